Source: an optimization exercise on an open RTL-to-GDS flow (aim: small area, a short achievable clock period and few clock cycles). Production flows keep margins and buffers that such runs may drop.
In this exercise RTL edits were held to simulation tests only and were not proved equivalent to the original.
Order is by start time. A run may have started before the one above it ended, and the first run may already hold edits.
Some runs may be left out. An edit can pass the tests and still lose a function that they never use.

<file path="flow/run.sh">
#!/bin/bash
# synth_recipe.tcl (not shown) runs the flow's synth.tcl, then flattens the netlist and writes it again
# the make line also repeats each setting of config.mk as NAME=value (left out here)
make -C /OpenROAD-flow-scripts/flow DESIGN_CONFIG=/design/flow/config.mk WORK_HOME=/design/flow/orfs CLKGATE_MAP_FILE= SYNTH_SCRIPT=/design/flow/synth_recipe.tcl finish
</file>
<file path="flow/config.mk">
export PLATFORM = sky130hd
export DESIGN_NAME = rsa_modexp
export DESIGN_NICKNAME = rsa_modexp
export VERILOG_FILES = /design/flow/design.v
export SDC_FILE = /design/flow/constraint.sdc
export NUM_CORES = 4
export LEC_CHECK = 0
export ABC_CLOCK_PERIOD_IN_PS = 2500
export CAP_MARGIN = 20
export CORE_MARGIN = 2
export CORE_UTILIZATION = 45
export SETUP_SLACK_MARGIN = 5
export SLEW_MARGIN = 20
</file>
<file path="flow/constraint.sdc">
create_clock -name core_clock -period 10.5 [get_ports {clk}]
set_input_delay 2.1000 -clock core_clock [delete_from_list [all_inputs] [get_ports {clk}]]
set_output_delay 2.1000 -clock core_clock [all_outputs]
set_load 0.01 [all_outputs]
</file>
<file path="flow/design.v">
package rsa_pkg;
  localparam int ONE = 1;
endpackage
import rsa_pkg::*;
module rsa_modexp
#(
  parameter  int W   = 32,
  localparam int OPW = 2 * W
) (
  input  logic           clk,
  input  logic           rst_n,
  input  logic           start,
  input  logic [OPW-1:0] n,
  input  logic [OPW-1:0] exp,
  input  logic [OPW-1:0] msg,
  output logic [OPW-1:0] result,
  output logic           busy,
  output logic           done,
  output logic           err
);
  localparam int K    = 2;                   
  localparam int ITER = (66 + K - 1) / K;    
  localparam int RB   = K * ITER;            
  localparam int AW   = OPW + 1;             
  localparam int SW   = OPW + 2;             
  localparam int XW   = OPW + 3;             
  localparam int IW   = OPW + 4;             
  localparam logic [3:0] ST_IDLE  = 4'd0;
  localparam logic [3:0] ST_CHECK = 4'd1;
  localparam logic [3:0] ST_CONV  = 4'd2;
  localparam logic [3:0] ST_MM    = 4'd3;
  localparam logic [3:0] ST_MMEND = 4'd4;
  localparam logic [3:0] ST_FIX   = 4'd5;
  localparam logic [3:0] ST_FBS   = 4'd6;
  localparam logic [3:0] ST_FB1   = 4'd7;
  localparam logic [3:0] ST_FB2   = 4'd8;
  localparam logic [3:0] ST_FB3   = 4'd9;
  localparam logic [1:0] OP_SQR = 2'd0;
  localparam logic [1:0] OP_MUL = 2'd1;
  localparam logic [1:0] OP_FIN = 2'd2;
  logic [3:0]     r_state;
  logic           r_busy;
  logic           r_done;
  logic           r_err;
  logic [AW-1:0]  r_a;         
  logic [OPW-1:0] r_n;
  logic [OPW-1:0] r_e;
  logic [SW-1:0]  r_s;
  logic [SW-1:0]  r_c;
  logic [OPW-1:0] r_m;         
  logic [K-1:0]   r_d;         
  logic [6:0]     r_cnt;
  logic [6:0]     r_bc;        
  logic [1:0]     r_op;
  logic           r_mulpend;
  logic           r_lead;
  logic [1:0]     r_sub;
  logic [3:0]     w_state;
  logic           w_busy;
  logic           w_done;
  logic           w_err;
  logic [AW-1:0]  w_a;
  logic [OPW-1:0] w_n;
  logic [OPW-1:0] w_e;
  logic [SW-1:0]  w_s;
  logic [SW-1:0]  w_c;
  logic [OPW-1:0] w_m;
  logic [K-1:0]   w_d;
  logic [6:0]     w_cnt;
  logic [6:0]     w_bc;
  logic [1:0]     w_op;
  logic           w_mulpend;
  logic           w_lead;
  logic [1:0]     w_sub;
  wire odd = r_n[0];
  logic [XW-1:0] cpa_x;
  logic [XW-1:0] cpa_y;
  logic          cpa_ci;
  logic [XW:0]   cpa_sum;
  logic          cpa_ge;       
  logic [XW-1:0] cpa_sel;      
  wire fb_bit = r_d[r_sub];
  always_comb begin
    cpa_x  = {1'b0, r_s};
    cpa_y  = ~{3'b000, r_n};
    cpa_ci = 1'b1;
    case (r_state)
      ST_CONV:  cpa_x = {r_s, 1'b0};
      ST_MMEND: begin
        cpa_y  = {1'b0, r_c};
        cpa_ci = 1'b0;
      end
      ST_FB1: begin
        cpa_x  = {r_s, 1'b0};
        cpa_y  = fb_bit ? {2'b00, r_a} : '0;
        cpa_ci = 1'b0;
      end
      default: ;
    endcase
  end
  assign cpa_sum = {1'b0, cpa_x} + {1'b0, cpa_y} + {{XW{1'b0}}, cpa_ci};
  assign cpa_ge  = cpa_sum[XW];
  assign cpa_sel = cpa_ge ? cpa_sum[XW-1:0] : cpa_x;
  logic [SW-1:0] mm_s;
  logic [SW-1:0] mm_c;
  always_comb begin
    logic [IW-1:0] s, c, p, r, s1, c1, s2, c2;
    logic          q;
    s = IW'(r_s);
    c = IW'(r_c);
    for (int j = 0; j < K; j++) begin
      p  = r_d[j] ? IW'(r_a) : '0;
      s1 = s ^ c ^ p;
      c1 = ((s & c) | (s & p) | (c & p)) << 1;
      q  = s1[0];
      r  = q ? IW'(r_n) : '0;
      s2 = s1 ^ c1 ^ r;
      c2 = (s1 & c1) | (s1 & r) | (c1 & r);
      s  = s2 >> 1;
      c  = c2;
    end
    mm_s = s[SW-1:0];
    mm_c = c[SW-1:0];
  end
  logic [RB-1:0] ya;
  logic [RB-1:0] ym;
  assign ya = RB'(r_a);
  assign ym = RB'(r_m);
  function automatic logic [K-1:0] chunk(input logic [RB-1:0] v, input logic [6:0] idx);
    chunk = v[idx*K +: K];
  endfunction
  logic [6:0]   nidx;
  logic [K-1:0] mm_next_d;
  logic [K-1:0] fb_next_d;
  assign nidx      = r_cnt + 7'd1;
  always_comb begin
    case (r_op)
      OP_SQR:  mm_next_d = (nidx < 7'(ITER)) ? chunk(ya, nidx) : '0;
      OP_MUL:  mm_next_d = (nidx < 7'(ITER)) ? chunk(ym, nidx) : '0;
      default: mm_next_d = '0;
    endcase
  end
  assign fb_next_d = (r_op == OP_SQR) ? chunk(ya, r_cnt - 7'd1) : chunk(ym, r_cnt - 7'd1);
  wire e_zero  = (r_e == '0);
  wire n_small = (r_n[OPW-1:1] == '0);
  always_comb begin
    logic [AW-1:0] newa;
    w_state   = r_state;
    w_busy    = r_busy;
    w_done    = 1'b0;
    w_err     = r_err;
    w_a       = r_a;
    w_n       = r_n;
    w_e       = r_e;
    w_s       = r_s;
    w_c       = r_c;
    w_m       = r_m;
    w_d       = r_d;
    w_cnt     = r_cnt;
    w_bc      = r_bc;
    w_op      = r_op;
    w_mulpend = r_mulpend;
    w_lead    = r_lead;
    w_sub     = r_sub;
    newa      = r_a;
    case (r_state)
      ST_IDLE: begin
        w_n = n;
        w_e = exp;
        w_s = SW'(msg);
        if (start) begin
          w_state = ST_CHECK;
          w_busy  = 1'b1;
        end
      end
      ST_CHECK: begin
        if (n_small || cpa_ge) begin
          w_a     = '0;
          w_err   = 1'b1;
          w_state = ST_IDLE;
          w_busy  = 1'b0;
          w_done  = 1'b1;
        end else if (e_zero) begin
          w_a     = AW'(1);
          w_err   = 1'b0;
          w_state = ST_IDLE;
          w_busy  = 1'b0;
          w_done  = 1'b1;
        end else begin
          w_err   = 1'b0;
          w_cnt   = 7'(RB - 1);
          w_bc    = 7'd64;
          w_lead  = 1'b0;
          w_state = ST_CONV;
        end
      end
      ST_CONV: begin
        if (odd) w_s = cpa_sel[SW-1:0];
        if (!r_lead) begin
          w_e  = {r_e[OPW-2:0], 1'b0};
          w_bc = r_bc - 7'd1;
          if (r_e[OPW-1]) w_lead = 1'b1;
        end
        w_cnt = r_cnt - 7'd1;
        if (r_cnt == '0) begin
          newa = odd ? AW'(cpa_sel[SW-1:0]) : AW'(r_s);
          w_m  = newa[OPW-1:0];
          w_a  = newa;
        end
      end
      ST_MM: begin
        w_s   = mm_s;
        w_c   = mm_c;
        w_d   = mm_next_d;
        w_cnt = r_cnt + 7'd1;
        if (r_cnt == 7'(ITER - 1)) w_state = ST_MMEND;
      end
      ST_MMEND: begin
        newa = cpa_sum[AW-1:0];
        w_a  = newa;
        if (r_op == OP_FIN) begin
          w_s     = cpa_sum[SW-1:0];
          w_state = ST_FIX;
        end else if (r_op == OP_SQR && r_mulpend) begin
          w_op      = OP_MUL;
          w_mulpend = 1'b0;
          w_d       = r_m[K-1:0];
          w_s       = '0;
          w_c       = '0;
          w_cnt     = '0;
          w_state   = ST_MM;
        end
      end
      ST_FIX: begin
        if (cpa_ge) w_a = '0;
        w_state = ST_IDLE;
        w_busy  = 1'b0;
        w_done  = 1'b1;
      end
      ST_FBS: begin
        w_s     = '0;
        w_d     = (r_op == OP_SQR) ? chunk(ya, 7'(ITER - 1)) : chunk(ym, 7'(ITER - 1));
        w_cnt   = 7'(ITER - 1);
        w_sub   = 2'(K - 1);
        w_state = ST_FB1;
      end
      ST_FB1: begin
        w_s     = cpa_sum[SW-1:0];
        w_state = ST_FB2;
      end
      ST_FB2: begin
        w_s = cpa_sel[SW-1:0];
        if (r_sub == '0 && r_cnt != '0) w_d = fb_next_d;
        w_state = ST_FB3;
      end
      ST_FB3: begin
        w_s     = cpa_sel[SW-1:0];
        w_state = ST_FB1;
        if (r_sub == '0) begin
          w_cnt = r_cnt - 7'd1;
          w_sub = 2'(K - 1);
          if (r_cnt == '0) begin
            newa = AW'(cpa_sel[SW-1:0]);
            w_a  = newa;
            if (r_op == OP_SQR && r_mulpend) begin
              w_op      = OP_MUL;
              w_mulpend = 1'b0;
              w_state   = ST_FBS;
            end
          end
        end else begin
          w_sub = r_sub - 2'd1;
        end
      end
      default: begin
        w_state = ST_IDLE;
        w_busy  = 1'b0;
      end
    endcase
    if ((r_state == ST_CONV && r_cnt == '0) ||
        (r_state == ST_MMEND && r_op != OP_FIN && !(r_op == OP_SQR && r_mulpend)) ||
        (r_state == ST_FB3 && r_sub == '0 && r_cnt == '0 && !(r_op == OP_SQR && r_mulpend))) begin
      if (r_bc == '0) begin
        if (odd) begin
          w_op    = OP_FIN;
          w_d     = K'(1);
          w_s     = '0;
          w_c     = '0;
          w_cnt   = '0;
          w_state = ST_MM;
        end else begin
          w_state = ST_IDLE;
          w_busy  = 1'b0;
          w_done  = 1'b1;
        end
      end else begin
        w_e       = {r_e[OPW-2:0], 1'b0};
        w_bc      = r_bc - 7'd1;
        w_mulpend = r_e[OPW-1];
        w_op      = OP_SQR;
        if (odd) begin
          w_d     = newa[K-1:0];
          w_s     = '0;
          w_c     = '0;
          w_cnt   = '0;
          w_state = ST_MM;
        end else begin
          w_state = ST_FBS;
        end
      end
    end
  end
  always_ff @(posedge clk or negedge rst_n) begin
    if (!rst_n) begin
      r_state <= ST_IDLE;
      r_busy  <= 1'b0;
      r_done  <= 1'b0;
      r_err   <= 1'b0;
      r_a     <= '0;
    end else begin
      r_state <= w_state;
      r_busy  <= w_busy;
      r_done  <= w_done;
      r_err   <= w_err;
      r_a     <= w_a;
    end
  end
  always_ff @(posedge clk) begin
    r_n       <= w_n;
    r_e       <= w_e;
    r_s       <= w_s;
    r_c       <= w_c;
    r_m       <= w_m;
    r_d       <= w_d;
    r_cnt     <= w_cnt;
    r_bc      <= w_bc;
    r_op      <= w_op;
    r_mulpend <= w_mulpend;
    r_lead    <= w_lead;
    r_sub     <= w_sub;
  end
  assign busy   = r_busy;
  assign done   = r_done;
  assign result = r_a[OPW-1:0];
  assign err    = r_err;
endmodule
</file>
==> results.py, run 1 <==
metrics = {
    "status": {
        "status": "no timing/DRC/antenna violations",
    },
    "detailed_routing": {
        "vias": 34110,
        "viasPerCell": 6.566,
        "drcViolationCount": 0,
        "drt_wl_total_um": 146200,
        "route.detailed.wl_per_inst_um": 28.14,
        "first_iter_violations": 4622,
        "first_pass_iters": 9,
        "drtAntennaViolNets": 0,
    },
    "final_layout": {
        "mostFrequentLayoutCell": "nand2_1",
        "syn2layout_area_growth_pct": 15.61,
        "most-common-layout-cells": "441 x nand2_1, 322 x inv_1, 294 x o21ai_0",
        "layout-drive-gt1-share": 0.1168,
        "nets": 4621,
        "regArea_sq_um": 10050,
        "num_antenna_cells": 0,
        "fillers": 7561,
        "multi_input_comb_area_sq_um": 24140,
    },
    "sta": {
        "maxSlewViolCount": 0,
        "tns_ns": 0,
        "rsz0062_at_grt": "true",
        "max_freq_mhz": 183.9,
        "skew_ns": 0.03077,
        "relSlewSlack": 0.2468,
        "setup_viol": 0,
        "hold_viol": 0,
        "min_period_ns": 5.438,
        "fin_crit_sh": 0.5179,
        "tightest_slew_ns": 1.126,
    },
    "floorplan": {
        "ios": 262,
        "start_util": 0.4537,
        "core-area_sq_um": 80420,
        "dieHeight_um": 288.7,
        "rows": 104,
        "die_w_um": 288.7,
        "die_area_sq_um": 83370,
    },
    "clocking": {
        "cts.clk_slew.worst_paths_ns": 0.06,
        "cts_tree": "built",
        "worstSkewPairLatency_ns": 0.65,
        "clockRootBuffer": "clkbuf_16",
        "holdBufCountCts": 0,
        "clockBufferDepth": 3,
        "cts.htree.levels": 2,
        "cts_sinks": 418,
        "cts_made_buffers": 54,
    },
    "logic_synthesis": {
        "synth-main-ff-cell": "dfxtp_1",
        "netlist_instances": 4027,
        "yosysTopAreaCell": "fa_1",
        "synth-edff-count": 131,
        "syn_area_per_cell_sq_um": 9.060,
        "synthArstFlopShare": 0.1722,
        "synth_top_area_frac": 0.1421,
        "ys_types": 97,
        "synth_seq_area_share": 0.2752,
        "synth_warnings": 1,
        "syn-cell-area_sq_um": 36480,
        "ys_seq_elements": 418,
        "ys_top_cells_by_area": "fa_1 14%, dfxtp_1 12%, edfxtp_1 11%",
    },
    "grt": {
        "grt_pass1_vias": 32730,
        "globalRouteOverflowTotal": 0,
        "grt_start_max_net_pins": 149,
        "grt_antenna_before_repair": 3,
        "grt_usage": 0.3386,
        "grt_pass1_wl_um": 213200,
    },
    "place": {
        "place_congestion": 1.017,
        "numPortBuffers": 261,
        "hpwl_um": 100200,
    },
    "setup_path": {
        "crit_type": "reg -> reg",
        "crit_required_ns": 11.00,
        "critPathMaxFanout": 45,
        "critPathLaunchType": "register",
        "arrival_ns": 5.94,
        "crit_path_end_kind": "register",
    },
    "min_path": {
        "min_path_type": "reg -> reg",
    },
    "job": {
        "cap_violations": 0,
    },
}
## synth_stat cells (38+ instances only)
master / instances
fa_1: 259
clkbuf_1: 214
a21oi_1: 179
buf_4: 66
mux4_2: 82
mux2_2: 56
nand3_1: 41
and2_1: 147
o21ai_0: 301
nor4_1: 38
ha_1: 77
buf_2: 43
nor2_1: 232
edfxtp_1: 131
a22oi_1: 202
a221o_1: 112
nand4_1: 39
nor3_1: 40
nor2b_1: 78
nand2_1: 446
dfxtp_1: 215
dfrtp_1: 72
a221oi_1: 71
inv_1: 324
## cell type report
type / instances / share of cell area
Sequential cell: 418 / 0.2383
Tap cell: 1060 / 0.03144
Multi-Input combinational cell: 2932 / 0.5723
Inverter: 324 / 0.02889
Timing Repair Buffer: 360 / 0.08632
Clock buffer: 74 / 0.03720
Clock inverter: 27 / 0.005517
## final timing paths
path | start | endpoint | slack [ns] | cells past startpoint
setup / recovery | r_state[1]$_DFFE_PN0P_ | r_a[31]$_DFFE_PN0P_ | 5.06 | 16
max in group asynchronous | rst_n | r_a[19]$_DFFE_PN0P_ | 7.89 | 2
setup reg to reg | r_state[1]$_DFFE_PN0P_ | r_a[31]$_DFFE_PN0P_ | 5.06 | 16
hold reg to reg | r_e[23]$_DFF_P_ | r_e[24]$_DFF_P_ | 0.48 | 2
hold / removal | r_e[23]$_DFF_P_ | r_e[24]$_DFF_P_ | 0.48 | 2
min in group asynchronous | rst_n | r_a[53]$_DFFE_PN0P_ | 1.50 | 1
## timing repair
| action | in CTS | in global routing |
|---|---|---|
| endpoints found under the hold margin | 0 | 0 |
| cloned | 2 | 5 |
| resized for setup | 68 | 46 |
| setup buffers | 19 | 17 |
| endpoints found under the setup margin | 216 | 179 |
| pin swaps | 10 | 10 |
## metal layers
metal / routed length, um / global-route usage / up-vias
li1: - / - / 14720
met1: 59480 / 0.4695 / 16930
met2: 64290 / 0.5167 / 2065
met3: 15250 / 0.06295 / 398
met4: 7156 / 0.1491 / 2
met5: 8 / 0 / -
## logic make-up after synthesis
kind of cell | share of synthesized area
compound gates | 0.2354
simple gates | 0.1491
buf+inv | 0.07905
flops | 0.2752
fa+ha+maj | 0.1685
mux | 0.07905
xor+xnor | 0.01368
## registers in the layout (all words and copies together) (netlist names)
signal / cells
r_m: 64
r_err: 1
r_e: 64
r_d: 2
r_cnt: 7
r_sub: 2
r_mulpend: 1
r_lead: 1
r_state: 4
r_bc: 7
r_a: 65
r_s: 66
r_c: 66
r_done: 1
r_busy: 1
r_n: 64
r_op: 2
## stage by stage
| stage | hold WS (ns) | utilization | cell area, sq um | setup WS (ns) | std cells |
|---|---|---|---|---|---|
| 6_report | 0.4762 | 0.5245 | 42180 | 5.062 | 5195 |
| 5_1_grt | 0.4973 | 0.5245 | 42180 | 4.940 | 5195 |
| 4_1_cts | 0.4820 | 0.5189 | 41730 | 5.020 | 5173 |
| 3_5_place_dp | 0.4700 | 0.4903 | 39430 | 3.041 | 5051 |
| 3_3_place_gp | 0.4606 | 0.4903 | 39430 | 3.277 | 5051 |
| 2_1_floorplan | 0.4430 | - | 36480 | 5.468 | 4027 |
## critical path: stages (launching register included)
cell and delay, ns:
dfrtp_2 0.63, nor2b_1 0.39, o21ai_4 0.18, buf_12 0.21, mux2_2 0.39, ha_1 0.46
and4_4 0.30, nand3_4 0.10, or4_4 0.59, a21o_4 0.24, a21boi_4 0.12, buf_4 0.34
o21ai_2 0.12, a31o_4 0.36, buf_8 0.28, a222oi_1 0.34, o31ai_1 0.13
Testbench counts, summed over its fixed seeds: cycles 168,916.
Power of run 1 is not shown: default switching activity piles up to over one toggle a cycle in this logic, so the estimate is an artifact.
==> run 2, diff against run 1 <==
==> flow/design.v (replaced) <==
package rsa_pkg;
  localparam int ONE = 1;
endpackage
import rsa_pkg::*;
module rsa_modexp
#(
  parameter  int W   = 32,
  localparam int OPW = 2 * W
) (
  input  logic           clk,
  input  logic           rst_n,
  input  logic           start,
  input  logic [OPW-1:0] n,
  input  logic [OPW-1:0] exp,
  input  logic [OPW-1:0] msg,
  output logic [OPW-1:0] result,
  output logic           busy,
  output logic           done,
  output logic           err
);
  localparam int K    = 4;                   
  localparam int ITER = (66 + K - 1) / K;    
  localparam int RB   = K * ITER;            
  localparam int AW   = OPW + 1;             
  localparam int SW   = OPW + 2;             
  localparam int XW   = OPW + 3;             
  localparam int IW   = OPW + 4;             
  localparam int S_IDLE  = 0;
  localparam int S_CHK1  = 1;
  localparam int S_CHK2  = 2;
  localparam int S_CONV  = 3;
  localparam int S_CONVF = 4;
  localparam int S_MM    = 5;
  localparam int S_MMEND = 6;
  localparam int S_FIX   = 7;
  localparam int S_FBS   = 8;
  localparam int S_FBA   = 9;
  localparam int S_FBB   = 10;
  localparam int S_FBC   = 11;
  localparam int S_FBD   = 12;
  localparam int NS      = 13;
  localparam logic [1:0] OP_SQR = 2'd0;
  localparam logic [1:0] OP_MUL = 2'd1;
  localparam logic [1:0] OP_FIN = 2'd2;
  logic [NS-1:0]  r_st;
  logic           r_busy;
  logic           r_done;
  logic           r_err;
  logic [AW-1:0]  r_a;         
  logic [OPW-1:0] r_n;
  logic [OPW-1:0] r_e;
  logic [SW-1:0]  r_s;
  logic [SW-1:0]  r_c;
  logic [AW-1:0]  r_m;         
  logic [K-1:0]   r_d;         
  logic [6:0]     r_cnt;
  logic [6:0]     r_bc;        
  logic [1:0]     r_op;
  logic           r_mulpend;
  logic           r_lead;
  logic [1:0]     r_sub;
  logic           r_ge;
  logic [NS-1:0]  w_st;
  logic           w_busy;
  logic           w_done;
  logic           w_err;
  logic [AW-1:0]  w_a;
  logic [OPW-1:0] w_n;
  logic [OPW-1:0] w_e;
  logic [SW-1:0]  w_s;
  logic [SW-1:0]  w_c;
  logic [AW-1:0]  w_m;
  logic [K-1:0]   w_d;
  logic [6:0]     w_cnt;
  logic [6:0]     w_bc;
  logic [1:0]     w_op;
  logic           w_mulpend;
  logic           w_lead;
  logic [1:0]     w_sub;
  wire odd = r_n[0];
  wire sgn = r_s[SW-1];
  logic [XW-1:0] cpa_x;
  logic [XW-1:0] cpa_y;
  logic          cpa_ci;
  logic [XW:0]   cpa_sum;
  logic          y_sub;        
  logic          y_add;        
  logic          fb_bit;
  assign fb_bit = r_d[r_sub];
  always_comb begin
    if (r_st[S_CONV] || r_st[S_FBA])
      cpa_x = {r_s, 1'b0};
    else if (r_st[S_CONVF] || r_st[S_FBC] || r_st[S_FBD])
      cpa_x = {r_s[SW-1], r_s};
    else
      cpa_x = {1'b0, r_s};
    y_sub = r_st[S_CHK1] || r_st[S_FBB] || ((r_st[S_CONV] || r_st[S_FBC]) && !sgn);
    y_add = ((r_st[S_CONV] || r_st[S_FBC] || r_st[S_FBD]) && sgn) || (r_st[S_CONVF] && odd);
    cpa_y = ({XW{y_sub}} & ~{3'b000, r_n})
          | ({XW{y_add}} & {3'b000, r_n})
          | ({XW{r_st[S_MMEND]}} & {1'b0, r_c})
          | ({XW{r_st[S_FBA] && fb_bit}} & {2'b00, r_a});
    cpa_ci = y_sub;
  end
  assign cpa_sum = {1'b0, cpa_x} + {1'b0, cpa_y} + {{XW{1'b0}}, cpa_ci};
  logic [SW-1:0] mm_s;
  logic [SW-1:0] mm_c;
  always_comb begin
    logic [IW-1:0] s, c, p, r, s1, c1, s2, c2;
    logic          q;
    s = IW'(r_s);
    c = IW'(r_c);
    for (int j = 0; j < K; j++) begin
      p  = r_d[j] ? IW'(r_a) : '0;
      s1 = s ^ c ^ p;
      c1 = ((s & c) | (s & p) | (c & p)) << 1;
      q  = s1[0];
      r  = q ? IW'(r_n) : '0;
      s2 = s1 ^ c1 ^ r;
      c2 = (s1 & c1) | (s1 & r) | (c1 & r);
      s  = s2 >> 1;
      c  = c2;
    end
    mm_s = s[SW-1:0];
    mm_c = c[SW-1:0];
  end
  logic [RB-1:0] ya;
  logic [RB-1:0] ym;
  assign ya = RB'(r_a);
  assign ym = RB'(r_m);
  function automatic logic [K-1:0] chunk(input logic [RB-1:0] v, input logic [6:0] idx);
    chunk = v[idx*K +: K];
  endfunction
  logic [6:0]   nidx;
  logic [K-1:0] mm_next_d;
  logic [K-1:0] fb_next_d;
  assign nidx = r_cnt + 7'd1;
  always_comb begin
    case (r_op)
      OP_SQR:  mm_next_d = (nidx < 7'(ITER)) ? chunk(ya, nidx) : '0;
      OP_MUL:  mm_next_d = (nidx < 7'(ITER)) ? chunk(ym, nidx) : '0;
      default: mm_next_d = '0;
    endcase
  end
  assign fb_next_d = (r_op == OP_SQR) ? chunk(ya, r_cnt - 7'd1) : chunk(ym, r_cnt - 7'd1);
  wire e_zero  = (r_e == '0);
  wire n_small = (r_n[OPW-1:1] == '0);
  wire a_eq_n  = (r_a == {1'b0, r_n});
  always_comb begin
    logic [AW-1:0] newa;
    logic          pick;
    w_st      = '0;
    w_busy    = r_busy;
    w_done    = 1'b0;
    w_err     = r_err;
    w_a       = r_a;
    w_n       = r_n;
    w_e       = r_e;
    w_s       = r_s;
    w_c       = r_c;
    w_m       = r_m;
    w_d       = r_d;
    w_cnt     = r_cnt;
    w_bc      = r_bc;
    w_op      = r_op;
    w_mulpend = r_mulpend;
    w_lead    = r_lead;
    w_sub     = r_sub;
    newa      = cpa_sum[AW-1:0];
    pick      = 1'b0;
    if (r_st[S_IDLE]) begin
      w_n = n;
      w_e = exp;
      w_s = SW'(msg);
      if (start) begin
        w_st[S_CHK1] = 1'b1;
        w_busy       = 1'b1;
      end else begin
        w_st[S_IDLE] = 1'b1;
      end
    end
    if (r_st[S_CHK1]) w_st[S_CHK2] = 1'b1;
    if (r_st[S_CHK2]) begin
      if (n_small || r_ge) begin
        w_a          = '0;
        w_err        = 1'b1;
        w_st[S_IDLE] = 1'b1;
        w_busy       = 1'b0;
        w_done       = 1'b1;
      end else if (e_zero) begin
        w_a          = AW'(1);
        w_err        = 1'b0;
        w_st[S_IDLE] = 1'b1;
        w_busy       = 1'b0;
        w_done       = 1'b1;
      end else begin
        w_err        = 1'b0;
        w_cnt        = 7'(RB - 1);
        w_bc         = 7'd64;
        w_lead       = 1'b0;
        w_st[S_CONV] = 1'b1;
      end
    end
    if (r_st[S_CONV]) begin
      if (odd) w_s = cpa_sum[SW-1:0];
      if (!r_lead) begin
        w_e  = {r_e[OPW-2:0], 1'b0};
        w_bc = r_bc - 7'd1;
        if (r_e[OPW-1]) w_lead = 1'b1;
      end
      w_cnt = r_cnt - 7'd1;
      if (r_cnt == '0) w_st[S_CONVF] = 1'b1;
      else             w_st[S_CONV]  = 1'b1;
    end
    if (r_st[S_CONVF]) begin
      w_m  = newa;
      w_a  = newa;
      pick = 1'b1;
    end
    if (r_st[S_MM]) begin
      w_s   = mm_s;
      w_c   = mm_c;
      w_d   = mm_next_d;
      w_cnt = r_cnt + 7'd1;
      if (r_cnt == 7'(ITER - 1)) w_st[S_MMEND] = 1'b1;
      else                       w_st[S_MM]    = 1'b1;
    end
    if (r_st[S_MMEND]) begin
      w_a = newa;
      if (r_op == OP_FIN) begin
        w_st[S_FIX] = 1'b1;
      end else if (r_op == OP_SQR && r_mulpend) begin
        w_op       = OP_MUL;
        w_mulpend  = 1'b0;
        w_d        = r_m[K-1:0];
        w_s        = '0;
        w_c        = '0;
        w_cnt      = '0;
        w_st[S_MM] = 1'b1;
      end else begin
        pick = 1'b1;
      end
    end
    if (r_st[S_FIX]) begin
      if (a_eq_n) w_a = '0;
      w_st[S_IDLE] = 1'b1;
      w_busy       = 1'b0;
      w_done       = 1'b1;
    end
    if (r_st[S_FBS]) begin
      w_s         = '0;
      w_d         = (r_op == OP_SQR) ? chunk(ya, 7'(ITER - 1)) : chunk(ym, 7'(ITER - 1));
      w_cnt       = 7'(ITER - 1);
      w_sub       = 2'(K - 1);
      w_st[S_FBA] = 1'b1;
    end
    if (r_st[S_FBA]) begin
      w_s         = cpa_sum[SW-1:0];
      w_st[S_FBB] = 1'b1;
    end
    if (r_st[S_FBB]) begin
      w_s         = cpa_sum[SW-1:0];
      w_st[S_FBC] = 1'b1;
    end
    if (r_st[S_FBC]) begin
      w_s         = cpa_sum[SW-1:0];
      w_st[S_FBD] = 1'b1;
    end
    if (r_st[S_FBD]) begin
      w_s = cpa_sum[SW-1:0];
      if (r_sub == '0) begin
        if (r_cnt == '0) begin
          w_a = newa;
          if (r_op == OP_SQR && r_mulpend) begin
            w_op        = OP_MUL;
            w_mulpend   = 1'b0;
            w_st[S_FBS] = 1'b1;
          end else begin
            pick = 1'b1;
          end
        end else begin
          w_d         = fb_next_d;
          w_cnt       = r_cnt - 7'd1;
          w_sub       = 2'(K - 1);
          w_st[S_FBA] = 1'b1;
        end
      end else begin
        w_sub       = r_sub - 2'd1;
        w_st[S_FBA] = 1'b1;
      end
    end
    if (pick) begin
      if (r_bc == '0) begin
        if (odd) begin
          w_op       = OP_FIN;
          w_d        = K'(1);
          w_s        = '0;
          w_c        = '0;
          w_cnt      = '0;
          w_st[S_MM] = 1'b1;
        end else begin
          w_st[S_IDLE] = 1'b1;
          w_busy       = 1'b0;
          w_done       = 1'b1;
        end
      end else begin
        w_e       = {r_e[OPW-2:0], 1'b0};
        w_bc      = r_bc - 7'd1;
        w_mulpend = r_e[OPW-1];
        w_op      = OP_SQR;
        if (odd) begin
          w_d        = newa[K-1:0];
          w_s        = '0;
          w_c        = '0;
          w_cnt      = '0;
          w_st[S_MM] = 1'b1;
        end else begin
          w_st[S_FBS] = 1'b1;
        end
      end
    end
    if (r_st == '0) begin
      w_st[S_IDLE] = 1'b1;
      w_busy       = 1'b0;
    end
  end
  always_ff @(posedge clk or negedge rst_n) begin
    if (!rst_n) begin
      r_st    <= NS'(1);
      r_busy  <= 1'b0;
      r_done  <= 1'b0;
      r_err   <= 1'b0;
      r_a     <= '0;
    end else begin
      r_st    <= w_st;
      r_busy  <= w_busy;
      r_done  <= w_done;
      r_err   <= w_err;
      r_a     <= w_a;
    end
  end
  always_ff @(posedge clk) begin
    r_n       <= w_n;
    r_e       <= w_e;
    r_s       <= w_s;
    r_c       <= w_c;
    r_m       <= w_m;
    r_d       <= w_d;
    r_cnt     <= w_cnt;
    r_bc      <= w_bc;
    r_op      <= w_op;
    r_mulpend <= w_mulpend;
    r_lead    <= w_lead;
    r_sub     <= w_sub;
    r_ge      <= cpa_sum[XW];
  end
  assign busy   = r_busy;
  assign done   = r_done;
  assign result = r_a[OPW-1:0];
  assign err    = r_err;
endmodule
==> results.py, run 2 <==
metrics = {
    "detailed_routing": {
        "first_iter_violations": 3307,
        "highest_layer": "met5",
        "route.detailed.wl_per_inst_um": 26.85,
        "wl_met3_um": 12890,
        "first_pass_iters": 7,
        "drcViolationCount": 0,
        "dr_wl_met2_um": 67240,
        "drtAntennaViolNets": 0,
        "viasPerCell": 6.156,
        "drt_wl_total_um": 146100,
        "wirelength_met1_um": 59270,
        "vias": 33500,
    },
    "setup_path": {
        "crit_required_ns": 11.05,
        "critPathLaunchType": "register",
        "crit_path_end_kind": "register",
        "critPathMaxFanout": 5,
        "crit_type": "reg -> reg",
        "arrival_ns": 7.00,
    },
    "sta": {
        "setup_viol": 0,
        "min_period_ns": 6.452,
        "hold_viol": 0,
        "skew_ns": 0.06975,
        "tightest_slew_ns": 1.130,
        "fin_crit_sh": 0.6145,
        "max_freq_mhz": 155.0,
        "relSlewSlack": 0.2465,
        "tns_ns": 0,
        "fin_ws_ns": 4.048,
        "rsz0062_at_grt": "true",
        "maxSlewViolCount": 0,
    },
    "floorplan": {
        "die_area_sq_um": 93790,
        "start_util": 0.4553,
        "ios": 262,
        "rows": 110,
        "core-area_sq_um": 90290,
        "die_w_um": 306.3,
        "dieHeight_um": 306.3,
    },
    "logic_synthesis": {
        "ys_seq_elements": 431,
        "syn-cell-area_sq_um": 41110,
        "ys_types": 79,
        "synth_warnings": 1,
        "synth.most_common_cell": "fa_1",
        "synth-main-ff-cell": "dfxtp_1",
        "yosysTopAreaCell": "fa_1",
        "synthArstFlopShare": 0.1879,
        "syn_area_per_cell_sq_um": 9.814,
        "synth-edff-count": 129,
        "synth_top_area_frac": 0.2518,
        "synth_common_cells": "517 x fa_1, 489 x nand2_1, 272 x clkbuf_1",
        "synth_seq_area_share": 0.2512,
        "netlist_instances": 4189,
        "ys_top_cells_by_area": "fa_1 25%, dfxtp_1 11%, edfxtp_1 9.4%",
    },
    "grt": {
        "grt_pass1_wl_um": 218400,
        "grt_usage": 0.3070,
        "grt_pass1_vias": 33850,
        "grt_start_max_net_pins": 136,
        "globalRouteOverflowTotal": 0,
        "grt_antenna_before_repair": 10,
    },
    "clocking": {
        "cts_tree": "built",
        "cts.clk_slew.worst_paths_ns": 0.06,
        "cts_sinks": 431,
        "cts_made_buffers": 56,
        "holdBufCountCts": 0,
        "clockRootBuffer": "clkbuf_16",
        "clockBufferDepth": 3,
        "worstSkewPairLatency_ns": 0.71,
        "cts.htree.levels": 2,
    },
    "final_layout": {
        "layoutNonFillerInstCount": 5442,
        "layout-drive-gt1-share": 0.1391,
        "fillers": 8303,
        "reg_top3": "r_c x66, r_s x66",
        "syn2layout_area_growth_pct": 16.29,
        "mostFrequentLayoutCell": "nand2_1",
        "most-common-layout-cells": "484 x nand2_1, 471 x fa_1, 260 x clkdlybuf4s50_1",
        "nets": 5002,
    },
    "job": {
        "cap_violations": 0,
    },
    "min_path": {
        "min_path_type": "reg -> reg",
    },
    "status": {
        "status": "no timing/DRC/antenna violations",
    },
    "place": {
        "post-place-ws_ns": 2.628,
        "numPortBuffers": 261,
        "placed_cells": 5268,
        "place_congestion": 0.9916,
        "hpwl_um": 100400,
    },
}
-- run 2: changes by cell type in the layout (fill, tap and decap cells not counted), moves of 42 or more --
| cell | change |
|---|---|
| a211oi_2 | +42 |
| a21oi_1 | +57 |
| a221o_1 | -44 |
| a221oi_1 | -59 |
| a22oi_1 | -177 |
| and2_1 | -60 |
| fa_1 | +215 |
| fa_2 | +42 |
| inv_1 | -126 |
| mux2i_1 | +98 |
| nand2_1 | +43 |
| nand2b_1 | +222 |
| nor2b_1 | -63 |
| o21ai_0 | -114 |
-- run 2: worst max-delay path: stages (launching register included) --
cell	delay, ns
dfrtp_2	0.43
nand2_2	0.08
fa_2	0.46
nand2b_4	0.16
fa_1	0.52
fa_2	0.48
nand2b_4	0.17
fa_1	0.54
fa_2	0.45
nand2b_4	0.16
fa_1	0.55
fa_4	0.67
buf_12	0.19
buf_12	0.15
buf_12	0.13
buf_4	0.13
nand2b_4	0.13
fa_2	0.55
a21oi_1	0.06
o21ai_1	0.18
a21oi_1	0.09
-- run 2: cells by family (layout without fill, tap and decap cells) --
| logic type | count (synthesis) | after routing | share of synthesized area |
|---|---|---|---|
| flops | 431 | 431 | 0.2512 |
| buf+inv | 604 | 667 | 0.06230 |
| mux | 284 | 284 | 0.09581 |
| fa+ha+maj | 598 | 598 | 0.2764 |
| compound gates | 889 | 889 | 0.1385 |
| other cells | 0 | 10 | 0 |
| simple gates | 1257 | 1261 | 0.1489 |
| xor+xnor | 126 | 126 | 0.02684 |
-- run 2: path summary, 6_finish.rpt --
kind                                    from                end  slack (ns)  depth (start not counted)
setup / recovery            r_a[0]$_DFF_PN0_    r_s[32]$_DFF_P_        4.05                         20
hold / removal             r_st[1]$_DFF_PN0_  r_st[2]$_DFF_PN0_        0.41                          0
setup reg to reg            r_a[0]$_DFF_PN0_    r_s[32]$_DFF_P_        4.05                         20
hold reg to reg            r_st[1]$_DFF_PN0_  r_st[2]$_DFF_PN0_        0.41                          0
max in group asynchronous              rst_n  r_a[49]$_DFF_PN0_        7.97                          2
min in group asynchronous              rst_n  r_st[1]$_DFF_PN0_        1.39                          1
-- run 2: cell type report --
cell class	instances	area, sq um	share of cell area
Multi-Input combinational cell	3158	29350	0.6140
Sequential cell	431	10360	0.2167
Timing Repair Buffer	363	3914	0.08187
Clock buffer	75	1598	0.03342
Tap cell	1176	1471	0.03078
Inverter	199	747.0	0.01563
Clock inverter	30	341.6	0.007145
Antenna cell	10	25.02	0.0005235
-- run 2: repair_timing --
action,in CTS,in global routing
resized for setup,140,111
setup endpoints to repair,203,180
pin swaps,82,82
setup buffers,28,13
cloned,11,7
hold endpoints to repair,0,0
-- run 2: per-layer routing --
metal	vias up	global-route usage
met5	-	0
met4	8	0.1212
met3	334	0.05910
met2	1496	0.4906
met1	17180	0.4124
li1	14480	-
-- run 2: per-stage QoR --
step	instance area, sq um	hold WS, ns	utilization
floorplan	41330	0.3519	-
global placement	43990	0.3770	0.4872
detailed placement	43990	0.3726	0.4872
CTS	47120	0.4105	0.5219
global route	47790	0.4237	0.5294
finish	47810	0.4109	0.5295
Testbench counts for the RTL of run 2, summed over its fixed seeds: cycles 91,764.
Power of run 2 is left out for the same reason.
==> run 3, diff against run 2 <==
--- a/flow/design.v
+++ b/flow/design.v
@@ -18,7 +18,7 @@
   output logic           done,
   output logic           err
 );
-  localparam int K    = 4;                   
+  localparam int K    = 3;                   
   localparam int ITER = (66 + K - 1) / K;    
   localparam int RB   = K * ITER;            
   localparam int AW   = OPW + 1;             
==> results.py, run 3 <==
metrics = {
    "setup_path": {
        "critical_path.cell_chain": "and2_1 -> fa_2 -> buf_12 -> nand2_1 -> fa_1 -> fa_2 -> buf_12 -> nand2b_1 -> fa_1 -> fa_2 -> buf_12 -> buf_12 -> nand2b_1 -> fa_1 -> a2bb2oi_1 -> o2bb2ai_1 -> a22oi_1 -> nor2_1",
        "critPathTopFamily": "adder cells",
        "crit-reg2reg-capture": "r_s[0]$_DFF_P_",
        "crit_type": "reg -> reg",
        "cpPeakStageDelay_ns": 0.57,
        "worstRegToRegCells": 18,
        "critPathLaunchType": "register",
        "path_common_cell": "buf_12",
        "crit_path_end_kind": "register",
        "slowest_stage": "fa_2",
        "worst-path-buf-inv": 4,
        "rrSetupSlack_ns": 5.13,
        "cp_num_cells": 18,
        "critPathMaxFanout": 6,
        "crit_required_ns": 11.01,
        "reg2reg_from": "r_a[0]$_DFF_PN0_",
        "arrival_ns": 5.88,
    },
    "logic_synthesis": {
        "netlist_instances": 3938,
        "ys_types": 90,
        "synth_seq_area_share": 0.2737,
        "synth.most_common_cell": "nand2_1",
        "synth_warnings": 1,
        "synth-edff-count": 129,
        "syn-cell-area_sq_um": 37650,
        "ys_top_cells_by_area": "fa_1 21%, dfxtp_1 12%, edfxtp_1 10%",
        "synth-main-ff-cell": "dfxtp_1",
        "yosysTopAreaCell": "fa_1",
        "synth_top_area_frac": 0.2063,
        "syn_area_per_cell_sq_um": 9.562,
        "ys_seq_elements": 430,
        "synth_common_cells": "565 x nand2_1, 388 x fa_1, 266 x o21ai_0",
        "synthArstFlopShare": 0.1884,
    },
    "detailed_routing": {
        "route.detailed.wl_per_inst_um": 26.06,
        "vias": 31100,
        "drtAntennaViolNets": 0,
        "drcViolationCount": 0,
        "first_iter_violations": 3086,
        "viasPerCell": 6.097,
        "first_pass_iters": 6,
        "drt_wl_total_um": 132900,
    },
    "place": {
        "place_congestion": 0.9740,
        "place_area_sq_um": 40390,
        "hpwl_um": 91410,
        "numPortBuffers": 261,
        "post-place-ws_ns": 3.213,
    },
    "sta": {
        "tns_ns": 0,
        "relSlewSlack": 0.2317,
        "fin_ws_ns": 5.128,
        "rsz0062_at_grt": "true",
        "hold_viol": 0,
        "max_freq_mhz": 186.1,
        "tightest_slew_ns": 1.150,
        "fin_crit_sh": 0.5116,
        "setup_viol": 0,
        "maxSlewViolCount": 0,
        "min_period_ns": 5.372,
        "holdWs_ns": 0.4516,
        "skew_ns": 0.04658,
    },
    "clocking": {
        "clockRootBuffer": "clkbuf_16",
        "cts_made_buffers": 56,
        "cts.clk_slew.worst_paths_ns": 0.06,
        "cts.htree.levels": 2,
        "clockBufferDepth": 3,
        "worstSkewPairLatency_ns": 0.67,
        "cts_sinks": 430,
        "cts_tree": "built",
    },
    "min_path": {
        "min_path_type": "reg -> reg",
        "whs_path_depth": 0,
        "hp-start": "r_st[1]$_DFF_PN0_",
        "min_to": "r_st[2]$_DFF_PN0_",
    },
    "floorplan": {
        "die_w_um": 293.3,
        "rows": 106,
        "start_util": 0.4521,
        "die_area_sq_um": 86010,
        "core-area_sq_um": 83290,
        "ios": 262,
        "dieHeight_um": 293.3,
    },
    "final_layout": {
        "most-common-layout-cells": "561 x nand2_1, 385 x fa_1, 263 x o21ai_0",
        "nets": 4634,
        "fillers": 7672,
        "layout-drive-gt1-share": 0.09953,
        "mostFrequentLayoutCell": "nand2_1",
        "reg_top3": "r_c x66, r_s x66",
        "design_area_sq_um": 43220,
        "syn2layout_area_growth_pct": 14.77,
    },
    "job": {
        "cap_violations": 0,
    },
    "grt": {
        "grt_start_max_net_pins": 134,
        "grt_antenna_before_repair": 3,
        "grt_pass1_wl_um": 196400,
        "grtUsageMet1": 0.4093,
        "globalRouteOverflowTotal": 0,
        "grt_usage": 0.3008,
        "met2_usage": 0.4953,
        "gr-usage-met3": 0.04448,
        "grt_most_used_layer": "met2",
        "grt_pass1_vias": 30840,
    },
    "status": {
        "status": "no timing/DRC/antenna violations",
    },
}
==> run 3: cell families (layout without fill, tap and decap cells) <==
family	after synthesis	count (layout)	synth area share
and+or+nand+nor	1201	1203	0.1488
xor gates and xnor gates	141	141	0.03300
adders and majority gates	467	467	0.2325
AOI/OAI and AO/OA	874	875	0.1517
buffers and inverters	552	630	0.06273
muxes	273	273	0.09752
other	0	1	0
DFF	430	430	0.2737
==> run 3: layer usage <==
layer  share of wire  wire length, um
met4           0.037             4923
met5        0.000075               10
met1            0.42            55300
met2            0.47            62550
met3           0.076            10130
==> run 3: timing repair <==
item	CTS	global route
gates cloned	6	7
setup endpoints to repair	213	76
pin swaps	5	14
gates resized for setup	24	21
hold buffers	0	0
setup buffers	15	12
==> run 3: per-stage QoR <==
stage / instances / util
finish: 5100 / 0.5189
global route: 5099 / 0.5188
CTS: 5079 / 0.5148
detailed placement: 4953 / 0.4849
global placement: 4953 / 0.4849
floorplan: 3938 / -
==> run 3: worst max-delay path by stage <==
stage	slack (ns)	startpoint	to
after floorplan	5.00	r_a[0]$_DFF_PN0_	r_s[56]$_DFF_P_
after global placement	3.35	r_a[0]$_DFF_PN0_	r_s[56]$_DFF_P_
after detailed placement	3.21	r_a[0]$_DFF_PN0_	r_s[56]$_DFF_P_
after CTS	5.01	r_a[0]$_DFF_PN0_	r_s[62]$_DFF_P_
after global routing	4.98	r_a[0]$_DFF_PN0_	r_s[61]$_DFF_P_
final	5.13	r_a[0]$_DFF_PN0_	r_s[0]$_DFF_P_
==> run 3: final cells by class <==
type                    count  area (sq um)  share of cell area
multi-input cells        2959         25190              0.5830
diodes                      1         2.502          0.00005791
well taps                1080          1351             0.03127
repair inverters            2         11.26           0.0002606
repair buffers            343          3610             0.08353
clock buffers              73          1642             0.03799
flip-flops and latches    430         10330              0.2390
clock inverters            32         386.6            0.008946
inverters                 180         689.4             0.01595
Testbench counts for the RTL of run 3, summed over its fixed seeds: cycles 115,826.
Power of run 3 is left out for the same reason.
==> run 4, diff against run 3 <==
==> flow/flow/run.sh (new file) <==
#!/bin/bash
# Standard ORFS layout with a larger setup repair margin; the SDC and clock
# period are the standard flow's, unchanged. make's full output goes to flow_make.log.
set -euo pipefail
bash standard.sh SETUP_SLACK_MARGIN=7 finish > flow_make.log 2>&1
==> flow/standard.sh (new file) <==
#!/bin/bash
# synth_recipe.tcl (not shown) runs the flow's synth.tcl, then flattens the netlist and writes it again
# the make line also repeats each setting of config.mk as NAME=value (left out here)
make -C /OpenROAD-flow-scripts/flow DESIGN_CONFIG=/design/flow/config.mk WORK_HOME=/design/flow/orfs CLKGATE_MAP_FILE= SYNTH_SCRIPT=/design/flow/synth_recipe.tcl "${@:-finish}"
--- a/flow/config.mk
+++ b/flow/config.mk
@@ -5,9 +5,7 @@
 export SDC_FILE = /design/flow/constraint.sdc
 export NUM_CORES = 4
 export LEC_CHECK = 0
-export ABC_CLOCK_PERIOD_IN_PS = 2500
 export CAP_MARGIN = 20
 export CORE_MARGIN = 2
 export CORE_UTILIZATION = 45
-export SETUP_SLACK_MARGIN = 5
 export SLEW_MARGIN = 20
removed: flow/run.sh
==> results.py, run 4 <==
metrics = {
    "grt": {
        "grt_start_max_net_pins": 101,
        "grt_antenna_before_repair": 5,
        "grt_pass1_vias": 33160,
        "grt_pass1_wl_um": 218200,
        "grt_usage": 0.3388,
        "globalRouteOverflowTotal": 0,
    },
    "detailed_routing": {
        "drcViolationCount": 0,
        "first_pass_iters": 5,
        "route.detailed.wl_per_inst_um": 27.53,
        "wl_met3_um": 14450,
        "dr_wl_met2_um": 68400,
        "first_iter_violations": 3435,
        "viasPerCell": 6.242,
        "wirelength_met1_um": 58320,
        "vias": 33830,
        "drt_wl_total_um": 149200,
        "drtAntennaViolNets": 0,
        "highest_layer": "met5",
    },
    "floorplan": {
        "dieHeight_um": 293.3,
        "die_area_sq_um": 86010,
        "die_w_um": 293.3,
        "start_util": 0.4521,
        "rows": 106,
        "ios": 262,
        "core-area_sq_um": 83290,
    },
    "logic_synthesis": {
        "ys_types": 90,
        "synthArstFlopShare": 0.1884,
        "synth_warnings": 1,
        "ys_seq_elements": 430,
        "synth_seq_area_share": 0.2737,
        "netlist_instances": 3938,
        "synth_common_cells": "565 x nand2_1, 388 x fa_1, 266 x o21ai_0",
        "synth-main-ff-cell": "dfxtp_1",
        "syn_area_per_cell_sq_um": 9.562,
        "synth.most_common_cell": "nand2_1",
        "synth_top_area_frac": 0.2063,
        "yosysTopAreaCell": "fa_1",
        "ys_top_cells_by_area": "fa_1 21%, dfxtp_1 12%, edfxtp_1 10%",
        "syn-cell-area_sq_um": 37650,
        "synth-edff-count": 129,
    },
    "setup_path": {
        "cp_num_cells": 15,
        "crit_required_ns": 11.09,
        "crit_path_end_kind": "register",
        "crit-reg2reg-capture": "r_s[1]$_DFF_P_",
        "worstRegToRegCells": 15,
        "slowest_stage": "fa_4",
        "critPathMaxFanout": 36,
        "reg2reg_from": "r_a[0]$_DFF_PN0_",
        "critPathTopFamily": "adder cells",
        "arrival_ns": 6.02,
        "crit_type": "reg -> reg",
        "critPathLaunchType": "register",
        "rrSetupSlack_ns": 5.08,
        "cpPeakStageDelay_ns": 0.81,
        "critical_path.cell_chain": "and2_4 -> fa_4 -> buf_4 -> buf_4 -> nand2_1 -> fa_2 -> nand2b_4 -> fa_1 -> fa_2 -> buf_6 -> nand2b_1 -> fa_1 -> a221oi_2 -> o21ai_0 -> a21oi_1",
        "worst-path-buf-inv": 3,
    },
    "sta": {
        "setup_viol": 0,
        "maxSlewViolCount": 0,
        "max_freq_mhz": 184.4,
        "hold_viol": 0,
        "min_period_ns": 5.423,
        "fin_crit_sh": 0.5165,
        "relSlewSlack": 0.2588,
        "rsz0062_at_grt": "true",
        "tightest_slew_ns": 1.112,
        "tns_ns": 0,
        "skew_ns": 0.04033,
    },
    "place": {
        "place_area_sq_um": 40920,
        "numPortBuffers": 261,
        "place_congestion": 0.9745,
        "hpwl_um": 93580,
    },
    "final_layout": {
        "nets": 4948,
        "layout-drive-gt1-share": 0.2682,
        "design_area_sq_um": 49030,
        "syn2layout_area_growth_pct": 30.21,
        "most-common-layout-cells": "548 x nand2_1, 363 x fa_1, 216 x dfxtp_1",
        "mostFrequentLayoutCell": "nand2_1",
        "fillers": 7065,
        "reg_top3": "r_c x66, r_s x66",
    },
    "clocking": {
        "holdBufCountCts": 0,
        "clockRootBuffer": "clkbuf_16",
        "clockBufferDepth": 3,
        "cts.clk_slew.worst_paths_ns": 0.06,
        "cts_made_buffers": 55,
        "cts_sinks": 430,
        "cts_tree": "built",
        "cts.htree.levels": 2,
        "worstSkewPairLatency_ns": 0.67,
    },
    "min_path": {
        "min_to": "r_bc[5]$_DFF_P_",
        "whs_path_depth": 1,
        "min_path_type": "reg -> reg",
        "hp-start": "r_bc[5]$_DFF_P_",
    },
    "job": {
        "cap_violations": 0,
    },
    "status": {
        "status": "no timing/DRC/antenna violations",
    },
}
## run 4: cell count changes in the layout (fill, tap and decap cells not counted), moves of 22 or more
cell and delta:
fa_1 -22, a21oi_1 -33, o21ai_0 -53, xnor2_1 -33
buf_4 +148, clkdlybuf4s50_1 -67, ha_1 -47, buf_6 +178
dfrtp_1 -62, dfrtp_2 +60, ha_4 +31, o21ai_1 +35
## run 4: stage by stage
| step | util | setup WS (ns) | hold slack [ns] | std cells |
|---|---|---|---|---|
| floorplan | - | 5.130 | 0.3764 | 3938 |
| global placement | 0.4913 | 4.034 | 0.4424 | 4956 |
| detailed placement | 0.4913 | 3.895 | 0.4299 | 4956 |
| CTS | 0.5673 | 5.095 | 0.4606 | 5321 |
| global route | 0.5885 | 4.975 | 0.4808 | 5413 |
| finish | 0.5887 | 5.077 | 0.4587 | 5419 |
## run 4: cells by family (layout without fill, tap and decap cells)
group	after synthesis	after routing	share of synthesized area
XOR/XNOR	141	141	0.03300
AND/OR/NAND/NOR	1201	1208	0.1488
buffers and inverters	552	939	0.06273
multiplexers	273	273	0.09752
flip-flops	430	430	0.2737
other	0	7	0
adder cells (fa/ha/maj)	467	467	0.2325
AO/OA/AOI/OAI	874	874	0.1517
## run 4: area by class of cell
cell class	instances	area [sq um]	area share
clock inverters	34	379.1	0.007732
flip-flops and latches	430	10410	0.2124
clock buffers	69	1521	0.03103
well taps	1080	1351	0.02756
diodes	7	17.52	0.0003573
repair inverters	1	6.256	0.0001276
multi-input cells	2963	27880	0.5687
repair buffers	655	6764	0.1380
inverters	180	694.4	0.01416
## run 4: worst max path at each step
stage | from | endpoint | slack (ns)
3_3_place_gp | r_a[0]$_DFF_PN0_ | r_s[44]$_DFF_P_ | 4.03
3_5_place_dp | r_a[0]$_DFF_PN0_ | r_s[56]$_DFF_P_ | 3.90
4_1_cts | r_a[0]$_DFF_PN0_ | r_s[56]$_DFF_P_ | 5.09
2_1_floorplan | r_a[0]$_DFF_PN0_ | r_s[56]$_DFF_P_ | 5.13
5_1_grt | r_a[0]$_DFF_PN0_ | r_s[56]$_DFF_P_ | 4.97
6_report | r_a[0]$_DFF_PN0_ | r_s[1]$_DFF_P_ | 5.08
## run 4: metal layers
metal | vias to the layer above | global-route usage
li1 | 14420 | -
met1 | 17030 | 0.4510
met2 | 1964 | 0.5422
met3 | 406 | 0.06150
met4 | 2 | 0.1490
met5 | - | 0
## run 4: timing repair
item	4_1_cts	5_1_grt
pin swaps	119	137
endpoints found under the setup margin	403	393
hold endpoints to repair	0	0
gates cloned	15	6
resized for setup	774	240
setup buffers	247	85
## run 4: worst register-to-register path, cell delays in order (launching register included)
cell,delay (ns)
dfrtp_2,0.41
and2_4,0.14
fa_4,0.81
buf_4,0.16
buf_4,0.32
nand2_1,0.16
fa_2,0.62
nand2b_4,0.14
fa_1,0.44
fa_2,0.63
buf_6,0.31
nand2b_1,0.20
fa_1,0.42
a221oi_2,0.31
o21ai_0,0.13
a21oi_1,0.16
Power of run 4 is left out for the same reason.
==> run 5, diff against run 4 <==
--- a/flow/design.v
+++ b/flow/design.v
@@ -18,7 +18,7 @@
   output logic           done,
   output logic           err
 );
-  localparam int K    = 3;                   
+  localparam int K    = 2;                   
   localparam int ITER = (66 + K - 1) / K;    
   localparam int RB   = K * ITER;            
   localparam int AW   = OPW + 1;             
==> results.py, run 5 <==
metrics = {
    "floorplan": {
        "start_util": 0.4534,
        "dieHeight_um": 277.4,
        "core-area_sq_um": 74200,
        "die_w_um": 277.4,
        "die_area_sq_um": 76960,
        "ios": 262,
        "rows": 100,
    },
    "min_path": {
        "min_path_type": "reg -> reg",
        "min_to": "r_lead$_DFF_P_",
        "hp-start": "r_lead$_DFF_P_",
        "whs_path_depth": 1,
    },
    "detailed_routing": {
        "vias": 31180,
        "first_iter_violations": 3224,
        "drt_wl_total_um": 142000,
        "viasPerCell": 6.440,
        "drtAntennaViolNets": 0,
        "first_pass_iters": 6,
        "route.detailed.wl_per_inst_um": 29.34,
        "drcViolationCount": 0,
    },
    "sta": {
        "setup_viol": 0,
        "tns_ns": 0,
        "hold_viol": 0,
        "maxSlewViolCount": 0,
        "max_freq_mhz": 219.2,
        "skew_ns": 0.02234,
        "relSlewSlack": 0.1969,
        "min_period_ns": 4.563,
        "fin_crit_sh": 0.4346,
        "rsz0062_at_grt": "true",
        "tightest_slew_ns": 1.203,
    },
    "clocking": {
        "cts_made_buffers": 54,
        "holdBufCountCts": 0,
        "cts_sinks": 429,
        "cts_tree": "built",
        "cts.htree.levels": 2,
        "cts.clk_slew.worst_paths_ns": 0.06,
        "clockRootBuffer": "clkbuf_16",
        "clockBufferDepth": 3,
        "worstSkewPairLatency_ns": 0.65,
    },
    "setup_path": {
        "rrSetupSlack_ns": 5.94,
        "critPathMaxFanout": 8,
        "slowest_stage": "ha_2",
        "reg2reg_from": "r_st[11]$_DFF_PN0_",
        "arrival_ns": 5.14,
        "crit-reg2reg-capture": "r_a[61]$_DFF_PN0_",
        "critPathLaunchType": "register",
        "crit_path_end_kind": "register",
        "startpoint": "r_st[11]$_DFF_PN0_",
        "worstRegToRegCells": 18,
        "critical_path.cell_chain": "nor3_4 -> nor2_2 -> a21oi_4 -> buf_12 -> buf_12 -> buf_16 -> a21oi_1 -> a221o_1 -> ha_2 -> and2_2 -> nor2b_4 -> and3_4 -> o211ai_1 -> buf_4 -> a211o_1 -> and3b_2 -> o31ai_4 -> a22o_1",
        "worst-path-buf-inv": 4,
        "crit_type": "reg -> reg",
        "path_common_cell": "buf_12",
        "cpPeakStageDelay_ns": 0.51,
        "crit_required_ns": 11.08,
        "critPathTopFamily": "compound AO/OA/AOI/OAI gates",
    },
    "place": {
        "numPortBuffers": 261,
        "placed_cells": 4449,
        "hpwl_um": 88200,
        "place_congestion": 0.9998,
    },
    "final_layout": {
        "layout-drive-gt1-share": 0.3051,
        "layoutNonFillerInstCount": 4841,
        "mostFrequentLayoutCell": "nand2_1",
        "fillers": 6097,
        "nets": 4352,
        "reg_top3": "r_c x66, r_s x66",
        "syn2layout_area_growth_pct": 33.08,
        "most-common-layout-cells": "327 x nand2_1, 238 x nor2_1, 227 x buf_4",
    },
    "logic_synthesis": {
        "ys_top_cells_by_area": "fa_1 15%, dfxtp_1 13%, edfxtp_1 12%",
        "synth-main-ff-cell": "dfxtp_1",
        "synth_top_area_frac": 0.1541,
        "synthArstFlopShare": 0.1888,
        "synth_warnings": 1,
        "ys_seq_elements": 429,
        "synth_common_cells": "345 x nand2_1, 260 x a21oi_1, 259 x fa_1",
        "synth.most_common_cell": "nand2_1",
        "yosysTopAreaCell": "fa_1",
        "synth-edff-count": 129,
        "ys_types": 84,
        "netlist_instances": 3469,
        "syn-cell-area_sq_um": 33640,
        "syn_area_per_cell_sq_um": 9.697,
        "synth_seq_area_share": 0.3058,
    },
    "grt": {
        "grt_pass1_vias": 31280,
        "grt_start_max_net_pins": 69,
        "grt_antenna_before_repair": 5,
        "grt_pass1_wl_um": 207900,
        "globalRouteOverflowTotal": 0,
        "grt_usage": 0.3601,
    },
    "status": {
        "status": "no timing/DRC/antenna violations",
    },
    "job": {
        "cap_violations": 0,
    },
}
-- run 5: changes by cell type after synthesis, moves of 55 or more --
| cell | previous run | this run |
|---|---|---|
| o22ai_1 | 6 | 69 |
| nand2_1 | 565 | 345 |
| a21oi_1 | 205 | 260 |
| fa_1 | 388 | 259 |
| nand2b_1 | 136 | 70 |
| o21ai_0 | 266 | 154 |
| nor2_1 | 177 | 253 |
-- run 5: worst max-delay path by stage --
stage                        endpoint  cells past startpoint
CTS                 r_m[62]$_DFFE_PP_                     20
global route          r_s[42]$_DFF_P_                     18
finish              r_a[61]$_DFF_PN0_                     18
detailed placement  r_m[57]$_DFFE_PP_                     13
global placement    r_m[57]$_DFFE_PP_                     15
floorplan           r_m[62]$_DFFE_PP_                     15
-- run 5: what timing repair did --
action	CTS	global route
setup buffers	199	64
gates resized for setup	560	256
gates cloned	22	2
pin swaps	195	206
setup endpoints to repair	410	331
-- run 5: per-layer routing --
| metal | vias to the layer above | GRT usage | part of all wire |
|---|---|---|---|
| met5 | - | 0 | 0.00011 |
| met4 | 2 | 0.1899 | 0.060 |
| met3 | 499 | 0.09458 | 0.11 |
| met2 | 1906 | 0.5577 | 0.45 |
| met1 | 15660 | 0.4626 | 0.38 |
| li1 | 13110 | - | - |
-- run 5: worst register-to-register path, delay by kind of cell (launching register included) --
family	cells	cell delay (ns)
DFF	1	0.44
adders and majority gates	1	0.51
AOI/OAI and AO/OA	7	1.52
buffers and inverters	4	0.62
and+or+nand+nor	6	1.43
-- run 5: logic make-up after synthesis --
group                      Yosys count  synth area share
xor gates and xnor gates           122           0.03221
adders and majority gates          334            0.1820
muxes                              284            0.1178
AOI/OAI and AO/OA                  878            0.1691
buffers and inverters              483           0.06383
DFF                                429            0.3058
and+or+nand+nor                    939            0.1293
-- run 5: area by class of cell --
class / count / area [sq um] / area share
inverter: 193 / 739.5 / 0.01652
sequential: 429 / 10400 / 0.2322
tap: 969 / 1212 / 0.02708
antenna: 4 / 10.01 / 0.0002236
clock buffer: 73 / 1504 / 0.03360
timing repair buffer: 581 / 5844 / 0.1306
multi-input combinational: 2564 / 24800 / 0.5540
clock inverter: 28 / 259.0 / 0.005786
-- run 5: per-stage QoR --
stage	instance area, sq um	hold WS (ns)	worst slack (ns)	utilization
after global placement	37170	0.4382	4.710	0.5010
after CTS	42970	0.4504	6.088	0.5791
after floorplan	34590	0.3764	6.422	-
after detailed placement	37170	0.4424	4.660	0.5010
final	44770	0.4512	5.937	0.6034
after global routing	44760	0.4746	5.895	0.6032
Testbench counts for the RTL of run 5, summed over its fixed seeds: cycles 169,044.
Power of run 5 is left out for the same reason.
==> run 6, diff against run 5 <==
--- a/flow/design.v
+++ b/flow/design.v
@@ -18,7 +18,7 @@
   output logic           done,
   output logic           err
 );
-  localparam int K    = 2;                   
+  localparam int K    = 4;                   
   localparam int ITER = (66 + K - 1) / K;    
   localparam int RB   = K * ITER;            
   localparam int AW   = OPW + 1;             
@@ -38,7 +38,8 @@
   localparam int S_FBB   = 10;
   localparam int S_FBC   = 11;
   localparam int S_FBD   = 12;
-  localparam int NS      = 13;
+  localparam int S_BNC   = 13;
+  localparam int NS      = 14;
   localparam logic [1:0] OP_SQR = 2'd0;
   localparam logic [1:0] OP_MUL = 2'd1;
   localparam logic [1:0] OP_FIN = 2'd2;
@@ -58,8 +59,11 @@
   logic [1:0]     r_op;
   logic           r_mulpend;
   logic           r_lead;
-  logic [1:0]     r_sub;
+  logic [2:0]     r_sub;
   logic           r_ge;
+  logic [SW-1:0]  r_bn;        
+  logic           k_x2, k_xsx, k_yc, k_ya, k_sub, k_sgn, k_addn, k_add;
+  logic           w_x2, w_xsx, w_yc, w_ya, w_sub_, w_sgn, w_addn, w_add;
   logic [NS-1:0]  w_st;
   logic           w_busy;
   logic           w_done;
@@ -76,7 +80,8 @@
   logic [1:0]     w_op;
   logic           w_mulpend;
   logic           w_lead;
-  logic [1:0]     w_sub;
+  logic [2:0]     w_sub;
+  logic [SW-1:0]  w_bn;
   wire odd = r_n[0];
   wire sgn = r_s[SW-1];
   logic [XW-1:0] cpa_x;
@@ -88,38 +93,47 @@
   logic          fb_bit;
   assign fb_bit = r_d[r_sub];
   always_comb begin
-    if (r_st[S_CONV] || r_st[S_FBA])
+    if (k_x2)
       cpa_x = {r_s, 1'b0};
-    else if (r_st[S_CONVF] || r_st[S_FBC] || r_st[S_FBD])
-      cpa_x = {r_s[SW-1], r_s};
     else
-      cpa_x = {1'b0, r_s};
-    y_sub = r_st[S_CHK1] || r_st[S_FBB] || ((r_st[S_CONV] || r_st[S_FBC]) && !sgn);
-    y_add = ((r_st[S_CONV] || r_st[S_FBC] || r_st[S_FBD]) && sgn) || (r_st[S_CONVF] && odd);
+      cpa_x = {k_xsx & r_s[SW-1], r_s};
+    y_sub = k_sub || (k_sgn && !sgn);
+    y_add = ((k_sgn || k_addn) && sgn) || k_add;
     cpa_y = ({XW{y_sub}} & ~{3'b000, r_n})
           | ({XW{y_add}} & {3'b000, r_n})
-          | ({XW{r_st[S_MMEND]}} & {1'b0, r_c})
-          | ({XW{r_st[S_FBA] && fb_bit}} & {2'b00, r_a});
+          | ({XW{k_yc}} & {1'b0, r_c})
+          | ({XW{k_ya && fb_bit}} & {2'b00, r_a});
     cpa_ci = y_sub;
   end
   assign cpa_sum = {1'b0, cpa_x} + {1'b0, cpa_y} + {{XW{1'b0}}, cpa_ci};
   logic [SW-1:0] mm_s;
   logic [SW-1:0] mm_c;
+  logic [K-1:0] mm_q;
   always_comb begin
-    logic [IW-1:0] s, c, p, r, s1, c1, s2, c2;
+    logic [K-1:0] t, p;
+    t = r_s[K-1:0] + r_c[K-1:0];
+    for (int j = 0; j < K; j++) begin
+      mm_q[j] = t[0] ^ (r_d[j] & r_a[0]);
+      p = ({K{r_d[j] & !mm_q[j]}} & r_a[K-1:0])
+        | ({K{!r_d[j] & mm_q[j]}} & r_n[K-1:0])
+        | ({K{r_d[j] & mm_q[j]}}  & r_bn[K-1:0]);
+      t = (t + p) >> 1;
+    end
+  end
+  always_comb begin
+    logic [IW-1:0] s, c, p, s1, c1;
     logic          q;
     s = IW'(r_s);
     c = IW'(r_c);
     for (int j = 0; j < K; j++) begin
-      p  = r_d[j] ? IW'(r_a) : '0;
+      q  = mm_q[j];
+      p  = ({IW{r_d[j] & !q}} & IW'(r_a))
+         | ({IW{!r_d[j] & q}} & IW'(r_n))
+         | ({IW{r_d[j] & q}}  & IW'(r_bn));
       s1 = s ^ c ^ p;
-      c1 = ((s & c) | (s & p) | (c & p)) << 1;
-      q  = s1[0];
-      r  = q ? IW'(r_n) : '0;
-      s2 = s1 ^ c1 ^ r;
-      c2 = (s1 & c1) | (s1 & r) | (c1 & r);
-      s  = s2 >> 1;
-      c  = c2;
+      c1 = (s & c) | (s & p) | (c & p);
+      s  = s1 >> 1;
+      c  = c1;
     end
     mm_s = s[SW-1:0];
     mm_c = c[SW-1:0];
@@ -166,6 +180,7 @@
     w_mulpend = r_mulpend;
     w_lead    = r_lead;
     w_sub     = r_sub;
+    w_bn      = r_bn;
     newa      = cpa_sum[AW-1:0];
     pick      = 1'b0;
     if (r_st[S_IDLE]) begin
@@ -215,8 +230,16 @@
     if (r_st[S_CONVF]) begin
       w_m  = newa;
       w_a  = newa;
+      w_s  = cpa_sum[SW-1:0];
       pick = 1'b1;
     end
+    if (r_st[S_BNC]) begin
+      w_bn       = cpa_sum[SW-1:0];
+      w_s        = '0;
+      w_c        = '0;
+      w_cnt      = '0;
+      w_st[S_MM] = 1'b1;
+    end
     if (r_st[S_MM]) begin
       w_s   = mm_s;
       w_c   = mm_c;
@@ -227,16 +250,14 @@
     end
     if (r_st[S_MMEND]) begin
       w_a = newa;
+      w_s = cpa_sum[SW-1:0];
       if (r_op == OP_FIN) begin
         w_st[S_FIX] = 1'b1;
       end else if (r_op == OP_SQR && r_mulpend) begin
-        w_op       = OP_MUL;
-        w_mulpend  = 1'b0;
-        w_d        = r_m[K-1:0];
-        w_s        = '0;
-        w_c        = '0;
-        w_cnt      = '0;
-        w_st[S_MM] = 1'b1;
+        w_op        = OP_MUL;
+        w_mulpend   = 1'b0;
+        w_d         = r_m[K-1:0];
+        w_st[S_BNC] = 1'b1;
       end else begin
         pick = 1'b1;
       end
@@ -251,7 +272,7 @@
       w_s         = '0;
       w_d         = (r_op == OP_SQR) ? chunk(ya, 7'(ITER - 1)) : chunk(ym, 7'(ITER - 1));
       w_cnt       = 7'(ITER - 1);
-      w_sub       = 2'(K - 1);
+      w_sub       = 3'(K - 1);
       w_st[S_FBA] = 1'b1;
     end
     if (r_st[S_FBA]) begin
@@ -281,23 +302,20 @@
         end else begin
           w_d         = fb_next_d;
           w_cnt       = r_cnt - 7'd1;
-          w_sub       = 2'(K - 1);
+          w_sub       = 3'(K - 1);
           w_st[S_FBA] = 1'b1;
         end
       end else begin
-        w_sub       = r_sub - 2'd1;
+        w_sub       = r_sub - 3'd1;
         w_st[S_FBA] = 1'b1;
       end
     end
     if (pick) begin
       if (r_bc == '0) begin
         if (odd) begin
-          w_op       = OP_FIN;
-          w_d        = K'(1);
-          w_s        = '0;
-          w_c        = '0;
-          w_cnt      = '0;
-          w_st[S_MM] = 1'b1;
+          w_op        = OP_FIN;
+          w_d         = K'(1);
+          w_st[S_BNC] = 1'b1;
         end else begin
           w_st[S_IDLE] = 1'b1;
           w_busy       = 1'b0;
@@ -309,11 +327,8 @@
         w_mulpend = r_e[OPW-1];
         w_op      = OP_SQR;
         if (odd) begin
-          w_d        = newa[K-1:0];
-          w_s        = '0;
-          w_c        = '0;
-          w_cnt      = '0;
-          w_st[S_MM] = 1'b1;
+          w_d         = newa[K-1:0];
+          w_st[S_BNC] = 1'b1;
         end else begin
           w_st[S_FBS] = 1'b1;
         end
@@ -323,6 +338,14 @@
       w_st[S_IDLE] = 1'b1;
       w_busy       = 1'b0;
     end
+    w_x2   = w_st[S_CONV] | w_st[S_FBA];
+    w_xsx  = w_st[S_CONVF] | w_st[S_FBC] | w_st[S_FBD];
+    w_yc   = w_st[S_MMEND];
+    w_ya   = w_st[S_FBA];
+    w_sub_ = w_st[S_CHK1] | w_st[S_FBB];
+    w_sgn  = w_st[S_CONV] | w_st[S_FBC];
+    w_addn = w_st[S_FBD];
+    w_add  = (w_st[S_CONVF] & odd) | w_st[S_BNC];
   end
   always_ff @(posedge clk or negedge rst_n) begin
     if (!rst_n) begin
@@ -353,6 +376,28 @@
     r_lead    <= w_lead;
     r_sub     <= w_sub;
     r_ge      <= cpa_sum[XW];
+    r_bn      <= w_bn;
+  end
+  always_ff @(posedge clk or negedge rst_n) begin
+    if (!rst_n) begin
+      k_x2   <= 1'b0;
+      k_xsx  <= 1'b0;
+      k_yc   <= 1'b0;
+      k_ya   <= 1'b0;
+      k_sub  <= 1'b0;
+      k_sgn  <= 1'b0;
+      k_addn <= 1'b0;
+      k_add  <= 1'b0;
+    end else begin
+      k_x2   <= w_x2;
+      k_xsx  <= w_xsx;
+      k_yc   <= w_yc;
+      k_ya   <= w_ya;
+      k_sub  <= w_sub_;
+      k_sgn  <= w_sgn;
+      k_addn <= w_addn;
+      k_add  <= w_add;
+    end
   end
   assign busy   = r_busy;
   assign done   = r_done;
==> flow/run.sh (new file) <==
#!/bin/bash
# synth_recipe.tcl (not shown) runs the flow's synth.tcl, then flattens the netlist and writes it again
# the make line also repeats each setting of config.mk as NAME=value (left out here)
make -C /OpenROAD-flow-scripts/flow DESIGN_CONFIG=/design/flow/config.mk WORK_HOME=/design/flow/orfs CLKGATE_MAP_FILE= SYNTH_SCRIPT=/design/flow/synth_recipe.tcl finish
--- a/flow/config.mk
+++ b/flow/config.mk
@@ -5,7 +5,9 @@
 export SDC_FILE = /design/flow/constraint.sdc
 export NUM_CORES = 4
 export LEC_CHECK = 0
+export ABC_CLOCK_PERIOD_IN_PS = 2500
 export CAP_MARGIN = 20
 export CORE_MARGIN = 2
 export CORE_UTILIZATION = 45
+export SETUP_SLACK_MARGIN = 5
 export SLEW_MARGIN = 20
removed: flow/flow/run.sh
removed: flow/standard.sh
==> results.py, run 6 <==
metrics = {
    "clocking": {
        "cts.htree.levels": 3,
        "clockBufferDepth": 3,
        "worstSkewPairLatency_ns": 0.64,
        "cts_tree": "built",
        "cts_made_buffers": 67,
        "cts.clk_slew.worst_paths_ns": 0.06,
        "clockRootBuffer": "clkbuf_16",
        "cts_sinks": 504,
    },
    "floorplan": {
        "ios": 262,
        "die_area_sq_um": 93610,
        "core-area_sq_um": 90150,
        "die_w_um": 306.0,
        "start_util": 0.4551,
        "rows": 110,
        "dieHeight_um": 306.0,
    },
    "setup_path": {
        "crit_required_ns": 11.02,
        "cpPeakStageDelay_ns": 0.71,
        "slowest_stage": "fa_2",
        "crit_path_end_kind": "register",
        "critPathMaxFanout": 5,
        "critPathLaunchType": "register",
        "arrival_ns": 7.21,
        "crit_type": "reg -> reg",
    },
    "final_layout": {
        "mostFrequentLayoutCell": "nand2_1",
        "multi_input_comb_area_sq_um": 25440,
        "nets": 4799,
        "syn2layout_area_growth_pct": 15.88,
        "regArea_sq_um": 13170,
        "reg_top3": "r_bn x66, r_c x66, r_s x66",
        "num_antenna_cells": 0,
        "layout-drive-gt1-share": 0.1404,
        "fillers": 8143,
        "most-common-layout-cells": "366 x nand2_1, 315 x inv_1, 313 x mux2i_1",
    },
    "sta": {
        "maxSlewViolCount": 0,
        "min_period_ns": 6.688,
        "max_freq_mhz": 149.5,
        "setup_viol": 0,
        "tightest_slew_ns": 1.196,
        "fin_crit_sh": 0.6369,
        "hold_viol": 0,
        "skew_ns": 0.03031,
        "fin_ws_ns": 3.812,
        "relSlewSlack": 0.1919,
        "tns_ns": 0,
        "rsz0062_at_grt": "true",
    },
    "min_path": {
        "min_path_type": "reg -> reg",
    },
    "logic_synthesis": {
        "synthArstFlopShare": 0.1726,
        "synth_top_area_frac": 0.1910,
        "synth-main-ff-cell": "edfxtp_1",
        "synth_seq_area_share": 0.3202,
        "synth-edff-count": 261,
        "netlist_instances": 4263,
        "yosysTopAreaCell": "edfxtp_1",
        "syn-cell-area_sq_um": 41030,
        "synth.most_common_cell": "nand2_1",
        "ys_top_cells_by_area": "edfxtp_1 19%, fa_1 13%, mux2i_1 7.8%",
        "synth_common_cells": "369 x nand2_1, 348 x clkbuf_1, 320 x mux2i_1",
        "synth_warnings": 1,
        "ys_types": 81,
        "ys_seq_elements": 504,
        "syn_area_per_cell_sq_um": 9.625,
    },
    "grt": {
        "grt_antenna_before_repair": 0,
        "globalRouteOverflowTotal": 0,
        "grt_usage": 0.3284,
        "grt_pass1_vias": 34110,
        "grt_pass1_wl_um": 229800,
        "grt_start_max_net_pins": 128,
    },
    "status": {
        "status": "no timing/DRC/antenna violations",
    },
    "place": {
        "numPortBuffers": 261,
        "post-place-ws_ns": 1.718,
        "place_congestion": 1.012,
        "hpwl_um": 107400,
    },
    "detailed_routing": {
        "route.detailed.wl_per_inst_um": 28.35,
        "drcViolationCount": 0,
        "viasPerCell": 6.337,
        "first_iter_violations": 3806,
        "vias": 34800,
        "drtAntennaViolNets": 0,
        "first_pass_iters": 6,
        "drt_wl_total_um": 155700,
    },
    "job": {
        "cap_violations": 0,
    },
}
run 6: cell types whose count changed in the layout (fill, tap and decap cells not counted), sizes merged, moves of 39 or more:
cell           before  now
mux2i             138  320
dlygate4sd2        43    0
inv               193  328
mux2               66  126
a22o               44  135
dfxtp             219  156
clkdlybuf4s50     193  260
o21ai             196  336
buf               326  116
o22ai              69   16
a211oi             75   16
edfxtp            129  261
nand2b             70   18
a21oi             260  299
run 6: cell type report:
type	count	share of cell area
Clock inverter	30	0.006974
Multi-Input combinational cell	2988	0.5352
Inverter	323	0.02553
Clock buffer	93	0.04055
Timing Repair Buffer	378	0.08387
Tap cell	1176	0.03095
Sequential cell	504	0.2770
run 6: timing repair:
action | 4_1_cts | 5_1_grt
gates resized for setup | 116 | 69
pin swaps | 90 | 27
cloned | 15 | 0
hold buffers | 0 | 0
endpoints found under the setup margin | 260 | 182
setup buffers | 35 | 10
run 6: per-stage QoR:
stage | area (sq um) | hold slack [ns] | std cells | utilization
after floorplan | 41200 | 0.3549 | 4263 | -
after global placement | 43870 | 0.3823 | 5308 | 0.4867
after detailed placement | 43900 | 0.3793 | 5309 | 0.4870
after CTS | 47250 | 0.3936 | 5482 | 0.5242
after global routing | 47540 | 0.3964 | 5492 | 0.5274
final | 47540 | 0.3875 | 5492 | 0.5274
run 6: cells by family (layout without fill, tap and decap cells):
kind of cell / Yosys count / count (layout) / synth area share
AOI/OAI and AO/OA: 1031 / 1032 / 0.1595
xor gates and xnor gates: 124 / 124 / 0.02681
adders and majority gates: 348 / 348 / 0.1537
buffers and inverters: 775 / 824 / 0.07715
DFF: 504 / 504 / 0.3202
muxes: 527 / 527 / 0.1571
and+or+nand+nor: 954 / 957 / 0.1055
run 6: final timing paths:
check / startpoint / endpoint / slack [ns] / cells after the start
setup / recovery: r_c[0]$_SDFFCE_PN0P_ / r_s[33]$_DFF_P_ / 3.81 / 30
hold / removal: r_st[1]$_DFF_PN0_ / r_st[2]$_DFF_PN0_ / 0.39 / 0
setup reg to reg: r_c[0]$_SDFFCE_PN0P_ / r_s[33]$_DFF_P_ / 3.81 / 30
hold reg to reg: r_st[1]$_DFF_PN0_ / r_st[2]$_DFF_PN0_ / 0.39 / 0
max in group asynchronous: rst_n / r_a[0]$_DFF_PN0_ / 7.81 / 2
min in group asynchronous: rst_n / r_done$_DFF_PN0_ / 1.48 / 1
run 6: layer usage:
layer,global-route usage,wire (um),up-vias
met4,0.1561,8127,0
li1,-,-,15050
met2,0.5181,70770,1943
met5,0,0,-
met3,0.06110,14850,428
met1,0.4370,61930,17380
run 6: critical path: cells and delay by family (launching register included):
family / cells / cell delay (ns)
xor gates and xnor gates: 5 / 0.92
muxes: 2 / 0.45
and+or+nand+nor: 3 / 0.38
DFF: 1 / 0.43
adders and majority gates: 5 / 2.37
AOI/OAI and AO/OA: 6 / 1.01
buffers and inverters: 9 / 1.03
Testbench counts for the RTL of run 6, summed over its fixed seeds: cycles 96,602.
Power of run 6 is left out for the same reason.
==> run 7, diff against run 6 <==
--- a/flow/design.v
+++ b/flow/design.v
@@ -18,7 +18,7 @@
   output logic           done,
   output logic           err
 );
-  localparam int K    = 4;                   
+  localparam int K    = 3;                   
   localparam int ITER = (66 + K - 1) / K;    
   localparam int RB   = K * ITER;            
   localparam int AW   = OPW + 1;             
==> results.py, run 7 <==
metrics = {
    "sta": {
        "skew_ns": 0.05130,
        "tns_ns": 0,
        "rsz0062_at_grt": "true",
        "max_freq_mhz": 182.2,
        "relSlewSlack": 0.1710,
        "min_period_ns": 5.489,
        "tightest_slew_ns": 1.238,
        "maxSlewViolCount": 0,
        "hold_viol": 0,
        "setup_viol": 0,
        "fin_crit_sh": 0.5228,
    },
    "clocking": {
        "holdBufCountCts": 0,
        "clockRootBuffer": "clkbuf_16",
        "cts_made_buffers": 61,
        "worstSkewPairLatency_ns": 0.69,
        "cts.htree.levels": 2,
        "cts.clk_slew.worst_paths_ns": 0.06,
        "cts_sinks": 503,
        "clockBufferDepth": 3,
        "cts_tree": "built",
    },
    "logic_synthesis": {
        "syn_area_per_cell_sq_um": 10.77,
        "synth_seq_area_share": 0.3539,
        "yosysTopAreaCell": "edfxtp_1",
        "syn-cell-area_sq_um": 37070,
        "netlist_instances": 3443,
        "ys_seq_elements": 503,
        "synth-main-ff-cell": "edfxtp_1",
        "ys_top_cells_by_area": "edfxtp_1 21%, fa_1 11%, dfxtp_1 8.4%",
        "synth_warnings": 1,
        "ys_types": 91,
        "synth-edff-count": 261,
        "synth_top_area_frac": 0.2114,
        "synth_common_cells": "318 x nand2_1, 274 x a22o_1, 267 x clkbuf_1",
        "synth.most_common_cell": "nand2_1",
        "synthArstFlopShare": 0.1730,
    },
    "status": {
        "status": "no timing/DRC/antenna violations",
    },
    "final_layout": {
        "syn2layout_area_growth_pct": 15.67,
        "design_area_sq_um": 42880,
        "layout-drive-gt1-share": 0.1594,
        "nets": 3928,
        "most-common-layout-cells": "317 x nand2_1, 271 x a22o_1, 261 x edfxtp_1",
        "reg_top3": "r_bn x66, r_c x66, r_s x66",
        "layoutNonFillerInstCount": 4585,
        "fillers": 7166,
        "mostFrequentLayoutCell": "nand2_1",
    },
    "detailed_routing": {
        "first_iter_violations": 2806,
        "vias": 30030,
        "route.detailed.wl_per_inst_um": 29.37,
        "drtAntennaViolNets": 0,
        "first_pass_iters": 5,
        "drcViolationCount": 0,
        "viasPerCell": 6.550,
        "drt_wl_total_um": 134700,
    },
    "setup_path": {
        "slowest_stage": "fa_2",
        "crit_path_end_kind": "register",
        "critical_path.cell_chain": "ha_4 -> xor2_4 -> mux2_4 -> a22o_4 -> fa_2 -> xor2_4 -> mux2_4 -> a22o_4 -> xor2_4 -> xnor2_4 -> xor2_4 -> buf_12 -> buf_12 -> mux2_1 -> a22o_1 -> fa_1 -> nand2_1 -> o21ai_0 -> a22o_1",
        "reg2reg_from": "r_c[0]$_SDFFCE_PN0P_",
        "startpoint": "r_c[0]$_SDFFCE_PN0P_",
        "path_common_cell": "xor2_4",
        "crit_type": "reg -> reg",
        "arrival_ns": 6.04,
        "critPathLaunchType": "register",
        "cpPeakStageDelay_ns": 0.67,
        "crit_required_ns": 11.05,
        "critPathMaxFanout": 11,
    },
    "grt": {
        "grt_usage": 0.3097,
        "grt_pass1_vias": 30690,
        "globalRouteOverflowTotal": 0,
        "grt_pass1_wl_um": 199900,
        "grt_antenna_before_repair": 3,
        "grt_start_max_net_pins": 133,
    },
    "min_path": {
        "min_path_type": "reg -> reg",
        "hp-start": "r_st[1]$_DFF_PN0_",
    },
    "place": {
        "hpwl_um": 90120,
        "placed_cells": 4428,
        "place_congestion": 0.9555,
        "numPortBuffers": 261,
        "place_area_sq_um": 39760,
    },
    "job": {
        "cap_violations": 0,
    },
    "floorplan": {
        "rows": 105,
        "die_area_sq_um": 84690,
        "die_w_um": 291.0,
        "ios": 262,
        "start_util": 0.4529,
        "dieHeight_um": 291.0,
        "core-area_sq_um": 81850,
    },
}
==> run 7: changes by cell type in the layout (fill, tap and decap cells not counted), moves of 49 or more <==
cell     previous run  this run
o21ai_1           128        20
mux2_2            123       193
inv_1             315        47
fa_2               61         2
nor2_1            276        84
a21oi_1           287       122
mux2i_1           313       144
nand2_1           366       317
a22o_1            135       271
==> run 7: stage by stage <==
step,setup WS (ns),utilization,hold WS [ns]
detailed placement,2.533,0.4858,0.3625
global route,4.876,0.5239,0.4048
finish,5.011,0.5239,0.3925
CTS,5.001,0.5190,0.3911
global placement,2.630,0.4857,0.3726
floorplan,5.017,-,0.3549
==> run 7: path summary, 6_finish.rpt <==
kind / endpoint / slack [ns] / cells past startpoint
worst min-delay path: r_st[2]$_DFF_PN0_ / 0.39 / 0
worst max-delay path: r_s[19]$_DFF_P_ / 5.01 / 19
worst min register to register: r_st[2]$_DFF_PN0_ / 0.39 / 0
max in group asynchronous: r_st[5]$_DFF_PN0_ / 7.86 / 2
min in group asynchronous: r_done$_DFF_PN0_ / 1.44 / 1
worst max register to register: r_s[19]$_DFF_P_ / 5.01 / 19
==> run 7: critical path, delay by kind of cell (launching register included) <==
| family | cells | cell delay, ns |
|---|---|---|
| adder cells (fa/ha/maj) | 3 | 1.51 |
| XOR/XNOR | 5 | 1.00 |
| multiplexers | 3 | 0.99 |
| AO/OA/AOI/OAI | 5 | 0.97 |
| flip-flops | 1 | 0.45 |
| buffers and inverters | 2 | 0.39 |
| AND/OR/NAND/NOR | 1 | 0.08 |
==> run 7: metal layers <==
metal | vias to the layer above | global-route usage | routed length, um
li1 | 12800 | - | -
met1 | 15210 | 0.3945 | 52630
met2 | 1641 | 0.5139 | 63840
met3 | 381 | 0.06101 | 12010
met4 | 2 | 0.1311 | 6185
met5 | - | 0 | 13
==> run 7: cell type report <==
cell class | instances | area (sq um) | area share
antenna | 2 | 5.005 | 0.0001167
inverter | 49 | 185.2 | 0.004319
multi-input combinational | 2510 | 22580 | 0.5267
tap | 1070 | 1339 | 0.03122
clock inverter | 27 | 395.4 | 0.009221
sequential | 503 | 13140 | 0.3065
clock buffer | 89 | 1792 | 0.04178
timing repair buffer | 335 | 3438 | 0.08018
==> run 7: repair_timing <==
| action | in CTS | in global routing |
|---|---|---|
| gates resized for setup | 37 | 72 |
| setup endpoints to repair | 281 | 164 |
| setup buffers | 21 | 5 |
| gates cloned | 8 | 4 |
| pin swaps | 9 | 24 |
==> run 7: logic make-up (layout without fill, tap and decap cells) <==
logic type / Yosys count / after routing / share of synthesized area
xor+xnor: 146 / 147 / 0.03490
other cells: 0 / 2 / 0
buf+inv: 436 / 500 / 0.05231
mux: 471 / 471 / 0.1608
fa+ha+maj: 278 / 278 / 0.1334
flops: 503 / 503 / 0.3539
compound gates: 903 / 904 / 0.1744
simple gates: 706 / 710 / 0.09035
Testbench counts for the RTL of run 7, summed over its fixed seeds: cycles 120,664.
Power of run 7 is left out for the same reason.
==> run 8, diff against run 7 <==
==> flow/design.v (replaced) <==
package rsa_pkg;
  localparam int ONE = 1;
endpackage
import rsa_pkg::*;
module rsa_modexp
#(
  parameter  int W   = 32,
  localparam int OPW = 2 * W
) (
  input  logic           clk,
  input  logic           rst_n,
  input  logic           start,
  input  logic [OPW-1:0] n,
  input  logic [OPW-1:0] exp,
  input  logic [OPW-1:0] msg,
  output logic [OPW-1:0] result,
  output logic           busy,
  output logic           done,
  output logic           err
);
  localparam int K    = 4;                       
  localparam int ITER = (66 + K - 1) / K + 1;    
  localparam int RD   = K * ITER;                
  localparam int RB   = K * (ITER - 1);          
  localparam int NG   = (K + 1) / 2;             
  localparam int AW   = OPW + 1;                 
  localparam int SW   = OPW + K + 3;             
  localparam int TW   = SW + K + 2;              
  localparam int XW   = OPW + 3;                 
  localparam int NW   = OPW + 2;                 
  localparam int S_IDLE  = 0;
  localparam int S_CHK1  = 1;
  localparam int S_CHK2  = 2;
  localparam int S_CONV  = 3;
  localparam int S_CONVF = 4;
  localparam int S_MM    = 5;
  localparam int S_MMEND = 6;
  localparam int S_FIX   = 7;
  localparam int S_FBS   = 8;
  localparam int S_FBA   = 9;
  localparam int S_FBB   = 10;
  localparam int S_FBC   = 11;
  localparam int S_FBD   = 12;
  localparam int NS      = 13;
  localparam logic [1:0] OP_SQR = 2'd0;
  localparam logic [1:0] OP_MUL = 2'd1;
  localparam logic [1:0] OP_FIN = 2'd2;
  logic [NS-1:0]  r_st;
  logic           r_busy;
  logic           r_done;
  logic           r_err;
  logic [AW-1:0]  r_a;         
  logic           k_x2, k_xsx, k_xn, k_yc, k_ya, k_sub, k_sgn, k_addn, k_add;
  logic [OPW-1:0] r_n;
  logic [NW-1:0]  r_n3;        
  logic [K-1:0]   r_mq;        
  logic [OPW-1:0] r_e;
  logic [SW-1:0]  r_s;
  logic [SW-1:0]  r_c;
  logic [2*K-1:0] r_l;         
  logic [AW-1:0]  r_m;         
  logic [K-1:0]   r_d;         
  logic [6:0]     r_cnt;
  logic [6:0]     r_bc;        
  logic [1:0]     r_op;
  logic           r_mulpend;
  logic           r_lead;
  logic [2:0]     r_sub;
  logic           r_ge;
  logic [NS-1:0]  w_st;
  logic           w_busy;
  logic           w_done;
  logic           w_err;
  logic [AW-1:0]  w_a;
  logic [OPW-1:0] w_n;
  logic [OPW-1:0] w_e;
  logic [SW-1:0]  w_s;
  logic [SW-1:0]  w_c;
  logic [AW-1:0]  w_m;
  logic [K-1:0]   w_d;
  logic [6:0]     w_cnt;
  logic [6:0]     w_bc;
  logic [1:0]     w_op;
  logic           w_mulpend;
  logic           w_lead;
  logic [2:0]     w_sub;
  logic           w_x2, w_xsx, w_xn, w_yc, w_ya, w_sub_, w_sgn, w_addn, w_add;
  logic           clr;         
  logic           s_cpa;       
  wire odd = r_n[0];
  wire sgn = r_s[OPW+1];
  wire cin = |r_l;
  logic [XW-1:0] cpa_x;
  logic [XW-1:0] cpa_y;
  logic          cpa_ci;
  logic [XW+1:0] cpa_ext;
  logic [XW:0]   cpa_sum;
  logic          y_sub;        
  logic          y_add;        
  always_comb begin
    if (k_x2)
      cpa_x = {r_s[OPW+1:0], 1'b0};
    else if (k_xn)
      cpa_x = {2'b00, r_n, 1'b0};
    else
      cpa_x = {k_xsx & r_s[OPW+1], r_s[OPW+1:0]};
    y_sub  = k_sub || (k_sgn && !sgn);
    y_add  = ((k_sgn || k_addn) && sgn) || k_add;
    cpa_y  = ({XW{y_sub}} & ~{3'b000, r_n})
           | ({XW{y_add}} & {3'b000, r_n})
           | ({XW{k_yc}} & r_c[XW-1:0])
           | ({XW{k_ya}} & {2'b00, r_a});
    cpa_ci = y_sub || (k_yc && cin);
  end
  assign cpa_ext = {1'b0, cpa_x, 1'b1} + {1'b0, cpa_y, cpa_ci};
  assign cpa_sum = cpa_ext[XW+1:1];
  function automatic logic [2*TW-1:0] fa(input logic [TW-1:0] a, input logic [TW-1:0] b,
                                         input logic [TW-1:0] c);
    fa = {(a & b) | (a & c) | (b & c), a ^ b ^ c};    
  endfunction
  logic [K-1:0]  mm_q;
  logic [SW-1:0] mm_s;
  logic [SW-1:0] mm_c;
  logic [2*K-1:0] mm_l;
  always_comb begin
    logic [K-1:0]  t;
    logic [TW-1:0] y [K];
    logic [TW-1:0] qr [NG];
    logic [TW-1:0] r0, r1, r2, r3, r4, r5, u0, u1;
    logic [2*TW-1:0] f;
    logic [1:0]    g;
    t    = r_s[K-1:0] + r_c[K-1:0] + K'(cin);
    mm_q = K'(t * r_mq);
    for (int j = 0; j < K; j++)
      y[j] = r_d[j] ? (TW'(r_a) << (K + j)) : '0;
    y[0][0] = cin;
    for (int h = 0; h < NG; h++) begin
      g = (2 * h + 1 < K) ? mm_q[2*h +: 2] : {1'b0, mm_q[2*h]};
      case (g)
        2'd0:    qr[h] = '0;
        2'd1:    qr[h] = TW'(r_n) << (2 * h);
        2'd2:    qr[h] = TW'(r_n) << (2 * h + 1);
        default: qr[h] = TW'(r_n3) << (2 * h);
      endcase
    end
    r0 = TW'(r_s);
    r1 = TW'(r_c);
    if (K == 3) begin
      f = fa(r0, r1, y[0]);            r0 = f[TW-1:0]; r1 = f[2*TW-1:TW] << 1;
      f = fa(r0, y[1], y[2]);          r0 = f[TW-1:0]; r2 = f[2*TW-1:TW] << 1;
      f = fa(r0, r1, r2);              u0 = f[TW-1:0]; u1 = f[2*TW-1:TW] << 1;
    end else if (K == 4) begin
      f = fa(r0, r1, y[0]);            r0 = f[TW-1:0]; r1 = f[2*TW-1:TW] << 1;
      f = fa(y[1], y[2], y[3]);        r2 = f[TW-1:0]; r3 = f[2*TW-1:TW] << 1;
      f = fa(r0, r1, r2);              r0 = f[TW-1:0]; r1 = f[2*TW-1:TW] << 1;
      f = fa(r0, r1, r3);              u0 = f[TW-1:0]; u1 = f[2*TW-1:TW] << 1;
    end else begin  
      f = fa(r0, r1, y[0]);            r0 = f[TW-1:0]; r1 = f[2*TW-1:TW] << 1;
      f = fa(y[1], y[2], y[3]);        r2 = f[TW-1:0]; r3 = f[2*TW-1:TW] << 1;
      f = fa(r0, r1, r2);              r0 = f[TW-1:0]; r1 = f[2*TW-1:TW] << 1;
      f = fa(r3, y[4], r0);            r2 = f[TW-1:0]; r3 = f[2*TW-1:TW] << 1;
      f = fa(r1, r2, r3);              u0 = f[TW-1:0]; u1 = f[2*TW-1:TW] << 1;
    end
    if (NG == 2) begin
      f = fa(u0, u1, qr[0]);           r0 = f[TW-1:0]; r1 = f[2*TW-1:TW] << 1;
      f = fa(r0, r1, qr[1]);           u0 = f[TW-1:0]; u1 = f[2*TW-1:TW] << 1;
    end else begin  
      f = fa(u0, u1, qr[0]);           r0 = f[TW-1:0]; r1 = f[2*TW-1:TW] << 1;
      f = fa(r0, r1, qr[1]);           r0 = f[TW-1:0]; r1 = f[2*TW-1:TW] << 1;
      f = fa(r0, r1, qr[2]);           u0 = f[TW-1:0]; u1 = f[2*TW-1:TW] << 1;
    end
    mm_s = u0[K +: SW];
    mm_c = u1[K +: SW];
    mm_l = {u1[K-1:0], u0[K-1:0]};
  end
  function automatic logic [K-1:0] neg_inv(input logic [K-1:0] nn);
    logic [K-1:0] x;
    x = nn;                               
    for (int i = 0; i < 3; i++)
      x = K'(x * (K'(2) - K'(nn * x)));
    neg_inv = K'(-x);
  endfunction
  logic [RD-1:0] ya;
  logic [RD-1:0] ym;
  assign ya = RD'(r_a);
  assign ym = RD'(r_m);
  function automatic logic [K-1:0] chunk(input logic [RD-1:0] v, input logic [6:0] idx);
    chunk = v[idx*K +: K];
  endfunction
  logic [6:0]   nidx;
  logic [K-1:0] mm_next_d;
  logic [K-1:0] fb_next_d;
  assign nidx = r_cnt + 7'd1;
  always_comb begin
    case (r_op)
      OP_SQR:  mm_next_d = (nidx < 7'(ITER)) ? chunk(ya, nidx) : '0;
      OP_MUL:  mm_next_d = (nidx < 7'(ITER)) ? chunk(ym, nidx) : '0;
      default: mm_next_d = '0;
    endcase
  end
  assign fb_next_d = (r_op == OP_SQR) ? chunk(ya, r_cnt - 7'd1) : chunk(ym, r_cnt - 7'd1);
  wire e_zero  = (r_e == '0);
  wire n_small = (r_n[OPW-1:1] == '0);
  wire a_eq_n  = (r_a == {1'b0, r_n});
  always_comb begin
    logic [AW-1:0] newa;
    logic          pick;
    w_st      = '0;
    w_busy    = r_busy;
    w_done    = 1'b0;
    w_err     = r_err;
    w_a       = r_a;
    w_n       = r_n;
    w_e       = r_e;
    w_s       = r_s;
    w_m       = r_m;
    w_d       = r_d;
    w_cnt     = r_cnt;
    w_bc      = r_bc;
    w_op      = r_op;
    w_mulpend = r_mulpend;
    w_lead    = r_lead;
    w_sub     = r_sub;
    newa      = cpa_sum[AW-1:0];
    pick      = 1'b0;
    clr       = 1'b0;
    s_cpa     = 1'b0;
    if (r_st[S_IDLE]) begin
      w_n = n;
      w_e = exp;
      w_s = SW'(msg);
      if (start) begin
        w_st[S_CHK1] = 1'b1;
        w_busy       = 1'b1;
      end else begin
        w_st[S_IDLE] = 1'b1;
      end
    end
    if (r_st[S_CHK1]) w_st[S_CHK2] = 1'b1;
    if (r_st[S_CHK2]) begin
      if (n_small || r_ge) begin
        w_a          = '0;
        w_err        = 1'b1;
        w_st[S_IDLE] = 1'b1;
        w_busy       = 1'b0;
        w_done       = 1'b1;
      end else if (e_zero) begin
        w_a          = AW'(1);
        w_err        = 1'b0;
        w_st[S_IDLE] = 1'b1;
        w_busy       = 1'b0;
        w_done       = 1'b1;
      end else begin
        w_err        = 1'b0;
        w_cnt        = 7'(RB - 1);
        w_bc         = 7'd64;
        w_lead       = 1'b0;
        w_st[S_CONV] = 1'b1;
      end
    end
    if (r_st[S_CONV]) begin
      if (odd) s_cpa = 1'b1;
      if (!r_lead) begin
        w_e  = {r_e[OPW-2:0], 1'b0};
        w_bc = r_bc - 7'd1;
        if (r_e[OPW-1]) w_lead = 1'b1;
      end
      w_cnt = r_cnt - 7'd1;
      if (r_cnt == '0) w_st[S_CONVF] = 1'b1;
      else             w_st[S_CONV]  = 1'b1;
    end
    if (r_st[S_CONVF]) begin
      w_m  = newa;
      w_a  = newa;
      pick = 1'b1;
    end
    if (r_st[S_MM]) begin
      w_d   = mm_next_d;
      w_cnt = r_cnt + 7'd1;
      if (r_cnt == 7'(ITER - 1)) w_st[S_MMEND] = 1'b1;
      else                       w_st[S_MM]    = 1'b1;
    end
    if (r_st[S_MMEND]) begin
      w_a = newa;
      if (r_op == OP_FIN) begin
        w_st[S_FIX] = 1'b1;
      end else if (r_op == OP_SQR && r_mulpend) begin
        w_op       = OP_MUL;
        w_mulpend  = 1'b0;
        w_d        = r_m[K-1:0];
        w_cnt      = '0;
        clr        = 1'b1;
        w_st[S_MM] = 1'b1;
      end else begin
        pick = 1'b1;
      end
    end
    if (r_st[S_FIX]) begin
      if (a_eq_n) w_a = '0;
      w_st[S_IDLE] = 1'b1;
      w_busy       = 1'b0;
      w_done       = 1'b1;
    end
    if (r_st[S_FBS]) begin
      w_s         = '0;
      w_d         = (r_op == OP_SQR) ? chunk(ya, 7'(ITER - 1)) : chunk(ym, 7'(ITER - 1));
      w_cnt       = 7'(ITER - 1);
      w_sub       = 3'(K - 1);
      w_st[S_FBA] = 1'b1;
    end
    if (r_st[S_FBA]) begin
      s_cpa       = 1'b1;
      w_st[S_FBB] = 1'b1;
    end
    if (r_st[S_FBB]) begin
      s_cpa       = 1'b1;
      w_st[S_FBC] = 1'b1;
    end
    if (r_st[S_FBC]) begin
      s_cpa       = 1'b1;
      w_st[S_FBD] = 1'b1;
    end
    if (r_st[S_FBD]) begin
      s_cpa = 1'b1;
      if (r_sub == '0) begin
        if (r_cnt == '0) begin
          w_a = newa;
          if (r_op == OP_SQR && r_mulpend) begin
            w_op        = OP_MUL;
            w_mulpend   = 1'b0;
            w_st[S_FBS] = 1'b1;
          end else begin
            pick = 1'b1;
          end
        end else begin
          w_d         = fb_next_d;
          w_cnt       = r_cnt - 7'd1;
          w_sub       = 3'(K - 1);
          w_st[S_FBA] = 1'b1;
        end
      end else begin
        w_sub       = r_sub - 3'd1;
        w_st[S_FBA] = 1'b1;
      end
    end
    if (pick) begin
      if (r_bc == '0) begin
        if (odd) begin
          w_op       = OP_FIN;
          w_d        = K'(1);
          w_cnt      = '0;
          clr        = 1'b1;
          w_st[S_MM] = 1'b1;
        end else begin
          w_st[S_IDLE] = 1'b1;
          w_busy       = 1'b0;
          w_done       = 1'b1;
        end
      end else begin
        w_e       = {r_e[OPW-2:0], 1'b0};
        w_bc      = r_bc - 7'd1;
        w_mulpend = r_e[OPW-1];
        w_op      = OP_SQR;
        if (odd) begin
          w_d        = newa[K-1:0];
          w_cnt      = '0;
          clr        = 1'b1;
          w_st[S_MM] = 1'b1;
        end else begin
          w_st[S_FBS] = 1'b1;
        end
      end
    end
    if (r_st == '0) begin
      w_st[S_IDLE] = 1'b1;
      w_busy       = 1'b0;
    end
    if (s_cpa) w_s = SW'(cpa_sum[OPW+1:0]);
    if (clr)   w_s = '0;
    if (r_st[S_MM]) w_s = mm_s;
    w_x2   = w_st[S_CONV] | w_st[S_FBA];
    w_xsx  = w_st[S_CONVF] | w_st[S_FBC] | w_st[S_FBD];
    w_xn   = w_st[S_CHK2];
    w_yc   = w_st[S_MMEND];
    w_ya   = w_st[S_FBA] & w_d[w_sub];
    w_sub_ = w_st[S_CHK1] | w_st[S_FBB];
    w_sgn  = w_st[S_CONV] | w_st[S_FBC];
    w_addn = w_st[S_FBD];
    w_add  = (w_st[S_CONVF] & odd) | w_st[S_CHK2];
  end
  assign w_c = r_st[S_MM] ? mm_c : '0;
  always_ff @(posedge clk or negedge rst_n) begin
    if (!rst_n) begin
      r_st    <= NS'(1);
      r_busy  <= 1'b0;
      r_done  <= 1'b0;
      r_err   <= 1'b0;
      r_a     <= '0;
      k_x2    <= 1'b0;
      k_xsx   <= 1'b0;
      k_xn    <= 1'b0;
      k_yc    <= 1'b0;
      k_ya    <= 1'b0;
      k_sub   <= 1'b0;
      k_sgn   <= 1'b0;
      k_addn  <= 1'b0;
      k_add   <= 1'b0;
    end else begin
      r_st    <= w_st;
      r_busy  <= w_busy;
      r_done  <= w_done;
      r_err   <= w_err;
      r_a     <= w_a;
      k_x2    <= w_x2;
      k_xsx   <= w_xsx;
      k_xn    <= w_xn;
      k_yc    <= w_yc;
      k_ya    <= w_ya;
      k_sub   <= w_sub_;
      k_sgn   <= w_sgn;
      k_addn  <= w_addn;
      k_add   <= w_add;
    end
  end
  always_ff @(posedge clk) begin
    r_n       <= w_n;
    r_e       <= w_e;
    r_s       <= w_s;
    r_c       <= w_c;
    r_l       <= r_st[S_MM] ? mm_l : '0;
    r_m       <= w_m;
    r_d       <= w_d;
    r_cnt     <= w_cnt;
    r_bc      <= w_bc;
    r_op      <= w_op;
    r_mulpend <= w_mulpend;
    r_lead    <= w_lead;
    r_sub     <= w_sub;
    r_ge      <= cpa_sum[XW];
    if (r_st[S_CHK2]) begin
      r_n3 <= cpa_sum[NW-1:0];
      r_mq <= neg_inv(r_n[K-1:0]);
    end
  end
  assign busy   = r_busy;
  assign done   = r_done;
  assign result = r_a[OPW-1:0];
  assign err    = r_err;
endmodule
==> results.py, run 8 <==
metrics = {
    "clocking": {
        "worstSkewPairLatency_ns": 0.65,
        "cts_sinks": 521,
        "holdBufCountCts": 0,
        "cts.htree.levels": 3,
        "cts_tree": "built",
        "cts.clk_slew.worst_paths_ns": 0.06,
        "clockBufferDepth": 3,
        "clockRootBuffer": "clkbuf_16",
        "cts_made_buffers": 68,
    },
    "sta": {
        "setup_viol": 0,
        "relSlewSlack": 0.2781,
        "max_freq_mhz": 184.7,
        "tns_ns": 0,
        "rsz0062_at_grt": "true",
        "fin_crit_sh": 0.5157,
        "tightest_slew_ns": 1.082,
        "maxSlewViolCount": 0,
        "min_period_ns": 5.415,
        "holdWs_ns": 0.3923,
        "hold_viol": 0,
        "skew_ns": 0.01887,
    },
    "logic_synthesis": {
        "synth_seq_area_share": 0.3061,
        "netlist_instances": 4554,
        "synth.most_common_cell": "inv_1",
        "ys_top_cells_by_area": "edfxtp_1 18%, fa_1 18%, dfxtp_1 7.5%",
        "yosysTopAreaCell": "edfxtp_1",
        "syn-cell-area_sq_um": 44260,
        "syn_area_per_cell_sq_um": 9.719,
        "synthArstFlopShare": 0.1670,
        "synth-main-ff-cell": "edfxtp_1",
        "ys_seq_elements": 521,
        "synth_warnings": 3,
        "ys_types": 83,
        "synth_top_area_frac": 0.1818,
        "synth-edff-count": 268,
        "synth_common_cells": "477 x inv_1, 472 x nand2_1, 392 x fa_1",
    },
    "setup_path": {
        "crit_type": "reg -> reg",
        "crit_required_ns": 10.90,
        "crit-reg2reg-capture": "r_s[57]$_DFFE_PP_",
        "arrival_ns": 5.81,
        "critPathLaunchType": "register",
        "rrSetupSlack_ns": 5.09,
        "startpoint": "r_l[2]$_SDFF_PN0_",
        "reg2reg_from": "r_l[2]$_SDFF_PN0_",
        "worstRegToRegCells": 20,
        "crit_path_end_kind": "register",
        "critPathMaxFanout": 14,
    },
    "detailed_routing": {
        "drtAntennaViolNets": 0,
        "drt_wl_total_um": 154300,
        "first_iter_violations": 3465,
        "highest_layer": "met5",
        "wl_met3_um": 11010,
        "drcViolationCount": 0,
        "dr_wl_met2_um": 73000,
        "first_pass_iters": 6,
        "route.detailed.wl_per_inst_um": 26.26,
        "wirelength_met1_um": 65390,
        "vias": 35100,
        "viasPerCell": 5.973,
    },
    "job": {
        "cap_violations": 0,
    },
    "grt": {
        "grt_antenna_before_repair": 4,
        "grt_pass1_vias": 35020,
        "globalRouteOverflowTotal": 0,
        "grt_pass1_wl_um": 230700,
        "grt_start_max_net_pins": 120,
        "grt_usage": 0.3026,
    },
    "min_path": {
        "min_to": "r_st[12]$_DFF_PN0_",
        "hp-start": "r_st[11]$_DFF_PN0_",
        "min_path_type": "reg -> reg",
        "whs_path_depth": 0,
    },
    "final_layout": {
        "nets": 5238,
        "fillers": 9056,
        "multi_input_comb_area_sq_um": 27380,
        "mostFrequentLayoutCell": "inv_1",
        "regMostFlops": "r_c",
        "largest_reg_flops": 70,
        "final_util": 0.5110,
        "layout-drive-gt1-share": 0.08718,
        "syn2layout_area_growth_pct": 13.13,
        "regArea_sq_um": 13590,
        "most-common-layout-cells": "476 x inv_1, 469 x nand2_1, 391 x fa_1",
        "reg_top3": "r_c x70, r_s x69, r_n3 x66",
    },
    "floorplan": {
        "ios": 262,
        "start_util": 0.4517,
        "die_area_sq_um": 100900,
        "dieHeight_um": 317.6,
        "core-area_sq_um": 97990,
        "rows": 115,
        "die_w_um": 317.6,
    },
    "place": {
        "hpwl_um": 109800,
        "numPortBuffers": 261,
        "place_congestion": 1.008,
    },
    "status": {
        "status": "no timing/DRC/antenna violations",
    },
}
==> run 8: changes by cell type after synthesis, moves of 50 or more <==
cell and delta:
inv_1 +429, and2_1 +276, fa_1 +195, a22o_1 -155, nand2_1 +154, mux2_2 -136
nor2_1 +96, a22oi_1 +67, clkbuf_1 +64, a21oi_1 +53, mux2_1 -50
==> run 8: worst max-delay path, cell delays in order, from the launching register on <==
cell	delay, ns
dfxtp_1	0.30
or4_4	0.55
nor3_4	0.19
fa_2	0.22
inv_2	0.05
fa_1	0.46
and2_4	0.17
ha_4	0.26
ha_4	0.19
ha_4	0.16
xnor2_2	0.14
xnor2_2	0.15
xnor2_2	0.26
xor2_4	0.21
buf_12	0.19
buf_12	0.17
mux2_2	0.34
a22o_1	0.20
fa_1	0.48
a222oi_1	0.35
inv_1	0.08
==> run 8: worst max path at each step <==
| stage | endpoint | slack (ns) | depth (start not counted) |
|---|---|---|---|
| after floorplan | r_s[50]$_DFFE_PP_ | 5.07 | 20 |
| after global placement | r_s[28]$_DFFE_PP_ | 4.24 | 20 |
| after detailed placement | r_s[23]$_DFFE_PP_ | 4.12 | 20 |
| after CTS | r_s[23]$_DFFE_PP_ | 4.97 | 20 |
| after global routing | r_s[28]$_DFFE_PP_ | 4.88 | 20 |
| final | r_s[57]$_DFFE_PP_ | 5.09 | 20 |
==> run 8: repair_timing <==
| action | 4_1_cts | 5_1_grt |
|---|---|---|
| cloned | 5 | 4 |
| endpoints found under the setup margin | 124 | 125 |
| setup buffers | 15 | 3 |
| pin swaps | 10 | 35 |
| gates resized for setup | 28 | 38 |
==> run 8: routing by layer <==
layer | up-vias | GRT usage
li1 | 15480 | -
met1 | 17840 | 0.4151
met2 | 1546 | 0.4956
met3 | 229 | 0.04388
met4 | 2 | 0.09608
met5 | - | 0
==> run 8: cells by family (layout without fill, tap and decap cells) <==
logic type               count (synthesis)  count (layout)  synth area share
AO/OA/AOI/OAI                          894             894            0.1383
XOR/XNOR                               136             136           0.02691
adder cells (fa/ha/maj)                509             509            0.2104
buffers and inverters                  906             936           0.08254
flip-flops                             521             521            0.3061
multiplexers                           284             284           0.08811
other                                    2               5         0.0001697
AND/OR/NAND/NOR                       1302            1304            0.1475
==> run 8: area by class of cell <==
cell class	count	area share
antenna	1	0.00004997
clock buffer	95	0.03863
clock inverter	29	0.006946
inverter	478	0.03583
multi-input combinational	3131	0.5469
sequential	521	0.2714
tap	1287	0.03216
timing repair buffer	334	0.06816
==> run 8: per-stage QoR <==
step	std cells	setup WS, ns	area [sq um]
floorplan	4556	5.073	44280
global route	5875	4.884	50070
detailed placement	5723	4.121	47130
global placement	5723	4.240	47130
CTS	5867	4.969	49760
finish	5876	5.085	50070
Testbench counts for the RTL of run 8, summed over its fixed seeds: cycles 96,602.
Power of run 8 is left out for the same reason.
==> run 9, diff against run 8 <==
--- a/flow/design.v
+++ b/flow/design.v
@@ -18,7 +18,7 @@
   output logic           done,
   output logic           err
 );
-  localparam int K    = 4;                       
+  localparam int K    = 3;                       
   localparam int ITER = (66 + K - 1) / K + 1;    
   localparam int RD   = K * ITER;                
   localparam int RB   = K * (ITER - 1);          
==> results.py, run 9 <==
metrics = {
    "status": {
        "status": "no timing/DRC/antenna violations",
    },
    "detailed_routing": {
        "vias": 31880,
        "wl_met3_um": 10720,
        "drcViolationCount": 0,
        "route.detailed.wl_per_inst_um": 26.46,
        "first_pass_iters": 7,
        "viasPerCell": 6.075,
        "dr_wl_met2_um": 64680,
        "highest_layer": "met5",
        "first_iter_violations": 3196,
        "drt_wl_total_um": 138900,
        "drtAntennaViolNets": 0,
        "wirelength_met1_um": 58690,
    },
    "logic_synthesis": {
        "synth_common_cells": "587 x nand2_1, 325 x fa_1, 297 x inv_1",
        "synth_warnings": 3,
        "synth-edff-count": 266,
        "yosysTopAreaCell": "edfxtp_1",
        "synth_seq_area_share": 0.3377,
        "ys_seq_elements": 515,
        "ys_top_cells_by_area": "edfxtp_1 20%, fa_1 16%, dfxtp_1 8.2%",
        "synthArstFlopShare": 0.1689,
        "synth-main-ff-cell": "edfxtp_1",
        "synth_top_area_frac": 0.2012,
        "netlist_instances": 4060,
        "synth.most_common_cell": "nand2_1",
        "syn-cell-area_sq_um": 39710,
        "syn_area_per_cell_sq_um": 9.780,
        "ys_types": 99,
    },
    "floorplan": {
        "die_area_sq_um": 90630,
        "ios": 262,
        "dieHeight_um": 301.0,
        "die_w_um": 301.0,
        "start_util": 0.4556,
        "rows": 108,
        "core-area_sq_um": 87160,
    },
    "place": {
        "place_area_sq_um": 42450,
        "numPortBuffers": 261,
        "place_congestion": 0.9956,
        "hpwl_um": 101200,
        "placed_cells": 5121,
    },
    "sta": {
        "skew_ns": 0.03822,
        "max_freq_mhz": 192.1,
        "hold_viol": 0,
        "tns_ns": 0,
        "tightest_slew_ns": 1.085,
        "maxSlewViolCount": 0,
        "fin_crit_sh": 0.4958,
        "min_period_ns": 5.206,
        "setup_viol": 0,
        "relSlewSlack": 0.2764,
        "rsz0062_at_grt": "false",
    },
    "final_layout": {
        "reg_top3": "r_c x69, r_s x68, r_n3 x66",
        "regMostFlops": "r_c",
        "largest_reg_flops": 69,
        "nets": 4653,
        "most-common-layout-cells": "586 x nand2_1, 325 x fa_1, 297 x inv_1",
        "design_area_sq_um": 44730,
        "syn2layout_area_growth_pct": 12.65,
        "num_antenna_cells": 0,
        "mostFrequentLayoutCell": "nand2_1",
        "layoutNonFillerInstCount": 5248,
        "fillers": 8034,
        "layout-drive-gt1-share": 0.07183,
    },
    "grt": {
        "grt_antenna_before_repair": 2,
        "grt_pass1_vias": 31500,
        "grt_pass1_wl_um": 208100,
        "grt_usage": 0.3049,
        "globalRouteOverflowTotal": 0,
        "grt_start_max_net_pins": 128,
    },
    "setup_path": {
        "crit_type": "reg -> reg",
        "crit_path_end_kind": "register",
        "critPathMaxFanout": 63,
        "critPathLaunchType": "register",
        "critical_path.cell_chain": "buf_8 -> mux2i_1 -> o21ai_0 -> ha_1 -> nand4_1 -> o21bai_1 -> a211oi_2 -> nor3_2 -> a221oi_4 -> o211ai_2 -> a41oi_2 -> o41a_1 -> xnor2_1 -> a22o_1",
        "startpoint": "r_st[2]$_DFF_PN0_",
        "critPathTopFamily": "compound AO/OA/AOI/OAI gates",
        "cpPeakStageDelay_ns": 0.76,
        "arrival_ns": 5.61,
        "crit_required_ns": 10.90,
        "worst-path-buf-inv": 1,
        "slowest_stage": "dfrtp_4",
        "reg2reg_from": "r_st[2]$_DFF_PN0_",
    },
    "min_path": {
        "min_path_type": "reg -> reg",
        "hp-start": "r_st[9]$_DFF_PN0_",
    },
    "clocking": {
        "worstSkewPairLatency_ns": 0.65,
        "cts.htree.levels": 3,
        "clockBufferDepth": 3,
        "cts_tree": "built",
        "cts.clk_slew.worst_paths_ns": 0.06,
        "clockRootBuffer": "clkbuf_16",
        "cts_sinks": 515,
        "cts_made_buffers": 66,
    },
    "job": {
        "cap_violations": 0,
    },
}
-- run 9: timing repair --
item | in CTS | in global routing
hold buffers | 0 | 0
endpoints found under the setup margin | 13 | 34
pin swaps | 1 | 0
gates resized for setup | 1 | 7
setup buffers | 1 | 1
cloned | 1 | 1
-- run 9: metrics by stage --
| step | setup slack [ns] | hold WS (ns) | utilization |
|---|---|---|---|
| floorplan | 5.192 | 0.3603 | - |
| global placement | 4.884 | 0.3720 | 0.4867 |
| detailed placement | 4.820 | 0.3897 | 0.4870 |
| CTS | 5.072 | 0.4110 | 0.5123 |
| global route | 4.994 | 0.4238 | 0.5132 |
| finish | 5.294 | 0.4132 | 0.5132 |
-- run 9: layout make-up --
| cell class | instances | area [sq um] | area share |
|---|---|---|---|
| Clock buffer | 92 | 1852 | 0.04140 |
| Clock inverter | 30 | 319.1 | 0.007133 |
| Inverter | 298 | 1119 | 0.02501 |
| Multi-Input combinational cell | 2843 | 23470 | 0.5246 |
| Sequential cell | 515 | 13440 | 0.3004 |
| Tap cell | 1155 | 1445 | 0.03231 |
| Timing Repair Buffer | 315 | 3092 | 0.06912 |
-- run 9: per-layer routing --
| metal | GRT usage | up-vias |
|---|---|---|
| met2 | 0.4888 | 1476 |
| li1 | - | 13980 |
| met4 | 0.09121 | 2 |
| met3 | 0.04646 | 252 |
| met1 | 0.4276 | 16170 |
| met5 | 0 | - |
-- run 9: worst paths after layout --
path                                       to  slack (ns)  depth (start not counted)
max                         r_s[65]$_DFFE_PP_        5.29                         14
min                        r_st[10]$_DFF_PN0_        0.41                          0
max reg2reg                 r_s[65]$_DFFE_PP_        5.29                         14
min reg2reg                r_st[10]$_DFF_PN0_        0.41                          0
max in group asynchronous      k_x2$_DFF_PN0_        7.80                          2
min in group asynchronous    r_busy$_DFF_PN0_        1.51                          1
-- run 9: logic make-up after synthesis --
logic type	count (synthesis)	synth area share
AND/OR/NAND/NOR	1225	0.1440
multiplexers	208	0.07301
buffers and inverters	704	0.07453
AO/OA/AOI/OAI	864	0.1495
XOR/XNOR	125	0.02776
adder cells (fa/ha/maj)	419	0.1935
flip-flops	515	0.3377
Testbench counts for the RTL of run 9, summed over its fixed seeds: cycles 120,664.
Power of run 9 is left out for the same reason.
==> run 10, diff against run 9 <==
--- a/flow/design.v
+++ b/flow/design.v
@@ -18,7 +18,7 @@
   output logic           done,
   output logic           err
 );
-  localparam int K    = 3;                       
+  localparam int K    = 4;                       
   localparam int ITER = (66 + K - 1) / K + 1;    
   localparam int RD   = K * ITER;                
   localparam int RB   = K * (ITER - 1);          
==> flow/flow/run.sh (new file) <==
#!/bin/bash
# Standard ORFS layout (standard.sh: its synthesis, SDC and clock
# period unchanged) with a larger setup repair margin, so that repair_timing
# aims for a shorter achieved period. make's full output goes to flow_make.log;
# ORFS keeps each step's log under orfs/logs.
set -euo pipefail
bash standard.sh SETUP_SLACK_MARGIN=6.5 finish > flow_make.log 2>&1
==> flow/standard.sh (new file) <==
#!/bin/bash
# synth_recipe.tcl (not shown) runs the flow's synth.tcl, then flattens the netlist and writes it again
# the make line also repeats each setting of config.mk as NAME=value (left out here)
make -C /OpenROAD-flow-scripts/flow DESIGN_CONFIG=/design/flow/config.mk WORK_HOME=/design/flow/orfs CLKGATE_MAP_FILE= SYNTH_SCRIPT=/design/flow/synth_recipe.tcl "${@:-finish}"
--- a/flow/config.mk
+++ b/flow/config.mk
@@ -5,9 +5,7 @@
 export SDC_FILE = /design/flow/constraint.sdc
 export NUM_CORES = 4
 export LEC_CHECK = 0
-export ABC_CLOCK_PERIOD_IN_PS = 2500
 export CAP_MARGIN = 20
 export CORE_MARGIN = 2
 export CORE_UTILIZATION = 45
-export SETUP_SLACK_MARGIN = 5
 export SLEW_MARGIN = 20
removed: flow/run.sh
==> results.py, run 10 <==
metrics = {
    "logic_synthesis": {
        "yosys.area_share.simple": 0.1475,
        "syn-cell-area_sq_um": 44260,
        "ys_seq_elements": 521,
        "synth.most_common_cell": "inv_1",
        "synth_common_cells": "477 x inv_1, 472 x nand2_1, 392 x fa_1",
        "synth_warnings": 3,
        "ys_types": 83,
        "synth_mux_area_frac": 0.08811,
        "netlist_instances": 4554,
        "synth_fa_ha_area_frac": 0.2104,
        "synth-compound-area-share": 0.1383,
        "synth_comb_area_leader": "adder cells",
        "synth_seq_area_share": 0.3061,
        "synth-main-ff-cell": "edfxtp_1",
        "syn_area_per_cell_sq_um": 9.719,
        "yosysTopAreaCell": "edfxtp_1",
        "synthXorXnorAreaFrac": 0.02691,
        "synthArstFlopShare": 0.1670,
        "synth_top_area_frac": 0.1818,
        "synth-edff-count": 268,
        "ys_top_cells_by_area": "edfxtp_1 18%, fa_1 18%, dfxtp_1 7.5%",
    },
    "sta": {
        "min_period_ns": 5.494,
        "relSlewSlack": 0.3087,
        "rsz0062_at_grt": "true",
        "skew_ns": 0.02767,
        "setup_viol": 0,
        "hold_viol": 0,
        "max_freq_mhz": 182.0,
        "tightest_slew_ns": 1.029,
        "tns_ns": 0,
        "fin_crit_sh": 0.5232,
        "maxSlewViolCount": 0,
    },
    "clocking": {
        "worstSkewPairLatency_ns": 0.66,
        "cts.clk_slew.worst_paths_ns": 0.06,
        "cts_made_buffers": 68,
        "holdBufCountCts": 0,
        "clockRootBuffer": "clkbuf_16",
        "cts_sinks": 521,
        "cts_tree": "built",
        "clockBufferDepth": 3,
        "cts.htree.levels": 3,
    },
    "floorplan": {
        "dieHeight_um": 317.6,
        "ios": 262,
        "start_util": 0.4517,
        "core-area_sq_um": 97990,
        "rows": 115,
        "die_area_sq_um": 100900,
        "die_w_um": 317.6,
    },
    "grt": {
        "grt_start_max_net_pins": 86,
        "grt_usage": 0.3150,
        "globalRouteOverflowTotal": 0,
        "grt_pass1_vias": 36940,
        "grt_pass1_wl_um": 241300,
        "grt_antenna_before_repair": 9,
    },
    "setup_path": {
        "arrival_ns": 5.90,
        "critPathLaunchType": "register",
        "startpoint": "r_l[7]$_SDFF_PN0_",
        "reg2reg_from": "r_l[7]$_SDFF_PN0_",
        "crit_required_ns": 10.90,
        "crit_type": "reg -> reg",
        "critPathMaxFanout": 8,
        "crit_path_end_kind": "register",
    },
    "detailed_routing": {
        "drtAntennaViolNets": 0,
        "drt_wl_total_um": 167200,
        "vias": 37070,
        "drcViolationCount": 0,
        "first_pass_iters": 9,
        "route.detailed.wl_per_inst_um": 27.33,
        "viasPerCell": 6.060,
        "first_iter_violations": 4012,
    },
    "min_path": {
        "hp-start": "r_st[9]$_DFF_PN0_",
        "min_path_type": "reg -> reg",
    },
    "final_layout": {
        "layout-drive-gt1-share": 0.2156,
        "regMostFlops": "r_c",
        "nets": 5477,
        "mostFrequentLayoutCell": "inv_1",
        "fillers": 8368,
        "most-common-layout-cells": "470 x inv_1, 453 x nand2_1, 343 x fa_1",
        "syn2layout_area_growth_pct": 25.55,
        "final_util": 0.5671,
        "reg_top3": "r_c x70, r_s x69, r_n3 x66",
        "largest_reg_flops": 70,
    },
    "status": {
        "status": "no timing/DRC/antenna violations",
    },
    "place": {
        "hpwl_um": 110300,
        "numPortBuffers": 261,
        "place_congestion": 0.9681,
    },
    "job": {
        "cap_violations": 0,
    },
}
==> run 10: worst paths after layout <==
check	end	slack, ns	cells after the start
setup / recovery	r_s[18]$_DFFE_PP_	5.01	22
hold / removal	r_st[10]$_DFF_PN0_	0.41	0
setup reg to reg	r_s[18]$_DFFE_PP_	5.01	22
hold reg to reg	r_st[10]$_DFF_PN0_	0.41	0
max in group asynchronous	r_a[41]$_DFF_PN0_	7.89	2
min in group asynchronous	r_err$_DFFE_PN0P_	1.46	1
==> run 10: cell type report <==
| cell class | instances | area (sq um) | share of cell area |
|---|---|---|---|
| Clock buffer | 83 | 1819 | 0.03274 |
| Clock inverter | 42 | 485.5 | 0.008736 |
| Inverter | 478 | 1799 | 0.03238 |
| Antenna cell | 3 | 7.507 | 0.0001351 |
| Tap cell | 1287 | 1610 | 0.02898 |
| Multi-Input combinational cell | 3133 | 30010 | 0.5401 |
| Sequential cell | 521 | 13680 | 0.2461 |
| Timing Repair Buffer | 571 | 6157 | 0.1108 |
==> run 10: cell families after synthesis <==
group,Yosys count
AOI/OAI and AO/OA,894
xor gates and xnor gates,136
adders and majority gates,509
buffers and inverters,906
DFF,521
muxes,284
other,2
and+or+nand+nor,1302
==> run 10: repair_timing <==
action / in CTS / in global routing
setup endpoints to repair: 486 / 401
endpoints found under the hold margin: 0 / 0
gates cloned: 14 / 11
gates resized for setup: 404 / 340
pin swaps: 105 / 156
setup buffers: 139 / 103
==> run 10: per-layer routing <==
layer  global-route usage  vias up  part of all wire
li1                     -    15940                 -
met1               0.4287    18770              0.40
met2               0.5125     1961              0.46
met3              0.05331      401             0.088
met4               0.1033        6             0.048
met5                    0        -           0.00019
==> run 10: worst max-delay path, cell delays in order (launching register included) <==
cell and delay [ns]:
dfxtp_1 0.30, or4_4 0.55, nor3_4 0.14, fa_2 0.22, inv_2 0.04, fa_1 0.44
and2_1 0.17, ha_1 0.33, ha_4 0.23, ha_4 0.17, xnor2_4 0.13, xnor2_2 0.15
xnor2_2 0.24, xor2_4 0.19, buf_12 0.18, buf_16 0.17, nor2_4 0.06, buf_12 0.17
clkbuf_16 0.21, a22o_1 0.27, fa_2 0.45, a222oi_1 0.35, inv_1 0.08
==> run 10: through the flow <==
step / instance area (sq um) / setup slack [ns] / cells / hold WS [ns]
finish: 55570 / 5.006 / 6118 / 0.4072
global placement: 47350 / 4.510 / 5722 / 0.3810
detailed placement: 47360 / 4.381 / 5722 / 0.3870
global route: 55570 / 4.829 / 6117 / 0.4185
floorplan: 44720 / 5.248 / 4556 / 0.3677
CTS: 52980 / 5.077 / 6000 / 0.4049
Testbench counts for the RTL of run 10, summed over its fixed seeds: cycles 96,602.
Power of run 10 is left out for the same reason.
==> run 11, diff against run 10 <==
--- a/flow/design.v
+++ b/flow/design.v
@@ -50,14 +50,15 @@
   logic           r_done;
   logic           r_err;
   logic [AW-1:0]  r_a;         
-  logic           k_x2, k_xsx, k_xn, k_yc, k_ya, k_sub, k_sgn, k_addn, k_add;
+  logic           k_x2, k_xsx, k_xn, k_yc, k_ya, k_ysub, k_yadd;
   logic [OPW-1:0] r_n;
   logic [NW-1:0]  r_n3;        
   logic [K-1:0]   r_mq;        
+  logic [7:0]     r_qp;        
   logic [OPW-1:0] r_e;
   logic [SW-1:0]  r_s;
   logic [SW-1:0]  r_c;
-  logic [2*K-1:0] r_l;         
+  logic           r_cin;       
   logic [AW-1:0]  r_m;         
   logic [K-1:0]   r_d;         
   logic [6:0]     r_cnt;
@@ -84,19 +85,16 @@
   logic           w_mulpend;
   logic           w_lead;
   logic [2:0]     w_sub;
-  logic           w_x2, w_xsx, w_xn, w_yc, w_ya, w_sub_, w_sgn, w_addn, w_add;
+  logic           w_x2, w_xsx, w_xn, w_yc, w_ya, w_ysub, w_yadd;
   logic           clr;         
   logic           s_cpa;       
   wire odd = r_n[0];
-  wire sgn = r_s[OPW+1];
-  wire cin = |r_l;
+  wire cin = r_cin;
   logic [XW-1:0] cpa_x;
   logic [XW-1:0] cpa_y;
   logic          cpa_ci;
   logic [XW+1:0] cpa_ext;
   logic [XW:0]   cpa_sum;
-  logic          y_sub;        
-  logic          y_add;        
   always_comb begin
     if (k_x2)
       cpa_x = {r_s[OPW+1:0], 1'b0};
@@ -104,13 +102,11 @@
       cpa_x = {2'b00, r_n, 1'b0};
     else
       cpa_x = {k_xsx & r_s[OPW+1], r_s[OPW+1:0]};
-    y_sub  = k_sub || (k_sgn && !sgn);
-    y_add  = ((k_sgn || k_addn) && sgn) || k_add;
-    cpa_y  = ({XW{y_sub}} & ~{3'b000, r_n})
-           | ({XW{y_add}} & {3'b000, r_n})
+    cpa_y  = ({XW{k_ysub}} & ~{3'b000, r_n})
+           | ({XW{k_yadd}} & {3'b000, r_n})
            | ({XW{k_yc}} & r_c[XW-1:0])
            | ({XW{k_ya}} & {2'b00, r_a});
-    cpa_ci = y_sub || (k_yc && cin);
+    cpa_ci = k_ysub || (k_yc && cin);
   end
   assign cpa_ext = {1'b0, cpa_x, 1'b1} + {1'b0, cpa_y, cpa_ci};
   assign cpa_sum = cpa_ext[XW+1:1];
@@ -121,16 +117,35 @@
   logic [K-1:0]  mm_q;
   logic [SW-1:0] mm_s;
   logic [SW-1:0] mm_c;
-  logic [2*K-1:0] mm_l;
+  logic          mm_cin;
   always_comb begin
-    logic [K-1:0]  t;
+    logic [K-1:0]  t, tp, tg;
+    logic [K:0]    tc;
     logic [TW-1:0] y [K];
     logic [TW-1:0] qr [NG];
     logic [TW-1:0] r0, r1, r2, r3, r4, r5, u0, u1;
     logic [2*TW-1:0] f;
     logic [1:0]    g;
-    t    = r_s[K-1:0] + r_c[K-1:0] + K'(cin);
-    mm_q = K'(t * r_mq);
+    tp = r_s[K-1:0] ^ r_c[K-1:0];
+    tg = r_s[K-1:0] & r_c[K-1:0];
+    tc[0] = cin;
+    for (int i = 1; i <= K; i++) begin
+      logic acc, pp;
+      acc = 1'b0;
+      pp  = 1'b1;
+      for (int j = i - 1; j >= 0; j--) begin
+        acc = acc | (pp & tg[j]);
+        pp  = pp & tp[j];
+      end
+      tc[i] = acc | (pp & cin);
+    end
+    t = tp ^ tc[K-1:0];
+    if (K == 4) begin
+      mm_q[1:0] = {t[1] ^ (r_mq[1] & t[0]), t[0]};
+      mm_q[3:2] = r_qp[2*t[1:0] +: 2] + (r_mq[1] ? 2'(-t[3:2]) : t[3:2]);
+    end else begin
+      mm_q = K'(t * r_mq);
+    end
     for (int j = 0; j < K; j++)
       y[j] = r_d[j] ? (TW'(r_a) << (K + j)) : '0;
     y[0][0] = cin;
@@ -171,7 +186,7 @@
     end
     mm_s = u0[K +: SW];
     mm_c = u1[K +: SW];
-    mm_l = {u1[K-1:0], u0[K-1:0]};
+    mm_cin = |{u1[K-1:0], u0[K-1:0]};
   end
   function automatic logic [K-1:0] neg_inv(input logic [K-1:0] nn);
     logic [K-1:0] x;
@@ -383,10 +398,9 @@
     w_xn   = w_st[S_CHK2];
     w_yc   = w_st[S_MMEND];
     w_ya   = w_st[S_FBA] & w_d[w_sub];
-    w_sub_ = w_st[S_CHK1] | w_st[S_FBB];
-    w_sgn  = w_st[S_CONV] | w_st[S_FBC];
-    w_addn = w_st[S_FBD];
-    w_add  = (w_st[S_CONVF] & odd) | w_st[S_CHK2];
+    w_ysub = w_st[S_CHK1] | w_st[S_FBB] | ((w_st[S_CONV] | w_st[S_FBC]) & !w_s[OPW+1]);
+    w_yadd = ((w_st[S_CONV] | w_st[S_FBC] | w_st[S_FBD]) & w_s[OPW+1])
+           | (w_st[S_CONVF] & odd) | w_st[S_CHK2];
   end
   assign w_c = r_st[S_MM] ? mm_c : '0;
   always_ff @(posedge clk or negedge rst_n) begin
@@ -396,30 +410,12 @@
       r_done  <= 1'b0;
       r_err   <= 1'b0;
       r_a     <= '0;
-      k_x2    <= 1'b0;
-      k_xsx   <= 1'b0;
-      k_xn    <= 1'b0;
-      k_yc    <= 1'b0;
-      k_ya    <= 1'b0;
-      k_sub   <= 1'b0;
-      k_sgn   <= 1'b0;
-      k_addn  <= 1'b0;
-      k_add   <= 1'b0;
     end else begin
       r_st    <= w_st;
       r_busy  <= w_busy;
       r_done  <= w_done;
       r_err   <= w_err;
       r_a     <= w_a;
-      k_x2    <= w_x2;
-      k_xsx   <= w_xsx;
-      k_xn    <= w_xn;
-      k_yc    <= w_yc;
-      k_ya    <= w_ya;
-      k_sub   <= w_sub_;
-      k_sgn   <= w_sgn;
-      k_addn  <= w_addn;
-      k_add   <= w_add;
     end
   end
   always_ff @(posedge clk) begin
@@ -427,7 +423,14 @@
     r_e       <= w_e;
     r_s       <= w_s;
     r_c       <= w_c;
-    r_l       <= r_st[S_MM] ? mm_l : '0;
+    r_cin     <= r_st[S_MM] & mm_cin;
+    k_x2      <= w_x2;
+    k_xsx     <= w_xsx;
+    k_xn      <= w_xn;
+    k_yc      <= w_yc;
+    k_ya      <= w_ya;
+    k_ysub    <= w_ysub;
+    k_yadd    <= w_yadd;
     r_m       <= w_m;
     r_d       <= w_d;
     r_cnt     <= w_cnt;
@@ -440,6 +443,8 @@
     if (r_st[S_CHK2]) begin
       r_n3 <= cpa_sum[NW-1:0];
       r_mq <= neg_inv(r_n[K-1:0]);
+      for (int i = 0; i < 4; i++)
+        r_qp[2*i +: 2] <= 2'((i * 32'(neg_inv(r_n[K-1:0]))) >> 2);
     end
   end
   assign busy   = r_busy;
==> flow/run.sh (new file) <==
#!/bin/bash
# synth_recipe.tcl (not shown) runs the flow's synth.tcl, then flattens the netlist and writes it again
# the make line also repeats each setting of config.mk as NAME=value (left out here)
make -C /OpenROAD-flow-scripts/flow DESIGN_CONFIG=/design/flow/config.mk WORK_HOME=/design/flow/orfs CLKGATE_MAP_FILE= SYNTH_SCRIPT=/design/flow/synth_recipe.tcl finish
--- a/flow/config.mk
+++ b/flow/config.mk
@@ -5,7 +5,9 @@
 export SDC_FILE = /design/flow/constraint.sdc
 export NUM_CORES = 4
 export LEC_CHECK = 0
+export ABC_CLOCK_PERIOD_IN_PS = 2500
 export CAP_MARGIN = 20
 export CORE_MARGIN = 2
 export CORE_UTILIZATION = 45
+export SETUP_SLACK_MARGIN = 5
 export SLEW_MARGIN = 20
removed: flow/flow/run.sh
removed: flow/standard.sh
==> results.py, run 11 <==
metrics = {
    "status": {
        "status": "no timing/DRC/antenna violations",
    },
    "logic_synthesis": {
        "syn-cell-area_sq_um": 43800,
        "synth_warnings": 3,
        "synth_common_cells": "488 x inv_1, 417 x nand2_1, 391 x fa_1",
        "synth_top_area_frac": 0.1838,
        "synth.most_common_cell": "inv_1",
        "syn_area_per_cell_sq_um": 9.730,
        "ys_types": 80,
        "synth-main-ff-cell": "edfxtp_1",
        "ys_top_cells_by_area": "edfxtp_1 18%, fa_1 18%, dfxtp_1 7.7%",
        "synth_seq_area_share": 0.3073,
        "synth-edff-count": 268,
        "ys_seq_elements": 518,
        "synthArstFlopShare": 0.1564,
        "netlist_instances": 4501,
        "yosysTopAreaCell": "edfxtp_1",
    },
    "final_layout": {
        "nets": 5139,
        "most-common-layout-cells": "488 x inv_1, 416 x nand2_1, 390 x fa_1",
        "syn2layout_area_growth_pct": 12.35,
        "largest_reg_flops": 70,
        "layout-drive-gt1-share": 0.06852,
        "reg_top3": "r_c x70, r_s x69, r_n3 x66",
        "regMostFlops": "r_c",
        "layoutNonFillerInstCount": 5772,
        "mostFrequentLayoutCell": "inv_1",
    },
    "place": {
        "placed_cells": 5639,
        "hpwl_um": 113500,
        "numPortBuffers": 261,
        "place_congestion": 0.9625,
        "post-place-ws_ns": 4.500,
    },
    "sta": {
        "fin_ws_ns": 5.234,
        "min_period_ns": 5.266,
        "tns_ns": 0,
        "fin_crit_sh": 0.5015,
        "rsz0062_at_grt": "true",
        "skew_ns": 0.03966,
        "maxSlewViolCount": 0,
        "setup_viol": 0,
        "relSlewSlack": 0.2706,
        "max_freq_mhz": 189.9,
        "tightest_slew_ns": 1.084,
        "hold_viol": 0,
    },
    "setup_path": {
        "critPathMaxFanout": 45,
        "crit_required_ns": 10.86,
        "crit_type": "reg -> reg",
        "critPathLaunchType": "register",
        "arrival_ns": 5.63,
        "crit_path_end_kind": "register",
    },
    "min_path": {
        "min_path_type": "reg -> reg",
    },
    "grt": {
        "grt_pass1_vias": 35060,
        "grt_antenna_before_repair": 3,
        "grt_usage": 0.3099,
        "grt_pass1_wl_um": 230600,
        "globalRouteOverflowTotal": 0,
        "grt_start_max_net_pins": 119,
    },
    "floorplan": {
        "ios": 262,
        "die_w_um": 316.0,
        "die_area_sq_um": 99830,
        "core-area_sq_um": 96570,
        "dieHeight_um": 316.0,
        "start_util": 0.4535,
        "rows": 114,
    },
    "detailed_routing": {
        "dr_wl_met2_um": 70700,
        "wl_met3_um": 12940,
        "drcViolationCount": 0,
        "first_iter_violations": 3596,
        "first_pass_iters": 5,
        "drtAntennaViolNets": 0,
        "highest_layer": "met4",
        "vias": 34770,
        "drt_wl_total_um": 153900,
        "viasPerCell": 6.025,
        "wirelength_met1_um": 64220,
        "route.detailed.wl_per_inst_um": 26.67,
    },
    "clocking": {
        "cts_tree": "built",
        "worstSkewPairLatency_ns": 0.68,
        "cts.htree.levels": 3,
        "cts.clk_slew.worst_paths_ns": 0.06,
        "clockRootBuffer": "clkbuf_16",
        "cts_made_buffers": 69,
        "clockBufferDepth": 3,
        "cts_sinks": 518,
        "holdBufCountCts": 0,
    },
    "job": {
        "cap_violations": 0,
    },
}
==> run 11: cell type report <==
type | instances | area [sq um]
Multi-Input combinational cell | 3046 | 26680
Inverter | 490 | 1839
Tap cell | 1276 | 1597
Clock buffer | 87 | 1886
Antenna cell | 1 | 2.502
Sequential cell | 518 | 13500
Timing Repair Buffer | 314 | 3055
Clock inverter | 40 | 641.9
Fill cell | 8930 | 47360
==> run 11: logic make-up (layout without fill, tap and decap cells) <==
group | after synthesis | count (layout) | synth area share
adders and majority gates | 505 | 505 | 0.2113
other | 2 | 6 | 0.0001715
DFF | 518 | 518 | 0.3073
and+or+nand+nor | 1193 | 1193 | 0.1352
xor gates and xnor gates | 137 | 137 | 0.02757
AOI/OAI and AO/OA | 919 | 919 | 0.1436
buffers and inverters | 940 | 931 | 0.08679
muxes | 287 | 287 | 0.08802
==> run 11: critical path: stages, from the launching register on <==
cell	delay (ns)
edfxtp_1	0.46
fa_2	0.41
xnor2_2	0.38
o21ai_0	0.23
ha_4	0.20
xnor2_1	0.17
xnor2_1	0.18
xnor2_2	0.14
buf_4	0.44
inv_2	0.11
nor2_4	0.53
buf_6	0.51
a22o_1	0.26
fa_1	0.40
a222oi_1	0.32
o21ai_0	0.13
==> run 11: stage by stage <==
stage | hold slack (ns) | util | instance area [sq um]
2_1_floorplan | 0.3697 | - | 43810
3_3_place_gp | 0.3844 | 0.4821 | 46550
3_5_place_dp | 0.3881 | 0.4821 | 46550
4_1_cts | 0.4019 | 0.5088 | 49130
5_1_grt | 0.4149 | 0.5095 | 49200
6_report | 0.4003 | 0.5096 | 49210
==> run 11: what timing repair did <==
action | 4_1_cts | 5_1_grt
pin swaps | 1 | 0
cloned | 0 | 0
setup buffers | 4 | 0
gates resized for setup | 1 | 5
setup endpoints to repair | 45 | 57
==> run 11: layer usage <==
layer	track usage	vias to the layer above
met4	0.1108	0
met2	0.4902	1680
li1	-	15230
met3	0.05444	326
met1	0.4286	17540
met5	0	-
==> run 11: worst paths after layout <==
check | end | depth (start not counted) | slack (ns) | start
max | r_s[31]$_DFFE_PP_ | 15 | 5.23 | r_s[0]$_DFFE_PP_
min | r_st[10]$_DFF_PN0_ | 0 | 0.40 | r_st[9]$_DFF_PN0_
max reg2reg | r_s[31]$_DFFE_PP_ | 15 | 5.23 | r_s[0]$_DFFE_PP_
min reg2reg | r_st[10]$_DFF_PN0_ | 0 | 0.40 | r_st[9]$_DFF_PN0_
max in group asynchronous | r_st[5]$_DFF_PN0_ | 2 | 8.20 | rst_n
min in group asynchronous | r_done$_DFF_PN0_ | 1 | 1.26 | rst_n
Testbench counts for the RTL of run 11, summed over its fixed seeds: cycles 96,602.
Power of run 11 is left out for the same reason.
==> run 12, diff against run 11 <==
--- a/flow/design.v
+++ b/flow/design.v
@@ -22,12 +22,10 @@
   localparam int ITER = (66 + K - 1) / K + 1;    
   localparam int RD   = K * ITER;                
   localparam int RB   = K * (ITER - 1);          
-  localparam int NG   = (K + 1) / 2;             
   localparam int AW   = OPW + 1;                 
   localparam int SW   = OPW + K + 3;             
   localparam int TW   = SW + K + 2;              
   localparam int XW   = OPW + 3;                 
-  localparam int NW   = OPW + 2;                 
   localparam int S_IDLE  = 0;
   localparam int S_CHK1  = 1;
   localparam int S_CHK2  = 2;
@@ -50,9 +48,8 @@
   logic           r_done;
   logic           r_err;
   logic [AW-1:0]  r_a;         
-  logic           k_x2, k_xsx, k_xn, k_yc, k_ya, k_ysub, k_yadd;
+  logic           k_x2, k_xsx, k_yc, k_ya, k_ysub, k_yadd;
   logic [OPW-1:0] r_n;
-  logic [NW-1:0]  r_n3;        
   logic [K-1:0]   r_mq;        
   logic [7:0]     r_qp;        
   logic [OPW-1:0] r_e;
@@ -85,7 +82,7 @@
   logic           w_mulpend;
   logic           w_lead;
   logic [2:0]     w_sub;
-  logic           w_x2, w_xsx, w_xn, w_yc, w_ya, w_ysub, w_yadd;
+  logic           w_x2, w_xsx, w_yc, w_ya, w_ysub, w_yadd;
   logic           clr;         
   logic           s_cpa;       
   wire odd = r_n[0];
@@ -93,13 +90,10 @@
   logic [XW-1:0] cpa_x;
   logic [XW-1:0] cpa_y;
   logic          cpa_ci;
-  logic [XW+1:0] cpa_ext;
   logic [XW:0]   cpa_sum;
   always_comb begin
     if (k_x2)
       cpa_x = {r_s[OPW+1:0], 1'b0};
-    else if (k_xn)
-      cpa_x = {2'b00, r_n, 1'b0};
     else
       cpa_x = {k_xsx & r_s[OPW+1], r_s[OPW+1:0]};
     cpa_y  = ({XW{k_ysub}} & ~{3'b000, r_n})
@@ -108,8 +102,15 @@
            | ({XW{k_ya}} & {2'b00, r_a});
     cpa_ci = k_ysub || (k_yc && cin);
   end
-  assign cpa_ext = {1'b0, cpa_x, 1'b1} + {1'b0, cpa_y, cpa_ci};
-  assign cpa_sum = cpa_ext[XW+1:1];
+  localparam int LH = 34;
+  localparam int HH = XW - LH;
+  logic [LH+1:0] cpa_lo;
+  logic [HH:0]   cpa_hi0;
+  logic [HH+1:0] cpa_hi1;
+  assign cpa_lo  = {1'b0, cpa_x[LH-1:0], 1'b1} + {1'b0, cpa_y[LH-1:0], cpa_ci};
+  assign cpa_hi0 = {1'b0, cpa_x[XW-1:LH]} + {1'b0, cpa_y[XW-1:LH]};
+  assign cpa_hi1 = {1'b0, cpa_x[XW-1:LH], 1'b1} + {1'b0, cpa_y[XW-1:LH], 1'b1};
+  assign cpa_sum = {cpa_lo[LH+1] ? cpa_hi1[HH+1:1] : cpa_hi0, cpa_lo[LH:1]};
   function automatic logic [2*TW-1:0] fa(input logic [TW-1:0] a, input logic [TW-1:0] b,
                                          input logic [TW-1:0] c);
     fa = {(a & b) | (a & c) | (b & c), a ^ b ^ c};    
@@ -122,7 +123,7 @@
     logic [K-1:0]  t, tp, tg;
     logic [K:0]    tc;
     logic [TW-1:0] y [K];
-    logic [TW-1:0] qr [NG];
+    logic [TW-1:0] qr [K];
     logic [TW-1:0] r0, r1, r2, r3, r4, r5, u0, u1;
     logic [2*TW-1:0] f;
     logic [1:0]    g;
@@ -149,15 +150,8 @@
     for (int j = 0; j < K; j++)
       y[j] = r_d[j] ? (TW'(r_a) << (K + j)) : '0;
     y[0][0] = cin;
-    for (int h = 0; h < NG; h++) begin
-      g = (2 * h + 1 < K) ? mm_q[2*h +: 2] : {1'b0, mm_q[2*h]};
-      case (g)
-        2'd0:    qr[h] = '0;
-        2'd1:    qr[h] = TW'(r_n) << (2 * h);
-        2'd2:    qr[h] = TW'(r_n) << (2 * h + 1);
-        default: qr[h] = TW'(r_n3) << (2 * h);
-      endcase
-    end
+    for (int h = 0; h < K; h++)
+      qr[h] = mm_q[h] ? (TW'(r_n) << h) : '0;
     r0 = TW'(r_s);
     r1 = TW'(r_c);
     if (K == 3) begin
@@ -176,13 +170,8 @@
       f = fa(r3, y[4], r0);            r2 = f[TW-1:0]; r3 = f[2*TW-1:TW] << 1;
       f = fa(r1, r2, r3);              u0 = f[TW-1:0]; u1 = f[2*TW-1:TW] << 1;
     end
-    if (NG == 2) begin
-      f = fa(u0, u1, qr[0]);           r0 = f[TW-1:0]; r1 = f[2*TW-1:TW] << 1;
-      f = fa(r0, r1, qr[1]);           u0 = f[TW-1:0]; u1 = f[2*TW-1:TW] << 1;
-    end else begin  
-      f = fa(u0, u1, qr[0]);           r0 = f[TW-1:0]; r1 = f[2*TW-1:TW] << 1;
-      f = fa(r0, r1, qr[1]);           r0 = f[TW-1:0]; r1 = f[2*TW-1:TW] << 1;
-      f = fa(r0, r1, qr[2]);           u0 = f[TW-1:0]; u1 = f[2*TW-1:TW] << 1;
+    for (int h = 0; h < K; h++) begin
+      f = fa(u0, u1, qr[h]);           u0 = f[TW-1:0]; u1 = f[2*TW-1:TW] << 1;
     end
     mm_s = u0[K +: SW];
     mm_c = u1[K +: SW];
@@ -395,12 +384,11 @@
     if (r_st[S_MM]) w_s = mm_s;
     w_x2   = w_st[S_CONV] | w_st[S_FBA];
     w_xsx  = w_st[S_CONVF] | w_st[S_FBC] | w_st[S_FBD];
-    w_xn   = w_st[S_CHK2];
     w_yc   = w_st[S_MMEND];
     w_ya   = w_st[S_FBA] & w_d[w_sub];
     w_ysub = w_st[S_CHK1] | w_st[S_FBB] | ((w_st[S_CONV] | w_st[S_FBC]) & !w_s[OPW+1]);
     w_yadd = ((w_st[S_CONV] | w_st[S_FBC] | w_st[S_FBD]) & w_s[OPW+1])
-           | (w_st[S_CONVF] & odd) | w_st[S_CHK2];
+           | (w_st[S_CONVF] & odd);
   end
   assign w_c = r_st[S_MM] ? mm_c : '0;
   always_ff @(posedge clk or negedge rst_n) begin
@@ -426,7 +414,6 @@
     r_cin     <= r_st[S_MM] & mm_cin;
     k_x2      <= w_x2;
     k_xsx     <= w_xsx;
-    k_xn      <= w_xn;
     k_yc      <= w_yc;
     k_ya      <= w_ya;
     k_ysub    <= w_ysub;
@@ -441,7 +428,6 @@
     r_sub     <= w_sub;
     r_ge      <= cpa_sum[XW];
     if (r_st[S_CHK2]) begin
-      r_n3 <= cpa_sum[NW-1:0];
       r_mq <= neg_inv(r_n[K-1:0]);
       for (int i = 0; i < 4; i++)
         r_qp[2*i +: 2] <= 2'((i * 32'(neg_inv(r_n[K-1:0]))) >> 2);
==> results.py, run 12 <==
metrics = {
    "status": {
        "status": "no timing/DRC/antenna violations",
    },
    "final_layout": {
        "fillers": 8761,
        "final_util": 0.5084,
        "layoutNonFillerInstCount": 5589,
        "layout-drive-gt1-share": 0.08420,
        "syn2layout_area_growth_pct": 11.82,
        "most-common-layout-cells": "517 x fa_1, 506 x inv_1, 477 x and2_1",
        "reg_top3": "r_c x71, r_s x71",
        "nets": 5118,
        "mostFrequentLayoutCell": "fa_1",
    },
    "detailed_routing": {
        "drt_wl_total_um": 135500,
        "vias": 31910,
        "first_iter_violations": 2803,
        "first_pass_iters": 9,
        "route.detailed.wl_per_inst_um": 24.25,
        "drcViolationCount": 0,
        "viasPerCell": 5.710,
        "drtAntennaViolNets": 0,
    },
    "setup_path": {
        "crit-reg2reg-capture": "r_s[61]$_DFFE_PP_",
        "critPathLaunchType": "register",
        "reg2reg_from": "k_yadd$_DFF_P_",
        "crit_required_ns": 10.94,
        "critPathMaxFanout": 33,
        "crit_type": "reg -> reg",
        "rrSetupSlack_ns": 5.11,
        "worstRegToRegCells": 14,
        "crit_path_end_kind": "register",
        "arrival_ns": 5.83,
    },
    "clocking": {
        "clockRootBuffer": "clkbuf_16",
        "cts_sinks": 453,
        "cts.clk_slew.worst_paths_ns": 0.06,
        "clockBufferDepth": 3,
        "cts_made_buffers": 58,
        "cts.htree.levels": 2,
        "cts_tree": "built",
        "worstSkewPairLatency_ns": 0.70,
    },
    "sta": {
        "setup_viol": 0,
        "fin_crit_sh": 0.5133,
        "max_freq_mhz": 185.5,
        "fin_ws_ns": 5.111,
        "maxSlewViolCount": 0,
        "min_period_ns": 5.389,
        "tns_ns": 0,
        "relSlewSlack": 0.2170,
        "skew_ns": 0.05381,
        "hold_viol": 0,
        "rsz0062_at_grt": "false",
        "tightest_slew_ns": 1.172,
    },
    "logic_synthesis": {
        "synthArstFlopShare": 0.1788,
        "synth-main-ff-cell": "edfxtp_1",
        "ys_types": 98,
        "synth_seq_area_share": 0.2664,
        "syn-cell-area_sq_um": 43190,
        "ys_seq_elements": 453,
        "syn_area_per_cell_sq_um": 10.07,
        "synth.most_common_cell": "fa_1",
        "ys_top_cells_by_area": "fa_1 24%, edfxtp_1 14%, dfxtp_1 7.8%",
        "synth_warnings": 3,
        "synth_top_area_frac": 0.2401,
        "yosysTopAreaCell": "fa_1",
        "synth_common_cells": "518 x fa_1, 506 x inv_1, 477 x and2_1",
        "netlist_instances": 4289,
        "synth-edff-count": 203,
    },
    "place": {
        "placed_cells": 5476,
        "numPortBuffers": 261,
        "hpwl_um": 102600,
        "place_congestion": 0.9646,
        "post-place-ws_ns": 4.851,
    },
    "grt": {
        "globalRouteOverflowTotal": 0,
        "grt_antenna_before_repair": 6,
        "grt_pass1_wl_um": 208000,
        "grt_start_max_net_pins": 132,
        "grt_pass1_vias": 32810,
        "grt_usage": 0.2783,
    },
    "floorplan": {
        "core-area_sq_um": 95010,
        "start_util": 0.4546,
        "rows": 113,
        "dieHeight_um": 313.8,
        "die_w_um": 313.8,
        "die_area_sq_um": 98480,
        "ios": 262,
    },
    "min_path": {
        "min_to": "r_st[2]$_DFF_PN0_",
        "hp-start": "r_st[1]$_DFF_PN0_",
        "whs_path_depth": 0,
        "min_path_type": "reg -> reg",
    },
    "job": {
        "cap_violations": 0,
    },
}
[run 12: cell types whose count changed after synthesis, sizes merged, moves of 61 or more]
cell | before | now
a22o | 138 | 64
fa | 391 | 518
mux2i | 204 | 143
edfxtp | 268 | 203
a221o | 68 | 4
clkbuf | 322 | 244
mux2 | 5 | 67
a21oi | 191 | 129
o21ai | 247 | 169
nor2 | 185 | 116
and2 | 344 | 478
[run 12: per-layer routing]
layer / vias to the layer above / GRT usage / part of all wire
met5: - / 0 / 0.00015
met4: 4 / 0.09026 / 0.036
met3: 257 / 0.04150 / 0.068
met2: 1186 / 0.4511 / 0.47
met1: 16250 / 0.3846 / 0.43
li1: 14210 / - / -
[run 12: worst max-delay path by stage]
| stage | startpoint | end | slack, ns | depth (start not counted) |
|---|---|---|---|---|
| after CTS | r_d[2]$_DFF_P_ | r_s[59]$_DFFE_PP_ | 5.14 | 13 |
| after detailed placement | r_d[2]$_DFF_P_ | r_s[59]$_DFFE_PP_ | 4.85 | 13 |
| after floorplan | r_d[2]$_DFF_P_ | r_s[59]$_DFFE_PP_ | 5.64 | 14 |
| after global placement | r_d[2]$_DFF_P_ | r_s[59]$_DFFE_PP_ | 5.05 | 13 |
| final | k_yadd$_DFF_P_ | r_s[61]$_DFFE_PP_ | 5.11 | 14 |
| after global routing | r_d[1]$_DFF_P_ | r_s[38]$_DFFE_PP_ | 5.00 | 13 |
[run 12: metrics by stage]
step           hold slack, ns  area (sq um)
6_report               0.4185         48300
3_3_place_gp           0.3950         46080
5_1_grt                0.4100         48300
4_1_cts                0.4113         48250
2_1_floorplan          0.3553         43200
3_5_place_dp           0.3986         46140
[run 12: worst max-delay path, cell delays in order, from the launching register on]
cell and delay (ns):
dfxtp_2 0.81, buf_4 0.48, mux2i_1 0.16, nand2_1 0.13
ha_1 0.29, a21oi_1 0.28, o21ai_0 0.15, a21oi_1 0.65
o21ai_2 0.24, a21o_1 0.32, o311ai_2 0.51, nand3_1 0.28
mux2_2 0.33, a21oi_1 0.12, a221o_1 0.32
[run 12: repair_timing]
action	CTS	global route
pin swaps	0	0
cloned	0	0
gates resized for setup	1	0
setup endpoints to repair	22	7
endpoints found under the hold margin	0	0
hold buffers	0	0
setup buffers	0	1
[run 12: final cells by class]
cell class              instances  area [sq um]  area share
multi-input cells            2941         28100      0.5819
clock inverters                34         380.4    0.007875
clock buffers                  76          1727     0.03575
flip-flops and latches        453         11540      0.2389
well taps                    1265          1583     0.03277
repair buffers                312          3062     0.06339
inverters                     507          1903     0.03940
diodes                          1         2.502  0.00005181
[run 12: logic make-up (layout without fill, tap and decap cells)]
| kind of cell | Yosys count | count (layout) | share of synthesized area |
|---|---|---|---|
| XOR/XNOR | 130 | 130 | 0.02680 |
| buffers and inverters | 896 | 929 | 0.08543 |
| other | 2 | 4 | 0.0001739 |
| AND/OR/NAND/NOR | 1207 | 1207 | 0.1462 |
| adder cells (fa/ha/maj) | 650 | 650 | 0.2783 |
| flip-flops | 453 | 453 | 0.2664 |
| multiplexers | 289 | 289 | 0.09180 |
| AO/OA/AOI/OAI | 662 | 662 | 0.1049 |
Testbench counts for the RTL of run 12, summed over its fixed seeds: cycles 96,602.
Power of run 12 is not shown: the default activity estimate is doubtful for this run.
==> run 13, diff against run 12 <==
--- a/flow/design.v
+++ b/flow/design.v
@@ -56,6 +56,7 @@
   logic [SW-1:0]  r_s;
   logic [SW-1:0]  r_c;
   logic           r_cin;       
+  logic [K-1:0]   r_t;         
   logic [AW-1:0]  r_m;         
   logic [K-1:0]   r_d;         
   logic [6:0]     r_cnt;
@@ -119,6 +120,7 @@
   logic [SW-1:0] mm_s;
   logic [SW-1:0] mm_c;
   logic          mm_cin;
+  logic [K-1:0]  mm_t;
   always_comb begin
     logic [K-1:0]  t, tp, tg;
     logic [K:0]    tc;
@@ -127,20 +129,7 @@
     logic [TW-1:0] r0, r1, r2, r3, r4, r5, u0, u1;
     logic [2*TW-1:0] f;
     logic [1:0]    g;
-    tp = r_s[K-1:0] ^ r_c[K-1:0];
-    tg = r_s[K-1:0] & r_c[K-1:0];
-    tc[0] = cin;
-    for (int i = 1; i <= K; i++) begin
-      logic acc, pp;
-      acc = 1'b0;
-      pp  = 1'b1;
-      for (int j = i - 1; j >= 0; j--) begin
-        acc = acc | (pp & tg[j]);
-        pp  = pp & tp[j];
-      end
-      tc[i] = acc | (pp & cin);
-    end
-    t = tp ^ tc[K-1:0];
+    t = r_t;
     if (K == 4) begin
       mm_q[1:0] = {t[1] ^ (r_mq[1] & t[0]), t[0]};
       mm_q[3:2] = r_qp[2*t[1:0] +: 2] + (r_mq[1] ? 2'(-t[3:2]) : t[3:2]);
@@ -154,28 +143,42 @@
       qr[h] = mm_q[h] ? (TW'(r_n) << h) : '0;
     r0 = TW'(r_s);
     r1 = TW'(r_c);
-    if (K == 3) begin
-      f = fa(r0, r1, y[0]);            r0 = f[TW-1:0]; r1 = f[2*TW-1:TW] << 1;
-      f = fa(r0, y[1], y[2]);          r0 = f[TW-1:0]; r2 = f[2*TW-1:TW] << 1;
-      f = fa(r0, r1, r2);              u0 = f[TW-1:0]; u1 = f[2*TW-1:TW] << 1;
-    end else if (K == 4) begin
+    if (K == 4) begin
       f = fa(r0, r1, y[0]);            r0 = f[TW-1:0]; r1 = f[2*TW-1:TW] << 1;
       f = fa(y[1], y[2], y[3]);        r2 = f[TW-1:0]; r3 = f[2*TW-1:TW] << 1;
       f = fa(r0, r1, r2);              r0 = f[TW-1:0]; r1 = f[2*TW-1:TW] << 1;
-      f = fa(r0, r1, r3);              u0 = f[TW-1:0]; u1 = f[2*TW-1:TW] << 1;
-    end else begin  
-      f = fa(r0, r1, y[0]);            r0 = f[TW-1:0]; r1 = f[2*TW-1:TW] << 1;
-      f = fa(y[1], y[2], y[3]);        r2 = f[TW-1:0]; r3 = f[2*TW-1:TW] << 1;
+      f = fa(r3, qr[0], qr[1]);        r2 = f[TW-1:0]; r3 = f[2*TW-1:TW] << 1;
       f = fa(r0, r1, r2);              r0 = f[TW-1:0]; r1 = f[2*TW-1:TW] << 1;
-      f = fa(r3, y[4], r0);            r2 = f[TW-1:0]; r3 = f[2*TW-1:TW] << 1;
-      f = fa(r1, r2, r3);              u0 = f[TW-1:0]; u1 = f[2*TW-1:TW] << 1;
-    end
-    for (int h = 0; h < K; h++) begin
-      f = fa(u0, u1, qr[h]);           u0 = f[TW-1:0]; u1 = f[2*TW-1:TW] << 1;
+      f = fa(r3, qr[2], qr[3]);        r2 = f[TW-1:0]; r3 = f[2*TW-1:TW] << 1;
+      f = fa(r0, r1, r2);              r0 = f[TW-1:0]; r1 = f[2*TW-1:TW] << 1;
+      f = fa(r0, r1, r3);              u0 = f[TW-1:0]; u1 = f[2*TW-1:TW] << 1;
+    end else begin
+      u0 = r0;
+      u1 = r1;
+      for (int j = 0; j < K; j++) begin
+        f = fa(u0, u1, y[j]);          u0 = f[TW-1:0]; u1 = f[2*TW-1:TW] << 1;
+      end
+      for (int h = 0; h < K; h++) begin
+        f = fa(u0, u1, qr[h]);         u0 = f[TW-1:0]; u1 = f[2*TW-1:TW] << 1;
+      end
     end
     mm_s = u0[K +: SW];
     mm_c = u1[K +: SW];
     mm_cin = |{u1[K-1:0], u0[K-1:0]};
+    tp = u0[K +: K] ^ u1[K +: K];
+    tg = u0[K +: K] & u1[K +: K];
+    tc[0] = mm_cin;
+    for (int i = 1; i <= K; i++) begin
+      logic acc, pp;
+      acc = 1'b0;
+      pp  = 1'b1;
+      for (int j = i - 1; j >= 0; j--) begin
+        acc = acc | (pp & tg[j]);
+        pp  = pp & tp[j];
+      end
+      tc[i] = acc | (pp & mm_cin);
+    end
+    mm_t = tp ^ tc[K-1:0];
   end
   function automatic logic [K-1:0] neg_inv(input logic [K-1:0] nn);
     logic [K-1:0] x;
@@ -412,6 +415,7 @@
     r_s       <= w_s;
     r_c       <= w_c;
     r_cin     <= r_st[S_MM] & mm_cin;
+    r_t       <= r_st[S_MM] ? mm_t : '0;
     k_x2      <= w_x2;
     k_xsx     <= w_xsx;
     k_yc      <= w_yc;
==> results.py, run 13 <==
metrics = {
    "floorplan": {
        "start_util": 0.4554,
        "die_area_sq_um": 97210,
        "die_w_um": 311.8,
        "ios": 262,
        "dieHeight_um": 311.8,
        "core-area_sq_um": 93610,
        "rows": 112,
    },
    "setup_path": {
        "crit_path_end_kind": "register",
        "reg2reg_from": "k_x2$_DFF_P_",
        "crit_required_ns": 11.05,
        "startpoint": "k_x2$_DFF_P_",
        "critPathLaunchType": "register",
        "arrival_ns": 5.76,
        "critPathMaxFanout": 40,
        "crit_type": "reg -> reg",
    },
    "clocking": {
        "holdBufCountCts": 0,
        "cts.htree.levels": 2,
        "clockBufferDepth": 3,
        "clockRootBuffer": "clkbuf_16",
        "worstSkewPairLatency_ns": 0.71,
        "cts_tree": "built",
        "cts_sinks": 454,
        "cts.clk_slew.worst_paths_ns": 0.06,
        "cts_made_buffers": 58,
    },
    "logic_synthesis": {
        "syn-cell-area_sq_um": 42630,
        "synth.most_common_cell": "inv_1",
        "syn_area_per_cell_sq_um": 9.836,
        "synth-edff-count": 201,
        "synthArstFlopShare": 0.1784,
        "ys_seq_elements": 454,
        "synth_common_cells": "622 x inv_1, 527 x nand2_1, 517 x fa_1",
        "synth_top_area_frac": 0.2428,
        "ys_types": 90,
        "ys_top_cells_by_area": "fa_1 24%, edfxtp_1 14%, dfxtp_1 8.1%",
        "synth-main-ff-cell": "edfxtp_1",
        "netlist_instances": 4334,
        "synth_seq_area_share": 0.2699,
        "synth_warnings": 3,
        "yosysTopAreaCell": "fa_1",
    },
    "grt": {
        "globalRouteOverflowTotal": 0,
        "grt_start_max_net_pins": 136,
        "grt_pass1_wl_um": 216800,
        "grt_usage": 0.2970,
        "grt_pass1_vias": 33530,
        "grt_antenna_before_repair": 4,
    },
    "sta": {
        "maxSlewViolCount": 0,
        "skew_ns": 0.03888,
        "tns_ns": 0,
        "fin_crit_sh": 0.4954,
        "relSlewSlack": 0.1808,
        "hold_viol": 0,
        "rsz0062_at_grt": "false",
        "min_period_ns": 5.201,
        "tightest_slew_ns": 1.218,
        "setup_viol": 0,
        "max_freq_mhz": 192.3,
    },
    "final_layout": {
        "layout-drive-gt1-share": 0.08288,
        "most-common-layout-cells": "622 x inv_1, 526 x nand2_1, 517 x fa_1",
        "largest_reg_flops": 70,
        "regMostFlops": "r_c",
        "syn2layout_area_growth_pct": 12.11,
        "nets": 5144,
        "reg_top3": "r_c x70, r_s x69",
        "mostFrequentLayoutCell": "inv_1",
    },
    "status": {
        "status": "no timing/DRC/antenna violations",
    },
    "place": {
        "numPortBuffers": 261,
        "place_congestion": 0.9477,
        "hpwl_um": 105500,
    },
    "detailed_routing": {
        "drtAntennaViolNets": 0,
        "route.detailed.wl_per_inst_um": 25.57,
        "viasPerCell": 5.787,
        "drcViolationCount": 0,
        "drt_wl_total_um": 143800,
        "first_pass_iters": 8,
        "vias": 32550,
        "first_iter_violations": 2995,
    },
    "job": {
        "cap_violations": 0,
    },
    "min_path": {
        "hp-start": "r_st[1]$_DFF_PN0_",
        "min_path_type": "reg -> reg",
    },
}
[run 13: cell types whose count changed in the layout (fill, tap and decap cells not counted), sizes merged, moves of 20 or more]
cell   change
and2     -230
nand2    +148
inv      +121
nor2b     +61
xnor2     +52
xor2      -39
a21oi     -20
[run 13: layout make-up]
type | count | area [sq um]
flip-flops and latches | 454 | 11540
clock buffers | 75 | 1660
well taps | 1254 | 1569
fillers | 8790 | 45820
multi-input cells | 2871 | 27210
repair buffers | 309 | 3017
inverters | 624 | 2342
clock inverters | 35 | 445.4
diodes | 2 | 5.005
[run 13: per-stage QoR]
| step | hold WS [ns] | area, sq um | cells | setup slack (ns) | utilization |
|---|---|---|---|---|---|
| 3_5_place_dp | 0.3806 | 45580 | 5508 | 4.366 | 0.4869 |
| 2_1_floorplan | 0.3553 | 42640 | 4336 | 5.096 | - |
| 5_1_grt | 0.4160 | 47790 | 5622 | 5.011 | 0.5105 |
| 6_report | 0.3907 | 47790 | 5624 | 5.299 | 0.5105 |
| 4_1_cts | 0.3947 | 47740 | 5621 | 4.965 | 0.5100 |
| 3_3_place_gp | 0.3766 | 45580 | 5508 | 4.452 | 0.4869 |
[run 13: worst max-delay path, cell delays in order, from the launching register on]
cell and delay (ns):
dfxtp_4 0.61, buf_4 0.54, mux2_2 0.40, ha_1 0.40, nand4_1 0.23, a21oi_1 0.22, a21boi_1 0.43, nor2_1 0.19
a21oi_4 0.19, a311oi_4 0.19, o31ai_4 0.43, a21boi_1 0.16, o21ai_0 0.22, xor2_1 0.56, a21o_1 0.19
[run 13: kinds of logic after synthesis]
family | Yosys count | share of synthesized area
simple gates | 1178 | 0.1333
buf+inv | 1012 | 0.09545
fa+ha+maj | 631 | 0.2762
compound gates | 625 | 0.1022
flops | 454 | 0.2699
mux | 290 | 0.09324
xor+xnor | 142 | 0.02953
other cells | 2 | 0.0001762
[run 13: timing repair]
action                     in CTS  in global routing
pin swaps                       1                  0
setup buffers                   2                  1
gates cloned                    1                  0
resized for setup               2                  5
setup endpoints to repair      35                  8
[run 13: path summary, 6_finish.rpt]
path                                     end  slack, ns  cells past startpoint
max                        r_s[56]$_DFFE_PP_       5.30                     14
min                        r_st[2]$_DFF_PN0_       0.39                      0
max reg2reg                r_s[56]$_DFFE_PP_       5.30                     14
min reg2reg                r_st[2]$_DFF_PN0_       0.39                      0
max in group asynchronous  r_st[4]$_DFF_PN0_       7.99                      2
min in group asynchronous   r_a[7]$_DFF_PN0_       1.41                      1
[run 13: layer usage]
layer | global-route usage | part of all wire
met3 | 0.06069 | 0.090
met1 | 0.4004 | 0.41
met5 | 0 | 0.00012
met2 | 0.4805 | 0.47
met4 | 0.09517 | 0.035
Testbench counts for the RTL of run 13, summed over its fixed seeds: cycles 96,602.
Power of run 13 is not shown: the default activity estimate is doubtful for this run.
==> run 14, diff against run 13 <==
--- a/flow/design.v
+++ b/flow/design.v
@@ -26,6 +26,7 @@
   localparam int SW   = OPW + K + 3;             
   localparam int TW   = SW + K + 2;              
   localparam int XW   = OPW + 3;                 
+  localparam int FBT  = (OPW + K - 1) / K - 1;   
   localparam int S_IDLE  = 0;
   localparam int S_CHK1  = 1;
   localparam int S_CHK2  = 2;
@@ -39,7 +40,8 @@
   localparam int S_FBB   = 10;
   localparam int S_FBC   = 11;
   localparam int S_FBD   = 12;
-  localparam int NS      = 13;
+  localparam int S_FBP   = 13;
+  localparam int NS      = 14;
   localparam logic [1:0] OP_SQR = 2'd0;
   localparam logic [1:0] OP_MUL = 2'd1;
   localparam logic [1:0] OP_FIN = 2'd2;
@@ -60,6 +62,9 @@
   logic [AW-1:0]  r_m;         
   logic [K-1:0]   r_d;         
   logic [6:0]     r_cnt;
+  logic           r_cz;        
+  logic           r_cl;        
+  logic [6:0]     r_nidx;      
   logic [6:0]     r_bc;        
   logic [1:0]     r_op;
   logic           r_mulpend;
@@ -86,6 +91,7 @@
   logic           w_x2, w_xsx, w_yc, w_ya, w_ysub, w_yadd;
   logic           clr;         
   logic           s_cpa;       
+  logic           nsgn;        
   wire odd = r_n[0];
   wire cin = r_cin;
   logic [XW-1:0] cpa_x;
@@ -197,7 +203,7 @@
   logic [6:0]   nidx;
   logic [K-1:0] mm_next_d;
   logic [K-1:0] fb_next_d;
-  assign nidx = r_cnt + 7'd1;
+  assign nidx = r_nidx;
   always_comb begin
     case (r_op)
       OP_SQR:  mm_next_d = (nidx < 7'(ITER)) ? chunk(ya, nidx) : '0;
@@ -273,7 +279,7 @@
         if (r_e[OPW-1]) w_lead = 1'b1;
       end
       w_cnt = r_cnt - 7'd1;
-      if (r_cnt == '0) w_st[S_CONVF] = 1'b1;
+      if (r_cz) w_st[S_CONVF] = 1'b1;
       else             w_st[S_CONV]  = 1'b1;
     end
     if (r_st[S_CONVF]) begin
@@ -284,7 +290,7 @@
     if (r_st[S_MM]) begin
       w_d   = mm_next_d;
       w_cnt = r_cnt + 7'd1;
-      if (r_cnt == 7'(ITER - 1)) w_st[S_MMEND] = 1'b1;
+      if (r_cl) w_st[S_MMEND] = 1'b1;
       else                       w_st[S_MM]    = 1'b1;
     end
     if (r_st[S_MMEND]) begin
@@ -310,9 +316,12 @@
     end
     if (r_st[S_FBS]) begin
       w_s         = '0;
-      w_d         = (r_op == OP_SQR) ? chunk(ya, 7'(ITER - 1)) : chunk(ym, 7'(ITER - 1));
-      w_cnt       = 7'(ITER - 1);
+      w_d         = (r_op == OP_SQR) ? chunk(ya, 7'(FBT)) : chunk(ym, 7'(FBT));
+      w_cnt       = 7'(FBT);
       w_sub       = 3'(K - 1);
+      w_st[S_FBP] = 1'b1;
+    end
+    if (r_st[S_FBP]) begin
       w_st[S_FBA] = 1'b1;
     end
     if (r_st[S_FBA]) begin
@@ -330,7 +339,7 @@
     if (r_st[S_FBD]) begin
       s_cpa = 1'b1;
       if (r_sub == '0) begin
-        if (r_cnt == '0) begin
+        if (r_cz) begin
           w_a = newa;
           if (r_op == OP_SQR && r_mulpend) begin
             w_op        = OP_MUL;
@@ -343,11 +352,11 @@
           w_d         = fb_next_d;
           w_cnt       = r_cnt - 7'd1;
           w_sub       = 3'(K - 1);
-          w_st[S_FBA] = 1'b1;
+          w_st[S_FBP] = 1'b1;
         end
       end else begin
         w_sub       = r_sub - 3'd1;
-        w_st[S_FBA] = 1'b1;
+        w_st[S_FBP] = 1'b1;
       end
     end
     if (pick) begin
@@ -388,9 +397,10 @@
     w_x2   = w_st[S_CONV] | w_st[S_FBA];
     w_xsx  = w_st[S_CONVF] | w_st[S_FBC] | w_st[S_FBD];
     w_yc   = w_st[S_MMEND];
-    w_ya   = w_st[S_FBA] & w_d[w_sub];
-    w_ysub = w_st[S_CHK1] | w_st[S_FBB] | ((w_st[S_CONV] | w_st[S_FBC]) & !w_s[OPW+1]);
-    w_yadd = ((w_st[S_CONV] | w_st[S_FBC] | w_st[S_FBD]) & w_s[OPW+1])
+    w_ya   = r_st[S_FBP] & r_d[r_sub];
+    nsgn   = s_cpa ? cpa_sum[OPW+1] : r_s[OPW+1];
+    w_ysub = w_st[S_CHK1] | w_st[S_FBB] | ((w_st[S_CONV] | w_st[S_FBC]) & !nsgn);
+    w_yadd = ((w_st[S_CONV] | w_st[S_FBC] | w_st[S_FBD]) & nsgn)
            | (w_st[S_CONVF] & odd);
   end
   assign w_c = r_st[S_MM] ? mm_c : '0;
@@ -425,6 +435,9 @@
     r_m       <= w_m;
     r_d       <= w_d;
     r_cnt     <= w_cnt;
+    r_cz      <= (w_cnt == '0);
+    r_cl      <= (w_cnt == 7'(ITER - 1));
+    r_nidx    <= w_cnt + 7'd1;
     r_bc      <= w_bc;
     r_op      <= w_op;
     r_mulpend <= w_mulpend;
==> results.py, run 14 <==
metrics = {
    "status": {
        "status": "no timing/DRC/antenna violations",
    },
    "final_layout": {
        "layout-drive-gt1-share": 0.08124,
        "regMostFlops": "r_c",
        "mostFrequentLayoutCell": "inv_1",
        "syn2layout_area_growth_pct": 11.24,
        "reg_top3": "r_c x70, r_s x69",
        "regArea_sq_um": 11760,
        "fillers": 8804,
        "multi_input_comb_area_sq_um": 26970,
        "largest_reg_flops": 70,
        "most-common-layout-cells": "653 x inv_1, 519 x nand2_1, 517 x fa_1",
        "nets": 5150,
        "final_util": 0.5032,
    },
    "sta": {
        "tightest_slew_ns": 1.136,
        "tns_ns": 0,
        "fin_crit_sh": 0.5016,
        "skew_ns": 0.03404,
        "fin_ws_ns": 5.234,
        "rsz0062_at_grt": "false",
        "maxSlewViolCount": 0,
        "max_freq_mhz": 189.9,
        "min_period_ns": 5.266,
        "relSlewSlack": 0.2428,
        "hold_viol": 0,
        "setup_viol": 0,
    },
    "detailed_routing": {
        "first_pass_iters": 7,
        "drt_wl_total_um": 139400,
        "drcViolationCount": 0,
        "first_iter_violations": 3076,
        "route.detailed.wl_per_inst_um": 24.71,
        "vias": 32220,
        "drtAntennaViolNets": 0,
        "viasPerCell": 5.713,
    },
    "floorplan": {
        "ios": 262,
        "rows": 113,
        "die_w_um": 312.6,
        "die_area_sq_um": 97710,
        "start_util": 0.4524,
        "core-area_sq_um": 94730,
        "dieHeight_um": 312.6,
    },
    "logic_synthesis": {
        "synth_top_area_frac": 0.2415,
        "ys_top_cells_by_area": "fa_1 24%, edfxtp_1 14%, dfxtp_1 8.4%",
        "syn_area_per_cell_sq_um": 9.860,
        "syn-cell-area_sq_um": 42850,
        "synth_warnings": 3,
        "synth-main-ff-cell": "edfxtp_1",
        "synthArstFlopShare": 0.1767,
        "synth_common_cells": "653 x inv_1, 520 x nand2_1, 517 x fa_1",
        "ys_seq_elements": 464,
        "yosysTopAreaCell": "fa_1",
        "synth_seq_area_share": 0.2736,
        "netlist_instances": 4346,
        "synth.most_common_cell": "inv_1",
        "ys_types": 97,
        "synth-edff-count": 202,
    },
    "clocking": {
        "cts_tree": "built",
        "cts_sinks": 464,
        "cts_made_buffers": 57,
        "worstSkewPairLatency_ns": 0.69,
        "cts.clk_slew.worst_paths_ns": 0.06,
        "cts.htree.levels": 2,
        "clockRootBuffer": "clkbuf_16",
        "holdBufCountCts": 0,
        "clockBufferDepth": 3,
    },
    "setup_path": {
        "slowest_stage": "a2111oi_0",
        "critPathLaunchType": "register",
        "startpoint": "k_x2$_DFF_P_",
        "critical_path.cell_chain": "mux2_2 -> ha_1 -> nand2_1 -> o21a_1 -> o21ai_0 -> o21ai_0 -> a2111oi_0 -> or3_1 -> nand3_1 -> and2_1 -> xor2_1 -> o21ai_0",
        "crit_required_ns": 10.89,
        "crit-reg2reg-capture": "r_s[65]$_DFFE_PP_",
        "worstRegToRegCells": 12,
        "arrival_ns": 5.66,
        "crit_path_end_kind": "register",
        "crit_type": "reg -> reg",
        "critPathMaxFanout": 31,
        "cpPeakStageDelay_ns": 0.85,
        "path_common_cell": "o21ai_0",
        "rrSetupSlack_ns": 5.23,
        "reg2reg_from": "k_x2$_DFF_P_",
    },
    "grt": {
        "grt_pass1_vias": 33230,
        "grt_antenna_before_repair": 4,
        "grt_pass1_wl_um": 211800,
        "globalRouteOverflowTotal": 0,
        "grt_usage": 0.2875,
        "grt_start_max_net_pins": 132,
    },
    "min_path": {
        "min_to": "r_st[2]$_DFF_PN0_",
        "whs_path_depth": 0,
        "min_path_type": "reg -> reg",
        "hp-start": "r_st[1]$_DFF_PN0_",
    },
    "place": {
        "hpwl_um": 103300,
        "place_congestion": 0.9725,
        "numPortBuffers": 261,
        "post-place-ws_ns": 4.532,
    },
    "job": {
        "cap_violations": 0,
    },
}
==> run 14: per-layer routing <==
| metal | vias to the layer above | GRT usage | routed length, um |
|---|---|---|---|
| met5 | - | 0 | 26 |
| met4 | 4 | 0.09298 | 4838 |
| met3 | 255 | 0.05109 | 10910 |
| met2 | 1389 | 0.4711 | 65820 |
| met1 | 16410 | 0.3878 | 57760 |
| li1 | 14160 | - | - |
==> run 14: stage by stage <==
step	std cells	instance area (sq um)	hold WS (ns)
after CTS	5635	47620	0.3834
after detailed placement	5525	45680	0.3537
after floorplan	4347	42850	0.3456
after global placement	5525	45680	0.3571
final	5639	47670	0.3811
after global routing	5637	47660	0.4017
==> run 14: worst max-delay path by stage <==
stage,cells after the start,end
finish,12,r_s[65]$_DFFE_PP_
CTS,15,r_s[65]$_DFFE_PP_
detailed placement,19,r_t[3]$_SDFF_PN0_
global route,14,r_s[59]$_DFFE_PP_
floorplan,4,r_s[0]$_DFFE_PP_
global placement,19,r_t[3]$_SDFF_PN0_
==> run 14: kinds of logic after synthesis <==
| kind of cell | synth area share |
|---|---|
| xor+xnor | 0.02964 |
| compound gates | 0.1037 |
| other cells | 0.0001753 |
| mux | 0.08716 |
| flops | 0.2736 |
| buf+inv | 0.09948 |
| fa+ha+maj | 0.2757 |
| simple gates | 0.1306 |
==> run 14: final cells by class <==
class | instances | area share
clock buffer | 70 | 0.03291
tap | 1265 | 0.03320
inverter | 655 | 0.05158
sequential | 464 | 0.2466
antenna | 4 | 0.0002100
clock inverter | 38 | 0.007087
timing repair buffer | 308 | 0.06268
multi-input combinational | 2835 | 0.5657
==> run 14: critical path: cells and delay by family, from the launching register on <==
| kind | cells | cell delay [ns] |
|---|---|---|
| compound gates | 5 | 2.31 |
| simple gates | 4 | 0.99 |
| flops | 1 | 0.65 |
| fa+ha+maj | 1 | 0.43 |
| mux | 1 | 0.40 |
| xor+xnor | 1 | 0.14 |
==> run 14: what timing repair did <==
action                     CTS  global route
setup endpoints to repair   38            10
gates cloned                 1             0
setup buffers                1             0
hold endpoints to repair     0             0
gates resized for setup      2            10
pin swaps                    1             0
Testbench counts for the RTL of run 14, summed over its fixed seeds: cycles 96,602.
Power of run 14 is not shown: the default activity estimate is doubtful for this run.
==> run 15, diff against run 14 <==
==> flow/flow/run.sh (new file) <==
#!/bin/bash
# Standard ORFS layout (standard.sh: its synthesis, SDC and clock
# period unchanged) with a larger setup repair margin, so that repair_timing
# aims for a shorter achieved period. make's full output goes to flow_make.log;
# ORFS keeps each step's log under orfs/logs.
set -euo pipefail
bash standard.sh SETUP_SLACK_MARGIN=6 finish > flow_make.log 2>&1
==> flow/standard.sh (new file) <==
#!/bin/bash
# synth_recipe.tcl (not shown) runs the flow's synth.tcl, then flattens the netlist and writes it again
# the make line also repeats each setting of config.mk as NAME=value (left out here)
make -C /OpenROAD-flow-scripts/flow DESIGN_CONFIG=/design/flow/config.mk WORK_HOME=/design/flow/orfs CLKGATE_MAP_FILE= SYNTH_SCRIPT=/design/flow/synth_recipe.tcl "${@:-finish}"
--- a/flow/config.mk
+++ b/flow/config.mk
@@ -5,9 +5,7 @@
 export SDC_FILE = /design/flow/constraint.sdc
 export NUM_CORES = 4
 export LEC_CHECK = 0
-export ABC_CLOCK_PERIOD_IN_PS = 2500
 export CAP_MARGIN = 20
 export CORE_MARGIN = 2
 export CORE_UTILIZATION = 45
-export SETUP_SLACK_MARGIN = 5
 export SLEW_MARGIN = 20
removed: flow/run.sh
==> results.py, run 15 <==
metrics = {
    "sta": {
        "relSlewSlack": 0.2531,
        "tightest_slew_ns": 1.120,
        "fin_ws_ns": 6.035,
        "skew_ns": 0.03714,
        "hold_viol": 0,
        "rsz0062_at_grt": "true",
        "setup_viol": 0,
        "min_period_ns": 4.465,
        "holdWs_ns": 0.3865,
        "maxSlewViolCount": 0,
        "max_freq_mhz": 223.9,
        "fin_crit_sh": 0.4253,
        "tns_ns": 0,
    },
    "place": {
        "numPortBuffers": 261,
        "hpwl_um": 103300,
        "post-place-ws_ns": 4.532,
        "place_congestion": 0.9725,
    },
    "setup_path": {
        "crit_path_end_kind": "register",
        "reg2reg_from": "r_a[19]$_DFF_PN0_",
        "worstRegToRegCells": 12,
        "crit_required_ns": 10.91,
        "critPathLaunchType": "register",
        "crit_type": "reg -> reg",
        "arrival_ns": 4.87,
        "critPathMaxFanout": 8,
        "crit-reg2reg-capture": "r_s[19]$_DFFE_PP_",
        "endpoint": "r_s[19]$_DFFE_PP_",
        "rrSetupSlack_ns": 6.03,
        "startpoint": "r_a[19]$_DFF_PN0_",
    },
    "logic_synthesis": {
        "ys_top_cells_by_area": "fa_1 24%, edfxtp_1 14%, dfxtp_1 8.4%",
        "synth-main-ff-cell": "edfxtp_1",
        "synthArstFlopShare": 0.1767,
        "ys_types": 97,
        "synth_common_cells": "653 x inv_1, 520 x nand2_1, 517 x fa_1",
        "syn-cell-area_sq_um": 42850,
        "synth-edff-count": 202,
        "synth_top_area_frac": 0.2415,
        "ys_seq_elements": 464,
        "synth_seq_area_share": 0.2736,
        "syn_area_per_cell_sq_um": 9.860,
        "synth_warnings": 3,
        "synth.most_common_cell": "inv_1",
        "yosysTopAreaCell": "fa_1",
        "netlist_instances": 4346,
    },
    "final_layout": {
        "reg_top3": "r_c x70, r_s x69",
        "largest_reg_flops": 70,
        "final_util": 0.5130,
        "nets": 5203,
        "layout-drive-gt1-share": 0.09699,
        "multi_input_comb_area_sq_um": 27040,
        "regArea_sq_um": 11780,
        "mostFrequentLayoutCell": "inv_1",
        "most-common-layout-cells": "652 x inv_1, 519 x nand2_1, 516 x fa_1",
        "fillers": 8710,
        "regMostFlops": "r_c",
        "syn2layout_area_growth_pct": 13.41,
    },
    "clocking": {
        "cts_sinks": 464,
        "holdBufCountCts": 0,
        "clockRootBuffer": "clkbuf_16",
        "clockBufferDepth": 3,
        "cts_tree": "built",
        "cts_made_buffers": 57,
        "cts.clk_slew.worst_paths_ns": 0.06,
        "worstSkewPairLatency_ns": 0.70,
        "cts.htree.levels": 2,
    },
    "detailed_routing": {
        "viasPerCell": 5.779,
        "route.detailed.wl_per_inst_um": 26.04,
        "drcViolationCount": 0,
        "vias": 32900,
        "drtAntennaViolNets": 0,
        "drt_wl_total_um": 148300,
        "first_pass_iters": 8,
        "first_iter_violations": 3468,
    },
    "floorplan": {
        "die_area_sq_um": 97710,
        "start_util": 0.4524,
        "die_w_um": 312.6,
        "dieHeight_um": 312.6,
        "rows": 113,
        "core-area_sq_um": 94730,
        "ios": 262,
    },
    "grt": {
        "grt_start_max_net_pins": 132,
        "grt_pass1_vias": 33490,
        "globalRouteOverflowTotal": 0,
        "grt_usage": 0.2980,
        "grt_antenna_before_repair": 3,
        "grt_pass1_wl_um": 217500,
    },
    "min_path": {
        "min_path_type": "reg -> reg",
    },
    "job": {
        "cap_violations": 0,
    },
    "status": {
        "status": "no timing/DRC/antenna violations",
    },
}
-- run 15: changes by cell type in the layout (fill, tap and decap cells not counted), moves of 6 or more --
cell / previous run / this run
dfxtp_4: 4 / 11
buf_4: 43 / 67
dfrtp_2: 1 / 7
buf_12: 0 / 14
dfxtp_2: 9 / 2
dfrtp_1: 79 / 73
-- run 15: timing repair --
action,CTS,global route
resized for setup,43,33
endpoints found under the hold margin,0,0
setup buffers,21,25
endpoints found under the setup margin,206,124
pin swaps,4,15
cloned,5,4
-- run 15: worst max-delay path, stage by stage, from the launching register on --
cell	delay, ns
dfrtp_1	0.39
buf_4	0.26
inv_1	0.17
nor2_1	0.44
fa_1	0.52
inv_1	0.08
fa_1	0.43
fa_1	0.47
fa_1	0.50
inv_1	0.05
fa_1	0.43
a222oi_1	0.37
inv_1	0.09
-- run 15: how the worst min path moves through the flow --
| stage | from | end | slack, ns | depth (start not counted) |
|---|---|---|---|---|
| floorplan | r_st[1]$_DFF_PN0_ | r_st[2]$_DFF_PN0_ | 0.35 | 0 |
| global placement | r_st[1]$_DFF_PN0_ | r_st[2]$_DFF_PN0_ | 0.36 | 0 |
| detailed placement | r_st[1]$_DFF_PN0_ | r_st[2]$_DFF_PN0_ | 0.35 | 0 |
| CTS | r_st[1]$_DFF_PN0_ | r_st[2]$_DFF_PN0_ | 0.38 | 0 |
| global route | r_st[1]$_DFF_PN0_ | r_st[2]$_DFF_PN0_ | 0.40 | 0 |
| finish | r_st[1]$_DFF_PN0_ | r_st[2]$_DFF_PN0_ | 0.39 | 0 |
-- run 15: kinds of logic (layout without fill, tap and decap cells) --
kind of cell             Yosys count  after routing  share of synthesized area
XOR/XNOR                         145            146                    0.02964
multiplexers                     279            279                    0.08716
adder cells (fa/ha/maj)          634            634                     0.2757
AO/OA/AOI/OAI                    622            622                     0.1037
buffers and inverters           1049           1124                    0.09948
other                              2              9                  0.0001753
AND/OR/NAND/NOR                 1151           1151                     0.1306
flip-flops                       464            464                     0.2736
-- run 15: layout make-up --
type,instances,share of cell area
inverter,655,0.05064
timing repair buffer,361,0.07847
sequential,464,0.2425
tap,1265,0.03257
clock buffer,70,0.03229
antenna,6,0.0003090
multi-input combinational,2835,0.5563
clock inverter,38,0.006951
-- run 15: metal layers --
| metal | track usage | routed length, um |
|---|---|---|
| met4 | 0.1103 | 5964 |
| met1 | 0.3972 | 59390 |
| met5 | 0 | 29 |
| met2 | 0.4826 | 69380 |
| met3 | 0.05959 | 13530 |
-- run 15: stage by stage --
step,cell area [sq um],instances
floorplan,42850,4347
global placement,45680,5525
detailed placement,45680,5525
CTS,48150,5659
global route,48580,5688
finish,48600,5694
Power of run 15 is not shown: the default activity estimate is doubtful for this run.
==> run 16, diff against run 15 <==
--- a/flow/design.v
+++ b/flow/design.v
@@ -23,8 +23,8 @@
   localparam int RD   = K * ITER;                
   localparam int RB   = K * (ITER - 1);          
   localparam int AW   = OPW + 1;                 
-  localparam int SW   = OPW + K + 3;             
-  localparam int TW   = SW + K + 2;              
+  localparam int SW   = OPW + K + 2;             
+  localparam int TW   = SW + K;                  
   localparam int XW   = OPW + 3;                 
   localparam int FBT  = (OPW + K - 1) / K - 1;   
   localparam int S_IDLE  = 0;
@@ -202,16 +202,16 @@
   endfunction
   logic [6:0]   nidx;
   logic [K-1:0] mm_next_d;
-  logic [K-1:0] fb_next_d;
+  logic [K-1:0] nx_d;
   assign nidx = r_nidx;
   always_comb begin
     case (r_op)
-      OP_SQR:  mm_next_d = (nidx < 7'(ITER)) ? chunk(ya, nidx) : '0;
-      OP_MUL:  mm_next_d = (nidx < 7'(ITER)) ? chunk(ym, nidx) : '0;
+      OP_SQR,
+      OP_MUL:  mm_next_d = (nidx < 7'(ITER)) ? nx_d : '0;
       default: mm_next_d = '0;
     endcase
   end
-  assign fb_next_d = (r_op == OP_SQR) ? chunk(ya, r_cnt - 7'd1) : chunk(ym, r_cnt - 7'd1);
+  assign nx_d = (r_op == OP_SQR) ? chunk(ya, nidx) : chunk(ym, nidx);
   wire e_zero  = (r_e == '0);
   wire n_small = (r_n[OPW-1:1] == '0);
   wire a_eq_n  = (r_a == {1'b0, r_n});
@@ -349,7 +349,7 @@
             pick = 1'b1;
           end
         end else begin
-          w_d         = fb_next_d;
+          w_d         = nx_d;
           w_cnt       = r_cnt - 7'd1;
           w_sub       = 3'(K - 1);
           w_st[S_FBP] = 1'b1;
@@ -437,7 +437,7 @@
     r_cnt     <= w_cnt;
     r_cz      <= (w_cnt == '0);
     r_cl      <= (w_cnt == 7'(ITER - 1));
-    r_nidx    <= w_cnt + 7'd1;
+    r_nidx    <= w_st[S_MM] ? w_cnt + 7'd1 : w_cnt - 7'd1;
     r_bc      <= w_bc;
     r_op      <= w_op;
     r_mulpend <= w_mulpend;
==> flow/run.sh (new file) <==
#!/bin/bash
# synth_recipe.tcl (not shown) runs the flow's synth.tcl, then flattens the netlist and writes it again
# the make line also repeats each setting of config.mk as NAME=value (left out here)
make -C /OpenROAD-flow-scripts/flow DESIGN_CONFIG=/design/flow/config.mk WORK_HOME=/design/flow/orfs CLKGATE_MAP_FILE= SYNTH_SCRIPT=/design/flow/synth_recipe.tcl finish
--- a/flow/config.mk
+++ b/flow/config.mk
@@ -5,7 +5,9 @@
 export SDC_FILE = /design/flow/constraint.sdc
 export NUM_CORES = 4
 export LEC_CHECK = 0
+export ABC_CLOCK_PERIOD_IN_PS = 2500
 export CAP_MARGIN = 20
 export CORE_MARGIN = 2
 export CORE_UTILIZATION = 45
+export SETUP_SLACK_MARGIN = 5
 export SLEW_MARGIN = 20
removed: flow/flow/run.sh
removed: flow/standard.sh
==> results.py, run 16 <==
metrics = {
    "logic_synthesis": {
        "synth.most_common_cell": "inv_1",
        "synth_seq_area_share": 0.2784,
        "syn-cell-area_sq_um": 42210,
        "ys_top_cells_by_area": "fa_1 25%, edfxtp_1 14%, dfxtp_1 8.5%",
        "synth-main-ff-cell": "edfxtp_1",
        "syn_area_per_cell_sq_um": 9.636,
        "synth_warnings": 3,
        "ys_seq_elements": 465,
        "synth-edff-count": 203,
        "synthArstFlopShare": 0.1763,
        "yosysTopAreaCell": "fa_1",
        "synth_common_cells": "641 x inv_1, 547 x nand2_1, 518 x fa_1",
        "netlist_instances": 4381,
        "synth_top_area_frac": 0.2457,
        "ys_types": 92,
    },
    "clocking": {
        "cts_tree": "built",
        "holdBufCountCts": 0,
        "cts_made_buffers": 58,
        "clockBufferDepth": 3,
        "post_cts_buffers": 0,
        "clockRootBuffer": "clkbuf_16",
        "worstSkewPairLatency_ns": 0.69,
        "cts.clk_slew.worst_paths_ns": 0.06,
        "cts.htree.levels": 2,
        "cts_sinks": 465,
    },
    "place": {
        "numPortBuffers": 261,
        "place_congestion": 0.9809,
        "hpwl_um": 101300,
    },
    "final_layout": {
        "most-common-layout-cells": "641 x inv_1, 547 x nand2_1, 518 x fa_1",
        "regMostFlops": "r_c",
        "reg_top3": "r_c x70, r_s x69",
        "largest_reg_flops": 70,
        "syn2layout_area_growth_pct": 11.77,
        "layout-drive-gt1-share": 0.06807,
        "nets": 5204,
        "mostFrequentLayoutCell": "inv_1",
    },
    "floorplan": {
        "die_area_sq_um": 96280,
        "ios": 262,
        "core-area_sq_um": 93190,
        "rows": 112,
        "start_util": 0.4530,
        "dieHeight_um": 310.3,
        "die_w_um": 310.3,
    },
    "sta": {
        "tightest_slew_ns": 1.302,
        "tns_ns": 0,
        "min_period_ns": 5.380,
        "fin_crit_sh": 0.5124,
        "rsz0062_at_grt": "true",
        "setup_viol": 0,
        "relSlewSlack": 0.1239,
        "hold_viol": 0,
        "maxSlewViolCount": 0,
        "skew_ns": 0.02719,
        "max_freq_mhz": 185.9,
    },
    "setup_path": {
        "slowest_stage": "nor4_1",
        "worstRegToRegCells": 15,
        "cpPeakStageDelay_ns": 1.08,
        "crit_required_ns": 11.06,
        "crit-reg2reg-capture": "r_nidx[6]$_DFF_P_",
        "critical_path.cell_chain": "nor4_1 -> nand4_1 -> nor4_1 -> or4b_2 -> a311oi_1 -> a211oi_1 -> nor3_1 -> or3_1 -> inv_1 -> ha_1 -> a21oi_1 -> o21bai_1 -> a21oi_1 -> xnor2_1 -> xnor2_1",
        "crit_type": "reg -> reg",
        "endpoint": "r_nidx[6]$_DFF_P_",
        "reg2reg_from": "r_n[13]$_DFFE_PP_",
        "rrSetupSlack_ns": 5.12,
        "critPathLaunchType": "register",
        "startpoint": "r_n[13]$_DFFE_PP_",
        "arrival_ns": 5.94,
        "critPathMaxFanout": 8,
        "crit_path_end_kind": "register",
    },
    "grt": {
        "grt_start_max_net_pins": 132,
        "gr-usage-met3": 0.04557,
        "grt_usage": 0.2896,
        "grt_antenna_before_repair": 2,
        "grt_pass1_wl_um": 207500,
        "grt_most_used_layer": "met2",
        "grt_pass1_vias": 32790,
        "grtUsageMet1": 0.3898,
        "met2_usage": 0.4811,
        "globalRouteOverflowTotal": 0,
    },
    "min_path": {
        "min_path_type": "reg -> reg",
    },
    "detailed_routing": {
        "drt_wl_total_um": 137900,
        "drcViolationCount": 0,
        "route.detailed.wl_per_inst_um": 24.29,
        "first_iter_violations": 2633,
        "drtAntennaViolNets": 0,
        "vias": 31920,
        "first_pass_iters": 6,
        "viasPerCell": 5.622,
    },
    "status": {
        "status": "no timing/DRC/antenna violations",
    },
    "job": {
        "cap_violations": 0,
    },
}
run 16: cell types whose count changed after synthesis, moves of 15 or more:
cell,delta
a21oi_1,+41
a222oi_1,-19
buf_2,-16
nor2_1,+28
a22oi_1,-15
mux4_2,-34
xnor2_1,-19
o21ai_0,+24
nand2_1,+27
run 16: how the worst min path moves through the flow:
stage	startpoint	end	slack, ns	cells past startpoint
detailed placement	r_st[1]$_DFF_PN0_	r_st[2]$_DFF_PN0_	0.35	0
global placement	r_st[1]$_DFF_PN0_	r_st[2]$_DFF_PN0_	0.35	0
floorplan	r_st[1]$_DFF_PN0_	r_st[2]$_DFF_PN0_	0.35	0
CTS	r_st[1]$_DFF_PN0_	r_st[2]$_DFF_PN0_	0.37	0
global route	r_st[1]$_DFF_PN0_	r_st[2]$_DFF_PN0_	0.39	0
finish	r_st[1]$_DFF_PN0_	r_st[2]$_DFF_PN0_	0.37	0
run 16: timing repair:
item,in CTS,in global routing
pin swaps,0,0
gates resized for setup,4,7
setup endpoints to repair,43,6
run 16: logic make-up after synthesis:
kind of cell	after synthesis	synth area share
multiplexers	249	0.07158
XOR/XNOR	136	0.02822
AND/OR/NAND/NOR	1235	0.1418
other	2	0.0001779
flip-flops	465	0.2784
buffers and inverters	1019	0.09808
adder cells (fa/ha/maj)	637	0.2809
AO/OA/AOI/OAI	638	0.1009
run 16: critical path, delay by kind of cell (launching register included):
family                   cells  cell delay (ns)
AND/OR/NAND/NOR              6             3.04
flip-flops                   1             0.65
adder cells (fa/ha/maj)      1             0.26
buffers and inverters        1             0.10
AO/OA/AOI/OAI                5             0.91
XOR/XNOR                     2             0.28
run 16: metal layers:
layer  up-vias  wire length (um)
met5         -                 0
met4         0              4560
met3       216              9169
met2      1099             66260
met1     16400             57920
li1      14200                 -
run 16: layout make-up:
type                       instances  area, sq um
antenna                            1        2.502
clock buffer                      81         1680
clock inverter                    29        296.5
fill                            8745        46010
inverter                         642         2410
multi-input combinational       2898        26450
sequential                       465        11790
tap                             1254         1569
timing repair buffer             307         2992
run 16: stage by stage:
| step | utilization | area (sq um) | worst slack (ns) | cells | hold slack (ns) |
|---|---|---|---|---|---|
| detailed placement | 0.4844 | 45140 | 4.417 | 5566 | 0.3528 |
| global placement | 0.4844 | 45140 | 4.455 | 5566 | 0.3527 |
| CTS | 0.5058 | 47140 | 5.010 | 5676 | 0.3662 |
| finish | 0.5063 | 47180 | 5.120 | 5677 | 0.3734 |
| floorplan | - | 42220 | 5.738 | 4382 | 0.3456 |
| global route | 0.5063 | 47180 | 4.877 | 5676 | 0.3867 |
Testbench counts for the RTL of run 16, summed over its fixed seeds: cycles 96,602.
Power of run 16 is not shown: the default activity estimate is doubtful for this run.
==> run 17, diff against run 16 <==
--- a/flow/design.v
+++ b/flow/design.v
@@ -59,6 +59,7 @@
   logic [SW-1:0]  r_c;
   logic           r_cin;       
   logic [K-1:0]   r_t;         
+  logic [1:0]     r_nq;        
   logic [AW-1:0]  r_m;         
   logic [K-1:0]   r_d;         
   logic [6:0]     r_cnt;
@@ -137,7 +138,7 @@
     logic [1:0]    g;
     t = r_t;
     if (K == 4) begin
-      mm_q[1:0] = {t[1] ^ (r_mq[1] & t[0]), t[0]};
+      mm_q[1:0] = t[1:0];
       mm_q[3:2] = r_qp[2*t[1:0] +: 2] + (r_mq[1] ? 2'(-t[3:2]) : t[3:2]);
     end else begin
       mm_q = K'(t * r_mq);
@@ -146,7 +147,10 @@
       y[j] = r_d[j] ? (TW'(r_a) << (K + j)) : '0;
     y[0][0] = cin;
     for (int h = 0; h < K; h++)
-      qr[h] = mm_q[h] ? (TW'(r_n) << h) : '0;
+      if (K == 4 && h < 2)
+        qr[h] = r_nq[h] ? '0 : (TW'(r_n) << h);
+      else
+        qr[h] = mm_q[h] ? (TW'(r_n) << h) : '0;
     r0 = TW'(r_s);
     r1 = TW'(r_c);
     if (K == 4) begin
@@ -425,7 +429,11 @@
     r_s       <= w_s;
     r_c       <= w_c;
     r_cin     <= r_st[S_MM] & mm_cin;
-    r_t       <= r_st[S_MM] ? mm_t : '0;
+    r_nq      <= r_st[S_MM] ? ~{mm_t[1] ^ (r_mq[1] & mm_t[0]), mm_t[0]} : '1;
+    if (K == 4)
+      r_t     <= r_st[S_MM] ? {mm_t[3:2], mm_t[1] ^ (r_mq[1] & mm_t[0]), mm_t[0]} : '0;
+    else
+      r_t     <= r_st[S_MM] ? mm_t : '0;
     k_x2      <= w_x2;
     k_xsx     <= w_xsx;
     k_yc      <= w_yc;
@@ -447,7 +455,7 @@
     if (r_st[S_CHK2]) begin
       r_mq <= neg_inv(r_n[K-1:0]);
       for (int i = 0; i < 4; i++)
-        r_qp[2*i +: 2] <= 2'((i * 32'(neg_inv(r_n[K-1:0]))) >> 2);
+        r_qp[2*i +: 2] <= 2'(((((i * 32'(neg_inv(r_n[K-1:0]))) % 4) * 32'(neg_inv(r_n[K-1:0]))) % 16) >> 2);
     end
   end
   assign busy   = r_busy;
==> results.py, run 17 <==
metrics = {
    "status": {
        "status": "no timing/DRC/antenna violations",
    },
    "logic_synthesis": {
        "syn_area_per_cell_sq_um": 9.744,
        "yosysTopAreaCell": "fa_1",
        "syn-cell-area_sq_um": 41780,
        "ys_seq_elements": 467,
        "synth.most_common_cell": "inv_1",
        "synth-main-ff-cell": "edfxtp_1",
        "synth-edff-count": 203,
        "synth_common_cells": "642 x inv_1, 518 x fa_1, 506 x nand2_1",
        "ys_top_cells_by_area": "fa_1 25%, edfxtp_1 15%, dfxtp_1 8.7%",
        "synth_top_area_frac": 0.2482,
        "synth_seq_area_share": 0.2822,
        "synthArstFlopShare": 0.1756,
        "synth_warnings": 3,
        "ys_types": 75,
        "netlist_instances": 4288,
    },
    "place": {
        "hpwl_um": 97360,
        "numPortBuffers": 261,
        "place_congestion": 0.9085,
    },
    "final_layout": {
        "reg_top3": "r_c x70, r_s x69",
        "most-common-layout-cells": "642 x inv_1, 518 x fa_1, 506 x nand2_1",
        "nets": 5104,
        "regArea_sq_um": 11820,
        "mostFrequentLayoutCell": "inv_1",
        "regMostFlops": "r_c",
        "multi_input_comb_area_sq_um": 25940,
        "layout-drive-gt1-share": 0.06786,
        "syn2layout_area_growth_pct": 11.56,
        "fillers": 8517,
        "num_antenna_cells": 0,
        "largest_reg_flops": 70,
    },
    "clocking": {
        "cts_made_buffers": 59,
        "cts.clk_slew.worst_paths_ns": 0.06,
        "post_cts_buffers": 0,
        "clockRootBuffer": "clkbuf_16",
        "cts.htree.levels": 2,
        "clockBufferDepth": 3,
        "worstSkewPairLatency_ns": 0.66,
        "cts_tree": "built",
        "cts_sinks": 467,
    },
    "sta": {
        "max_freq_mhz": 196.5,
        "tns_ns": 0,
        "maxSlewViolCount": 0,
        "fin_crit_sh": 0.4846,
        "skew_ns": 0.02317,
        "relSlewSlack": 0.3143,
        "tightest_slew_ns": 1.029,
        "setup_viol": 0,
        "rsz0062_at_grt": "false",
        "hold_viol": 0,
        "min_period_ns": 5.088,
    },
    "grt": {
        "grt_pass1_vias": 31820,
        "grt_usage": 0.2781,
        "globalRouteOverflowTotal": 0,
        "grt_start_max_net_pins": 107,
        "grt_antenna_before_repair": 0,
        "grt_pass1_wl_um": 199900,
    },
    "detailed_routing": {
        "drt_wl_total_um": 130600,
        "drcViolationCount": 0,
        "viasPerCell": 5.594,
        "first_pass_iters": 6,
        "route.detailed.wl_per_inst_um": 23.49,
        "first_iter_violations": 2781,
        "vias": 31110,
        "drtAntennaViolNets": 0,
    },
    "setup_path": {
        "critical_path.cell_chain": "buf_4 -> mux2i_1 -> nand2_1 -> ha_1 -> a211oi_1 -> nand2_1 -> a2111oi_0 -> a211oi_1 -> o21ai_0 -> a311oi_1 -> o21a_1 -> o21a_1 -> mux2_2 -> nor2_1 -> o21ai_0",
        "critPathMaxFanout": 64,
        "worst-path-buf-inv": 1,
        "crit_type": "reg -> reg",
        "crit_path_end_kind": "register",
        "cpPeakStageDelay_ns": 0.78,
        "startpoint": "k_yadd$_DFF_P_",
        "reg2reg_from": "k_yadd$_DFF_P_",
        "slowest_stage": "a2111oi_0",
        "critPathTopFamily": "compound AO/OA/AOI/OAI gates",
        "critPathLaunchType": "register",
        "crit_required_ns": 10.86,
        "arrival_ns": 5.44,
    },
    "floorplan": {
        "die_area_sq_um": 95300,
        "dieHeight_um": 308.7,
        "start_util": 0.4551,
        "die_w_um": 308.7,
        "rows": 111,
        "core-area_sq_um": 91800,
        "ios": 262,
    },
    "job": {
        "cap_violations": 0,
    },
    "min_path": {
        "min_path_type": "reg -> reg",
        "hp-start": "r_st[1]$_DFF_PN0_",
    },
}
-- run 17: cell types whose count changed in the layout (fill, tap and decap cells not counted), sizes merged, moves of 16 or more --
cell	previous run	this run
a21oi	138	109
a222oi	28	45
and2	255	190
nand2	547	506
nor2	150	134
nor2b	60	128
o21ai	159	140
-- run 17: layout make-up --
| class | instances | area share |
|---|---|---|
| clock buffer | 75 | 0.03538 |
| clock inverter | 33 | 0.006443 |
| inverter | 642 | 0.05170 |
| multi-input combinational | 2797 | 0.5566 |
| sequential | 467 | 0.2536 |
| tap | 1243 | 0.03337 |
| timing repair buffer | 304 | 0.06292 |
-- run 17: through the flow --
stage	area, sq um	setup slack, ns	hold WS, ns	cells	utilization
2_1_floorplan	41790	5.730	0.3456	4289	-
3_3_place_gp	44650	5.504	0.3660	5453	0.4864
3_5_place_dp	44650	5.460	0.3611	5453	0.4864
4_1_cts	46600	5.401	0.3824	5561	0.5076
5_1_grt	46610	5.044	0.3937	5561	0.5077
6_report	46610	5.412	0.3830	5561	0.5077
-- run 17: path summary, 6_finish.rpt --
path	end	slack, ns	depth (start not counted)
worst max-delay path	r_s[33]$_DFFE_PP_	5.41	15
worst min-delay path	r_st[2]$_DFF_PN0_	0.38	0
worst max register to register	r_s[33]$_DFFE_PP_	5.41	15
worst min register to register	r_st[2]$_DFF_PN0_	0.38	0
max in group asynchronous	r_st[4]$_DFF_PN0_	7.88	2
min in group asynchronous	r_done$_DFF_PN0_	1.31	1
-- run 17: routing by layer --
layer	share of wire	track usage	vias to the layer above
met5	0	0	-
li1	-	-	13840
met3	0.077	0.05412	187
met2	0.47	0.4472	1143
met4	0.025	0.07136	0
met1	0.43	0.3863	15940
-- run 17: repair_timing --
item                       4_1_cts  5_1_grt
setup endpoints to repair        0        2
hold buffers                     0        0
hold endpoints to repair         0        0
resized for setup                0        1
-- run 17: kinds of logic (layout without fill, tap and decap cells) --
logic type,after synthesis,count (layout),synth area share
AO/OA/AOI/OAI,595,595,0.09745
XOR/XNOR,150,150,0.03162
adder cells (fa/ha/maj),638,638,0.2841
buffers and inverters,1025,1054,0.09897
flip-flops,467,467,0.2822
multiplexers,245,245,0.07097
other,2,3,0.0001797
AND/OR/NAND/NOR,1166,1166,0.1344
Testbench counts for the RTL of run 17, summed over its fixed seeds: cycles 96,602.
Power of run 17 is not shown: the default activity estimate is doubtful for this run.
==> run 18, diff against run 17 <==
==> flow/flow/run.sh (new file) <==
#!/bin/bash
# Standard ORFS layout (standard.sh: its synthesis, SDC and clock
# period unchanged) with a larger setup repair margin, so that repair_timing
# aims for a shorter achieved period. make's full output goes to flow_make.log;
# ORFS keeps each step's log under orfs/logs.
set -euo pipefail
bash standard.sh SETUP_SLACK_MARGIN=6.5 finish > flow_make.log 2>&1
==> flow/standard.sh (new file) <==
#!/bin/bash
# synth_recipe.tcl (not shown) runs the flow's synth.tcl, then flattens the netlist and writes it again
# the make line also repeats each setting of config.mk as NAME=value (left out here)
make -C /OpenROAD-flow-scripts/flow DESIGN_CONFIG=/design/flow/config.mk WORK_HOME=/design/flow/orfs CLKGATE_MAP_FILE= SYNTH_SCRIPT=/design/flow/synth_recipe.tcl "${@:-finish}"
--- a/flow/config.mk
+++ b/flow/config.mk
@@ -5,9 +5,7 @@
 export SDC_FILE = /design/flow/constraint.sdc
 export NUM_CORES = 4
 export LEC_CHECK = 0
-export ABC_CLOCK_PERIOD_IN_PS = 2500
 export CAP_MARGIN = 20
 export CORE_MARGIN = 2
 export CORE_UTILIZATION = 45
-export SETUP_SLACK_MARGIN = 5
 export SLEW_MARGIN = 20
removed: flow/run.sh
==> results.py, run 18 <==
metrics = {
    "grt": {
        "grt_usage": 0.3220,
        "globalRouteOverflowTotal": 0,
        "grt_start_max_net_pins": 128,
        "grt_pass1_wl_um": 225100,
        "grt_antenna_before_repair": 6,
        "grt_pass1_vias": 33520,
    },
    "logic_synthesis": {
        "synth-main-ff-cell": "edfxtp_1",
        "synth-edff-count": 203,
        "synthArstFlopShare": 0.1756,
        "ys_seq_elements": 467,
        "ys_top_cells_by_area": "fa_1 25%, edfxtp_1 15%, dfxtp_1 8.7%",
        "synth_seq_area_share": 0.2822,
        "synth_common_cells": "642 x inv_1, 518 x fa_1, 506 x nand2_1",
        "synth_warnings": 3,
        "yosysTopAreaCell": "fa_1",
        "netlist_instances": 4288,
        "synth_top_area_frac": 0.2482,
        "syn-cell-area_sq_um": 41780,
        "synth.most_common_cell": "inv_1",
        "syn_area_per_cell_sq_um": 9.744,
        "ys_types": 75,
    },
    "place": {
        "place_congestion": 0.9479,
        "hpwl_um": 98560,
        "numPortBuffers": 261,
    },
    "clocking": {
        "cts_made_buffers": 58,
        "cts_sinks": 467,
        "cts.clk_slew.worst_paths_ns": 0.06,
        "cts.htree.levels": 2,
        "clockRootBuffer": "clkbuf_16",
        "clockBufferDepth": 3,
        "cts_tree": "built",
        "worstSkewPairLatency_ns": 0.69,
    },
    "final_layout": {
        "reg_top3": "r_c x70, r_s x69",
        "syn2layout_area_growth_pct": 23.75,
        "largest_reg_flops": 70,
        "regMostFlops": "r_c",
        "nets": 5348,
        "mostFrequentLayoutCell": "inv_1",
        "layout-drive-gt1-share": 0.1798,
        "multi_input_comb_area_sq_um": 27510,
        "fillers": 7995,
        "regArea_sq_um": 11920,
        "num_antenna_cells": 0,
        "most-common-layout-cells": "626 x inv_1, 496 x fa_1, 475 x nand2_1",
    },
    "sta": {
        "tightest_slew_ns": 1.259,
        "maxSlewViolCount": 0,
        "max_freq_mhz": 235.9,
        "setup_viol": 0,
        "relSlewSlack": 0.1601,
        "min_period_ns": 4.240,
        "skew_ns": 0.06298,
        "fin_crit_sh": 0.4038,
        "tns_ns": 0,
        "hold_viol": 0,
        "rsz0062_at_grt": "true",
    },
    "setup_path": {
        "reg2reg_from": "k_x2$_DFF_P_",
        "crit-reg2reg-capture": "r_s[58]$_DFFE_PP_",
        "crit_required_ns": 10.92,
        "critPathLaunchType": "register",
        "critPathMaxFanout": 6,
        "arrival_ns": 4.66,
        "worstRegToRegCells": 16,
        "crit_path_end_kind": "register",
        "crit_type": "reg -> reg",
        "rrSetupSlack_ns": 6.26,
    },
    "detailed_routing": {
        "viasPerCell": 5.843,
        "drcViolationCount": 0,
        "drt_wl_total_um": 157600,
        "first_iter_violations": 4004,
        "vias": 33940,
        "route.detailed.wl_per_inst_um": 27.13,
        "first_pass_iters": 6,
        "drtAntennaViolNets": 0,
    },
    "job": {
        "cap_violations": 0,
    },
    "floorplan": {
        "start_util": 0.4551,
        "rows": 111,
        "die_w_um": 308.7,
        "die_area_sq_um": 95300,
        "core-area_sq_um": 91800,
        "ios": 262,
        "dieHeight_um": 308.7,
    },
    "min_path": {
        "whs_path_depth": 0,
        "min_to": "r_st[2]$_DFF_PN0_",
        "min_path_type": "reg -> reg",
        "hp-start": "r_st[1]$_DFF_PN0_",
    },
    "status": {
        "status": "no timing/DRC/antenna violations",
    },
}
run 18: changes by cell type in the layout (fill, tap and decap cells not counted), sizes merged:
cell / delta
bufbuf: +3
inv: -2
clkinv: +7
clkbuf: +5
nor2: +1
buf: +232
clkdlybuf4s50: -19
dlymetal6s2s: +1
clkinvlp: +1
dlygate4sd2: +18
run 18: worst max path at each step:
stage | startpoint | to | slack, ns | cells past startpoint
after global routing | r_qp[6]$_DFFE_PP_ | r_nq[1]$_SDFF_PN1_ | 6.02 | 18
after floorplan | r_qp[6]$_DFFE_PP_ | r_t[3]$_SDFF_PN0_ | 6.48 | 19
after global placement | k_ya$_DFF_P_ | r_s[33]$_DFFE_PP_ | 5.48 | 17
after detailed placement | k_ya$_DFF_P_ | r_s[33]$_DFFE_PP_ | 5.46 | 17
final | k_x2$_DFF_P_ | r_s[58]$_DFFE_PP_ | 6.26 | 16
after CTS | r_qp[6]$_DFFE_PP_ | r_nq[1]$_SDFF_PN1_ | 6.25 | 18
run 18: critical path: stages, from the launching register on:
cell      delay (ns)
dfxtp_4         0.41
buf_12          0.12
buf_16          0.16
mux2_4          0.33
ha_4            0.25
a21o_1          0.18
o21bai_4        0.19
a221oi_4        0.36
a31oi_4         0.16
or3_4           0.39
o211ai_4        0.24
a21oi_4         0.12
o31a_1          0.40
o21bai_2        0.19
xor2_2          0.12
a222oi_1        0.30
inv_1           0.10
run 18: area by class of cell:
| cell class | count | area share |
|---|---|---|
| multi-input combinational | 2798 | 0.5321 |
| inverter | 642 | 0.04661 |
| timing repair buffer | 548 | 0.1217 |
| tap | 1243 | 0.03008 |
| clock inverter | 39 | 0.007623 |
| clock buffer | 71 | 0.03141 |
| sequential | 467 | 0.2305 |
run 18: cell families (layout without fill, tap and decap cells):
group,count (synthesis),count (layout),synth area share
muxes,245,245,0.07097
AOI/OAI and AO/OA,595,595,0.09745
and+or+nand+nor,1166,1167,0.1344
other,2,3,0.0001797
buffers and inverters,1025,1300,0.09897
adders and majority gates,638,638,0.2841
xor gates and xnor gates,150,150,0.03162
DFF,467,467,0.2822
run 18: layer usage:
layer,wire (um),up-vias,GRT usage
met5,13,-,0
met4,7578,2,0.1266
met3,18770,412,0.08071
met2,70110,1997,0.5000
met1,61080,17200,0.4332
li1,-,14330,-
run 18: through the flow:
stage,worst slack [ns],hold WS [ns],cell area [sq um],instances,utilization
5_1_grt,6.022,0.3879,51700,5808,0.5632
2_1_floorplan,6.475,0.3456,41890,4289,-
6_report,6.260,0.3774,51700,5808,0.5632
4_1_cts,6.248,0.3762,49790,5708,0.5424
3_3_place_gp,5.478,0.3681,44670,5451,0.4866
3_5_place_dp,5.462,0.3626,44670,5451,0.4866
run 18: repair_timing:
| item | in CTS | in global routing |
|---|---|---|
| resized for setup | 305 | 197 |
| cloned | 26 | 10 |
| setup buffers | 121 | 90 |
| hold endpoints to repair | 0 | 0 |
| pin swaps | 121 | 247 |
| endpoints found under the setup margin | 305 | 143 |
| hold buffers | 0 | 0 |
Power of run 18 is not shown: the default activity estimate is doubtful for this run.
==> run 19, diff against run 18 <==
--- a/flow/flow/run.sh
+++ b/flow/flow/run.sh
@@ -4,4 +4,4 @@
 # aims for a shorter achieved period. make's full output goes to flow_make.log;
 # ORFS keeps each step's log under orfs/logs.
 set -euo pipefail
-bash standard.sh SETUP_SLACK_MARGIN=6.5 finish > flow_make.log 2>&1
+bash standard.sh SETUP_SLACK_MARGIN=7 finish > flow_make.log 2>&1
==> results.py, run 19 <==
metrics = {
    "detailed_routing": {
        "drtAntennaViolNets": 0,
        "first_iter_violations": 3840,
        "drt_wl_total_um": 164700,
        "viasPerCell": 5.798,
        "vias": 35580,
        "route.detailed.wl_per_inst_um": 26.84,
        "drcViolationCount": 0,
        "first_pass_iters": 8,
    },
    "floorplan": {
        "ios": 262,
        "rows": 111,
        "die_w_um": 308.7,
        "start_util": 0.4551,
        "dieHeight_um": 308.7,
        "core-area_sq_um": 91800,
        "die_area_sq_um": 95300,
    },
    "min_path": {
        "min_path_type": "reg -> reg",
    },
    "grt": {
        "grt_start_max_net_pins": 131,
        "grtUsageMet1": 0.4384,
        "grt_pass1_wl_um": 238900,
        "grt_usage": 0.3421,
        "grt_most_used_layer": "met2",
        "grt_antenna_before_repair": 8,
        "met2_usage": 0.5337,
        "grt_pass1_vias": 35890,
        "globalRouteOverflowTotal": 0,
        "gr-usage-met3": 0.08756,
    },
    "final_layout": {
        "multi_input_comb_area_sq_um": 29160,
        "regMostFlops": "r_c",
        "most-common-layout-cells": "561 x inv_1, 408 x nand2_1, 408 x fa_1",
        "design_area_sq_um": 56760,
        "reg_top3": "r_c x70, r_s x69",
        "largest_reg_flops": 70,
        "syn2layout_area_growth_pct": 35.84,
        "mostFrequentLayoutCell": "inv_1",
        "nets": 5673,
        "layoutNonFillerInstCount": 6136,
        "regArea_sq_um": 11930,
        "layout-drive-gt1-share": 0.3231,
        "fillers": 7323,
    },
    "place": {
        "placed_cells": 5451,
        "numPortBuffers": 261,
        "place_congestion": 0.9445,
        "hpwl_um": 97910,
        "place_area_sq_um": 45070,
    },
    "logic_synthesis": {
        "yosysTopAreaCell": "fa_1",
        "synth_top_area_frac": 0.2482,
        "synth-main-ff-cell": "edfxtp_1",
        "netlist_instances": 4288,
        "ys_top_cells_by_area": "fa_1 25%, edfxtp_1 15%, dfxtp_1 8.7%",
        "syn_area_per_cell_sq_um": 9.744,
        "syn-cell-area_sq_um": 41780,
        "synth_warnings": 3,
        "ys_seq_elements": 467,
        "synth_common_cells": "642 x inv_1, 518 x fa_1, 506 x nand2_1",
        "synthArstFlopShare": 0.1756,
        "ys_types": 75,
        "synth-edff-count": 203,
        "synth.most_common_cell": "inv_1",
        "synth_seq_area_share": 0.2822,
    },
    "clocking": {
        "cts_made_buffers": 58,
        "worstSkewPairLatency_ns": 0.69,
        "cts.clk_slew.worst_paths_ns": 0.07,
        "clockBufferDepth": 3,
        "cts_sinks": 467,
        "clockRootBuffer": "clkbuf_16",
        "cts.htree.levels": 2,
        "holdBufCountCts": 0,
        "cts_tree": "built",
    },
    "setup_path": {
        "critPathLaunchType": "register",
        "critPathMaxFanout": 5,
        "crit_path_end_kind": "register",
        "cpPeakStageDelay_ns": 0.42,
        "arrival_ns": 4.74,
        "crit_required_ns": 10.91,
        "slowest_stage": "or3_4",
        "crit_type": "reg -> reg",
        "critical_path.cell_chain": "buf_12 -> buf_12 -> mux2_4 -> ha_4 -> a21o_1 -> o21bai_4 -> a221oi_2 -> buf_4 -> a31oi_4 -> or3_4 -> o211ai_4 -> a21oi_4 -> o31a_1 -> buf_6 -> o31ai_2 -> a21oi_2 -> xnor2_2 -> a21o_1",
    },
    "sta": {
        "holdWs_ns": 0.3769,
        "skew_ns": 0.03618,
        "tightest_slew_ns": 1.138,
        "max_freq_mhz": 231.0,
        "hold_viol": 0,
        "fin_crit_sh": 0.4122,
        "relSlewSlack": 0.2411,
        "rsz0062_at_grt": "true",
        "setup_viol": 0,
        "maxSlewViolCount": 0,
        "min_period_ns": 4.329,
        "tns_ns": 0,
    },
    "status": {
        "status": "no timing/DRC/antenna violations",
    },
    "job": {
        "cap_violations": 0,
    },
}
run 19: critical path: cells and delay by family, from the launching register on:
family                     cells  cell delay [ns]
AOI/OAI and AO/OA             10             1.91
buffers and inverters          4             0.61
and+or+nand+nor                1             0.42
DFF                            1             0.39
muxes                          1             0.31
adders and majority gates      1             0.22
xor gates and xnor gates       1             0.19
run 19: timing repair:
item / in CTS / in global routing
pin swaps: 328 / 214
setup buffers: 410 / 122
endpoints found under the setup margin: 467 / 349
gates cloned: 38 / 2
gates resized for setup: 1020 / 327
run 19: path summary, 6_finish.rpt:
| kind | from | end | slack [ns] | cells after the start |
|---|---|---|---|---|
| max in group asynchronous | rst_n | r_a[36]$_DFF_PN0_ | 7.87 | 2 |
| hold reg to reg | r_st[1]$_DFF_PN0_ | r_st[2]$_DFF_PN0_ | 0.38 | 0 |
| hold / removal | r_st[1]$_DFF_PN0_ | r_st[2]$_DFF_PN0_ | 0.38 | 0 |
| min in group asynchronous | rst_n | r_busy$_DFF_PN0_ | 1.41 | 1 |
| setup / recovery | k_x2$_DFF_P_ | r_s[62]$_DFFE_PP_ | 6.17 | 18 |
| setup reg to reg | k_x2$_DFF_P_ | r_s[62]$_DFFE_PP_ | 6.17 | 18 |
run 19: routing by layer:
layer / routed length [um] / up-vias / part of all wire
li1: - / 15020 / -
met1: 60920 / 17920 / 0.37
met2: 73940 / 2112 / 0.45
met3: 19130 / 522 / 0.12
met4: 10640 / 10 / 0.065
met5: 69 / - / 0.00042
run 19: area by class of cell:
type | instances | share of cell area
Multi-Input combinational cell | 2801 | 0.5138
Sequential cell | 467 | 0.2102
Timing Repair Buffer | 870 | 0.1699
Inverter | 642 | 0.04246
Clock buffer | 85 | 0.03062
Tap cell | 1243 | 0.02740
Clock inverter | 25 | 0.005445
Antenna cell | 3 | 0.0001323
run 19: logic make-up after synthesis:
logic type | share of synthesized area
multiplexers | 0.07097
XOR/XNOR | 0.03162
adder cells (fa/ha/maj) | 0.2841
AO/OA/AOI/OAI | 0.09745
AND/OR/NAND/NOR | 0.1344
other | 0.0001797
buffers and inverters | 0.09897
flip-flops | 0.2822
run 19: through the flow:
step                utilization  setup WS [ns]
finish                   0.6182          6.171
global route             0.6182          6.048
CTS                      0.5959          6.237
detailed placement       0.4909          5.435
global placement         0.4909          5.528
floorplan                     -          6.548
Power of run 19 is not shown: the default activity estimate is doubtful for this run.
==> run 20, diff against run 19 <==
--- a/flow/design.v
+++ b/flow/design.v
@@ -216,8 +216,9 @@
     endcase
   end
   assign nx_d = (r_op == OP_SQR) ? chunk(ya, nidx) : chunk(ym, nidx);
-  wire e_zero  = (r_e == '0);
-  wire n_small = (r_n[OPW-1:1] == '0);
+  logic r_ezero, r_nsmall;
+  wire e_zero  = r_ezero;
+  wire n_small = r_nsmall;
   wire a_eq_n  = (r_a == {1'b0, r_n});
   always_comb begin
     logic [AW-1:0] newa;
@@ -452,6 +453,8 @@
     r_lead    <= w_lead;
     r_sub     <= w_sub;
     r_ge      <= cpa_sum[XW];
+    r_ezero   <= (r_e == '0);
+    r_nsmall  <= (r_n[OPW-1:1] == '0);
     if (r_st[S_CHK2]) begin
       r_mq <= neg_inv(r_n[K-1:0]);
       for (int i = 0; i < 4; i++)
--- a/flow/flow/run.sh
+++ b/flow/flow/run.sh
@@ -4,4 +4,4 @@
 # aims for a shorter achieved period. make's full output goes to flow_make.log;
 # ORFS keeps each step's log under orfs/logs.
 set -euo pipefail
-bash standard.sh SETUP_SLACK_MARGIN=7 finish > flow_make.log 2>&1
+bash standard.sh SETUP_SLACK_MARGIN=6 finish > flow_make.log 2>&1
--- a/flow/config.mk
+++ b/flow/config.mk
@@ -7,5 +7,5 @@
 export LEC_CHECK = 0
 export CAP_MARGIN = 20
 export CORE_MARGIN = 2
-export CORE_UTILIZATION = 45
+export CORE_UTILIZATION = 55
 export SLEW_MARGIN = 20
==> results.py, run 20 <==
metrics = {
    "status": {
        "status": "no timing/DRC/antenna violations",
    },
    "setup_path": {
        "arrival_ns": 4.89,
        "critPathLaunchType": "register",
        "crit-reg2reg-capture": "r_s[64]$_DFFE_PP_",
        "reg2reg_from": "k_x2$_DFF_P_",
        "endpoint": "r_s[64]$_DFFE_PP_",
        "crit_path_end_kind": "register",
        "rrSetupSlack_ns": 6.04,
        "critPathMaxFanout": 6,
        "crit_type": "reg -> reg",
        "startpoint": "k_x2$_DFF_P_",
        "worstRegToRegCells": 15,
        "crit_required_ns": 10.93,
    },
    "sta": {
        "holdWs_ns": 0.3900,
        "tightest_slew_ns": 1.036,
        "setup_viol": 0,
        "rsz0062_at_grt": "true",
        "min_period_ns": 4.462,
        "hold_viol": 0,
        "tns_ns": 0,
        "max_freq_mhz": 224.1,
        "relSlewSlack": 0.3092,
        "maxSlewViolCount": 0,
        "skew_ns": 0.04089,
        "fin_crit_sh": 0.4249,
    },
    "logic_synthesis": {
        "netlist_instances": 4333,
        "ys_types": 81,
        "synth_top_area_frac": 0.2456,
        "ys_seq_elements": 469,
        "synth-edff-count": 203,
        "ys_top_cells_by_area": "fa_1 25%, edfxtp_1 14%, dfxtp_1 8.7%",
        "synth_seq_area_share": 0.2803,
        "synthArstFlopShare": 0.1748,
        "syn_area_per_cell_sq_um": 9.743,
        "synth-main-ff-cell": "edfxtp_1",
        "yosysTopAreaCell": "fa_1",
        "synth.most_common_cell": "inv_1",
        "synth_common_cells": "621 x inv_1, 528 x nand2_1, 518 x fa_1",
        "synth_warnings": 3,
        "syn-cell-area_sq_um": 42220,
    },
    "detailed_routing": {
        "drt_wl_total_um": 139900,
        "first_pass_iters": 6,
        "viasPerCell": 5.933,
        "drtAntennaViolNets": 0,
        "drcViolationCount": 0,
        "first_iter_violations": 3121,
        "vias": 32370,
        "route.detailed.wl_per_inst_um": 25.64,
    },
    "final_layout": {
        "reg_top3": "r_c x70, r_s x69",
        "syn2layout_area_growth_pct": 14.64,
        "layout-drive-gt1-share": 0.09944,
        "nets": 5208,
        "regArea_sq_um": 11890,
        "multi_input_comb_area_sq_um": 26960,
        "fillers": 6359,
        "regMostFlops": "r_c",
        "design_area_sq_um": 48400,
        "mostFrequentLayoutCell": "inv_1",
        "most-common-layout-cells": "620 x inv_1, 526 x nand2_1, 517 x fa_1",
        "largest_reg_flops": 70,
        "layoutNonFillerInstCount": 5456,
    },
    "clocking": {
        "cts_made_buffers": 58,
        "cts.clk_slew.worst_paths_ns": 0.06,
        "cts_tree": "built",
        "clockBufferDepth": 3,
        "worstSkewPairLatency_ns": 0.67,
        "clockRootBuffer": "clkbuf_16",
        "cts.htree.levels": 2,
        "cts_sinks": 469,
    },
    "min_path": {
        "min_path_type": "reg -> reg",
        "whs_path_depth": 0,
    },
    "floorplan": {
        "core-area_sq_um": 75950,
        "dieHeight_um": 281.1,
        "die_area_sq_um": 78990,
        "ios": 262,
        "die_w_um": 281.1,
        "rows": 101,
        "start_util": 0.5559,
    },
    "grt": {
        "globalRouteOverflowTotal": 0,
        "grt_start_max_net_pins": 105,
        "grt_pass1_vias": 32730,
        "grt_usage": 0.3524,
        "grt_antenna_before_repair": 2,
        "grt_pass1_wl_um": 207000,
    },
    "job": {
        "cap_violations": 0,
    },
    "place": {
        "hpwl_um": 99190,
        "placed_cells": 5278,
        "place_congestion": 0.9409,
        "place_area_sq_um": 44820,
        "numPortBuffers": 261,
    },
}
[run 20: how the worst min path moves through the flow]
stage,slack (ns),start,endpoint
after floorplan,0.35,r_st[1]$_DFF_PN0_,r_st[2]$_DFF_PN0_
after global placement,0.36,r_st[1]$_DFF_PN0_,r_st[2]$_DFF_PN0_
after detailed placement,0.36,r_st[1]$_DFF_PN0_,r_st[2]$_DFF_PN0_
after CTS,0.40,r_st[9]$_DFF_PN0_,r_st[10]$_DFF_PN0_
after global routing,0.41,r_st[1]$_DFF_PN0_,r_st[2]$_DFF_PN0_
final,0.39,r_st[1]$_DFF_PN0_,r_st[2]$_DFF_PN0_
[run 20: cells by family after synthesis]
family	share of synthesized area
AOI/OAI and AO/OA	0.1012
adders and majority gates	0.2812
DFF	0.2803
and+or+nand+nor	0.1379
buffers and inverters	0.09739
other	0.0001779
muxes	0.07074
xor gates and xnor gates	0.03106
[run 20: what timing repair did]
action	4_1_cts	5_1_grt
pin swaps	9	41
setup endpoints to repair	127	64
resized for setup	70	79
gates cloned	3	2
setup buffers	18	44
hold buffers	0	0
[run 20: metrics by stage]
step,setup slack (ns),util
2_1_floorplan,6.030,-
3_3_place_gp,5.168,0.5901
3_5_place_dp,5.101,0.5901
4_1_cts,5.965,0.6255
5_1_grt,5.915,0.6372
6_report,6.038,0.6372
[run 20: cell type report]
class                           count  area share
Clock buffer                       80     0.03446
Tap cell                         1030     0.02663
Inverter                          621     0.04816
Multi-Input combinational cell   2848      0.5571
Sequential cell                   469      0.2457
Timing Repair Buffer              377     0.07968
Antenna cell                        1  0.00005171
Clock inverter                     30    0.008247
[run 20: layer usage]
layer,track usage,routed length (um),vias to the layer above
met2,0.5608,64240,1460
met3,0.05744,11870,331
met1,0.4874,57470,16420
li1,-,-,14160
met5,0,17,-
met4,0.1297,6267,2
[run 20: critical path, cell delays in order, from the launching register on]
cell       delay (ns)
dfxtp_4          0.42
buf_12           0.15
buf_4            0.14
mux2_2           0.36
ha_4             0.30
nand4_1          0.15
or4_4            0.45
a2111oi_4        0.38
o22a_4           0.25
o21ai_2          0.06
a21o_1           0.24
or3_4            0.37
a221oi_4         0.38
a311oi_2         0.17
xnor2_2          0.18
a22o_1           0.18
Testbench counts for the RTL of run 20, summed over its fixed seeds: cycles 96,602.
Power of run 20 is not shown: the default activity estimate is doubtful for this run.
==> run 21, diff against run 20 <==
--- a/flow/flow/run.sh
+++ b/flow/flow/run.sh
@@ -4,4 +4,4 @@
 # aims for a shorter achieved period. make's full output goes to flow_make.log;
 # ORFS keeps each step's log under orfs/logs.
 set -euo pipefail
-bash standard.sh SETUP_SLACK_MARGIN=6 finish > flow_make.log 2>&1
+bash standard.sh SETUP_SLACK_MARGIN=6.5 finish > flow_make.log 2>&1
==> results.py, run 21 <==
metrics = {
    "setup_path": {
        "endpoint": "r_s[62]$_DFFE_PP_",
        "crit_required_ns": 10.89,
        "worstRegToRegCells": 17,
        "critPathMaxFanout": 6,
        "crit_type": "reg -> reg",
        "critPathLaunchType": "register",
        "arrival_ns": 4.81,
        "startpoint": "k_x2$_DFF_P_",
        "crit-reg2reg-capture": "r_s[62]$_DFFE_PP_",
        "rrSetupSlack_ns": 6.08,
        "reg2reg_from": "k_x2$_DFF_P_",
        "crit_path_end_kind": "register",
    },
    "final_layout": {
        "regArea_sq_um": 11960,
        "layout-drive-gt1-share": 0.1675,
        "mostFrequentLayoutCell": "inv_1",
        "regMostFlops": "r_c",
        "nets": 5334,
        "syn2layout_area_growth_pct": 20.70,
        "most-common-layout-cells": "599 x inv_1, 501 x fa_1, 492 x nand2_1",
        "multi_input_comb_area_sq_um": 27790,
        "reg_top3": "r_c x70, r_s x69",
        "fillers": 6047,
        "largest_reg_flops": 70,
    },
    "floorplan": {
        "die_area_sq_um": 78990,
        "core-area_sq_um": 75950,
        "dieHeight_um": 281.1,
        "rows": 101,
        "start_util": 0.5559,
        "die_w_um": 281.1,
        "ios": 262,
    },
    "grt": {
        "met2_usage": 0.5873,
        "grtUsageMet1": 0.5009,
        "globalRouteOverflowTotal": 0,
        "grt_pass1_vias": 33580,
        "grt_most_used_layer": "met2",
        "grt_antenna_before_repair": 6,
        "gr-usage-met3": 0.07482,
        "grt_start_max_net_pins": 110,
        "grt_usage": 0.3737,
        "grt_pass1_wl_um": 216600,
    },
    "detailed_routing": {
        "drt_wl_total_um": 149600,
        "first_iter_violations": 3417,
        "vias": 33760,
        "route.detailed.wl_per_inst_um": 26.81,
        "drtAntennaViolNets": 0,
        "drcViolationCount": 0,
        "viasPerCell": 6.049,
        "first_pass_iters": 10,
    },
    "sta": {
        "fin_ws_ns": 6.083,
        "skew_ns": 0.03311,
        "min_period_ns": 4.417,
        "max_freq_mhz": 226.4,
        "tns_ns": 0,
        "maxSlewViolCount": 0,
        "fin_crit_sh": 0.4207,
        "hold_viol": 0,
        "relSlewSlack": 0.1602,
        "rsz0062_at_grt": "true",
        "setup_viol": 0,
        "tightest_slew_ns": 1.248,
        "holdWs_ns": 0.3758,
    },
    "clocking": {
        "clockBufferDepth": 3,
        "cts_sinks": 469,
        "clockRootBuffer": "clkbuf_16",
        "cts_tree": "built",
        "worstSkewPairLatency_ns": 0.65,
        "cts.clk_slew.worst_paths_ns": 0.06,
        "cts_made_buffers": 57,
        "holdBufCountCts": 0,
        "cts.htree.levels": 2,
    },
    "logic_synthesis": {
        "synth-main-ff-cell": "edfxtp_1",
        "synthArstFlopShare": 0.1748,
        "synth_common_cells": "621 x inv_1, 528 x nand2_1, 518 x fa_1",
        "syn-cell-area_sq_um": 42220,
        "synth-edff-count": 203,
        "synth_seq_area_share": 0.2803,
        "synth_warnings": 3,
        "syn_area_per_cell_sq_um": 9.743,
        "synth.most_common_cell": "inv_1",
        "ys_top_cells_by_area": "fa_1 25%, edfxtp_1 14%, dfxtp_1 8.7%",
        "ys_seq_elements": 469,
        "netlist_instances": 4333,
        "synth_top_area_frac": 0.2456,
        "ys_types": 81,
        "yosysTopAreaCell": "fa_1",
    },
    "min_path": {
        "min_path_type": "reg -> reg",
    },
    "place": {
        "place_congestion": 0.9326,
        "hpwl_um": 96880,
        "numPortBuffers": 261,
        "post-place-ws_ns": 5.379,
    },
    "job": {
        "cap_violations": 0,
    },
    "status": {
        "status": "no timing/DRC/antenna violations",
    },
}
[run 21: changes by cell type in the layout (fill, tap and decap cells not counted), moves of 21 or more]
cell / change
buf_12: +31
inv_1: -21
buf_6: +23
dfrtp_2: +55
buf_4: +51
dfrtp_1: -55
nand2_1: -34
o21ai_0: -27
inv_2: +21
[run 21: area by class of cell]
type,count,area share
multi-input cells,2849,0.5454
flip-flops and latches,469,0.2346
repair buffers,503,0.1110
inverters,621,0.04574
clock buffers,85,0.03450
well taps,1030,0.02529
clock inverters,23,0.003388
diodes,1,0.00004911
[run 21: metal layers]
metal	vias up	wire length [um]
li1	14410	-
met3	448	15000
met4	6	8856
met1	17010	57980
met2	1889	67760
met5	-	33
[run 21: repair_timing]
| item | 4_1_cts | 5_1_grt |
|---|---|---|
| endpoints found under the setup margin | 372 | 236 |
| endpoints found under the hold margin | 0 | 0 |
| gates resized for setup | 250 | 201 |
| cloned | 19 | 2 |
| setup buffers | 92 | 78 |
| pin swaps | 111 | 177 |
[run 21: per-stage QoR]
stage / util / cell area [sq um] / instances
after floorplan: - / 42540 / 4334
after global placement: 0.5926 / 45010 / 5281
after detailed placement: 0.5926 / 45010 / 5281
after CTS: 0.6496 / 49340 / 5500
after global routing: 0.6709 / 50960 / 5580
final: 0.6709 / 50960 / 5581
[run 21: worst min-delay path by stage]
stage | from | to | slack, ns | depth (start not counted)
4_1_cts | r_st[1]$_DFF_PN0_ | r_st[2]$_DFF_PN0_ | 0.38 | 0
3_5_place_dp | r_st[1]$_DFF_PN0_ | r_st[2]$_DFF_PN0_ | 0.36 | 0
5_1_grt | r_st[1]$_DFF_PN0_ | r_st[2]$_DFF_PN0_ | 0.39 | 0
6_report | r_st[1]$_DFF_PN0_ | r_st[2]$_DFF_PN0_ | 0.38 | 0
3_3_place_gp | r_st[1]$_DFF_PN0_ | r_st[2]$_DFF_PN0_ | 0.37 | 0
2_1_floorplan | r_st[1]$_DFF_PN0_ | r_st[2]$_DFF_PN0_ | 0.35 | 0
[run 21: worst max-delay path, cell delays in order (launching register included)]
cell	delay (ns)
dfxtp_4	0.38
buf_12	0.13
buf_12	0.16
mux2_4	0.32
ha_4	0.27
nand4_1	0.13
or4_4	0.56
a2111oi_4	0.41
o22a_4	0.25
o21ai_2	0.06
a21o_1	0.22
buf_4	0.16
buf_6	0.13
a21oi_4	0.23
a21oi_4	0.14
o41ai_4	0.24
xor2_1	0.16
a21o_1	0.20
[run 21: cells by family after synthesis]
kind of cell,Yosys count,synth area share
other cells,2,0.0001779
flops,469,0.2803
xor+xnor,148,0.03106
compound gates,629,0.1012
mux,248,0.07074
simple gates,1182,0.1379
fa+ha+maj,638,0.2812
buf+inv,1017,0.09739
Power of run 21 is not shown: the default activity estimate is doubtful for this run.
==> run 22, diff against run 21 <==
--- a/flow/design.v
+++ b/flow/design.v
@@ -18,7 +18,7 @@
   output logic           done,
   output logic           err
 );
-  localparam int K    = 4;                       
+  localparam int K    = 5;                       
   localparam int ITER = (66 + K - 1) / K + 1;    
   localparam int RD   = K * ITER;                
   localparam int RB   = K * (ITER - 1);          
@@ -53,7 +53,7 @@
   logic           k_x2, k_xsx, k_yc, k_ya, k_ysub, k_yadd;
   logic [OPW-1:0] r_n;
   logic [K-1:0]   r_mq;        
-  logic [7:0]     r_qp;        
+  logic [4*(K-2)-1:0] r_qp;    
   logic [OPW-1:0] r_e;
   logic [SW-1:0]  r_s;
   logic [SW-1:0]  r_c;
@@ -137,9 +137,9 @@
     logic [2*TW-1:0] f;
     logic [1:0]    g;
     t = r_t;
-    if (K == 4) begin
-      mm_q[1:0] = t[1:0];
-      mm_q[3:2] = r_qp[2*t[1:0] +: 2] + (r_mq[1] ? 2'(-t[3:2]) : t[3:2]);
+    if (K >= 4) begin
+      mm_q[1:0]   = t[1:0];
+      mm_q[K-1:2] = r_qp[(K-2)*t[1:0] +: (K-2)] + (K-2)'(t[K-1:2] * r_mq[K-3:0]);
     end else begin
       mm_q = K'(t * r_mq);
     end
@@ -147,7 +147,7 @@
       y[j] = r_d[j] ? (TW'(r_a) << (K + j)) : '0;
     y[0][0] = cin;
     for (int h = 0; h < K; h++)
-      if (K == 4 && h < 2)
+      if (K >= 4 && h < 2)
         qr[h] = r_nq[h] ? '0 : (TW'(r_n) << h);
       else
         qr[h] = mm_q[h] ? (TW'(r_n) << h) : '0;
@@ -162,6 +162,17 @@
       f = fa(r3, qr[2], qr[3]);        r2 = f[TW-1:0]; r3 = f[2*TW-1:TW] << 1;
       f = fa(r0, r1, r2);              r0 = f[TW-1:0]; r1 = f[2*TW-1:TW] << 1;
       f = fa(r0, r1, r3);              u0 = f[TW-1:0]; u1 = f[2*TW-1:TW] << 1;
+    end else if (K == 5) begin
+      f = fa(r0, r1, y[0]);            r0 = f[TW-1:0]; r1 = f[2*TW-1:TW] << 1;
+      f = fa(y[1], y[2], y[3]);        r2 = f[TW-1:0]; r3 = f[2*TW-1:TW] << 1;
+      f = fa(r0, r1, r2);              r0 = f[TW-1:0]; r1 = f[2*TW-1:TW] << 1;
+      f = fa(r3, y[4], qr[0]);         r2 = f[TW-1:0]; r3 = f[2*TW-1:TW] << 1;
+      f = fa(r0, r1, r2);              r0 = f[TW-1:0]; r1 = f[2*TW-1:TW] << 1;
+      f = fa(r3, qr[1], qr[2]);        r2 = f[TW-1:0]; r3 = f[2*TW-1:TW] << 1;
+      f = fa(r0, r1, r2);              r0 = f[TW-1:0]; r1 = f[2*TW-1:TW] << 1;
+      f = fa(r3, qr[3], qr[4]);        r2 = f[TW-1:0]; r3 = f[2*TW-1:TW] << 1;
+      f = fa(r0, r1, r2);              r0 = f[TW-1:0]; r1 = f[2*TW-1:TW] << 1;
+      f = fa(r0, r1, r3);              u0 = f[TW-1:0]; u1 = f[2*TW-1:TW] << 1;
     end else begin
       u0 = r0;
       u1 = r1;
@@ -190,12 +201,17 @@
     end
     mm_t = tp ^ tc[K-1:0];
   end
-  function automatic logic [K-1:0] neg_inv(input logic [K-1:0] nn);
-    logic [K-1:0] x;
+  function automatic logic [K-1:0] neg_inv_c(input int nn);
+    int x;
     x = nn;                               
     for (int i = 0; i < 3; i++)
-      x = K'(x * (K'(2) - K'(nn * x)));
-    neg_inv = K'(-x);
+      x = (x * (2 - nn * x)) % (1 << K);
+    neg_inv_c = K'(-x);
+  endfunction
+  function automatic logic [K-1:0] neg_inv(input logic [K-1:0] nn);
+    neg_inv = '0;
+    for (int v = 0; v < (1 << (K - 1)); v++)
+      if (nn[K-1:1] == (K-1)'(v)) neg_inv = neg_inv_c(2 * v + 1);
   endfunction
   logic [RD-1:0] ya;
   logic [RD-1:0] ym;
@@ -431,8 +447,8 @@
     r_c       <= w_c;
     r_cin     <= r_st[S_MM] & mm_cin;
     r_nq      <= r_st[S_MM] ? ~{mm_t[1] ^ (r_mq[1] & mm_t[0]), mm_t[0]} : '1;
-    if (K == 4)
-      r_t     <= r_st[S_MM] ? {mm_t[3:2], mm_t[1] ^ (r_mq[1] & mm_t[0]), mm_t[0]} : '0;
+    if (K >= 4)
+      r_t     <= r_st[S_MM] ? {mm_t[K-1:2], mm_t[1] ^ (r_mq[1] & mm_t[0]), mm_t[0]} : '0;
     else
       r_t     <= r_st[S_MM] ? mm_t : '0;
     k_x2      <= w_x2;
@@ -455,10 +471,11 @@
     r_ge      <= cpa_sum[XW];
     r_ezero   <= (r_e == '0);
     r_nsmall  <= (r_n[OPW-1:1] == '0);
-    if (r_st[S_CHK2]) begin
+    if (r_st[S_CHK1])
       r_mq <= neg_inv(r_n[K-1:0]);
+    if (r_st[S_CHK2]) begin
       for (int i = 0; i < 4; i++)
-        r_qp[2*i +: 2] <= 2'(((((i * 32'(neg_inv(r_n[K-1:0]))) % 4) * 32'(neg_inv(r_n[K-1:0]))) % 16) >> 2);
+        r_qp[(K-2)*i +: (K-2)] <= (K-2)'(((((i * 32'(r_mq)) % 4) * 32'(r_mq)) % (1 << K)) >> 2);
     end
   end
   assign busy   = r_busy;
--- a/flow/flow/run.sh
+++ b/flow/flow/run.sh
@@ -4,4 +4,4 @@
 # aims for a shorter achieved period. make's full output goes to flow_make.log;
 # ORFS keeps each step's log under orfs/logs.
 set -euo pipefail
-bash standard.sh SETUP_SLACK_MARGIN=6.5 finish > flow_make.log 2>&1
+bash standard.sh SETUP_SLACK_MARGIN=6 finish > flow_make.log 2>&1
==> results.py, run 22 <==
metrics = {
    "sta": {
        "max_freq_mhz": 196.9,
        "tightest_slew_ns": 1.016,
        "hold_viol": 0,
        "setup_viol": 0,
        "maxSlewViolCount": 0,
        "skew_ns": 0.02835,
        "tns_ns": 0,
        "fin_ws_ns": 5.420,
        "fin_crit_sh": 0.4838,
        "rsz0062_at_grt": "true",
        "min_period_ns": 5.080,
        "relSlewSlack": 0.3225,
    },
    "clocking": {
        "holdBufCountCts": 0,
        "clockBufferDepth": 3,
        "cts_sinks": 481,
        "cts_made_buffers": 58,
        "cts.htree.levels": 2,
        "worstSkewPairLatency_ns": 0.67,
        "cts_tree": "built",
        "cts.clk_slew.worst_paths_ns": 0.06,
        "clockRootBuffer": "clkbuf_16",
    },
    "final_layout": {
        "syn2layout_area_growth_pct": 12.73,
        "most-common-layout-cells": "644 x inv_1, 636 x fa_1, 515 x nand2_1",
        "mostFrequentLayoutCell": "inv_1",
        "final_util": 0.6250,
        "fillers": 7128,
        "largest_reg_flops": 71,
        "nets": 5831,
        "layout-drive-gt1-share": 0.08796,
        "regMostFlops": "r_c",
        "design_area_sq_um": 53140,
        "reg_top3": "r_c x71, r_s x70",
    },
    "setup_path": {
        "crit_required_ns": 10.90,
        "startpoint": "r_qp[4]$_DFFE_PP_",
        "arrival_ns": 5.48,
        "reg2reg_from": "r_qp[4]$_DFFE_PP_",
        "worstRegToRegCells": 20,
        "crit-reg2reg-capture": "r_s[15]$_DFFE_PP_",
        "crit_path_end_kind": "register",
        "critPathLaunchType": "register",
        "crit_type": "reg -> reg",
        "endpoint": "r_s[15]$_DFFE_PP_",
        "critPathMaxFanout": 8,
        "rrSetupSlack_ns": 5.42,
    },
    "grt": {
        "grt_pass1_vias": 36980,
        "grt_usage": 0.3494,
        "grt_start_max_net_pins": 108,
        "grt_antenna_before_repair": 5,
        "grt_pass1_wl_um": 233000,
        "globalRouteOverflowTotal": 0,
    },
    "logic_synthesis": {
        "ys_types": 94,
        "synth-edff-count": 212,
        "synth_top_area_frac": 0.2740,
        "syn-cell-area_sq_um": 47130,
        "synth-main-ff-cell": "edfxtp_1",
        "yosysTopAreaCell": "fa_1",
        "netlist_instances": 4857,
        "synth_warnings": 3,
        "syn_area_per_cell_sq_um": 9.704,
        "synth.most_common_cell": "inv_1",
        "synth_seq_area_share": 0.2580,
        "synth_common_cells": "651 x inv_1, 645 x fa_1, 522 x nand2_1",
        "ys_top_cells_by_area": "fa_1 27%, edfxtp_1 14%, dfxtp_1 7.9%",
        "ys_seq_elements": 481,
        "synthArstFlopShare": 0.1705,
    },
    "floorplan": {
        "start_util": 0.5544,
        "dieHeight_um": 296.7,
        "rows": 107,
        "die_w_um": 296.7,
        "ios": 262,
        "die_area_sq_um": 88050,
        "core-area_sq_um": 85010,
    },
    "detailed_routing": {
        "drcViolationCount": 0,
        "first_pass_iters": 8,
        "route.detailed.wl_per_inst_um": 25.76,
        "drt_wl_total_um": 156000,
        "drtAntennaViolNets": 0,
        "vias": 36100,
        "viasPerCell": 5.961,
        "first_iter_violations": 3302,
    },
    "place": {
        "place_congestion": 0.9511,
        "numPortBuffers": 261,
        "post-place-ws_ns": 4.278,
        "place_area_sq_um": 49750,
        "hpwl_um": 110100,
    },
    "status": {
        "status": "no timing/DRC/antenna violations",
    },
    "min_path": {
        "min_path_type": "reg -> reg",
    },
    "job": {
        "cap_violations": 0,
    },
}
## run 22: what timing repair did
item	CTS	global route
pin swaps	31	81
setup buffers	23	30
resized for setup	53	76
endpoints found under the setup margin	273	242
gates cloned	3	4
## run 22: area by class of cell
type,instances,area [sq um],share of cell area
tap,1144,1431,0.02694
inverter,652,2447,0.04606
clock buffer,72,1598,0.03007
timing repair buffer,363,3884,0.07309
multi-input combinational,3294,31120,0.5856
sequential,481,12210,0.2298
antenna,12,30.03,0.0005651
clock inverter,38,415.4,0.007818
## run 22: worst min-delay path by stage
stage	from	to	cells after the start
global placement	r_st[11]$_DFF_PN0_	r_st[12]$_DFF_PN0_	0
finish	r_st[13]$_DFF_PN0_	r_st[9]$_DFF_PN0_	0
detailed placement	r_st[13]$_DFF_PN0_	r_st[9]$_DFF_PN0_	0
CTS	r_st[13]$_DFF_PN0_	r_st[9]$_DFF_PN0_	0
floorplan	r_st[9]$_DFF_PN0_	r_st[10]$_DFF_PN0_	0
global route	r_st[13]$_DFF_PN0_	r_st[9]$_DFF_PN0_	0
## run 22: worst max-delay path, cell delays in order (launching register included)
cell	delay, ns
edfxtp_1	0.36
mux2_4	0.27
a22o_1	0.27
ha_4	0.23
ha_4	0.17
xor2_4	0.15
xnor2_2	0.15
xnor2_2	0.26
xnor2_4	0.17
buf_4	0.16
buf_12	0.10
buf_12	0.14
buf_4	0.14
buf_16	0.16
nand2_1	0.10
fa_1	0.53
fa_1	0.55
inv_1	0.05
fa_1	0.45
a22o_1	0.25
a21o_1	0.15
## run 22: cells by family (layout without fill, tap and decap cells)
group	after synthesis	count (layout)	share of synthesized area
and+or+nand+nor	1429	1429	0.1504
buffers and inverters	1082	1125	0.09179
adders and majority gates	786	786	0.3114
AOI/OAI and AO/OA	681	681	0.09798
DFF	481	481	0.2581
muxes	247	247	0.06230
xor gates and xnor gates	150	150	0.02803
other	1	13	0.00007956
## run 22: metrics by stage
step / hold WS [ns] / std cells
floorplan: 0.3752 / 4857
global placement: 0.4118 / 5874
detailed placement: 0.4144 / 5874
CTS: 0.4183 / 6010
global route: 0.4192 / 6046
finish: 0.4126 / 6056
## run 22: layer usage
layer	share of wire	GRT usage	up-vias
met5	0	0	-
met4	0.036	0.1164	0
met3	0.085	0.04886	291
met2	0.47	0.5709	1643
met1	0.41	0.4816	18420
li1	-	-	15740
Testbench counts for the RTL of run 22, summed over its fixed seeds: cycles 82,216.
Power of run 22 is not shown: the default activity estimate is doubtful for this run.
==> run 23, diff against run 22 <==
==> flow/design.v: back to that of run 20 <==
--- a/flow/config.mk
+++ b/flow/config.mk
@@ -7,5 +7,5 @@
 export LEC_CHECK = 0
 export CAP_MARGIN = 20
 export CORE_MARGIN = 2
-export CORE_UTILIZATION = 55
+export CORE_UTILIZATION = 65
 export SLEW_MARGIN = 20
==> results.py, run 23 <==
metrics = {
    "detailed_routing": {
        "viasPerCell": 6.267,
        "route.detailed.wl_per_inst_um": 25.66,
        "vias": 32970,
        "drt_wl_total_um": 135000,
        "drcViolationCount": 0,
        "first_iter_violations": 3536,
        "drtAntennaViolNets": 0,
        "first_pass_iters": 9,
    },
    "min_path": {
        "min_path_type": "reg -> reg",
    },
    "floorplan": {
        "ios": 262,
        "die_w_um": 258.9,
        "die_area_sq_um": 67000,
        "core-area_sq_um": 64350,
        "dieHeight_um": 258.9,
        "start_util": 0.6561,
        "rows": 93,
    },
    "clocking": {
        "clockBufferDepth": 3,
        "cts_sinks": 469,
        "clockRootBuffer": "clkbuf_16",
        "worstSkewPairLatency_ns": 0.66,
        "cts.htree.levels": 2,
        "cts.clk_slew.worst_paths_ns": 0.06,
        "holdBufCountCts": 0,
        "cts_tree": "built",
        "cts_made_buffers": 55,
    },
    "grt": {
        "globalRouteOverflowTotal": 0,
        "grt_pass1_vias": 33160,
        "grt_start_max_net_pins": 134,
        "grt_usage": 0.4042,
        "grt_pass1_wl_um": 202600,
        "grt_antenna_before_repair": 2,
    },
    "sta": {
        "max_freq_mhz": 223.6,
        "setup_viol": 0,
        "tns_ns": 0,
        "hold_viol": 0,
        "tightest_slew_ns": 1.186,
        "min_period_ns": 4.472,
        "relSlewSlack": 0.2092,
        "fin_crit_sh": 0.4259,
        "maxSlewViolCount": 0,
        "rsz0062_at_grt": "true",
        "skew_ns": 0.02616,
    },
    "logic_synthesis": {
        "syn_area_per_cell_sq_um": 9.743,
        "synth.most_common_cell": "inv_1",
        "synth_common_cells": "621 x inv_1, 528 x nand2_1, 518 x fa_1",
        "netlist_instances": 4333,
        "yosysTopAreaCell": "fa_1",
        "ys_types": 81,
        "synth-main-ff-cell": "edfxtp_1",
        "syn-cell-area_sq_um": 42220,
        "ys_top_cells_by_area": "fa_1 25%, edfxtp_1 14%, dfxtp_1 8.7%",
        "synth_top_area_frac": 0.2456,
        "synth-edff-count": 203,
        "synth_warnings": 3,
        "ys_seq_elements": 469,
        "synthArstFlopShare": 0.1748,
        "synth_seq_area_share": 0.2803,
    },
    "setup_path": {
        "arrival_ns": 4.84,
        "critPathMaxFanout": 41,
        "crit_required_ns": 10.87,
        "rrSetupSlack_ns": 6.03,
        "crit_type": "reg -> reg",
        "crit_path_end_kind": "register",
        "critPathLaunchType": "register",
    },
    "final_layout": {
        "nets": 5192,
        "layout-drive-gt1-share": 0.09283,
        "syn2layout_area_growth_pct": 12.92,
        "num_antenna_cells": 0,
        "most-common-layout-cells": "618 x inv_1, 527 x nand2_1, 517 x fa_1",
        "largest_reg_flops": 70,
        "mostFrequentLayoutCell": "inv_1",
        "regMostFlops": "r_c",
        "reg_top3": "r_c x70, r_s x69",
    },
    "job": {
        "cap_violations": 0,
    },
    "place": {
        "hpwl_um": 93880,
        "place_congestion": 0.9779,
        "numPortBuffers": 261,
    },
    "status": {
        "status": "no timing/DRC/antenna violations",
    },
}
==> run 23: changes by cell type after synthesis, moves of 30 or more <==
cell and delta:
fa_1 -127, nor2_1 -107, a21oi_1 -93, and2_1 -90, o21ai_0 +76, nand2b_1 -66
nor2b_1 +66, clkbuf_1 -43, nand3_1 -43, inv_1 -30
==> run 23: repair_timing <==
item / in CTS / in global routing
gates resized for setup: 51 / 79
endpoints found under the setup margin: 137 / 97
cloned: 3 / 1
setup buffers: 10 / 43
pin swaps: 7 / 38
==> run 23: path summary, 6_finish.rpt <==
path                                   startpoint                end  cells past startpoint
worst max-delay path               r_d[3]$_DFF_P_  r_s[33]$_DFFE_PP_                     10
worst min-delay path            r_st[1]$_DFF_PN0_  r_st[2]$_DFF_PN0_                      0
worst max register to register     r_d[3]$_DFF_P_  r_s[33]$_DFFE_PP_                     10
worst min register to register  r_st[1]$_DFF_PN0_  r_st[2]$_DFF_PN0_                      0
max in group asynchronous                   rst_n  r_st[4]$_DFF_PN0_                      2
min in group asynchronous                   rst_n   r_done$_DFF_PN0_                      1
==> run 23: layer usage <==
layer	wire length [um]	track usage	part of all wire	up-vias
met2	62080	0.6388	0.46	1999
li1	-	-	-	14100
met3	14890	0.08842	0.11	449
met5	13	0	0.000096	-
met4	7553	0.1893	0.056	2
met1	50450	0.5355	0.37	16420
==> run 23: cells by family after synthesis <==
family,count (synthesis),share of synthesized area
adders and majority gates,638,0.2812
other,2,0.0001779
DFF,469,0.2803
AOI/OAI and AO/OA,629,0.1012
buffers and inverters,1017,0.09739
and+or+nand+nor,1182,0.1379
xor gates and xnor gates,148,0.03106
muxes,248,0.07074
==> run 23: final cells by class <==
type | instances | area (sq um)
inverters | 621 | 2331
fillers | 4676 | 16680
clock inverters | 29 | 340.3
repair buffers | 364 | 3669
clock buffers | 75 | 1575
flip-flops and latches | 469 | 11890
well taps | 855 | 1070
multi-input cells | 2848 | 26800
==> run 23: through the flow <==
| stage | instance area (sq um) | utilization | setup WS [ns] | hold slack (ns) | instances |
|---|---|---|---|---|---|
| global placement | 44580 | 0.6928 | 5.189 | 0.3609 | 5100 |
| finish | 47670 | 0.7408 | 6.028 | 0.3785 | 5261 |
| CTS | 46940 | 0.7295 | 5.962 | 0.3787 | 5217 |
| global route | 47670 | 0.7408 | 5.803 | 0.3922 | 5261 |
| floorplan | 42240 | - | 6.030 | 0.3549 | 4334 |
| detailed placement | 44580 | 0.6929 | 5.115 | 0.3646 | 5100 |
==> run 23: worst max-delay path: stages (launching register included) <==
cell	delay, ns
dfxtp_4	0.60
buf_12	0.26
nand2_1	0.13
fa_1	0.54
fa_1	0.57
fa_1	0.44
fa_1	0.50
inv_1	0.05
fa_1	0.50
a222oi_1	0.35
o21ai_0	0.16
Testbench counts for the RTL of run 23, summed over its fixed seeds: cycles 96,602.
Power of run 23 is not shown: the default activity estimate is doubtful for this run.
==> run 24, diff against run 23 <==
--- a/flow/config.mk
+++ b/flow/config.mk
@@ -7,5 +7,5 @@
 export LEC_CHECK = 0
 export CAP_MARGIN = 20
 export CORE_MARGIN = 2
-export CORE_UTILIZATION = 65
+export CORE_UTILIZATION = 75
 export SLEW_MARGIN = 20
==> results.py, run 24 <==
metrics = {
    "grt": {
        "globalRouteOverflowTotal": 0,
        "grt_pass1_vias": 35900,
        "grt_usage": 0.4824,
        "grt_pass1_wl_um": 208100,
        "grt_antenna_before_repair": 4,
        "grt_start_max_net_pins": 134,
    },
    "sta": {
        "min_period_ns": 4.625,
        "setup_viol": 0,
        "hold_viol": 0,
        "skew_ns": 0.02250,
        "max_freq_mhz": 216.2,
        "rsz0062_at_grt": "true",
        "tns_ns": 0,
        "relSlewSlack": 0.1905,
        "maxSlewViolCount": 0,
        "fin_crit_sh": 0.4405,
        "fin_ws_ns": 5.875,
        "tightest_slew_ns": 1.207,
        "holdWs_ns": 0.3708,
    },
    "clocking": {
        "cts.htree.levels": 2,
        "cts_tree": "built",
        "cts.clk_slew.worst_paths_ns": 0.07,
        "cts_sinks": 469,
        "clockRootBuffer": "clkbuf_16",
        "cts_made_buffers": 54,
        "clockBufferDepth": 3,
        "worstSkewPairLatency_ns": 0.65,
    },
    "job": {
        "cap_violations": 0,
    },
    "place": {
        "hpwl_um": 93200,
        "numPortBuffers": 261,
        "post-place-ws_ns": 5.273,
        "place_congestion": 1.002,
    },
    "detailed_routing": {
        "drcViolationCount": 0,
        "vias": 35040,
        "drtAntennaViolNets": 0,
        "route.detailed.wl_per_inst_um": 27.80,
        "drt_wl_total_um": 143600,
        "viasPerCell": 6.782,
        "first_pass_iters": 7,
        "first_iter_violations": 4506,
    },
    "final_layout": {
        "regMostFlops": "r_c",
        "reg_top3": "r_c x70, r_s x69",
        "largest_reg_flops": 70,
        "mostFrequentLayoutCell": "inv_1",
        "nets": 5202,
        "layout-drive-gt1-share": 0.09921,
        "syn2layout_area_growth_pct": 13.53,
        "most-common-layout-cells": "620 x inv_1, 524 x nand2_1, 517 x fa_1",
    },
    "logic_synthesis": {
        "synthArstFlopShare": 0.1748,
        "syn-cell-area_sq_um": 42220,
        "synth.most_common_cell": "inv_1",
        "synth_seq_area_share": 0.2803,
        "synth_top_area_frac": 0.2456,
        "synth-main-ff-cell": "edfxtp_1",
        "synth_warnings": 3,
        "syn_area_per_cell_sq_um": 9.743,
        "yosysTopAreaCell": "fa_1",
        "synth_common_cells": "621 x inv_1, 528 x nand2_1, 518 x fa_1",
        "ys_seq_elements": 469,
        "ys_types": 81,
        "synth-edff-count": 203,
        "netlist_instances": 4333,
        "ys_top_cells_by_area": "fa_1 25%, edfxtp_1 14%, dfxtp_1 8.7%",
    },
    "floorplan": {
        "rows": 86,
        "start_util": 0.7618,
        "die_area_sq_um": 58200,
        "core-area_sq_um": 55420,
        "die_w_um": 241.3,
        "ios": 262,
        "dieHeight_um": 241.3,
    },
    "min_path": {
        "min_path_type": "reg -> reg",
    },
    "setup_path": {
        "critPathLaunchType": "register",
        "arrival_ns": 5.07,
        "crit_type": "reg -> reg",
        "crit_path_end_kind": "register",
        "crit_required_ns": 10.95,
        "critPathMaxFanout": 24,
    },
    "status": {
        "status": "no timing/DRC/antenna violations",
    },
}
## run 24: cell count changes in the layout (fill, tap and decap cells not counted), sizes merged
cell	change
dlymetal6s2s	+1
buf	+5
clkinv	-2
bufinv	+1
inv	+3
clkbuf	-2
diode	+4
bufbuf	+3
## run 24: through the flow
step / cell area, sq um / util / instances
floorplan: 42240 / - / 4334
global placement: 44410 / 0.8014 / 4989
detailed placement: 44410 / 0.8014 / 4989
CTS: 46830 / 0.8451 / 5105
global route: 47920 / 0.8647 / 5163
finish: 47930 / 0.8649 / 5167
## run 24: critical path, cell delays in order (launching register included)
cell and delay, ns:
dfxtp_1 0.44, inv_1 0.11, ha_1 0.25, nor2b_1 0.18, and3_1 0.26, a21oi_1 0.18, o21bai_1 0.17, nand2_1 0.33
nand3_1 0.75, nor2_4 0.92, buf_4 0.51, a222oi_1 0.15, o21ai_0 0.15
## run 24: worst paths after layout
path                       slack (ns)                 to              start  cells past startpoint
max in group asynchronous        7.75  r_st[5]$_DFF_PN0_              rst_n                      2
hold / removal                   0.37  r_st[2]$_DFF_PN0_  r_st[1]$_DFF_PN0_                      0
setup reg to reg                 5.87  r_s[33]$_DFFE_PP_   r_sub[0]$_DFF_P_                     12
min in group asynchronous        1.37   r_done$_DFF_PN0_              rst_n                      1
hold reg to reg                  0.37  r_st[2]$_DFF_PN0_  r_st[1]$_DFF_PN0_                      0
setup / recovery                 5.87  r_s[33]$_DFFE_PP_   r_sub[0]$_DFF_P_                     12
## run 24: final cells by class
| class | instances | area [sq um] |
|---|---|---|
| antenna | 4 | 10.01 |
| clock buffer | 71 | 1499 |
| clock inverter | 31 | 391.6 |
| fill | 2814 | 7486 |
| inverter | 621 | 2331 |
| multi-input combinational | 2848 | 26980 |
| sequential | 469 | 11890 |
| tap | 748 | 935.9 |
| timing repair buffer | 375 | 3894 |
## run 24: kinds of logic after synthesis
kind of cell	Yosys count	share of synthesized area
and+or+nand+nor	1182	0.1379
DFF	469	0.2803
buffers and inverters	1017	0.09739
other	2	0.0001779
xor gates and xnor gates	148	0.03106
adders and majority gates	638	0.2812
muxes	248	0.07074
AOI/OAI and AO/OA	629	0.1012
## run 24: per-layer routing
layer,share of wire,vias up,GRT usage
li1,-,14130,-
met1,0.33,16850,0.5944
met2,0.44,3199,0.7242
met3,0.15,866,0.1692
met4,0.081,4,0.3174
met5,0.00057,-,0.007576
## run 24: timing repair
| item | 4_1_cts | 5_1_grt |
|---|---|---|
| setup endpoints to repair | 140 | 110 |
| setup buffers | 10 | 52 |
| pin swaps | 8 | 51 |
| hold buffers | 0 | 0 |
| gates resized for setup | 65 | 108 |
| cloned | 4 | 6 |
Power of run 24 is not shown: the default activity estimate is doubtful for this run.
==> run 25, diff against run 24 <==
--- a/flow/design.v
+++ b/flow/design.v
@@ -110,7 +110,7 @@
            | ({XW{k_ya}} & {2'b00, r_a});
     cpa_ci = k_ysub || (k_yc && cin);
   end
-  localparam int LH = 34;
+  localparam int LH = 32;
   localparam int HH = XW - LH;
   logic [LH+1:0] cpa_lo;
   logic [HH:0]   cpa_hi0;
--- a/flow/config.mk
+++ b/flow/config.mk
@@ -7,5 +7,5 @@
 export LEC_CHECK = 0
 export CAP_MARGIN = 20
 export CORE_MARGIN = 2
-export CORE_UTILIZATION = 75
+export CORE_UTILIZATION = 65
 export SLEW_MARGIN = 20
==> results.py, run 25 <==
metrics = {
    "logic_synthesis": {
        "synth-main-ff-cell": "edfxtp_1",
        "syn_area_per_cell_sq_um": 9.776,
        "ys_types": 85,
        "synthArstFlopShare": 0.1748,
        "synth_common_cells": "650 x inv_1, 523 x nand2_1, 518 x fa_1",
        "synth.most_common_cell": "inv_1",
        "synth_warnings": 3,
        "ys_top_cells_by_area": "fa_1 25%, edfxtp_1 15%, dfxtp_1 8.8%",
        "syn-cell-area_sq_um": 42000,
        "yosysTopAreaCell": "fa_1",
        "synth_top_area_frac": 0.2469,
        "netlist_instances": 4296,
        "ys_seq_elements": 469,
        "synth-edff-count": 203,
        "synth_seq_area_share": 0.2818,
    },
    "floorplan": {
        "die_w_um": 258.2,
        "dieHeight_um": 258.2,
        "core-area_sq_um": 64120,
        "ios": 262,
        "start_util": 0.6550,
        "die_area_sq_um": 66660,
        "rows": 93,
    },
    "sta": {
        "rsz0062_at_grt": "true",
        "relSlewSlack": 0.2790,
        "max_freq_mhz": 219.7,
        "fin_crit_sh": 0.4335,
        "tightest_slew_ns": 1.072,
        "tns_ns": 0,
        "maxSlewViolCount": 0,
        "setup_viol": 0,
        "min_period_ns": 4.551,
        "hold_viol": 0,
        "skew_ns": 0.02782,
    },
    "clocking": {
        "clockRootBuffer": "clkbuf_16",
        "worstSkewPairLatency_ns": 0.65,
        "cts.clk_slew.worst_paths_ns": 0.07,
        "cts_tree": "built",
        "cts_sinks": 469,
        "holdBufCountCts": 0,
        "clockBufferDepth": 3,
        "cts_made_buffers": 56,
        "cts.htree.levels": 2,
    },
    "min_path": {
        "whs_path_depth": 0,
        "min_path_type": "reg -> reg",
    },
    "final_layout": {
        "regMostFlops": "r_c",
        "mostFrequentLayoutCell": "inv_1",
        "design_area_sq_um": 46940,
        "most-common-layout-cells": "649 x inv_1, 523 x nand2_1, 518 x fa_1",
        "layout-drive-gt1-share": 0.07666,
        "layoutNonFillerInstCount": 5226,
        "largest_reg_flops": 70,
        "syn2layout_area_growth_pct": 11.76,
        "reg_top3": "r_c x70, r_s x69",
        "fillers": 4780,
        "nets": 5155,
    },
    "setup_path": {
        "worstRegToRegCells": 8,
        "critPathMaxFanout": 34,
        "crit_path_end_kind": "register",
        "crit_required_ns": 11.02,
        "worst-path-buf-inv": 1,
        "crit_type": "reg -> reg",
        "critical_path.cell_chain": "xor2_1 -> nor4_1 -> nand4_1 -> nor4_1 -> and2_1 -> nor2_4 -> buf_4 -> a22o_1",
        "critPathTopFamily": "simple AND/OR/NAND/NOR gates",
        "slowest_stage": "nor4_1",
        "arrival_ns": 5.07,
        "cpPeakStageDelay_ns": 0.86,
        "cp_num_cells": 8,
        "critPathLaunchType": "register",
        "path_common_cell": "nor4_1",
    },
    "job": {
        "cap_violations": 0,
    },
    "grt": {
        "grt_start_max_net_pins": 131,
        "grt_antenna_before_repair": 4,
        "grt_pass1_wl_um": 200700,
        "grt_usage": 0.3979,
        "globalRouteOverflowTotal": 0,
        "grt_pass1_vias": 33510,
    },
    "place": {
        "placed_cells": 5083,
        "numPortBuffers": 261,
        "hpwl_um": 95110,
        "place_area_sq_um": 44380,
        "place_congestion": 1.002,
    },
    "detailed_routing": {
        "first_iter_violations": 3677,
        "drt_wl_total_um": 134200,
        "first_pass_iters": 9,
        "route.detailed.wl_per_inst_um": 25.68,
        "viasPerCell": 6.268,
        "vias": 32750,
        "drcViolationCount": 0,
        "drtAntennaViolNets": 0,
    },
    "status": {
        "status": "no timing/DRC/antenna violations",
    },
}
## run 25: cell families after synthesis
logic type | share of synthesized area
AND/OR/NAND/NOR | 0.1319
buffers and inverters | 0.09826
adder cells (fa/ha/maj) | 0.2827
AO/OA/AOI/OAI | 0.1044
flip-flops | 0.2818
multiplexers | 0.07144
XOR/XNOR | 0.02938
other | 0.0001788
## run 25: layout make-up
cell class              instances  area, sq um  share of cell area
multi-input cells            2810        26230              0.5588
flip-flops and latches        469        11890              0.2533
clock inverters                26        362.8            0.007731
well taps                     855         1070             0.02279
diodes                          1        2.502          0.00005332
repair buffers                333         3362             0.07163
clock buffers                  80         1573             0.03351
inverters                     652         2451             0.05222
## run 25: metrics by stage
stage	setup slack, ns	utilization	hold WS [ns]
floorplan	6.293	-	0.3549
global placement	5.582	0.6921	0.3854
detailed placement	5.513	0.6922	0.3787
CTS	5.969	0.7249	0.3985
global route	5.860	0.7320	0.4114
finish	5.949	0.7320	0.3952
## run 25: repair_timing
item	in CTS	in global routing
endpoints found under the setup margin	99	67
gates resized for setup	22	35
gates cloned	0	2
setup buffers	5	29
endpoints found under the hold margin	0	0
pin swaps	1	8
## run 25: routing by layer
| layer | routed length, um | share of wire | vias up | track usage |
|---|---|---|---|---|
| li1 | - | - | 14020 | - |
| met1 | 50540 | 0.38 | 16410 | 0.5368 |
| met2 | 62340 | 0.46 | 1941 | 0.6394 |
| met3 | 14660 | 0.11 | 391 | 0.07852 |
| met4 | 6691 | 0.050 | 0 | 0.1567 |
| met5 | 0 | 0 | - | 0 |
## run 25: worst paths after layout
| kind | startpoint | to | slack, ns |
|---|---|---|---|
| setup / recovery | r_a[16]$_DFF_PN0_ | r_a[52]$_DFF_PN0_ | 5.95 |
| hold / removal | r_st[1]$_DFF_PN0_ | r_st[2]$_DFF_PN0_ | 0.40 |
| setup reg to reg | r_a[16]$_DFF_PN0_ | r_a[52]$_DFF_PN0_ | 5.95 |
| hold reg to reg | r_st[1]$_DFF_PN0_ | r_st[2]$_DFF_PN0_ | 0.40 |
| max in group asynchronous | rst_n | r_a[1]$_DFF_PN0_ | 7.69 |
| min in group asynchronous | rst_n | r_err$_DFFE_PN0P_ | 1.38 |
Testbench counts for the RTL of run 25, summed over its fixed seeds: cycles 96,602.
Power of run 25 is not shown: the default activity estimate is doubtful for this run.
==> run 26, diff against run 25 <==
--- a/flow/design.v
+++ b/flow/design.v
@@ -110,7 +110,7 @@
            | ({XW{k_ya}} & {2'b00, r_a});
     cpa_ci = k_ysub || (k_yc && cin);
   end
-  localparam int LH = 32;
+  localparam int LH = 34;
   localparam int HH = XW - LH;
   logic [LH+1:0] cpa_lo;
   logic [HH:0]   cpa_hi0;
==> flow/flow/run.sh (replaced) <==
#!/bin/bash
# Standard ORFS layout (standard.sh: its synthesis, SDC and clock
# period unchanged) with a larger setup repair margin, so that repair_timing
# aims for a shorter achieved period, and with buf_2 cells as the port
# buffers (every input and output port still gets one). make's full output
# goes to flow_make.log; ORFS keeps each step's log under orfs/logs.
set -euo pipefail
bash standard.sh SETUP_SLACK_MARGIN=6 "BUFFER_PORTS_ARGS=-buffer_cell sky130_fd_sc_hd__buf_2" finish > flow_make.log 2>&1
==> results.py, run 26 <==
metrics = {
    "status": {
        "status": "no timing/DRC/antenna violations",
    },
    "clocking": {
        "cts_made_buffers": 56,
        "holdBufCountCts": 0,
        "clockRootBuffer": "clkbuf_16",
        "clockBufferDepth": 3,
        "cts.clk_slew.worst_paths_ns": 0.06,
        "cts_tree": "built",
        "cts_sinks": 469,
        "cts.htree.levels": 2,
        "worstSkewPairLatency_ns": 0.65,
    },
    "floorplan": {
        "start_util": 0.6561,
        "rows": 93,
        "die_w_um": 258.9,
        "core-area_sq_um": 64350,
        "die_area_sq_um": 67000,
        "dieHeight_um": 258.9,
        "ios": 262,
    },
    "setup_path": {
        "endpoint": "r_s[64]$_DFFE_PP_",
        "crit_type": "reg -> reg",
        "worstRegToRegCells": 15,
        "crit_path_end_kind": "register",
        "rrSetupSlack_ns": 6.04,
        "critPathMaxFanout": 5,
        "crit-reg2reg-capture": "r_s[64]$_DFFE_PP_",
        "critPathLaunchType": "register",
        "arrival_ns": 4.86,
        "crit_required_ns": 10.91,
        "startpoint": "k_x2$_DFF_P_",
        "reg2reg_from": "k_x2$_DFF_P_",
    },
    "sta": {
        "skew_ns": 0.03219,
        "tightest_slew_ns": 1.116,
        "maxSlewViolCount": 0,
        "relSlewSlack": 0.2558,
        "hold_viol": 0,
        "fin_crit_sh": 0.4243,
        "setup_viol": 0,
        "tns_ns": 0,
        "max_freq_mhz": 224.5,
        "rsz0062_at_grt": "true",
        "min_period_ns": 4.455,
    },
    "place": {
        "numPortBuffers": 261,
        "place_congestion": 1.001,
        "hpwl_um": 95260,
    },
    "final_layout": {
        "largest_reg_flops": 70,
        "layout-drive-gt1-share": 0.1519,
        "nets": 5197,
        "most-common-layout-cells": "619 x inv_1, 526 x nand2_1, 518 x fa_1",
        "regMostFlops": "r_c",
        "syn2layout_area_growth_pct": 9.754,
        "reg_top3": "r_c x70, r_s x69",
        "mostFrequentLayoutCell": "inv_1",
    },
    "logic_synthesis": {
        "ys_types": 81,
        "synth_top_area_frac": 0.2456,
        "netlist_instances": 4333,
        "ys_top_cells_by_area": "fa_1 25%, edfxtp_1 14%, dfxtp_1 8.7%",
        "synth_common_cells": "621 x inv_1, 528 x nand2_1, 518 x fa_1",
        "synth.most_common_cell": "inv_1",
        "syn-cell-area_sq_um": 42220,
        "synth_warnings": 3,
        "synth_seq_area_share": 0.2803,
        "yosysTopAreaCell": "fa_1",
        "syn_area_per_cell_sq_um": 9.743,
        "synthArstFlopShare": 0.1748,
        "synth-edff-count": 203,
        "synth-main-ff-cell": "edfxtp_1",
        "ys_seq_elements": 469,
    },
    "grt": {
        "globalRouteOverflowTotal": 0,
        "grt_pass1_vias": 33030,
        "grt_start_max_net_pins": 134,
        "grt_usage": 0.4037,
        "grt_pass1_wl_um": 202900,
        "grt_antenna_before_repair": 6,
    },
    "detailed_routing": {
        "drtAntennaViolNets": 0,
        "drcViolationCount": 0,
        "first_iter_violations": 3753,
        "viasPerCell": 6.258,
        "first_pass_iters": 9,
        "vias": 32990,
        "route.detailed.wl_per_inst_um": 25.44,
        "drt_wl_total_um": 134100,
    },
    "min_path": {
        "min_path_type": "reg -> reg",
    },
    "job": {
        "cap_violations": 0,
    },
}
## run 26: changes by cell type in the layout (fill, tap and decap cells not counted), moves of 19 or more
cell and change:
a222oi_1 -19, buf_2 +260, buf_4 +31, clkdlybuf4s50_1 -260, inv_1 -30, nor2_1 -34
nor2b_1 +33, o21ai_0 +25
## run 26: timing repair
item	CTS	global route
gates resized for setup	53	74
setup buffers	22	36
pin swaps	10	37
cloned	3	1
setup endpoints to repair	118	73
## run 26: metrics by stage
stage	cells	hold WS (ns)	util	instance area, sq um	setup slack (ns)
2_1_floorplan	4334	0.3549	-	42240	6.030
3_3_place_gp	5099	0.3595	0.6724	43270	5.322
3_5_place_dp	5099	0.3642	0.6725	43280	5.227
4_1_cts	5230	0.3829	0.7104	45720	5.992
5_1_grt	5269	0.4049	0.7200	46330	5.932
6_report	5271	0.3878	0.7201	46330	6.045
## run 26: cell families (layout without fill, tap and decap cells)
logic type / after synthesis / after routing / synth area share
AOI/OAI and AO/OA: 629 / 629 / 0.1012
xor gates and xnor gates: 148 / 148 / 0.03106
adders and majority gates: 638 / 638 / 0.2812
buffers and inverters: 1017 / 1095 / 0.09739
DFF: 469 / 469 / 0.2803
muxes: 248 / 248 / 0.07074
other: 2 / 7 / 0.0001779
and+or+nand+nor: 1182 / 1182 / 0.1379
## run 26: per-layer routing
metal | vias to the layer above | global-route usage | share of wire
met5 | - | 0 | 0
met4 | 0 | 0.1758 | 0.047
met3 | 391 | 0.07590 | 0.11
met2 | 1972 | 0.6385 | 0.46
met1 | 16510 | 0.5481 | 0.38
li1 | 14110 | - | -
## run 26: worst min-delay path by stage
stage | startpoint | end | slack (ns) | cells past startpoint
floorplan | r_st[1]$_DFF_PN0_ | r_st[2]$_DFF_PN0_ | 0.35 | 0
global placement | r_st[1]$_DFF_PN0_ | r_st[2]$_DFF_PN0_ | 0.36 | 0
detailed placement | r_st[1]$_DFF_PN0_ | r_st[2]$_DFF_PN0_ | 0.36 | 0
CTS | r_st[1]$_DFF_PN0_ | r_st[2]$_DFF_PN0_ | 0.38 | 0
global route | r_st[1]$_DFF_PN0_ | r_st[2]$_DFF_PN0_ | 0.40 | 0
finish | r_st[1]$_DFF_PN0_ | r_st[2]$_DFF_PN0_ | 0.39 | 0
## run 26: critical path: stages (launching register included)
cell       delay [ns]
dfxtp_4          0.41
buf_8            0.15
buf_6            0.12
mux2_4           0.32
ha_4             0.28
nand4_1          0.17
or4_4            0.53
a2111oi_4        0.38
o22a_2           0.29
o21ai_2          0.07
a21o_1           0.20
or3_4            0.35
a221oi_4         0.38
a311oi_2         0.18
xnor2_2          0.18
a22o_1           0.20
## run 26: layout make-up
type / instances / area, sq um
clock buffer: 73 / 1556
timing repair buffer: 368 / 2392
antenna: 4 / 10.01
sequential: 469 / 11890
clock inverter: 33 / 307.8
tap: 855 / 1070
fill: 4960 / 18010
inverter: 621 / 2331
multi-input combinational: 2848 / 26780
Testbench counts for the RTL of run 26, summed over its fixed seeds: cycles 96,602.
Power of run 26 is not shown: the default activity estimate is doubtful for this run.
==> run 27, diff against run 26 <==
==> flow/flow/run.sh (replaced) <==
#!/bin/bash
# Standard ORFS layout (standard.sh: its synthesis, SDC and clock
# period unchanged) with a larger setup repair margin, so that repair_timing
# aims for a shorter achieved period, and with buf_1 cells as the port
# buffers (every input and output port still gets one). make's full output
# goes to flow_make.log; ORFS keeps each step's log under orfs/logs.
set -euo pipefail
bash standard.sh SETUP_SLACK_MARGIN=6 "BUFFER_PORTS_ARGS=-buffer_cell sky130_fd_sc_hd__buf_1" finish > flow_make.log 2>&1
==> results.py, run 27 <==
metrics = {
    "clocking": {
        "cts_tree": "built",
        "cts.htree.levels": 2,
        "cts_sinks": 469,
        "worstSkewPairLatency_ns": 0.66,
        "cts_made_buffers": 56,
        "clockBufferDepth": 3,
        "clockRootBuffer": "clkbuf_16",
        "cts.clk_slew.worst_paths_ns": 0.06,
        "holdBufCountCts": 0,
    },
    "final_layout": {
        "final_util": 0.7175,
        "reg_top3": "r_c x70, r_s x69",
        "syn2layout_area_growth_pct": 9.363,
        "regMostFlops": "r_c",
        "most-common-layout-cells": "621 x inv_1, 525 x nand2_1, 517 x fa_1",
        "layout-drive-gt1-share": 0.09615,
        "nets": 5195,
        "num_antenna_cells": 0,
        "mostFrequentLayoutCell": "inv_1",
        "largest_reg_flops": 70,
        "layoutNonFillerInstCount": 5265,
    },
    "floorplan": {
        "core-area_sq_um": 64350,
        "ios": 262,
        "dieHeight_um": 258.9,
        "die_area_sq_um": 67000,
        "start_util": 0.6561,
        "die_w_um": 258.9,
        "rows": 93,
    },
    "logic_synthesis": {
        "synth-edff-count": 203,
        "ys_seq_elements": 469,
        "synth.most_common_cell": "inv_1",
        "ys_top_cells_by_area": "fa_1 25%, edfxtp_1 14%, dfxtp_1 8.7%",
        "synthArstFlopShare": 0.1748,
        "ys_types": 81,
        "synth_top_area_frac": 0.2456,
        "syn-cell-area_sq_um": 42220,
        "yosysTopAreaCell": "fa_1",
        "synth_common_cells": "621 x inv_1, 528 x nand2_1, 518 x fa_1",
        "syn_area_per_cell_sq_um": 9.743,
        "synth_warnings": 3,
        "netlist_instances": 4333,
        "synth_seq_area_share": 0.2803,
        "synth-main-ff-cell": "edfxtp_1",
    },
    "setup_path": {
        "worstRegToRegCells": 15,
        "crit_required_ns": 11.01,
        "crit_path_end_kind": "register",
        "critPathMaxFanout": 9,
        "reg2reg_from": "r_a[0]$_DFF_PN0_",
        "crit-reg2reg-capture": "r_t[3]$_SDFF_PN0_",
        "arrival_ns": 4.96,
        "critPathLaunchType": "register",
        "crit_type": "reg -> reg",
        "rrSetupSlack_ns": 6.05,
    },
    "grt": {
        "grt_antenna_before_repair": 2,
        "grt_start_max_net_pins": 132,
        "grt_usage": 0.3978,
        "grt_pass1_wl_um": 200300,
        "grt_pass1_vias": 33030,
        "globalRouteOverflowTotal": 0,
    },
    "detailed_routing": {
        "drtAntennaViolNets": 0,
        "first_iter_violations": 3643,
        "first_pass_iters": 9,
        "vias": 32850,
        "route.detailed.wl_per_inst_um": 25.42,
        "viasPerCell": 6.239,
        "drcViolationCount": 0,
        "drt_wl_total_um": 133800,
    },
    "sta": {
        "fin_crit_sh": 0.4237,
        "min_period_ns": 4.449,
        "hold_viol": 0,
        "max_freq_mhz": 224.8,
        "tightest_slew_ns": 1.136,
        "setup_viol": 0,
        "skew_ns": 0.02156,
        "relSlewSlack": 0.2425,
        "tns_ns": 0,
        "maxSlewViolCount": 0,
        "fin_ws_ns": 6.051,
        "rsz0062_at_grt": "true",
    },
    "place": {
        "hpwl_um": 96030,
        "post-place-ws_ns": 5.292,
        "placed_cells": 5103,
        "numPortBuffers": 261,
        "place_congestion": 0.9974,
    },
    "min_path": {
        "whs_path_depth": 0,
        "min_path_type": "reg -> reg",
        "hp-start": "r_st[1]$_DFF_PN0_",
        "min_to": "r_st[2]$_DFF_PN0_",
    },
    "job": {
        "cap_violations": 0,
    },
    "status": {
        "status": "no timing/DRC/antenna violations",
    },
}
[run 27: cell counts after synthesis]
No cell type changed its count.
[run 27: worst max-delay path by stage]
| stage | startpoint | to | cells past startpoint |
|---|---|---|---|
| floorplan | k_x2$_DFF_P_ | r_s[64]$_DFFE_PP_ | 16 |
| global placement | k_ysub$_DFF_P_ | r_s[64]$_DFFE_PP_ | 15 |
| detailed placement | k_ysub$_DFF_P_ | r_s[64]$_DFFE_PP_ | 15 |
| CTS | k_ya$_DFF_P_ | r_s[64]$_DFFE_PP_ | 16 |
| global route | r_qp[6]$_DFFE_PP_ | r_t[3]$_SDFF_PN0_ | 20 |
| finish | r_a[0]$_DFF_PN0_ | r_t[3]$_SDFF_PN0_ | 15 |
[run 27: cells by family (layout without fill, tap and decap cells)]
family,after synthesis,after routing,share of synthesized area
adder cells (fa/ha/maj),638,638,0.2812
buffers and inverters,1017,1093,0.09739
other,2,3,0.0001779
XOR/XNOR,148,148,0.03106
flip-flops,469,469,0.2803
AO/OA/AOI/OAI,629,629,0.1012
multiplexers,248,248,0.07074
AND/OR/NAND/NOR,1182,1182,0.1379
[run 27: layout make-up]
type / instances / area (sq um)
clock buffer: 81 / 1628
clock inverter: 25 / 292.8
fill: 4877 / 18180
inverter: 621 / 2331
multi-input combinational: 2848 / 26900
sequential: 469 / 11890
tap: 855 / 1070
timing repair buffer: 366 / 2066
[run 27: worst max-delay path: stages (launching register included)]
cell	delay (ns)
dfrtp_1	0.72
and2_1	0.23
fa_1	0.42
ha_1	0.28
inv_1	0.04
fa_1	0.47
fa_1	0.53
fa_1	0.52
inv_1	0.08
ha_1	0.29
a21o_1	0.18
a21oi_2	0.15
inv_1	0.07
a21oi_2	0.15
xnor2_1	0.12
nor2_1	0.05
[run 27: timing repair]
item,4_1_cts,5_1_grt
resized for setup,57,88
setup buffers,10,39
cloned,2,5
pin swaps,10,35
endpoints found under the setup margin,128,77
[run 27: per-stage QoR]
step,hold WS [ns],area (sq um)
after floorplan,0.3549,42240
after global placement,0.3590,42970
after detailed placement,0.3676,42970
after CTS,0.3806,45330
after global routing,0.3920,46170
final,0.3818,46170
[run 27: metal layers]
| metal | global-route usage | part of all wire | vias up |
|---|---|---|---|
| met2 | 0.6289 | 0.46 | 1848 |
| met5 | 0 | 0 | - |
| met1 | 0.5352 | 0.38 | 16460 |
| li1 | - | - | 14130 |
| met4 | 0.1830 | 0.053 | 0 |
| met3 | 0.07658 | 0.10 | 413 |
Power of run 27 is not shown: the default activity estimate is doubtful for this run.
==> run 28, diff against run 27 <==
--- a/flow/design.v
+++ b/flow/design.v
@@ -110,7 +110,7 @@
            | ({XW{k_ya}} & {2'b00, r_a});
     cpa_ci = k_ysub || (k_yc && cin);
   end
-  localparam int LH = 34;
+  localparam int LH = 32;
   localparam int HH = XW - LH;
   logic [LH+1:0] cpa_lo;
   logic [HH:0]   cpa_hi0;
==> flow/flow/run.sh (replaced) <==
#!/bin/bash
# Standard ORFS layout (standard.sh: its synthesis, SDC and clock
# period unchanged) with a larger setup repair margin, so that repair_timing
# aims for a shorter achieved period, and with buf_2 cells as the port
# buffers (every input and output port still gets one). make's full output
# goes to flow_make.log; ORFS keeps each step's log under orfs/logs.
set -euo pipefail
bash standard.sh SETUP_SLACK_MARGIN=6 "BUFFER_PORTS_ARGS=-buffer_cell sky130_fd_sc_hd__buf_2" finish > flow_make.log 2>&1
==> results.py, run 28 <==
metrics = {
    "setup_path": {
        "crit_required_ns": 11.02,
        "cp_num_cells": 14,
        "rrSetupSlack_ns": 6.03,
        "crit-reg2reg-capture": "r_s[53]$_DFFE_PP_",
        "arrival_ns": 4.98,
        "crit_type": "reg -> reg",
        "reg2reg_from": "k_x2$_DFF_P_",
        "worst-path-buf-inv": 1,
        "slowest_stage": "xor2_1",
        "critPathMaxFanout": 35,
        "cpPeakStageDelay_ns": 0.48,
        "critical_path.cell_chain": "buf_16 -> mux2_2 -> ha_1 -> o21ai_0 -> o21ai_2 -> a311oi_4 -> a211o_4 -> a21boi_4 -> mux2i_4 -> and3_4 -> o21ai_2 -> o21ai_0 -> xor2_1 -> a21o_1",
        "critPathTopFamily": "compound AO/OA/AOI/OAI gates",
        "crit_path_end_kind": "register",
        "worstRegToRegCells": 14,
        "startpoint": "k_x2$_DFF_P_",
        "critPathLaunchType": "register",
    },
    "final_layout": {
        "reg_top3": "r_c x70, r_s x69",
        "fillers": 4962,
        "nets": 5150,
        "mostFrequentLayoutCell": "inv_1",
        "most-common-layout-cells": "649 x inv_1, 523 x nand2_1, 518 x fa_1",
        "largest_reg_flops": 70,
        "regMostFlops": "r_c",
        "layout-drive-gt1-share": 0.1377,
        "syn2layout_area_growth_pct": 8.863,
    },
    "logic_synthesis": {
        "synth-edff-count": 203,
        "synth-main-ff-cell": "edfxtp_1",
        "synth.most_common_cell": "inv_1",
        "ys_seq_elements": 469,
        "synth_warnings": 3,
        "ys_top_cells_by_area": "fa_1 25%, edfxtp_1 15%, dfxtp_1 8.8%",
        "syn_area_per_cell_sq_um": 9.776,
        "synth_seq_area_share": 0.2818,
        "syn-cell-area_sq_um": 42000,
        "yosysTopAreaCell": "fa_1",
        "synthArstFlopShare": 0.1748,
        "synth_common_cells": "650 x inv_1, 523 x nand2_1, 518 x fa_1",
        "synth_top_area_frac": 0.2469,
        "ys_types": 85,
        "netlist_instances": 4296,
    },
    "detailed_routing": {
        "first_pass_iters": 6,
        "drt_wl_total_um": 129500,
        "vias": 32460,
        "drtAntennaViolNets": 0,
        "viasPerCell": 6.214,
        "drcViolationCount": 0,
        "first_iter_violations": 3049,
        "route.detailed.wl_per_inst_um": 24.80,
    },
    "job": {
        "cap_violations": 0,
    },
    "clocking": {
        "cts_made_buffers": 56,
        "clockRootBuffer": "clkbuf_16",
        "clockBufferDepth": 3,
        "cts.clk_slew.worst_paths_ns": 0.06,
        "worstSkewPairLatency_ns": 0.65,
        "cts_sinks": 469,
        "cts_tree": "built",
        "cts.htree.levels": 2,
        "holdBufCountCts": 0,
    },
    "grt": {
        "grt_usage": 0.3961,
        "grt_pass1_vias": 32910,
        "globalRouteOverflowTotal": 0,
        "grt_pass1_wl_um": 199800,
        "grt_antenna_before_repair": 6,
        "grt_start_max_net_pins": 131,
    },
    "min_path": {
        "min_path_type": "reg -> reg",
        "whs_path_depth": 0,
        "min_to": "r_st[2]$_DFF_PN0_",
        "hp-start": "r_st[1]$_DFF_PN0_",
    },
    "sta": {
        "rsz0062_at_grt": "true",
        "setup_viol": 0,
        "tns_ns": 0,
        "tightest_slew_ns": 1.073,
        "skew_ns": 0.01499,
        "relSlewSlack": 0.2849,
        "max_freq_mhz": 223.7,
        "maxSlewViolCount": 0,
        "hold_viol": 0,
        "min_period_ns": 4.470,
        "fin_crit_sh": 0.4257,
    },
    "floorplan": {
        "rows": 93,
        "start_util": 0.6550,
        "core-area_sq_um": 64120,
        "die_w_um": 258.2,
        "dieHeight_um": 258.2,
        "die_area_sq_um": 66660,
        "ios": 262,
    },
    "place": {
        "numPortBuffers": 261,
        "place_congestion": 0.9856,
        "hpwl_um": 93580,
    },
    "status": {
        "status": "no timing/DRC/antenna violations",
    },
}
## run 28: worst max-delay path by stage
stage	to	slack, ns
6_report	r_s[53]$_DFFE_PP_	6.03
3_5_place_dp	k_ysub$_DFF_P_	5.33
2_1_floorplan	r_t[3]$_SDFF_PN0_	6.29
5_1_grt	r_s[56]$_DFFE_PP_	5.96
3_3_place_gp	k_ysub$_DFF_P_	5.47
4_1_cts	r_s[56]$_DFFE_PP_	6.00
## run 28: logic make-up (layout without fill, tap and decap cells)
logic type / count (synthesis) / in the layout / synth area share
and+or+nand+nor: 1151 / 1151 / 0.1319
buffers and inverters: 1018 / 1086 / 0.09826
adders and majority gates: 638 / 638 / 0.2827
AOI/OAI and AO/OA: 628 / 628 / 0.1044
DFF: 469 / 469 / 0.2818
muxes: 250 / 250 / 0.07144
xor gates and xnor gates: 140 / 140 / 0.02938
other: 2 / 7 / 0.0001788
## run 28: cell type report
class,instances,area (sq um),area share
inverters,652,2447,0.05353
clock inverters,24,334.1,0.007307
multi-input cells,2810,26240,0.5738
well taps,855,1070,0.02340
flip-flops and latches,469,11880,0.2599
clock buffers,82,1747,0.03820
repair buffers,328,1993,0.04360
diodes,4,10.01,0.0002189
## run 28: layer usage
layer	share of wire	GRT usage
met4	0.057	0.1874
met2	0.46	0.6246
met5	0.00010	0
met3	0.094	0.07528
met1	0.39	0.5339
## run 28: worst register-to-register path, stage by stage, from the launching register on
cell,delay [ns]
dfxtp_4,0.41
buf_16,0.21
mux2_2,0.45
ha_1,0.32
o21ai_0,0.16
o21ai_2,0.30
a311oi_4,0.19
a211o_4,0.41
a21boi_4,0.30
mux2i_4,0.34
and3_4,0.25
o21ai_2,0.10
o21ai_0,0.23
xor2_1,0.48
a21o_1,0.19
## run 28: metrics by stage
step / hold slack, ns / cell area, sq um / worst slack, ns / util / cells
after floorplan: 0.3549 / 42000 / 6.293 / - / 4297
after global placement: 0.3884 / 43070 / 5.474 / 0.6718 / 5084
after detailed placement: 0.3892 / 43070 / 5.334 / 0.6718 / 5084
after CTS: 0.3995 / 45410 / 6.001 / 0.7083 / 5201
after global routing: 0.4119 / 45720 / 5.957 / 0.7130 / 5223
final: 0.3919 / 45720 / 6.030 / 0.7131 / 5224
## run 28: what timing repair did
item                                   4_1_cts  5_1_grt
endpoints found under the hold margin        0        0
resized for setup                           29       34
setup buffers                                9       18
gates cloned                                 2        0
setup endpoints to repair                  122       76
pin swaps                                    2       16
Testbench counts for the RTL of run 28, summed over its fixed seeds: cycles 96,602.
Power of run 28 is not shown: the default activity estimate is doubtful for this run.
==> run 29, diff against run 28 <==
--- a/flow/design.v
+++ b/flow/design.v
@@ -41,7 +41,8 @@
   localparam int S_FBC   = 11;
   localparam int S_FBD   = 12;
   localparam int S_FBP   = 13;
-  localparam int NS      = 14;
+  localparam int S_FIX2  = 14;
+  localparam int NS      = 15;
   localparam logic [1:0] OP_SQR = 2'd0;
   localparam logic [1:0] OP_MUL = 2'd1;
   localparam logic [1:0] OP_FIN = 2'd2;
@@ -110,7 +111,7 @@
            | ({XW{k_ya}} & {2'b00, r_a});
     cpa_ci = k_ysub || (k_yc && cin);
   end
-  localparam int LH = 32;
+  localparam int LH = 34;
   localparam int HH = XW - LH;
   logic [LH+1:0] cpa_lo;
   logic [HH:0]   cpa_hi0;
@@ -219,7 +220,7 @@
   logic r_ezero, r_nsmall;
   wire e_zero  = r_ezero;
   wire n_small = r_nsmall;
-  wire a_eq_n  = (r_a == {1'b0, r_n});
+  logic r_eq;                   
   always_comb begin
     logic [AW-1:0] newa;
     logic          pick;
@@ -313,8 +314,9 @@
         pick = 1'b1;
       end
     end
-    if (r_st[S_FIX]) begin
-      if (a_eq_n) w_a = '0;
+    if (r_st[S_FIX]) w_st[S_FIX2] = 1'b1;
+    if (r_st[S_FIX2]) begin
+      if (r_eq) w_a = '0;
       w_st[S_IDLE] = 1'b1;
       w_busy       = 1'b0;
       w_done       = 1'b1;
@@ -454,6 +456,7 @@
     r_sub     <= w_sub;
     r_ge      <= cpa_sum[XW];
     r_ezero   <= (r_e == '0);
+    r_eq      <= (r_a == {1'b0, r_n});
     r_nsmall  <= (r_n[OPW-1:1] == '0);
     if (r_st[S_CHK2]) begin
       r_mq <= neg_inv(r_n[K-1:0]);
==> results.py, run 29 <==
metrics = {
    "status": {
        "status": "no timing/DRC/antenna violations",
    },
    "sta": {
        "rsz0062_at_grt": "true",
        "fin_crit_sh": 0.4326,
        "tightest_slew_ns": 1.250,
        "tns_ns": 0,
        "maxSlewViolCount": 0,
        "setup_viol": 0,
        "skew_ns": 0.03601,
        "max_freq_mhz": 220.1,
        "min_period_ns": 4.542,
        "relSlewSlack": 0.1592,
        "hold_viol": 0,
    },
    "clocking": {
        "cts_sinks": 471,
        "holdBufCountCts": 0,
        "cts_made_buffers": 56,
        "cts.htree.levels": 2,
        "clockBufferDepth": 3,
        "cts.clk_slew.worst_paths_ns": 0.06,
        "cts_tree": "built",
        "worstSkewPairLatency_ns": 0.65,
        "clockRootBuffer": "clkbuf_16",
    },
    "detailed_routing": {
        "drt_wl_total_um": 133000,
        "drtAntennaViolNets": 0,
        "first_iter_violations": 3654,
        "first_pass_iters": 9,
        "route.detailed.wl_per_inst_um": 25.38,
        "viasPerCell": 6.258,
        "vias": 32800,
        "drcViolationCount": 0,
    },
    "floorplan": {
        "die_area_sq_um": 66610,
        "rows": 93,
        "dieHeight_um": 258.1,
        "core-area_sq_um": 64120,
        "start_util": 0.6546,
        "ios": 262,
        "die_w_um": 258.1,
    },
    "setup_path": {
        "arrival_ns": 4.93,
        "crit_type": "reg -> reg",
        "cpPeakStageDelay_ns": 0.44,
        "slowest_stage": "dfxtp_4",
        "critPathTopFamily": "compound AO/OA/AOI/OAI gates",
        "critPathLaunchType": "register",
        "crit_path_end_kind": "register",
        "critPathMaxFanout": 19,
        "worst-path-buf-inv": 2,
        "crit_required_ns": 10.89,
        "critical_path.cell_chain": "bufbuf_16 -> mux2_2 -> ha_1 -> and3_1 -> nand4_1 -> nor2_4 -> o21ai_4 -> a41oi_4 -> mux2_4 -> o311a_4 -> a221oi_4 -> xor2_2 -> a222oi_1 -> inv_1",
    },
    "final_layout": {
        "reg_top3": "r_c x70, r_s x69",
        "syn2layout_area_growth_pct": 10.28,
        "nets": 5170,
        "design_area_sq_um": 46280,
        "mostFrequentLayoutCell": "inv_1",
        "layout-drive-gt1-share": 0.1471,
        "largest_reg_flops": 70,
        "most-common-layout-cells": "624 x inv_1, 516 x fa_1, 471 x nand2_1",
        "regMostFlops": "r_c",
    },
    "logic_synthesis": {
        "synth_mux_area_frac": 0.07236,
        "ys_top_cells_by_area": "fa_1 25%, edfxtp_1 15%, dfxtp_1 8.8%",
        "synth_comb_area_leader": "adder cells",
        "synth-main-ff-cell": "edfxtp_1",
        "yosysTopAreaCell": "fa_1",
        "ys_types": 83,
        "synth_common_cells": "625 x inv_1, 518 x fa_1, 474 x nand2_1",
        "netlist_instances": 4299,
        "synth_warnings": 3,
        "syn-cell-area_sq_um": 41970,
        "synth-edff-count": 203,
        "synth_top_area_frac": 0.2471,
        "synthXorXnorAreaFrac": 0.02901,
        "synth-compound-area-share": 0.1009,
        "synthArstFlopShare": 0.1762,
        "yosys.area_share.simple": 0.1356,
        "synth_seq_area_share": 0.2830,
        "synth_fa_ha_area_frac": 0.2829,
        "synth.most_common_cell": "inv_1",
        "ys_seq_elements": 471,
        "syn_area_per_cell_sq_um": 9.762,
    },
    "grt": {
        "grt_antenna_before_repair": 3,
        "grt_pass1_wl_um": 198300,
        "grt_usage": 0.3930,
        "grt_pass1_vias": 32690,
        "grt_start_max_net_pins": 127,
        "globalRouteOverflowTotal": 0,
    },
    "place": {
        "place_area_sq_um": 43060,
        "hpwl_um": 91130,
        "numPortBuffers": 261,
        "place_congestion": 0.9867,
    },
    "min_path": {
        "min_path_type": "reg -> reg",
    },
    "job": {
        "cap_violations": 0,
    },
}
==> run 29: layer usage <==
layer,track usage,wire length [um]
met1,0.5328,51280
met2,0.6226,60630
met3,0.08157,14150
met4,0.1614,6940
met5,0,0
==> run 29: worst register-to-register path: stages, from the launching register on <==
cell and delay [ns]:
dfxtp_4 0.44, bufbuf_16 0.36, mux2_2 0.36, ha_1 0.36, and3_1 0.22, nand4_1 0.28
nor2_4 0.22, o21ai_4 0.08, a41oi_4 0.41, mux2_4 0.38, o311a_4 0.35, a221oi_4 0.34
xor2_2 0.13, a222oi_1 0.30, inv_1 0.07
==> run 29: cells by family after synthesis <==
logic type | after synthesis
flip-flops | 471
XOR/XNOR | 139
adder cells (fa/ha/maj) | 638
other | 2
AO/OA/AOI/OAI | 623
AND/OR/NAND/NOR | 1172
buffers and inverters | 999
multiplexers | 255
==> run 29: final timing paths <==
kind / start / to / slack, ns / cells after the start
setup / recovery: k_x2$_DFF_P_ / r_s[50]$_DFFE_PP_ / 5.96 / 14
hold reg to reg: r_st[7]$_DFF_PN0_ / r_st[14]$_DFF_PN0_ / 0.38 / 0
setup reg to reg: k_x2$_DFF_P_ / r_s[50]$_DFFE_PP_ / 5.96 / 14
hold / removal: r_st[7]$_DFF_PN0_ / r_st[14]$_DFF_PN0_ / 0.38 / 0
max in group asynchronous: rst_n / r_st[5]$_DFF_PN0_ / 7.80 / 2
min in group asynchronous: rst_n / r_st[2]$_DFF_PN0_ / 1.32 / 1
==> run 29: per-stage QoR <==
step | setup WS, ns | std cells | hold slack (ns) | util
after global placement | 5.188 | 5080 | 0.3634 | 0.6716
final | 5.958 | 5241 | 0.3811 | 0.7218
after floorplan | 5.991 | 4300 | 0.3545 | -
after global routing | 5.835 | 5240 | 0.3824 | 0.7218
after CTS | 6.001 | 5211 | 0.3744 | 0.7122
after detailed placement | 5.094 | 5080 | 0.3661 | 0.6716
==> run 29: cell type report <==
type	instances	area [sq um]
fillers	4855	17830
diodes	2	5.005
repair buffers	352	2391
clock inverters	30	364.1
flip-flops and latches	471	11930
clock buffers	75	1544
multi-input cells	2831	26630
inverters	625	2346
well taps	855	1070
==> run 29: repair_timing <==
| action | CTS | global route |
|---|---|---|
| setup buffers | 22 | 25 |
| resized for setup | 67 | 67 |
| pin swaps | 20 | 40 |
| cloned | 4 | 3 |
| hold endpoints to repair | 0 | 0 |
| endpoints found under the setup margin | 147 | 55 |
Testbench counts for the RTL of run 29, summed over its fixed seeds: cycles 96,666.
Power of run 29 is not shown: the default activity estimate is doubtful for this run.
==> run 30, diff against run 29 <==
--- a/flow/design.v
+++ b/flow/design.v
@@ -41,8 +41,7 @@
   localparam int S_FBC   = 11;
   localparam int S_FBD   = 12;
   localparam int S_FBP   = 13;
-  localparam int S_FIX2  = 14;
-  localparam int NS      = 15;
+  localparam int NS      = 14;
   localparam logic [1:0] OP_SQR = 2'd0;
   localparam logic [1:0] OP_MUL = 2'd1;
   localparam logic [1:0] OP_FIN = 2'd2;
@@ -111,7 +110,7 @@
            | ({XW{k_ya}} & {2'b00, r_a});
     cpa_ci = k_ysub || (k_yc && cin);
   end
-  localparam int LH = 34;
+  localparam int LH = 32;
   localparam int HH = XW - LH;
   logic [LH+1:0] cpa_lo;
   logic [HH:0]   cpa_hi0;
@@ -220,7 +219,7 @@
   logic r_ezero, r_nsmall;
   wire e_zero  = r_ezero;
   wire n_small = r_nsmall;
-  logic r_eq;                   
+  wire a_eq_n  = (r_a == {1'b0, r_n});
   always_comb begin
     logic [AW-1:0] newa;
     logic          pick;
@@ -314,9 +313,8 @@
         pick = 1'b1;
       end
     end
-    if (r_st[S_FIX]) w_st[S_FIX2] = 1'b1;
-    if (r_st[S_FIX2]) begin
-      if (r_eq) w_a = '0;
+    if (r_st[S_FIX]) begin
+      if (a_eq_n) w_a = '0;
       w_st[S_IDLE] = 1'b1;
       w_busy       = 1'b0;
       w_done       = 1'b1;
@@ -456,7 +454,6 @@
     r_sub     <= w_sub;
     r_ge      <= cpa_sum[XW];
     r_ezero   <= (r_e == '0);
-    r_eq      <= (r_a == {1'b0, r_n});
     r_nsmall  <= (r_n[OPW-1:1] == '0);
     if (r_st[S_CHK2]) begin
       r_mq <= neg_inv(r_n[K-1:0]);
--- a/flow/flow/run.sh
+++ b/flow/flow/run.sh
@@ -5,4 +5,4 @@
 # buffers (every input and output port still gets one). make's full output
 # goes to flow_make.log; ORFS keeps each step's log under orfs/logs.
 set -euo pipefail
-bash standard.sh SETUP_SLACK_MARGIN=6 "BUFFER_PORTS_ARGS=-buffer_cell sky130_fd_sc_hd__buf_2" finish > flow_make.log 2>&1
+bash standard.sh SETUP_SLACK_MARGIN=6.25 "BUFFER_PORTS_ARGS=-buffer_cell sky130_fd_sc_hd__buf_2" finish > flow_make.log 2>&1
==> results.py, run 30 <==
metrics = {
    "final_layout": {
        "regMostFlops": "r_c",
        "mostFrequentLayoutCell": "inv_1",
        "multi_input_comb_area_sq_um": 26550,
        "syn2layout_area_growth_pct": 11.67,
        "fillers": 4823,
        "most-common-layout-cells": "645 x inv_1, 515 x fa_1, 513 x nand2_1",
        "regArea_sq_um": 11910,
        "largest_reg_flops": 70,
        "layout-drive-gt1-share": 0.1646,
        "reg_top3": "r_c x70, r_s x69",
        "nets": 5209,
    },
    "floorplan": {
        "die_w_um": 258.2,
        "start_util": 0.6550,
        "core-area_sq_um": 64120,
        "rows": 93,
        "ios": 262,
        "die_area_sq_um": 66660,
        "dieHeight_um": 258.2,
    },
    "grt": {
        "grt_start_max_net_pins": 131,
        "grt_pass1_wl_um": 203100,
        "grt_usage": 0.4049,
        "grt_pass1_vias": 33010,
        "grt_antenna_before_repair": 7,
        "globalRouteOverflowTotal": 0,
    },
    "detailed_routing": {
        "route.detailed.wl_per_inst_um": 25.86,
        "vias": 32940,
        "first_pass_iters": 8,
        "drtAntennaViolNets": 0,
        "drcViolationCount": 0,
        "drt_wl_total_um": 136600,
        "first_iter_violations": 3464,
        "viasPerCell": 6.236,
    },
    "clocking": {
        "worstSkewPairLatency_ns": 0.66,
        "clockBufferDepth": 3,
        "cts_sinks": 469,
        "clockRootBuffer": "clkbuf_16",
        "cts_tree": "built",
        "cts.clk_slew.worst_paths_ns": 0.07,
        "cts.htree.levels": 2,
        "cts_made_buffers": 56,
    },
    "sta": {
        "min_period_ns": 4.309,
        "fin_crit_sh": 0.4104,
        "relSlewSlack": 0.2848,
        "tightest_slew_ns": 1.073,
        "setup_viol": 0,
        "hold_viol": 0,
        "skew_ns": 0.01723,
        "maxSlewViolCount": 0,
        "max_freq_mhz": 232.1,
        "tns_ns": 0,
        "rsz0062_at_grt": "true",
    },
    "logic_synthesis": {
        "synth_common_cells": "650 x inv_1, 523 x nand2_1, 518 x fa_1",
        "synth-edff-count": 203,
        "synth_top_area_frac": 0.2469,
        "synthArstFlopShare": 0.1748,
        "synth_seq_area_share": 0.2818,
        "ys_seq_elements": 469,
        "ys_top_cells_by_area": "fa_1 25%, edfxtp_1 15%, dfxtp_1 8.8%",
        "syn_area_per_cell_sq_um": 9.776,
        "synth_warnings": 3,
        "netlist_instances": 4296,
        "yosysTopAreaCell": "fa_1",
        "ys_types": 85,
        "synth-main-ff-cell": "edfxtp_1",
        "synth.most_common_cell": "inv_1",
        "syn-cell-area_sq_um": 42000,
    },
    "setup_path": {
        "crit_required_ns": 10.89,
        "critPathLaunchType": "register",
        "crit_path_end_kind": "register",
        "critPathMaxFanout": 16,
        "rrSetupSlack_ns": 6.19,
        "reg2reg_from": "k_x2$_DFF_P_",
        "worstRegToRegCells": 14,
        "crit_type": "reg -> reg",
        "arrival_ns": 4.70,
        "crit-reg2reg-capture": "r_s[56]$_DFFE_PP_",
    },
    "min_path": {
        "whs_path_depth": 0,
        "hp-start": "r_st[1]$_DFF_PN0_",
        "min_to": "r_st[2]$_DFF_PN0_",
        "min_path_type": "reg -> reg",
    },
    "place": {
        "hpwl_um": 93580,
        "numPortBuffers": 261,
        "place_congestion": 0.9856,
    },
    "status": {
        "status": "no timing/DRC/antenna violations",
    },
    "job": {
        "cap_violations": 0,
    },
}
run 30: cells by family after synthesis:
logic type / synth area share
XOR/XNOR: 0.02938
multiplexers: 0.07144
adder cells (fa/ha/maj): 0.2827
buffers and inverters: 0.09826
AND/OR/NAND/NOR: 0.1319
flip-flops: 0.2818
other: 0.0001788
AO/OA/AOI/OAI: 0.1044
run 30: worst max-delay path by stage:
stage	from	endpoint	slack (ns)
finish	k_x2$_DFF_P_	r_s[56]$_DFFE_PP_	6.19
global route	r_qp[6]$_DFFE_PP_	r_t[1]$_SDFF_PN0_	6.08
CTS	k_x2$_DFF_P_	r_s[56]$_DFFE_PP_	6.19
detailed placement	k_x2$_DFF_P_	k_ysub$_DFF_P_	5.33
global placement	k_x2$_DFF_P_	k_ysub$_DFF_P_	5.47
floorplan	r_d[0]$_DFF_P_	r_t[3]$_SDFF_PN0_	6.29
run 30: area by class of cell:
type	count	area share
Clock buffer	82	0.03724
Inverter	652	0.05221
Multi-Input combinational cell	2810	0.5661
Tap cell	855	0.02281
Clock inverter	24	0.007123
Timing Repair Buffer	387	0.06046
Sequential cell	469	0.2539
Antenna cell	4	0.0002134
run 30: critical path, cell delays in order, from the launching register on:
cell and delay [ns]:
dfxtp_4 0.41, buf_4 0.14, buf_12 0.16, mux2_2 0.36, ha_1 0.39, nand2_1 0.11
or3_1 0.42, a211o_4 0.32, a21boi_4 0.25, mux2i_1 0.34, o21ai_1 0.20, nor2b_2 0.23
xnor2_1 0.17, a222oi_1 0.42, inv_1 0.09
run 30: metal layers:
layer	track usage	share of wire	vias to the layer above
met5	0	0.00023	-
met4	0.1879	0.055	4
met3	0.07901	0.11	399
met2	0.6367	0.46	1942
met1	0.5475	0.37	16470
li1	-	-	14120
run 30: stage by stage:
step	utilization	setup WS (ns)	instances	cell area (sq um)	hold slack [ns]
2_1_floorplan	-	6.293	4297	42000	0.3549
3_3_place_gp	0.6718	5.474	5084	43070	0.3884
3_5_place_dp	0.6718	5.334	5084	43070	0.3892
4_1_cts	0.7150	6.188	5223	45850	0.3995
5_1_grt	0.7314	6.084	5282	46900	0.4119
6_report	0.7315	6.191	5283	46900	0.3913
run 30: timing repair:
| action | 4_1_cts | 5_1_grt |
|---|---|---|
| setup buffers | 27 | 49 |
| pin swaps | 23 | 97 |
| hold buffers | 0 | 0 |
| hold endpoints to repair | 0 | 0 |
| setup endpoints to repair | 179 | 120 |
| cloned | 6 | 6 |
| gates resized for setup | 72 | 106 |
Testbench counts for the RTL of run 30, summed over its fixed seeds: cycles 96,602.
Power of run 30 is not shown: the default activity estimate is doubtful for this run.
==> run 31, diff against run 30 <==
--- a/flow/flow/run.sh
+++ b/flow/flow/run.sh
@@ -5,4 +5,4 @@
 # buffers (every input and output port still gets one). make's full output
 # goes to flow_make.log; ORFS keeps each step's log under orfs/logs.
 set -euo pipefail
-bash standard.sh SETUP_SLACK_MARGIN=6.25 "BUFFER_PORTS_ARGS=-buffer_cell sky130_fd_sc_hd__buf_2" finish > flow_make.log 2>&1
+bash standard.sh SETUP_SLACK_MARGIN=6 "BUFFER_PORTS_ARGS=-buffer_cell sky130_fd_sc_hd__buf_2" finish > flow_make.log 2>&1
--- a/flow/config.mk
+++ b/flow/config.mk
@@ -7,5 +7,5 @@
 export LEC_CHECK = 0
 export CAP_MARGIN = 20
 export CORE_MARGIN = 2
-export CORE_UTILIZATION = 65
+export CORE_UTILIZATION = 60
 export SLEW_MARGIN = 20
==> results.py, run 31 <==
metrics = {
    "setup_path": {
        "worstRegToRegCells": 14,
        "crit_type": "reg -> reg",
        "crit-reg2reg-capture": "r_s[54]$_DFFE_PP_",
        "cpPeakStageDelay_ns": 0.60,
        "crit_path_end_kind": "register",
        "arrival_ns": 4.84,
        "critPathLaunchType": "register",
        "worst-path-buf-inv": 3,
        "crit_required_ns": 10.89,
        "reg2reg_from": "k_yc$_DFF_P_",
        "rrSetupSlack_ns": 6.04,
        "path_common_cell": "inv_1",
        "critPathTopFamily": "compound AO/OA/AOI/OAI gates",
        "slowest_stage": "nor4_1",
        "critPathMaxFanout": 69,
        "critical_path.cell_chain": "buf_8 -> a22oi_1 -> nand2_1 -> ha_1 -> inv_1 -> fa_1 -> nor4_1 -> o2bb2ai_1 -> o31ai_4 -> a21oi_1 -> o211ai_2 -> xor2_1 -> a222oi_1 -> inv_1",
    },
    "final_layout": {
        "largest_reg_flops": 70,
        "nets": 5166,
        "reg_top3": "r_c x70, r_s x69",
        "syn2layout_area_growth_pct": 9.420,
        "num_antenna_cells": 0,
        "regMostFlops": "r_c",
        "mostFrequentLayoutCell": "inv_1",
        "most-common-layout-cells": "649 x inv_1, 522 x nand2_1, 517 x fa_1",
        "layout-drive-gt1-share": 0.1404,
    },
    "grt": {
        "grt_antenna_before_repair": 2,
        "grt_usage": 0.3756,
        "grt_pass1_vias": 32730,
        "grt_start_max_net_pins": 131,
        "globalRouteOverflowTotal": 0,
        "grt_pass1_wl_um": 201600,
    },
    "clocking": {
        "cts_tree": "built",
        "cts.clk_slew.worst_paths_ns": 0.06,
        "clockRootBuffer": "clkbuf_16",
        "clockBufferDepth": 3,
        "worstSkewPairLatency_ns": 0.64,
        "holdBufCountCts": 0,
        "cts_made_buffers": 57,
        "cts_sinks": 469,
        "cts.htree.levels": 2,
    },
    "detailed_routing": {
        "drt_wl_total_um": 134900,
        "route.detailed.wl_per_inst_um": 25.34,
        "first_pass_iters": 9,
        "vias": 32150,
        "viasPerCell": 6.042,
        "first_iter_violations": 3179,
        "drtAntennaViolNets": 0,
        "drcViolationCount": 0,
    },
    "floorplan": {
        "ios": 262,
        "rows": 97,
        "start_util": 0.6028,
        "dieHeight_um": 268.6,
        "die_w_um": 268.6,
        "die_area_sq_um": 72130,
        "core-area_sq_um": 69660,
    },
    "sta": {
        "relSlewSlack": 0.2850,
        "min_period_ns": 4.457,
        "max_freq_mhz": 224.4,
        "hold_viol": 0,
        "tns_ns": 0,
        "skew_ns": 0.02934,
        "setup_viol": 0,
        "maxSlewViolCount": 0,
        "tightest_slew_ns": 1.073,
        "rsz0062_at_grt": "true",
        "fin_crit_sh": 0.4244,
    },
    "job": {
        "cap_violations": 0,
    },
    "logic_synthesis": {
        "ys_top_cells_by_area": "fa_1 25%, edfxtp_1 15%, dfxtp_1 8.8%",
        "synth_seq_area_share": 0.2818,
        "syn_area_per_cell_sq_um": 9.776,
        "synthArstFlopShare": 0.1748,
        "ys_seq_elements": 469,
        "synth_common_cells": "650 x inv_1, 523 x nand2_1, 518 x fa_1",
        "synth.most_common_cell": "inv_1",
        "yosysTopAreaCell": "fa_1",
        "synth-edff-count": 203,
        "synth-main-ff-cell": "edfxtp_1",
        "synth_top_area_frac": 0.2469,
        "netlist_instances": 4296,
        "ys_types": 85,
        "syn-cell-area_sq_um": 42000,
        "synth_warnings": 3,
    },
    "place": {
        "numPortBuffers": 261,
        "place_congestion": 0.9817,
        "hpwl_um": 97060,
    },
    "min_path": {
        "min_path_type": "reg -> reg",
        "hp-start": "r_st[1]$_DFF_PN0_",
        "min_to": "r_st[2]$_DFF_PN0_",
        "whs_path_depth": 0,
    },
    "status": {
        "status": "no timing/DRC/antenna violations",
    },
}
-- run 31: stage by stage --
stage / setup slack [ns] / util / hold WS (ns) / cell area (sq um) / cells
finish: 6.043 / 0.6596 / 0.3776 / 45950 / 5321
global route: 5.911 / 0.6596 / 0.3854 / 45950 / 5321
CTS: 6.004 / 0.6532 / 0.3769 / 45500 / 5292
detailed placement: 5.504 / 0.6203 / 0.3639 / 43210 / 5173
global placement: 5.589 / 0.6203 / 0.3588 / 43210 / 5173
floorplan: 6.293 / - / 0.3549 / 42000 / 4297
-- run 31: area by class of cell --
cell class | count | area [sq um]
Multi-Input combinational cell | 2810 | 26250
Timing Repair Buffer | 343 | 2176
Tap cell | 940 | 1176
Sequential cell | 469 | 11880
Fill cell | 5863 | 23710
Clock buffer | 82 | 1747
Clock inverter | 25 | 274.0
Inverter | 652 | 2451
-- run 31: layer usage --
layer | wire length [um] | global-route usage | vias up | part of all wire
li1 | - | - | 14040 | -
met3 | 12550 | 0.07005 | 337 | 0.093
met1 | 53290 | 0.5061 | 16180 | 0.40
met5 | 0 | 0 | - | 0
met4 | 6748 | 0.1598 | 0 | 0.050
met2 | 62260 | 0.5994 | 1602 | 0.46
-- run 31: worst reg2reg max path: stages (launching register included) --
cell and delay, ns:
dfxtp_2 0.33, buf_8 0.33, a22oi_1 0.29, nand2_1 0.12
ha_1 0.20, inv_1 0.10, fa_1 0.47, nor4_1 0.60
o2bb2ai_1 0.22, o31ai_4 0.43, a21oi_1 0.20, o211ai_2 0.33
xor2_1 0.19, a222oi_1 0.31, inv_1 0.08
-- run 31: cells by family after synthesis --
logic type | Yosys count | share of synthesized area
xor+xnor | 140 | 0.02938
flops | 469 | 0.2818
buf+inv | 1018 | 0.09826
mux | 250 | 0.07144
simple gates | 1151 | 0.1319
other cells | 2 | 0.0001788
fa+ha+maj | 638 | 0.2827
compound gates | 628 | 0.1044
-- run 31: worst max path at each step --
stage / to / depth (start not counted) / from / slack (ns)
6_report: r_s[54]$_DFFE_PP_ / 14 / k_yc$_DFF_P_ / 6.04
5_1_grt: r_s[51]$_DFFE_PP_ / 15 / r_n[28]$_DFFE_PP_ / 5.91
4_1_cts: r_t[3]$_SDFF_PN0_ / 20 / r_t[1]$_SDFF_PN0_ / 6.00
3_5_place_dp: k_ysub$_DFF_P_ / 14 / k_x2$_DFF_P_ / 5.50
3_3_place_gp: k_ysub$_DFF_P_ / 14 / k_x2$_DFF_P_ / 5.59
2_1_floorplan: r_t[3]$_SDFF_PN0_ / 17 / r_d[0]$_DFF_P_ / 6.29
-- run 31: repair_timing --
| item | 4_1_cts | 5_1_grt |
|---|---|---|
| pin swaps | 2 | 14 |
| endpoints found under the setup margin | 114 | 106 |
| setup buffers | 11 | 27 |
| resized for setup | 25 | 40 |
| cloned | 1 | 2 |
Power of run 31 is not shown: the default activity estimate is doubtful for this run.
==> run 32, diff against run 31 <==
--- a/flow/flow/run.sh
+++ b/flow/flow/run.sh
@@ -5,4 +5,4 @@
 # buffers (every input and output port still gets one). make's full output
 # goes to flow_make.log; ORFS keeps each step's log under orfs/logs.
 set -euo pipefail
-bash standard.sh SETUP_SLACK_MARGIN=6 "BUFFER_PORTS_ARGS=-buffer_cell sky130_fd_sc_hd__buf_2" finish > flow_make.log 2>&1
+bash standard.sh SETUP_SLACK_MARGIN=6.5 "BUFFER_PORTS_ARGS=-buffer_cell sky130_fd_sc_hd__buf_2" finish > flow_make.log 2>&1
--- a/flow/config.mk
+++ b/flow/config.mk
@@ -7,5 +7,5 @@
 export LEC_CHECK = 0
 export CAP_MARGIN = 20
 export CORE_MARGIN = 2
-export CORE_UTILIZATION = 60
+export CORE_UTILIZATION = 65
 export SLEW_MARGIN = 20
==> results.py, run 32 <==
metrics = {
    "status": {
        "status": "no timing/DRC/antenna violations",
    },
    "grt": {
        "globalRouteOverflowTotal": 0,
        "grt_usage": 0.4298,
        "grt_antenna_before_repair": 10,
        "grt_pass1_wl_um": 212700,
        "grt_pass1_vias": 33980,
        "grt_start_max_net_pins": 131,
    },
    "clocking": {
        "cts_tree": "built",
        "clockRootBuffer": "clkbuf_16",
        "cts.clk_slew.worst_paths_ns": 0.06,
        "holdBufCountCts": 0,
        "cts_sinks": 469,
        "cts_made_buffers": 55,
        "worstSkewPairLatency_ns": 0.66,
        "clockBufferDepth": 3,
        "cts.htree.levels": 2,
    },
    "detailed_routing": {
        "drt_wl_total_um": 147700,
        "viasPerCell": 6.411,
        "first_pass_iters": 8,
        "vias": 34490,
        "first_iter_violations": 4429,
        "route.detailed.wl_per_inst_um": 27.46,
        "drtAntennaViolNets": 0,
        "drcViolationCount": 0,
    },
    "sta": {
        "tightest_slew_ns": 1.191,
        "rsz0062_at_grt": "true",
        "relSlewSlack": 0.1984,
        "setup_viol": 0,
        "min_period_ns": 4.256,
        "max_freq_mhz": 235.0,
        "maxSlewViolCount": 0,
        "skew_ns": 0.02125,
        "fin_crit_sh": 0.4053,
        "tns_ns": 0,
        "hold_viol": 0,
    },
    "floorplan": {
        "core-area_sq_um": 64120,
        "dieHeight_um": 258.2,
        "ios": 262,
        "die_area_sq_um": 66660,
        "rows": 93,
        "start_util": 0.6550,
        "die_w_um": 258.2,
    },
    "job": {
        "cap_violations": 0,
    },
    "logic_synthesis": {
        "synth_seq_area_share": 0.2818,
        "synthArstFlopShare": 0.1748,
        "syn_area_per_cell_sq_um": 9.776,
        "synth_mux_area_frac": 0.07144,
        "netlist_instances": 4296,
        "synth.most_common_cell": "inv_1",
        "synth_comb_area_leader": "adder cells",
        "ys_seq_elements": 469,
        "synth-main-ff-cell": "edfxtp_1",
        "yosysTopAreaCell": "fa_1",
        "synth_warnings": 3,
        "synth-edff-count": 203,
        "synth_common_cells": "650 x inv_1, 523 x nand2_1, 518 x fa_1",
        "ys_top_cells_by_area": "fa_1 25%, edfxtp_1 15%, dfxtp_1 8.8%",
        "synth-compound-area-share": 0.1044,
        "syn-cell-area_sq_um": 42000,
        "ys_types": 85,
        "yosys.area_share.simple": 0.1319,
        "synthXorXnorAreaFrac": 0.02938,
        "synth_fa_ha_area_frac": 0.2827,
        "synth_top_area_frac": 0.2469,
    },
    "final_layout": {
        "largest_reg_flops": 70,
        "most-common-layout-cells": "634 x inv_1, 501 x nand2_1, 485 x fa_1",
        "nets": 5300,
        "regMostFlops": "r_c",
        "layout-drive-gt1-share": 0.2089,
        "reg_top3": "r_c x70, r_s x69",
        "mostFrequentLayoutCell": "inv_1",
        "syn2layout_area_growth_pct": 16.10,
    },
    "place": {
        "hpwl_um": 94310,
        "place_congestion": 0.9788,
        "numPortBuffers": 261,
    },
    "setup_path": {
        "crit_type": "reg -> reg",
        "arrival_ns": 4.77,
        "crit_path_end_kind": "register",
        "critPathMaxFanout": 17,
        "critPathLaunchType": "register",
        "crit_required_ns": 11.01,
    },
    "min_path": {
        "min_path_type": "reg -> reg",
    },
}
run 32: changes by cell type in the layout (fill, tap and decap cells not counted), moves of 18 or more:
cell	before	now
buf_12	7	34
dfrtp_1	78	43
ha_1	115	86
dfrtp_2	1	37
fa_1	517	485
buf_4	61	126
nand2_1	522	501
ha_4	3	30
nand2_2	1	19
fa_2	1	33
run 32: critical path, cell delays in order (launching register included):
cell,delay [ns]
dfxtp_4,0.38
buf_12,0.18
and2_1,0.18
fa_1,0.49
inv_1,0.05
fa_1,0.50
fa_1,0.46
fa_1,0.52
inv_1,0.07
fa_2,0.57
ha_4,0.21
a21oi_2,0.15
inv_2,0.07
a21oi_4,0.12
xnor2_1,0.12
nor2_1,0.05
run 32: logic make-up (layout without fill, tap and decap cells):
| group | Yosys count | in the layout |
|---|---|---|
| other | 2 | 14 |
| AND/OR/NAND/NOR | 1151 | 1151 |
| AO/OA/AOI/OAI | 628 | 628 |
| adder cells (fa/ha/maj) | 638 | 638 |
| buffers and inverters | 1018 | 1235 |
| XOR/XNOR | 140 | 140 |
| flip-flops | 469 | 469 |
| multiplexers | 250 | 250 |
run 32: metal layers:
layer / vias up / wire length [um] / global-route usage
li1: 14330 / - / -
met3: 628 / 18930 / 0.1123
met1: 17210 / 51850 / 0.5535
met5: - / 29 / 0
met2: 2320 / 66250 / 0.6722
met4: 4 / 10680 / 0.2269
run 32: repair_timing:
| item | CTS | global route |
|---|---|---|
| pin swaps | 89 | 201 |
| setup buffers | 67 | 86 |
| resized for setup | 139 | 226 |
| gates cloned | 16 | 11 |
| endpoints found under the setup margin | 279 | 146 |
run 32: final timing paths:
path                              startpoint                end  slack [ns]  cells past startpoint
max                           r_d[0]$_DFF_P_  r_t[3]$_SDFF_PN0_        6.24                     15
min                        r_st[1]$_DFF_PN0_  r_st[2]$_DFF_PN0_        0.40                      0
max reg2reg                   r_d[0]$_DFF_P_  r_t[3]$_SDFF_PN0_        6.24                     15
min reg2reg                r_st[1]$_DFF_PN0_  r_st[2]$_DFF_PN0_        0.40                      0
max in group asynchronous              rst_n  r_st[5]$_DFF_PN0_        7.80                      2
min in group asynchronous              rst_n  r_st[1]$_DFF_PN0_        1.51                      1
run 32: metrics by stage:
step	instances	hold slack [ns]	worst slack [ns]	utilization	cell area, sq um
2_1_floorplan	4297	0.3549	6.469	-	42030
3_3_place_gp	5084	0.3856	5.482	0.6721	43090
3_5_place_dp	5084	0.3833	5.444	0.6721	43090
4_1_cts	5271	0.4027	6.273	0.7285	46710
5_1_grt	5374	0.4113	6.178	0.7602	48740
6_report	5380	0.4035	6.244	0.7605	48760
run 32: layout make-up:
| class | count | area (sq um) |
|---|---|---|
| clock buffer | 78 | 1524 |
| inverter | 652 | 2452 |
| fill | 4427 | 15360 |
| clock inverter | 26 | 321.6 |
| timing repair buffer | 479 | 4133 |
| tap | 855 | 1070 |
| sequential | 469 | 11930 |
| multi-input combinational | 2810 | 27300 |
| antenna | 11 | 27.53 |
Power of run 32 is not shown: the default activity estimate is doubtful for this run.
==> run 33, diff against run 32 <==
--- a/flow/flow/run.sh
+++ b/flow/flow/run.sh
@@ -5,4 +5,4 @@
 # buffers (every input and output port still gets one). make's full output
 # goes to flow_make.log; ORFS keeps each step's log under orfs/logs.
 set -euo pipefail
-bash standard.sh SETUP_SLACK_MARGIN=6.5 "BUFFER_PORTS_ARGS=-buffer_cell sky130_fd_sc_hd__buf_2" finish > flow_make.log 2>&1
+bash standard.sh SETUP_SLACK_MARGIN=6.4 "BUFFER_PORTS_ARGS=-buffer_cell sky130_fd_sc_hd__buf_2" finish > flow_make.log 2>&1
==> results.py, run 33 <==
metrics = {
    "logic_synthesis": {
        "synth_fa_ha_area_frac": 0.2827,
        "synth.most_common_cell": "inv_1",
        "ys_types": 85,
        "netlist_instances": 4296,
        "synth_comb_area_leader": "adder cells",
        "yosys.area_share.simple": 0.1319,
        "synth_top_area_frac": 0.2469,
        "synth_common_cells": "650 x inv_1, 523 x nand2_1, 518 x fa_1",
        "synthXorXnorAreaFrac": 0.02938,
        "ys_top_cells_by_area": "fa_1 25%, edfxtp_1 15%, dfxtp_1 8.8%",
        "syn-cell-area_sq_um": 42000,
        "synthArstFlopShare": 0.1748,
        "ys_seq_elements": 469,
        "synth-main-ff-cell": "edfxtp_1",
        "synth-compound-area-share": 0.1044,
        "synth_seq_area_share": 0.2818,
        "synth_mux_area_frac": 0.07144,
        "synth_warnings": 3,
        "yosysTopAreaCell": "fa_1",
        "syn_area_per_cell_sq_um": 9.776,
        "synth-edff-count": 203,
    },
    "sta": {
        "fin_crit_sh": 0.4029,
        "tns_ns": 0,
        "hold_viol": 0,
        "rsz0062_at_grt": "true",
        "setup_viol": 0,
        "max_freq_mhz": 236.4,
        "relSlewSlack": 0.3210,
        "maxSlewViolCount": 0,
        "min_period_ns": 4.230,
        "skew_ns": 0.02872,
        "tightest_slew_ns": 1.019,
    },
    "setup_path": {
        "rrSetupSlack_ns": 6.27,
        "crit_path_end_kind": "register",
        "crit_type": "reg -> reg",
        "cpPeakStageDelay_ns": 0.56,
        "path_common_cell": "fa_1",
        "reg2reg_from": "r_qp[4]$_DFFE_PP_",
        "worst-path-buf-inv": 4,
        "critical_path.cell_chain": "nand2_2 -> o21ai_2 -> ha_4 -> xnor2_2 -> xnor2_2 -> xnor2_4 -> buf_8 -> clkbuf_16 -> nand2_1 -> fa_1 -> fa_1 -> inv_1 -> fa_1 -> a222oi_1 -> inv_1",
        "critPathTopFamily": "adder cells",
        "crit_required_ns": 10.89,
        "critPathMaxFanout": 8,
        "slowest_stage": "fa_1",
        "critPathLaunchType": "register",
        "startpoint": "r_qp[4]$_DFFE_PP_",
        "arrival_ns": 4.62,
    },
    "grt": {
        "grt_pass1_vias": 33600,
        "grt_antenna_before_repair": 9,
        "grt_pass1_wl_um": 206600,
        "grt_start_max_net_pins": 131,
        "globalRouteOverflowTotal": 0,
        "grt_usage": 0.4124,
    },
    "min_path": {
        "hp-start": "r_st[1]$_DFF_PN0_",
        "min_path_type": "reg -> reg",
    },
    "place": {
        "hpwl_um": 94560,
        "numPortBuffers": 261,
        "place_congestion": 0.9790,
        "placed_cells": 5081,
        "place_area_sq_um": 43050,
    },
    "clocking": {
        "cts_sinks": 469,
        "cts.clk_slew.worst_paths_ns": 0.07,
        "cts.htree.levels": 2,
        "worstSkewPairLatency_ns": 0.65,
        "clockBufferDepth": 3,
        "cts_tree": "built",
        "cts_made_buffers": 54,
        "clockRootBuffer": "clkbuf_16",
    },
    "detailed_routing": {
        "route.detailed.wl_per_inst_um": 26.25,
        "viasPerCell": 6.268,
        "drtAntennaViolNets": 0,
        "vias": 33150,
        "drcViolationCount": 0,
        "first_pass_iters": 9,
        "drt_wl_total_um": 138800,
        "first_iter_violations": 3554,
    },
    "floorplan": {
        "core-area_sq_um": 64120,
        "rows": 93,
        "die_w_um": 258.2,
        "dieHeight_um": 258.2,
        "die_area_sq_um": 66660,
        "ios": 262,
        "start_util": 0.6550,
    },
    "final_layout": {
        "reg_top3": "r_c x70, r_s x69",
        "multi_input_comb_area_sq_um": 26960,
        "mostFrequentLayoutCell": "inv_1",
        "regMostFlops": "r_c",
        "final_util": 0.7363,
        "fillers": 4765,
        "layoutNonFillerInstCount": 5289,
        "layout-drive-gt1-share": 0.1752,
        "largest_reg_flops": 70,
        "nets": 5215,
        "most-common-layout-cells": "643 x inv_1, 521 x nand2_1, 514 x fa_1",
        "design_area_sq_um": 47210,
        "syn2layout_area_growth_pct": 12.41,
        "regArea_sq_um": 11910,
    },
    "status": {
        "status": "no timing/DRC/antenna violations",
    },
    "job": {
        "cap_violations": 0,
    },
}
[run 33: cell types whose count changed in the layout (fill, tap and decap cells not counted), moves of 9 or more]
cell / before / now
clkbuf_8: 4 / 14
buf_6: 19 / 7
nand2_2: 19 / 2
nand2_1: 501 / 521
fa_1: 485 / 514
dfrtp_2: 37 / 23
buf_12: 34 / 14
fa_2: 33 / 4
inv_1: 634 / 643
mux2_2: 52 / 62
mux2_4: 16 / 6
dfrtp_1: 43 / 57
buf_4: 126 / 84
buf_16: 19 / 10
[run 33: worst paths after layout]
kind / end / cells after the start
worst max-delay path: r_s[10]$_DFFE_PP_ / 15
worst min-delay path: r_st[2]$_DFF_PN0_ / 0
worst max register to register: r_s[10]$_DFFE_PP_ / 15
worst min register to register: r_st[2]$_DFF_PN0_ / 0
max in group asynchronous: r_a[56]$_DFF_PN0_ / 2
min in group asynchronous: r_st[5]$_DFF_PN0_ / 1
[run 33: logic make-up after synthesis]
| group | Yosys count |
|---|---|
| AO/OA/AOI/OAI | 628 |
| XOR/XNOR | 140 |
| adder cells (fa/ha/maj) | 638 |
| buffers and inverters | 1018 |
| flip-flops | 469 |
| multiplexers | 250 |
| other | 2 |
| AND/OR/NAND/NOR | 1151 |
[run 33: layout make-up]
class | count | share of cell area
diodes | 6 | 0.0003180
clock buffers | 84 | 0.03533
clock inverters | 18 | 0.004214
inverters | 652 | 0.05187
multi-input cells | 2810 | 0.5710
flip-flops and latches | 469 | 0.2522
well taps | 855 | 0.02266
repair buffers | 395 | 0.06236
[run 33: timing repair]
action | 4_1_cts | 5_1_grt
endpoints found under the setup margin | 270 | 121
pin swaps | 30 | 60
setup buffers | 56 | 32
resized for setup | 121 | 127
hold buffers | 0 | 0
gates cloned | 5 | 6
[run 33: metal layers]
layer,wire [um],global-route usage,vias to the layer above
li1,-,-,14140
met2,63490,0.6556,1942
met3,15240,0.09217,520
met1,50880,0.5366,16540
met4,9183,0.2068,8
met5,48,0,-
[run 33: metrics by stage]
| stage | setup slack [ns] | hold WS, ns |
|---|---|---|
| after floorplan | 6.406 | 0.3549 |
| after global placement | 5.554 | 0.3665 |
| after detailed placement | 5.469 | 0.3642 |
| after CTS | 6.347 | 0.3749 |
| after global routing | 6.084 | 0.4009 |
| final | 6.270 | 0.3752 |
Power of run 33 is not shown: the default activity estimate is doubtful for this run.
==> run 34, diff against run 33 <==
--- a/flow/design.v
+++ b/flow/design.v
@@ -50,7 +50,7 @@
   logic           r_done;
   logic           r_err;
   logic [AW-1:0]  r_a;         
-  logic           k_x2, k_xsx, k_yc, k_ya, k_ysub, k_yadd;
+  logic           k_yc, k_ya, k_ysub, k_yadd;
   logic [OPW-1:0] r_n;
   logic [K-1:0]   r_mq;        
   logic [7:0]     r_qp;        
@@ -59,6 +59,7 @@
   logic [SW-1:0]  r_c;
   logic           r_cin;       
   logic [K-1:0]   r_t;         
+  logic [1:0]     r_nqh;       
   logic [1:0]     r_nq;        
   logic [AW-1:0]  r_m;         
   logic [K-1:0]   r_d;         
@@ -89,9 +90,11 @@
   logic           w_mulpend;
   logic           w_lead;
   logic [2:0]     w_sub;
-  logic           w_x2, w_xsx, w_yc, w_ya, w_ysub, w_yadd;
+  logic           w_yc, w_ya, w_ysub, w_yadd;
   logic           clr;         
   logic           s_cpa;       
+  logic           s_cpa2;      
+  logic           s_dbl;       
   logic           nsgn;        
   wire odd = r_n[0];
   wire cin = r_cin;
@@ -100,10 +103,7 @@
   logic          cpa_ci;
   logic [XW:0]   cpa_sum;
   always_comb begin
-    if (k_x2)
-      cpa_x = {r_s[OPW+1:0], 1'b0};
-    else
-      cpa_x = {k_xsx & r_s[OPW+1], r_s[OPW+1:0]};
+    cpa_x = r_s[XW-1:0];
     cpa_y  = ({XW{k_ysub}} & ~{3'b000, r_n})
            | ({XW{k_yadd}} & {3'b000, r_n})
            | ({XW{k_yc}} & r_c[XW-1:0])
@@ -149,6 +149,8 @@
     for (int h = 0; h < K; h++)
       if (K == 4 && h < 2)
         qr[h] = r_nq[h] ? '0 : (TW'(r_n) << h);
+      else if (K == 4)
+        qr[h] = r_nqh[h-2] ? '0 : (TW'(r_n) << h);
       else
         qr[h] = mm_q[h] ? (TW'(r_n) << h) : '0;
     r0 = TW'(r_s);
@@ -156,12 +158,12 @@
     if (K == 4) begin
       f = fa(r0, r1, y[0]);            r0 = f[TW-1:0]; r1 = f[2*TW-1:TW] << 1;
       f = fa(y[1], y[2], y[3]);        r2 = f[TW-1:0]; r3 = f[2*TW-1:TW] << 1;
+      f = fa(qr[0], qr[1], qr[2]);     r4 = f[TW-1:0]; r5 = f[2*TW-1:TW] << 1;
       f = fa(r0, r1, r2);              r0 = f[TW-1:0]; r1 = f[2*TW-1:TW] << 1;
-      f = fa(r3, qr[0], qr[1]);        r2 = f[TW-1:0]; r3 = f[2*TW-1:TW] << 1;
-      f = fa(r0, r1, r2);              r0 = f[TW-1:0]; r1 = f[2*TW-1:TW] << 1;
-      f = fa(r3, qr[2], qr[3]);        r2 = f[TW-1:0]; r3 = f[2*TW-1:TW] << 1;
+      f = fa(r3, r4, r5);              r2 = f[TW-1:0]; r3 = f[2*TW-1:TW] << 1;
       f = fa(r0, r1, r2);              r0 = f[TW-1:0]; r1 = f[2*TW-1:TW] << 1;
-      f = fa(r0, r1, r3);              u0 = f[TW-1:0]; u1 = f[2*TW-1:TW] << 1;
+      f = fa(r0, r1, r3);              r0 = f[TW-1:0]; r1 = f[2*TW-1:TW] << 1;
+      f = fa(r0, r1, qr[3]);           u0 = f[TW-1:0]; u1 = f[2*TW-1:TW] << 1;
     end else begin
       u0 = r0;
       u1 = r1;
@@ -243,6 +245,8 @@
     pick      = 1'b0;
     clr       = 1'b0;
     s_cpa     = 1'b0;
+    s_cpa2    = 1'b0;
+    s_dbl     = 1'b0;
     if (r_st[S_IDLE]) begin
       w_n = n;
       w_e = exp;
@@ -274,10 +278,14 @@
         w_bc         = 7'd64;
         w_lead       = 1'b0;
         w_st[S_CONV] = 1'b1;
+        if (odd) s_dbl = 1'b1;
       end
     end
     if (r_st[S_CONV]) begin
-      if (odd) s_cpa = 1'b1;
+      if (odd) begin
+        if (r_cz) s_cpa  = 1'b1;
+        else      s_cpa2 = 1'b1;
+      end
       if (!r_lead) begin
         w_e  = {r_e[OPW-2:0], 1'b0};
         w_bc = r_bc - 7'd1;
@@ -327,6 +335,7 @@
       w_st[S_FBP] = 1'b1;
     end
     if (r_st[S_FBP]) begin
+      s_dbl       = 1'b1;
       w_st[S_FBA] = 1'b1;
     end
     if (r_st[S_FBA]) begin
@@ -396,14 +405,14 @@
       w_st[S_IDLE] = 1'b1;
       w_busy       = 1'b0;
     end
-    if (s_cpa) w_s = SW'(cpa_sum[OPW+1:0]);
+    if (s_dbl)  w_s = SW'({r_s[OPW+1:0], 1'b0});
+    if (s_cpa)  w_s = SW'(cpa_sum[XW-1:0]);
+    if (s_cpa2) w_s = SW'({cpa_sum[OPW+1:0], 1'b0});
     if (clr)   w_s = '0;
     if (r_st[S_MM]) w_s = mm_s;
-    w_x2   = w_st[S_CONV] | w_st[S_FBA];
-    w_xsx  = w_st[S_CONVF] | w_st[S_FBC] | w_st[S_FBD];
     w_yc   = w_st[S_MMEND];
     w_ya   = r_st[S_FBP] & r_d[r_sub];
-    nsgn   = s_cpa ? cpa_sum[OPW+1] : r_s[OPW+1];
+    nsgn   = (s_cpa | s_cpa2) ? cpa_sum[OPW+1] : r_s[OPW+1];
     w_ysub = w_st[S_CHK1] | w_st[S_FBB] | ((w_st[S_CONV] | w_st[S_FBC]) & !nsgn);
     w_yadd = ((w_st[S_CONV] | w_st[S_FBC] | w_st[S_FBD]) & nsgn)
            | (w_st[S_CONVF] & odd);
@@ -431,12 +440,12 @@
     r_c       <= w_c;
     r_cin     <= r_st[S_MM] & mm_cin;
     r_nq      <= r_st[S_MM] ? ~{mm_t[1] ^ (r_mq[1] & mm_t[0]), mm_t[0]} : '1;
+    r_nqh     <= r_st[S_MM] ? ~(r_qp[2*{mm_t[1] ^ (r_mq[1] & mm_t[0]), mm_t[0]} +: 2]
+                                + 2'(mm_t[3:2] * r_mq[1:0])) : '1;
     if (K == 4)
       r_t     <= r_st[S_MM] ? {mm_t[3:2], mm_t[1] ^ (r_mq[1] & mm_t[0]), mm_t[0]} : '0;
     else
       r_t     <= r_st[S_MM] ? mm_t : '0;
-    k_x2      <= w_x2;
-    k_xsx     <= w_xsx;
     k_yc      <= w_yc;
     k_ya      <= w_ya;
     k_ysub    <= w_ysub;
--- a/flow/flow/run.sh
+++ b/flow/flow/run.sh
@@ -5,4 +5,4 @@
 # buffers (every input and output port still gets one). make's full output
 # goes to flow_make.log; ORFS keeps each step's log under orfs/logs.
 set -euo pipefail
-bash standard.sh SETUP_SLACK_MARGIN=6.4 "BUFFER_PORTS_ARGS=-buffer_cell sky130_fd_sc_hd__buf_2" finish > flow_make.log 2>&1
+bash standard.sh SETUP_SLACK_MARGIN=6.25 "BUFFER_PORTS_ARGS=-buffer_cell sky130_fd_sc_hd__buf_2" finish > flow_make.log 2>&1
==> results.py, run 34 <==
metrics = {
    "logic_synthesis": {
        "synth_seq_area_share": 0.2763,
        "synth-compound-area-share": 0.1165,
        "netlist_instances": 4499,
        "synth_top_area_frac": 0.2432,
        "yosys.area_share.simple": 0.1582,
        "yosysTopAreaCell": "fa_1",
        "synth.most_common_cell": "fa_1",
        "synth_warnings": 3,
        "ys_types": 81,
        "synth_fa_ha_area_frac": 0.2784,
        "syn_area_per_cell_sq_um": 9.478,
        "synth_common_cells": "518 x fa_1, 514 x inv_1, 498 x nand2_1",
        "ys_top_cells_by_area": "fa_1 24%, edfxtp_1 14%, dfxtp_1 8.5%",
        "synth-main-ff-cell": "edfxtp_1",
        "synthXorXnorAreaFrac": 0.02872,
        "synth_mux_area_frac": 0.05449,
        "synth-edff-count": 204,
        "synthArstFlopShare": 0.1760,
        "synth_comb_area_leader": "adder cells",
        "syn-cell-area_sq_um": 42640,
        "ys_seq_elements": 466,
    },
    "floorplan": {
        "ios": 262,
        "die_w_um": 260.1,
        "dieHeight_um": 260.1,
        "start_util": 0.6591,
        "die_area_sq_um": 67670,
        "rows": 93,
        "core-area_sq_um": 64700,
    },
    "sta": {
        "fin_ws_ns": 5.384,
        "relSlewSlack": 0.2164,
        "setup_viol": 0,
        "min_period_ns": 5.116,
        "tightest_slew_ns": 1.165,
        "maxSlewViolCount": 0,
        "hold_viol": 0,
        "max_freq_mhz": 195.5,
        "tns_ns": 0,
        "rsz0062_at_grt": "true",
        "skew_ns": 0.02951,
        "fin_crit_sh": 0.4873,
    },
    "grt": {
        "grt_most_used_layer": "met2",
        "gr-usage-met3": 0.1441,
        "grt_usage": 0.4627,
        "globalRouteOverflowTotal": 0,
        "grtUsageMet1": 0.5884,
        "grt_pass1_wl_um": 229500,
        "grt_start_max_net_pins": 132,
        "grt_antenna_before_repair": 12,
        "grt_pass1_vias": 36250,
        "met2_usage": 0.6872,
    },
    "final_layout": {
        "multi_input_comb_area_sq_um": 28440,
        "regMostFlops": "r_c",
        "largest_reg_flops": 70,
        "nets": 5474,
        "most-common-layout-cells": "511 x fa_1, 500 x inv_1, 485 x nand2_1",
        "layout-drive-gt1-share": 0.1849,
        "reg_top3": "r_c x70, r_s x69",
        "regArea_sq_um": 11860,
        "mostFrequentLayoutCell": "fa_1",
        "syn2layout_area_growth_pct": 15.30,
        "fillers": 4586,
    },
    "clocking": {
        "cts_made_buffers": 56,
        "clockBufferDepth": 3,
        "cts.htree.levels": 2,
        "cts.clk_slew.worst_paths_ns": 0.06,
        "clockRootBuffer": "clkbuf_16",
        "cts_sinks": 466,
        "cts_tree": "built",
        "worstSkewPairLatency_ns": 0.67,
    },
    "detailed_routing": {
        "vias": 36950,
        "first_iter_violations": 5178,
        "first_pass_iters": 7,
        "viasPerCell": 6.658,
        "drtAntennaViolNets": 0,
        "drt_wl_total_um": 163400,
        "drcViolationCount": 0,
        "route.detailed.wl_per_inst_um": 29.44,
    },
    "setup_path": {
        "critPathLaunchType": "register",
        "crit_path_end_kind": "register",
        "worstRegToRegCells": 17,
        "critPathMaxFanout": 4,
        "crit_required_ns": 11.00,
        "arrival_ns": 5.61,
        "rrSetupSlack_ns": 5.38,
        "crit_type": "reg -> reg",
    },
    "status": {
        "status": "no timing/DRC/antenna violations",
    },
    "place": {
        "post-place-ws_ns": 4.899,
        "hpwl_um": 100700,
        "place_congestion": 1.007,
        "numPortBuffers": 261,
    },
    "min_path": {
        "whs_path_depth": 0,
        "min_path_type": "reg -> reg",
    },
    "job": {
        "cap_violations": 0,
    },
}
==> run 34: cell count changes after synthesis, sizes merged, moves of 56 or more <==
cell	previous run	this run
mux2	68	5
o21ai	143	201
a21oi	115	225
inv	651	514
nor2	129	185
nor2b	114	207
==> run 34: layout make-up <==
| type | count | share of cell area |
|---|---|---|
| multi-input combinational | 3110 | 0.5784 |
| sequential | 466 | 0.2412 |
| timing repair buffer | 493 | 0.08079 |
| inverter | 514 | 0.03970 |
| clock buffer | 79 | 0.03234 |
| tap | 855 | 0.02176 |
| clock inverter | 27 | 0.005497 |
| antenna | 5 | 0.0002545 |
==> run 34: final timing paths <==
| kind | end | start |
|---|---|---|
| setup / recovery | r_nqh[1]$_SDFF_PN1_ | r_n[2]$_DFFE_PP_ |
| hold / removal | r_st[2]$_DFF_PN0_ | r_st[1]$_DFF_PN0_ |
| setup reg to reg | r_nqh[1]$_SDFF_PN1_ | r_n[2]$_DFFE_PP_ |
| hold reg to reg | r_st[2]$_DFF_PN0_ | r_st[1]$_DFF_PN0_ |
| max in group asynchronous | r_a[13]$_DFF_PN0_ | rst_n |
| min in group asynchronous | r_st[8]$_DFF_PN0_ | rst_n |
==> run 34: layer usage <==
layer,part of all wire,vias up
met2,0.42,2925
met1,0.34,18010
met3,0.15,871
li1,-,15130
met4,0.089,16
met5,0.0021,-
==> run 34: cell families after synthesis <==
group / after synthesis
other: 2
and+or+nand+nor: 1357
DFF: 466
AOI/OAI and AO/OA: 784
adders and majority gates: 638
buffers and inverters: 924
xor gates and xnor gates: 139
muxes: 189
==> run 34: worst max-delay path, stage by stage (launching register included) <==
cell and delay (ns):
edfxtp_1 0.49, nor2b_4 0.18, fa_1 0.47, ha_1 0.31, inv_2 0.04, fa_1 0.49, fa_1 0.44, fa_1 0.56
nand2_2 0.09, fa_2 0.42, xor2_4 0.19, xor2_1 0.20, mux2_4 0.32, a21oi_2 0.13, xor2_1 0.20, xnor2_1 0.16
and3_1 0.18, o21ai_0 0.06
==> run 34: metrics by stage <==
step,util,hold slack [ns],cell area [sq um],instances
floorplan,-,0.3549,42780,4500
global placement,0.6762,0.3651,43750,5249
finish,0.7600,0.3835,49170,5549
detailed placement,0.6762,0.3772,43750,5249
global route,0.7598,0.3960,49160,5545
CTS,0.7333,0.3897,47440,5461
==> run 34: what timing repair did <==
item,in CTS,in global routing
setup buffers,93,69
gates cloned,13,14
gates resized for setup,155,191
hold buffers,0,0
pin swaps,49,98
endpoints found under the setup margin,258,117
Testbench counts for the RTL of run 34, summed over its fixed seeds: cycles 96,602.
Power of run 34 is not shown: the default activity estimate is doubtful for this run.
==> run 35, diff against run 34 <==
==> flow/design.v: back to that of run 25 <==
--- a/flow/flow/run.sh
+++ b/flow/flow/run.sh
@@ -5,4 +5,4 @@
 # buffers (every input and output port still gets one). make's full output
 # goes to flow_make.log; ORFS keeps each step's log under orfs/logs.
 set -euo pipefail
-bash standard.sh SETUP_SLACK_MARGIN=6.25 "BUFFER_PORTS_ARGS=-buffer_cell sky130_fd_sc_hd__buf_2" finish > flow_make.log 2>&1
+bash standard.sh SETUP_SLACK_MARGIN=6.4 "BUFFER_PORTS_ARGS=-buffer_cell sky130_fd_sc_hd__buf_2" finish > flow_make.log 2>&1
--- a/flow/config.mk
+++ b/flow/config.mk
@@ -8,4 +8,5 @@
 export CAP_MARGIN = 20
 export CORE_MARGIN = 2
 export CORE_UTILIZATION = 65
+export CTS_BUF_LIST = sky130_fd_sc_hd__clkbuf_8
 export SLEW_MARGIN = 20
==> results.py, run 35 <==
metrics = {
    "status": {
        "status": "no timing/DRC/antenna violations",
    },
    "detailed_routing": {
        "drtAntennaViolNets": 0,
        "first_pass_iters": 10,
        "drt_wl_total_um": 146100,
        "vias": 34220,
        "route.detailed.wl_per_inst_um": 26.98,
        "viasPerCell": 6.319,
        "drcViolationCount": 0,
        "first_iter_violations": 4035,
    },
    "logic_synthesis": {
        "synth_warnings": 3,
        "synth-main-ff-cell": "edfxtp_1",
        "synth_seq_area_share": 0.2818,
        "ys_seq_elements": 469,
        "ys_types": 85,
        "synth-edff-count": 203,
        "syn-cell-area_sq_um": 42000,
        "synth.most_common_cell": "inv_1",
        "synth_top_area_frac": 0.2469,
        "yosysTopAreaCell": "fa_1",
        "synthArstFlopShare": 0.1748,
        "synth_common_cells": "650 x inv_1, 523 x nand2_1, 518 x fa_1",
        "ys_top_cells_by_area": "fa_1 25%, edfxtp_1 15%, dfxtp_1 8.8%",
        "netlist_instances": 4296,
        "syn_area_per_cell_sq_um": 9.776,
    },
    "setup_path": {
        "critical_path.cell_chain": "and2_4 -> fa_1 -> inv_1 -> fa_1 -> fa_1 -> fa_1 -> inv_2 -> fa_2 -> ha_4 -> a21oi_4 -> inv_2 -> a21oi_4 -> xnor2_2 -> nor2_1",
        "crit_required_ns": 11.09,
        "path_common_cell": "fa_1",
        "crit_type": "reg -> reg",
        "worst-path-buf-inv": 3,
        "critPathMaxFanout": 2,
        "arrival_ns": 4.87,
        "cpPeakStageDelay_ns": 0.59,
        "crit_path_end_kind": "register",
        "slowest_stage": "fa_2",
        "critPathLaunchType": "register",
        "critPathTopFamily": "adder cells",
    },
    "clocking": {
        "cts_made_buffers": 89,
        "clockRootBuffer": "clkbuf_8",
        "cts.clk_slew.worst_paths_ns": 0.07,
        "holdBufCountCts": 0,
        "worstSkewPairLatency_ns": 0.73,
        "cts_tree": "built",
        "cts_sinks": 469,
        "cts.htree.levels": 3,
        "clockBufferDepth": 3,
    },
    "floorplan": {
        "die_area_sq_um": 66660,
        "dieHeight_um": 258.2,
        "start_util": 0.6550,
        "core-area_sq_um": 64120,
        "die_w_um": 258.2,
        "rows": 93,
        "ios": 262,
    },
    "sta": {
        "max_freq_mhz": 233.8,
        "hold_viol": 0,
        "maxSlewViolCount": 0,
        "fin_crit_sh": 0.4073,
        "rsz0062_at_grt": "true",
        "tightest_slew_ns": 1.086,
        "skew_ns": 0.04562,
        "tns_ns": 0,
        "setup_viol": 0,
        "min_period_ns": 4.277,
        "relSlewSlack": 0.2696,
    },
    "final_layout": {
        "mostFrequentLayoutCell": "inv_1",
        "most-common-layout-cells": "656 x inv_1, 509 x fa_1, 497 x nand2_1",
        "reg_top3": "r_c x70, r_s x69",
        "layout-drive-gt1-share": 0.2028,
        "largest_reg_flops": 70,
        "syn2layout_area_growth_pct": 14.70,
        "nets": 5308,
        "regMostFlops": "r_c",
    },
    "grt": {
        "grt_pass1_vias": 33990,
        "grt_start_max_net_pins": 131,
        "grt_pass1_wl_um": 208500,
        "grt_antenna_before_repair": 8,
        "grt_usage": 0.4182,
        "globalRouteOverflowTotal": 0,
    },
    "min_path": {
        "min_path_type": "reg -> reg",
    },
    "job": {
        "cap_violations": 0,
    },
    "place": {
        "hpwl_um": 94560,
        "numPortBuffers": 261,
        "place_congestion": 0.9790,
    },
}
run 35: cell types whose count changed in the layout (fill, tap and decap cells not counted), moves of 49 or more:
cell,before,now
a21oi_1,212,102
a22o_1,17,66
clkbuf_8,6,104
clkbuf_16,71,13
mux2_2,4,58
nor3b_1,55,3
nor2b_1,199,113
inv_1,500,656
run 35: layout make-up:
type                            instances  area, sq um
Inverter                              652         2449
Timing Repair Buffer                  453         3716
Clock buffer                          104         1431
Tap cell                              855         1070
Sequential cell                       469        11920
Antenna cell                            9        22.52
Clock inverter                         64        464.2
Multi-Input combinational cell       2810        27100
Fill cell                            4653        15950
run 35: final timing paths:
kind / start / slack [ns] / to / cells after the start
max: r_a[1]$_DFF_PN0_ / 6.22 / r_t[3]$_SDFF_PN0_ / 14
min: r_st[1]$_DFF_PN0_ / 0.38 / r_st[2]$_DFF_PN0_ / 0
max reg2reg: r_a[1]$_DFF_PN0_ / 6.22 / r_t[3]$_SDFF_PN0_ / 14
min reg2reg: r_st[1]$_DFF_PN0_ / 0.38 / r_st[2]$_DFF_PN0_ / 0
max in group asynchronous: rst_n / 7.90 / r_a[41]$_DFF_PN0_ / 2
min in group asynchronous: rst_n / 1.40 / r_st[5]$_DFF_PN0_ / 1
run 35: per-stage QoR:
| step | instance area [sq um] | hold slack (ns) | setup WS [ns] | utilization | std cells |
|---|---|---|---|---|---|
| 2_1_floorplan | 42010 | 0.3549 | 6.406 | - | 4297 |
| 3_3_place_gp | 43050 | 0.3665 | 5.554 | 0.6714 | 5081 |
| 3_5_place_dp | 43050 | 0.3642 | 5.469 | 0.6714 | 5081 |
| 4_1_cts | 46250 | 0.3775 | 6.322 | 0.7213 | 5315 |
| 5_1_grt | 48160 | 0.4064 | 6.151 | 0.7512 | 5413 |
| 6_report | 48170 | 0.3806 | 6.223 | 0.7513 | 5416 |
run 35: kinds of logic after synthesis:
kind of cell | after synthesis | share of synthesized area
and+or+nand+nor | 1151 | 0.1319
buffers and inverters | 1018 | 0.09826
adders and majority gates | 638 | 0.2827
AOI/OAI and AO/OA | 628 | 0.1044
DFF | 469 | 0.2818
muxes | 250 | 0.07144
xor gates and xnor gates | 140 | 0.02938
other | 2 | 0.0001788
run 35: what timing repair did:
action / CTS / global route
cloned: 7 / 18
setup buffers: 59 / 73
setup endpoints to repair: 270 / 102
gates resized for setup: 118 / 206
pin swaps: 70 / 207
run 35: routing by layer:
layer  wire [um]  vias up  part of all wire  global-route usage
li1            -    14360                 -                   -
met1       51940    17000              0.36              0.5413
met2       65400     2284              0.45              0.6588
met3       17760      579              0.12             0.09658
met4       11040        0             0.076              0.2251
met5           0        -                 0                   0
Testbench counts for the RTL of run 35, summed over its fixed seeds: cycles 96,602.
Power of run 35 is not shown: the default activity estimate is doubtful for this run.

[static timing again, ports no longer ideal]
The results above use ideal ports. As a check the final layouts listed here were re-extracted and re-timed, cells and wires unchanged. Step 1 assumes that a clkbuf_16 drives the clock port and a buf_2 every other input. Step 2 adds t to the input delays and takes it off the output delays; t is the mean of the earliest and latest rising clock arrival at the registers after step 1. Input paths then give back, and output paths get back, about the clock's delay inside the block. Three values: ideal ports, drivers, drivers and shift; two values: the first two.
run | t, ns | setup slack, ns | hold WS [ns] | clock arrival spread, ns | cell pins on the clock port's net
run 1 | 0.704 | 5.062 / 5.062 / 5.062 | 0.476 / 0.476 / 0.476 | 0.030 / 0.031 | 1
run 2 | 0.743 | 4.048 / 4.048 / 4.048 | 0.411 / 0.411 / 0.411 | 0.069 / 0.070 | 1
run 3 | 0.711 | 5.128 / 5.128 / 5.128 | 0.452 / 0.452 / 0.452 | 0.047 / 0.047 | 1
run 4 | 0.720 | 5.077 / 5.077 / 5.077 | 0.459 / 0.459 / 0.459 | 0.041 / 0.040 | 1
run 5 | 0.704 | 5.937 / 5.937 / 5.937 | 0.451 / 0.451 / 0.451 | 0.023 / 0.023 | 1
run 6 | 0.696 | 3.812 / 3.812 / 3.812 | 0.387 / 0.387 / 0.387 | 0.030 / 0.030 | 1
run 7 | 0.732 | 5.011 / 5.011 / 5.011 | 0.393 / 0.393 / 0.393 | 0.052 / 0.052 | 1
run 8 | 0.714 | 5.085 / 5.085 / 5.085 | 0.392 / 0.392 / 0.392 | 0.019 / 0.019 | 1
run 9 | 0.702 | 5.294 / 5.294 / 5.294 | 0.413 / 0.413 / 0.413 | 0.039 / 0.039 | 1
run 10 | 0.719 | 5.006 / 5.006 / 5.006 | 0.407 / 0.407 / 0.407 | 0.028 / 0.028 | 1
run 11 | 0.729 | 5.234 / 5.234 / 5.234 | 0.400 / 0.400 / 0.400 | 0.039 / 0.040 | 1
run 12 | 0.741 | 5.111 / 5.111 / 5.111 | 0.418 / 0.418 / 0.418 | 0.055 / 0.054 | 1
run 13 | 0.761 | 5.299 / 5.299 / 5.299 | 0.391 / 0.391 / 0.391 | 0.040 / 0.040 | 1
run 14 | 0.748 | 5.234 / 5.234 / 5.234 | 0.381 / 0.381 / 0.381 | 0.035 / 0.035 | 1
run 15 | 0.750 | 6.035 / 6.035 / 6.035 | 0.387 / 0.387 / 0.387 | 0.037 / 0.038 | 1
run 16 | 0.746 | 5.120 / 5.120 / 5.120 | 0.373 / 0.373 / 0.373 | 0.027 / 0.027 | 1
run 17 | 0.728 | 5.412 / 5.412 / 5.412 | 0.383 / 0.383 / 0.383 | 0.023 / 0.023 | 1
run 18 | 0.739 | 6.260 / 6.260 / 6.260 | 0.377 / 0.377 / 0.377 | 0.063 / 0.064 | 1
run 19 | 0.743 | 6.171 / 6.171 / 6.171 | 0.377 / 0.377 / 0.377 | 0.037 / 0.036 | 1
run 20 | 0.724 | 6.038 / 6.038 / 6.038 | 0.390 / 0.390 / 0.390 | 0.043 / 0.043 | 1
run 21 | 0.708 | 6.083 / 6.083 / 6.083 | 0.376 / 0.376 / 0.376 | 0.034 / 0.034 | 1
run 22 | 0.732 | 5.420 / 5.420 / 5.420 | 0.413 / 0.413 / 0.413 | 0.028 / 0.029 | 1
run 23 | 0.720 | 6.028 / 6.028 / 6.028 | 0.378 / 0.378 / 0.378 | 0.027 / 0.027 | 1
run 24 | 0.704 | 5.875 / 5.875 / 5.875 | 0.371 / 0.371 / 0.371 | 0.023 / 0.023 | 1
run 25 | 0.701 | 5.949 / 5.949 / 5.949 | 0.395 / 0.395 / 0.395 | 0.027 / 0.028 | 1
run 26 | 0.699 | 6.045 / 6.045 / 6.045 | 0.388 / 0.388 / 0.388 | 0.033 / 0.033 | 1
run 27 | 0.716 | 6.051 / 6.051 / 6.051 | 0.382 / 0.382 / 0.382 | 0.022 / 0.022 | 1
run 28 | 0.710 | 6.030 / 6.030 / 6.030 | 0.392 / 0.392 / 0.392 | 0.015 / 0.015 | 1
run 29 | 0.703 | 5.958 / 5.958 / 5.958 | 0.381 / 0.381 / 0.381 | 0.036 / 0.036 | 1
run 30 | 0.719 | 6.191 / 6.191 / 6.191 | 0.391 / 0.391 / 0.391 | 0.017 / 0.018 | 1
run 31 | 0.697 | 6.043 / 6.043 / 6.043 | 0.378 / 0.378 / 0.378 | 0.029 / 0.029 | 1
run 32 | 0.715 | 6.244 / 6.244 / 6.244 | 0.403 / 0.403 / 0.403 | 0.022 / 0.022 | 1
run 33 | 0.706 | 6.270 / 6.270 / 6.270 | 0.375 / 0.375 / 0.375 | 0.029 / 0.029 | 1
run 34 | 0.728 | 5.384 / 5.384 / 5.384 | 0.384 / 0.384 / 0.384 | 0.030 / 0.030 | 1
run 35 | 0.776 | 6.223 / 6.223 / 6.223 | 0.381 / 0.381 / 0.381 | 0.046 / 0.045 | 1
After both steps setup and hold are still met in every run listed.
